From an optimization exercise on the open Yosys and OpenROAD flow, aimed at small area and a short achievable clock period; shortcuts taken in it are not production practice.
In this exercise RTL edits were held to simulation tests only and were not proved equivalent to the original.
The runs stand in the order in which they began. Some may have run side by side, so a run need not build on the results above it, and the first need not be the original design.
Some runs may be left out. An edit can pass the tests and still lose a function that they never use. No driver is modelled on the clock port, so clocking that relies on it looks cheaper here than on a real chip.

<file path="design/flow/config.mk">
export PLATFORM = sky130hd
export DESIGN_NAME = block_data_memory
export DESIGN_NICKNAME = block_data_memory
export VERILOG_FILES = /design/flow/design.v
export SDC_FILE = /design/flow/constraint.sdc
export NUM_CORES = 4
export LEC_CHECK = 0
export CAP_MARGIN = 20
export CORE_MARGIN = 2
export CORE_UTILIZATION = 40
export SLEW_MARGIN = 20
</file>
<file path="design/flow/design.v">
module block_data_memory #(
    parameter int LATENCY    = 5,
    parameter int ADDR_WIDTH = 6,
    parameter int DATA_WIDTH = 32
) (
    input  logic                  CLOCK,
    input  logic                  RESET_N,
    input  logic                  READ,
    input  logic                  WRITE,
    input  logic [ADDR_WIDTH-1:0] ADDRESS,
    input  logic [DATA_WIDTH-1:0] WRITEDATA,
    output logic [DATA_WIDTH-1:0] READDATA,
    output logic                  BUSYWAIT
);
    localparam int         DEPTH      = 1 << ADDR_WIDTH;
    localparam logic [3:0] COUNT_LOAD = 4'(LATENCY - 1);
    typedef enum logic [1:0] {
        IDLE   = 2'd0,
        ACCESS = 2'd1,
        DONE   = 2'd2
    } state_t;
    state_t                  state;
    logic [3:0]              counter;
    logic [ADDR_WIDTH-1:0]   req_addr;
    logic [DATA_WIDTH-1:0]   req_data;
    logic                    req_write;
    logic [DATA_WIDTH-1:0]   mem [DEPTH];
    logic                    access_fire;
    assign access_fire = (state == ACCESS) && (counter == 4'd0);
    always_ff @(posedge CLOCK or negedge RESET_N) begin
        if (!RESET_N) begin
            state     <= IDLE;
            counter   <= 4'd0;
            req_addr  <= '0;
            req_data  <= '0;
            req_write <= 1'b0;
        end else begin
            case (state)
                IDLE: begin
                    if (READ || WRITE) begin
                        req_addr  <= ADDRESS;
                        req_data  <= WRITEDATA;
                        req_write <= WRITE;
                        counter   <= COUNT_LOAD;
                        state     <= ACCESS;
                    end
                end
                ACCESS: begin
                    if (counter != 4'd0) begin
                        counter <= counter - 4'd1;
                    end else begin
                        state <= DONE;
                    end
                end
                DONE: begin
                    state <= IDLE;
                end
                default: begin
                    state <= IDLE;
                end
            endcase
        end
    end
    always_ff @(posedge CLOCK or negedge RESET_N) begin
        if (!RESET_N) begin
            for (int i = 0; i < DEPTH; i++) begin
                mem[i] <= '0;
            end
        end else if (access_fire && req_write) begin
            mem[req_addr] <= req_data;
        end
    end
    always_ff @(posedge CLOCK or negedge RESET_N) begin
        if (!RESET_N) begin
            READDATA <= '0;
        end else if (access_fire && !req_write) begin
            READDATA <= mem[req_addr];
        end
    end
    always_comb begin
        BUSYWAIT = 1'b0;
        if (RESET_N) begin
            case (state)
                IDLE:    BUSYWAIT = READ | WRITE;
                ACCESS:  BUSYWAIT = 1'b1;
                DONE:    BUSYWAIT = 1'b0;
                default: BUSYWAIT = 1'b0;
            endcase
        end
    end
endmodule
</file>
<file path="design/flow/run.sh">
#!/bin/bash
# synth_recipe.tcl (not shown) runs the flow's synth.tcl, then flattens the netlist and writes it again
# the make line also repeats each setting of config.mk as NAME=value (left out here)
make -C /OpenROAD-flow-scripts/flow DESIGN_CONFIG=/design/flow/config.mk WORK_HOME=/design/flow/orfs CLKGATE_MAP_FILE= SYNTH_SCRIPT=/design/flow/synth_recipe.tcl finish
</file>
<file path="design/flow/constraint.sdc">
create_clock -name core_clock -period 5.5 [get_ports {CLOCK}]
set_input_delay 1.1000 -clock core_clock [delete_from_list [all_inputs] [get_ports {CLOCK}]]
set_output_delay 1.1000 -clock core_clock [all_outputs]
set_load 0.01 [all_outputs]
</file>
==> results of run 1 <==
==> layout make-up <==
| cell class | instances | area share |
|---|---|---|
| well taps | 3150 | 0.0368 |
| clock buffers | 342 | 0.0624 |
| repair buffers | 430 | 0.0361 |
| multi-input cells | 4075 | 0.359 |
| flip-flops and latches | 2125 | 0.497 |
| clock inverters | 67 | 0.00798 |
| inverters | 4 | 0.000140 |
| diodes | 28 | 0.000654 |
==> worst register-to-register path: stages, from the launching register on <==
cell	delay (ps)
dfrtp_2	670
buf_4	430
or4b_1	770
nor2_4	370
buf_4	350
a222oi_1	610
nand3_1	280
nor4_1	750
a21oi_1	170
==> cells in the mapped netlist, types with 15 or more instances <==
library cell,instances,area (sq um)
mux2_2,1952,22000
a32oi_1,17,149
a2111oi_0,114,998
nand4_1,158,988
nor2_1,54,203
dfrtp_1,2125,53200
buf_2,104,521
a22oi_1,594,4460
nor3_4,59,960
nand2_1,32,120
a22o_1,19,166
nand3_1,200,1000
nor4_1,65,407
a222oi_1,15,150
clkbuf_1,413,1550
mux2_1,173,1950
buf_4,188,1410
mux2i_1,16,160
a21oi_1,54,270
and3_1,338,2110
o22ai_1,31,194
==> logic make-up after synthesis <==
group / count (synthesis) / synth area share
AND/OR/NAND/NOR: 1032 / 0.0726
multiplexers: 2141 / 0.255
XOR/XNOR: 1 / 0.0000926
flip-flops: 2125 / 0.562
buffers and inverters: 727 / 0.0385
adder cells (fa/ha/maj): 2 / 0.000264
AO/OA/AOI/OAI: 899 / 0.0722
==> final timing paths <==
kind / to / depth (start not counted)
max: READDATA[8] / 8
min reg2reg: mem[49][17] / 1
max reg2reg: READDATA[8] / 8
max in group asynchronous: req_data[29] / 3
min: req_data[19] / 1
min in group core_clock: mem[49][17] / 1
==> flip-flops by register name, indices dropped and copies added, names as in the netlist <==
| register | count |
|---|---|
| state | 2 |
| req_addr | 6 |
| READDATA | 32 |
| req_data | 32 |
| req_write | 1 |
| mem | 2048 |
| counter | 4 |
==> per-layer routing <==
| metal | up-vias | global-route usage | wire length [um] |
|---|---|---|---|
| met2 | 4728 | 0.466 | 169000 |
| met5 | - | 0 | 251 |
| li1 | 25800 | - | - |
| met4 | 34 | 0.188 | 27300 |
| met1 | 36300 | 0.431 | 154000 |
| met3 | 1333 | 0.106 | 49100 |
==> metrics by stage <==
| stage | cell area (sq um) | utilization |
|---|---|---|
| final | 107000 | 0.455 |
| after global routing | 107000 | 0.455 |
| after CTS | 107000 | 0.455 |
| after detailed placement | 99400 | 0.423 |
| after global placement | 99300 | 0.422 |
| after floorplan | 94600 | - |
==> results by group, run 1 <==
Outcome
  – Status: no timing/DRC/antenna violations

Critical path
  – R2r setup slk: 950 ps
  – R2R Path Start: req_addr[1]
  – Slowest stage delay, CP: 760 ps
  – Crit-path cells: buf_4, or4b_1, nor2_4, buf_4, a222oi_1, nand3_1, nor4_1, a21oi_1
  – Crit-path leading delay family: simple AND/OR/NAND/NOR gates
  – Cell mode on critical path: buf_4
  – CP Buf/Inv Count: 2
  – Startpoint type of the worst setup path: register
  – Slowest cell on the critical path: or4b_1
  – Kind of critical path: register to register
  – Worst EP required: 6250 ps
  – Critical path capture point type: register
  – Critical Path Source: req_addr[1]
  – Signal arrival time at the worst endpoint: 5310 ps
  – Max FO, Critical Path: 22

Global routing
  – Vias in the first global route: 66,300
  – Largest net degree at the start of global routing: 195
  – Grt total ovfl: 0
  – First-pass GRT wire length: 549 mm
  – All-Layer GR Usage: 0.325
  – Initial antenna violation count: 40

Floorplanning
  – IO Pins: 75
  – Core ar.: 235,000 sq um
  – Starting density of the core: 0.402
  – Rows: 178
  – Die area: 241,000 sq um
  – DIE WIDTH: 490 um
  – Vert. Die Dim: 490 um

Routing
  – Routed Antenna Nets: 0
  – DRC violation count after routing: 0
  – Initial DRC Count: 9,668
  – Wire per inst: 39.1 um
  – Post-DR vias/cell: 6.67
  – 1st-pass router iterations: 7
  – Via Count: 68,200
  – Final wirelength: 400 mm

Place
  – IO Port Bufs: 74
  – Cells after DPL: 9,782
  – Detailed Place HPWL: 238 mm
  – Routability cong.: 0.907
  – Setup WS pre-CTS: 1090 ps

Timing
  – Fin. max-slew vios: 0
  – Minimum clock period: 4550 ps
  – Worst slew margin: 0.134
  – Final Hold Vio Count: 0
  – Final period util: 0.828
  – Final setup fails: 0
  – RSZ-0062 raised after global routing: no
  – Setup ws final: 947 ps
  – Worst-margin pin slew: 1300 ps
  – Final Skew: 51.8 ps
  – Setup TNS Final: 0 ps
  – Max Fclk: 220 MHz
  – Fin Hold WS: 39.5 ps

Layout
  – Fill cells: 21,000
  – Commonest non-fill, non-tap cell in the layout: dfrtp_1
  – Layout Cells excl Fill: 10,200
  – Area grow syn2layout: 13.1%
  – Nets: 6,902
  – Multi-input gate area: 38,400 sq um
  – Commonest cells after routing, fill and taps aside: 2,091 x dfrtp_1, 1,952 x mux2_2, 594 x a22oi_1
  – FF+latch area: 53,200 sq um
  – Fraction of layout instances using a drive strength above 1: 0.406

CTS
  – H-tree levels: 4
  – Post-CTS sizing: 0
  – Num CTS Buffers: 222
  – Post-CTS Setup Inserts: 0
  – CTS Buffer Depth: 3
  – Root buffer cell: clkbuf_16
  – Clock Latency Late Sink: 900 ps
  – CTS tree: built
  – Clk pin slew, worst setup/hold paths: 60 ps
  – Sink Count: 2,125
  – Number of hold buffers added after cts: 0

Synth
  – Yosys reg bits: 2,125
  – Asr flop ratio synth: 1.00
  – Number of synthesized flops with an enable pin: 0
  – Cells after Synth: 6,927
  – Post-synthesis sequential area ratio: 0.562
  – Syn Std Cell Area: 94,600 sq um
  – YS warnings: 2
  – Syn avg cell area: 13.7 sq um
  – Netlist cell types: 71
  – Primary FF master, synth: dfrtp_1

Hold path
  – Min-Delay Path Class: primary input to async pin

Run
  – Max-Cap Viols: 0
Power of run 1 is not shown: the default activity estimate is doubtful for this run.
==> run 2, diff against run 1 <==
==> design/flow/design.v (replaced) <==
module block_data_memory #(
    parameter int LATENCY    = 5,
    parameter int ADDR_WIDTH = 6,
    parameter int DATA_WIDTH = 32
) (
    input  logic                  CLOCK,
    input  logic                  RESET_N,
    input  logic                  READ,
    input  logic                  WRITE,
    input  logic [ADDR_WIDTH-1:0] ADDRESS,
    input  logic [DATA_WIDTH-1:0] WRITEDATA,
    output logic [DATA_WIDTH-1:0] READDATA,
    output logic                  BUSYWAIT
);
    localparam int DEPTH = 1 << ADDR_WIDTH;
    logic                  idle;         
    logic                  busy;         
    logic [LATENCY-1:0]    acc;          
    logic                  start;        
    logic                  fire;         
    logic [ADDR_WIDTH-1:0] req_addr;
    logic [DATA_WIDTH-1:0] req_data;
    logic                  req_write;
    logic [DATA_WIDTH-1:0] mem [DEPTH];
    logic [DEPTH-1:0]      valid;
    logic [DATA_WIDTH-1:0] rd_stage;
    assign start = idle & (READ | WRITE);
    assign fire  = acc[LATENCY-1];
    always_ff @(posedge CLOCK or negedge RESET_N) begin
        if (!RESET_N) begin
            idle <= 1'b1;
            busy <= 1'b0;
            acc  <= '0;
        end else begin
            idle <= (idle & ~(READ | WRITE)) | (~busy & ~idle);
            busy <= start | (busy & ~fire);
            acc  <= {acc[LATENCY-2:0], start};
        end
    end
    always_ff @(posedge CLOCK) begin
        if (start) begin
            req_addr  <= ADDRESS;
            req_data  <= WRITEDATA;
            req_write <= WRITE;
        end
    end
    always_ff @(posedge CLOCK) begin
        for (int i = 0; i < DEPTH; i++) begin
            if (fire && req_write && req_addr == ADDR_WIDTH'(i)) begin
                mem[i] <= req_data;
            end
        end
    end
    always_ff @(posedge CLOCK or negedge RESET_N) begin
        if (!RESET_N) begin
            valid <= '0;
        end else if (fire && req_write) begin
            valid[req_addr] <= 1'b1;
        end
    end
    always_ff @(posedge CLOCK) begin
        rd_stage <= valid[req_addr] ? mem[req_addr] : '0;
    end
    always_ff @(posedge CLOCK or negedge RESET_N) begin
        if (!RESET_N) begin
            READDATA <= '0;
        end else if (fire && !req_write) begin
            READDATA <= rd_stage;
        end
    end
    assign BUSYWAIT = busy | (RESET_N & start);
endmodule
==> results by group, run 2 <==
Timing
  – Setup TNS Final: 0 ps (unchanged)
  – Setup ws final: 1120 ps (+174 ps)
  – Worst-margin pin slew: 1210 ps (-87.3 ps)
  – Minimum clock period: 4380 ps (-174 ps)
  – Max Fclk: 228 MHz (+4.0%)
  – Fin Hold WS: 259 ps (+219 ps)
  – Final setup fails: 0 (unchanged)
  – RSZ-0062 raised after global routing: no
  – Worst slew margin: 0.189 (+0.0547)
  – Final Hold Vio Count: 0 (unchanged)
  – Fin. max-slew vios: 0 (unchanged)
  – Final Skew: 76.1 ps (+24.3 ps)
  – Final period util: 0.796 (-0.0317)

Place
  – Routability cong.: 0.938 (+3.5%)
  – Setup WS pre-CTS: 1270 ps (+182 ps)
  – Detailed Place HPWL: 159 mm (-33%)
  – IO Port Bufs: 74 (unchanged)

CTS
  – Num CTS Buffers: 210 (-5.4%)
  – H-tree levels: 4 (unchanged)
  – Clock Latency Late Sink: 870 ps (-30 ps)
  – Post-CTS sizing: 0 (unchanged)
  – Sink Count: 2,222 (+4.6%)
  – CTS tree: built
  – Root buffer cell: clkbuf_16
  – Number of hold buffers added after cts: 0 (unchanged)
  – Clk pin slew, worst setup/hold paths: 70 ps (about the same)
  – Post-CTS Setup Inserts: 0 (unchanged)
  – CTS Buffer Depth: 3 (unchanged)

Critical path
  – Critical Path Source: req_addr[0]
  – R2R Path Start: req_addr[0]
  – Max FO, Critical Path: 24 (+9.1%)
  – Critical Path End: rd_stage[26]
  – FF-to-FF End: rd_stage[26]
  – Signal arrival time at the worst endpoint: 5130 ps (-180 ps)
  – Critical path capture point type: register
  – Worst Reg-to-Reg Cells: 8 (unchanged)
  – Startpoint type of the worst setup path: register
  – Kind of critical path: register to register
  – Worst EP required: 6250 ps (about the same)
  – R2r setup slk: 1120 ps (+170 ps)

Routing
  – Routed Antenna Nets: 0 (unchanged)
  – Wire per inst: 33.8 um (-14%)
  – 1st-pass router iterations: 5 (-2)
  – Post-DR vias/cell: 6.26 (-6.1%)
  – Met3 WL post-DR: 28.4 mm (-42%)
  – Wl on met1: 99.1 mm (-36%)
  – Metal2 WL: 119 mm (-29%)
  – Uppermost routed layer: met5
  – DRC violation count after routing: 0 (unchanged)
  – Initial DRC Count: 7,595 (-21%)
  – Via Count: 47,900 (-30%)
  – Final wirelength: 258 mm (-35%)

Global routing
  – All-Layer GR Usage: 0.242 (-0.0830)
  – Grt total ovfl: 0 (unchanged)
  – Vias in the first global route: 45,500 (-31%)
  – First-pass GRT wire length: 360 mm (-35%)
  – Initial antenna violation count: 16 (-60%)
  – Largest net degree at the start of global routing: 69 (-65%)

Floorplanning
  – DIE WIDTH: 457 um (-6.8%)
  – Rows: 166 (-6.7%)
  – Vert. Die Dim: 457 um (-6.8%)
  – Die area: 209,000 sq um (-13%)
  – Core ar.: 204,000 sq um (-13%)
  – Starting density of the core: 0.402 (about the same)
  – IO Pins: 75 (unchanged)

Run
  – Max-Cap Viols: 0 (unchanged)

Hold path
  – Min-Delay Path Class: primary input to async pin

Synth
  – Primary FF master, synth: edfxtp_1
  – Multiplexer area fraction after synthesis: 0.0140 (-0.241)
  – Number of synthesized flops with an enable pin: 2,087 (+2,087)
  – Most common cell in the synthesized netlist: edfxtp_1
  – Largest family of logic cells by synthesized area: compound AO/OA/AOI/OAI gates
  – Asr flop ratio synth: 0.0464 (-0.954)
  – Syn Std Cell Area: 82,200 sq um (-13%)
  – Adder-cell share of the synthesized area: 0.000761 (+0.000497)
  – Cells after Synth: 4,573 (-34%)
  – Post-synthesis share of cell area spent on xor and xnor gates: 0.000426 (+0.000334)
  – Main area contributors after synthesis: edfxtp_1 76%, a22oi_1 6.2%, dfrtp_1 3.1%, and3_1 2.5%, clkbuf_1 1.1%
  – Post-synthesis sequential area ratio: 0.802 (+0.240)
  – Netlist cell types: 65 (-8.5%)
  – YS warnings: 2 (unchanged)
  – Simple logic cell fraction of the synthesized area: 0.0642 (-0.00837)
  – Synth top cells by count: 2,087 x edfxtp_1, 674 x a22oi_1, 323 x and3_1
  – Syn avg cell area: 18.0 sq um (+32%)
  – Area fraction of the dominant cell type after synthesis: 0.763 (+0.201)
  – Yosys reg bits: 2,222 (+4.6%)
  – Area leader, netlist: edfxtp_1
  – Post-synthesis compound-gate area fraction: 0.101 (+0.0289)

Layout
  – Max reg flops: 2,048 (unchanged)
  – Commonest cells after routing, fill and taps aside: 2,087 x edfxtp_1, 674 x a22oi_1, 323 x and3_1
  – Fraction of layout instances using a drive strength above 1: 0.148 (-0.258)
  – Fill cells: 17,200 (-18%)
  – Commonest non-fill, non-tap cell in the layout: edfxtp_1
  – Largest registers: mem x2048, valid x64
  – Reg with most FFs: mem
  – Nets: 4,823 (-30%)
  – Area grow syn2layout: 14.3%

Outcome
  – Status: no timing/DRC/antenna violations
run 2: per-stage QoR:
step / instance area (sq um) / utilization / std cells
finish: 93900 / 0.460 / 7643
detailed placement: 87300 / 0.427 / 7251
CTS: 93900 / 0.459 / 7636
floorplan: 82200 / - / 4573
global route: 93900 / 0.460 / 7638
global placement: 87300 / 0.427 / 7249
run 2: worst min-delay path by stage:
stage,end,slack (ps),cells past startpoint
floorplan,acc[1],330,0
global placement,acc[1],340,0
detailed placement,acc[2],340,0
CTS,READDATA[19],230,1
global route,READDATA[8],270,1
finish,READDATA[8],260,1
run 2: final cells by class:
class | count | area (sq um) | area share
diodes | 6 | 15.0 | 0.000160
clock buffers | 275 | 5610 | 0.0597
clock inverters | 110 | 966 | 0.0103
inverters | 8 | 30.0 | 0.000320
multi-input cells | 2023 | 15400 | 0.164
flip-flops and latches | 2222 | 65900 | 0.701
well taps | 2688 | 3360 | 0.0358
repair buffers | 311 | 2630 | 0.0280
run 2: cells by family after synthesis:
family	count (synthesis)
AOI/OAI and AO/OA	1038
xor gates and xnor gates	4
adders and majority gates	5
buffers and inverters	328
DFF	2222
muxes	84
and+or+nand+nor	892
run 2: layer usage:
layer  track usage  up-vias
met1         0.332    24700
met5             0        -
met4        0.0987        4
li1              -    19400
met3        0.0491      541
met2         0.380     3168
run 2: critical path, cell delays in order, from the launching register on:
cell	delay, ps
edfxtp_1	480
ha_1	430
and3b_2	480
and2_1	500
buf_4	370
a2111oi_0	660
nand3_1	410
or4_1	600
o31a_1	290
Power of run 2 is not shown: the default activity estimate is doubtful for this run.
==> run 3, diff against run 2 <==
--- a/design/flow/design.v
+++ b/design/flow/design.v
@@ -16,13 +16,15 @@
     logic                  idle;         
     logic                  busy;         
     logic [LATENCY-1:0]    acc;          
+    logic                  clr;          
     logic                  start;        
     logic                  fire;         
     logic [ADDR_WIDTH-1:0] req_addr;
     logic [DATA_WIDTH-1:0] req_data;
     logic                  req_write;
     logic [DATA_WIDTH-1:0] mem [DEPTH];
-    logic [DEPTH-1:0]      valid;
+    logic [DEPTH-1:0]      sel;          
+    logic [DATA_WIDTH-1:0] rd_word;
     logic [DATA_WIDTH-1:0] rd_stage;
     assign start = idle & (READ | WRITE);
     assign fire  = acc[LATENCY-1];
@@ -31,35 +33,62 @@
             idle <= 1'b1;
             busy <= 1'b0;
             acc  <= '0;
+            clr  <= 1'b1;
         end else begin
             idle <= (idle & ~(READ | WRITE)) | (~busy & ~idle);
             busy <= start | (busy & ~fire);
             acc  <= {acc[LATENCY-2:0], start};
+            clr  <= 1'b0;
+        end
+    end
+    always_ff @(posedge CLOCK or negedge RESET_N) begin
+        if (!RESET_N) begin
+            req_data <= '0;
+        end else if (start) begin
+            req_data <= WRITEDATA;
         end
     end
     always_ff @(posedge CLOCK) begin
         if (start) begin
             req_addr  <= ADDRESS;
-            req_data  <= WRITEDATA;
             req_write <= WRITE;
+        end
+    end
+    always_comb begin
+        for (int i = 0; i < DEPTH; i++) begin
+            sel[i] = (req_addr == ADDR_WIDTH'(i));
         end
     end
     always_ff @(posedge CLOCK) begin
         for (int i = 0; i < DEPTH; i++) begin
-            if (fire && req_write && req_addr == ADDR_WIDTH'(i)) begin
+            if (clr || (fire && req_write && sel[i])) begin
                 mem[i] <= req_data;
             end
         end
     end
-    always_ff @(posedge CLOCK or negedge RESET_N) begin
-        if (!RESET_N) begin
-            valid <= '0;
-        end else if (fire && req_write) begin
-            valid[req_addr] <= 1'b1;
+    localparam int NGRP = (DEPTH + 2) / 3;
+    logic [DATA_WIDTH-1:0] grp_n [NGRP];
+    for (genvar g = 0; g < NGRP; g++) begin : g_grp
+        localparam int W0 = 3 * g;
+        localparam int W1 = (3 * g + 1 < DEPTH) ? 3 * g + 1 : W0;
+        localparam int W2 = (3 * g + 2 < DEPTH) ? 3 * g + 2 : W0;
+        for (genvar b = 0; b < DATA_WIDTH; b++) begin : g_bit
+            bdm_aoi222 u_aoi (
+                .s0(sel[W0]), .d0(mem[W0][b]),
+                .s1((W1 != W0) ? sel[W1] : 1'b0), .d1(mem[W1][b]),
+                .s2((W2 != W0) ? sel[W2] : 1'b0), .d2(mem[W2][b]),
+                .y_n(grp_n[g][b])
+            );
+        end
+    end
+    always_comb begin
+        rd_word = '0;
+        for (int g = 0; g < NGRP; g++) begin
+            rd_word = rd_word | ~grp_n[g];
         end
     end
     always_ff @(posedge CLOCK) begin
-        rd_stage <= valid[req_addr] ? mem[req_addr] : '0;
+        rd_stage <= rd_word;
     end
     always_ff @(posedge CLOCK or negedge RESET_N) begin
         if (!RESET_N) begin
@@ -70,3 +99,9 @@
     end
     assign BUSYWAIT = busy | (RESET_N & start);
 endmodule
+module bdm_aoi222 (
+    input  logic s0, d0, s1, d1, s2, d2,
+    output logic y_n
+);
+    assign y_n = ~((s0 & d0) | (s1 & d1) | (s2 & d2));
+endmodule
--- a/design/flow/config.mk
+++ b/design/flow/config.mk
@@ -5,7 +5,10 @@
 export SDC_FILE = /design/flow/constraint.sdc
 export NUM_CORES = 4
 export LEC_CHECK = 0
+export ABC_CLOCK_PERIOD_IN_PS = 2500
 export CAP_MARGIN = 20
 export CORE_MARGIN = 2
-export CORE_UTILIZATION = 40
+export CORE_UTILIZATION = 60
+export SETUP_SLACK_MARGIN = 2.6
 export SLEW_MARGIN = 20
+export SYNTH_HIERARCHICAL = 1
==> results by group, run 3 <==
Hold path
  – Min-Delay Path Class: primary input to async pin

Synth
  – Simple logic cell fraction of the synthesized area: 0.0272 (-0.0370)
  – Netlist cell types: 33 (-49%)
  – Area fraction of the dominant cell type after synthesis: 0.827 (+0.0640)
  – Largest family of logic cells by synthesized area: compound AO/OA/AOI/OAI gates
  – Yosys reg bits: 2,159 (-2.8%)
  – Adder-cell share of the synthesized area: 0 (-0.000761)
  – Post-synthesis sequential area ratio: 0.859 (+0.0576)
  – YS warnings: 10 (+8)
  – Main area contributors after synthesis: edfxtp_1 83%, a222oi_1 9.4%, dfrtp_1 2.3%, nand4_1 1.4%, mux2_2 0.92%
  – Post-synthesis share of cell area spent on xor and xnor gates: 0 (-0.000426)
  – Multiplexer area fraction after synthesis: 0.00966 (-0.00435)
  – Synth top cells by count: 2,055 x edfxtp_1, 704 x a222oi_1, 162 x nand4_1
  – Area leader, netlist: edfxtp_1
  – Cells after Synth: 3,366 (-26%)
  – Syn Std Cell Area: 74,600 sq um (-9.2%)
  – Primary FF master, synth: edfxtp_1
  – Number of synthesized flops with an enable pin: 2,055 (-1.5%)
  – Post-synthesis compound-gate area fraction: 0.101 (+0.000251)
  – Syn avg cell area: 22.2 sq um (+23%)
  – Most common cell in the synthesized netlist: edfxtp_1
  – Asr flop ratio synth: 0.0333 (-0.0130)

Timing
  – RSZ-0062 raised after global routing: yes
  – Max Fclk: 289 MHz (+27%)
  – Worst-margin pin slew: 1130 ps (-83.8 ps)
  – Final period util: 0.628 (-0.168)
  – Worst slew margin: 0.247 (+0.0585)
  – Final setup fails: 0 (unchanged)
  – Final Hold Vio Count: 0 (unchanged)
  – Fin. max-slew vios: 0 (unchanged)
  – Minimum clock period: 3460 ps (-922 ps)
  – Final Skew: 21.3 ps (-54.8 ps)
  – Setup TNS Final: 0 ps (unchanged)

Critical path
  – FF-to-FF End: rd_stage[9]
  – Worst EP required: 6070 ps (-180 ps)
  – Startpoint type of the worst setup path: register
  – Worst Reg-to-Reg Cells: 13 (+5)
  – R2R Path Start: req_addr[2]
  – Kind of critical path: register to register
  – Signal arrival time at the worst endpoint: 4030 ps (-1100 ps)
  – Max FO, Critical Path: 6 (-75%)
  – R2r setup slk: 2040 ps (+920 ps)
  – Critical path capture point type: register

Layout
  – Commonest non-fill, non-tap cell in the layout: edfxtp_1
  – Nets: 4,050 (-16%)
  – Commonest cells after routing, fill and taps aside: 2,055 x edfxtp_1, 704 x a222oi_1, 227 x buf_4
  – Max reg flops: 2,048 (unchanged)
  – Reg with most FFs: mem
  – Fraction of layout instances using a drive strength above 1: 0.208 (+0.0602)
  – Fill cells: 7,435 (-57%)
  – Area grow syn2layout: 18.6%
  – Layout Cells excl Fill: 5,814 (-24%)

Floorplanning
  – Starting density of the core: 0.604 (+0.202)
  – Rows: 129 (-22%)
  – Core ar.: 124,000 sq um (-40%)
  – DIE WIDTH: 357 um (-22%)
  – Vert. Die Dim: 357 um (-22%)
  – IO Pins: 75 (unchanged)
  – Die area: 127,000 sq um (-39%)

Place
  – Cells after DPL: 5,288 (-27%)
  – Routability cong.: 0.978 (+4.2%)
  – Detailed Place HPWL: 124 mm (-22%)
  – IO Port Bufs: 74 (unchanged)

Routing
  – Routed Antenna Nets: 0 (unchanged)
  – Final wirelength: 228 mm (-12%)
  – DRC violation count after routing: 0 (unchanged)
  – Post-DR vias/cell: 7.35 (+17%)
  – Initial DRC Count: 9,624 (+27%)
  – Wire per inst: 39.3 um (+16%)
  – Via Count: 42,700 (-11%)
  – 1st-pass router iterations: 10 (+5)

CTS
  – CTS Buffer Depth: 3 (unchanged)
  – Root buffer cell: clkbuf_16
  – Clock Latency Late Sink: 840 ps (-30 ps)
  – Number of hold buffers added after cts: 0 (unchanged)
  – H-tree levels: 4 (unchanged)
  – Num CTS Buffers: 204 (-2.9%)
  – CTS tree: built
  – Sink Count: 2,159 (-2.8%)
  – Clk pin slew, worst setup/hold paths: 60 ps (about the same)

Outcome
  – Status: no timing/DRC/antenna violations

Global routing
  – Grt total ovfl: 0 (unchanged)
  – Largest net degree at the start of global routing: 66 (-4.3%)
  – Initial antenna violation count: 14 (-2)
  – All-Layer GR Usage: 0.358 (+0.115)
  – First-pass GRT wire length: 313 mm (-13%)
  – Vias in the first global route: 41,000 (-9.9%)

Run
  – Max-Cap Viols: 0 (unchanged)
-- run 3: cell types whose count changed after synthesis, moves of 44 or more --
cell	previous run	this run
a32oi_1	79	0
nand2_1	57	11
a2111oi_0	63	0
a22o_1	49	0
or4_1	63	0
a22oi_1	674	0
nand3_1	118	2
clkbuf_1	238	8
a222oi_1	1	704
and3_1	323	2
o21bai_1	59	15
-- run 3: modules after synthesis, one instance, submodules excluded --
module | area, sq um | cells
bdm_aoi222 | 10.0 | 1
block_data_memory | 67600 | 2662
-- run 3: timing repair --
item / in CTS / in global routing
setup buffers: 87 / 45
pin swaps: 151 / 121
endpoints found under the setup margin: 612 / 427
gates resized for setup: 203 / 65
cloned: 11 / 7
-- run 3: worst max-delay path by stage --
stage           startpoint           end  slack (ps)  depth (start not counted)
6_report       req_addr[2]   rd_stage[9]        2040                         13
5_1_grt        req_addr[2]  rd_stage[13]        2040                         10
4_1_cts        req_addr[1]   rd_stage[6]        2180                          8
3_5_place_dp   req_addr[4]   rd_stage[6]        1120                          7
3_3_place_gp   req_addr[4]  rd_stage[27]         520                          7
2_1_floorplan  req_addr[5]    mem[23][0]        2550                          4
-- run 3: cell families (layout without fill, tap and decap cells) --
logic type             after synthesis  after routing
buffers and inverters               30            771
AO/OA/AOI/OAI                      771            771
other                                1             69
AND/OR/NAND/NOR                    341            343
multiplexers                        64             64
flip-flops                        2159           2159
-- run 3: final cells by class --
cell class              instances  area [sq um]  share of cell area
clock inverters                83           742             0.00838
diodes                          4          10.0            0.000113
multi-input cells            1243         11600               0.131
flip-flops and latches       2159         64200               0.725
inverters                       2          7.51           0.0000848
repair buffers                398          4160              0.0469
clock buffers                 288          5770              0.0652
well taps                    1637          2050              0.0231
-- run 3: through the flow --
| step | util | setup slack [ps] | hold WS, ps | instance area [sq um] |
|---|---|---|---|---|
| after floorplan | - | 2550 | 331 | 74900 |
| after global placement | 0.641 | 524 | 336 | 79300 |
| after detailed placement | 0.642 | 1120 | 336 | 79400 |
| after CTS | 0.710 | 2180 | 109 | 87800 |
| after global routing | 0.716 | 2040 | 134 | 88600 |
| final | 0.716 | 2040 | 144 | 88600 |
-- run 3: routing by layer --
| metal | up-vias | GRT usage | share of wire |
|---|---|---|---|
| met5 | - | 0 | 0.00024 |
| met4 | 8 | 0.135 | 0.043 |
| met3 | 438 | 0.0977 | 0.14 |
| met2 | 3258 | 0.544 | 0.46 |
| met1 | 21900 | 0.503 | 0.36 |
| li1 | 17100 | - | - |
-- run 3: critical path, cell delays in order, from the launching register on --
cell	delay (ps)
edfxtp_1	470
buf_4	150
and2b_4	220
nand3_4	70
buf_12	120
nor2_4	50
buf_12	120
buf_12	120
buf_16	130
buf_6	120
a222oi_1	310
nand4_1	440
nor4_4	500
nand4_1	370
Power of run 3 is not shown: the default activity estimate is doubtful for this run.
==> run 4, diff against run 3 <==
==> design/flow/config.mk (replaced) <==
export PLATFORM = sky130hd
export DESIGN_NAME = block_data_memory
export DESIGN_NICKNAME = block_data_memory
export VERILOG_FILES = /design/flow/design.v
export SDC_FILE = /design/flow/constraint.sdc
export NUM_CORES = 4
export LEC_CHECK = 0
export ABC_CLOCK_PERIOD_IN_PS = 2000
export CAP_MARGIN = 20
export CORE_MARGIN = 2
export CORE_UTILIZATION = 60
export SETUP_SLACK_MARGIN = 3.2
export SLEW_MARGIN = 20
export SYNTH_HIERARCHICAL = 1
==> results by group, run 4 <==
Place
  – Cells after DPL: 5,295 (+0.13%)
  – IO Port Bufs: 74 (unchanged)
  – Placed cell areas: 79,500 sq um (+0.13%)
  – Detailed Place HPWL: 125 mm (+1.0%)
  – Routability cong.: 0.983 (+0.51%)
  – Setup WS pre-CTS: 1180 ps (+65.0 ps)

Global routing
  – M2 GR Usage: 0.531 (-0.0133)
  – Initial antenna violation count: 20 (+6)
  – Grt total ovfl: 0 (unchanged)
  – GRT busiest layer: met2
  – Largest net degree at the start of global routing: 66 (unchanged)
  – Met3 Use GR: 0.0997 (+0.00205)
  – Vias in the first global route: 40,700 (-0.75%)
  – Met1 Use GR: 0.509 (+0.00634)
  – First-pass GRT wire length: 314 mm (+0.14%)
  – All-Layer GR Usage: 0.359 (+0.00107)

Run
  – Max-Cap Viols: 0 (unchanged)

CTS
  – Clk pin slew, worst setup/hold paths: 60 ps (about the same)
  – H-tree levels: 4 (unchanged)
  – CTS tree: built
  – Num CTS Buffers: 200 (-2.0%)
  – Sink Count: 2,159 (unchanged)
  – Root buffer cell: clkbuf_16
  – Clock Latency Late Sink: 830 ps (about the same)
  – Number of hold buffers added after cts: 0 (unchanged)
  – CTS Buffer Depth: 3 (unchanged)

Layout
  – Commonest non-fill, non-tap cell in the layout: edfxtp_1
  – Fill cells: 7,457 (+0.30%)
  – Area grow syn2layout: 18.4%
  – Fraction of layout instances using a drive strength above 1: 0.215 (+0.00701)
  – Multi-input gate area: 11,800 sq um (+1.6%)
  – FF+latch area: 64,200 sq um (about the same)
  – Layout Cells excl Fill: 5,796 (-0.31%)
  – Design area: 88,400 sq um (-0.19%)
  – Nets: 4,039 (-0.27%)
  – Reg with most FFs: mem
  – Commonest cells after routing, fill and taps aside: 2,055 x edfxtp_1, 704 x a222oi_1, 213 x clkbuf_16
  – Max reg flops: 2,048 (unchanged)

Timing
  – Final period util: 0.665 (+0.0367)
  – Final setup fails: 0 (unchanged)
  – Setup TNS Final: 0 ps (unchanged)
  – Final Skew: 26.6 ps (+5.28 ps)
  – Fin. max-slew vios: 0 (unchanged)
  – RSZ-0062 raised after global routing: yes
  – Worst-margin pin slew: 1150 ps (+23.0 ps)
  – Minimum clock period: 3660 ps (+202 ps)
  – Worst slew margin: 0.234 (-0.0136)
  – Max Fclk: 273 MHz (-5.5%)
  – Setup ws final: 1840 ps (-202 ps)
  – Final Hold Vio Count: 0 (unchanged)

Synth
  – YS warnings: 10 (unchanged)
  – Syn avg cell area: 22.2 sq um (unchanged)
  – Synth top cells by count: 2,055 x edfxtp_1, 704 x a222oi_1, 162 x nand4_1
  – Asr flop ratio synth: 0.0333 (unchanged)
  – Most common cell in the synthesized netlist: edfxtp_1
  – Main area contributors after synthesis: edfxtp_1 83%, a222oi_1 9.4%, dfrtp_1 2.3%, nand4_1 1.4%, mux2_2 0.92%
  – Netlist cell types: 33 (unchanged)
  – Area fraction of the dominant cell type after synthesis: 0.827 (unchanged)
  – Number of synthesized flops with an enable pin: 2,055 (unchanged)
  – Post-synthesis sequential area ratio: 0.859 (unchanged)
  – Yosys reg bits: 2,159 (unchanged)
  – Primary FF master, synth: edfxtp_1
  – Syn Std Cell Area: 74,600 sq um (unchanged)
  – Cells after Synth: 3,366 (unchanged)
  – Area leader, netlist: edfxtp_1

Critical path
  – Critical Path End: rd_stage[31]
  – R2R Path Start: req_addr[0]
  – Critical Path Source: req_addr[0]
  – R2r setup slk: 1840 ps (-200 ps)
  – Critical path capture point type: register
  – Max FO, Critical Path: 6 (unchanged)
  – Startpoint type of the worst setup path: register
  – Worst Reg-to-Reg Cells: 9 (-4)
  – Kind of critical path: register to register
  – Worst EP required: 6060 ps (about the same)
  – FF-to-FF End: rd_stage[31]
  – Signal arrival time at the worst endpoint: 4220 ps (+190 ps)

Routing
  – DRC violation count after routing: 0 (unchanged)
  – Via Count: 42,700 (-0.049%)
  – 1st-pass router iterations: 15 (+5)
  – Routed Antenna Nets: 0 (unchanged)
  – Final wirelength: 230 mm (+0.56%)
  – Post-DR vias/cell: 7.37 (+0.26%)
  – Wire per inst: 39.6 um (+0.87%)
  – Initial DRC Count: 9,978 (+3.7%)

Hold path
  – Min-Delay Path Class: primary input to async pin

Floorplanning
  – Die area: 127,000 sq um (unchanged)
  – Vert. Die Dim: 357 um (unchanged)
  – Rows: 129 (unchanged)
  – Starting density of the core: 0.604 (unchanged)
  – IO Pins: 75 (unchanged)
  – DIE WIDTH: 357 um (unchanged)
  – Core ar.: 124,000 sq um (unchanged)

Outcome
  – Status: no timing/DRC/antenna violations
run 4: cell counts after synthesis:
No cell type changed its count.
run 4: final cells by class:
type,instances,share of cell area
diodes,1,0.0000283
clock buffers,259,0.0615
clock inverters,104,0.00896
inverters,2,0.0000849
multi-input cells,1248,0.133
flip-flops and latches,2159,0.726
well taps,1637,0.0232
repair buffers,386,0.0464
run 4: Yosys stat by module (local to each module, per instance):
module / area, sq um / flops+latches / cells / copies in the design
block_data_memory: 67600 / 2159 / 2662 / 1
bdm_aoi222: 10.0 / 0 / 1 / 704
run 4: how the worst min path moves through the flow:
| stage | to | slack, ps | cells past startpoint |
|---|---|---|---|
| floorplan | acc[1] | 330 | 0 |
| global placement | acc[2] | 340 | 0 |
| detailed placement | acc[2] | 340 | 0 |
| CTS | req_data[1] | 100 | 1 |
| global route | req_data[1] | 120 | 1 |
| finish | req_data[19] | 130 | 1 |
run 4: cell families after synthesis:
logic type | share of synthesized area
flip-flops | 0.859
AO/OA/AOI/OAI | 0.101
AND/OR/NAND/NOR | 0.0272
multiplexers | 0.00966
buffers and inverters | 0.00230
other | 0.0000502
run 4: repair_timing:
action,CTS,global route
setup buffers,56,65
pin swaps,79,96
endpoints found under the hold margin,0,0
cloned,9,6
gates resized for setup,347,122
endpoints found under the setup margin,2102,1793
run 4: per-stage QoR:
step | util | hold WS (ps)
finish | 0.715 | 134
global placement | 0.642 | 340
CTS | 0.705 | 101
detailed placement | 0.643 | 341
floorplan | - | 331
global route | 0.715 | 118
run 4: metal layers:
metal / part of all wire / wire length (um) / vias to the layer above
met5: 0.00037 / 85 / -
met4: 0.046 / 10600 / 12
met3: 0.15 / 33700 / 447
met2: 0.45 / 104000 / 3468
met1: 0.35 / 81400 / 21700
li1: - / - / 17000
run 4: critical path, cell delays in order (launching register included):
cell      delay [ps]
edfxtp_1         470
buf_4            170
nor2_4            70
nand2_2          100
nor2_4            80
buf_12           140
a222oi_1         970
nand4_1          640
nor4_4           390
nand4_1          370
Power of run 4 is not shown: the default activity estimate is doubtful for this run.
==> run 5, diff against run 4 <==
--- a/design/flow/design.v
+++ b/design/flow/design.v
@@ -12,14 +12,19 @@
     output logic [DATA_WIDTH-1:0] READDATA,
     output logic                  BUSYWAIT
 );
-    localparam int DEPTH = 1 << ADDR_WIDTH;
+    localparam int DEPTH = 1 << ADDR_WIDTH;    
+    localparam int LO_W  = ADDR_WIDTH / 2;     
+    localparam int NLO   = 1 << LO_W;          
+    localparam int NHI   = 1 << (ADDR_WIDTH - LO_W);
+    localparam int NGRP  = DEPTH / 3;          
     logic                  idle;         
     logic                  busy;         
     logic [LATENCY-1:0]    acc;          
     logic                  clr;          
     logic                  start;        
     logic                  fire;         
-    logic [ADDR_WIDTH-1:0] req_addr;
+    logic [NLO-1:0]        req_lo;       
+    logic [NHI-1:0]        req_hi;       
     logic [DATA_WIDTH-1:0] req_data;
     logic                  req_write;
     logic [DATA_WIDTH-1:0] mem [DEPTH];
@@ -50,13 +55,14 @@
     end
     always_ff @(posedge CLOCK) begin
         if (start) begin
-            req_addr  <= ADDRESS;
+            for (int j = 0; j < NLO; j++) req_lo[j] <= (ADDRESS[LO_W-1:0] == LO_W'(j));
+            for (int j = 0; j < NHI; j++) req_hi[j] <= (ADDRESS[ADDR_WIDTH-1:LO_W] == (ADDR_WIDTH-LO_W)'(j));
             req_write <= WRITE;
         end
     end
     always_comb begin
         for (int i = 0; i < DEPTH; i++) begin
-            sel[i] = (req_addr == ADDR_WIDTH'(i));
+            sel[i] = req_hi[i / NLO] & req_lo[i % NLO];
         end
     end
     always_ff @(posedge CLOCK) begin
@@ -66,26 +72,28 @@
             end
         end
     end
-    localparam int NGRP = (DEPTH + 2) / 3;
-    logic [DATA_WIDTH-1:0] grp_n [NGRP];
-    for (genvar g = 0; g < NGRP; g++) begin : g_grp
-        localparam int W0 = 3 * g;
-        localparam int W1 = (3 * g + 1 < DEPTH) ? 3 * g + 1 : W0;
-        localparam int W2 = (3 * g + 2 < DEPTH) ? 3 * g + 2 : W0;
-        for (genvar b = 0; b < DATA_WIDTH; b++) begin : g_bit
+    for (genvar b = 0; b < DATA_WIDTH; b++) begin : g_bit
+        logic [NGRP:0] grp_n;            
+        logic [5:0]    l1;
+        logic [1:0]    l2_n;
+        for (genvar g = 0; g < NGRP; g++) begin : g_grp
             bdm_aoi222 u_aoi (
-                .s0(sel[W0]), .d0(mem[W0][b]),
-                .s1((W1 != W0) ? sel[W1] : 1'b0), .d1(mem[W1][b]),
-                .s2((W2 != W0) ? sel[W2] : 1'b0), .d2(mem[W2][b]),
-                .y_n(grp_n[g][b])
+                .s0(sel[3*g]),   .d0(mem[3*g][b]),
+                .s1(sel[3*g+1]), .d1(mem[3*g+1][b]),
+                .s2(sel[3*g+2]), .d2(mem[3*g+2][b]),
+                .y_n(grp_n[g])
             );
         end
-    end
-    always_comb begin
-        rd_word = '0;
-        for (int g = 0; g < NGRP; g++) begin
-            rd_word = rd_word | ~grp_n[g];
-        end
+        bdm_nand2 u_last (.a(sel[DEPTH-1]), .b(mem[DEPTH-1][b]), .y_n(grp_n[NGRP]));
+        bdm_nand4 u_l1_0 (.a(grp_n[0]),  .b(grp_n[1]),  .c(grp_n[2]),  .d(grp_n[3]),  .y_n(l1[0]));
+        bdm_nand4 u_l1_1 (.a(grp_n[4]),  .b(grp_n[5]),  .c(grp_n[6]),  .d(grp_n[7]),  .y_n(l1[1]));
+        bdm_nand4 u_l1_2 (.a(grp_n[8]),  .b(grp_n[9]),  .c(grp_n[10]), .d(grp_n[11]), .y_n(l1[2]));
+        bdm_nand4 u_l1_3 (.a(grp_n[12]), .b(grp_n[13]), .c(grp_n[14]), .d(grp_n[15]), .y_n(l1[3]));
+        bdm_nand3 u_l1_4 (.a(grp_n[16]), .b(grp_n[17]), .c(grp_n[18]), .y_n(l1[4]));
+        bdm_nand3 u_l1_5 (.a(grp_n[19]), .b(grp_n[20]), .c(grp_n[21]), .y_n(l1[5]));
+        bdm_nor3  u_l2_0 (.a(l1[0]), .b(l1[1]), .c(l1[2]), .y_n(l2_n[0]));
+        bdm_nor3  u_l2_1 (.a(l1[3]), .b(l1[4]), .c(l1[5]), .y_n(l2_n[1]));
+        assign rd_word[b] = ~(l2_n[0] & l2_n[1]);
     end
     always_ff @(posedge CLOCK) begin
         rd_stage <= rd_word;
@@ -105,3 +113,27 @@
 );
     assign y_n = ~((s0 & d0) | (s1 & d1) | (s2 & d2));
 endmodule
+module bdm_nand2 (
+    input  logic a, b,
+    output logic y_n
+);
+    assign y_n = ~(a & b);
+endmodule
+module bdm_nand3 (
+    input  logic a, b, c,
+    output logic y_n
+);
+    assign y_n = ~(a & b & c);
+endmodule
+module bdm_nand4 (
+    input  logic a, b, c, d,
+    output logic y_n
+);
+    assign y_n = ~(a & b & c & d);
+endmodule
+module bdm_nor3 (
+    input  logic a, b, c,
+    output logic y_n
+);
+    assign y_n = ~(a | b | c);
+endmodule
--- a/design/flow/config.mk
+++ b/design/flow/config.mk
@@ -5,10 +5,9 @@
 export SDC_FILE = /design/flow/constraint.sdc
 export NUM_CORES = 4
 export LEC_CHECK = 0
-export ABC_CLOCK_PERIOD_IN_PS = 2000
 export CAP_MARGIN = 20
 export CORE_MARGIN = 2
 export CORE_UTILIZATION = 60
-export SETUP_SLACK_MARGIN = 3.2
+export SETUP_SLACK_MARGIN = 3.0
 export SLEW_MARGIN = 20
 export SYNTH_HIERARCHICAL = 1
==> results by group, run 5 <==
Routing
  – DRC violation count after routing: 0 (unchanged)
  – Final wirelength: 227 mm (-1.1%)
  – Uppermost routed layer: met5
  – Metal2 WL: 104 mm (+0.15%)
  – Wire per inst: 39.1 um (-1.3%)
  – Met3 WL post-DR: 32.6 mm (-3.4%)
  – Initial DRC Count: 9,576 (-4.0%)
  – Via Count: 42,400 (-0.74%)
  – Post-DR vias/cell: 7.30 (-0.96%)
  – 1st-pass router iterations: 7 (-8)
  – Routed Antenna Nets: 0 (unchanged)
  – Wl on met1: 81.9 mm (+0.63%)

Critical path
  – Max FO, Critical Path: 2 (-4)
  – Worst EP required: 4400 ps (-1660 ps)
  – Kind of critical path: register to output port
  – Critical path capture point type: output port
  – Signal arrival time at the worst endpoint: 1710 ps (-2510 ps)
  – R2r setup slk: 2810 ps (+970 ps)
  – Worst Reg-to-Reg Cells: 8 (-1)
  – Startpoint type of the worst setup path: register
  – FF-to-FF End: rd_stage[8]
  – R2R Path Start: req_lo[2]

Synth
  – Asr flop ratio synth: 0.0332 (-0.000154)
  – Most common cell in the synthesized netlist: edfxtp_1
  – Main area contributors after synthesis: edfxtp_1 82%, a222oi_1 8.9%, dfrtp_1 2.3%, nand4_1 1.1%, dfxtp_1 0.85%
  – Yosys reg bits: 2,169 (+0.46%)
  – Primary FF master, synth: edfxtp_1
  – Syn avg cell area: 22.0 sq um (-0.60%)
  – Area leader, netlist: edfxtp_1
  – YS warnings: 9 (-1)
  – Synth top cells by count: 2,065 x edfxtp_1, 672 x a222oi_1, 128 x nand4_1
  – Number of synthesized flops with an enable pin: 2,065 (+0.49%)
  – Post-synthesis sequential area ratio: 0.856 (-0.00396)
  – Syn Std Cell Area: 75,300 sq um (+0.93%)
  – Netlist cell types: 28 (-15%)
  – Area fraction of the dominant cell type after synthesis: 0.823 (-0.00366)
  – Cells after Synth: 3,418 (+1.5%)

Global routing
  – Vias in the first global route: 39,700 (-2.4%)
  – Grt total ovfl: 0 (unchanged)
  – First-pass GRT wire length: 299 mm (-4.6%)
  – All-Layer GR Usage: 0.340 (-0.0188)
  – Largest net degree at the start of global routing: 66 (unchanged)
  – Initial antenna violation count: 7 (-65%)

Floorplanning
  – IO Pins: 75 (unchanged)
  – Die area: 128,000 sq um (+0.92%)
  – Starting density of the core: 0.602 (-0.00141)
  – Core ar.: 125,000 sq um (+1.2%)
  – Rows: 130 (+0.78%)
  – Vert. Die Dim: 358 um (+0.46%)
  – DIE WIDTH: 358 um (+0.46%)

Timing
  – Final period util: 0.512 (-0.153)
  – Worst slew margin: 0.342 (+0.108)
  – Fin Hold WS: 179 ps (+45.0 ps)
  – Final Skew: 18.6 ps (-8.00 ps)
  – Final Hold Vio Count: 0 (unchanged)
  – Fin. max-slew vios: 0 (unchanged)
  – RSZ-0062 raised after global routing: yes
  – Max Fclk: 355 MHz (+30%)
  – Worst-margin pin slew: 987 ps (-163 ps)
  – Final setup fails: 0 (unchanged)
  – Setup TNS Final: 0 ps (unchanged)
  – Minimum clock period: 2810 ps (-844 ps)

CTS
  – Root buffer cell: clkbuf_16
  – Clk pin slew, worst setup/hold paths: 60 ps (about the same)
  – Clock Latency Late Sink: 830 ps (about the same)
  – Sink Count: 2,169 (+0.46%)
  – CTS tree: built
  – H-tree levels: 4 (unchanged)
  – Num CTS Buffers: 204 (+2.0%)
  – Number of hold buffers added after cts: 0 (unchanged)
  – CTS Buffer Depth: 3 (unchanged)

Layout
  – FF+latch area: 64,500 sq um (+0.45%)
  – Commonest cells after routing, fill and taps aside: 2,065 x edfxtp_1, 672 x a222oi_1, 234 x clkbuf_16
  – Nets: 4,026 (-0.32%)
  – Max reg flops: 2,048 (unchanged)
  – Multi-input gate area: 11,000 sq um (-6.7%)
  – Fill cells: 7,574 (+1.6%)
  – Fraction of layout instances using a drive strength above 1: 0.206 (-0.00957)
  – Commonest non-fill, non-tap cell in the layout: edfxtp_1
  – Reg with most FFs: mem
  – Area grow syn2layout: 17.1%

Hold path
  – Min-Delay Path Class: primary input to async pin

Place
  – IO Port Bufs: 74 (unchanged)
  – Detailed Place HPWL: 116 mm (-7.5%)
  – Routability cong.: 0.829 (-16%)

Run
  – Max-Cap Viols: 0 (unchanged)

Outcome
  – Status: no timing/DRC/antenna violations
-- run 5: changes by cell type after synthesis, sizes merged, moves of 32 or more --
cell    change
and4       -32
a222oi     -32
nor3       +62
nand3      +58
nor2       -75
and2       +64
nand4      -34
nand2      +55
nor4       -33
-- run 5: repair_timing --
| action | in CTS | in global routing |
|---|---|---|
| resized for setup | 235 | 200 |
| pin swaps | 61 | 135 |
| endpoints found under the setup margin | 101 | 47 |
| gates cloned | 6 | 24 |
| setup buffers | 68 | 66 |
-- run 5: cells by family (layout without fill, tap and decap cells) --
| group | Yosys count | after routing | share of synthesized area |
|---|---|---|---|
| AO/OA/AOI/OAI | 740 | 740 | 0.0960 |
| buffers and inverters | 33 | 772 | 0.00292 |
| flip-flops | 2169 | 2169 | 0.856 |
| multiplexers | 64 | 64 | 0.0111 |
| other | 1 | 3 | 0.0000498 |
| AND/OR/NAND/NOR | 411 | 411 | 0.0344 |
-- run 5: modules after synthesis, one instance, submodules excluded --
module / flip-flops and latches / cell area, sq um
bdm_nand4: 0 / 6.26
bdm_nand3: 0 / 5.00
bdm_aoi222: 0 / 10.0
bdm_nor3: 0 / 10.0
block_data_memory: 2169 / 66700
bdm_nand2: 0 / 3.75
-- run 5: how the worst max path moves through the flow --
stage	start	end	slack, ps	cells past startpoint
6_report	idle	BUSYWAIT	2690	3
5_1_grt	idle	BUSYWAIT	2630	3
4_1_cts	idle	BUSYWAIT	2640	3
3_5_place_dp	WRITE	BUSYWAIT	2020	4
3_3_place_gp	WRITE	BUSYWAIT	1980	4
2_1_floorplan	WRITE	BUSYWAIT	2650	4
-- run 5: final cells by class --
| class | instances | area share |
|---|---|---|
| Inverter | 2 | 0.0000851 |
| Clock buffer | 270 | 0.0630 |
| Clock inverter | 109 | 0.00967 |
| Tap cell | 1650 | 0.0234 |
| Multi-Input combinational cell | 1216 | 0.125 |
| Timing Repair Buffer | 391 | 0.0479 |
| Antenna cell | 2 | 0.0000567 |
| Sequential cell | 2169 | 0.731 |
-- run 5: worst max-delay path, stage by stage, from the launching register on --
cell and delay [ps]:
dfstp_2 540, o21a_2 130, a21o_1 100, buf_2 120
-- run 5: through the flow --
step	utilization	setup WS, ps	cell area [sq um]	cells
4_1_cts	0.691	2640	86400	5717
6_report	0.705	2690	88200	5809
5_1_grt	0.705	2630	88200	5809
2_1_floorplan	-	2650	75300	3418
3_5_place_dp	0.633	2020	79100	5264
3_3_place_gp	0.633	1980	79100	5264
-- run 5: routing by layer --
layer | global-route usage | vias up
li1 | - | 17000
met1 | 0.484 | 21600
met2 | 0.510 | 3419
met3 | 0.0938 | 396
met4 | 0.125 | 8
met5 | 0.0107 | -
Power of run 5 is not shown: the default activity estimate is doubtful for this run.
==> run 6, diff against run 5 <==
--- a/design/flow/config.mk
+++ b/design/flow/config.mk
@@ -8,6 +8,8 @@
 export CAP_MARGIN = 20
 export CORE_MARGIN = 2
 export CORE_UTILIZATION = 60
+export CTS_BUF_LIST = sky130_fd_sc_hd__clkbuf_8
+export CTS_CLUSTER_SIZE = 30
 export SETUP_SLACK_MARGIN = 3.0
 export SLEW_MARGIN = 20
 export SYNTH_HIERARCHICAL = 1
==> results by group, run 6 <==
Synth
  – Primary FF master, synth: edfxtp_1
  – Number of synthesized flops with an enable pin: 2,065 (unchanged)
  – Yosys reg bits: 2,169 (unchanged)
  – YS warnings: 9 (unchanged)
  – Synth top cells by count: 2,065 x edfxtp_1, 672 x a222oi_1, 128 x nand4_1
  – Main area contributors after synthesis: edfxtp_1 82%, a222oi_1 8.9%, dfrtp_1 2.3%, nand4_1 1.1%, dfxtp_1 0.85%
  – Most common cell in the synthesized netlist: edfxtp_1
  – Area leader, netlist: edfxtp_1
  – Area fraction of the dominant cell type after synthesis: 0.823 (unchanged)
  – Post-synthesis sequential area ratio: 0.856 (unchanged)
  – Asr flop ratio synth: 0.0332 (unchanged)
  – Cells after Synth: 3,418 (unchanged)
  – Syn avg cell area: 22.0 sq um (unchanged)
  – Syn Std Cell Area: 75,300 sq um (unchanged)
  – Netlist cell types: 28 (unchanged)

Layout
  – Area grow syn2layout: 16.9%
  – Reg with most FFs: mem
  – Fraction of layout instances using a drive strength above 1: 0.224 (+0.0183)
  – Max reg flops: 2,048 (unchanged)
  – Commonest cells after routing, fill and taps aside: 2,065 x edfxtp_1, 672 x a222oi_1, 374 x clkbuf_8
  – Commonest non-fill, non-tap cell in the layout: edfxtp_1
  – Nets: 4,177 (+3.8%)
  – Layout Utilization: 0.704 (-0.00142)

Outcome
  – Status: no timing/DRC/antenna violations

Timing
  – Final period util: 0.541 (+0.0294)
  – Final Hold Vio Count: 0 (unchanged)
  – Final setup fails: 0 (unchanged)
  – Final Skew: 40.5 ps (+21.9 ps)
  – Fin. max-slew vios: 0 (unchanged)
  – Setup TNS Final: 0 ps (unchanged)
  – Worst slew margin: 0.353 (+0.0114)
  – Worst-margin pin slew: 970 ps (-17.0 ps)
  – Minimum clock period: 2980 ps (+162 ps)
  – RSZ-0062 raised after global routing: yes
  – Max Fclk: 336 MHz (-5.4%)

Critical path
  – Worst EP required: 4400 ps (about the same)
  – Startpoint type of the worst setup path: register
  – Signal arrival time at the worst endpoint: 1880 ps (+170 ps)
  – Max FO, Critical Path: 2 (unchanged)
  – Kind of critical path: register to output port
  – Critical path capture point type: output port

Global routing
  – Grt total ovfl: 0 (unchanged)
  – Initial antenna violation count: 13 (+6)
  – Vias in the first global route: 41,100 (+3.5%)
  – First-pass GRT wire length: 303 mm (+1.3%)
  – Largest net degree at the start of global routing: 66 (unchanged)
  – All-Layer GR Usage: 0.344 (+0.00430)

CTS
  – Root buffer cell: clkbuf_8
  – Clk pin slew, worst setup/hold paths: 60 ps (about the same)
  – Sink Count: 2,169 (unchanged)
  – CTS Buffer Depth: 4 (+1)
  – Num CTS Buffers: 343 (+68%)
  – Clock Latency Late Sink: 1010 ps (+180 ps)
  – CTS tree: built
  – H-tree levels: 5 (+1)

Place
  – Routability cong.: 0.829 (unchanged)
  – Detailed Place HPWL: 116 mm (unchanged)
  – IO Port Bufs: 74 (unchanged)

Routing
  – Routed Antenna Nets: 0 (unchanged)
  – Via Count: 43,100 (+1.7%)
  – 1st-pass router iterations: 12 (+5)
  – DRC violation count after routing: 0 (unchanged)
  – Initial DRC Count: 9,595 (+0.20%)
  – Post-DR vias/cell: 7.14 (-2.2%)
  – Final wirelength: 229 mm (+0.59%)
  – Wire per inst: 37.9 um (-3.2%)

Floorplanning
  – Core ar.: 125,000 sq um (unchanged)
  – Die area: 128,000 sq um (unchanged)
  – Rows: 130 (unchanged)
  – Starting density of the core: 0.602 (unchanged)
  – Vert. Die Dim: 358 um (unchanged)
  – IO Pins: 75 (unchanged)
  – DIE WIDTH: 358 um (unchanged)

Hold path
  – Min-Delay Path Class: primary input to async pin

Run
  – Max-Cap Viols: 0 (unchanged)
[run 6: cell counts after synthesis]
No cell type changed its count.
[run 6: final cells by class]
cell class	instances	area (sq um)
Fill cell	7698	37000
Clock inverter	220	945
Sequential cell	2169	64500
Clock buffer	374	5150
Inverter	2	7.51
Antenna cell	4	10.0
Multi-Input combinational cell	1216	11000
Tap cell	1650	2060
Timing Repair Buffer	403	4380
[run 6: path summary, 6_finish.rpt]
kind	cells past startpoint	from	slack, ps	endpoint
max in group asynchronous	2	RESET_N	4350	req_data[25]
setup reg to reg	8	req_lo[3]	2810	rd_stage[0]
setup / recovery	3	idle	2520	BUSYWAIT
hold / removal	2	RESET_N	210	READDATA[0]
min in group core_clock	0	acc[1]	350	acc[2]
hold reg to reg	0	acc[1]	350	acc[2]
[run 6: kinds of logic (layout without fill, tap and decap cells)]
logic type | after synthesis | after routing | share of synthesized area
AO/OA/AOI/OAI | 740 | 740 | 0.0960
buffers and inverters | 33 | 999 | 0.00292
flip-flops | 2169 | 2169 | 0.856
multiplexers | 64 | 64 | 0.0111
other | 1 | 5 | 0.0000498
AND/OR/NAND/NOR | 411 | 411 | 0.0344
[run 6: modules after synthesis, one instance, submodules excluded]
module / flops+latches / cells inside / times used
bdm_nand2: 0 / 1 / 32
bdm_nand3: 0 / 1 / 64
bdm_nor3: 0 / 1 / 64
bdm_nand4: 0 / 1 / 128
bdm_aoi222: 0 / 1 / 672
block_data_memory: 2169 / 2458 / 1
[run 6: worst max-delay path, cell delays in order, from the launching register on]
cell and delay (ps):
dfstp_2 540, o21a_2 130, a21o_1 100, buf_2 120
[run 6: per-layer routing]
| layer | track usage | routed length [um] | up-vias |
|---|---|---|---|
| met3 | 0.105 | 32800 | 388 |
| met1 | 0.484 | 83100 | 21900 |
| met5 | 0.00407 | 101 | - |
| met4 | 0.132 | 7950 | 8 |
| li1 | - | - | 17300 |
| met2 | 0.514 | 105000 | 3479 |
[run 6: repair_timing]
| item | 4_1_cts | 5_1_grt |
|---|---|---|
| setup endpoints to repair | 101 | 65 |
| cloned | 8 | 21 |
| pin swaps | 69 | 126 |
| endpoints found under the hold margin | 23 | 0 |
| hold buffers | 1 | 0 |
| setup buffers | 73 | 73 |
| gates resized for setup | 272 | 153 |
[run 6: stage by stage]
stage	hold WS, ps	setup slack, ps	cells	cell area [sq um]
after detailed placement	336	2020	5264	79100
after global placement	334	1980	5264	79100
after CTS	291	2450	5940	86400
after global routing	206	2460	6037	88000
after floorplan	331	2650	3418	75300
final	207	2520	6038	88100
Power of run 6 is not shown: the default activity estimate is doubtful for this run.
==> run 7, diff against run 6 <==
--- a/design/flow/config.mk
+++ b/design/flow/config.mk
@@ -7,9 +7,7 @@
 export LEC_CHECK = 0
 export CAP_MARGIN = 20
 export CORE_MARGIN = 2
-export CORE_UTILIZATION = 60
-export CTS_BUF_LIST = sky130_fd_sc_hd__clkbuf_8
-export CTS_CLUSTER_SIZE = 30
+export CORE_UTILIZATION = 75
 export SETUP_SLACK_MARGIN = 3.0
 export SLEW_MARGIN = 20
 export SYNTH_HIERARCHICAL = 1
==> results by group, run 7 <==
Outcome
  – Status: no timing/DRC/antenna violations

Routing
  – Routed Antenna Nets: 0 (unchanged)
  – Initial DRC Count: 12,400 (+29%)
  – 1st-pass router iterations: 14 (+2)
  – Post-DR vias/cell: 8.44 (+18%)
  – Final wirelength: 244 mm (+6.8%)
  – Via Count: 46,000 (+6.7%)
  – DRC violation count after routing: 0 (unchanged)
  – Wire per inst: 44.8 um (+18%)

Floorplanning
  – Starting density of the core: 0.754 (+0.152)
  – Core ar.: 99,900 sq um (-20%)
  – Die area: 103,000 sq um (-20%)
  – Rows: 116 (-11%)
  – Vert. Die Dim: 321 um (-10%)
  – IO Pins: 75 (unchanged)
  – DIE WIDTH: 321 um (-10%)

Run
  – Max-Cap Viols: 0 (unchanged)

Place
  – Routability cong.: 0.850 (+2.6%)
  – Detailed Place HPWL: 111 mm (-4.3%)
  – Placed cell areas: 78,600 sq um (-0.62%)
  – IO Port Bufs: 74 (unchanged)

Layout
  – Design area: 87,800 sq um (-0.24%)
  – Area grow syn2layout: 16.6%
  – Commonest cells after routing, fill and taps aside: 2,065 x edfxtp_1, 672 x a222oi_1, 218 x clkbuf_16
  – Fill cells: 3,706 (-52%)
  – Reg with most FFs: mem
  – Commonest non-fill, non-tap cell in the layout: edfxtp_1
  – Fraction of layout instances using a drive strength above 1: 0.204 (-0.0200)
  – FF+latch area: 64,500 sq um (about the same)
  – Max reg flops: 2,048 (unchanged)
  – Multi-input gate area: 11,100 sq um (+0.75%)
  – Nets: 4,029 (-3.5%)

Synth
  – Post-synthesis sequential area ratio: 0.856 (unchanged)
  – Yosys reg bits: 2,169 (unchanged)
  – Syn Std Cell Area: 75,300 sq um (unchanged)
  – Netlist cell types: 28 (unchanged)
  – YS warnings: 9 (unchanged)
  – Cells after Synth: 3,418 (unchanged)
  – Number of synthesized flops with an enable pin: 2,065 (unchanged)
  – Most common cell in the synthesized netlist: edfxtp_1
  – Synth top cells by count: 2,065 x edfxtp_1, 672 x a222oi_1, 128 x nand4_1
  – Asr flop ratio synth: 0.0332 (unchanged)
  – Area leader, netlist: edfxtp_1
  – Main area contributors after synthesis: edfxtp_1 82%, a222oi_1 8.9%, dfrtp_1 2.3%, nand4_1 1.1%, dfxtp_1 0.85%
  – Area fraction of the dominant cell type after synthesis: 0.823 (unchanged)
  – Syn avg cell area: 22.0 sq um (unchanged)
  – Primary FF master, synth: edfxtp_1

CTS
  – Sink Count: 2,169 (unchanged)
  – Num CTS Buffers: 195 (-43%)
  – Root buffer cell: clkbuf_16
  – Clk pin slew, worst setup/hold paths: 70 ps (about the same)
  – CTS tree: built
  – Clock Latency Late Sink: 820 ps (-190 ps)
  – CTS Buffer Depth: 3 (-1)
  – H-tree levels: 4 (-1)

Critical path
  – Worst EP required: 6180 ps (+1780 ps)
  – Kind of critical path: register to register
  – R2R Path Start: req_hi[3]
  – Startpoint type of the worst setup path: register
  – FF-to-FF End: rd_stage[24]
  – Critical path capture point type: register
  – Worst Reg-to-Reg Cells: 8 (unchanged)
  – Signal arrival time at the worst endpoint: 3890 ps (+2010 ps)
  – Max FO, Critical Path: 6 (+4)
  – R2r setup slk: 2290 ps (-520 ps)

Global routing
  – All-Layer GR Usage: 0.448 (+0.104)
  – Initial antenna violation count: 18 (+5)
  – Grt total ovfl: 0 (unchanged)
  – Vias in the first global route: 42,700 (+3.9%)
  – First-pass GRT wire length: 316 mm (+4.4%)
  – Largest net degree at the start of global routing: 66 (unchanged)

Timing
  – Worst slew margin: 0.373 (+0.0197)
  – Fin. max-slew vios: 0 (unchanged)
  – Final Skew: 45.2 ps (+4.76 ps)
  – RSZ-0062 raised after global routing: yes
  – Max Fclk: 312 MHz (-7.2%)
  – Final Hold Vio Count: 0 (unchanged)
  – Setup TNS Final: 0 ps (unchanged)
  – Final period util: 0.583 (+0.0423)
  – Worst-margin pin slew: 937 ps (-32.4 ps)
  – Final setup fails: 0 (unchanged)
  – Minimum clock period: 3210 ps (+232 ps)

Hold path
  – Min-Delay Path Class: primary input to async pin
-- run 7: changes by cell type in the layout (fill, tap and decap cells not counted), sizes merged, moves of 3 or more --
cell and delta:
clkinvlp +3, bufinv +9, inv -128, and2 +7, buf -4, bufbuf +7, clkinv -12, clkbuf -122
-- run 7: cell type report --
class	instances	area share
Clock inverter	92	0.00816
Multi-Input combinational cell	1223	0.126
Timing Repair Buffer	396	0.0508
Inverter	2	0.0000855
Tap cell	1298	0.0185
Clock buffer	260	0.0617
Antenna cell	6	0.000171
Sequential cell	2169	0.735
-- run 7: Yosys stat by module (local to each module, per instance) --
| module | cells inside | flops+latches | cell area [sq um] | times used |
|---|---|---|---|---|
| bdm_nand2 | 1 | 0 | 3.75 | 32 |
| bdm_aoi222 | 1 | 0 | 10.0 | 672 |
| block_data_memory | 2458 | 2169 | 66700 | 1 |
| bdm_nand4 | 1 | 0 | 6.26 | 128 |
| bdm_nand3 | 1 | 0 | 5.00 | 64 |
| bdm_nor3 | 1 | 0 | 10.0 | 64 |
-- run 7: cell families (layout without fill, tap and decap cells) --
kind of cell / Yosys count / in the layout / synth area share
simple gates: 411 / 418 / 0.0344
buf+inv: 33 / 750 / 0.00292
other cells: 1 / 7 / 0.0000498
flops: 2169 / 2169 / 0.856
compound gates: 740 / 740 / 0.0960
mux: 64 / 64 / 0.0111
-- run 7: routing by layer --
layer  track usage  vias to the layer above  share of wire
met2         0.674                     5528           0.45
li1              -                    16900              -
met5             0                        -        0.00054
met3         0.138                     1173           0.18
met4         0.291                       14          0.088
met1         0.578                    22300           0.29
-- run 7: worst max-delay path, cell delays in order, from the launching register on --
cell      delay (ps)
edfxtp_1         440
buf_6            170
and2_4           200
buf_12           160
buf_4            150
a222oi_1         470
nand4_1          840
nor3_2           530
nand2_1          100
-- run 7: worst max-delay path by stage --
stage | from | endpoint | cells past startpoint
after floorplan | WRITE | BUSYWAIT | 4
after global placement | WRITE | BUSYWAIT | 4
after detailed placement | WRITE | BUSYWAIT | 4
after CTS | idle | BUSYWAIT | 3
after global routing | req_hi[3] | rd_stage[24] | 8
final | req_hi[3] | rd_stage[24] | 8
-- run 7: timing repair --
action                     4_1_cts  5_1_grt
setup buffers                   87       55
resized for setup              336       94
hold buffers                     0        0
gates cloned                    24       19
setup endpoints to repair      123       63
pin swaps                       50      156
-- run 7: through the flow --
stage          hold WS, ps  cells   util  worst slack (ps)
2_1_floorplan          331   3418      -              2650
3_3_place_gp           336   4902  0.787              1980
3_5_place_dp           338   4903  0.788              1990
4_1_cts                135   5366  0.868              2670
5_1_grt                165   5440  0.879              2400
6_report               165   5446  0.880              2290
Power of run 7 is not shown: the default activity estimate is doubtful for this run.
==> run 8, diff against run 7 <==
--- a/design/flow/design.v
+++ b/design/flow/design.v
@@ -105,7 +105,9 @@
             READDATA <= rd_stage;
         end
     end
-    assign BUSYWAIT = busy | (RESET_N & start);
+    logic bw_req_n;
+    bdm_o211ai u_bw_req (.a1(READ), .a2(WRITE), .b1(RESET_N), .c1(idle), .y_n(bw_req_n));
+    bdm_nand2b u_bw_out (.a_n(busy), .b(bw_req_n), .y(BUSYWAIT));
 endmodule
 module bdm_aoi222 (
     input  logic s0, d0, s1, d1, s2, d2,
@@ -137,3 +139,15 @@
 );
     assign y_n = ~(a | b | c);
 endmodule
+module bdm_o211ai (
+    input  logic a1, a2, b1, c1,
+    output logic y_n
+);
+    assign y_n = ~((a1 | a2) & b1 & c1);
+endmodule
+module bdm_nand2b (
+    input  logic a_n, b,
+    output logic y
+);
+    assign y = ~(~a_n & b);
+endmodule
--- a/design/flow/config.mk
+++ b/design/flow/config.mk
@@ -7,7 +7,9 @@
 export LEC_CHECK = 0
 export CAP_MARGIN = 20
 export CORE_MARGIN = 2
-export CORE_UTILIZATION = 75
+export CORE_UTILIZATION = 60
+export CTS_CLUSTER_DIAMETER = 70
+export CTS_CLUSTER_SIZE = 24
 export SETUP_SLACK_MARGIN = 3.0
 export SLEW_MARGIN = 20
 export SYNTH_HIERARCHICAL = 1
==> results by group, run 8 <==
Run
  – Max-Cap Viols: 0 (unchanged)

Floorplanning
  – Rows: 129 (+11%)
  – Die area: 128,000 sq um (+25%)
  – Vert. Die Dim: 358 um (+12%)
  – Core ar.: 124,000 sq um (+24%)
  – IO Pins: 75 (unchanged)
  – DIE WIDTH: 358 um (+12%)
  – Starting density of the core: 0.607 (-0.148)

Critical path
  – Slowest cell on the critical path: o211ai_2
  – Critical Path End: BUSYWAIT
  – Crit-path leading delay family: buffers and inverters
  – Cell mode on critical path: buf_2
  – Critical Path Source: READ
  – Signal arrival time at the worst endpoint: 1610 ps (-2280 ps)
  – CP Buf/Inv Count: 2 (-1)
  – Critical path capture point type: output port
  – Crit-path cells: buf_2, o211ai_2, nand2b_1, buf_2
  – Kind of critical path: primary input to output port
  – Startpoint type of the worst setup path: primary input
  – Worst Reg-to-Reg Cells: 8 (unchanged)
  – R2R Path Start: req_hi[4]
  – Worst EP required: 4400 ps (-1780 ps)
  – R2r setup slk: 2830 ps (+540 ps)
  – Max FO, Critical Path: 2 (-4)
  – Crit path depth: 4 (-4)
  – FF-to-FF End: rd_stage[2]
  – Slowest stage delay, CP: 170 ps (-670 ps)

Routing
  – Wire per inst: 39.9 um (-11%)
  – Met3 WL post-DR: 30.0 mm (-31%)
  – Initial DRC Count: 9,714 (-22%)
  – Final wirelength: 223 mm (-8.6%)
  – DRC violation count after routing: 0 (unchanged)
  – Routed Antenna Nets: 0 (unchanged)
  – Wl on met1: 82.2 mm (+17%)
  – Post-DR vias/cell: 7.41 (-12%)
  – Via Count: 41,500 (-9.7%)
  – 1st-pass router iterations: 9 (-5)
  – Uppermost routed layer: met5
  – Metal2 WL: 103 mm (-5.3%)

Synth
  – Post-synthesis sequential area ratio: 0.856 (about the same)
  – Syn avg cell area: 22.0 sq um (about the same)
  – Area leader, netlist: edfxtp_1
  – YS warnings: 9 (unchanged)
  – Main area contributors after synthesis: edfxtp_1 82%, a222oi_1 8.9%, dfrtp_1 2.3%, nand4_1 1.1%, dfxtp_1 0.85%
  – Yosys reg bits: 2,169 (unchanged)
  – Cells after Synth: 3,418 (unchanged)
  – Syn Std Cell Area: 75,300 sq um (about the same)
  – Netlist cell types: 32 (+14%)
  – Synth top cells by count: 2,065 x edfxtp_1, 672 x a222oi_1, 128 x nand4_1
  – Number of synthesized flops with an enable pin: 2,065 (unchanged)
  – Asr flop ratio synth: 0.0332 (unchanged)
  – Primary FF master, synth: edfxtp_1
  – Most common cell in the synthesized netlist: edfxtp_1
  – Area fraction of the dominant cell type after synthesis: 0.823 (about the same)

Timing
  – Final Skew: 31.2 ps (-14.1 ps)
  – Fin. max-slew vios: 0 (unchanged)
  – Max Fclk: 369 MHz (+18%)
  – Setup TNS Final: 0 ps (unchanged)
  – Final setup fails: 0 (unchanged)
  – Worst-margin pin slew: 893 ps (-44.6 ps)
  – Fin Hold WS: 165 ps (-0.107 ps)
  – RSZ-0062 raised after global routing: yes
  – Final period util: 0.493 (-0.0901)
  – Final Hold Vio Count: 0 (unchanged)
  – Minimum clock period: 2710 ps (-495 ps)
  – Worst slew margin: 0.405 (+0.0316)

Outcome
  – Status: no timing/DRC/antenna violations

Place
  – Detailed Place HPWL: 115 mm (+4.3%)
  – Routability cong.: 0.843 (-0.85%)
  – IO Port Bufs: 74 (unchanged)

Layout
  – Commonest non-fill, non-tap cell in the layout: edfxtp_1
  – Commonest cells after routing, fill and taps aside: 2,065 x edfxtp_1, 672 x a222oi_1, 189 x buf_4
  – Area grow syn2layout: 13.1%
  – Fraction of layout instances using a drive strength above 1: 0.177 (-0.0277)
  – Reg with most FFs: mem
  – Max reg flops: 2,048 (unchanged)
  – Nets: 3,898 (-3.3%)

CTS
  – CTS tree: built
  – Clock Latency Late Sink: 750 ps (-70 ps)
  – H-tree levels: 3 (-1)
  – Clk pin slew, worst setup/hold paths: 80 ps (about the same)
  – Num CTS Buffers: 115 (-41%)
  – Sink Count: 2,169 (unchanged)
  – Root buffer cell: clkbuf_16
  – Number of hold buffers added after cts: 0 (unchanged)
  – CTS Buffer Depth: 3 (unchanged)

Global routing
  – Grt total ovfl: 0 (unchanged)
  – First-pass GRT wire length: 299 mm (-5.5%)
  – All-Layer GR Usage: 0.339 (-0.109)
  – Largest net degree at the start of global routing: 66 (unchanged)
  – Initial antenna violation count: 15 (-3)
  – Vias in the first global route: 38,800 (-9.2%)

Hold path
  – Min-Delay Path Class: primary input to async pin
-- run 8: cell count changes after synthesis, sizes merged --
cell / delta
a21o: -2
a21oi: -1
nand2b: +1
buf: -1
o211ai: +1
o21ai: +2
-- run 8: how the worst min path moves through the flow --
stage            start            to  slack, ps  depth (start not counted)
3_5_place_dp    acc[0]        acc[1]        340                          0
3_3_place_gp    acc[2]        acc[3]        330                          0
4_1_cts        RESET_N   req_data[4]        140                          1
2_1_floorplan   acc[0]        acc[1]        330                          0
6_report       RESET_N   req_data[5]        160                          1
5_1_grt        RESET_N  req_data[11]        150                          1
-- run 8: layout make-up --
type | count | area [sq um]
Clock buffer | 160 | 3180
Multi-Input combinational cell | 1217 | 11000
Tap cell | 1637 | 2050
Fill cell | 7710 | 39000
Antenna cell | 2 | 5.00
Clock inverter | 60 | 741
Timing Repair Buffer | 351 | 3710
Sequential cell | 2169 | 64500
Inverter | 2 | 7.51
-- run 8: per-module statistics from Yosys (local to each module, per instance), a selection --
| module | copies in the design | flip-flops and latches | cells inside |
|---|---|---|---|
| bdm_nand3 | 64 | 0 | 1 |
| bdm_nor3 | 64 | 0 | 1 |
| bdm_nand2b | 1 | 0 | 1 |
| block_data_memory | 1 | 2169 | 2456 |
| bdm_nand2 | 32 | 0 | 1 |
| bdm_o211ai | 1 | 0 | 1 |
| bdm_nand4 | 128 | 0 | 1 |
-- run 8: layer usage --
| layer | vias up | GRT usage |
|---|---|---|
| li1 | 16600 | - |
| met1 | 21400 | 0.498 |
| met2 | 3083 | 0.522 |
| met3 | 369 | 0.0723 |
| met4 | 14 | 0.102 |
| met5 | - | 0 |
-- run 8: cell families (layout without fill, tap and decap cells) --
family,Yosys count,after routing,share of synthesized area
buffers and inverters,32,573,0.00252
AO/OA/AOI/OAI,740,740,0.0961
other,1,3,0.0000498
multiplexers,64,64,0.0111
flip-flops,2169,2169,0.856
AND/OR/NAND/NOR,412,412,0.0345
-- run 8: repair_timing --
| action | 4_1_cts | 5_1_grt |
|---|---|---|
| endpoints found under the setup margin | 111 | 41 |
| gates cloned | 13 | 14 |
| setup buffers | 66 | 26 |
| pin swaps | 45 | 86 |
| gates resized for setup | 258 | 105 |
-- run 8: through the flow --
| stage | std cells | cell area, sq um | worst slack, ps | utilization |
|---|---|---|---|---|
| after floorplan | 3418 | 75300 | 3070 | - |
| after global placement | 5257 | 79200 | 1810 | 0.638 |
| after detailed placement | 5257 | 79200 | 1800 | 0.638 |
| after CTS | 5556 | 84400 | 2750 | 0.680 |
| after global routing | 5596 | 85200 | 2720 | 0.686 |
| final | 5598 | 85200 | 2790 | 0.686 |
Power of run 8 is not shown: the default activity estimate is doubtful for this run.
==> run 9, diff against run 8 <==
==> design/flow/flow/run.sh (new file) <==
#!/bin/bash
# The standard layout (standard.sh, all steps), with one change in clock tree
# synthesis: larger sink clusters (24 sinks, 70 um) and no dummy loads, so the
# tree needs far fewer buffers. The make output goes to standard.log here; each
# step's own log is under orfs/logs/.
set -euo pipefail
here=$(cd "$(dirname "${BASH_SOURCE[0]}")/.." && pwd)
cd "$here"
export CTS_ARGS="-sink_clustering_enable -repair_clock_nets -dont_use_dummy_load -sink_clustering_size 24 -sink_clustering_max_diameter 70"
bash ./standard.sh > "$here/standard.log" 2>&1
==> design/flow/standard.sh (new file) <==
#!/bin/bash
# synth_recipe.tcl (not shown) runs the flow's synth.tcl, then flattens the netlist and writes it again
# the make line also repeats each setting of config.mk as NAME=value (left out here)
make -C /OpenROAD-flow-scripts/flow DESIGN_CONFIG=/design/flow/config.mk WORK_HOME=/design/flow/orfs CLKGATE_MAP_FILE= SYNTH_SCRIPT=/design/flow/synth_recipe.tcl "${@:-finish}"
--- a/design/flow/config.mk
+++ b/design/flow/config.mk
@@ -8,8 +8,6 @@
 export CAP_MARGIN = 20
 export CORE_MARGIN = 2
 export CORE_UTILIZATION = 60
-export CTS_CLUSTER_DIAMETER = 70
-export CTS_CLUSTER_SIZE = 24
 export SETUP_SLACK_MARGIN = 3.0
 export SLEW_MARGIN = 20
 export SYNTH_HIERARCHICAL = 1
removed: design/flow/run.sh
==> results by group, run 9 <==
Outcome
  – Status: no timing/DRC/antenna violations

Synth
  – Post-synthesis sequential area ratio: 0.856 (unchanged)
  – Yosys reg bits: 2,169 (unchanged)
  – Syn avg cell area: 22.0 sq um (unchanged)
  – Area leader, netlist: edfxtp_1
  – Main area contributors after synthesis: edfxtp_1 82%, a222oi_1 8.9%, dfrtp_1 2.3%, nand4_1 1.1%, dfxtp_1 0.85%
  – Post-synthesis share of cell area spent on xor and xnor gates: 0 (unchanged)
  – Cells after Synth: 3,418 (unchanged)
  – Multiplexer area fraction after synthesis: 0.0111 (unchanged)
  – Syn Std Cell Area: 75,300 sq um (unchanged)
  – Asr flop ratio synth: 0.0332 (unchanged)
  – Synth top cells by count: 2,065 x edfxtp_1, 672 x a222oi_1, 128 x nand4_1
  – Number of synthesized flops with an enable pin: 2,065 (unchanged)
  – Post-synthesis compound-gate area fraction: 0.0961 (unchanged)
  – Adder-cell share of the synthesized area: 0 (unchanged)
  – Largest family of logic cells by synthesized area: compound AO/OA/AOI/OAI gates
  – Netlist cell types: 32 (unchanged)
  – Simple logic cell fraction of the synthesized area: 0.0345 (unchanged)
  – Primary FF master, synth: edfxtp_1
  – Most common cell in the synthesized netlist: edfxtp_1
  – YS warnings: 9 (unchanged)
  – Area fraction of the dominant cell type after synthesis: 0.823 (unchanged)

Critical path
  – Max FO, Critical Path: 16 (+14)
  – Worst EP required: 6070 ps (+1670 ps)
  – Kind of critical path: register to register
  – Startpoint type of the worst setup path: register
  – Cell mode on critical path: buf_6
  – Slowest stage delay, CP: 530 ps (+360 ps)
  – Critical path capture point type: register
  – Crit-path cells: buf_6, buf_6, and2_4, buf_12, a222oi_1, nand4_1, nor3_4, nand2_1
  – Signal arrival time at the worst endpoint: 3290 ps (+1680 ps)
  – Slowest cell on the critical path: nor3_4

Place
  – IO Port Bufs: 74 (unchanged)
  – Setup WS pre-CTS: 1800 ps (unchanged)
  – Routability cong.: 0.843 (unchanged)
  – Detailed Place HPWL: 115 mm (unchanged)

CTS
  – Root buffer cell: clkbuf_16
  – CTS tree: built
  – Sink Count: 2,169 (unchanged)
  – Number of hold buffers added after cts: 0 (unchanged)
  – CTS Buffer Depth: 3 (unchanged)
  – Clock Latency Late Sink: 750 ps (about the same)
  – Num CTS Buffers: 115 (unchanged)
  – Clk pin slew, worst setup/hold paths: 100 ps (+20 ps)
  – H-tree levels: 3 (unchanged)

Layout
  – Nets: 3,915 (+0.44%)
  – Fill cells: 7,739 (+0.38%)
  – Reg with most FFs: mem
  – Commonest non-fill, non-tap cell in the layout: edfxtp_1
  – Fraction of layout instances using a drive strength above 1: 0.167 (-0.00994)
  – Area grow syn2layout: 12.0%
  – Max reg flops: 2,048 (unchanged)
  – Commonest cells after routing, fill and taps aside: 2,065 x edfxtp_1, 672 x a222oi_1, 195 x buf_4

Floorplanning
  – Rows: 129 (unchanged)
  – IO Pins: 75 (unchanged)
  – DIE WIDTH: 358 um (unchanged)
  – Starting density of the core: 0.607 (unchanged)
  – Vert. Die Dim: 358 um (unchanged)
  – Core ar.: 124,000 sq um (unchanged)
  – Die area: 128,000 sq um (unchanged)

Routing
  – Via Count: 41,200 (-0.63%)
  – Post-DR vias/cell: 7.48 (+0.92%)
  – Routed Antenna Nets: 0 (unchanged)
  – Initial DRC Count: 9,970 (+2.6%)
  – DRC violation count after routing: 0 (unchanged)
  – Wire per inst: 40.4 um (+1.4%)
  – 1st-pass router iterations: 10 (+1)
  – Final wirelength: 223 mm (-0.19%)

Timing
  – Setup TNS Final: 0 ps (unchanged)
  – Max Fclk: 369 MHz (about the same)
  – Final setup fails: 0 (unchanged)
  – Worst-margin pin slew: 901 ps (+8.63 ps)
  – Setup ws final: 2790 ps (-0.360 ps)
  – Final Skew: 59.0 ps (+27.9 ps)
  – RSZ-0062 raised after global routing: yes
  – Final period util: 0.493 (about the same)
  – Worst slew margin: 0.399 (-0.00575)
  – Fin. max-slew vios: 0 (unchanged)
  – Minimum clock period: 2710 ps (+0.360 ps)
  – Final Hold Vio Count: 0 (unchanged)

Global routing
  – Largest net degree at the start of global routing: 66 (unchanged)
  – All-Layer GR Usage: 0.339 (about the same)
  – Vias in the first global route: 38,800 (-0.070%)
  – Grt total ovfl: 0 (unchanged)
  – Initial antenna violation count: 8 (-7)
  – First-pass GRT wire length: 299 mm (about the same)

Hold path
  – Min-Delay Path Class: primary input to async pin

Run
  – Max-Cap Viols: 0 (unchanged)
[run 9: cell counts after synthesis]
Identical to the previous run, type by type.
[run 9: layout make-up]
| class | instances | area [sq um] | share of cell area |
|---|---|---|---|
| Clock buffer | 115 | 2880 | 0.0341 |
| Sequential cell | 2169 | 64500 | 0.765 |
| Timing Repair Buffer | 368 | 3940 | 0.0467 |
| Tap cell | 1637 | 2050 | 0.0243 |
| Multi-Input combinational cell | 1217 | 11000 | 0.130 |
| Antenna cell | 4 | 10.0 | 0.000119 |
| Inverter | 2 | 7.51 | 0.0000890 |
[run 9: repair_timing]
item / 4_1_cts / 5_1_grt
endpoints found under the hold margin: 0 / 0
setup endpoints to repair: 111 / 49
pin swaps: 75 / 97
setup buffers: 85 / 24
cloned: 14 / 13
gates resized for setup: 273 / 75
[run 9: routing by layer]
layer  up-vias  GRT usage  wire [um]
met4         2      0.105       7950
met5         -          0          7
met3       360     0.0810      31600
met2      3161      0.522     102000
met1     21200      0.491      81300
li1      16500          -          -
[run 9: kinds of logic after synthesis]
group	count (synthesis)
AND/OR/NAND/NOR	412
buffers and inverters	32
other	1
multiplexers	64
AO/OA/AOI/OAI	740
flip-flops	2169
[run 9: path summary, 6_finish.rpt]
path	startpoint	endpoint	slack, ps	depth (start not counted)
min in group core_clock	acc[2]	acc[3]	350	0
max in group asynchronous	RESET_N	req_data[27]	4510	2
setup reg to reg	req_hi[4]	rd_stage[2]	2790	8
setup / recovery	req_hi[4]	rd_stage[2]	2790	8
hold reg to reg	acc[2]	acc[3]	350	0
hold / removal	RESET_N	req_data[4]	190	1
[run 9: per-module statistics from Yosys, one instance, submodules excluded]
module	cell area [sq um]	flip-flops and latches	times used	cells inside
bdm_nor3	10.0	0	64	1
bdm_nand2b	6.26	0	1	1
block_data_memory	66700	2169	1	2456
bdm_o211ai	12.5	0	1	1
bdm_nand4	6.26	0	128	1
bdm_aoi222	10.0	0	672	1
bdm_nand2	3.75	0	32	1
bdm_nand3	5.00	0	64	1
[run 9: per-stage QoR]
| stage | instances | utilization | hold slack [ps] | instance area [sq um] |
|---|---|---|---|---|
| 3_3_place_gp | 5257 | 0.638 | 334 | 79200 |
| 4_1_cts | 5471 | 0.674 | 163 | 83700 |
| 5_1_grt | 5508 | 0.679 | 173 | 84300 |
| 6_report | 5512 | 0.680 | 193 | 84300 |
| 2_1_floorplan | 3418 | - | 331 | 75300 |
| 3_5_place_dp | 5257 | 0.638 | 336 | 79200 |
[run 9: critical path: cells and delay by family, from the launching register on]
| kind | cells | cell delay, ps |
|---|---|---|
| AO/OA/AOI/OAI | 1 | 340 |
| AND/OR/NAND/NOR | 4 | 1330 |
| flip-flops | 1 | 430 |
| buffers and inverters | 3 | 420 |
Power of run 9 is not shown: the default activity estimate is doubtful for this run.
==> run 10, diff against run 9 <==
--- a/design/flow/design.v
+++ b/design/flow/design.v
@@ -17,8 +17,8 @@
     localparam int NLO   = 1 << LO_W;          
     localparam int NHI   = 1 << (ADDR_WIDTH - LO_W);
     localparam int NGRP  = DEPTH / 3;          
-    logic                  idle;         
-    logic                  busy;         
+    logic                  idle_n;       
+    logic                  busy_n;       
     logic [LATENCY-1:0]    acc;          
     logic                  clr;          
     logic                  start;        
@@ -31,17 +31,17 @@
     logic [DEPTH-1:0]      sel;          
     logic [DATA_WIDTH-1:0] rd_word;
     logic [DATA_WIDTH-1:0] rd_stage;
-    assign start = idle & (READ | WRITE);
+    assign start = ~idle_n & (READ | WRITE);
     assign fire  = acc[LATENCY-1];
     always_ff @(posedge CLOCK or negedge RESET_N) begin
         if (!RESET_N) begin
-            idle <= 1'b1;
-            busy <= 1'b0;
+            idle_n <= 1'b0;
+            busy_n <= 1'b1;
             acc  <= '0;
             clr  <= 1'b1;
         end else begin
-            idle <= (idle & ~(READ | WRITE)) | (~busy & ~idle);
-            busy <= start | (busy & ~fire);
+            idle_n <= ~((~idle_n & ~(READ | WRITE)) | (busy_n & idle_n));
+            busy_n <= ~(start | (~busy_n & ~fire));
             acc  <= {acc[LATENCY-2:0], start};
             clr  <= 1'b0;
         end
@@ -106,8 +106,8 @@
         end
     end
     logic bw_req_n;
-    bdm_o211ai u_bw_req (.a1(READ), .a2(WRITE), .b1(RESET_N), .c1(idle), .y_n(bw_req_n));
-    bdm_nand2b u_bw_out (.a_n(busy), .b(bw_req_n), .y(BUSYWAIT));
+    bdm_o21ai u_bw_req (.a1(READ),   .a2(WRITE),    .b1(RESET_N), .y_n(bw_req_n));
+    bdm_o21ai u_bw_out (.a1(idle_n), .a2(bw_req_n), .b1(busy_n),  .y_n(BUSYWAIT));
 endmodule
 module bdm_aoi222 (
     input  logic s0, d0, s1, d1, s2, d2,
@@ -139,15 +139,9 @@
 );
     assign y_n = ~(a | b | c);
 endmodule
-module bdm_o211ai (
-    input  logic a1, a2, b1, c1,
+module bdm_o21ai (
+    input  logic a1, a2, b1,
     output logic y_n
 );
-    assign y_n = ~((a1 | a2) & b1 & c1);
+    assign y_n = ~((a1 | a2) & b1);
 endmodule
-module bdm_nand2b (
-    input  logic a_n, b,
-    output logic y
-);
-    assign y = ~(~a_n & b);
-endmodule
==> design/flow/run.sh (new file) <==
#!/bin/bash
# synth_recipe.tcl (not shown) runs the flow's synth.tcl, then flattens the netlist and writes it again
# the make line also repeats each setting of config.mk as NAME=value (left out here)
make -C /OpenROAD-flow-scripts/flow DESIGN_CONFIG=/design/flow/config.mk WORK_HOME=/design/flow/orfs CLKGATE_MAP_FILE= SYNTH_SCRIPT=/design/flow/synth_recipe.tcl finish
--- a/design/flow/config.mk
+++ b/design/flow/config.mk
@@ -8,6 +8,8 @@
 export CAP_MARGIN = 20
 export CORE_MARGIN = 2
 export CORE_UTILIZATION = 60
+export CTS_CLUSTER_DIAMETER = 70
+export CTS_CLUSTER_SIZE = 24
 export SETUP_SLACK_MARGIN = 3.0
 export SLEW_MARGIN = 20
 export SYNTH_HIERARCHICAL = 1
removed: design/flow/flow/run.sh
removed: design/flow/standard.sh
==> results by group, run 10 <==
Hold path
  – Min-Delay Path Class: primary input to async pin

Routing
  – Wire per inst: 41.9 um (+3.7%)
  – 1st-pass router iterations: 8 (-2)
  – DRC violation count after routing: 0 (unchanged)
  – Routed Antenna Nets: 0 (unchanged)
  – Via Count: 42,700 (+3.4%)
  – Final wirelength: 237 mm (+6.4%)
  – Post-DR vias/cell: 7.54 (+0.80%)
  – Initial DRC Count: 10,300 (+3.4%)

Synth
  – Netlist cell types: 31 (-3.1%)
  – Post-synthesis sequential area ratio: 0.856 (about the same)
  – Primary FF master, synth: edfxtp_1
  – Largest family of logic cells by synthesized area: compound AO/OA/AOI/OAI gates
  – Asr flop ratio synth: 0.0332 (unchanged)
  – Simple logic cell fraction of the synthesized area: 0.0345 (about the same)
  – Adder-cell share of the synthesized area: 0 (unchanged)
  – Syn avg cell area: 22.0 sq um (about the same)
  – YS warnings: 9 (unchanged)
  – Area leader, netlist: edfxtp_1
  – Number of synthesized flops with an enable pin: 2,065 (unchanged)
  – Syn Std Cell Area: 75,300 sq um (about the same)
  – Most common cell in the synthesized netlist: edfxtp_1
  – Synth top cells by count: 2,065 x edfxtp_1, 672 x a222oi_1, 128 x nand4_1
  – Post-synthesis compound-gate area fraction: 0.0961 (about the same)
  – Main area contributors after synthesis: edfxtp_1 82%, a222oi_1 8.9%, dfrtp_1 2.3%, nand4_1 1.1%, dfxtp_1 0.85%
  – Multiplexer area fraction after synthesis: 0.0111 (about the same)
  – Post-synthesis share of cell area spent on xor and xnor gates: 0 (unchanged)
  – Cells after Synth: 3,418 (unchanged)
  – Yosys reg bits: 2,169 (unchanged)
  – Area fraction of the dominant cell type after synthesis: 0.823 (about the same)

Global routing
  – Initial antenna violation count: 10 (+2)
  – Largest net degree at the start of global routing: 66 (unchanged)
  – Grt total ovfl: 0 (unchanged)
  – All-Layer GR Usage: 0.358 (+0.0188)
  – Vias in the first global route: 39,600 (+2.2%)
  – First-pass GRT wire length: 313 mm (+4.9%)

Timing
  – Fin. max-slew vios: 0 (unchanged)
  – Final Skew: 35.0 ps (-24.0 ps)
  – Max Fclk: 366 MHz (-0.67%)
  – Worst slew margin: 0.283 (-0.116)
  – Final period util: 0.497 (+0.00335)
  – Final Hold Vio Count: 0 (unchanged)
  – Final setup fails: 0 (unchanged)
  – Minimum clock period: 2730 ps (+18.4 ps)
  – Worst-margin pin slew: 1080 ps (+174 ps)
  – Setup TNS Final: 0 ps (unchanged)
  – RSZ-0062 raised after global routing: yes

Critical path
  – Critical Path Source: req_lo[3]
  – Kind of critical path: register to register
  – Max FO, Critical Path: 7 (-9)
  – R2r setup slk: 2770 ps (-20 ps)
  – Worst Reg-to-Reg Cells: 8 (unchanged)
  – Slowest stage delay, CP: 510 ps (-20 ps)
  – Worst EP required: 6100 ps (+30 ps)
  – Crit-path cells: buf_6, and2_4, buf_12, clkbuf_16, a222oi_1, nand4_1, nor3_4, nand2_1
  – Crit-path leading delay family: simple AND/OR/NAND/NOR gates
  – CP Buf/Inv Count: 3 (unchanged)
  – Crit path depth: 8 (unchanged)
  – Startpoint type of the worst setup path: register
  – FF-to-FF End: rd_stage[14]
  – Slowest cell on the critical path: nand4_1
  – R2R Path Start: req_lo[3]
  – Signal arrival time at the worst endpoint: 3340 ps (+50 ps)
  – Critical path capture point type: register

CTS
  – Clk pin slew, worst setup/hold paths: 90 ps (about the same)
  – Number of hold buffers added after cts: 0 (unchanged)
  – CTS tree: built
  – CTS Buffer Depth: 3 (unchanged)
  – Num CTS Buffers: 114 (-0.87%)
  – Clock Latency Late Sink: 750 ps (about the same)
  – Sink Count: 2,169 (unchanged)
  – H-tree levels: 3 (unchanged)
  – Root buffer cell: clkbuf_16

Floorplanning
  – DIE WIDTH: 358 um (about the same)
  – Starting density of the core: 0.607 (about the same)
  – Rows: 129 (unchanged)
  – Core ar.: 124,000 sq um (unchanged)
  – Vert. Die Dim: 358 um (about the same)
  – Die area: 128,000 sq um (about the same)
  – IO Pins: 75 (unchanged)

Place
  – Placed cell areas: 79,100 sq um (about the same)
  – IO Port Bufs: 74 (unchanged)
  – Routability cong.: 0.847 (+0.46%)
  – Detailed Place HPWL: 118 mm (+2.4%)

Outcome
  – Status: no timing/DRC/antenna violations

Layout
  – Design area: 86,500 sq um (+2.5%)
  – Reg with most FFs: mem
  – Commonest cells after routing, fill and taps aside: 2,065 x edfxtp_1, 672 x a222oi_1, 210 x buf_4
  – Max reg flops: 2,048 (unchanged)
  – Nets: 3,969 (+1.4%)
  – Fraction of layout instances using a drive strength above 1: 0.197 (+0.0308)
  – Commonest non-fill, non-tap cell in the layout: edfxtp_1
  – Area grow syn2layout: 14.8%
  – Layout Utilization: 0.697 (+0.0171)

Run
  – Max-Cap Viols: 0 (unchanged)
==> run 10: cell count changes in the layout (fill, tap and decap cells not counted), moves of 10 or more <==
| cell | before | now |
|---|---|---|
| buf_16 | 7 | 17 |
| nand3_1 | 63 | 49 |
| and2_1 | 42 | 20 |
| nand3_2 | 1 | 15 |
| buf_4 | 195 | 210 |
| buf_12 | 32 | 58 |
| clkbuf_1 | 0 | 25 |
| and2_4 | 21 | 44 |
| buf_6 | 39 | 28 |
| inv_8 | 0 | 10 |
==> run 10: metal layers <==
layer,vias to the layer above,global-route usage,wire length (um)
met5,-,0.00185,243
met4,10,0.125,8710
met3,409,0.0872,36000
met2,3575,0.542,109000
met1,21900,0.518,83500
li1,16800,-,-
==> run 10: worst max-delay path by stage <==
stage,end,slack [ps]
after floorplan,BUSYWAIT,3040
after global placement,BUSYWAIT,1730
after detailed placement,BUSYWAIT,1850
after CTS,BUSYWAIT,2860
after global routing,rd_stage[0],2790
final,rd_stage[14],2770
==> run 10: cell families after synthesis <==
logic type | Yosys count
compound gates | 741
other cells | 1
buf+inv | 31
flops | 2169
simple gates | 412
mux | 64
==> run 10: final cells by class <==
type,instances,area (sq um)
Timing Repair Buffer,419,4960
Tap cell,1637,2050
Inverter,1,3.75
Multi-Input combinational cell,1222,11200
Sequential cell,2169,64500
Clock buffer,147,3110
Antenna cell,7,17.5
Fill cell,7562,37600
Clock inverter,54,674
==> run 10: repair_timing <==
action / 4_1_cts / 5_1_grt
setup endpoints to repair: 246 / 78
pin swaps: 90 / 131
gates resized for setup: 370 / 92
gates cloned: 28 / 20
setup buffers: 104 / 45
==> run 10: through the flow <==
stage | setup WS [ps] | std cells | hold slack (ps)
3_3_place_gp | 1730 | 5251 | 335
5_1_grt | 2790 | 5653 | 302
2_1_floorplan | 3040 | 3418 | 331
4_1_cts | 2860 | 5584 | 272
3_5_place_dp | 1850 | 5251 | 346
6_report | 2770 | 5656 | 307
==> run 10: Yosys stat by module (local to each module, per instance) <==
module,area [sq um],times used,cells inside
block_data_memory,66700,1,2456
bdm_aoi222,10.0,672,1
bdm_nand2,3.75,32,1
bdm_nand4,6.26,128,1
bdm_nor3,10.0,64,1
bdm_o21ai,5.00,2,1
bdm_nand3,5.00,64,1
Power of run 10 is not shown: the default activity estimate is doubtful for this run.
==> run 11, diff against run 10 <==
==> design/flow/flow/run.sh (new file) <==
#!/bin/bash
# The standard layout (standard.sh, all steps), with one change in clock tree
# synthesis: larger sink clusters (24 sinks, 70 um) and no dummy loads, so the
# tree needs far fewer buffers. The make output goes to standard.log here; each
# step's own log is under orfs/logs/.
set -euo pipefail
here=$(cd "$(dirname "${BASH_SOURCE[0]}")/.." && pwd)
cd "$here"
export CTS_ARGS="-sink_clustering_enable -repair_clock_nets -dont_use_dummy_load -sink_clustering_size 24 -sink_clustering_max_diameter 70"
bash ./standard.sh > "$here/standard.log" 2>&1
==> design/flow/standard.sh (new file) <==
#!/bin/bash
# synth_recipe.tcl (not shown) runs the flow's synth.tcl, then flattens the netlist and writes it again
# the make line also repeats each setting of config.mk as NAME=value (left out here)
make -C /OpenROAD-flow-scripts/flow DESIGN_CONFIG=/design/flow/config.mk WORK_HOME=/design/flow/orfs CLKGATE_MAP_FILE= SYNTH_SCRIPT=/design/flow/synth_recipe.tcl "${@:-finish}"
--- a/design/flow/config.mk
+++ b/design/flow/config.mk
@@ -8,8 +8,6 @@
 export CAP_MARGIN = 20
 export CORE_MARGIN = 2
 export CORE_UTILIZATION = 60
-export CTS_CLUSTER_DIAMETER = 70
-export CTS_CLUSTER_SIZE = 24
 export SETUP_SLACK_MARGIN = 3.0
 export SLEW_MARGIN = 20
 export SYNTH_HIERARCHICAL = 1
removed: design/flow/run.sh
==> results by group, run 11 <==
Outcome
  – Status: no timing/DRC/antenna violations

CTS
  – H-tree levels: 3 (unchanged)
  – Clk pin slew, worst setup/hold paths: 90 ps (about the same)
  – CTS tree: built
  – Root buffer cell: clkbuf_16
  – Sink Count: 2,169 (unchanged)
  – Clock Latency Late Sink: 730 ps (-20 ps)
  – CTS Buffer Depth: 3 (unchanged)
  – Num CTS Buffers: 114 (unchanged)

Synth
  – Multiplexer area fraction after synthesis: 0.0111 (unchanged)
  – Main area contributors after synthesis: edfxtp_1 82%, a222oi_1 8.9%, dfrtp_1 2.3%, nand4_1 1.1%, dfxtp_1 0.85%
  – Most common cell in the synthesized netlist: edfxtp_1
  – Post-synthesis sequential area ratio: 0.856 (unchanged)
  – Area leader, netlist: edfxtp_1
  – Number of synthesized flops with an enable pin: 2,065 (unchanged)
  – Simple logic cell fraction of the synthesized area: 0.0345 (unchanged)
  – Synth top cells by count: 2,065 x edfxtp_1, 672 x a222oi_1, 128 x nand4_1
  – Post-synthesis share of cell area spent on xor and xnor gates: 0 (unchanged)
  – Netlist cell types: 31 (unchanged)
  – Area fraction of the dominant cell type after synthesis: 0.823 (unchanged)
  – Largest family of logic cells by synthesized area: compound AO/OA/AOI/OAI gates
  – Cells after Synth: 3,418 (unchanged)
  – Syn Std Cell Area: 75,300 sq um (unchanged)
  – Yosys reg bits: 2,169 (unchanged)
  – Asr flop ratio synth: 0.0332 (unchanged)
  – Post-synthesis compound-gate area fraction: 0.0961 (unchanged)
  – Syn avg cell area: 22.0 sq um (unchanged)
  – Primary FF master, synth: edfxtp_1
  – YS warnings: 9 (unchanged)
  – Adder-cell share of the synthesized area: 0 (unchanged)

Place
  – Detailed Place HPWL: 118 mm (unchanged)
  – IO Port Bufs: 74 (unchanged)
  – Routability cong.: 0.847 (unchanged)

Global routing
  – All-Layer GR Usage: 0.353 (-0.00568)
  – First-pass GRT wire length: 308 mm (-1.5%)
  – Vias in the first global route: 39,000 (-1.4%)
  – Largest net degree at the start of global routing: 66 (unchanged)
  – Grt total ovfl: 0 (unchanged)
  – Initial antenna violation count: 13 (+3)

Timing
  – Worst slew margin: 0.308 (+0.0247)
  – Setup TNS Final: 0 ps (unchanged)
  – Final Skew: 54.3 ps (+19.3 ps)
  – Worst-margin pin slew: 1040 ps (-37.0 ps)
  – Max Fclk: 370 MHz (+0.98%)
  – Final period util: 0.492 (-0.00484)
  – Final setup fails: 0 (unchanged)
  – Minimum clock period: 2700 ps (-26.6 ps)
  – Final Hold Vio Count: 0 (unchanged)
  – Fin. max-slew vios: 0 (unchanged)
  – RSZ-0062 raised after global routing: yes

Critical path
  – Startpoint type of the worst setup path: register
  – Kind of critical path: register to register
  – Max FO, Critical Path: 16 (+9)
  – Worst EP required: 6100 ps (about the same)
  – Signal arrival time at the worst endpoint: 3300 ps (-40 ps)
  – Critical path capture point type: register

Layout
  – Fraction of layout instances using a drive strength above 1: 0.185 (-0.0125)
  – Fill cells: 7,666 (+1.4%)
  – Area grow syn2layout: 13.5%
  – Commonest non-fill, non-tap cell in the layout: edfxtp_1
  – Nets: 3,965 (-0.10%)
  – Reg with most FFs: mem
  – FF+latch area: 64,500 sq um (unchanged)
  – Multi-input gate area: 11,200 sq um (+0.30%)
  – Commonest cells after routing, fill and taps aside: 2,065 x edfxtp_1, 672 x a222oi_1, 210 x buf_4
  – Max reg flops: 2,048 (unchanged)

Run
  – Max-Cap Viols: 0 (unchanged)

Routing
  – Initial DRC Count: 10,400 (+1.2%)
  – Final wirelength: 234 mm (-1.1%)
  – Routed Antenna Nets: 0 (unchanged)
  – DRC violation count after routing: 0 (unchanged)
  – Wire per inst: 42.1 um (+0.44%)
  – Via Count: 42,100 (-1.3%)
  – 1st-pass router iterations: 10 (+2)
  – Post-DR vias/cell: 7.56 (+0.28%)

Hold path
  – Min-Delay Path Class: primary input to async pin

Floorplanning
  – DIE WIDTH: 358 um (unchanged)
  – Die area: 128,000 sq um (unchanged)
  – Vert. Die Dim: 358 um (unchanged)
  – IO Pins: 75 (unchanged)
  – Rows: 129 (unchanged)
  – Core ar.: 124,000 sq um (unchanged)
  – Starting density of the core: 0.607 (unchanged)
[run 11: metrics by stage]
stage                     cell area (sq um)  worst slack (ps)  cells  hold WS (ps)  utilization
after global routing                  85500              2770   5562           312        0.689
after detailed placement              79100              1850   5251           346        0.637
after global placement                79100              1730   5251           335        0.637
after CTS                             83900              2850   5456           283        0.676
final                                 85500              2800   5567           312        0.689
after floorplan                       75300              3040   3418           331            -
[run 11: final timing paths]
kind / start / to / slack, ps / cells after the start
max in group asynchronous: RESET_N / req_data[21] / 3980 / 3
hold / removal: RESET_N / READDATA[19] / 310 / 2
hold reg to reg: acc[0] / acc[1] / 350 / 0
min in group core_clock: acc[0] / acc[1] / 350 / 0
setup reg to reg: req_hi[4] / rd_stage[14] / 2800 / 7
setup / recovery: req_hi[4] / rd_stage[14] / 2800 / 7
[run 11: cell families (layout without fill, tap and decap cells)]
| logic type | count (synthesis) | after routing |
|---|---|---|
| flops | 2169 | 2169 |
| compound gates | 741 | 741 |
| simple gates | 412 | 415 |
| mux | 64 | 64 |
| buf+inv | 31 | 531 |
| other cells | 1 | 10 |
[run 11: routing by layer]
layer  track usage  vias up  wire [um]
li1              -    16600          -
met4         0.116        8       7710
met3        0.0837      349      34200
met5             0        -        222
met1         0.511    21800      84100
met2         0.538     3349     108000
[run 11: critical path, cell delays in order, from the launching register on]
cell and delay [ps]:
edfxtp_1 390, buf_6 160, and2_4 200, buf_12 160
a222oi_1 390, nand4_1 600, nor3_4 540, nand2_1 100
[run 11: timing repair]
action	CTS	global route
pin swaps	74	160
hold buffers	0	0
endpoints found under the setup margin	246	59
setup buffers	72	79
gates cloned	19	23
gates resized for setup	325	121
[run 11: cell type report]
| type | instances | area share |
|---|---|---|
| Tap cell | 1637 | 0.0240 |
| Inverter | 1 | 0.0000439 |
| Sequential cell | 2169 | 0.754 |
| Antenna cell | 9 | 0.000263 |
| Timing Repair Buffer | 416 | 0.0572 |
| Multi-Input combinational cell | 1221 | 0.131 |
| Clock buffer | 114 | 0.0334 |
[run 11: per-module statistics from Yosys, one instance, submodules excluded]
module             times used  cell area [sq um]  cells  flip-flops and latches
block_data_memory           1              66700   2456                    2169
bdm_aoi222                672               10.0      1                       0
bdm_nor3                   64               10.0      1                       0
bdm_nand4                 128               6.26      1                       0
bdm_nand3                  64               5.00      1                       0
bdm_o21ai                   2               5.00      1                       0
bdm_nand2                  32               3.75      1                       0
Power of run 11 is not shown: the default activity estimate is doubtful for this run.
==> run 12, diff against run 11 <==
--- a/design/flow/design.v
+++ b/design/flow/design.v
@@ -74,8 +74,8 @@
     end
     for (genvar b = 0; b < DATA_WIDTH; b++) begin : g_bit
         logic [NGRP:0] grp_n;            
-        logic [5:0]    l1;
-        logic [1:0]    l2_n;
+        logic [7:0]    l1;
+        logic [3:0]    l2_n;
         for (genvar g = 0; g < NGRP; g++) begin : g_grp
             bdm_aoi222 u_aoi (
                 .s0(sel[3*g]),   .d0(mem[3*g][b]),
@@ -85,15 +85,19 @@
             );
         end
         bdm_nand2 u_last (.a(sel[DEPTH-1]), .b(mem[DEPTH-1][b]), .y_n(grp_n[NGRP]));
-        bdm_nand4 u_l1_0 (.a(grp_n[0]),  .b(grp_n[1]),  .c(grp_n[2]),  .d(grp_n[3]),  .y_n(l1[0]));
-        bdm_nand4 u_l1_1 (.a(grp_n[4]),  .b(grp_n[5]),  .c(grp_n[6]),  .d(grp_n[7]),  .y_n(l1[1]));
-        bdm_nand4 u_l1_2 (.a(grp_n[8]),  .b(grp_n[9]),  .c(grp_n[10]), .d(grp_n[11]), .y_n(l1[2]));
-        bdm_nand4 u_l1_3 (.a(grp_n[12]), .b(grp_n[13]), .c(grp_n[14]), .d(grp_n[15]), .y_n(l1[3]));
-        bdm_nand3 u_l1_4 (.a(grp_n[16]), .b(grp_n[17]), .c(grp_n[18]), .y_n(l1[4]));
-        bdm_nand3 u_l1_5 (.a(grp_n[19]), .b(grp_n[20]), .c(grp_n[21]), .y_n(l1[5]));
-        bdm_nor3  u_l2_0 (.a(l1[0]), .b(l1[1]), .c(l1[2]), .y_n(l2_n[0]));
-        bdm_nor3  u_l2_1 (.a(l1[3]), .b(l1[4]), .c(l1[5]), .y_n(l2_n[1]));
-        assign rd_word[b] = ~(l2_n[0] & l2_n[1]);
+        bdm_nand3 u_l1_0 (.a(grp_n[0]),  .b(grp_n[1]),  .c(grp_n[2]),  .y_n(l1[0]));
+        bdm_nand3 u_l1_1 (.a(grp_n[3]),  .b(grp_n[4]),  .c(grp_n[5]),  .y_n(l1[1]));
+        bdm_nand3 u_l1_2 (.a(grp_n[6]),  .b(grp_n[7]),  .c(grp_n[8]),  .y_n(l1[2]));
+        bdm_nand3 u_l1_3 (.a(grp_n[9]),  .b(grp_n[10]), .c(grp_n[11]), .y_n(l1[3]));
+        bdm_nand3 u_l1_4 (.a(grp_n[12]), .b(grp_n[13]), .c(grp_n[14]), .y_n(l1[4]));
+        bdm_nand3 u_l1_5 (.a(grp_n[15]), .b(grp_n[16]), .c(grp_n[17]), .y_n(l1[5]));
+        bdm_nand2 u_l1_6 (.a(grp_n[18]), .b(grp_n[19]), .y_n(l1[6]));
+        bdm_nand2 u_l1_7 (.a(grp_n[20]), .b(grp_n[21]), .y_n(l1[7]));
+        bdm_nor2  u_l2_0 (.a(l1[0]), .b(l1[1]), .y_n(l2_n[0]));
+        bdm_nor2  u_l2_1 (.a(l1[2]), .b(l1[3]), .y_n(l2_n[1]));
+        bdm_nor2  u_l2_2 (.a(l1[4]), .b(l1[5]), .y_n(l2_n[2]));
+        bdm_nor2  u_l2_3 (.a(l1[6]), .b(l1[7]), .y_n(l2_n[3]));
+        bdm_nand4 u_l3   (.a(l2_n[0]), .b(l2_n[1]), .c(l2_n[2]), .d(l2_n[3]), .y_n(rd_word[b]));
     end
     always_ff @(posedge CLOCK) begin
         rd_stage <= rd_word;
@@ -133,11 +137,11 @@
 );
     assign y_n = ~(a & b & c & d);
 endmodule
-module bdm_nor3 (
-    input  logic a, b, c,
+module bdm_nor2 (
+    input  logic a, b,
     output logic y_n
 );
-    assign y_n = ~(a | b | c);
+    assign y_n = ~(a | b);
 endmodule
 module bdm_o21ai (
     input  logic a1, a2, b1,
==> results by group, run 12 <==
Timing
  – Final period util: 0.478 (-0.0140)
  – Minimum clock period: 2630 ps (-76.8 ps)
  – Final Skew: 53.1 ps (-1.22 ps)
  – RSZ-0062 raised after global routing: yes
  – Max Fclk: 381 MHz (+2.9%)
  – Fin. max-slew vios: 0 (unchanged)
  – Final setup fails: 0 (unchanged)
  – Worst slew margin: 0.335 (+0.0273)
  – Setup TNS Final: 0 ps (unchanged)
  – Final Hold Vio Count: 0 (unchanged)
  – Worst-margin pin slew: 997 ps (-40.9 ps)

CTS
  – Clk pin slew, worst setup/hold paths: 80 ps (about the same)
  – H-tree levels: 3 (unchanged)
  – Sink Count: 2,169 (unchanged)
  – Number of hold buffers added after cts: 0 (unchanged)
  – CTS Buffer Depth: 3 (unchanged)
  – CTS tree: built
  – Root buffer cell: clkbuf_16
  – Clock Latency Late Sink: 740 ps (about the same)
  – Num CTS Buffers: 113 (-0.88%)

Outcome
  – Status: no timing/DRC/antenna violations

Hold path
  – Min-Delay Path Class: primary input to async pin

Synth
  – Yosys reg bits: 2,169 (unchanged)
  – Synth top cells by count: 2,065 x edfxtp_1, 672 x a222oi_1, 192 x nand3_1
  – Post-synthesis sequential area ratio: 0.856 (about the same)
  – Asr flop ratio synth: 0.0332 (unchanged)
  – Number of synthesized flops with an enable pin: 2,065 (unchanged)
  – Area leader, netlist: edfxtp_1
  – Syn Std Cell Area: 75,300 sq um (about the same)
  – Area fraction of the dominant cell type after synthesis: 0.823 (about the same)
  – Netlist cell types: 30 (-3.2%)
  – Cells after Synth: 3,546 (+3.7%)
  – YS warnings: 9 (unchanged)
  – Most common cell in the synthesized netlist: edfxtp_1
  – Syn avg cell area: 21.2 sq um (-3.6%)
  – Main area contributors after synthesis: edfxtp_1 82%, a222oi_1 8.9%, dfrtp_1 2.3%, nand3_1 1.3%, dfxtp_1 0.85%
  – Primary FF master, synth: edfxtp_1

Routing
  – Initial DRC Count: 8,522 (-18%)
  – Final wirelength: 211 mm (-9.8%)
  – Wire per inst: 38.1 um (-9.6%)
  – DRC violation count after routing: 0 (unchanged)
  – Via Count: 40,500 (-3.7%)
  – Routed Antenna Nets: 0 (unchanged)
  – Post-DR vias/cell: 7.30 (-3.4%)
  – 1st-pass router iterations: 10 (unchanged)

Layout
  – Commonest cells after routing, fill and taps aside: 2,065 x edfxtp_1, 672 x a222oi_1, 193 x buf_4
  – Multi-input gate area: 11,000 sq um (-1.5%)
  – Area grow syn2layout: 9.59%
  – FF+latch area: 64,500 sq um (about the same)
  – Design area: 82,600 sq um (-3.5%)
  – Max reg flops: 2,048 (unchanged)
  – Commonest non-fill, non-tap cell in the layout: edfxtp_1
  – Fraction of layout instances using a drive strength above 1: 0.141 (-0.0440)
  – Reg with most FFs: mem
  – Fill cells: 8,166 (+6.5%)
  – Nets: 3,941 (-0.61%)

Floorplanning
  – Core ar.: 125,000 sq um (+0.78%)
  – Die area: 128,000 sq um (about the same)
  – Starting density of the core: 0.602 (-0.00461)
  – IO Pins: 75 (unchanged)
  – DIE WIDTH: 358 um (about the same)
  – Vert. Die Dim: 358 um (about the same)
  – Rows: 130 (+0.78%)

Global routing
  – Grt total ovfl: 0 (unchanged)
  – Vias in the first global route: 37,700 (-3.3%)
  – All-Layer GR Usage: 0.327 (-0.0253)
  – First-pass GRT wire length: 288 mm (-6.5%)
  – Initial antenna violation count: 12 (-1)
  – Largest net degree at the start of global routing: 66 (unchanged)

Critical path
  – Worst Reg-to-Reg Cells: 6 (-1)
  – Startpoint type of the worst setup path: primary input
  – Max FO, Critical Path: 2 (-14)
  – Worst EP required: 4400 ps (-1700 ps)
  – Signal arrival time at the worst endpoint: 1530 ps (-1770 ps)
  – Critical path capture point type: output port
  – Kind of critical path: primary input to output port
  – R2r setup slk: 2970 ps (+170 ps)
  – R2R Path Start: req_hi[4]
  – FF-to-FF End: rd_stage[28]

Place
  – Placed cell areas: 79,100 sq um (about the same)
  – Detailed Place HPWL: 112 mm (-5.1%)
  – Routability cong.: 0.854 (+0.80%)
  – IO Port Bufs: 74 (unchanged)

Run
  – Max-Cap Viols: 0 (unchanged)
## run 12: what timing repair did
item | CTS | global route
setup buffers | 34 | 14
pin swaps | 1 | 4
resized for setup | 183 | 57
setup endpoints to repair | 372 | 94
cloned | 1 | 0
## run 12: Yosys stat by module, one instance, submodules excluded
module | cells inside | flip-flops and latches
bdm_nand2 | 1 | 0
bdm_nand3 | 1 | 0
bdm_nor2 | 1 | 0
block_data_memory | 2424 | 2169
bdm_aoi222 | 1 | 0
bdm_nand4 | 1 | 0
bdm_o21ai | 1 | 0
## run 12: through the flow
step	worst slack [ps]	util	hold slack (ps)	cells
after floorplan	3040	-	331	3546
after global placement	1790	0.632	336	5385
after detailed placement	1900	0.632	337	5385
after CTS	2810	0.658	256	5533
after global routing	2850	0.660	263	5547
final	2870	0.660	300	5550
## run 12: critical path, cell delays in order
cell	delay (ps)
buf_8	100
o21ai_2	120
o21ai_1	70
buf_2	140
## run 12: cell families (layout without fill, tap and decap cells)
kind of cell           count (synthesis)  after routing  share of synthesized area
AO/OA/AOI/OAI                        741            741                     0.0961
buffers and inverters                 31            382                    0.00267
flip-flops                          2169           2169                      0.856
multiplexers                          64             64                     0.0111
other                                  1              4                  0.0000498
AND/OR/NAND/NOR                      540            540                     0.0345
## run 12: worst max-delay path by stage
| stage | from | end | slack (ps) | depth (start not counted) |
|---|---|---|---|---|
| 2_1_floorplan | WRITE | BUSYWAIT | 3040 | 2 |
| 3_3_place_gp | WRITE | BUSYWAIT | 1790 | 4 |
| 3_5_place_dp | WRITE | BUSYWAIT | 1900 | 4 |
| 4_1_cts | READ | BUSYWAIT | 2810 | 4 |
| 5_1_grt | busy_n | BUSYWAIT | 2850 | 2 |
| 6_report | WRITE | BUSYWAIT | 2870 | 4 |
## run 12: layout make-up
class / instances / area share
multi-input cells: 1346 / 0.133
flip-flops and latches: 2169 / 0.781
diodes: 3 / 0.0000909
clock buffers: 113 / 0.0343
well taps: 1650 / 0.0250
inverters: 1 / 0.0000455
repair buffers: 268 / 0.0258
## run 12: routing by layer
metal / global-route usage / share of wire
met4: 0.104 / 0.035
met3: 0.0670 / 0.13
met2: 0.507 / 0.47
met1: 0.476 / 0.37
met5: 0 / 0.00042
Power of run 12 is not shown: the default activity estimate is doubtful for this run.
==> run 13, diff against run 12 <==
--- a/design/flow/design.v
+++ b/design/flow/design.v
@@ -23,9 +23,13 @@
     logic                  clr;          
     logic                  start;        
     logic                  fire;         
+    logic                  wstart;       
+    logic                  clear;        
+    logic [NLO-1:0]        in_lo;        
+    logic [NHI-1:0]        in_hi;        
+    logic [DATA_WIDTH-1:0] wbus;         
     logic [NLO-1:0]        req_lo;       
     logic [NHI-1:0]        req_hi;       
-    logic [DATA_WIDTH-1:0] req_data;
     logic                  req_write;
     logic [DATA_WIDTH-1:0] mem [DEPTH];
     logic [DEPTH-1:0]      sel;          
@@ -33,6 +37,8 @@
     logic [DATA_WIDTH-1:0] rd_stage;
     assign start = ~idle_n & (READ | WRITE);
     assign fire  = acc[LATENCY-1];
+    assign wstart = ~idle_n & WRITE;
+    assign clear  = clr & ~wstart;
     always_ff @(posedge CLOCK or negedge RESET_N) begin
         if (!RESET_N) begin
             idle_n <= 1'b0;
@@ -43,21 +49,24 @@
             idle_n <= ~((~idle_n & ~(READ | WRITE)) | (busy_n & idle_n));
             busy_n <= ~(start | (~busy_n & ~fire));
             acc  <= {acc[LATENCY-2:0], start};
-            clr  <= 1'b0;
+            clr  <= clr & wstart;
         end
+    end
+    always_comb begin
+        for (int j = 0; j < NLO; j++) in_lo[j] = (ADDRESS[LO_W-1:0] == LO_W'(j));
+        for (int j = 0; j < NHI; j++) in_hi[j] = (ADDRESS[ADDR_WIDTH-1:LO_W] == (ADDR_WIDTH-LO_W)'(j));
     end
     always_ff @(posedge CLOCK or negedge RESET_N) begin
         if (!RESET_N) begin
-            req_data <= '0;
+            req_write <= 1'b0;
         end else if (start) begin
-            req_data <= WRITEDATA;
+            req_write <= WRITE;
         end
     end
     always_ff @(posedge CLOCK) begin
         if (start) begin
-            for (int j = 0; j < NLO; j++) req_lo[j] <= (ADDRESS[LO_W-1:0] == LO_W'(j));
-            for (int j = 0; j < NHI; j++) req_hi[j] <= (ADDRESS[ADDR_WIDTH-1:LO_W] == (ADDR_WIDTH-LO_W)'(j));
-            req_write <= WRITE;
+            req_lo <= in_lo;
+            req_hi <= in_hi;
         end
     end
     always_comb begin
@@ -65,10 +74,12 @@
             sel[i] = req_hi[i / NLO] & req_lo[i % NLO];
         end
     end
+    assign wbus = WRITEDATA & {DATA_WIDTH{wstart}};
     always_ff @(posedge CLOCK) begin
         for (int i = 0; i < DEPTH; i++) begin
-            if (clr || (fire && req_write && sel[i])) begin
-                mem[i] <= req_data;
+            if ((wstart && in_hi[i / NLO] && in_lo[i % NLO]) ||
+                (clear && !(req_write && sel[i]))) begin
+                mem[i] <= wbus;
             end
         end
     end
==> results by group, run 13 <==
Timing
  – Fin. max-slew vios: 0 (unchanged)
  – Final Skew: 69.5 ps (+16.4 ps)
  – Max Fclk: 376 MHz (-1.1%)
  – Minimum clock period: 2660 ps (+28.2 ps)
  – Setup TNS Final: 0 ps (unchanged)
  – Final Hold Vio Count: 0 (unchanged)
  – Worst slew margin: 0.312 (-0.0236)
  – RSZ-0062 raised after global routing: yes
  – Final period util: 0.483 (+0.00512)
  – Final setup fails: 0 (unchanged)
  – Worst-margin pin slew: 1030 ps (+34.2 ps)

Routing
  – Initial DRC Count: 9,079 (+6.5%)
  – Final wirelength: 222 mm (+4.9%)
  – Post-DR vias/cell: 7.39 (+1.2%)
  – Routed Antenna Nets: 0 (unchanged)
  – DRC violation count after routing: 0 (unchanged)
  – Wire per inst: 38.6 um (+1.3%)
  – 1st-pass router iterations: 8 (-2)
  – Via Count: 42,500 (+4.8%)

CTS
  – Clk pin slew, worst setup/hold paths: 80 ps (about the same)
  – CTS Buffer Depth: 3 (unchanged)
  – Num CTS Buffers: 114 (+0.88%)
  – Number of hold buffers added after cts: 0 (unchanged)
  – Root buffer cell: clkbuf_16
  – Clock Latency Late Sink: 740 ps (about the same)
  – Sink Count: 2,137 (-1.5%)
  – H-tree levels: 3 (unchanged)
  – CTS tree: built

Synth
  – Syn Std Cell Area: 74,800 sq um (-0.77%)
  – Area fraction of the dominant cell type after synthesis: 0.829 (+0.00601)
  – Number of synthesized flops with an enable pin: 2,064 (-0.048%)
  – Main area contributors after synthesis: edfxtp_1 83%, a222oi_1 9.0%, nand3_1 1.3%, dfrtp_1 1.3%, dfxtp_1 0.86%
  – Yosys reg bits: 2,137 (-1.5%)
  – Netlist cell types: 32 (+6.7%)
  – Synth top cells by count: 2,064 x edfxtp_1, 672 x a222oi_1, 200 x nand3_1
  – Post-synthesis sequential area ratio: 0.851 (-0.00412)
  – Most common cell in the synthesized netlist: edfxtp_1
  – Area leader, netlist: edfxtp_1
  – Cells after Synth: 3,631 (+2.4%)
  – YS warnings: 9 (unchanged)
  – Primary FF master, synth: edfxtp_1
  – Asr flop ratio synth: 0.0192 (-0.0140)
  – Syn avg cell area: 20.6 sq um (-3.1%)

Layout
  – Area grow syn2layout: 15.0%
  – Fraction of layout instances using a drive strength above 1: 0.188 (+0.0474)
  – Nets: 4,150 (+5.3%)
  – Largest registers: mem x2048, READDATA x32, rd_stage x32
  – Fill cells: 7,777 (-4.8%)
  – Max reg flops: 2,048 (unchanged)
  – Commonest non-fill, non-tap cell in the layout: edfxtp_1
  – Commonest cells after routing, fill and taps aside: 2,064 x edfxtp_1, 672 x a222oi_1, 169 x nand3_1
  – Reg with most FFs: mem

Critical path
  – Max FO, Critical Path: 5 (+3)
  – Worst EP required: 4400 ps (about the same)
  – Critical path capture point type: output port
  – Crit-path cells: buf_16, o21ai_4, o21ai_1, buf_2
  – Crit path depth: 4 (unchanged)
  – Slowest stage delay, CP: 140 ps (about the same)
  – Worst Reg-to-Reg Cells: 8 (+2)
  – Slowest cell on the critical path: buf_2
  – CP Buf/Inv Count: 2 (unchanged)
  – Kind of critical path: primary input to output port
  – Signal arrival time at the worst endpoint: 1560 ps (+30 ps)
  – Startpoint type of the worst setup path: primary input
  – Crit-path leading delay family: buffers and inverters

Floorplanning
  – DIE WIDTH: 357 um (-0.38%)
  – Rows: 129 (-0.77%)
  – Vert. Die Dim: 357 um (-0.38%)
  – Die area: 127,000 sq um (-0.76%)
  – IO Pins: 75 (unchanged)
  – Starting density of the core: 0.605 (+0.00234)
  – Core ar.: 124,000 sq um (-1.2%)

Place
  – Detailed Place HPWL: 126 mm (+12%)
  – IO Port Bufs: 74 (unchanged)
  – Routability cong.: 0.884 (+3.6%)

Global routing
  – Vias in the first global route: 39,700 (+5.2%)
  – Largest net degree at the start of global routing: 65 (-1.5%)
  – Grt total ovfl: 0 (unchanged)
  – Initial antenna violation count: 18 (+6)
  – First-pass GRT wire length: 301 mm (+4.3%)
  – All-Layer GR Usage: 0.340 (+0.0131)

Outcome
  – Status: no timing/DRC/antenna violations

Hold path
  – Min-Delay Path Class: primary input to async pin

Run
  – Max-Cap Viols: 0 (unchanged)
-- run 13: per-layer routing --
layer  global-route usage  vias up  part of all wire
li1                     -    17200                 -
met1                0.486    21900              0.36
met2                0.536     3055              0.47
met3               0.0623      334              0.13
met4                0.122       18             0.039
met5                    0        -           0.00050
-- run 13: cell families (layout without fill, tap and decap cells) --
| logic type | after synthesis | count (layout) | synth area share |
|---|---|---|---|
| other | 0 | 3 | 0 |
| muxes | 33 | 33 | 0.00495 |
| buffers and inverters | 47 | 514 | 0.00283 |
| and+or+nand+nor | 675 | 682 | 0.0452 |
| DFF | 2137 | 2137 | 0.851 |
| AOI/OAI and AO/OA | 739 | 740 | 0.0955 |
-- run 13: Yosys stat by module (local to each module, per instance) --
module             times used  cells
bdm_nor2                  128      1
bdm_nand3                 192      1
bdm_nand4                  32      1
bdm_aoi222                672      1
bdm_o21ai                   2      1
bdm_nand2                  96      1
block_data_memory           1   2509
-- run 13: final cells by class --
type	instances	area (sq um)	share of cell area
sequential	2137	63600	0.740
multi-input combinational	1455	12900	0.150
timing repair buffer	399	4580	0.0532
clock buffer	114	2850	0.0332
tap	1637	2050	0.0238
antenna	3	7.51	0.0000873
inverter	1	3.75	0.0000436
-- run 13: worst paths after layout --
path	end	slack (ps)	startpoint
max	BUSYWAIT	2840	RESET_N
min	READDATA[18]	170	RESET_N
max reg2reg	rd_stage[23]	2890	req_lo[4]
min reg2reg	acc[1]	350	acc[0]
max in group asynchronous	READDATA[16]	4300	RESET_N
min in group core_clock	acc[1]	350	acc[0]
-- run 13: stage by stage --
stage	setup WS, ps	hold WS [ps]	utilization	instances	instance area, sq um
2_1_floorplan	2660	331	-	3631	76000
4_1_cts	2790	131	0.688	5688	85000
6_report	2840	174	0.696	5746	86000
5_1_grt	2830	148	0.695	5743	86000
3_5_place_dp	1170	337	0.648	5483	80100
3_3_place_gp	1240	340	0.648	5483	80100
-- run 13: timing repair --
action | in CTS | in global routing
setup endpoints to repair | 4166 | 1208
setup buffers | 77 | 42
gates cloned | 14 | 13
gates resized for setup | 404 | 125
pin swaps | 104 | 88
Power of run 13 is not shown: the default activity estimate is doubtful for this run.
==> run 14, diff against run 13 <==
--- a/design/flow/design.v
+++ b/design/flow/design.v
@@ -23,22 +23,15 @@
     logic                  clr;          
     logic                  start;        
     logic                  fire;         
-    logic                  wstart;       
-    logic                  clear;        
-    logic [NLO-1:0]        in_lo;        
-    logic [NHI-1:0]        in_hi;        
-    logic [DATA_WIDTH-1:0] wbus;         
     logic [NLO-1:0]        req_lo;       
     logic [NHI-1:0]        req_hi;       
+    logic [DATA_WIDTH-1:0] req_data;
     logic                  req_write;
     logic [DATA_WIDTH-1:0] mem [DEPTH];
     logic [DEPTH-1:0]      sel;          
     logic [DATA_WIDTH-1:0] rd_word;
-    logic [DATA_WIDTH-1:0] rd_stage;
     assign start = ~idle_n & (READ | WRITE);
     assign fire  = acc[LATENCY-1];
-    assign wstart = ~idle_n & WRITE;
-    assign clear  = clr & ~wstart;
     always_ff @(posedge CLOCK or negedge RESET_N) begin
         if (!RESET_N) begin
             idle_n <= 1'b0;
@@ -49,24 +42,21 @@
             idle_n <= ~((~idle_n & ~(READ | WRITE)) | (busy_n & idle_n));
             busy_n <= ~(start | (~busy_n & ~fire));
             acc  <= {acc[LATENCY-2:0], start};
-            clr  <= clr & wstart;
+            clr  <= 1'b0;
         end
-    end
-    always_comb begin
-        for (int j = 0; j < NLO; j++) in_lo[j] = (ADDRESS[LO_W-1:0] == LO_W'(j));
-        for (int j = 0; j < NHI; j++) in_hi[j] = (ADDRESS[ADDR_WIDTH-1:LO_W] == (ADDR_WIDTH-LO_W)'(j));
     end
     always_ff @(posedge CLOCK or negedge RESET_N) begin
         if (!RESET_N) begin
-            req_write <= 1'b0;
+            req_data <= '0;
         end else if (start) begin
-            req_write <= WRITE;
+            req_data <= WRITEDATA;
         end
     end
     always_ff @(posedge CLOCK) begin
         if (start) begin
-            req_lo <= in_lo;
-            req_hi <= in_hi;
+            for (int j = 0; j < NLO; j++) req_lo[j] <= (ADDRESS[LO_W-1:0] == LO_W'(j));
+            for (int j = 0; j < NHI; j++) req_hi[j] <= (ADDRESS[ADDR_WIDTH-1:LO_W] == (ADDR_WIDTH-LO_W)'(j));
+            req_write <= WRITE;
         end
     end
     always_comb begin
@@ -74,12 +64,10 @@
             sel[i] = req_hi[i / NLO] & req_lo[i % NLO];
         end
     end
-    assign wbus = WRITEDATA & {DATA_WIDTH{wstart}};
     always_ff @(posedge CLOCK) begin
         for (int i = 0; i < DEPTH; i++) begin
-            if ((wstart && in_hi[i / NLO] && in_lo[i % NLO]) ||
-                (clear && !(req_write && sel[i]))) begin
-                mem[i] <= wbus;
+            if (clr || (fire && req_write && sel[i])) begin
+                mem[i] <= req_data;
             end
         end
     end
@@ -110,14 +98,11 @@
         bdm_nor2  u_l2_3 (.a(l1[6]), .b(l1[7]), .y_n(l2_n[3]));
         bdm_nand4 u_l3   (.a(l2_n[0]), .b(l2_n[1]), .c(l2_n[2]), .d(l2_n[3]), .y_n(rd_word[b]));
     end
-    always_ff @(posedge CLOCK) begin
-        rd_stage <= rd_word;
-    end
     always_ff @(posedge CLOCK or negedge RESET_N) begin
         if (!RESET_N) begin
             READDATA <= '0;
         end else if (fire && !req_write) begin
-            READDATA <= rd_stage;
+            READDATA <= rd_word;
         end
     end
     logic bw_req_n;
==> results by group, run 14 <==
Outcome
  – Status: no timing/DRC/antenna violations

Hold path
  – Min-Delay Path Class: primary input to async pin

Routing
  – Post-DR vias/cell: 7.39 (about the same)
  – Initial DRC Count: 9,359 (+3.1%)
  – Final wirelength: 218 mm (-1.7%)
  – Wire per inst: 39.0 um (+1.2%)
  – DRC violation count after routing: 0 (unchanged)
  – Via Count: 41,300 (-2.9%)
  – 1st-pass router iterations: 10 (+2)
  – Routed Antenna Nets: 0 (unchanged)

Synth
  – Yosys reg bits: 2,137 (unchanged)
  – Cells after Synth: 3,514 (-3.2%)
  – Most common cell in the synthesized netlist: edfxtp_1
  – Syn avg cell area: 21.3 sq um (+3.2%)
  – Primary FF master, synth: edfxtp_1
  – Main area contributors after synthesis: edfxtp_1 83%, a222oi_1 9.0%, dfrtp_1 2.3%, nand3_1 1.3%, nor2_1 0.65%
  – Area leader, netlist: edfxtp_1
  – Netlist cell types: 29 (-9.4%)
  – YS warnings: 9 (unchanged)
  – Syn Std Cell Area: 74,700 sq um (about the same)
  – Area fraction of the dominant cell type after synthesis: 0.830 (+0.00105)
  – Post-synthesis sequential area ratio: 0.854 (+0.00288)
  – Number of synthesized flops with an enable pin: 2,065 (+0.048%)
  – Synth top cells by count: 2,065 x edfxtp_1, 672 x a222oi_1, 192 x nand3_1
  – Asr flop ratio synth: 0.0337 (+0.0145)

Layout
  – Commonest cells after routing, fill and taps aside: 2,065 x edfxtp_1, 672 x a222oi_1, 165 x buf_4
  – Largest registers: mem x2048, READDATA x32, req_data x32
  – Fraction of layout instances using a drive strength above 1: 0.189 (+0.000777)
  – Design area: 84,400 sq um (-1.8%)
  – Area grow syn2layout: 13.0%
  – Commonest non-fill, non-tap cell in the layout: edfxtp_1
  – Nets: 3,985 (-4.0%)
  – Reg with most FFs: mem
  – Max reg flops: 2,048 (unchanged)

CTS
  – CTS tree: built
  – H-tree levels: 3 (unchanged)
  – Clk pin slew, worst setup/hold paths: 90 ps (about the same)
  – Sink Count: 2,137 (unchanged)
  – CTS Buffer Depth: 3 (unchanged)
  – Clock Latency Late Sink: 740 ps (about the same)
  – Num CTS Buffers: 115 (+0.88%)
  – Root buffer cell: clkbuf_16

Critical path
  – Worst EP required: 6100 ps (+1700 ps)
  – CP Buf/Inv Count: 2 (unchanged)
  – Slowest cell on the critical path: edfxtp_1
  – Crit-path leading delay family: simple AND/OR/NAND/NOR gates
  – Startpoint type of the worst setup path: register
  – Slowest stage delay, CP: 440 ps (+300 ps)
  – Crit-path cells: buf_12, and2_4, buf_12, a222oi_1, nand3_2, nor2_4, nand4_1, mux2_4
  – Cell mode on critical path: buf_12
  – R2r setup slk: 2810 ps (-80 ps)
  – Critical path capture point type: register
  – Max FO, Critical Path: 8 (+3)
  – Signal arrival time at the worst endpoint: 3290 ps (+1730 ps)
  – Kind of critical path: register to register

Place
  – Routability cong.: 0.862 (-2.6%)
  – IO Port Bufs: 74 (unchanged)
  – Detailed Place HPWL: 111 mm (-12%)
  – Placed cell areas: 78,500 sq um (-2.0%)

Timing
  – Fin. max-slew vios: 0 (unchanged)
  – Worst-margin pin slew: 1000 ps (-30.0 ps)
  – Max Fclk: 372 MHz (-1.2%)
  – RSZ-0062 raised after global routing: yes
  – Final Hold Vio Count: 0 (unchanged)
  – Worst slew margin: 0.332 (+0.0208)
  – Final period util: 0.489 (+0.00586)
  – Final setup fails: 0 (unchanged)
  – Minimum clock period: 2690 ps (+32.2 ps)
  – Setup TNS Final: 0 ps (unchanged)
  – Final Skew: 56.8 ps (-12.7 ps)

Floorplanning
  – Core ar.: 124,000 sq um (unchanged)
  – Rows: 129 (unchanged)
  – Die area: 127,000 sq um (about the same)
  – Vert. Die Dim: 357 um (about the same)
  – IO Pins: 75 (unchanged)
  – DIE WIDTH: 357 um (about the same)
  – Starting density of the core: 0.604 (about the same)

Global routing
  – Largest net degree at the start of global routing: 66 (+1.5%)
  – Initial antenna violation count: 13 (-5)
  – All-Layer GR Usage: 0.333 (-0.00756)
  – Grt total ovfl: 0 (unchanged)
  – First-pass GRT wire length: 293 mm (-2.7%)
  – Vias in the first global route: 38,500 (-3.0%)

Run
  – Max-Cap Viols: 0 (unchanged)
==> run 14: changes by cell type after synthesis, sizes merged, moves of 15 or more <==
cell,previous run,this run
a21o,0,64
o22ai,64,0
dfrtp,39,70
dfxtp,32,0
and2,102,64
and3,66,10
nand2,113,98
mux2,32,64
==> run 14: worst register-to-register path, stage by stage, from the launching register on <==
cell and delay, ps:
edfxtp_1 440, buf_12 170, and2_4 200, buf_12 150
a222oi_1 400, nand3_2 290, nor2_4 220, nand4_1 300
mux2_4 380
==> run 14: repair_timing <==
action                                  CTS  global route
cloned                                   13            21
endpoints found under the setup margin   97            45
pin swaps                                66           183
resized for setup                       438           161
setup buffers                            57            25
hold buffers                              0             0
==> run 14: cells by family (layout without fill, tap and decap cells) <==
kind of cell | count (synthesis) | count (layout) | share of synthesized area
flops | 2137 | 2137 | 0.854
compound gates | 741 | 741 | 0.0969
simple gates | 540 | 546 | 0.0348
mux | 64 | 64 | 0.0112
buf+inv | 31 | 452 | 0.00270
other cells | 1 | 8 | 0.0000502
==> run 14: final cells by class <==
class	count	area [sq um]
Fill cell	7868	39200
Clock buffer	115	2880
Timing Repair Buffer	336	3750
Tap cell	1637	2050
Antenna cell	7	17.5
Inverter	1	3.75
Multi-Input combinational cell	1352	11900
Sequential cell	2137	63900
==> run 14: per-layer routing <==
metal | track usage | wire, um | vias to the layer above
met5 | 0 | 72 | -
met4 | 0.104 | 7610 | 12
met3 | 0.0924 | 31100 | 325
met2 | 0.498 | 98400 | 2878
met1 | 0.484 | 80700 | 21400
li1 | - | - | 16700
==> run 14: path summary, 6_finish.rpt <==
path	startpoint	to	cells past startpoint
max in group asynchronous	RESET_N	READDATA[21]	3
hold reg to reg	acc[3]	acc[4]	0
min in group core_clock	acc[3]	acc[4]	0
setup / recovery	req_hi[3]	READDATA[9]	8
hold / removal	RESET_N	req_data[7]	2
setup reg to reg	req_hi[3]	READDATA[9]	8
==> run 14: per-module statistics from Yosys, one instance, submodules excluded <==
module	times used	cells inside	flops+latches	area, sq um
bdm_aoi222	672	1	0	10.0
bdm_nand2	96	1	0	3.75
bdm_nand3	192	1	0	5.00
bdm_nand4	32	1	0	6.26
bdm_nor2	128	1	0	3.75
bdm_o21ai	2	1	0	5.00
block_data_memory	1	2392	2137	66000
==> run 14: stage by stage <==
stage	instances	hold WS [ps]	setup slack, ps	utilization
finish	5585	335	2810	0.683
global placement	5347	334	1820	0.635
detailed placement	5347	337	1820	0.635
CTS	5532	299	2770	0.673
global route	5580	319	2770	0.683
floorplan	3514	331	3040	-
Power of run 14 is not shown: the default activity estimate is doubtful for this run.
==> run 15, diff against run 14 <==
--- a/design/flow/design.v
+++ b/design/flow/design.v
@@ -30,6 +30,7 @@
     logic [DATA_WIDTH-1:0] mem [DEPTH];
     logic [DEPTH-1:0]      sel;          
     logic [DATA_WIDTH-1:0] rd_word;
+    logic [DATA_WIDTH-1:0] rd_stage;
     assign start = ~idle_n & (READ | WRITE);
     assign fire  = acc[LATENCY-1];
     always_ff @(posedge CLOCK or negedge RESET_N) begin
@@ -98,11 +99,14 @@
         bdm_nor2  u_l2_3 (.a(l1[6]), .b(l1[7]), .y_n(l2_n[3]));
         bdm_nand4 u_l3   (.a(l2_n[0]), .b(l2_n[1]), .c(l2_n[2]), .d(l2_n[3]), .y_n(rd_word[b]));
     end
+    always_ff @(posedge CLOCK) begin
+        rd_stage <= rd_word;
+    end
     always_ff @(posedge CLOCK or negedge RESET_N) begin
         if (!RESET_N) begin
             READDATA <= '0;
         end else if (fire && !req_write) begin
-            READDATA <= rd_word;
+            READDATA <= rd_stage;
         end
     end
     logic bw_req_n;
==> design/flow/flow/run.sh (replaced) <==
#!/bin/bash
# The standard layout (standard.sh, all steps), with one change in clock tree
# synthesis: larger sink clusters (30 sinks, 80 um) and no dummy loads, so the
# tree needs far fewer buffers. The make output goes to standard.log here; each
# step's own log is under orfs/logs/.
set -euo pipefail
here=$(cd "$(dirname "${BASH_SOURCE[0]}")/.." && pwd)
cd "$here"
export CTS_ARGS="-sink_clustering_enable -repair_clock_nets -dont_use_dummy_load -sink_clustering_size 30 -sink_clustering_max_diameter 80"
bash ./standard.sh > "$here/standard.log" 2>&1
==> results by group, run 15 <==
Synth
  – Asr flop ratio synth: 0.0332 (-0.000497)
  – Post-synthesis sequential area ratio: 0.856 (+0.00124)
  – YS warnings: 9 (unchanged)
  – Main area contributors after synthesis: edfxtp_1 82%, a222oi_1 8.9%, dfrtp_1 2.3%, nand3_1 1.3%, dfxtp_1 0.85%
  – Yosys reg bits: 2,169 (+1.5%)
  – Area leader, netlist: edfxtp_1
  – Syn Std Cell Area: 75,300 sq um (+0.86%)
  – Netlist cell types: 30 (+3.4%)
  – Most common cell in the synthesized netlist: edfxtp_1
  – Syn avg cell area: 21.2 sq um (about the same)
  – Cells after Synth: 3,546 (+0.91%)
  – Number of synthesized flops with an enable pin: 2,065 (unchanged)
  – Synth top cells by count: 2,065 x edfxtp_1, 672 x a222oi_1, 192 x nand3_1
  – Primary FF master, synth: edfxtp_1
  – Area fraction of the dominant cell type after synthesis: 0.823 (-0.00706)

CTS
  – Num CTS Buffers: 85 (-26%)
  – Sink Count: 2,169 (+1.5%)
  – Root buffer cell: clkbuf_16
  – CTS Buffer Depth: 3 (unchanged)
  – CTS tree: built
  – Clock Latency Late Sink: 710 ps (-30 ps)
  – H-tree levels: 3 (unchanged)
  – Clk pin slew, worst setup/hold paths: 100 ps (about the same)

Layout
  – Nets: 3,922 (-1.6%)
  – Reg with most FFs: mem
  – Area grow syn2layout: 8.86%
  – Max reg flops: 2,048 (unchanged)
  – Commonest cells after routing, fill and taps aside: 2,065 x edfxtp_1, 672 x a222oi_1, 201 x buf_4
  – Fill cells: 8,226 (+4.6%)
  – Commonest non-fill, non-tap cell in the layout: edfxtp_1
  – Fraction of layout instances using a drive strength above 1: 0.134 (-0.0549)

Global routing
  – Initial antenna violation count: 11 (-2)
  – Grt total ovfl: 0 (unchanged)
  – First-pass GRT wire length: 288 mm (-1.6%)
  – Vias in the first global route: 37,700 (-2.1%)
  – Largest net degree at the start of global routing: 66 (unchanged)
  – All-Layer GR Usage: 0.327 (-0.00602)

Floorplanning
  – Core ar.: 125,000 sq um (+1.2%)
  – Starting density of the core: 0.602 (-0.00186)
  – DIE WIDTH: 358 um (+0.42%)
  – IO Pins: 75 (unchanged)
  – Die area: 128,000 sq um (+0.85%)
  – Rows: 130 (+0.78%)
  – Vert. Die Dim: 358 um (+0.42%)

Critical path
  – Worst EP required: 4400 ps (-1700 ps)
  – Crit-path cells: buf_6, o21ai_2, o21ai_1, buf_2
  – Kind of critical path: primary input to output port
  – Max FO, Critical Path: 4 (-4)
  – FF-to-FF End: rd_stage[9]
  – Critical path capture point type: output port
  – Signal arrival time at the worst endpoint: 1540 ps (-1750 ps)
  – Slowest stage delay, CP: 140 ps (-300 ps)
  – Startpoint type of the worst setup path: primary input
  – Slowest cell on the critical path: buf_2
  – Worst Reg-to-Reg Cells: 6 (-2)
  – R2r setup slk: 2980 ps (+170 ps)
  – R2R Path Start: req_hi[5]

Routing
  – Initial DRC Count: 8,827 (-5.7%)
  – Via Count: 40,600 (-1.7%)
  – Post-DR vias/cell: 7.33 (-0.73%)
  – Routed Antenna Nets: 0 (unchanged)
  – Wire per inst: 38.2 um (-2.1%)
  – 1st-pass router iterations: 9 (-1)
  – Final wirelength: 211 mm (-3.1%)
  – DRC violation count after routing: 0 (unchanged)

Outcome
  – Status: no timing/DRC/antenna violations

Timing
  – Worst-margin pin slew: 1010 ps (+5.65 ps)
  – Final Hold Vio Count: 0 (unchanged)
  – Minimum clock period: 2640 ps (-47.4 ps)
  – Setup TNS Final: 0 ps (unchanged)
  – Worst slew margin: 0.329 (-0.00377)
  – Max Fclk: 379 MHz (+1.8%)
  – Fin. max-slew vios: 0 (unchanged)
  – RSZ-0062 raised after global routing: yes
  – Final setup fails: 0 (unchanged)
  – Final period util: 0.480 (-0.00862)
  – Final Skew: 56.2 ps (-0.611 ps)

Place
  – Routability cong.: 0.854 (-0.89%)
  – Detailed Place HPWL: 112 mm (+1.1%)
  – IO Port Bufs: 74 (unchanged)

Run
  – Max-Cap Viols: 0 (unchanged)

Hold path
  – Min-Delay Path Class: primary input to async pin
[run 15: cell types whose count changed in the layout (fill, tap and decap cells not counted), moves of 31 or more]
cell / change
nand3_2: -63
nor2_1: +41
buf_12: -31
buf_6: -35
nor2_4: -58
dfxtp_1: +32
nand3_1: +63
buf_4: +36
clkbuf_16: -45
[run 15: logic make-up (layout without fill, tap and decap cells)]
| kind of cell | Yosys count | after routing | synth area share |
|---|---|---|---|
| mux | 64 | 64 | 0.0111 |
| flops | 2169 | 2169 | 0.856 |
| buf+inv | 31 | 363 | 0.00267 |
| simple gates | 540 | 540 | 0.0345 |
| other cells | 1 | 5 | 0.0000498 |
| compound gates | 741 | 741 | 0.0961 |
[run 15: how the worst max path moves through the flow]
stage / startpoint / end / slack, ps / cells past startpoint
3_3_place_gp: WRITE / BUSYWAIT / 1790 / 4
4_1_cts: RESET_N / BUSYWAIT / 2780 / 4
5_1_grt: WRITE / BUSYWAIT / 2850 / 4
6_report: WRITE / BUSYWAIT / 2860 / 4
3_5_place_dp: WRITE / BUSYWAIT / 1900 / 4
2_1_floorplan: WRITE / BUSYWAIT / 3040 / 2
[run 15: area by class of cell]
cell class / instances / area (sq um) / area share
antenna: 4 / 10.0 / 0.000122
clock buffer: 85 / 2130 / 0.0259
inverter: 1 / 3.75 / 0.0000458
multi-input combinational: 1346 / 11100 / 0.135
sequential: 2169 / 64500 / 0.787
tap: 1650 / 2060 / 0.0252
timing repair buffer: 277 / 2240 / 0.0273
[run 15: critical path: cells and delay by family]
family | cells | cell delay (ps)
AO/OA/AOI/OAI | 2 | 190
buffers and inverters | 2 | 250
[run 15: what timing repair did]
item / CTS / global route
resized for setup: 156 / 71
endpoints found under the setup margin: 560 / 95
setup buffers: 53 / 4
gates cloned: 1 / 0
hold buffers: 0 / 0
pin swaps: 1 / 7
[run 15: per-stage QoR]
stage	hold slack (ps)	utilization	std cells	cell area [sq um]	setup slack, ps
after global placement	336	0.632	5385	79100	1790
after floorplan	331	-	3546	75300	3040
after global routing	303	0.656	5528	82000	2850
after CTS	148	0.654	5524	81800	2780
final	327	0.656	5532	82000	2860
after detailed placement	337	0.632	5385	79100	1900
[run 15: Yosys stat by module (local to each module, per instance)]
module             times used  area [sq um]
bdm_nand3                 192          5.00
bdm_o21ai                   2          5.00
bdm_nand4                  32          6.26
bdm_nand2                  96          3.75
bdm_aoi222                672          10.0
bdm_nor2                  128          3.75
block_data_memory           1         66600
[run 15: metal layers]
| metal | share of wire | GRT usage |
|---|---|---|
| met3 | 0.13 | 0.0681 |
| met2 | 0.47 | 0.504 |
| met1 | 0.37 | 0.474 |
| met5 | 0.00028 | 0 |
| met4 | 0.034 | 0.110 |
Power of run 15 is not shown: the default activity estimate is doubtful for this run.
==> run 16, diff against run 15 <==
==> design/flow/design.v (replaced) <==
module block_data_memory #(
    parameter int LATENCY    = 5,
    parameter int ADDR_WIDTH = 6,
    parameter int DATA_WIDTH = 32
) (
    input  logic                  CLOCK,
    input  logic                  RESET_N,
    input  logic                  READ,
    input  logic                  WRITE,
    input  logic [ADDR_WIDTH-1:0] ADDRESS,
    input  logic [DATA_WIDTH-1:0] WRITEDATA,
    output logic [DATA_WIDTH-1:0] READDATA,
    output logic                  BUSYWAIT
);
    localparam int RB   = 2;                       
    localparam int RL   = 1 << RB;                 
    localparam int NR   = 1 << (ADDR_WIDTH - RB);  
    localparam int NGRP = NR / 3;                  
    logic                       idle_n;       
    logic                       busy_n;       
    logic [LATENCY-1:0]         acc;          
    logic                       start;        
    logic                       fire;         
    logic [ADDR_WIDTH-1:0]      req_addr;
    logic [DATA_WIDTH-1:0]      req_data;
    logic                       req_write;
    logic [RB-1:0]              rot;          
    logic [RB-1:0]              pos;          
    logic [NR-1:0]              ring_sel;     
    logic [NR-1:0]              wr_ring;      
    logic [NR-1:0]              rd_sel;       
    logic                       rd_take;      
    logic [DATA_WIDTH-1:0]      ring [NR][RL];
    logic [RL-1:0]              vld  [NR];
    logic [DATA_WIDTH-1:0]      rd_word;
    logic [DATA_WIDTH-1:0]      rd_hold;
    assign start = ~idle_n & (READ | WRITE);
    assign fire  = acc[LATENCY-1];
    always_ff @(posedge CLOCK or negedge RESET_N) begin
        if (!RESET_N) begin
            idle_n <= 1'b0;
            busy_n <= 1'b1;
            acc    <= '0;
            rot    <= '0;
        end else begin
            idle_n <= ~((~idle_n & ~(READ | WRITE)) | (busy_n & idle_n));
            busy_n <= ~(start | (~busy_n & ~fire));
            acc    <= {acc[LATENCY-2:0], start};
            rot    <= rot + 1'b1;
        end
    end
    always_ff @(posedge CLOCK) begin
        if (start) begin
            req_addr  <= ADDRESS;
            req_data  <= WRITEDATA;
            req_write <= WRITE;
        end
    end
    assign pos     = req_addr[RB-1:0] + rot;
    assign rd_take = ~busy_n & (pos == '0);
    always_comb begin
        for (int r = 0; r < NR; r++) begin
            ring_sel[r] = (req_addr[ADDR_WIDTH-1:RB] == (ADDR_WIDTH-RB)'(r));
            wr_ring[r]  = ~busy_n & req_write & (pos == '1) & ring_sel[r];
            rd_sel[r]   = ring_sel[r] & vld[r][0];
        end
    end
    always_ff @(posedge CLOCK) begin
        for (int r = 0; r < NR; r++) begin
            ring[r][0] <= wr_ring[r] ? req_data : ring[r][RL-1];
            for (int k = 1; k < RL; k++) begin
                ring[r][k] <= ring[r][k-1];
            end
        end
    end
    always_ff @(posedge CLOCK or negedge RESET_N) begin
        if (!RESET_N) begin
            for (int r = 0; r < NR; r++) vld[r] <= '0;
        end else begin
            for (int r = 0; r < NR; r++) vld[r] <= {vld[r][RL-2:0], vld[r][RL-1] | wr_ring[r]};
        end
    end
    for (genvar b = 0; b < DATA_WIDTH; b++) begin : g_bit
        logic [NGRP:0] grp_n;            
        logic [1:0]    l1;
        for (genvar g = 0; g < NGRP; g++) begin : g_grp
            bdm_aoi222 u_aoi (
                .s0(rd_sel[3*g]),   .d0(ring[3*g][0][b]),
                .s1(rd_sel[3*g+1]), .d1(ring[3*g+1][0][b]),
                .s2(rd_sel[3*g+2]), .d2(ring[3*g+2][0][b]),
                .y_n(grp_n[g])
            );
        end
        bdm_nand2 u_last (.a(rd_sel[NR-1]), .b(ring[NR-1][0][b]), .y_n(grp_n[NGRP]));
        bdm_nand3 u_l1_0 (.a(grp_n[0]), .b(grp_n[1]), .c(grp_n[2]), .y_n(l1[0]));
        bdm_nand3 u_l1_1 (.a(grp_n[3]), .b(grp_n[4]), .c(grp_n[5]), .y_n(l1[1]));
        assign rd_word[b] = l1[0] | l1[1];
    end
    always_ff @(posedge CLOCK) begin
        if (rd_take) begin
            rd_hold <= rd_word;
        end
    end
    always_ff @(posedge CLOCK or negedge RESET_N) begin
        if (!RESET_N) begin
            READDATA <= '0;
        end else if (fire && !req_write) begin
            READDATA <= rd_hold;
        end
    end
    logic bw_req_n;
    bdm_o21ai u_bw_req (.a1(READ),   .a2(WRITE),    .b1(RESET_N), .y_n(bw_req_n));
    bdm_o21ai u_bw_out (.a1(idle_n), .a2(bw_req_n), .b1(busy_n),  .y_n(BUSYWAIT));
endmodule
module bdm_aoi222 (
    input  logic s0, d0, s1, d1, s2, d2,
    output logic y_n
);
    assign y_n = ~((s0 & d0) | (s1 & d1) | (s2 & d2));
endmodule
module bdm_nand2 (
    input  logic a, b,
    output logic y_n
);
    assign y_n = ~(a & b);
endmodule
module bdm_nand3 (
    input  logic a, b, c,
    output logic y_n
);
    assign y_n = ~(a & b & c);
endmodule
module bdm_o21ai (
    input  logic a1, a2, b1,
    output logic y_n
);
    assign y_n = ~((a1 | a2) & b1);
endmodule
==> design/flow/flow/run.sh (replaced) <==
#!/bin/bash
# The standard layout (standard.sh, all steps), with one change in clock tree
# synthesis: larger sink clusters (24 sinks, 70 um) and no dummy loads, so the
# tree needs far fewer buffers. The make output goes to standard.log here; each
# step's own log is under orfs/logs/.
set -euo pipefail
here=$(cd "$(dirname "${BASH_SOURCE[0]}")/.." && pwd)
cd "$here"
export CTS_ARGS="-sink_clustering_enable -repair_clock_nets -dont_use_dummy_load -sink_clustering_size 24 -sink_clustering_max_diameter 70"
bash ./standard.sh > "$here/standard.log" 2>&1
==> results by group, run 16 <==
Critical path
  – Slowest stage delay, CP: 150 ps (about the same)
  – Worst Reg-to-Reg Cells: 7 (+1)
  – Slowest cell on the critical path: o21ai_2
  – R2r setup slk: 3030 ps (+50 ps)
  – Worst EP required: 4400 ps (about the same)
  – Max FO, Critical Path: 2 (-2)
  – Kind of critical path: primary input to output port
  – Startpoint type of the worst setup path: primary input
  – Crit-path cells: buf_16, o21ai_4, o21ai_2, buf_2
  – Critical path capture point type: output port
  – Signal arrival time at the worst endpoint: 1590 ps (+50 ps)
  – R2R Path Start: rot[0]
  – Critical Path Source: RESET_N
  – Critical Path End: BUSYWAIT
  – FF-to-FF End: ring[56][10]

Synth
  – Area fraction of the dominant cell type after synthesis: 0.739 (-0.0840)
  – Number of synthesized flops with an enable pin: 71 (-97%)
  – Synth top cells by count: 2,048 x dfxtp_1, 521 x mux2_2, 160 x a222oi_1
  – Netlist cell types: 32 (+6.7%)
  – Main area contributors after synthesis: dfxtp_1 74%, mux2_2 11%, dfrtp_1 4.7%, edfxtp_1 3.8%, a222oi_1 2.9%
  – Syn Std Cell Area: 55,500 sq um (-26%)
  – Most common cell in the synthesized netlist: dfxtp_1
  – YS warnings: 11 (+2)
  – Post-synthesis sequential area ratio: 0.825 (-0.0306)
  – Primary FF master, synth: dfxtp_1
  – Syn avg cell area: 17.2 sq um (-19%)
  – Asr flop ratio synth: 0.0472 (+0.0140)
  – Cells after Synth: 3,222 (-9.1%)
  – Area leader, netlist: dfxtp_1
  – Yosys reg bits: 2,224 (+2.5%)

Run
  – Max-Cap Viols: 0 (unchanged)

Place
  – IO Port Bufs: 74 (unchanged)
  – Routability cong.: 0.745 (-13%)
  – Detailed Place HPWL: 58.7 mm (-48%)

Timing
  – Worst-margin pin slew: 898 ps (-109 ps)
  – Final setup fails: 0 (unchanged)
  – Final period util: 0.489 (+0.00890)
  – Max Fclk: 372 MHz (-1.8%)
  – Setup TNS Final: 0 ps (unchanged)
  – Final Skew: 30.5 ps (-25.6 ps)
  – Minimum clock period: 2690 ps (+49.0 ps)
  – Final Hold Vio Count: 0 (unchanged)
  – Fin. max-slew vios: 0 (unchanged)
  – RSZ-0062 raised after global routing: yes
  – Worst slew margin: 0.401 (+0.0726)

Layout
  – Max reg flops: 2,048 (unchanged)
  – Fraction of layout instances using a drive strength above 1: 0.255 (+0.121)
  – Commonest non-fill, non-tap cell in the layout: dfxtp_1
  – Area grow syn2layout: 11.1%
  – Multi-input gate area: 9530 sq um (-14%)
  – Nets: 3,481 (-11%)
  – Commonest cells after routing, fill and taps aside: 2,048 x dfxtp_1, 521 x mux2_2, 160 x a222oi_1
  – Fill cells: 6,135 (-25%)
  – FF+latch area: 45,800 sq um (-29%)
  – Largest registers: ring x2048, vld x64
  – Reg with most FFs: ring

Global routing
  – Largest net degree at the start of global routing: 68 (+3.0%)
  – All-Layer GR Usage: 0.261 (-0.0658)
  – Vias in the first global route: 26,000 (-31%)
  – First-pass GRT wire length: 179 mm (-38%)
  – Initial antenna violation count: 6 (-5)
  – Grt total ovfl: 0 (unchanged)

Routing
  – Metal2 WL: 57.7 mm (-41%)
  – Final wirelength: 129 mm (-39%)
  – Initial DRC Count: 2,554 (-71%)
  – DRC violation count after routing: 0 (unchanged)
  – Via Count: 25,600 (-37%)
  – Wl on met1: 59.9 mm (-23%)
  – Post-DR vias/cell: 5.54 (-25%)
  – Wire per inst: 28.0 um (-27%)
  – Routed Antenna Nets: 0 (unchanged)
  – Uppermost routed layer: met4
  – Met3 WL post-DR: 8.28 mm (-69%)
  – 1st-pass router iterations: 8 (-1)

CTS
  – H-tree levels: 3 (unchanged)
  – Clock Latency Late Sink: 700 ps (about the same)
  – CTS tree: built
  – CTS Buffer Depth: 3 (unchanged)
  – Clk pin slew, worst setup/hold paths: 90 ps (about the same)
  – Root buffer cell: clkbuf_16
  – Num CTS Buffers: 103 (+21%)
  – Number of hold buffers added after cts: 0 (unchanged)
  – Sink Count: 2,224 (+2.5%)

Hold path
  – Min-Delay Path Class: register to register

Floorplanning
  – Die area: 94,900 sq um (-26%)
  – Starting density of the core: 0.605 (+0.00287)
  – DIE WIDTH: 308 um (-14%)
  – IO Pins: 75 (unchanged)
  – Core ar.: 91,700 sq um (-27%)
  – Rows: 111 (-15%)
  – Vert. Die Dim: 308 um (-14%)

Outcome
  – Status: no timing/DRC/antenna violations
==> run 16: cell type report <==
type | instances | share of cell area
Sequential cell | 2224 | 0.743
Inverter | 1 | 0.0000609
Timing Repair Buffer | 188 | 0.0367
Tap cell | 1186 | 0.0241
Clock buffer | 103 | 0.0418
Antenna cell | 1 | 0.0000406
Multi-Input combinational cell | 920 | 0.155
==> run 16: repair_timing <==
| item | in CTS | in global routing |
|---|---|---|
| endpoints found under the setup margin | 608 | 245 |
| setup buffers | 39 | 32 |
| gates resized for setup | 158 | 42 |
| cloned | 14 | 12 |
| pin swaps | 30 | 33 |
==> run 16: routing by layer <==
metal	track usage	vias up
li1	-	11500
met1	0.387	13100
met2	0.399	755
met3	0.0461	183
met4	0.0643	0
met5	0	-
==> run 16: critical path: cells and delay by family <==
| family | cells | cell delay, ps |
|---|---|---|
| buffers and inverters | 2 | 260 |
| AOI/OAI and AO/OA | 2 | 210 |
==> run 16: worst min path at each step <==
stage          cells past startpoint  slack (ps)      endpoint          from
4_1_cts                            0         300   ring[51][7]   ring[50][7]
2_1_floorplan                      0         310   ring[10][0]    ring[9][0]
5_1_grt                            0         310  ring[18][13]  ring[17][13]
3_3_place_gp                       0         310   ring[43][3]   ring[42][3]
3_5_place_dp                       0         310   ring[11][1]   ring[10][1]
6_report                           0         300   ring[51][7]   ring[50][7]
==> run 16: modules after synthesis, one instance, submodules excluded <==
module	copies in the design	area, sq um	flops+latches
bdm_o21ai	2	5.00	0
block_data_memory	1	53400	2224
bdm_aoi222	160	10.0	0
bdm_nand2	32	3.75	0
bdm_nand3	64	5.00	0
==> run 16: stage by stage <==
stage	hold WS (ps)	utilization	cell area (sq um)	worst slack [ps]	cells
after floorplan	310	-	55500	3040	3222
after global placement	310	0.626	57400	1900	4422
after detailed placement	312	0.626	57400	1950	4422
after CTS	301	0.665	61000	2800	4578
after global routing	308	0.672	61600	2780	4622
final	302	0.672	61600	2810	4623
==> run 16: cell families after synthesis <==
family,count (synthesis),synth area share
flip-flops,2224,0.825
multiplexers,545,0.112
AND/OR/NAND/NOR,195,0.0224
AO/OA/AOI/OAI,162,0.0291
buffers and inverters,93,0.0109
XOR/XNOR,2,0.000586
adder cells (fa/ha/maj),1,0.000226
Power of run 16 is not shown: the default activity estimate is doubtful for this run.
==> run 17, diff against run 16 <==
--- a/design/flow/design.v
+++ b/design/flow/design.v
@@ -23,15 +23,17 @@
     logic                       fire;         
     logic [ADDR_WIDTH-1:0]      req_addr;
     logic [DATA_WIDTH-1:0]      req_data;
-    logic                       req_write;
+    logic                       req_write;    
+    logic                       cleared;      
+    logic                       clr;          
+    logic [DATA_WIDTH-1:0]      wbus;         
     logic [RB-1:0]              rot;          
     logic [RB-1:0]              pos;          
     logic [NR-1:0]              ring_sel;     
+    logic [NR-1:0]              wr_word;      
     logic [NR-1:0]              wr_ring;      
-    logic [NR-1:0]              rd_sel;       
     logic                       rd_take;      
     logic [DATA_WIDTH-1:0]      ring [NR][RL];
-    logic [RL-1:0]              vld  [NR];
     logic [DATA_WIDTH-1:0]      rd_word;
     logic [DATA_WIDTH-1:0]      rd_hold;
     assign start = ~idle_n & (READ | WRITE);
@@ -42,42 +44,49 @@
             busy_n <= 1'b1;
             acc    <= '0;
             rot    <= '0;
+            cleared <= 1'b0;
         end else begin
             idle_n <= ~((~idle_n & ~(READ | WRITE)) | (busy_n & idle_n));
             busy_n <= ~(start | (~busy_n & ~fire));
             acc    <= {acc[LATENCY-2:0], start};
             rot    <= rot + 1'b1;
+            cleared <= cleared | (rot == '1);
         end
     end
     always_ff @(posedge CLOCK) begin
         if (start) begin
             req_addr  <= ADDRESS;
             req_data  <= WRITEDATA;
+        end
+    end
+    always_ff @(posedge CLOCK or negedge RESET_N) begin
+        if (!RESET_N) begin
+            req_write <= 1'b0;
+        end else if (start) begin
             req_write <= WRITE;
         end
+    end
+    assign clr  = ~cleared;
+    for (genvar b = 0; b < DATA_WIDTH; b++) begin : g_wbus
+        bdm_and2 u_and (.a(req_data[b]), .b(cleared), .y(wbus[b]));
     end
     assign pos     = req_addr[RB-1:0] + rot;
     assign rd_take = ~busy_n & (pos == '0);
     always_comb begin
         for (int r = 0; r < NR; r++) begin
             ring_sel[r] = (req_addr[ADDR_WIDTH-1:RB] == (ADDR_WIDTH-RB)'(r));
-            wr_ring[r]  = ~busy_n & req_write & (pos == '1) & ring_sel[r];
-            rd_sel[r]   = ring_sel[r] & vld[r][0];
+            wr_word[r]  = req_write & (pos == '1) & ring_sel[r];
         end
+    end
+    for (genvar r = 0; r < NR; r++) begin : g_wr
+        bdm_xor2 u_xor (.a(clr), .b(wr_word[r]), .y(wr_ring[r]));
     end
     always_ff @(posedge CLOCK) begin
         for (int r = 0; r < NR; r++) begin
-            ring[r][0] <= wr_ring[r] ? req_data : ring[r][RL-1];
+            ring[r][0] <= wr_ring[r] ? wbus : ring[r][RL-1];
             for (int k = 1; k < RL; k++) begin
                 ring[r][k] <= ring[r][k-1];
             end
-        end
-    end
-    always_ff @(posedge CLOCK or negedge RESET_N) begin
-        if (!RESET_N) begin
-            for (int r = 0; r < NR; r++) vld[r] <= '0;
-        end else begin
-            for (int r = 0; r < NR; r++) vld[r] <= {vld[r][RL-2:0], vld[r][RL-1] | wr_ring[r]};
         end
     end
     for (genvar b = 0; b < DATA_WIDTH; b++) begin : g_bit
@@ -85,13 +94,13 @@
         logic [1:0]    l1;
         for (genvar g = 0; g < NGRP; g++) begin : g_grp
             bdm_aoi222 u_aoi (
-                .s0(rd_sel[3*g]),   .d0(ring[3*g][0][b]),
-                .s1(rd_sel[3*g+1]), .d1(ring[3*g+1][0][b]),
-                .s2(rd_sel[3*g+2]), .d2(ring[3*g+2][0][b]),
+                .s0(ring_sel[3*g]),   .d0(ring[3*g][0][b]),
+                .s1(ring_sel[3*g+1]), .d1(ring[3*g+1][0][b]),
+                .s2(ring_sel[3*g+2]), .d2(ring[3*g+2][0][b]),
                 .y_n(grp_n[g])
             );
         end
-        bdm_nand2 u_last (.a(rd_sel[NR-1]), .b(ring[NR-1][0][b]), .y_n(grp_n[NGRP]));
+        bdm_nand2 u_last (.a(ring_sel[NR-1]), .b(ring[NR-1][0][b]), .y_n(grp_n[NGRP]));
         bdm_nand3 u_l1_0 (.a(grp_n[0]), .b(grp_n[1]), .c(grp_n[2]), .y_n(l1[0]));
         bdm_nand3 u_l1_1 (.a(grp_n[3]), .b(grp_n[4]), .c(grp_n[5]), .y_n(l1[1]));
         assign rd_word[b] = l1[0] | l1[1];
@@ -130,6 +139,18 @@
 );
     assign y_n = ~(a & b & c);
 endmodule
+module bdm_xor2 (
+    input  logic a, b,
+    output logic y
+);
+    assign y = a ^ b;
+endmodule
+module bdm_and2 (
+    input  logic a, b,
+    output logic y
+);
+    assign y = a & b;
+endmodule
 module bdm_o21ai (
     input  logic a1, a2, b1,
     output logic y_n
==> results by group, run 17 <==
Synth
  – Number of synthesized flops with an enable pin: 70 (-1.4%)
  – Post-synthesis sequential area ratio: 0.822 (-0.00321)
  – Yosys reg bits: 2,161 (-2.8%)
  – Asr flop ratio synth: 0.0199 (-0.0273)
  – Area fraction of the dominant cell type after synthesis: 0.763 (+0.0235)
  – Synth top cells by count: 2,048 x dfxtp_1, 480 x mux2_2, 160 x a222oi_1
  – Primary FF master, synth: dfxtp_1
  – Syn Std Cell Area: 53,800 sq um (-3.1%)
  – Syn avg cell area: 16.8 sq um (-2.6%)
  – Netlist cell types: 29 (-9.4%)
  – Most common cell in the synthesized netlist: dfxtp_1
  – Main area contributors after synthesis: dfxtp_1 76%, mux2_2 10%, edfxtp_1 3.9%, a222oi_1 3.0%, dfrtp_1 2.0%
  – Cells after Synth: 3,206 (-0.50%)
  – YS warnings: 9 (-2)
  – Area leader, netlist: dfxtp_1

CTS
  – H-tree levels: 3 (unchanged)
  – Num CTS Buffers: 100 (-2.9%)
  – Root buffer cell: clkbuf_16
  – Sink Count: 2,161 (-2.8%)
  – CTS tree: built
  – CTS Buffer Depth: 3 (unchanged)
  – Clk pin slew, worst setup/hold paths: 100 ps (about the same)
  – Number of hold buffers added after cts: 0 (unchanged)
  – Clock Latency Late Sink: 680 ps (-20 ps)

Critical path
  – Startpoint type of the worst setup path: register
  – Worst Reg-to-Reg Cells: 9 (+2)
  – Cell mode on critical path: buf_4
  – Slowest cell on the critical path: dfrtp_1
  – R2r setup slk: 2730 ps (-300 ps)
  – Kind of critical path: register to register
  – Slowest stage delay, CP: 450 ps (+300 ps)
  – Worst EP required: 6060 ps (+1660 ps)
  – R2R Path Start: rot[0]
  – Critical path capture point type: register
  – FF-to-FF End: ring[20][18]
  – Signal arrival time at the worst endpoint: 3330 ps (+1740 ps)
  – Max FO, Critical Path: 8 (+6)
  – Crit-path cells: ha_4, buf_4, xnor3_2, buf_4, nor4_4, xor2_4, buf_12, clkbuf_16, mux2_4

Layout
  – Area grow syn2layout: 17.5%
  – Max reg flops: 2,048 (unchanged)
  – Nets: 3,521 (+1.1%)
  – Fraction of layout instances using a drive strength above 1: 0.265 (+0.0107)
  – Commonest non-fill, non-tap cell in the layout: dfxtp_1
  – # diodes: 0 (-1)
  – Reg with most FFs: ring
  – Commonest cells after routing, fill and taps aside: 2,048 x dfxtp_1, 321 x mux2_4, 194 x mux2_2

Routing
  – Routed Antenna Nets: 0 (unchanged)
  – Via Count: 25,400 (-0.64%)
  – 1st-pass router iterations: 6 (-2)
  – DRC violation count after routing: 0 (unchanged)
  – Initial DRC Count: 2,451 (-4.0%)
  – Post-DR vias/cell: 5.48 (-1.0%)
  – Final wirelength: 128 mm (-1.3%)
  – Wire per inst: 27.5 um (-1.7%)

Place
  – Detailed Place HPWL: 63.5 mm (+8.2%)
  – Routability cong.: 0.756 (+1.6%)
  – IO Port Bufs: 74 (unchanged)

Floorplanning
  – Starting density of the core: 0.606 (+0.00132)
  – IO Pins: 75 (unchanged)
  – Die area: 92,000 sq um (-3.0%)
  – DIE WIDTH: 303 um (-1.5%)
  – Core ar.: 88,600 sq um (-3.3%)
  – Vert. Die Dim: 303 um (-1.5%)
  – Rows: 109 (-1.8%)

Timing
  – Worst slew margin: 0.339 (-0.0626)
  – Final setup fails: 0 (unchanged)
  – Final period util: 0.503 (+0.0142)
  – Max Fclk: 361 MHz (-2.8%)
  – Setup TNS Final: 0 ps (unchanged)
  – RSZ-0062 raised after global routing: yes
  – Minimum clock period: 2770 ps (+77.9 ps)
  – Final Skew: 30.0 ps (-0.509 ps)
  – Fin. max-slew vios: 0 (unchanged)
  – Final Hold Vio Count: 0 (unchanged)
  – Worst-margin pin slew: 992 ps (+93.9 ps)

Global routing
  – Vias in the first global route: 25,700 (-1.4%)
  – Largest net degree at the start of global routing: 34 (-50%)
  – Initial antenna violation count: 3 (-3)
  – First-pass GRT wire length: 171 mm (-4.8%)
  – Grt total ovfl: 0 (unchanged)
  – All-Layer GR Usage: 0.255 (-0.00560)

Outcome
  – Status: no timing/DRC/antenna violations

Run
  – Max-Cap Viols: 0 (unchanged)

Hold path
  – Hold depth: 0 (unchanged)
  – Hold_sp: ring[61][16]
  – Worst Hold End: ring[62][16]
  – Min-Delay Path Class: register to register
-- run 17: cell count changes after synthesis, sizes merged, moves of 13 or more --
cell and change:
dfrtp -62, and3 -16, or2 -13, and2 +30
xor2 +15, clkbuf +22
-- run 17: worst max path at each step --
stage	depth (start not counted)	from	slack (ps)	endpoint
6_report	9	rot[0]	2730	ring[20][18]
3_5_place_dp	6	rot[0]	1820	ring[44][26]
2_1_floorplan	6	req_addr[5]	3020	rd_hold[0]
4_1_cts	6	req_addr[0]	2790	ring[24][19]
3_3_place_gp	6	rot[0]	1890	ring[56][22]
5_1_grt	9	req_addr[0]	2710	ring[20][18]
-- run 17: final cells by class --
cell class,instances,area [sq um]
sequential,2161,44200
multi-input combinational,936,11100
clock buffer,100,2500
timing repair buffer,274,3960
fill,5588,25500
tap,1165,1460
inverter,4,15.0
-- run 17: cells by family (layout without fill, tap and decap cells) --
family	after synthesis	after routing	synth area share
xor gates and xnor gates	17	19	0.00305
adders and majority gates	2	2	0.000465
AOI/OAI and AO/OA	165	165	0.0303
buffers and inverters	112	378	0.00917
DFF	2161	2161	0.822
and+or+nand+nor	204	205	0.0210
muxes	545	545	0.114
-- run 17: modules after synthesis (local to each module, per instance) --
| module | cells inside | copies in the design |
|---|---|---|
| bdm_nand2 | 1 | 32 |
| bdm_o21ai | 1 | 2 |
| bdm_xor2 | 1 | 16 |
| bdm_aoi222 | 1 | 160 |
| bdm_nand3 | 1 | 64 |
| block_data_memory | 2900 | 1 |
| bdm_and2 | 1 | 32 |
-- run 17: critical path: cells and delay by family (launching register included) --
family / cells / cell delay, ps
buffers and inverters: 4 / 690
adders and majority gates: 1 / 200
xor gates and xnor gates: 2 / 590
and+or+nand+nor: 1 / 410
muxes: 1 / 310
DFF: 1 / 450
-- run 17: per-layer routing --
metal / track usage / part of all wire
met1: 0.368 / 0.47
met2: 0.405 / 0.45
met3: 0.0411 / 0.052
met4: 0.0670 / 0.028
met5: 0 / 0.000094
-- run 17: what timing repair did --
action	in CTS	in global routing
cloned	15	29
pin swaps	45	20
resized for setup	242	361
setup buffers	73	42
endpoints found under the setup margin	631	531
-- run 17: metrics by stage --
step | std cells | area (sq um) | hold slack, ps | util | worst slack (ps)
detailed placement | 4381 | 56300 | 312 | 0.636 | 1820
global route | 4640 | 63200 | 321 | 0.713 | 2710
CTS | 4569 | 60700 | 311 | 0.684 | 2790
global placement | 4378 | 56300 | 310 | 0.635 | 1890
floorplan | 3206 | 53800 | 310 | - | 3020
finish | 4640 | 63200 | 312 | 0.713 | 2730
Power of run 17 is not shown: the default activity estimate is doubtful for this run.
==> run 18, diff against run 17 <==
--- a/design/flow/config.mk
+++ b/design/flow/config.mk
@@ -8,6 +8,6 @@
 export CAP_MARGIN = 20
 export CORE_MARGIN = 2
 export CORE_UTILIZATION = 60
-export SETUP_SLACK_MARGIN = 3.0
+export SETUP_SLACK_MARGIN = 2.85
 export SLEW_MARGIN = 20
 export SYNTH_HIERARCHICAL = 1
==> results by group, run 18 <==
Layout
  – Reg with most FFs: ring
  – Area grow syn2layout: 13.8%
  – Layout Cells excl Fill: 4,625 (-0.32%)
  – Fill cells: 5,982 (+7.1%)
  – Commonest cells after routing, fill and taps aside: 2,048 x dfxtp_1, 461 x mux2_2, 160 x a222oi_1
  – Max reg flops: 2,048 (unchanged)
  – Fraction of layout instances using a drive strength above 1: 0.258 (-0.00773)
  – Layout Utilization: 0.690 (-0.0227)
  – Nets: 3,501 (-0.57%)
  – Commonest non-fill, non-tap cell in the layout: dfxtp_1

Routing
  – Metal2 WL: 55.5 mm (-3.8%)
  – Wl on met1: 55.4 mm (-7.1%)
  – DRC violation count after routing: 0 (unchanged)
  – 1st-pass router iterations: 6 (unchanged)
  – Post-DR vias/cell: 5.38 (-1.9%)
  – Met3 WL post-DR: 5.78 mm (-13%)
  – Routed Antenna Nets: 0 (unchanged)
  – Initial DRC Count: 2,206 (-10%)
  – Final wirelength: 120 mm (-6.1%)
  – Uppermost routed layer: met4
  – Wire per inst: 25.9 um (-5.8%)
  – Via Count: 24,900 (-2.2%)

Place
  – Detailed Place HPWL: 65.3 mm (+2.9%)
  – Cells after DPL: 4,385 (+0.091%)
  – Setup WS pre-CTS: 1660 ps (-169 ps)
  – Routability cong.: 0.763 (+0.90%)
  – IO Port Bufs: 74 (unchanged)

Global routing
  – Grt total ovfl: 0 (unchanged)
  – All-Layer GR Usage: 0.250 (-0.00571)
  – First-pass GRT wire length: 168 mm (-1.8%)
  – Largest net degree at the start of global routing: 34 (unchanged)
  – Vias in the first global route: 25,700 (+0.19%)
  – Initial antenna violation count: 8 (+5)

Synth
  – Syn avg cell area: 16.8 sq um (unchanged)
  – Post-synthesis sequential area ratio: 0.822 (unchanged)
  – Cells after Synth: 3,206 (unchanged)
  – Yosys reg bits: 2,161 (unchanged)
  – YS warnings: 9 (unchanged)
  – Synth top cells by count: 2,048 x dfxtp_1, 480 x mux2_2, 160 x a222oi_1
  – Area fraction of the dominant cell type after synthesis: 0.763 (unchanged)
  – Area leader, netlist: dfxtp_1
  – Number of synthesized flops with an enable pin: 70 (unchanged)
  – Netlist cell types: 29 (unchanged)
  – Primary FF master, synth: dfxtp_1
  – Asr flop ratio synth: 0.0199 (unchanged)
  – Most common cell in the synthesized netlist: dfxtp_1
  – Main area contributors after synthesis: dfxtp_1 76%, mux2_2 10%, edfxtp_1 3.9%, a222oi_1 3.0%, dfrtp_1 2.0%
  – Syn Std Cell Area: 53,800 sq um (unchanged)

Timing
  – Max Fclk: 359 MHz (-0.62%)
  – Final setup fails: 0 (unchanged)
  – Setup ws final: 2710 ps (-17.1 ps)
  – Final Hold Vio Count: 0 (unchanged)
  – Worst slew margin: 0.226 (-0.113)
  – Worst-margin pin slew: 1160 ps (+170 ps)
  – Minimum clock period: 2790 ps (+17.1 ps)
  – Fin. max-slew vios: 0 (unchanged)
  – Final period util: 0.506 (+0.00311)
  – RSZ-0062 raised after global routing: yes
  – Setup TNS Final: 0 ps (unchanged)
  – Final Skew: 35.6 ps (+5.54 ps)

Critical path
  – Cell mode on critical path: buf_6
  – Signal arrival time at the worst endpoint: 3220 ps (-110 ps)
  – Startpoint type of the worst setup path: register
  – Max FO, Critical Path: 10 (+2)
  – Kind of critical path: register to register
  – Critical path capture point type: register
  – Worst EP required: 5930 ps (-130 ps)
  – Crit-path cells: buf_6, buf_6, nand2b_4, nor2_4, buf_12, a222oi_1, nand3_1, or2_4
  – Slowest cell on the critical path: a222oi_1
  – Slowest stage delay, CP: 800 ps (+350 ps)

CTS
  – Num CTS Buffers: 100 (unchanged)
  – Sink Count: 2,161 (unchanged)
  – CTS tree: built
  – H-tree levels: 3 (unchanged)
  – Clk pin slew, worst setup/hold paths: 90 ps (about the same)
  – CTS Buffer Depth: 3 (unchanged)
  – Root buffer cell: clkbuf_16
  – Number of hold buffers added after cts: 0 (unchanged)
  – Clock Latency Late Sink: 680 ps (about the same)

Run
  – Max-Cap Viols: 0 (unchanged)

Hold path
  – Min-Delay Path Class: register to register

Floorplanning
  – Die area: 92,000 sq um (unchanged)
  – DIE WIDTH: 303 um (unchanged)
  – Core ar.: 88,600 sq um (unchanged)
  – Vert. Die Dim: 303 um (unchanged)
  – IO Pins: 75 (unchanged)
  – Starting density of the core: 0.606 (unchanged)
  – Rows: 109 (unchanged)

Outcome
  – Status: no timing/DRC/antenna violations
==> run 18: cell counts after synthesis <==
Identical to the previous run, type by type.
==> run 18: final cells by class <==
cell class | instances | area [sq um] | area share
Multi-Input combinational cell | 936 | 10000 | 0.164
Antenna cell | 5 | 12.5 | 0.000205
Clock buffer | 100 | 2500 | 0.0409
Timing Repair Buffer | 254 | 2960 | 0.0485
Sequential cell | 2161 | 44200 | 0.722
Inverter | 4 | 15.0 | 0.000245
Tap cell | 1165 | 1460 | 0.0238
==> run 18: final timing paths <==
| kind | start | endpoint | slack (ps) | cells after the start |
|---|---|---|---|---|
| hold / removal | ring[21][29] | ring[22][29] | 300 | 0 |
| setup / recovery | req_addr[5] | rd_hold[3] | 2710 | 8 |
| min in group asynchronous | RESET_N | READDATA[20] | 500 | 2 |
| max in group asynchronous | RESET_N | cleared | 4110 | 3 |
| setup reg to reg | req_addr[5] | rd_hold[3] | 2710 | 8 |
| hold reg to reg | ring[21][29] | ring[22][29] | 300 | 0 |
==> run 18: per-stage QoR <==
stage,hold slack (ps),area [sq um]
floorplan,310,53800
global placement,310,56300
detailed placement,312,56300
CTS,293,60100
global route,297,61200
finish,299,61200
==> run 18: what timing repair did <==
action                     CTS  global route
pin swaps                   42            32
setup buffers               80            36
cloned                       5            13
resized for setup          139           104
setup endpoints to repair  577           456
==> run 18: critical path: cells and delay by family (launching register included) <==
| family | cells | cell delay, ps |
|---|---|---|
| buf+inv | 3 | 430 |
| compound gates | 1 | 800 |
| simple gates | 4 | 850 |
| flops | 1 | 450 |
==> run 18: cells by family after synthesis <==
logic type	count (synthesis)	synth area share
buffers and inverters	112	0.00917
DFF	2161	0.822
adders and majority gates	2	0.000465
xor gates and xnor gates	17	0.00305
and+or+nand+nor	204	0.0210
AOI/OAI and AO/OA	165	0.0303
muxes	545	0.114
==> run 18: routing by layer <==
layer / up-vias / track usage
met5: - / 0
met4: 0 / 0.0752
met3: 157 / 0.0338
met2: 570 / 0.396
met1: 12700 / 0.360
li1: 11500 / -
==> run 18: per-module statistics from Yosys, one instance, submodules excluded <==
module             area [sq um]  flip-flops and latches  cells
bdm_o21ai                  5.00                       0      1
bdm_aoi222                 10.0                       0      1
bdm_nand3                  5.00                       0      1
block_data_memory         51400                    2161   2900
bdm_and2                   6.26                       0      1
bdm_nand2                  3.75                       0      1
bdm_xor2                   8.76                       0      1
Power of run 18 is not shown: the default activity estimate is doubtful for this run.
==> run 19, diff against run 18 <==
--- a/design/flow/design.v
+++ b/design/flow/design.v
@@ -28,7 +28,9 @@
     logic                       clr;          
     logic [DATA_WIDTH-1:0]      wbus;         
     logic [RB-1:0]              rot;          
-    logic [RB-1:0]              pos;          
+    logic [RB-1:0]              pos_next;     
+    logic                       at_port;      
+    logic                       entering;     
     logic [NR-1:0]              ring_sel;     
     logic [NR-1:0]              wr_word;      
     logic [NR-1:0]              wr_ring;      
@@ -70,12 +72,16 @@
     for (genvar b = 0; b < DATA_WIDTH; b++) begin : g_wbus
         bdm_and2 u_and (.a(req_data[b]), .b(cleared), .y(wbus[b]));
     end
-    assign pos     = req_addr[RB-1:0] + rot;
-    assign rd_take = ~busy_n & (pos == '0);
+    assign pos_next = (start ? ADDRESS[RB-1:0] : req_addr[RB-1:0]) + rot + 1'b1;
+    always_ff @(posedge CLOCK) begin
+        at_port  <= (pos_next == '0);
+        entering <= (pos_next == '1);
+    end
+    assign rd_take = ~busy_n & at_port;
     always_comb begin
         for (int r = 0; r < NR; r++) begin
             ring_sel[r] = (req_addr[ADDR_WIDTH-1:RB] == (ADDR_WIDTH-RB)'(r));
-            wr_word[r]  = req_write & (pos == '1) & ring_sel[r];
+            wr_word[r]  = req_write & entering & ring_sel[r];
         end
     end
     for (genvar r = 0; r < NR; r++) begin : g_wr
--- a/design/flow/config.mk
+++ b/design/flow/config.mk
@@ -8,6 +8,6 @@
 export CAP_MARGIN = 20
 export CORE_MARGIN = 2
 export CORE_UTILIZATION = 60
-export SETUP_SLACK_MARGIN = 2.85
+export SETUP_SLACK_MARGIN = 2.9
 export SLEW_MARGIN = 20
 export SYNTH_HIERARCHICAL = 1
==> results by group, run 19 <==
Critical path
  – Kind of critical path: register to register
  – R2R Path Start: req_addr[3]
  – Worst EP required: 5940 ps (about the same)
  – Slowest stage delay, CP: 610 ps (-190 ps)
  – Startpoint type of the worst setup path: register
  – Crit-path leading delay family: simple AND/OR/NAND/NOR gates
  – Critical path capture point type: register
  – Cell mode on critical path: buf_4
  – R2r setup slk: 2700 ps (about the same)
  – Slowest cell on the critical path: a222oi_1
  – CP Buf/Inv Count: 3 (unchanged)
  – FF-to-FF End: rd_hold[8]
  – Max FO, Critical Path: 20 (+10)
  – Worst Reg-to-Reg Cells: 8 (unchanged)
  – Signal arrival time at the worst endpoint: 3240 ps (+20 ps)
  – Crit-path cells: buf_4, buf_4, nand2_4, nor2_4, buf_6, a222oi_1, nand3_1, or2_2

Layout
  – Reg with most FFs: ring
  – Nets: 3,433 (-1.9%)
  – Layout Cells excl Fill: 4,556 (-1.5%)
  – Fraction of layout instances using a drive strength above 1: 0.237 (-0.0208)
  – Commonest cells after routing, fill and taps aside: 2,050 x dfxtp_1, 505 x mux2_2, 160 x a222oi_1
  – Commonest non-fill, non-tap cell in the layout: dfxtp_1
  – Max reg flops: 2,048 (unchanged)
  – Area grow syn2layout: 10.8%

Timing
  – Setup ws final: 2700 ps (-14.8 ps)
  – Fin Hold WS: 299 ps (+0.684 ps)
  – Final Hold Vio Count: 0 (unchanged)
  – Setup TNS Final: 0 ps (unchanged)
  – Worst-margin pin slew: 1000 ps (-160 ps)
  – Final Skew: 44.3 ps (+8.69 ps)
  – Max Fclk: 357 MHz (-0.53%)
  – Worst slew margin: 0.332 (+0.107)
  – Final period util: 0.509 (+0.00269)
  – Final setup fails: 0 (unchanged)
  – RSZ-0062 raised after global routing: yes
  – Minimum clock period: 2800 ps (+14.8 ps)
  – Fin. max-slew vios: 0 (unchanged)

Synth
  – Cells after Synth: 3,218 (+0.37%)
  – YS warnings: 9 (unchanged)
  – Area fraction of the dominant cell type after synthesis: 0.763 (about the same)
  – Post-synthesis sequential area ratio: 0.822 (about the same)
  – Primary FF master, synth: dfxtp_1
  – Syn avg cell area: 16.7 sq um (-0.29%)
  – Netlist cell types: 29 (unchanged)
  – Most common cell in the synthesized netlist: dfxtp_1
  – Yosys reg bits: 2,163 (+0.093%)
  – Asr flop ratio synth: 0.0199 (about the same)
  – Area leader, netlist: dfxtp_1
  – Synth top cells by count: 2,050 x dfxtp_1, 505 x mux2_2, 160 x a222oi_1
  – Main area contributors after synthesis: dfxtp_1 76%, mux2_2 11%, edfxtp_1 3.9%, a222oi_1 3.0%, dfrtp_1 2.0%
  – Syn Std Cell Area: 53,800 sq um (about the same)
  – Number of synthesized flops with an enable pin: 70 (unchanged)

Routing
  – Via Count: 24,500 (-1.6%)
  – Wire per inst: 24.9 um (-3.9%)
  – 1st-pass router iterations: 8 (+2)
  – Post-DR vias/cell: 5.37 (-0.15%)
  – Routed Antenna Nets: 0 (unchanged)
  – Final wirelength: 113 mm (-5.3%)
  – DRC violation count after routing: 0 (unchanged)
  – Initial DRC Count: 1,978 (-10%)

Global routing
  – Largest net degree at the start of global routing: 42 (+24%)
  – Vias in the first global route: 25,300 (-1.8%)
  – First-pass GRT wire length: 165 mm (-1.3%)
  – Initial antenna violation count: 3 (-5)
  – All-Layer GR Usage: 0.245 (-0.00478)
  – Grt total ovfl: 0 (unchanged)

CTS
  – Clock Latency Late Sink: 680 ps (about the same)
  – Num CTS Buffers: 100 (unchanged)
  – Root buffer cell: clkbuf_16
  – Sink Count: 2,163 (+0.093%)
  – H-tree levels: 3 (unchanged)
  – CTS tree: built
  – Clk pin slew, worst setup/hold paths: 90 ps (about the same)
  – CTS Buffer Depth: 3 (unchanged)

Outcome
  – Status: no timing/DRC/antenna violations

Place
  – Routability cong.: 0.772 (+1.2%)
  – Setup WS pre-CTS: 1870 ps (+217 ps)
  – Cells after DPL: 4,389 (+0.091%)
  – IO Port Bufs: 74 (unchanged)
  – Detailed Place HPWL: 64.0 mm (-2.0%)

Hold path
  – Min-Delay Path Class: register to register
  – Worst Hold End: ring[22][3]
  – Hold depth: 0 (unchanged)
  – Hold_sp: ring[21][3]

Floorplanning
  – Die area: 92,100 sq um (about the same)
  – DIE WIDTH: 303 um (about the same)
  – IO Pins: 75 (unchanged)
  – Core ar.: 88,600 sq um (unchanged)
  – Vert. Die Dim: 303 um (about the same)
  – Rows: 109 (unchanged)
  – Starting density of the core: 0.607 (about the same)

Run
  – Max-Cap Viols: 0 (unchanged)
[run 19: cell count changes after synthesis, sizes merged, moves of 2 or more]
cell / delta
dfxtp: +2
mux2: +2
mux2i: +2
nor3: +4
nor4: -16
nor2: +17
clkbuf: -2
nand4b: +2
[run 19: how the worst max path moves through the flow]
stage	from	end	slack, ps	cells past startpoint
6_report	req_addr[3]	rd_hold[8]	2700	8
2_1_floorplan	req_addr[5]	rd_hold[0]	3040	6
4_1_cts	READ	BUSYWAIT	2460	4
3_5_place_dp	WRITE	BUSYWAIT	1870	4
3_3_place_gp	WRITE	BUSYWAIT	1850	4
5_1_grt	req_addr[3]	rd_hold[8]	2720	8
[run 19: kinds of logic (layout without fill, tap and decap cells)]
kind of cell | count (synthesis) | in the layout | share of synthesized area
adders and majority gates | 2 | 2 | 0.000465
AOI/OAI and AO/OA | 164 | 164 | 0.0304
xor gates and xnor gates | 18 | 19 | 0.00293
other | 0 | 4 | 0
muxes | 549 | 549 | 0.115
DFF | 2163 | 2163 | 0.822
and+or+nand+nor | 213 | 213 | 0.0200
buffers and inverters | 109 | 277 | 0.00916
[run 19: what timing repair did]
item,CTS,global route
hold buffers,0,0
setup buffers,47,13
endpoints found under the setup margin,499,103
cloned,0,3
pin swaps,26,34
resized for setup,60,46
[run 19: metrics by stage]
stage	utilization	area [sq um]
finish	0.673	59600
global route	0.673	59600
CTS	0.669	59300
detailed placement	0.635	56300
global placement	0.635	56200
floorplan	-	53800
[run 19: layout make-up]
class / instances / area, sq um
Clock buffer: 100 / 2500
Inverter: 4 / 17.5
Sequential cell: 2163 / 44200
Multi-Input combinational cell: 947 / 9680
Timing Repair Buffer: 173 / 1740
Antenna cell: 4 / 10.0
Tap cell: 1165 / 1460
Fill cell: 6105 / 29000
[run 19: worst register-to-register path: stages (launching register included)]
cell and delay (ps):
edfxtp_1 450, buf_4 180, buf_4 150, nand2_4 130, nor2_4 130, buf_6 230, a222oi_1 610, nand3_1 330
or2_2 370
[run 19: per-layer routing]
metal,vias up,global-route usage,routed length (um)
li1,11400,-,-
met1,12400,0.377,56200
met2,570,0.364,49200
met3,114,0.0446,6360
met4,0,0.0500,1720
met5,-,0,0
[run 19: Yosys stat by module (local to each module, per instance)]
module,copies in the design,cells
bdm_aoi222,160,1
bdm_nand2,32,1
bdm_o21ai,2,1
bdm_xor2,16,1
bdm_nand3,64,1
block_data_memory,1,2912
bdm_and2,32,1
Power of run 19 is not shown: the default activity estimate is doubtful for this run.
==> run 20, diff against run 19 <==
==> design/flow/flow/run.sh (replaced) <==
#!/bin/bash
# The standard layout (standard.sh, all steps), with one change in clock tree
# synthesis: larger sink clusters (27 sinks, 75 um) and no dummy loads, so the
# tree needs far fewer buffers. The make output goes to standard.log here; each
# step's own log is under orfs/logs/.
set -euo pipefail
here=$(cd "$(dirname "${BASH_SOURCE[0]}")/.." && pwd)
cd "$here"
export CTS_ARGS="-sink_clustering_enable -repair_clock_nets -dont_use_dummy_load -sink_clustering_size 27 -sink_clustering_max_diameter 75"
bash ./standard.sh > "$here/standard.log" 2>&1
--- a/design/flow/config.mk
+++ b/design/flow/config.mk
@@ -7,7 +7,7 @@
 export LEC_CHECK = 0
 export CAP_MARGIN = 20
 export CORE_MARGIN = 2
-export CORE_UTILIZATION = 60
+export CORE_UTILIZATION = 70
 export SETUP_SLACK_MARGIN = 2.9
 export SLEW_MARGIN = 20
 export SYNTH_HIERARCHICAL = 1
==> results by group, run 20 <==
Outcome
  – Status: no timing/DRC/antenna violations

Floorplanning
  – Die area: 79,100 sq um (-14%)
  – Rows: 101 (-7.3%)
  – Core ar.: 76,100 sq um (-14%)
  – IO Pins: 75 (unchanged)
  – Vert. Die Dim: 281 um (-7.3%)
  – DIE WIDTH: 281 um (-7.3%)
  – Starting density of the core: 0.707 (+0.100)

Global routing
  – Vias in the first global route: 25,300 (+0.15%)
  – All-Layer GR Usage: 0.283 (+0.0379)
  – Largest net degree at the start of global routing: 44 (+4.8%)
  – Grt total ovfl: 0 (unchanged)
  – Initial antenna violation count: 2 (-1)
  – First-pass GRT wire length: 163 mm (-1.3%)

CTS
  – Clock Latency Late Sink: 680 ps (about the same)
  – Root buffer cell: clkbuf_16
  – CTS Buffer Depth: 3 (unchanged)
  – Num CTS Buffers: 90 (-10%)
  – Clk pin slew, worst setup/hold paths: 90 ps (about the same)
  – Sink Count: 2,163 (unchanged)
  – CTS tree: built
  – H-tree levels: 3 (unchanged)

Layout
  – Commonest cells after routing, fill and taps aside: 2,050 x dfxtp_1, 505 x mux2_2, 160 x a222oi_1
  – Design area: 58,800 sq um (-1.4%)
  – Area grow syn2layout: 9.23%
  – Nets: 3,397 (-1.0%)
  – Reg with most FFs: ring
  – Fraction of layout instances using a drive strength above 1: 0.226 (-0.0106)
  – Commonest non-fill, non-tap cell in the layout: dfxtp_1
  – Fill cells: 4,426 (-28%)
  – Max reg flops: 2,048 (unchanged)
  – # diodes: 0 (-4)

Timing
  – Worst-margin pin slew: 983 ps (-18.6 ps)
  – Fin. max-slew vios: 0 (unchanged)
  – Final Hold Vio Count: 0 (unchanged)
  – Worst slew margin: 0.344 (+0.0115)
  – Max Fclk: 375 MHz (+5.0%)
  – Minimum clock period: 2670 ps (-134 ps)
  – Final setup fails: 0 (unchanged)
  – Final period util: 0.485 (-0.0244)
  – Final Skew: 54.4 ps (+10.2 ps)
  – RSZ-0062 raised after global routing: yes
  – Setup TNS Final: 0 ps (unchanged)

Synth
  – Post-synthesis share of cell area spent on xor and xnor gates: 0.00293 (unchanged)
  – YS warnings: 9 (unchanged)
  – Main area contributors after synthesis: dfxtp_1 76%, mux2_2 11%, edfxtp_1 3.9%, a222oi_1 3.0%, dfrtp_1 2.0%
  – Post-synthesis sequential area ratio: 0.822 (unchanged)
  – Synth top cells by count: 2,050 x dfxtp_1, 505 x mux2_2, 160 x a222oi_1
  – Syn Std Cell Area: 53,800 sq um (unchanged)
  – Primary FF master, synth: dfxtp_1
  – Syn avg cell area: 16.7 sq um (unchanged)
  – Largest family of logic cells by synthesized area: multiplexers
  – Area fraction of the dominant cell type after synthesis: 0.763 (unchanged)
  – Number of synthesized flops with an enable pin: 70 (unchanged)
  – Netlist cell types: 29 (unchanged)
  – Yosys reg bits: 2,163 (unchanged)
  – Most common cell in the synthesized netlist: dfxtp_1
  – Simple logic cell fraction of the synthesized area: 0.0200 (unchanged)
  – Multiplexer area fraction after synthesis: 0.115 (unchanged)
  – Cells after Synth: 3,218 (unchanged)
  – Post-synthesis compound-gate area fraction: 0.0304 (unchanged)
  – Area leader, netlist: dfxtp_1
  – Adder-cell share of the synthesized area: 0.000465 (unchanged)
  – Asr flop ratio synth: 0.0199 (unchanged)

Routing
  – Via Count: 24,500 (+0.31%)
  – Final wirelength: 111 mm (-2.0%)
  – Initial DRC Count: 2,272 (+15%)
  – Routed Antenna Nets: 0 (unchanged)
  – Wire per inst: 25.4 um (+2.0%)
  – Post-DR vias/cell: 5.60 (+4.3%)
  – DRC violation count after routing: 0 (unchanged)
  – 1st-pass router iterations: 6 (-2)

Hold path
  – Hold depth: 0 (unchanged)
  – Worst Hold End: ring[6][30]
  – Hold_sp: ring[5][30]
  – Min-Delay Path Class: register to register

Critical path
  – Critical path capture point type: output port
  – R2r setup slk: 2920 ps (+220 ps)
  – Kind of critical path: primary input to output port
  – Startpoint type of the worst setup path: primary input
  – R2R Path Start: req_addr[3]
  – Max FO, Critical Path: 2 (-90%)
  – Worst EP required: 4400 ps (-1540 ps)
  – Worst Reg-to-Reg Cells: 6 (-2)
  – FF-to-FF End: rd_hold[6]
  – Signal arrival time at the worst endpoint: 1570 ps (-1670 ps)

Place
  – IO Port Bufs: 74 (unchanged)
  – Placed cell areas: 56,100 sq um (-0.27%)
  – Routability cong.: 0.774 (+0.21%)
  – Detailed Place HPWL: 60.8 mm (-5.0%)

Run
  – Max-Cap Viols: 0 (unchanged)
## run 20: cell counts after synthesis
Identical to the previous run, type by type.
## run 20: logic make-up (layout without fill, tap and decap cells)
family | after synthesis | after routing
DFF | 2163 | 2163
muxes | 549 | 549
and+or+nand+nor | 213 | 213
AOI/OAI and AO/OA | 164 | 164
buffers and inverters | 109 | 242
xor gates and xnor gates | 18 | 18
adders and majority gates | 2 | 2
## run 20: layer usage
layer,vias to the layer above,wire (um),track usage
met3,160,6550,0.0429
met2,681,51500,0.450
met4,0,2570,0.0668
met1,12500,50600,0.413
li1,11200,-,-
met5,-,0,0
## run 20: how the worst max path moves through the flow
stage	start	end	slack, ps	depth (start not counted)
final	RESET_N	BUSYWAIT	2830	4
after global routing	RESET_N	BUSYWAIT	2830	4
after CTS	WRITE	BUSYWAIT	2470	4
after detailed placement	WRITE	BUSYWAIT	1920	4
after global placement	WRITE	BUSYWAIT	1910	4
after floorplan	req_addr[5]	rd_hold[0]	3040	6
## run 20: per-module statistics from Yosys (local to each module, per instance)
module,times used,area (sq um)
bdm_nand3,64,5.00
bdm_nand2,32,3.75
block_data_memory,1,51400
bdm_aoi222,160,10.0
bdm_xor2,16,8.76
bdm_o21ai,2,5.00
bdm_and2,32,6.26
## run 20: layout make-up
type | instances | area, sq um | area share
multi-input combinational | 946 | 9590 | 0.163
tap | 1030 | 1290 | 0.0219
timing repair buffer | 148 | 1400 | 0.0238
clock buffer | 90 | 2250 | 0.0383
sequential | 2163 | 44200 | 0.752
inverter | 4 | 17.5 | 0.000298
## run 20: worst max-delay path: stages
cell and delay [ps]:
buf_4 130, o21ai_2 60, o21ai_1 130, buf_2 150
## run 20: through the flow
stage	hold slack [ps]	setup WS, ps	cells	util
finish	288	2830	4381	0.773
global route	290	2830	4381	0.773
CTS	289	2470	4376	0.771
detailed placement	312	1920	4255	0.737
global placement	310	1910	4255	0.737
floorplan	310	3040	3218	-
## run 20: repair_timing
action / in CTS / in global routing
resized for setup: 63 / 34
hold buffers: 0 / 0
pin swaps: 19 / 10
gates cloned: 0 / 0
endpoints found under the setup margin: 466 / 72
setup buffers: 31 / 5
hold endpoints to repair: 0 / 0
Power of run 20 is not shown: the default activity estimate is doubtful for this run.
==> run 21, diff against run 20 <==
--- a/design/flow/design.v
+++ b/design/flow/design.v
@@ -21,7 +21,7 @@
     logic [LATENCY-1:0]         acc;          
     logic                       start;        
     logic                       fire;         
-    logic [ADDR_WIDTH-1:0]      req_addr;
+    logic [RB-1:0]              req_addr;     
     logic [DATA_WIDTH-1:0]      req_data;
     logic                       req_write;    
     logic                       cleared;      
@@ -57,7 +57,8 @@
     end
     always_ff @(posedge CLOCK) begin
         if (start) begin
-            req_addr  <= ADDRESS;
+            req_addr  <= ADDRESS[RB-1:0];
+            for (int r = 0; r < NR; r++) ring_sel[r] <= (ADDRESS[ADDR_WIDTH-1:RB] == (ADDR_WIDTH-RB)'(r));
             req_data  <= WRITEDATA;
         end
     end
@@ -72,7 +73,7 @@
     for (genvar b = 0; b < DATA_WIDTH; b++) begin : g_wbus
         bdm_and2 u_and (.a(req_data[b]), .b(cleared), .y(wbus[b]));
     end
-    assign pos_next = (start ? ADDRESS[RB-1:0] : req_addr[RB-1:0]) + rot + 1'b1;
+    assign pos_next = (start ? ADDRESS[RB-1:0] : req_addr) + rot + 1'b1;
     always_ff @(posedge CLOCK) begin
         at_port  <= (pos_next == '0);
         entering <= (pos_next == '1);
@@ -80,7 +81,6 @@
     assign rd_take = ~busy_n & at_port;
     always_comb begin
         for (int r = 0; r < NR; r++) begin
-            ring_sel[r] = (req_addr[ADDR_WIDTH-1:RB] == (ADDR_WIDTH-RB)'(r));
             wr_word[r]  = req_write & entering & ring_sel[r];
         end
     end
==> results by group, run 21 <==
Outcome
  – Status: no timing/DRC/antenna violations

Synth
  – Most common cell in the synthesized netlist: dfxtp_1
  – YS warnings: 9 (unchanged)
  – Yosys reg bits: 2,175 (+0.55%)
  – Multiplexer area fraction after synthesis: 0.114 (-0.000721)
  – Post-synthesis sequential area ratio: 0.823 (+0.00114)
  – Syn avg cell area: 16.8 sq um (+0.51%)
  – Primary FF master, synth: dfxtp_1
  – Area fraction of the dominant cell type after synthesis: 0.759 (-0.00404)
  – Largest family of logic cells by synthesized area: multiplexers
  – Post-synthesis compound-gate area fraction: 0.0302 (-0.000190)
  – Synth top cells by count: 2,052 x dfxtp_1, 505 x mux2_2, 160 x a222oi_1
  – Main area contributors after synthesis: dfxtp_1 76%, mux2_2 11%, edfxtp_1 4.4%, a222oi_1 3.0%, dfrtp_1 1.9%
  – Area leader, netlist: dfxtp_1
  – Adder-cell share of the synthesized area: 0.000462 (-0.00000291)
  – Syn Std Cell Area: 54,100 sq um (+0.63%)
  – Netlist cell types: 29 (unchanged)
  – Cells after Synth: 3,222 (+0.12%)
  – Number of synthesized flops with an enable pin: 80 (+14%)
  – Post-synthesis share of cell area spent on xor and xnor gates: 0.00291 (-0.0000184)
  – Asr flop ratio synth: 0.0198 (-0.000110)
  – Simple logic cell fraction of the synthesized area: 0.0200 (about the same)

Floorplanning
  – Vert. Die Dim: 282 um (+0.31%)
  – Core ar.: 76,200 sq um (+0.17%)
  – Die area: 79,600 sq um (+0.62%)
  – Starting density of the core: 0.711 (+0.00328)
  – DIE WIDTH: 282 um (+0.31%)
  – Rows: 101 (unchanged)
  – IO Pins: 75 (unchanged)

Critical path
  – Kind of critical path: primary input to output port
  – Critical path capture point type: output port
  – Signal arrival time at the worst endpoint: 1560 ps (about the same)
  – R2r setup slk: 2860 ps (-60 ps)
  – Max FO, Critical Path: 3 (+1)
  – Worst EP required: 4400 ps (about the same)
  – Startpoint type of the worst setup path: primary input

Routing
  – Final wirelength: 108 mm (-3.0%)
  – Post-DR vias/cell: 5.56 (-0.68%)
  – Initial DRC Count: 2,004 (-12%)
  – Wire per inst: 24.6 um (-3.0%)
  – Via Count: 24,400 (-0.73%)
  – DRC violation count after routing: 0 (unchanged)
  – Routed Antenna Nets: 0 (unchanged)
  – 1st-pass router iterations: 6 (unchanged)

CTS
  – Number of hold buffers added after cts: 0 (unchanged)
  – CTS tree: built
  – H-tree levels: 3 (unchanged)
  – Sink Count: 2,175 (+0.55%)
  – CTS Buffer Depth: 3 (unchanged)
  – Root buffer cell: clkbuf_16
  – Clock Latency Late Sink: 680 ps (about the same)
  – Clk pin slew, worst setup/hold paths: 100 ps (about the same)
  – Num CTS Buffers: 90 (unchanged)

Timing
  – Final setup fails: 0 (unchanged)
  – RSZ-0062 raised after global routing: yes
  – Minimum clock period: 2660 ps (-1.90 ps)
  – Max Fclk: 375 MHz (about the same)
  – Final period util: 0.484 (about the same)
  – Worst slew margin: 0.307 (-0.0372)
  – Final Skew: 41.7 ps (-12.7 ps)
  – Worst-margin pin slew: 1040 ps (+57.3 ps)
  – Final Hold Vio Count: 0 (unchanged)
  – Setup TNS Final: 0 ps (unchanged)
  – Fin. max-slew vios: 0 (unchanged)

Layout
  – Nets: 3,393 (-0.12%)
  – Reg with most FFs: ring
  – Commonest non-fill, non-tap cell in the layout: dfxtp_1
  – Max reg flops: 2,048 (unchanged)
  – Area grow syn2layout: 8.52%
  – Commonest cells after routing, fill and taps aside: 2,052 x dfxtp_1, 505 x mux2_2, 160 x a222oi_1
  – Fraction of layout instances using a drive strength above 1: 0.217 (-0.00929)

Global routing
  – Initial antenna violation count: 1 (-1)
  – Grt total ovfl: 0 (unchanged)
  – First-pass GRT wire length: 162 mm (-0.83%)
  – Largest net degree at the start of global routing: 36 (-18%)
  – Vias in the first global route: 26,000 (+2.8%)
  – All-Layer GR Usage: 0.274 (-0.00852)

Run
  – Max-Cap Viols: 0 (unchanged)

Hold path
  – Min-Delay Path Class: register to register

Place
  – IO Port Bufs: 74 (unchanged)
  – Routability cong.: 0.811 (+4.8%)
  – Detailed Place HPWL: 64.0 mm (+5.3%)
-- run 21: cell count changes after synthesis, sizes merged --
cell    previous run  this run
nand4              1         0
nor2              33        13
clkbuf            53        50
edfxtp            70        80
and3               0        16
nand3             65        64
dfxtp           2050      2052
nor4               0         1
nor3               4         6
inv                4         5
nand4b             2         0
or2               34        33
-- run 21: kinds of logic after synthesis --
group	Yosys count
DFF	2175
muxes	549
and+or+nand+nor	207
AOI/OAI and AO/OA	164
buffers and inverters	107
xor gates and xnor gates	18
adders and majority gates	2
-- run 21: layout make-up --
cell class	count	area, sq um
Sequential cell	2175	44600
Fill cell	4418	17400
Multi-Input combinational cell	940	9430
Clock buffer	90	2250
Tap cell	1030	1290
Timing Repair Buffer	137	1180
Inverter	5	31.3
Antenna cell	2	5.00
-- run 21: Yosys stat by module (local to each module, per instance), excerpt --
| module | cells | times used | area [sq um] |
|---|---|---|---|
| bdm_xor2 | 1 | 16 | 8.76 |
| block_data_memory | 2916 | 1 | 51700 |
| bdm_nand2 | 1 | 32 | 3.75 |
| bdm_and2 | 1 | 32 | 6.26 |
| bdm_aoi222 | 1 | 160 | 10.0 |
| bdm_o21ai | 1 | 2 | 5.00 |
-- run 21: per-stage QoR --
stage	cells	util	hold WS (ps)	worst slack [ps]	area [sq um]
floorplan	3222	-	310	2930	54100
global placement	4264	0.739	310	1830	56300
detailed placement	4264	0.739	312	1890	56300
CTS	4377	0.771	296	2250	58700
global route	4377	0.771	308	2800	58800
finish	4379	0.771	293	2840	58800
-- run 21: path summary, 6_finish.rpt --
check | start | to | depth (start not counted)
worst max register to register | ring_sel[3] | rd_hold[17] | 4
worst max-delay path | WRITE | BUSYWAIT | 4
worst min register to register | ring[54][8] | ring[55][8] | 0
min in group asynchronous | RESET_N | READDATA[25] | 2
max in group asynchronous | RESET_N | cleared | 3
worst min-delay path | ring[54][8] | ring[55][8] | 0
-- run 21: critical path, cell delays in order --
cell     delay (ps)
buf_4           140
o21ai_4         120
o21ai_2          60
buf_2           140
-- run 21: what timing repair did --
item / CTS / global route
setup buffers: 23 / 0
resized for setup: 44 / 18
setup endpoints to repair: 538 / 2
pin swaps: 17 / 3
-- run 21: layer usage --
metal / share of wire / up-vias / wire, um / track usage
met5: 0 / - / 0 / 0
met1: 0.44 / 12400 / 47400 / 0.375
met4: 0.031 / 0 / 3290 / 0.0882
met3: 0.043 / 162 / 4610 / 0.0307
met2: 0.49 / 585 / 52600 / 0.463
li1: - / 11300 / - / -
Power of run 21 is not shown: the default activity estimate is doubtful for this run.
==> run 22, diff against run 21 <==
--- a/design/flow/design.v
+++ b/design/flow/design.v
@@ -22,7 +22,8 @@
     logic                       start;        
     logic                       fire;         
     logic [RB-1:0]              req_addr;     
-    logic [DATA_WIDTH-1:0]      req_data;
+    logic [DATA_WIDTH-1:0]      xfer;         
+    logic [DATA_WIDTH-1:0]      xfer_in;
     logic                       req_write;    
     logic                       cleared;      
     logic                       clr;          
@@ -37,7 +38,6 @@
     logic                       rd_take;      
     logic [DATA_WIDTH-1:0]      ring [NR][RL];
     logic [DATA_WIDTH-1:0]      rd_word;
-    logic [DATA_WIDTH-1:0]      rd_hold;
     assign start = ~idle_n & (READ | WRITE);
     assign fire  = acc[LATENCY-1];
     always_ff @(posedge CLOCK or negedge RESET_N) begin
@@ -59,7 +59,6 @@
         if (start) begin
             req_addr  <= ADDRESS[RB-1:0];
             for (int r = 0; r < NR; r++) ring_sel[r] <= (ADDRESS[ADDR_WIDTH-1:RB] == (ADDR_WIDTH-RB)'(r));
-            req_data  <= WRITEDATA;
         end
     end
     always_ff @(posedge CLOCK or negedge RESET_N) begin
@@ -71,14 +70,14 @@
     end
     assign clr  = ~cleared;
     for (genvar b = 0; b < DATA_WIDTH; b++) begin : g_wbus
-        bdm_and2 u_and (.a(req_data[b]), .b(cleared), .y(wbus[b]));
+        bdm_and2 u_and (.a(xfer[b]), .b(cleared), .y(wbus[b]));
     end
     assign pos_next = (start ? ADDRESS[RB-1:0] : req_addr) + rot + 1'b1;
     always_ff @(posedge CLOCK) begin
         at_port  <= (pos_next == '0);
         entering <= (pos_next == '1);
     end
-    assign rd_take = ~busy_n & at_port;
+    assign rd_take = ~busy_n & ~req_write & at_port;
     always_comb begin
         for (int r = 0; r < NR; r++) begin
             wr_word[r]  = req_write & entering & ring_sel[r];
@@ -87,9 +86,17 @@
     for (genvar r = 0; r < NR; r++) begin : g_wr
         bdm_xor2 u_xor (.a(clr), .b(wr_word[r]), .y(wr_ring[r]));
     end
+    logic [DATA_WIDTH-1:0] ring_in [NR];
+    for (genvar r = 0; r < NR; r++) begin : g_port
+        logic keep;
+        assign keep = ~wr_ring[r];
+        for (genvar b = 0; b < DATA_WIDTH; b++) begin : g_bit
+            bdm_ao22 u_ao (.a1(ring[r][RL-1][b]), .a2(keep), .b1(wbus[b]), .b2(wr_ring[r]), .y(ring_in[r][b]));
+        end
+    end
     always_ff @(posedge CLOCK) begin
         for (int r = 0; r < NR; r++) begin
-            ring[r][0] <= wr_ring[r] ? wbus : ring[r][RL-1];
+            ring[r][0] <= ring_in[r];
             for (int k = 1; k < RL; k++) begin
                 ring[r][k] <= ring[r][k-1];
             end
@@ -111,16 +118,19 @@
         bdm_nand3 u_l1_1 (.a(grp_n[3]), .b(grp_n[4]), .c(grp_n[5]), .y_n(l1[1]));
         assign rd_word[b] = l1[0] | l1[1];
     end
+    for (genvar b = 0; b < DATA_WIDTH; b++) begin : g_xfer
+        bdm_ao22 u_ao (.a1(WRITEDATA[b]), .a2(start), .b1(rd_word[b]), .b2(~start), .y(xfer_in[b]));
+    end
     always_ff @(posedge CLOCK) begin
-        if (rd_take) begin
-            rd_hold <= rd_word;
+        if ((start && WRITE) || rd_take) begin
+            xfer <= xfer_in;
         end
     end
     always_ff @(posedge CLOCK or negedge RESET_N) begin
         if (!RESET_N) begin
             READDATA <= '0;
         end else if (fire && !req_write) begin
-            READDATA <= rd_hold;
+            READDATA <= xfer;
         end
     end
     logic bw_req_n;
@@ -145,6 +155,12 @@
 );
     assign y_n = ~(a & b & c);
 endmodule
+module bdm_ao22 (
+    input  logic a1, a2, b1, b2,
+    output logic y
+);
+    assign y = (a1 & a2) | (b1 & b2);
+endmodule
 module bdm_xor2 (
     input  logic a, b,
     output logic y
==> results by group, run 22 <==
Routing
  – 1st-pass router iterations: 18 (+12)
  – Uppermost routed layer: met5
  – Via Count: 26,900 (+11%)
  – Final wirelength: 121 mm (+12%)
  – Metal2 WL: 56.0 mm (+6.5%)
  – DRC violation count after routing: 0 (unchanged)
  – Wl on met1: 52.9 mm (+12%)
  – Met3 WL post-DR: 8.74 mm (+90%)
  – Initial DRC Count: 2,903 (+45%)
  – Post-DR vias/cell: 6.20 (+12%)
  – Wire per inst: 27.9 um (+13%)
  – Routed Antenna Nets: 0 (unchanged)

Floorplanning
  – Rows: 99 (-2.0%)
  – Die area: 76,200 sq um (-4.2%)
  – DIE WIDTH: 276 um (-2.1%)
  – IO Pins: 75 (unchanged)
  – Vert. Die Dim: 276 um (-2.1%)
  – Starting density of the core: 0.709 (-0.00133)
  – Core ar.: 73,100 sq um (-4.1%)

Synth
  – Asr flop ratio synth: 0.0201 (+0.000295)
  – Primary FF master, synth: dfxtp_1
  – Synth top cells by count: 2,052 x dfxtp_1, 544 x a22o_1, 160 x a222oi_1
  – Most common cell in the synthesized netlist: dfxtp_1
  – Yosys reg bits: 2,143 (-1.5%)
  – Area fraction of the dominant cell type after synthesis: 0.793 (+0.0339)
  – Post-synthesis sequential area ratio: 0.841 (+0.0182)
  – Cells after Synth: 3,147 (-2.3%)
  – Number of synthesized flops with an enable pin: 48 (-40%)
  – Netlist cell types: 29 (unchanged)
  – Syn Std Cell Area: 51,800 sq um (-4.3%)
  – Area leader, netlist: dfxtp_1
  – YS warnings: 10 (+1)
  – Syn avg cell area: 16.5 sq um (-2.0%)
  – Main area contributors after synthesis: dfxtp_1 79%, a22o_1 9.2%, a222oi_1 3.1%, edfxtp_1 2.8%, dfrtp_1 2.0%

Critical path
  – Slowest stage delay, CP: 140 ps (about the same)
  – Slowest cell on the critical path: buf_2
  – Kind of critical path: primary input to output port
  – R2r setup slk: 2950 ps (+90 ps)
  – FF-to-FF End: ring[24][19]
  – Worst EP required: 4400 ps (about the same)
  – Critical path capture point type: output port
  – Startpoint type of the worst setup path: primary input
  – Critical Path End: BUSYWAIT
  – Max FO, Critical Path: 2 (-1)
  – Worst Reg-to-Reg Cells: 6 (+2)
  – R2R Path Start: cleared
  – CP Buf/Inv Count: 2 (unchanged)
  – Signal arrival time at the worst endpoint: 1550 ps (about the same)
  – Crit-path cells: buf_8, o21ai_2, o21ai_1, buf_2
  – Crit-path leading delay family: buffers and inverters
  – Critical Path Source: READ
  – Crit path depth: 4 (unchanged)

Layout
  – Largest registers: ring x2048, READDATA x32, xfer x32
  – Fraction of layout instances using a drive strength above 1: 0.0808 (-0.136)
  – Nets: 3,425 (+0.94%)
  – Commonest non-fill, non-tap cell in the layout: dfxtp_1
  – Design area: 56,900 sq um (-3.1%)
  – Max reg flops: 2,048 (unchanged)
  – Commonest cells after routing, fill and taps aside: 2,051 x dfxtp_1, 544 x a22o_1, 160 x a222oi_1
  – Area grow syn2layout: 9.82%
  – Reg with most FFs: ring

CTS
  – Number of hold buffers added after cts: 0 (unchanged)
  – Clk pin slew, worst setup/hold paths: 90 ps (about the same)
  – H-tree levels: 3 (unchanged)
  – CTS Buffer Depth: 3 (unchanged)
  – CTS tree: built
  – Clock Latency Late Sink: 670 ps (about the same)
  – Sink Count: 2,143 (-1.5%)
  – Root buffer cell: clkbuf_16
  – Num CTS Buffers: 89 (-1.1%)

Timing
  – Final Skew: 36.5 ps (-5.27 ps)
  – Fin. max-slew vios: 0 (unchanged)
  – Worst slew margin: 0.292 (-0.0143)
  – Max Fclk: 378 MHz (+0.66%)
  – Final period util: 0.481 (-0.00319)
  – RSZ-0062 raised after global routing: yes
  – Final setup fails: 0 (unchanged)
  – Worst-margin pin slew: 1060 ps (+21.5 ps)
  – Setup TNS Final: 0 ps (unchanged)
  – Final Hold Vio Count: 0 (unchanged)
  – Minimum clock period: 2650 ps (-17.5 ps)

Place
  – Placed cell areas: 54,400 sq um (-3.4%)
  – Detailed Place HPWL: 67.4 mm (+5.4%)
  – Routability cong.: 0.789 (-2.7%)
  – IO Port Bufs: 74 (unchanged)

Global routing
  – Vias in the first global route: 27,700 (+6.5%)
  – Largest net degree at the start of global routing: 51 (+42%)
  – All-Layer GR Usage: 0.317 (+0.0425)
  – Grt total ovfl: 0 (unchanged)
  – First-pass GRT wire length: 180 mm (+11%)
  – Initial antenna violation count: 5 (+4)

Outcome
  – Status: no timing/DRC/antenna violations

Hold path
  – Min-Delay Path Class: register to register

Run
  – Max-Cap Viols: 0 (unchanged)
-- run 22: changes by cell type in the layout (fill, tap and decap cells not counted), moves of 2 or more --
cell,previous run,this run
buf_6,3,10
inv_1,3,6
edfxtp_1,80,48
clkinvlp_4,0,14
buf_12,1,3
mux2_2,505,30
nand2_1,36,39
mux2_1,38,2
a22o_1,0,544
mux2_4,4,2
-- run 22: cells by family after synthesis --
logic type                 synth area share
and+or+nand+nor                      0.0212
DFF                                   0.841
adders and majority gates          0.000483
xor gates and xnor gates            0.00304
muxes                               0.00792
AOI/OAI and AO/OA                     0.124
buffers and inverters               0.00261
-- run 22: metal layers --
layer	track usage	vias up
li1	-	11900
met1	0.454	13800
met2	0.507	1061
met3	0.0497	215
met4	0.0891	2
met5	0	-
-- run 22: layout make-up --
cell class	count	area, sq um
Antenna cell	2	5.00
Clock buffer	89	2230
Fill cell	4262	16200
Inverter	22	134
Multi-Input combinational cell	976	8410
Sequential cell	2143	43600
Tap cell	959	1200
Timing Repair Buffer	148	1330
Timing Repair inverter	1	7.51
-- run 22: stage by stage --
| stage | std cells | setup WS (ps) | hold WS (ps) | utilization |
|---|---|---|---|---|
| 2_1_floorplan | 3147 | 2400 | 310 | - |
| 3_3_place_gp | 4225 | 1900 | 310 | 0.745 |
| 3_5_place_dp | 4225 | 1830 | 312 | 0.745 |
| 4_1_cts | 4334 | 2860 | 308 | 0.778 |
| 5_1_grt | 4338 | 2820 | 320 | 0.779 |
| 6_report | 4340 | 2850 | 309 | 0.779 |
-- run 22: Yosys stat by module, one instance, submodules excluded --
module             cells inside  cell area (sq um)
bdm_ao22                      1               8.76
bdm_and2                      1               6.26
bdm_xor2                      1               8.76
bdm_nand3                     1               5.00
block_data_memory          2297              44700
bdm_aoi222                    1               10.0
bdm_o21ai                     1               5.00
bdm_nand2                     1               3.75
-- run 22: repair_timing --
| action | 4_1_cts | 5_1_grt |
|---|---|---|
| setup endpoints to repair | 594 | 137 |
| setup buffers | 19 | 3 |
| gates cloned | 1 | 0 |
| resized for setup | 72 | 5 |
| pin swaps | 2 | 2 |
-- run 22: how the worst min path moves through the flow --
stage | start | endpoint | slack (ps) | depth (start not counted)
final | ring[14][27] | ring[15][27] | 310 | 0
after global routing | ring[34][27] | ring[35][27] | 320 | 0
after CTS | ring[14][27] | ring[15][27] | 310 | 0
after detailed placement | ring[61][11] | ring[62][11] | 310 | 0
after global placement | ring[18][25] | ring[19][25] | 310 | 0
after floorplan | ring[9][0] | ring[10][0] | 310 | 0
Power of run 22 is not shown: the default activity estimate is doubtful for this run.
==> run 23, diff against run 22 <==
--- a/design/flow/design.v
+++ b/design/flow/design.v
@@ -22,8 +22,7 @@
     logic                       start;        
     logic                       fire;         
     logic [RB-1:0]              req_addr;     
-    logic [DATA_WIDTH-1:0]      xfer;         
-    logic [DATA_WIDTH-1:0]      xfer_in;
+    logic [DATA_WIDTH-1:0]      req_data;
     logic                       req_write;    
     logic                       cleared;      
     logic                       clr;          
@@ -38,6 +37,7 @@
     logic                       rd_take;      
     logic [DATA_WIDTH-1:0]      ring [NR][RL];
     logic [DATA_WIDTH-1:0]      rd_word;
+    logic [DATA_WIDTH-1:0]      rd_hold;
     assign start = ~idle_n & (READ | WRITE);
     assign fire  = acc[LATENCY-1];
     always_ff @(posedge CLOCK or negedge RESET_N) begin
@@ -59,6 +59,7 @@
         if (start) begin
             req_addr  <= ADDRESS[RB-1:0];
             for (int r = 0; r < NR; r++) ring_sel[r] <= (ADDRESS[ADDR_WIDTH-1:RB] == (ADDR_WIDTH-RB)'(r));
+            req_data  <= WRITEDATA;
         end
     end
     always_ff @(posedge CLOCK or negedge RESET_N) begin
@@ -70,14 +71,14 @@
     end
     assign clr  = ~cleared;
     for (genvar b = 0; b < DATA_WIDTH; b++) begin : g_wbus
-        bdm_and2 u_and (.a(xfer[b]), .b(cleared), .y(wbus[b]));
+        bdm_and2 u_and (.a(req_data[b]), .b(cleared), .y(wbus[b]));
     end
     assign pos_next = (start ? ADDRESS[RB-1:0] : req_addr) + rot + 1'b1;
     always_ff @(posedge CLOCK) begin
         at_port  <= (pos_next == '0);
         entering <= (pos_next == '1);
     end
-    assign rd_take = ~busy_n & ~req_write & at_port;
+    assign rd_take = ~busy_n & at_port;
     always_comb begin
         for (int r = 0; r < NR; r++) begin
             wr_word[r]  = req_write & entering & ring_sel[r];
@@ -118,19 +119,16 @@
         bdm_nand3 u_l1_1 (.a(grp_n[3]), .b(grp_n[4]), .c(grp_n[5]), .y_n(l1[1]));
         assign rd_word[b] = l1[0] | l1[1];
     end
-    for (genvar b = 0; b < DATA_WIDTH; b++) begin : g_xfer
-        bdm_ao22 u_ao (.a1(WRITEDATA[b]), .a2(start), .b1(rd_word[b]), .b2(~start), .y(xfer_in[b]));
-    end
     always_ff @(posedge CLOCK) begin
-        if ((start && WRITE) || rd_take) begin
-            xfer <= xfer_in;
+        if (rd_take) begin
+            rd_hold <= rd_word;
         end
     end
     always_ff @(posedge CLOCK or negedge RESET_N) begin
         if (!RESET_N) begin
             READDATA <= '0;
         end else if (fire && !req_write) begin
-            READDATA <= xfer;
+            READDATA <= rd_hold;
         end
     end
     logic bw_req_n;
==> design/flow/flow/run.sh (replaced) <==
#!/bin/bash
# The standard layout (standard.sh, all steps), with two changes:
# - clock tree synthesis uses larger sink clusters (27 sinks, 75 um) and no
#   dummy loads, so the tree needs far fewer buffers;
# - the port buffers that placement inserts on every input and output are
#   buf_2 cells rather than the delay cells it picks by default.
# The make output goes to standard.log here; each step's own log is under
# orfs/logs/.
set -euo pipefail
here=$(cd "$(dirname "${BASH_SOURCE[0]}")/.." && pwd)
cd "$here"
export CTS_ARGS="-sink_clustering_enable -repair_clock_nets -dont_use_dummy_load -sink_clustering_size 27 -sink_clustering_max_diameter 75"
export BUFFER_PORTS_ARGS="-buffer_cell sky130_fd_sc_hd__buf_2"
bash ./standard.sh > "$here/standard.log" 2>&1
==> results by group, run 23 <==
Outcome
  – Status: no timing/DRC/antenna violations

Timing
  – Minimum clock period: 2670 ps (+20.5 ps)
  – Setup TNS Final: 0 ps (unchanged)
  – Worst slew margin: 0.193 (-0.0992)
  – RSZ-0062 raised after global routing: yes
  – Final period util: 0.485 (+0.00372)
  – Fin Hold WS: 297 ps (-12.0 ps)
  – Max Fclk: 375 MHz (-0.77%)
  – Worst-margin pin slew: 1210 ps (+149 ps)
  – Final Skew: 35.2 ps (-1.22 ps)
  – Final Hold Vio Count: 0 (unchanged)
  – Fin. max-slew vios: 0 (unchanged)
  – Final setup fails: 0 (unchanged)

Synth
  – YS warnings: 10 (unchanged)
  – Synth top cells by count: 2,052 x dfxtp_1, 512 x a22o_1, 160 x a222oi_1
  – Area leader, netlist: dfxtp_1
  – Largest family of logic cells by synthesized area: compound AO/OA/AOI/OAI gates
  – Number of synthesized flops with an enable pin: 80 (+67%)
  – Yosys reg bits: 2,175 (+1.5%)
  – Netlist cell types: 29 (unchanged)
  – Syn Std Cell Area: 52,500 sq um (+1.3%)
  – Most common cell in the synthesized netlist: dfxtp_1
  – Area fraction of the dominant cell type after synthesis: 0.782 (-0.0101)
  – Primary FF master, synth: dfxtp_1
  – Syn avg cell area: 16.7 sq um (+1.5%)
  – Cells after Synth: 3,142 (-0.16%)
  – Adder-cell share of the synthesized area: 0.000477 (-0.00000618)
  – Post-synthesis share of cell area spent on xor and xnor gates: 0.00300 (-0.0000389)
  – Post-synthesis compound-gate area fraction: 0.117 (-0.00702)
  – Main area contributors after synthesis: dfxtp_1 78%, a22o_1 8.5%, edfxtp_1 4.6%, a222oi_1 3.1%, dfrtp_1 2.0%
  – Post-synthesis sequential area ratio: 0.849 (+0.00754)
  – Multiplexer area fraction after synthesis: 0.00817 (+0.000256)
  – Asr flop ratio synth: 0.0198 (-0.000295)
  – Simple logic cell fraction of the synthesized area: 0.0207 (-0.000509)

Routing
  – Via Count: 26,400 (-1.9%)
  – Final wirelength: 119 mm (-1.9%)
  – Post-DR vias/cell: 6.08 (-2.0%)
  – Initial DRC Count: 2,953 (+1.7%)
  – 1st-pass router iterations: 6 (-12)
  – Wire per inst: 27.3 um (-2.1%)
  – Routed Antenna Nets: 0 (unchanged)
  – DRC violation count after routing: 0 (unchanged)

Floorplanning
  – Rows: 100 (+1.0%)
  – DIE WIDTH: 278 um (+0.64%)
  – Core ar.: 74,300 sq um (+1.7%)
  – Vert. Die Dim: 278 um (+0.64%)
  – IO Pins: 75 (unchanged)
  – Starting density of the core: 0.706 (-0.00278)
  – Die area: 77,200 sq um (+1.3%)

Critical path
  – Worst EP required: 4400 ps (about the same)
  – Slowest stage delay, CP: 140 ps (about the same)
  – Startpoint type of the worst setup path: primary input
  – Worst Reg-to-Reg Cells: 4 (-2)
  – Crit-path cells: buf_12, buf_12, o21ai_4, o21ai_1, buf_2
  – R2R Path Start: ring_sel[8]
  – Cell mode on critical path: buf_12
  – Signal arrival time at the worst endpoint: 1570 ps (+20 ps)
  – R2r setup slk: 2910 ps (-40 ps)
  – FF-to-FF End: rd_hold[27]
  – Slowest cell on the critical path: buf_2
  – Kind of critical path: primary input to output port
  – Critical path capture point type: output port
  – Max FO, Critical Path: 2 (unchanged)

Layout
  – Max reg flops: 2,048 (unchanged)
  – Commonest cells after routing, fill and taps aside: 2,052 x dfxtp_1, 512 x a22o_1, 160 x a222oi_1
  – Fraction of layout instances using a drive strength above 1: 0.101 (+0.0199)
  – Fill cells: 4,365 (+2.4%)
  – Commonest non-fill, non-tap cell in the layout: dfxtp_1
  – Nets: 3,423 (-0.058%)
  – Design area: 57,500 sq um (+0.94%)
  – Reg with most FFs: ring
  – Area grow syn2layout: 9.44%

CTS
  – Sink Count: 2,175 (+1.5%)
  – Clock Latency Late Sink: 670 ps (about the same)
  – CTS tree: built
  – Clk pin slew, worst setup/hold paths: 90 ps (about the same)
  – CTS Buffer Depth: 3 (unchanged)
  – H-tree levels: 3 (unchanged)
  – Root buffer cell: clkbuf_16
  – Num CTS Buffers: 90 (+1.1%)

Hold path
  – Hold depth: 0 (unchanged)
  – Min-Delay Path Class: register to register
  – Worst Hold End: ring[35][7]
  – Hold_sp: ring[34][7]

Global routing
  – First-pass GRT wire length: 176 mm (-2.4%)
  – Initial antenna violation count: 7 (+2)
  – All-Layer GR Usage: 0.306 (-0.0105)
  – Vias in the first global route: 27,300 (-1.3%)
  – Largest net degree at the start of global routing: 51 (unchanged)
  – Grt total ovfl: 0 (unchanged)

Place
  – Routability cong.: 0.785 (-0.55%)
  – IO Port Bufs: 74 (unchanged)
  – Detailed Place HPWL: 65.9 mm (-2.4%)
  – Placed cell areas: 54,700 sq um (+0.59%)

Run
  – Max-Cap Viols: 0 (unchanged)
[run 23: metrics by stage]
| stage | cells | util | setup slack [ps] |
|---|---|---|---|
| 6_report | 4348 | 0.773 | 2830 |
| 5_1_grt | 4347 | 0.773 | 2820 |
| 4_1_cts | 4345 | 0.772 | 2830 |
| 3_5_place_dp | 4229 | 0.736 | 1330 |
| 3_3_place_gp | 4229 | 0.736 | 1500 |
| 2_1_floorplan | 3142 | - | 2400 |
[run 23: worst max-delay path, delay by kind of cell]
kind                   cells  cell delay [ps]
AOI/OAI and AO/OA          2              110
buffers and inverters      3              350
[run 23: layout make-up]
cell class,instances,area (sq um),area share
Multi-Input combinational cell,941,8160,0.142
Sequential cell,2175,44600,0.776
Antenna cell,2,5.00,0.0000871
Timing Repair inverter,3,22.5,0.000392
Timing Repair Buffer,147,1130,0.0196
Tap cell,969,1210,0.0211
Inverter,21,106,0.00185
Clock buffer,90,2250,0.0392
[run 23: timing repair]
action,CTS,global route
pin swaps,3,1
hold buffers,0,0
resized for setup,33,16
setup buffers,20,1
endpoints found under the setup margin,520,288
gates cloned,6,0
[run 23: routing by layer]
metal	wire (um)	track usage	share of wire
met5	13	0	0.00011
met4	3680	0.0912	0.031
met3	8870	0.0619	0.075
met2	53700	0.476	0.45
met1	52600	0.440	0.44
[run 23: logic make-up (layout without fill, tap and decap cells)]
logic type                 after synthesis  in the layout
xor gates and xnor gates                18             19
adders and majority gates                2              2
other                                    0              2
DFF                                   2175           2175
buffers and inverters                   27            261
muxes                                   37             37
AOI/OAI and AO/OA                      676            676
and+or+nand+nor                        207            207
[run 23: how the worst max path moves through the flow]
stage / startpoint / end / slack, ps / cells after the start
floorplan: cleared / ring[12][0] / 2400 / 4
global placement: cleared / ring[16][13] / 1500 / 5
detailed placement: cleared / ring[16][15] / 1330 / 5
CTS: RESET_N / BUSYWAIT / 2830 / 5
global route: RESET_N / BUSYWAIT / 2820 / 5
finish: RESET_N / BUSYWAIT / 2830 / 5
[run 23: modules after synthesis (local to each module, per instance)]
module / flops+latches / cell area, sq um
block_data_memory: 2175 / 45600
bdm_aoi222: 0 / 10.0
bdm_ao22: 0 / 8.76
bdm_xor2: 0 / 8.76
bdm_and2: 0 / 6.26
bdm_nand3: 0 / 5.00
bdm_o21ai: 0 / 5.00
bdm_nand2: 0 / 3.75
Power of run 23 is not shown: the default activity estimate is doubtful for this run.
==> run 24, diff against run 23 <==
--- a/design/flow/design.v
+++ b/design/flow/design.v
@@ -124,13 +124,21 @@
             rd_hold <= rd_word;
         end
     end
+    logic [DATA_WIDTH-1:0] rd_q;
+    logic                  rd_valid;
+    always_ff @(posedge CLOCK) begin
+        if (fire && !req_write) begin
+            rd_q <= rd_hold;
+        end
+    end
     always_ff @(posedge CLOCK or negedge RESET_N) begin
         if (!RESET_N) begin
-            READDATA <= '0;
+            rd_valid <= 1'b0;
         end else if (fire && !req_write) begin
-            READDATA <= rd_hold;
+            rd_valid <= 1'b1;
         end
     end
+    assign READDATA = rd_q & {DATA_WIDTH{rd_valid}};
     logic bw_req_n;
     bdm_o21ai u_bw_req (.a1(READ),   .a2(WRITE),    .b1(RESET_N), .y_n(bw_req_n));
     bdm_o21ai u_bw_out (.a1(idle_n), .a2(bw_req_n), .b1(busy_n),  .y_n(BUSYWAIT));
==> results by group, run 24 <==
Synth
  – Syn Std Cell Area: 52,500 sq um (about the same)
  – Post-synthesis share of cell area spent on xor and xnor gates: 0.00300 (about the same)
  – YS warnings: 10 (unchanged)
  – Multiplexer area fraction after synthesis: 0.00117 (-0.00701)
  – Post-synthesis compound-gate area fraction: 0.117 (about the same)
  – Main area contributors after synthesis: dfxtp_1 78%, a22o_1 8.5%, edfxtp_1 6.4%, a222oi_1 3.1%, and2_1 0.76%
  – Post-synthesis sequential area ratio: 0.852 (+0.00359)
  – Primary FF master, synth: dfxtp_1
  – Cells after Synth: 3,143 (+0.032%)
  – Synth top cells by count: 2,052 x dfxtp_1, 512 x a22o_1, 160 x a222oi_1
  – Yosys reg bits: 2,176 (+0.046%)
  – Netlist cell types: 27 (-6.9%)
  – Simple logic cell fraction of the synthesized area: 0.0246 (+0.00393)
  – Largest family of logic cells by synthesized area: compound AO/OA/AOI/OAI gates
  – Most common cell in the synthesized netlist: dfxtp_1
  – Area fraction of the dominant cell type after synthesis: 0.783 (about the same)
  – Area leader, netlist: dfxtp_1
  – Number of synthesized flops with an enable pin: 112 (+40%)
  – Adder-cell share of the synthesized area: 0.000477 (about the same)
  – Syn avg cell area: 16.7 sq um (about the same)
  – Asr flop ratio synth: 0.00551 (-0.0143)

Place
  – Cells after DPL: 4,232 (+0.071%)
  – Routability cong.: 0.818 (+4.2%)
  – Placed cell areas: 54,800 sq um (about the same)
  – IO Port Bufs: 74 (unchanged)
  – Detailed Place HPWL: 65.1 mm (-1.1%)

CTS
  – H-tree levels: 3 (unchanged)
  – Root buffer cell: clkbuf_16
  – Clk pin slew, worst setup/hold paths: 100 ps (about the same)
  – CTS tree: built
  – Clock Latency Late Sink: 680 ps (about the same)
  – CTS Buffer Depth: 3 (unchanged)
  – Num CTS Buffers: 90 (unchanged)
  – Sink Count: 2,176 (+0.046%)

Critical path
  – Worst EP required: 4400 ps (about the same)
  – Worst Reg-to-Reg Cells: 4 (unchanged)
  – Crit-path cells: buf_12, and2_1, buf_2
  – Max FO, Critical Path: 24 (+22)
  – Startpoint type of the worst setup path: register
  – Slowest stage delay, CP: 450 ps (+310 ps)
  – Critical path capture point type: output port
  – Slowest cell on the critical path: dfrtp_2
  – FF-to-FF End: rd_hold[17]
  – R2R Path Start: ring_sel[2]
  – R2r setup slk: 2840 ps (-70 ps)
  – Crit-path leading delay family: flip-flops
  – Signal arrival time at the worst endpoint: 1590 ps (+20 ps)
  – Kind of critical path: register to output port
  – CP Buf/Inv Count: 2 (-1)

Layout
  – Max reg flops: 2,048 (unchanged)
  – Multi-input gate area: 8000 sq um (-2.1%)
  – FF+latch area: 44,800 sq um (+0.42%)
  – Nets: 3,427 (+0.12%)
  – Fraction of layout instances using a drive strength above 1: 0.0932 (-0.00751)
  – Area grow syn2layout: 9.42% (about the same)
  – Layout Cells excl Fill: 4,353 (+0.11%)
  – Design area: 57,400 sq um (about the same)
  – Reg with most FFs: ring
  – Commonest cells after routing, fill and taps aside: 2,052 x dfxtp_1, 512 x a22o_1, 160 x a222oi_1
  – Fill cells: 4,385 (+0.46%)
  – Commonest non-fill, non-tap cell in the layout: dfxtp_1

Timing
  – RSZ-0062 raised after global routing: yes
  – Setup TNS Final: 0 ps (unchanged)
  – Final Hold Vio Count: 0 (unchanged)
  – Final setup fails: 0 (unchanged)
  – Final period util: 0.488 (+0.00360)
  – Worst slew margin: 0.236 (+0.0427)
  – Max Fclk: 372 MHz (-0.74%)
  – Worst-margin pin slew: 1150 ps (-64.0 ps)
  – Final Skew: 45.8 ps (+10.6 ps)
  – Fin. max-slew vios: 0 (unchanged)
  – Minimum clock period: 2690 ps (+19.8 ps)

Routing
  – Final wirelength: 120 mm (+0.69%)
  – Via Count: 26,500 (+0.11%)
  – Routed Antenna Nets: 0 (unchanged)
  – DRC violation count after routing: 0 (unchanged)
  – 1st-pass router iterations: 6 (unchanged)
  – Post-DR vias/cell: 6.08 (about the same)
  – Wire per inst: 27.5 um (+0.57%)
  – Initial DRC Count: 2,925 (-0.95%)

Global routing
  – Vias in the first global route: 27,100 (-0.93%)
  – Initial antenna violation count: 6 (-1)
  – All-Layer GR Usage: 0.310 (+0.00360)
  – First-pass GRT wire length: 176 mm (+0.50%)
  – Grt total ovfl: 0 (unchanged)
  – Largest net degree at the start of global routing: 41 (-20%)

Floorplanning
  – Die area: 77,200 sq um (about the same)
  – Vert. Die Dim: 278 um (about the same)
  – DIE WIDTH: 278 um (about the same)
  – IO Pins: 75 (unchanged)
  – Rows: 100 (unchanged)
  – Starting density of the core: 0.706 (about the same)
  – Core ar.: 74,300 sq um (unchanged)

Hold path
  – Hold_sp: ring[41][31]
  – Min-Delay Path Class: register to register
  – Worst Hold End: ring[42][31]
  – Hold depth: 0 (unchanged)

Outcome
  – Status: no timing/DRC/antenna violations

Run
  – Max-Cap Viols: 0 (unchanged)
## run 24: changes by cell type after synthesis, moves of 2 or more
cell / change
and2_1: +32
buf_6: -3
clkbuf_1: +3
dfrtp_1: -31
edfxtp_1: +32
mux2_2: -30
mux2_4: -2
## run 24: logic make-up after synthesis
family / count (synthesis)
buffers and inverters: 26
and+or+nand+nor: 240
muxes: 5
DFF: 2176
xor gates and xnor gates: 18
AOI/OAI and AO/OA: 676
adders and majority gates: 2
## run 24: per-stage QoR
stage / worst slack, ps / utilization / hold slack [ps]
after global placement: 1750 / 0.737 / 310
after detailed placement: 1570 / 0.737 / 312
after CTS: 2800 / 0.772 / 303
after floorplan: 2400 / - / 310
final: 2810 / 0.773 / 301
after global routing: 2790 / 0.773 / 311
## run 24: cell type report
type,instances,area share
repair buffers,148,0.0190
flip-flops and latches,2176,0.779
diodes,3,0.000131
inverters,21,0.00187
multi-input cells,942,0.139
clock buffers,90,0.0392
well taps,969,0.0211
repair inverters,4,0.000479
## run 24: how the worst max path moves through the flow
stage | slack (ps) | cells past startpoint | start | end
floorplan | 2400 | 4 | cleared | ring[12][0]
global placement | 1750 | 5 | cleared | ring[12][28]
detailed placement | 1570 | 5 | cleared | ring[12][23]
CTS | 2800 | 3 | rd_valid | READDATA[30]
global route | 2790 | 3 | rd_valid | READDATA[29]
finish | 2810 | 3 | rd_valid | READDATA[29]
## run 24: metal layers
layer  up-vias  part of all wire  global-route usage  wire length (um)
met2       953              0.45               0.476             53800
met4         2             0.032               0.103              3810
met3       196             0.078              0.0646              9310
li1      11800                 -                   -                 -
met1     13500              0.44               0.444             52700
met5         -          0.000058                   0                 7
## run 24: modules after synthesis (local to each module, per instance), a selection
module / area [sq um] / flops+latches
bdm_xor2: 8.76 / 0
bdm_ao22: 8.76 / 0
bdm_and2: 6.26 / 0
bdm_nand3: 5.00 / 0
bdm_aoi222: 10.0 / 0
block_data_memory: 45600 / 2176
## run 24: repair_timing
action                                  in CTS  in global routing
endpoints found under the setup margin     539                311
cloned                                       5                  0
setup buffers                               18                  3
hold buffers                                 0                  0
pin swaps                                    3                  0
gates resized for setup                     41                  8
## run 24: worst register-to-register path: stages (launching register included)
cell      delay, ps
edfxtp_1        580
buf_4           340
a222oi_1        660
nand3_1         400
or2_2           430
Power of run 24 is not shown: the default activity estimate is doubtful for this run.
==> run 25, diff against run 24 <==
--- a/design/flow/design.v
+++ b/design/flow/design.v
@@ -22,7 +22,8 @@
     logic                       start;        
     logic                       fire;         
     logic [RB-1:0]              req_addr;     
-    logic [DATA_WIDTH-1:0]      req_data;
+    logic [DATA_WIDTH-1:0]      xfer;         
+    logic [DATA_WIDTH-1:0]      xfer_in;
     logic                       req_write;    
     logic                       cleared;      
     logic                       clr;          
@@ -37,7 +38,6 @@
     logic                       rd_take;      
     logic [DATA_WIDTH-1:0]      ring [NR][RL];
     logic [DATA_WIDTH-1:0]      rd_word;
-    logic [DATA_WIDTH-1:0]      rd_hold;
     assign start = ~idle_n & (READ | WRITE);
     assign fire  = acc[LATENCY-1];
     always_ff @(posedge CLOCK or negedge RESET_N) begin
@@ -59,7 +59,6 @@
         if (start) begin
             req_addr  <= ADDRESS[RB-1:0];
             for (int r = 0; r < NR; r++) ring_sel[r] <= (ADDRESS[ADDR_WIDTH-1:RB] == (ADDR_WIDTH-RB)'(r));
-            req_data  <= WRITEDATA;
         end
     end
     always_ff @(posedge CLOCK or negedge RESET_N) begin
@@ -71,14 +70,14 @@
     end
     assign clr  = ~cleared;
     for (genvar b = 0; b < DATA_WIDTH; b++) begin : g_wbus
-        bdm_and2 u_and (.a(req_data[b]), .b(cleared), .y(wbus[b]));
+        bdm_and2 u_and (.a(xfer[b]), .b(cleared), .y(wbus[b]));
     end
     assign pos_next = (start ? ADDRESS[RB-1:0] : req_addr) + rot + 1'b1;
     always_ff @(posedge CLOCK) begin
         at_port  <= (pos_next == '0);
         entering <= (pos_next == '1);
     end
-    assign rd_take = ~busy_n & at_port;
+    assign rd_take = ~busy_n & ~req_write & at_port;
     always_comb begin
         for (int r = 0; r < NR; r++) begin
             wr_word[r]  = req_write & entering & ring_sel[r];
@@ -119,16 +118,19 @@
         bdm_nand3 u_l1_1 (.a(grp_n[3]), .b(grp_n[4]), .c(grp_n[5]), .y_n(l1[1]));
         assign rd_word[b] = l1[0] | l1[1];
     end
+    for (genvar b = 0; b < DATA_WIDTH; b++) begin : g_xfer
+        bdm_ao22 u_ao (.a1(WRITEDATA[b]), .a2(start), .b1(rd_word[b]), .b2(~start), .y(xfer_in[b]));
+    end
     always_ff @(posedge CLOCK) begin
-        if (rd_take) begin
-            rd_hold <= rd_word;
+        if ((start && WRITE) || rd_take) begin
+            xfer <= xfer_in;
         end
     end
     logic [DATA_WIDTH-1:0] rd_q;
     logic                  rd_valid;
     always_ff @(posedge CLOCK) begin
         if (fire && !req_write) begin
-            rd_q <= rd_hold;
+            rd_q <= xfer;
         end
     end
     always_ff @(posedge CLOCK or negedge RESET_N) begin
==> results by group, run 25 <==
CTS
  – H-tree levels: 3 (unchanged)
  – Sink Count: 2,144 (-1.5%)
  – Clock Latency Late Sink: 660 ps (-20 ps)
  – CTS Buffer Depth: 3 (unchanged)
  – Clk pin slew, worst setup/hold paths: 110 ps (about the same)
  – Root buffer cell: clkbuf_16
  – Number of hold buffers added after cts: 0 (unchanged)
  – Num CTS Buffers: 89 (-1.1%)
  – CTS tree: built

Layout
  – Area grow syn2layout: 9.43% (about the same)
  – Commonest cells after routing, fill and taps aside: 2,052 x dfxtp_1, 544 x a22o_1, 160 x a222oi_1
  – Fill cells: 4,278 (-2.4%)
  – Nets: 3,426 (-0.029%)
  – Commonest non-fill, non-tap cell in the layout: dfxtp_1
  – Fraction of layout instances using a drive strength above 1: 0.0914 (-0.00175)
  – Reg with most FFs: ring
  – FF+latch area: 43,800 sq um (-2.1%)
  – Max reg flops: 2,048 (unchanged)
  – Multi-input gate area: 8260 sq um (+3.3%)
  – Largest registers: ring x2048, rd_q x32, xfer x32

Global routing
  – Initial antenna violation count: 10 (+4)
  – Vias in the first global route: 27,400 (+1.4%)
  – Largest net degree at the start of global routing: 51 (+24%)
  – First-pass GRT wire length: 174 mm (-1.5%)
  – All-Layer GR Usage: 0.304 (-0.00624)
  – Grt total ovfl: 0 (unchanged)

Timing
  – Fin. max-slew vios: 0 (unchanged)
  – Max Fclk: 361 MHz (-3.2%)
  – Worst-margin pin slew: 1130 ps (-19.4 ps)
  – Final Hold Vio Count: 0 (unchanged)
  – Final period util: 0.504 (+0.0159)
  – Worst slew margin: 0.249 (+0.0129)
  – RSZ-0062 raised after global routing: yes
  – Setup TNS Final: 0 ps (unchanged)
  – Minimum clock period: 2770 ps (+87.6 ps)
  – Final Skew: 36.1 ps (-9.69 ps)
  – Final setup fails: 0 (unchanged)

Routing
  – Final wirelength: 117 mm (-2.5%)
  – Wire per inst: 26.9 um (-2.3%)
  – DRC violation count after routing: 0 (unchanged)
  – Routed Antenna Nets: 0 (unchanged)
  – Via Count: 26,700 (+0.84%)
  – Initial DRC Count: 2,773 (-5.2%)
  – Post-DR vias/cell: 6.15 (+1.1%)
  – 1st-pass router iterations: 19 (+13)

Synth
  – Syn avg cell area: 16.5 sq um (-1.4%)
  – Asr flop ratio synth: 0.00560 (+0.0000823)
  – Synth top cells by count: 2,052 x dfxtp_1, 544 x a22o_1, 160 x a222oi_1
  – Area leader, netlist: dfxtp_1
  – Number of synthesized flops with an enable pin: 80 (-29%)
  – Most common cell in the synthesized netlist: dfxtp_1
  – YS warnings: 10 (unchanged)
  – Cells after Synth: 3,148 (+0.16%)
  – Post-synthesis sequential area ratio: 0.845 (-0.00751)
  – Yosys reg bits: 2,144 (-1.5%)
  – Syn Std Cell Area: 51,800 sq um (-1.3%)
  – Area fraction of the dominant cell type after synthesis: 0.793 (+0.0101)
  – Main area contributors after synthesis: dfxtp_1 79%, a22o_1 9.2%, edfxtp_1 4.6%, a222oi_1 3.1%, and2_1 0.77%
  – Netlist cell types: 26 (-3.7%)
  – Primary FF master, synth: dfxtp_1

Outcome
  – Status: no timing/DRC/antenna violations

Place
  – Routability cong.: 0.795 (-2.8%)
  – Detailed Place HPWL: 64.5 mm (-0.99%)
  – IO Port Bufs: 74 (unchanged)

Critical path
  – R2R Path Start: ring_sel[8]
  – Critical Path Source: rd_valid
  – Kind of critical path: register to output port
  – Startpoint type of the worst setup path: register
  – Critical path capture point type: output port
  – Max FO, Critical Path: 15 (-38%)
  – Worst EP required: 4400 ps (about the same)
  – Signal arrival time at the worst endpoint: 1670 ps (+80 ps)

Floorplanning
  – Die area: 76,200 sq um (-1.3%)
  – Starting density of the core: 0.709 (+0.00280)
  – DIE WIDTH: 276 um (-0.63%)
  – IO Pins: 75 (unchanged)
  – Rows: 99 (-1.0%)
  – Core ar.: 73,100 sq um (-1.7%)
  – Vert. Die Dim: 276 um (-0.63%)

Hold path
  – Min-Delay Path Class: register to register
  – Hold_sp: ring[9][9]

Run
  – Max-Cap Viols: 0 (unchanged)
## run 25: changes by cell type after synthesis, sizes merged
cell	previous run	this run
a22o	512	544
edfxtp	112	80
nand2	36	40
inv	21	22
mux2	3	2
nor2	13	14
nor2b	2	1
o21ai	3	4
## run 25: area by class of cell
cell class | count | area share
Inverter | 22 | 0.00210
Antenna cell | 2 | 0.0000882
Sequential cell | 2144 | 0.772
Tap cell | 959 | 0.0212
Multi-Input combinational cell | 977 | 0.146
Timing Repair inverter | 1 | 0.000132
Clock buffer | 89 | 0.0393
Timing Repair Buffer | 147 | 0.0195
## run 25: kinds of logic (layout without fill, tap and decap cells)
logic type | count (synthesis) | in the layout | share of synthesized area
other cells | 0 | 2 | 0
mux | 4 | 4 | 0.000966
xor+xnor | 18 | 18 | 0.00304
simple gates | 244 | 244 | 0.0252
buf+inv | 27 | 259 | 0.00196
flops | 2144 | 2144 | 0.845
compound gates | 709 | 709 | 0.124
fa+ha+maj | 2 | 2 | 0.000483
## run 25: path summary, 6_finish.rpt
path	to	depth (start not counted)	slack (ps)
max in group asynchronous	busy_n	2	4900
worst max register to register	xfer[5]	5	2950
min in group asynchronous	rot[0]	2	360
worst max-delay path	READDATA[26]	3	2730
worst min register to register	ring[10][9]	0	290
worst min-delay path	ring[10][9]	0	290
## run 25: Yosys stat by module, one instance, submodules excluded, excerpt
module	flops+latches	cells inside
bdm_and2	0	1
bdm_ao22	0	1
bdm_nand2	0	1
bdm_nand3	0	1
bdm_o21ai	0	1
bdm_xor2	0	1
block_data_memory	2144	2298
## run 25: what timing repair did
item                       4_1_cts  5_1_grt
cloned                           1        0
resized for setup               38       17
setup endpoints to repair      560      269
setup buffers                   21        2
pin swaps                        3        2
## run 25: metrics by stage
stage	std cells	cell area (sq um)	util	hold slack, ps	setup slack, ps
final	4341	56700	0.776	288	2730
after global placement	4225	54100	0.740	310	1910
after floorplan	3148	52000	-	310	2400
after CTS	4336	56600	0.775	291	2700
after detailed placement	4225	54100	0.740	312	1760
after global routing	4339	56700	0.776	287	2690
## run 25: metal layers
| layer | routed length [um] | share of wire | track usage | vias to the layer above |
|---|---|---|---|---|
| met3 | 8710 | 0.075 | 0.0486 | 193 |
| met4 | 2830 | 0.024 | 0.0825 | 8 |
| met1 | 52800 | 0.45 | 0.450 | 13600 |
| met2 | 52300 | 0.45 | 0.471 | 1020 |
| met5 | 48 | 0.00041 | 0 | - |
| li1 | - | - | - | 11900 |
## run 25: worst max-delay path, cell delays in order (launching register included)
cell	delay, ps
dfrtp_4	540
buf_12	170
and2_1	160
buf_2	140
Power of run 25 is not shown: the default activity estimate is doubtful for this run.
==> run 26, diff against run 25 <==
--- a/design/flow/design.v
+++ b/design/flow/design.v
@@ -32,6 +32,7 @@
     logic [RB-1:0]              pos_next;     
     logic                       at_port;      
     logic                       entering;     
+    logic [ADDR_WIDTH-RB-1:0]   req_ring;     
     logic [NR-1:0]              ring_sel;     
     logic [NR-1:0]              wr_word;      
     logic [NR-1:0]              wr_ring;      
@@ -58,7 +59,7 @@
     always_ff @(posedge CLOCK) begin
         if (start) begin
             req_addr  <= ADDRESS[RB-1:0];
-            for (int r = 0; r < NR; r++) ring_sel[r] <= (ADDRESS[ADDR_WIDTH-1:RB] == (ADDR_WIDTH-RB)'(r));
+            req_ring  <= ADDRESS[ADDR_WIDTH-1:RB];
         end
     end
     always_ff @(posedge CLOCK or negedge RESET_N) begin
@@ -80,6 +81,7 @@
     assign rd_take = ~busy_n & ~req_write & at_port;
     always_comb begin
         for (int r = 0; r < NR; r++) begin
+            ring_sel[r] = (req_ring == (ADDR_WIDTH-RB)'(r));
             wr_word[r]  = req_write & entering & ring_sel[r];
         end
     end
@@ -126,21 +128,13 @@
             xfer <= xfer_in;
         end
     end
-    logic [DATA_WIDTH-1:0] rd_q;
-    logic                  rd_valid;
-    always_ff @(posedge CLOCK) begin
-        if (fire && !req_write) begin
-            rd_q <= xfer;
+    always_ff @(posedge CLOCK or negedge RESET_N) begin
+        if (!RESET_N) begin
+            READDATA <= '0;
+        end else if (fire && !req_write) begin
+            READDATA <= xfer;
         end
     end
-    always_ff @(posedge CLOCK or negedge RESET_N) begin
-        if (!RESET_N) begin
-            rd_valid <= 1'b0;
-        end else if (fire && !req_write) begin
-            rd_valid <= 1'b1;
-        end
-    end
-    assign READDATA = rd_q & {DATA_WIDTH{rd_valid}};
     logic bw_req_n;
     bdm_o21ai u_bw_req (.a1(READ),   .a2(WRITE),    .b1(RESET_N), .y_n(bw_req_n));
     bdm_o21ai u_bw_out (.a1(idle_n), .a2(bw_req_n), .b1(busy_n),  .y_n(BUSYWAIT));
==> results by group, run 26 <==
CTS
  – Root buffer cell: clkbuf_16
  – Clk pin slew, worst setup/hold paths: 100 ps (about the same)
  – Sink Count: 2,131 (-0.61%)
  – Clock Latency Late Sink: 680 ps (+20 ps)
  – CTS tree: built
  – CTS Buffer Depth: 3 (unchanged)
  – H-tree levels: 3 (unchanged)
  – Num CTS Buffers: 88 (-1.1%)

Timing
  – Setup TNS Final: 0 ps (unchanged)
  – Final Skew: 37.6 ps (+1.41 ps)
  – Max Fclk: 383 MHz (+6.2%)
  – Final setup fails: 0 (unchanged)
  – Minimum clock period: 2610 ps (-161 ps)
  – Worst-margin pin slew: 1090 ps (-34.8 ps)
  – Worst slew margin: 0.269 (+0.0206)
  – Final Hold Vio Count: 0 (unchanged)
  – Final period util: 0.475 (-0.0293)
  – RSZ-0062 raised after global routing: yes
  – Fin. max-slew vios: 0 (unchanged)

Outcome
  – Status: failed layout checks
  – Failing Checks: antenna violations

Place
  – IO Port Bufs: 74 (unchanged)
  – Detailed Place HPWL: 64.6 mm (+0.16%)
  – Routability cong.: 0.796 (about the same)
  – Placed cell areas: 53,800 sq um (-0.41%)

Routing
  – Routed Antenna Nets: 1 (+1)
  – Post-DR vias/cell: 6.18 (+0.59%)
  – Wire per inst: 28.4 um (+5.6%)
  – DRC violation count after routing: 0 (unchanged)
  – Initial DRC Count: 3,292 (+19%)
  – Final wirelength: 125 mm (+7.2%)
  – 1st-pass router iterations: 7 (-12)
  – Via Count: 27,200 (+2.1%)

Layout
  – Commonest cells after routing, fill and taps aside: 2,052 x dfxtp_1, 544 x a22o_1, 160 x a222oi_1
  – Area grow syn2layout: 11.8%
  – Design area: 57,500 sq um (+1.5%)
  – Largest registers: ring x2048, READDATA x32, xfer x32
  – Nets: 3,486 (+1.8%)
  – Reg with most FFs: ring
  – Commonest non-fill, non-tap cell in the layout: dfxtp_1
  – Max reg flops: 2,048 (unchanged)
  – Fill cells: 4,080 (-4.6%)
  – Fraction of layout instances using a drive strength above 1: 0.132 (+0.0408)

Floorplanning
  – Starting density of the core: 0.707 (-0.00252)
  – Core ar.: 72,800 sq um (-0.34%)
  – Rows: 99 (unchanged)
  – Die area: 75,700 sq um (-0.68%)
  – DIE WIDTH: 275 um (-0.34%)
  – Vert. Die Dim: 275 um (-0.34%)
  – IO Pins: 75 (unchanged)

Global routing
  – All-Layer GR Usage: 0.318 (+0.0149)
  – Vias in the first global route: 27,300 (-0.70%)
  – Initial antenna violation count: 6 (-4)
  – First-pass GRT wire length: 176 mm (+1.4%)
  – Largest net degree at the start of global routing: 44 (-14%)
  – Grt total ovfl: 0 (unchanged)

Critical path
  – Worst EP required: 4400 ps (about the same)
  – Signal arrival time at the worst endpoint: 1510 ps (-160 ps)
  – Critical path capture point type: output port
  – Crit-path cells: buf_8, o21ai_2, o21ai_1, buf_2
  – Kind of critical path: primary input to output port
  – Max FO, Critical Path: 2 (-13)
  – Slowest cell on the critical path: buf_2
  – Slowest stage delay, CP: 140 ps (-400 ps)
  – Startpoint type of the worst setup path: primary input

Synth
  – Area fraction of the dominant cell type after synthesis: 0.798 (+0.00553)
  – Most common cell in the synthesized netlist: dfxtp_1
  – Number of synthesized flops with an enable pin: 36 (-55%)
  – Syn Std Cell Area: 51,500 sq um (-0.69%)
  – Netlist cell types: 30 (+15%)
  – Yosys reg bits: 2,131 (-0.61%)
  – Cells after Synth: 3,144 (-0.13%)
  – Syn avg cell area: 16.4 sq um (-0.57%)
  – Primary FF master, synth: dfxtp_1
  – Synth top cells by count: 2,052 x dfxtp_1, 544 x a22o_1, 160 x a222oi_1
  – Area leader, netlist: dfxtp_1
  – Post-synthesis sequential area ratio: 0.840 (-0.00471)
  – YS warnings: 10 (unchanged)
  – Main area contributors after synthesis: dfxtp_1 80%, a22o_1 9.3%, a222oi_1 3.1%, edfxtp_1 2.1%, dfrtp_1 2.0%
  – Asr flop ratio synth: 0.0202 (+0.0146)

Run
  – Max-Cap Viols: 0 (unchanged)

Hold path
  – Min-Delay Path Class: register to register
==> run 26: cell types whose count changed after synthesis, moves of 2 or more <==
cell	delta
nand4b_1	+2
dfrtp_1	+31
and3_1	-16
mux2_1	+2
mux2_2	+30
nor2_1	+20
nor3_1	-2
and2_1	-32
edfxtp_1	-44
buf_6	+3
==> run 26: cell families after synthesis <==
family          synth area share
flops                      0.840
compound gates             0.124
simple gates              0.0212
mux                      0.00797
buf+inv                  0.00272
xor+xnor                 0.00306
fa+ha+maj               0.000486
==> run 26: repair_timing <==
item | CTS | global route
cloned | 5 | 11
hold buffers | 0 | 0
pin swaps | 35 | 45
resized for setup | 100 | 57
setup endpoints to repair | 545 | 429
hold endpoints to repair | 0 | 0
setup buffers | 50 | 25
==> run 26: area by class of cell <==
type,instances,area [sq um],area share
multi-input combinational,987,8820,0.153
timing repair buffer,210,1920,0.0334
sequential,2131,43200,0.751
antenna,7,17.5,0.000304
tap,959,1200,0.0209
clock buffer,88,2200,0.0383
inverter,22,131,0.00228
timing repair inverter,2,15.0,0.000261
==> run 26: worst paths after layout <==
check	startpoint	end	slack [ps]	depth (start not counted)
max reg2reg	req_ring[1]	xfer[18]	2890	8
max in group asynchronous	RESET_N	cleared	4380	2
min in group asynchronous	RESET_N	acc[1]	580	2
min	ring[62][26]	ring[63][26]	310	0
max	READ	BUSYWAIT	2890	4
min reg2reg	ring[62][26]	ring[63][26]	310	0
==> run 26: through the flow <==
| step | setup slack [ps] | hold WS (ps) | instances | utilization |
|---|---|---|---|---|
| finish | 2890 | 307 | 4406 | 0.790 |
| global route | 2860 | 313 | 4399 | 0.790 |
| CTS | 2780 | 299 | 4363 | 0.781 |
| detailed placement | 1410 | 312 | 4220 | 0.739 |
| global placement | 1500 | 310 | 4219 | 0.739 |
| floorplan | 2400 | 310 | 3144 | - |
==> run 26: Yosys stat by module, one instance, submodules excluded <==
module             area (sq um)  cells inside  flops+latches  copies in the design
bdm_xor2                   8.76             1              0                    16
bdm_nand2                  3.75             1              0                    32
bdm_o21ai                  5.00             1              0                     2
block_data_memory         44300          2294           2131                     1
bdm_aoi222                 10.0             1              0                   160
bdm_and2                   6.26             1              0                    32
bdm_ao22                   8.76             1              0                   544
bdm_nand3                  5.00             1              0                    64
==> run 26: critical path, delay by kind of cell <==
kind,cells,cell delay [ps]
buffers and inverters,2,240
AO/OA/AOI/OAI,2,180
==> run 26: per-layer routing <==
metal | share of wire | global-route usage
met1 | 0.44 | 0.468
met2 | 0.46 | 0.493
met3 | 0.078 | 0.0575
met4 | 0.027 | 0.0845
met5 | 0 | 0
Power of run 26 is not shown: the default activity estimate is doubtful for this run.
==> run 27, diff against run 26 <==
--- a/design/flow/config.mk
+++ b/design/flow/config.mk
@@ -7,7 +7,7 @@
 export LEC_CHECK = 0
 export CAP_MARGIN = 20
 export CORE_MARGIN = 2
-export CORE_UTILIZATION = 70
+export CORE_UTILIZATION = 80
 export SETUP_SLACK_MARGIN = 2.9
 export SLEW_MARGIN = 20
 export SYNTH_HIERARCHICAL = 1
==> results by group, run 27 <==
Synth
  – Post-synthesis compound-gate area fraction: 0.124 (unchanged)
  – Area fraction of the dominant cell type after synthesis: 0.798 (unchanged)
  – Primary FF master, synth: dfxtp_1
  – Post-synthesis share of cell area spent on xor and xnor gates: 0.00306 (unchanged)
  – Adder-cell share of the synthesized area: 0.000486 (unchanged)
  – Syn avg cell area: 16.4 sq um (unchanged)
  – Syn Std Cell Area: 51,500 sq um (unchanged)
  – Simple logic cell fraction of the synthesized area: 0.0212 (unchanged)
  – Main area contributors after synthesis: dfxtp_1 80%, a22o_1 9.3%, a222oi_1 3.1%, edfxtp_1 2.1%, dfrtp_1 2.0%
  – Number of synthesized flops with an enable pin: 36 (unchanged)
  – Most common cell in the synthesized netlist: dfxtp_1
  – Synth top cells by count: 2,052 x dfxtp_1, 544 x a22o_1, 160 x a222oi_1
  – Netlist cell types: 30 (unchanged)
  – Area leader, netlist: dfxtp_1
  – Cells after Synth: 3,144 (unchanged)
  – Multiplexer area fraction after synthesis: 0.00797 (unchanged)
  – Asr flop ratio synth: 0.0202 (unchanged)
  – Yosys reg bits: 2,131 (unchanged)
  – Largest family of logic cells by synthesized area: compound AO/OA/AOI/OAI gates
  – YS warnings: 10 (unchanged)
  – Post-synthesis sequential area ratio: 0.840 (unchanged)

Routing
  – Initial DRC Count: 5,040 (+53%)
  – Via Count: 30,800 (+13%)
  – Post-DR vias/cell: 7.16 (+16%)
  – Final wirelength: 157 mm (+26%)
  – Routed Antenna Nets: 0 (-1)
  – 1st-pass router iterations: 8 (+1)
  – Wire per inst: 36.5 um (+29%)
  – DRC violation count after routing: 0 (unchanged)

Critical path
  – Cell mode on critical path: buf_6
  – Worst EP required: 5910 ps (+1510 ps)
  – CP Buf/Inv Count: 3 (+1)
  – Critical path capture point type: register
  – Kind of critical path: register to register
  – Slowest stage delay, CP: 810 ps (+670 ps)
  – Slowest cell on the critical path: a222oi_1
  – Startpoint type of the worst setup path: register
  – Crit-path leading delay family: compound AO/OA/AOI/OAI gates
  – Crit-path cells: buf_6, nand2b_4, buf_6, nor2_4, buf_4, a222oi_1, nand3_1, or2_4, a22o_1
  – Signal arrival time at the worst endpoint: 3550 ps (+2040 ps)
  – Max FO, Critical Path: 7 (+5)

Place
  – IO Port Bufs: 74 (unchanged)
  – Placed cell areas: 53,600 sq um (-0.51%)
  – Routability cong.: 0.838 (+5.3%)
  – Setup WS pre-CTS: 1230 ps (-180 ps)
  – Detailed Place HPWL: 68.0 mm (+5.3%)

Floorplanning
  – Starting density of the core: 0.813 (+0.106)
  – Vert. Die Dim: 258 um (-6.4%)
  – IO Pins: 75 (unchanged)
  – Core ar.: 63,300 sq um (-13%)
  – Die area: 66,400 sq um (-12%)
  – Rows: 92 (-7.1%)
  – DIE WIDTH: 258 um (-6.4%)

Timing
  – Final Hold Vio Count: 0 (unchanged)
  – Final setup fails: 0 (unchanged)
  – Fin. max-slew vios: 0 (unchanged)
  – Final period util: 0.572 (+0.0965)
  – Worst slew margin: 0.108 (-0.161)
  – Minimum clock period: 3140 ps (+531 ps)
  – Setup ws final: 2360 ps (-531 ps)
  – RSZ-0062 raised after global routing: yes
  – Fin Hold WS: 304 ps (-2.25 ps)
  – Final Skew: 69.3 ps (+31.8 ps)
  – Max Fclk: 318 MHz (-17%)
  – Setup TNS Final: 0 ps (unchanged)
  – Worst-margin pin slew: 1340 ps (+245 ps)

Layout
  – Largest registers: ring x2048, READDATA x32, xfer x32
  – Max reg flops: 2,048 (unchanged)
  – Fraction of layout instances using a drive strength above 1: 0.136 (+0.00332)
  – Nets: 3,505 (+0.55%)
  – Commonest non-fill, non-tap cell in the layout: dfxtp_1
  – Area grow syn2layout: 12.0%
  – Reg with most FFs: ring
  – Commonest cells after routing, fill and taps aside: 2,052 x dfxtp_1, 544 x a22o_1, 160 x a222oi_1
  – Design area: 57,700 sq um (+0.20%)
  – Fill cells: 1,899 (-53%)

Global routing
  – Grt total ovfl: 0 (unchanged)
  – All-Layer GR Usage: 0.417 (+0.0985)
  – First-pass GRT wire length: 203 mm (+15%)
  – Vias in the first global route: 30,600 (+12%)
  – Initial antenna violation count: 16 (+10)
  – Largest net degree at the start of global routing: 44 (unchanged)

CTS
  – CTS Buffer Depth: 3 (unchanged)
  – Num CTS Buffers: 88 (unchanged)
  – Clk pin slew, worst setup/hold paths: 120 ps (+20 ps)
  – CTS tree: built
  – H-tree levels: 3 (unchanged)
  – Root buffer cell: clkbuf_16
  – Clock Latency Late Sink: 710 ps (+30 ps)
  – Sink Count: 2,131 (unchanged)
  – Number of hold buffers added after cts: 0 (unchanged)

Outcome
  – Status: no timing/DRC/antenna violations

Run
  – Max-Cap Viols: 0 (unchanged)

Hold path
  – Min-Delay Path Class: register to register
run 27: cell counts after synthesis:
Identical to the previous run, type by type.
run 27: layout make-up:
cell class	instances	area (sq um)	share of cell area
diodes	1	2.50	0.0000434
clock buffers	88	2200	0.0382
repair inverters	7	52.6	0.000911
well taps	846	1060	0.0184
multi-input cells	997	9050	0.157
repair buffers	214	1930	0.0335
flip-flops and latches	2131	43200	0.750
inverters	22	116	0.00202
run 27: final timing paths:
check	to	slack, ps	cells after the start	start
hold reg to reg	ring[23][29]	300	0	ring[22][29]
setup reg to reg	xfer[11]	2360	9	req_ring[2]
setup / recovery	xfer[11]	2360	9	req_ring[2]
max in group asynchronous	cleared	4290	2	RESET_N
hold / removal	ring[23][29]	300	0	ring[22][29]
min in group asynchronous	READDATA[25]	580	2	RESET_N
run 27: logic make-up (layout without fill, tap and decap cells):
group                    Yosys count  count (layout)
other                              0               1
AND/OR/NAND/NOR                  217             225
AO/OA/AOI/OAI                    709             710
flip-flops                      2131            2131
XOR/XNOR                          18              24
adder cells (fa/ha/maj)            2               2
buffers and inverters             31             331
multiplexers                      36              36
run 27: through the flow:
step	utilization	cells
2_1_floorplan	-	3144
3_3_place_gp	0.846	4089
3_5_place_dp	0.846	4090
4_1_cts	0.898	4260
5_1_grt	0.911	4305
6_report	0.911	4306
run 27: worst register-to-register path, stage by stage, from the launching register on:
cell,delay [ps]
edfxtp_1,500
buf_6,170
nand2b_4,130
buf_6,130
nor2_4,70
buf_4,160
a222oi_1,820
nand3_1,330
or2_4,330
a22o_1,200
run 27: modules after synthesis, one instance, submodules excluded, excerpt:
module,flip-flops and latches,area (sq um),cells,times used
bdm_o21ai,0,5.00,1,2
bdm_xor2,0,8.76,1,16
bdm_nand2,0,3.75,1,32
bdm_and2,0,6.26,1,32
bdm_ao22,0,8.76,1,544
bdm_nand3,0,5.00,1,64
bdm_aoi222,0,10.0,1,160
run 27: layer usage:
metal | GRT usage | part of all wire | routed length [um] | vias up
met2 | 0.676 | 0.46 | 73000 | 2755
li1 | - | - | - | 12000
met4 | 0.189 | 0.076 | 12000 | 28
met5 | 0 | 0.0010 | 158 | -
met1 | 0.551 | 0.35 | 54400 | 15200
met3 | 0.0838 | 0.11 | 17600 | 825
run 27: repair_timing:
item                       in CTS  in global routing
resized for setup             107                 84
setup buffers                  63                 37
gates cloned                   19                  7
setup endpoints to repair     545                510
pin swaps                      48                 90
Power of run 27 is not shown: the default activity estimate is doubtful for this run.
==> run 28, diff against run 27 <==
==> design/flow/flow/run.sh (replaced) <==
#!/bin/bash
# The standard layout (standard.sh, all steps), with three changes:
# - clock tree synthesis uses larger sink clusters (27 sinks, 75 um) and no
#   dummy loads, so the tree needs far fewer buffers;
# - the port buffers that placement inserts on every input and output are
#   buf_2 cells rather than the delay cells it picks by default;
# - the pins of READ, WRITE, RESET_N and BUSYWAIT are placed as one group
#   (flow/io.tcl), as BUSYWAIT depends on the other three combinationally.
# The make output goes to standard.log here; each step's own log is under
# orfs/logs/.
set -euo pipefail
here=$(cd "$(dirname "${BASH_SOURCE[0]}")/.." && pwd)
cd "$here"
export CTS_ARGS="-sink_clustering_enable -repair_clock_nets -dont_use_dummy_load -sink_clustering_size 27 -sink_clustering_max_diameter 75"
export BUFFER_PORTS_ARGS="-buffer_cell sky130_fd_sc_hd__buf_2"
export IO_CONSTRAINTS="$here/flow/io.tcl"
bash ./standard.sh > "$here/standard.log" 2>&1
==> design/flow/flow/io.tcl (new file) <==
# Keep the request inputs, the reset and BUSYWAIT next to each other on the
# die edge: BUSYWAIT depends on them combinationally.
set_io_pin_constraint -pin_names {READ WRITE RESET_N BUSYWAIT} -group -order
--- a/design/flow/config.mk
+++ b/design/flow/config.mk
@@ -7,7 +7,7 @@
 export LEC_CHECK = 0
 export CAP_MARGIN = 20
 export CORE_MARGIN = 2
-export CORE_UTILIZATION = 80
+export CORE_UTILIZATION = 70
 export SETUP_SLACK_MARGIN = 2.9
 export SLEW_MARGIN = 20
 export SYNTH_HIERARCHICAL = 1
==> results by group, run 28 <==
Layout
  – # diodes: 0 (-1)
  – Reg with most FFs: ring
  – Fraction of layout instances using a drive strength above 1: 0.124 (-0.0119)
  – Fill cells: 4,109 (+120%)
  – Commonest cells after routing, fill and taps aside: 2,052 x dfxtp_1, 544 x a22o_1, 160 x a222oi_1
  – Nets: 3,473 (-0.91%)
  – Area grow syn2layout: 11.6%
  – Commonest non-fill, non-tap cell in the layout: dfxtp_1
  – Largest registers: ring x2048, READDATA x32, xfer x32
  – Max reg flops: 2,048 (unchanged)

Global routing
  – Largest net degree at the start of global routing: 37 (-16%)
  – Initial antenna violation count: 1 (-15)
  – All-Layer GR Usage: 0.315 (-0.102)
  – Vias in the first global route: 27,300 (-11%)
  – First-pass GRT wire length: 175 mm (-14%)
  – Grt total ovfl: 0 (unchanged)

Run
  – Max-Cap Viols: 0 (unchanged)

Critical path
  – Max FO, Critical Path: 8 (+1)
  – Critical Path End: xfer[23]
  – Startpoint type of the worst setup path: register
  – Kind of critical path: register to register
  – Crit-path leading delay family: simple AND/OR/NAND/NOR gates
  – Worst EP required: 5910 ps (about the same)
  – Slowest cell on the critical path: edfxtp_1
  – Crit-path cells: nand2b_4, nor2_4, buf_12, buf_16, buf_4, a222oi_1, nand3_1, or2_4, a22o_1
  – Crit path depth: 9 (unchanged)
  – Slowest stage delay, CP: 560 ps (-250 ps)
  – Worst Reg-to-Reg Cells: 9 (unchanged)
  – Critical path capture point type: register
  – CP Buf/Inv Count: 3 (unchanged)
  – Signal arrival time at the worst endpoint: 3200 ps (-350 ps)
  – Critical Path Source: req_ring[0]
  – R2R Path Start: req_ring[0]
  – FF-to-FF End: xfer[23]
  – R2r setup slk: 2710 ps (+350 ps)

Routing
  – Via Count: 27,200 (-12%)
  – DRC violation count after routing: 0 (unchanged)
  – Met3 WL post-DR: 8.54 mm (-51%)
  – Wl on met1: 54.1 mm (-0.63%)
  – Wire per inst: 28.0 um (-23%)
  – 1st-pass router iterations: 6 (-2)
  – Routed Antenna Nets: 0 (unchanged)
  – Uppermost routed layer: met4
  – Final wirelength: 123 mm (-22%)
  – Metal2 WL: 55.9 mm (-23%)
  – Post-DR vias/cell: 6.19 (-14%)
  – Initial DRC Count: 3,148 (-38%)

Place
  – Detailed Place HPWL: 66.0 mm (-3.0%)
  – Routability cong.: 0.826 (-1.4%)
  – IO Port Bufs: 74 (unchanged)

CTS
  – Clk pin slew, worst setup/hold paths: 100 ps (-20 ps)
  – Root buffer cell: clkbuf_16
  – Clock Latency Late Sink: 680 ps (-30 ps)
  – H-tree levels: 3 (unchanged)
  – CTS tree: built
  – Num CTS Buffers: 88 (unchanged)
  – CTS Buffer Depth: 3 (unchanged)
  – Sink Count: 2,131 (unchanged)

Synth
  – Area fraction of the dominant cell type after synthesis: 0.798 (unchanged)
  – Most common cell in the synthesized netlist: dfxtp_1
  – Area leader, netlist: dfxtp_1
  – Primary FF master, synth: dfxtp_1
  – Synth top cells by count: 2,052 x dfxtp_1, 544 x a22o_1, 160 x a222oi_1
  – Syn avg cell area: 16.4 sq um (unchanged)
  – Cells after Synth: 3,144 (unchanged)
  – Yosys reg bits: 2,131 (unchanged)
  – Post-synthesis sequential area ratio: 0.840 (unchanged)
  – Netlist cell types: 30 (unchanged)
  – YS warnings: 10 (unchanged)
  – Number of synthesized flops with an enable pin: 36 (unchanged)
  – Main area contributors after synthesis: dfxtp_1 80%, a22o_1 9.3%, a222oi_1 3.1%, edfxtp_1 2.1%, dfrtp_1 2.0%
  – Asr flop ratio synth: 0.0202 (unchanged)
  – Syn Std Cell Area: 51,500 sq um (unchanged)

Timing
  – Final setup fails: 0 (unchanged)
  – Worst slew margin: 0.215 (+0.107)
  – Worst-margin pin slew: 1180 ps (-160 ps)
  – Minimum clock period: 2790 ps (-353 ps)
  – Fin. max-slew vios: 0 (unchanged)
  – Final period util: 0.507 (-0.0642)
  – Setup TNS Final: 0 ps (unchanged)
  – Max Fclk: 358 MHz (+13%)
  – Final Hold Vio Count: 0 (unchanged)
  – RSZ-0062 raised after global routing: yes
  – Final Skew: 41.0 ps (-28.3 ps)

Floorplanning
  – Rows: 99 (+7.6%)
  – Starting density of the core: 0.707 (-0.106)
  – Die area: 75,700 sq um (+14%)
  – IO Pins: 75 (unchanged)
  – Core ar.: 72,800 sq um (+15%)
  – Vert. Die Dim: 275 um (+6.8%)
  – DIE WIDTH: 275 um (+6.8%)

Outcome
  – Status: no timing/DRC/antenna violations

Hold path
  – Min-Delay Path Class: register to register
  – Hold depth: 0 (unchanged)
## run 28: cell counts after synthesis
Identical to the previous run, type by type.
## run 28: stage by stage
| stage | util | hold slack [ps] | cell area (sq um) | setup WS [ps] | cells |
|---|---|---|---|---|---|
| 2_1_floorplan | - | 310 | 51600 | 2400 | 3144 |
| 3_3_place_gp | 0.738 | 310 | 53800 | 2190 | 4212 |
| 3_5_place_dp | 0.738 | 312 | 53800 | 2080 | 4212 |
| 4_1_cts | 0.779 | 296 | 56700 | 2760 | 4342 |
| 5_1_grt | 0.788 | 312 | 57400 | 2670 | 4386 |
| 6_report | 0.788 | 301 | 57400 | 2710 | 4386 |
## run 28: timing repair
action / CTS / global route
pin swaps: 66 / 69
setup buffers: 34 / 36
hold buffers: 0 / 0
resized for setup: 99 / 52
cloned: 8 / 7
setup endpoints to repair: 490 / 457
endpoints found under the hold margin: 0 / 0
## run 28: worst min path at each step
stage | from | endpoint | slack, ps
floorplan | ring[9][0] | ring[10][0] | 310
global placement | ring[2][2] | ring[3][2] | 310
detailed placement | ring[50][18] | ring[51][18] | 310
CTS | ring[45][3] | ring[46][3] | 300
global route | ring[45][3] | ring[46][3] | 310
finish | ring[38][3] | ring[39][3] | 300
## run 28: cell type report
cell class / instances / area (sq um) / area share
sequential: 2131 / 43200 / 0.753
multi-input combinational: 985 / 8740 / 0.152
clock buffer: 88 / 2200 / 0.0383
timing repair buffer: 199 / 1920 / 0.0334
tap: 959 / 1200 / 0.0209
inverter: 22 / 108 / 0.00187
timing repair inverter: 2 / 15.0 / 0.000261
## run 28: cell families after synthesis
group | count (synthesis) | synth area share
XOR/XNOR | 18 | 0.00306
buffers and inverters | 31 | 0.00272
multiplexers | 36 | 0.00797
AO/OA/AOI/OAI | 709 | 0.124
AND/OR/NAND/NOR | 217 | 0.0212
adder cells (fa/ha/maj) | 2 | 0.000486
flip-flops | 2131 | 0.840
## run 28: per-module statistics from Yosys (local to each module, per instance)
module / times used / flops+latches / cell area [sq um] / cells inside
bdm_and2: 32 / 0 / 6.26 / 1
bdm_nand2: 32 / 0 / 3.75 / 1
bdm_ao22: 544 / 0 / 8.76 / 1
block_data_memory: 1 / 2131 / 44300 / 2294
bdm_o21ai: 2 / 0 / 5.00 / 1
bdm_xor2: 16 / 0 / 8.76 / 1
bdm_aoi222: 160 / 0 / 10.0 / 1
bdm_nand3: 64 / 0 / 5.00 / 1
## run 28: routing by layer
layer / track usage / up-vias
met2: 0.488 / 1150
met1: 0.457 / 13800
met4: 0.113 / 0
li1: - / 11900
met3: 0.0467 / 237
met5: 0 / -
Power of run 28 is not shown: the default activity estimate is doubtful for this run.
==> run 29, diff against run 28 <==
--- a/design/flow/design.v
+++ b/design/flow/design.v
@@ -32,7 +32,6 @@
     logic [RB-1:0]              pos_next;     
     logic                       at_port;      
     logic                       entering;     
-    logic [ADDR_WIDTH-RB-1:0]   req_ring;     
     logic [NR-1:0]              ring_sel;     
     logic [NR-1:0]              wr_word;      
     logic [NR-1:0]              wr_ring;      
@@ -59,7 +58,7 @@
     always_ff @(posedge CLOCK) begin
         if (start) begin
             req_addr  <= ADDRESS[RB-1:0];
-            req_ring  <= ADDRESS[ADDR_WIDTH-1:RB];
+            for (int r = 0; r < NR; r++) ring_sel[r] <= (ADDRESS[ADDR_WIDTH-1:RB] == (ADDR_WIDTH-RB)'(r));
         end
     end
     always_ff @(posedge CLOCK or negedge RESET_N) begin
@@ -81,7 +80,6 @@
     assign rd_take = ~busy_n & ~req_write & at_port;
     always_comb begin
         for (int r = 0; r < NR; r++) begin
-            ring_sel[r] = (req_ring == (ADDR_WIDTH-RB)'(r));
             wr_word[r]  = req_write & entering & ring_sel[r];
         end
     end
==> design/flow/flow/run.sh (replaced) <==
#!/bin/bash
# The standard layout (standard.sh, all steps), with two changes:
# - clock tree synthesis uses larger sink clusters (27 sinks, 75 um) and no
#   dummy loads, so the tree needs far fewer buffers;
# - the port buffers that placement inserts on every input and output are
#   buf_2 cells rather than the delay cells it picks by default.
# The make output goes to standard.log here; each step's own log is under
# orfs/logs/.
set -euo pipefail
here=$(cd "$(dirname "${BASH_SOURCE[0]}")/.." && pwd)
cd "$here"
export CTS_ARGS="-sink_clustering_enable -repair_clock_nets -dont_use_dummy_load -sink_clustering_size 27 -sink_clustering_max_diameter 75"
export BUFFER_PORTS_ARGS="-buffer_cell sky130_fd_sc_hd__buf_2"
bash ./standard.sh > "$here/standard.log" 2>&1
--- a/design/flow/config.mk
+++ b/design/flow/config.mk
@@ -8,6 +8,6 @@
 export CAP_MARGIN = 20
 export CORE_MARGIN = 2
 export CORE_UTILIZATION = 70
-export SETUP_SLACK_MARGIN = 2.9
+export SETUP_SLACK_MARGIN = 2.8
 export SLEW_MARGIN = 20
 export SYNTH_HIERARCHICAL = 1
removed: design/flow/flow/io.tcl
==> results by group, run 29 <==
CTS
  – Num CTS Buffers: 89 (+1.1%)
  – CTS tree: built
  – Number of hold buffers added after cts: 0 (unchanged)
  – Clk pin slew, worst setup/hold paths: 100 ps (about the same)
  – CTS Buffer Depth: 3 (unchanged)
  – Clock Latency Late Sink: 680 ps (about the same)
  – Root buffer cell: clkbuf_16
  – Sink Count: 2,143 (+0.56%)
  – H-tree levels: 3 (unchanged)

Global routing
  – All-Layer GR Usage: 0.303 (-0.0122)
  – First-pass GRT wire length: 174 mm (-0.54%)
  – Vias in the first global route: 27,600 (+1.1%)
  – Largest net degree at the start of global routing: 51 (+38%)
  – Initial antenna violation count: 7 (+6)
  – Grt total ovfl: 0 (unchanged)

Floorplanning
  – Vert. Die Dim: 276 um (+0.35%)
  – DIE WIDTH: 276 um (+0.35%)
  – IO Pins: 75 (unchanged)
  – Starting density of the core: 0.709 (+0.00255)
  – Core ar.: 73,100 sq um (+0.34%)
  – Rows: 99 (unchanged)
  – Die area: 76,200 sq um (+0.69%)

Critical path
  – Slowest stage delay, CP: 160 ps (-400 ps)
  – Worst EP required: 4400 ps (-1510 ps)
  – Critical path capture point type: output port
  – Startpoint type of the worst setup path: primary input
  – Max FO, Critical Path: 2 (-6)
  – Crit-path leading delay family: buffers and inverters
  – Slowest cell on the critical path: o21ai_2
  – Signal arrival time at the worst endpoint: 1630 ps (-1570 ps)
  – CP Buf/Inv Count: 3 (unchanged)
  – Kind of critical path: primary input to output port
  – Crit-path cells: buf_12, buf_12, o21ai_2, o21ai_2, buf_2

Routing
  – DRC violation count after routing: 0 (unchanged)
  – Wire per inst: 27.1 um (-3.4%)
  – Initial DRC Count: 2,758 (-12%)
  – 1st-pass router iterations: 17 (+11)
  – Post-DR vias/cell: 6.14 (-0.89%)
  – Routed Antenna Nets: 0 (unchanged)
  – Via Count: 26,700 (-1.6%)
  – Final wirelength: 118 mm (-4.1%)

Hold path
  – Min-Delay Path Class: register to register

Place
  – Detailed Place HPWL: 66.0 mm (about the same)
  – IO Port Bufs: 74 (unchanged)
  – Routability cong.: 0.822 (-0.56%)

Timing
  – Minimum clock period: 2730 ps (-61.3 ps)
  – Setup TNS Final: 0 ps (unchanged)
  – Worst-margin pin slew: 1240 ps (+67.4 ps)
  – RSZ-0062 raised after global routing: yes
  – Fin. max-slew vios: 0 (unchanged)
  – Final period util: 0.496 (-0.0112)
  – Worst slew margin: 0.170 (-0.0455)
  – Final Skew: 50.0 ps (+8.96 ps)
  – Max Fclk: 366 MHz (+2.2%)
  – Final setup fails: 0 (unchanged)
  – Final Hold Vio Count: 0 (unchanged)

Synth
  – Netlist cell types: 29 (-3.3%)
  – Area fraction of the dominant cell type after synthesis: 0.793 (-0.00557)
  – YS warnings: 10 (unchanged)
  – Primary FF master, synth: dfxtp_1
  – Main area contributors after synthesis: dfxtp_1 79%, a22o_1 9.2%, a222oi_1 3.1%, edfxtp_1 2.8%, dfrtp_1 2.0%
  – Most common cell in the synthesized netlist: dfxtp_1
  – Yosys reg bits: 2,143 (+0.56%)
  – Area leader, netlist: dfxtp_1
  – Number of synthesized flops with an enable pin: 48 (+33%)
  – Asr flop ratio synth: 0.0201 (-0.000113)
  – Syn avg cell area: 16.5 sq um (+0.61%)
  – Syn Std Cell Area: 51,800 sq um (+0.70%)
  – Cells after Synth: 3,147 (+0.095%)
  – Synth top cells by count: 2,052 x dfxtp_1, 544 x a22o_1, 160 x a222oi_1
  – Post-synthesis sequential area ratio: 0.841 (+0.00109)

Outcome
  – Status: no timing/DRC/antenna violations

Run
  – Max-Cap Viols: 0 (unchanged)

Layout
  – Fill cells: 4,286 (+4.3%)
  – Area grow syn2layout: 9.72%
  – Max reg flops: 2,048 (unchanged)
  – Commonest non-fill, non-tap cell in the layout: dfxtp_1
  – Nets: 3,438 (-1.0%)
  – Commonest cells after routing, fill and taps aside: 2,052 x dfxtp_1, 544 x a22o_1, 160 x a222oi_1
  – Largest registers: ring x2048, READDATA x32, xfer x32
  – Reg with most FFs: ring
  – Fraction of layout instances using a drive strength above 1: 0.104 (-0.0197)
==> run 29: worst reg2reg max path, delay by kind of cell (launching register included) <==
family | cells | cell delay (ps)
compound gates | 2 | 940
buf+inv | 1 | 270
simple gates | 2 | 690
flops | 1 | 580
==> run 29: cell type report <==
| cell class | count | area [sq um] | share of cell area |
|---|---|---|---|
| clock buffers | 89 | 2230 | 0.0392 |
| diodes | 4 | 10.0 | 0.000176 |
| repair inverters | 3 | 22.5 | 0.000396 |
| inverters | 22 | 115 | 0.00202 |
| flip-flops and latches | 2143 | 43600 | 0.767 |
| well taps | 959 | 1200 | 0.0211 |
| multi-input cells | 979 | 8480 | 0.149 |
| repair buffers | 156 | 1200 | 0.0212 |
==> run 29: Yosys stat by module, one instance, submodules excluded <==
| module | copies in the design | cells inside | cell area, sq um |
|---|---|---|---|
| bdm_xor2 | 16 | 1 | 8.76 |
| bdm_nand3 | 64 | 1 | 5.00 |
| bdm_nand2 | 32 | 1 | 3.75 |
| block_data_memory | 1 | 2297 | 44700 |
| bdm_and2 | 32 | 1 | 6.26 |
| bdm_aoi222 | 160 | 1 | 10.0 |
| bdm_ao22 | 544 | 1 | 8.76 |
| bdm_o21ai | 2 | 1 | 5.00 |
==> run 29: cell families (layout without fill, tap and decap cells) <==
logic type / count (synthesis) / in the layout / synth area share
other: 0 / 4 / 0
buffers and inverters: 28 / 270 / 0.00261
DFF: 2143 / 2143 / 0.841
muxes: 36 / 36 / 0.00792
adders and majority gates: 2 / 2 / 0.000483
and+or+nand+nor: 211 / 211 / 0.0212
xor gates and xnor gates: 18 / 20 / 0.00304
AOI/OAI and AO/OA: 709 / 710 / 0.124
==> run 29: worst paths after layout <==
kind                              start           end  slack, ps  cells past startpoint
setup / recovery                RESET_N      BUSYWAIT       2770                      5
hold / removal             ring[14][16]  ring[15][16]        300                      0
setup reg to reg            ring_sel[8]      xfer[27]       2800                      5
hold reg to reg            ring[14][16]  ring[15][16]        300                      0
max in group asynchronous       RESET_N  READDATA[31]       4580                      4
min in group asynchronous       RESET_N  READDATA[28]        490                      3
==> run 29: through the flow <==
step           worst slack, ps  cell area (sq um)  cells   util  hold WS, ps
2_1_floorplan             2400              52000   3147      -          310
3_3_place_gp              1300              54000   4216  0.739          310
3_5_place_dp              1270              54100   4220  0.740          312
4_1_cts                   2690              56700   4342  0.776          284
5_1_grt                   2760              56900   4354  0.778          301
6_report                  2770              56900   4355  0.778          295
==> run 29: metal layers <==
layer / vias up / GRT usage / part of all wire / wire length, um
met5: - / 0 / 0 / 0
met4: 0 / 0.0853 / 0.024 / 2790
met3: 175 / 0.0566 / 0.076 / 9010
met2: 1073 / 0.468 / 0.45 / 53500
met1: 13600 / 0.443 / 0.45 / 52600
li1: 11900 / - / - / -
==> run 29: repair_timing <==
action,CTS,global route
gates resized for setup,25,14
setup buffers,27,7
endpoints found under the setup margin,479,197
cloned,6,2
pin swaps,5,7
Power of run 29 is not shown: the default activity estimate is doubtful for this run.
==> run 30, diff against run 29 <==
--- a/design/flow/config.mk
+++ b/design/flow/config.mk
@@ -8,6 +8,6 @@
 export CAP_MARGIN = 20
 export CORE_MARGIN = 2
 export CORE_UTILIZATION = 70
-export SETUP_SLACK_MARGIN = 2.8
+export SETUP_SLACK_MARGIN = 2.9
 export SLEW_MARGIN = 20
 export SYNTH_HIERARCHICAL = 1
==> results by group, run 30 <==
Synth
  – Cells after Synth: 3,147 (unchanged)
  – Area fraction of the dominant cell type after synthesis: 0.793 (unchanged)
  – Primary FF master, synth: dfxtp_1
  – YS warnings: 10 (unchanged)
  – Post-synthesis sequential area ratio: 0.841 (unchanged)
  – Syn Std Cell Area: 51,800 sq um (unchanged)
  – Netlist cell types: 29 (unchanged)
  – Syn avg cell area: 16.5 sq um (unchanged)
  – Asr flop ratio synth: 0.0201 (unchanged)
  – Synth top cells by count: 2,052 x dfxtp_1, 544 x a22o_1, 160 x a222oi_1
  – Most common cell in the synthesized netlist: dfxtp_1
  – Main area contributors after synthesis: dfxtp_1 79%, a22o_1 9.2%, a222oi_1 3.1%, edfxtp_1 2.8%, dfrtp_1 2.0%
  – Number of synthesized flops with an enable pin: 48 (unchanged)
  – Area leader, netlist: dfxtp_1
  – Yosys reg bits: 2,143 (unchanged)

CTS
  – Clk pin slew, worst setup/hold paths: 90 ps (about the same)
  – Num CTS Buffers: 89 (unchanged)
  – Clock Latency Late Sink: 680 ps (about the same)
  – CTS tree: built
  – H-tree levels: 3 (unchanged)
  – Sink Count: 2,143 (unchanged)
  – CTS Buffer Depth: 3 (unchanged)
  – Number of hold buffers added after cts: 0 (unchanged)
  – Root buffer cell: clkbuf_16

Timing
  – Fin. max-slew vios: 0 (unchanged)
  – Max Fclk: 373 MHz (+1.7%)
  – Final period util: 0.488 (-0.00814)
  – Final Skew: 51.6 ps (+1.67 ps)
  – Final setup fails: 0 (unchanged)
  – Minimum clock period: 2680 ps (-44.8 ps)
  – Final Hold Vio Count: 0 (unchanged)
  – RSZ-0062 raised after global routing: yes
  – Worst-margin pin slew: 1090 ps (-157 ps)
  – Setup TNS Final: 0 ps (unchanged)
  – Worst slew margin: 0.275 (+0.105)

Critical path
  – CP Buf/Inv Count: 3 (unchanged)
  – Cell mode on critical path: buf_12
  – Startpoint type of the worst setup path: primary input
  – Crit path depth: 5 (unchanged)
  – Slowest stage delay, CP: 150 ps (about the same)
  – Worst Reg-to-Reg Cells: 5 (unchanged)
  – Crit-path leading delay family: buffers and inverters
  – Worst EP required: 4400 ps (about the same)
  – Max FO, Critical Path: 2 (unchanged)
  – Crit-path cells: buf_12, buf_12, o21ai_2, o21ai_1, buf_2
  – Critical path capture point type: output port
  – Slowest cell on the critical path: buf_2
  – Kind of critical path: primary input to output port
  – Signal arrival time at the worst endpoint: 1580 ps (-50 ps)

Global routing
  – Largest net degree at the start of global routing: 51 (unchanged)
  – First-pass GRT wire length: 178 mm (+2.3%)
  – All-Layer GR Usage: 0.314 (+0.0109)
  – Initial antenna violation count: 6 (-1)
  – Grt total ovfl: 0 (unchanged)
  – Vias in the first global route: 27,400 (-0.89%)

Routing
  – Post-DR vias/cell: 6.18 (+0.64%)
  – Wire per inst: 27.7 um (+2.2%)
  – Routed Antenna Nets: 0 (unchanged)
  – DRC violation count after routing: 0 (unchanged)
  – Initial DRC Count: 2,977 (+7.9%)
  – Final wirelength: 120 mm (+1.9%)
  – Via Count: 26,800 (+0.37%)
  – 1st-pass router iterations: 18 (+1)

Layout
  – Fraction of layout instances using a drive strength above 1: 0.101 (-0.00297)
  – Max reg flops: 2,048 (unchanged)
  – Area grow syn2layout: 9.36%
  – Commonest cells after routing, fill and taps aside: 2,051 x dfxtp_1, 544 x a22o_1, 160 x a222oi_1
  – Largest registers: ring x2048, READDATA x32, xfer x32
  – Layout Cells excl Fill: 4,343 (-0.28%)
  – Fill cells: 4,280 (-0.14%)
  – Nets: 3,429 (-0.26%)
  – Commonest non-fill, non-tap cell in the layout: dfxtp_1
  – Reg with most FFs: ring

Run
  – Max-Cap Viols: 0 (unchanged)

Floorplanning
  – Core ar.: 73,100 sq um (unchanged)
  – Starting density of the core: 0.709 (unchanged)
  – Vert. Die Dim: 276 um (unchanged)
  – Rows: 99 (unchanged)
  – IO Pins: 75 (unchanged)
  – Die area: 76,200 sq um (unchanged)
  – DIE WIDTH: 276 um (unchanged)

Hold path
  – Hold depth: 0 (unchanged)
  – Min-Delay Path Class: register to register

Place
  – IO Port Bufs: 74 (unchanged)
  – Routability cong.: 0.809 (-1.5%)
  – Detailed Place HPWL: 67.7 mm (+2.6%)
  – Cells after DPL: 4,226 (+0.14%)

Outcome
  – Status: no timing/DRC/antenna violations
run 30: cell types whose count changed in the layout (fill, tap and decap cells not counted), moves of 2 or more:
cell,change
buf_6,-5
buf_12,+4
buf_16,-4
clkinvlp_4,-3
diode_2,-3
and2_1,+2
and2_2,-2
xor2_4,-2
run 30: per-stage QoR:
step,util,worst slack [ps],instance area [sq um],hold slack (ps)
floorplan,-,2400,52000,310
global placement,0.740,2200,54100,310
detailed placement,0.740,2160,54100,312
CTS,0.775,2820,56600,288
global route,0.776,2790,56700,291
finish,0.776,2820,56700,286
run 30: routing by layer:
metal  wire [um]  GRT usage  vias to the layer above  part of all wire
met5          41          0                        -           0.00034
met4        3010     0.0862                        6             0.025
met3        8250     0.0505                      192             0.069
met2       54000      0.482                      997              0.45
met1       54800      0.468                    13800              0.46
li1            -          -                    11900                 -
run 30: path summary, 6_finish.rpt:
path	start	endpoint	slack, ps
worst max-delay path	RESET_N	BUSYWAIT	2820
worst min-delay path	ring[10][29]	ring[11][29]	290
worst max register to register	ring_sel[11]	xfer[8]	2950
worst min register to register	ring[10][29]	ring[11][29]	290
max in group asynchronous	RESET_N	READDATA[8]	4710
min in group asynchronous	RESET_N	READDATA[23]	490
run 30: kinds of logic (layout without fill, tap and decap cells):
kind of cell	count (synthesis)	count (layout)	synth area share
AOI/OAI and AO/OA	709	709	0.124
and+or+nand+nor	211	211	0.0212
muxes	36	36	0.00792
xor gates and xnor gates	18	18	0.00304
other	0	1	0
buffers and inverters	28	264	0.00261
adders and majority gates	2	2	0.000483
DFF	2143	2143	0.841
run 30: Yosys stat by module, one instance, submodules excluded:
module	times used	area (sq um)
bdm_o21ai	2	5.00
block_data_memory	1	44700
bdm_nand2	32	3.75
bdm_and2	32	6.26
bdm_nand3	64	5.00
bdm_ao22	544	8.76
bdm_aoi222	160	10.0
bdm_xor2	16	8.76
run 30: layout make-up:
class | instances | area, sq um | area share
Clock buffer | 89 | 2230 | 0.0393
Timing Repair inverter | 1 | 7.51 | 0.000132
Multi-Input combinational cell | 976 | 8410 | 0.148
Tap cell | 959 | 1200 | 0.0212
Inverter | 22 | 113 | 0.00199
Antenna cell | 1 | 2.50 | 0.0000442
Sequential cell | 2143 | 43600 | 0.769
Timing Repair Buffer | 152 | 1110 | 0.0197
run 30: what timing repair did:
action	4_1_cts	5_1_grt
gates cloned	3	0
setup buffers	22	1
endpoints found under the setup margin	409	120
pin swaps	2	1
resized for setup	21	7
Power of run 30 is not shown: the default activity estimate is doubtful for this run.
==> run 31, diff against run 30 <==
==> design/flow/flow/run.sh (replaced) <==
#!/bin/bash
# The standard layout (standard.sh, all steps), with one change in clock tree
# synthesis: larger sink clusters (27 sinks, 75 um) and no dummy loads, so the
# tree needs far fewer buffers. The make output goes to standard.log here; each
# step's own log is under orfs/logs/.
set -euo pipefail
here=$(cd "$(dirname "${BASH_SOURCE[0]}")/.." && pwd)
cd "$here"
export CTS_ARGS="-sink_clustering_enable -repair_clock_nets -dont_use_dummy_load -sink_clustering_size 27 -sink_clustering_max_diameter 75"
bash ./standard.sh > "$here/standard.log" 2>&1
--- a/design/flow/config.mk
+++ b/design/flow/config.mk
@@ -8,6 +8,6 @@
 export CAP_MARGIN = 20
 export CORE_MARGIN = 2
 export CORE_UTILIZATION = 70
-export SETUP_SLACK_MARGIN = 2.9
+export SETUP_SLACK_MARGIN = 3.1
 export SLEW_MARGIN = 20
 export SYNTH_HIERARCHICAL = 1
==> results by group, run 31 <==
CTS
  – CTS tree: built
  – Sink Count: 2,143 (unchanged)
  – Clock Latency Late Sink: 680 ps (about the same)
  – Root buffer cell: clkbuf_16
  – Clk pin slew, worst setup/hold paths: 100 ps (about the same)
  – Number of hold buffers added after cts: 0 (unchanged)
  – H-tree levels: 3 (unchanged)
  – CTS Buffer Depth: 3 (unchanged)
  – Num CTS Buffers: 89 (unchanged)

Synth
  – Cells after Synth: 3,147 (unchanged)
  – Syn Std Cell Area: 51,800 sq um (unchanged)
  – Main area contributors after synthesis: dfxtp_1 79%, a22o_1 9.2%, a222oi_1 3.1%, edfxtp_1 2.8%, dfrtp_1 2.0%
  – Asr flop ratio synth: 0.0201 (unchanged)
  – Area fraction of the dominant cell type after synthesis: 0.793 (unchanged)
  – Number of synthesized flops with an enable pin: 48 (unchanged)
  – YS warnings: 10 (unchanged)
  – Yosys reg bits: 2,143 (unchanged)
  – Area leader, netlist: dfxtp_1
  – Most common cell in the synthesized netlist: dfxtp_1
  – Netlist cell types: 29 (unchanged)
  – Synth top cells by count: 2,052 x dfxtp_1, 544 x a22o_1, 160 x a222oi_1
  – Syn avg cell area: 16.5 sq um (unchanged)
  – Post-synthesis sequential area ratio: 0.841 (unchanged)
  – Primary FF master, synth: dfxtp_1

Critical path
  – Signal arrival time at the worst endpoint: 1580 ps (about the same)
  – R2r setup slk: 3120 ps (+170 ps)
  – Worst Reg-to-Reg Cells: 5 (unchanged)
  – Startpoint type of the worst setup path: primary input
  – FF-to-FF End: xfer[6]
  – Kind of critical path: primary input to output port
  – Max FO, Critical Path: 3 (+1)
  – R2R Path Start: ring_sel[4]
  – Critical path capture point type: output port
  – Worst EP required: 4400 ps (about the same)

Global routing
  – Largest net degree at the start of global routing: 44 (-14%)
  – All-Layer GR Usage: 0.328 (+0.0141)
  – Initial antenna violation count: 5 (-1)
  – Grt total ovfl: 0 (unchanged)
  – First-pass GRT wire length: 185 mm (+3.9%)
  – Vias in the first global route: 28,500 (+4.2%)

Hold path
  – Hold_sp: ring[21][26]
  – Hold depth: 0 (unchanged)
  – Worst Hold End: ring[22][26]
  – Min-Delay Path Class: register to register

Layout
  – FF+latch area: 43,600 sq um (about the same)
  – Area grow syn2layout: 10.4%
  – Nets: 3,465 (+1.0%)
  – Fill cells: 4,153 (-3.0%)
  – Commonest cells after routing, fill and taps aside: 2,052 x dfxtp_1, 544 x a22o_1, 160 x a222oi_1
  – Commonest non-fill, non-tap cell in the layout: dfxtp_1
  – Fraction of layout instances using a drive strength above 1: 0.101 (-0.000187)
  – Layout Cells excl Fill: 4,378 (+0.81%)
  – Max reg flops: 2,048 (unchanged)
  – Reg with most FFs: ring
  – # diodes: 0 (-1)
  – Largest registers: ring x2048, READDATA x32, xfer x32
  – Layout Utilization: 0.783 (+0.00772)
  – Multi-input gate area: 8420 sq um (+0.13%)

Place
  – Cells after DPL: 4,230 (+0.095%)
  – Routability cong.: 0.813 (+0.43%)
  – IO Port Bufs: 74 (unchanged)
  – Detailed Place HPWL: 69.0 mm (+1.9%)

Floorplanning
  – Vert. Die Dim: 276 um (unchanged)
  – DIE WIDTH: 276 um (unchanged)
  – Die area: 76,200 sq um (unchanged)
  – Starting density of the core: 0.709 (unchanged)
  – Core ar.: 73,100 sq um (unchanged)
  – IO Pins: 75 (unchanged)
  – Rows: 99 (unchanged)

Routing
  – Post-DR vias/cell: 6.27 (+1.5%)
  – Via Count: 27,500 (+2.3%)
  – 1st-pass router iterations: 17 (-1)
  – Wire per inst: 28.8 um (+4.0%)
  – Final wirelength: 126 mm (+4.8%)
  – Routed Antenna Nets: 0 (unchanged)
  – Initial DRC Count: 3,107 (+4.4%)
  – DRC violation count after routing: 0 (unchanged)

Timing
  – Final setup fails: 0 (unchanged)
  – Max Fclk: 373 MHz (+0.12%)
  – RSZ-0062 raised after global routing: yes
  – Worst slew margin: 0.260 (-0.0148)
  – Worst-margin pin slew: 1110 ps (+22.2 ps)
  – Fin. max-slew vios: 0 (unchanged)
  – Minimum clock period: 2680 ps (-3.10 ps)
  – Final Skew: 39.5 ps (-12.1 ps)
  – Final Hold Vio Count: 0 (unchanged)
  – Final period util: 0.488 (-0.000564)
  – Setup TNS Final: 0 ps (unchanged)

Outcome
  – Status: no timing/DRC/antenna violations

Run
  – Max-Cap Viols: 0 (unchanged)
-- run 31: cell types whose count changed in the layout (fill, tap and decap cells not counted), moves of 5 or more --
cell,previous run,this run
clkinvlp_4,8,15
inv_1,11,6
clkdlybuf4s50_1,0,38
buf_2,72,28
buf_4,65,94
buf_12,6,11
-- run 31: cells by family (layout without fill, tap and decap cells) --
family / count (synthesis) / after routing / share of synthesized area
xor+xnor: 18 / 18 / 0.00304
flops: 2143 / 2143 / 0.841
compound gates: 709 / 709 / 0.124
simple gates: 211 / 211 / 0.0212
buf+inv: 28 / 300 / 0.00261
mux: 36 / 36 / 0.00792
fa+ha+maj: 2 / 2 / 0.000483
-- run 31: worst max-delay path by stage --
stage | startpoint | to | depth (start not counted)
final | WRITE | BUSYWAIT | 4
after detailed placement | WRITE | BUSYWAIT | 4
after global placement | WRITE | BUSYWAIT | 4
after global routing | WRITE | BUSYWAIT | 4
after floorplan | cleared | ring[12][0] | 4
after CTS | READ | BUSYWAIT | 4
-- run 31: layout make-up --
| cell class | instances | area share |
|---|---|---|
| timing repair inverter | 1 | 0.000131 |
| multi-input combinational | 976 | 0.147 |
| clock buffer | 89 | 0.0389 |
| sequential | 2143 | 0.762 |
| tap | 959 | 0.0210 |
| inverter | 22 | 0.00240 |
| timing repair buffer | 188 | 0.0288 |
-- run 31: what timing repair did --
action / in CTS / in global routing
resized for setup: 141 / 28
gates cloned: 1 / 0
setup buffers: 48 / 10
endpoints found under the setup margin: 595 / 50
pin swaps: 4 / 10
-- run 31: worst max-delay path, cell delays in order --
cell,delay [ps]
buf_8,110
o21ai_4,160
o21ai_2,80
buf_2,140
-- run 31: per-module statistics from Yosys (local to each module, per instance), a selection --
module | times used | cells inside | flip-flops and latches
bdm_and2 | 32 | 1 | 0
bdm_ao22 | 544 | 1 | 0
bdm_nand2 | 32 | 1 | 0
bdm_nand3 | 64 | 1 | 0
bdm_o21ai | 2 | 1 | 0
bdm_xor2 | 16 | 1 | 0
block_data_memory | 1 | 2297 | 2143
-- run 31: per-layer routing --
metal	global-route usage	routed length, um	vias to the layer above
met5	0	38	-
met4	0.146	5930	6
met3	0.0586	10200	290
met2	0.496	55700	1244
met1	0.468	54000	14000
li1	-	-	12000
-- run 31: through the flow --
| step | setup WS (ps) | instance area [sq um] | hold WS [ps] |
|---|---|---|---|
| 6_report | 2820 | 57200 | 299 |
| 5_1_grt | 2800 | 57200 | 303 |
| 4_1_cts | 2730 | 57200 | 297 |
| 3_5_place_dp | 1990 | 54500 | 312 |
| 3_3_place_gp | 1970 | 54500 | 310 |
| 2_1_floorplan | 2400 | 52000 | 310 |
Power of run 31 is not shown: the default activity estimate is doubtful for this run.
==> run 32, diff against run 31 <==
--- a/design/flow/config.mk
+++ b/design/flow/config.mk
@@ -7,7 +7,7 @@
 export LEC_CHECK = 0
 export CAP_MARGIN = 20
 export CORE_MARGIN = 2
-export CORE_UTILIZATION = 70
-export SETUP_SLACK_MARGIN = 3.1
+export CORE_UTILIZATION = 65
+export SETUP_SLACK_MARGIN = 2.9
 export SLEW_MARGIN = 20
 export SYNTH_HIERARCHICAL = 1
==> results by group, run 32 <==
Floorplanning
  – Vert. Die Dim: 286 um (+3.7%)
  – Die area: 82,000 sq um (+7.6%)
  – DIE WIDTH: 286 um (+3.7%)
  – Core ar.: 79,000 sq um (+8.1%)
  – IO Pins: 75 (unchanged)
  – Starting density of the core: 0.656 (-0.0531)
  – Rows: 103 (+4.0%)

Layout
  – Fraction of layout instances using a drive strength above 1: 0.0833 (-0.0176)
  – Max reg flops: 2,048 (unchanged)
  – Largest registers: ring x2048, READDATA x32, xfer x32
  – Commonest cells after routing, fill and taps aside: 2,052 x dfxtp_1, 544 x a22o_1, 160 x a222oi_1
  – Reg with most FFs: ring
  – Commonest non-fill, non-tap cell in the layout: dfxtp_1
  – Nets: 3,431 (-0.98%)
  – Fill cells: 5,074 (+22%)
  – Area grow syn2layout: 10.2%

Routing
  – 1st-pass router iterations: 6 (-11)
  – Final wirelength: 120 mm (-5.1%)
  – Wire per inst: 26.9 um (-6.3%)
  – Post-DR vias/cell: 5.97 (-4.8%)
  – Initial DRC Count: 2,506 (-19%)
  – DRC violation count after routing: 0 (unchanged)
  – Routed Antenna Nets: 0 (unchanged)
  – Via Count: 26,500 (-3.5%)

Global routing
  – First-pass GRT wire length: 177 mm (-4.7%)
  – Initial antenna violation count: 10 (+5)
  – Largest net degree at the start of global routing: 51 (+16%)
  – Grt total ovfl: 0 (unchanged)
  – Vias in the first global route: 27,400 (-4.0%)
  – All-Layer GR Usage: 0.290 (-0.0374)

Critical path
  – Slowest stage delay, CP: 140 ps (-20 ps)
  – Kind of critical path: primary input to output port
  – Slowest cell on the critical path: buf_2
  – Startpoint type of the worst setup path: primary input
  – Signal arrival time at the worst endpoint: 1540 ps (-40 ps)
  – Critical path capture point type: output port
  – Critical Path Source: WRITE
  – Crit-path cells: buf_8, o21ai_2, o21ai_1, buf_2
  – R2R Path Start: ring_sel[6]
  – Max FO, Critical Path: 3 (unchanged)
  – Worst EP required: 4400 ps (about the same)

Timing
  – Setup TNS Final: 0 ps (unchanged)
  – Minimum clock period: 2640 ps (-42.2 ps)
  – Final period util: 0.480 (-0.00767)
  – RSZ-0062 raised after global routing: yes
  – Worst slew margin: 0.207 (-0.0534)
  – Worst-margin pin slew: 1190 ps (+80.1 ps)
  – Final setup fails: 0 (unchanged)
  – Final Skew: 42.6 ps (+3.06 ps)
  – Final Hold Vio Count: 0 (unchanged)
  – Fin. max-slew vios: 0 (unchanged)
  – Max Fclk: 379 MHz (+1.6%)

Outcome
  – Status: no timing/DRC/antenna violations

Synth
  – Primary FF master, synth: dfxtp_1
  – Number of synthesized flops with an enable pin: 48 (unchanged)
  – Synth top cells by count: 2,052 x dfxtp_1, 544 x a22o_1, 160 x a222oi_1
  – Most common cell in the synthesized netlist: dfxtp_1
  – Netlist cell types: 29 (unchanged)
  – Area leader, netlist: dfxtp_1
  – Syn Std Cell Area: 51,800 sq um (unchanged)
  – Main area contributors after synthesis: dfxtp_1 79%, a22o_1 9.2%, a222oi_1 3.1%, edfxtp_1 2.8%, dfrtp_1 2.0%
  – Syn avg cell area: 16.5 sq um (unchanged)
  – Yosys reg bits: 2,143 (unchanged)
  – Post-synthesis sequential area ratio: 0.841 (unchanged)
  – Cells after Synth: 3,147 (unchanged)
  – Area fraction of the dominant cell type after synthesis: 0.793 (unchanged)
  – Asr flop ratio synth: 0.0201 (unchanged)
  – YS warnings: 10 (unchanged)

Place
  – IO Port Bufs: 74 (unchanged)
  – Routability cong.: 0.799 (-1.7%)
  – Detailed Place HPWL: 67.9 mm (-1.6%)

Hold path
  – Min-Delay Path Class: register to register
  – Hold_sp: ring[30][12]

CTS
  – CTS tree: built
  – H-tree levels: 3 (unchanged)
  – Root buffer cell: clkbuf_16
  – Num CTS Buffers: 89 (unchanged)
  – Clk pin slew, worst setup/hold paths: 100 ps (about the same)
  – Clock Latency Late Sink: 680 ps (about the same)
  – Number of hold buffers added after cts: 0 (unchanged)
  – CTS Buffer Depth: 3 (unchanged)
  – Sink Count: 2,143 (unchanged)

Run
  – Max-Cap Viols: 0 (unchanged)
==> run 32: cell types whose count changed in the layout (fill, tap and decap cells not counted), moves of 2 or more <==
cell             previous run  this run
clkbuf_2                    3         0
dlygate4sd2_1               0        32
clkdlybuf4s15_2             3         0
clkinv_2                    0         2
buf_2                      28         2
dfrtp_2                     1         3
diode_2                     0         3
buf_6                       7        10
dfrtp_1                    40        38
buf_4                      94        64
buf_12                     11         6
==> run 32: cell families (layout without fill, tap and decap cells) <==
kind of cell / count (synthesis) / count (layout) / synth area share
and+or+nand+nor: 211 / 211 / 0.0212
xor gates and xnor gates: 18 / 18 / 0.00304
AOI/OAI and AO/OA: 709 / 709 / 0.124
adders and majority gates: 2 / 2 / 0.000483
DFF: 2143 / 2143 / 0.841
other: 0 / 3 / 0
muxes: 36 / 36 / 0.00792
buffers and inverters: 28 / 266 / 0.00261
==> run 32: critical path, delay by kind of cell <==
kind,cells,cell delay (ps)
buffers and inverters,2,240
AOI/OAI and AO/OA,2,200
==> run 32: what timing repair did <==
action	4_1_cts	5_1_grt
gates cloned	1	0
pin swaps	5	4
resized for setup	69	23
setup buffers	23	3
setup endpoints to repair	482	163
==> run 32: layer usage <==
layer / routed length (um) / track usage / vias to the layer above
met5: 103 / 0.00698 / -
met4: 2750 / 0.0793 / 6
met3: 8930 / 0.0570 / 177
met2: 53400 / 0.445 / 886
met1: 54400 / 0.425 / 13500
li1: - / - / 11900
==> run 32: final timing paths <==
kind                       slack, ps  depth (start not counted)            to
hold / removal                   300                          0  ring[31][12]
max in group asynchronous       4430                          2  READDATA[24]
min in group asynchronous        560                          2   READDATA[0]
setup reg to reg                2870                          6       xfer[1]
setup / recovery                2860                          4      BUSYWAIT
hold reg to reg                  300                          0  ring[31][12]
==> run 32: stage by stage <==
stage,hold slack [ps],util,instance area (sq um),worst slack (ps),instances
after global placement,310,0.691,54500,1910,4319
after floorplan,310,-,52000,2400,3147
after detailed placement,312,0.691,54500,1950,4319
after CTS,296,0.722,57000,2620,4432
final,298,0.723,57100,2860,4438
after global routing,309,0.723,57100,2810,4436
==> run 32: area by class of cell <==
class | count | area, sq um | share of cell area
sequential | 2143 | 43600 | 0.763
multi-input combinational | 976 | 8420 | 0.147
clock buffer | 89 | 2230 | 0.0390
timing repair buffer | 154 | 1410 | 0.0247
tap | 1050 | 1310 | 0.0230
inverter | 22 | 134 | 0.00234
timing repair inverter | 1 | 7.51 | 0.000131
antenna | 3 | 7.51 | 0.000131
==> run 32: per-module statistics from Yosys, one instance, submodules excluded <==
module / area, sq um / cells inside / copies in the design / flip-flops and latches
bdm_and2: 6.26 / 1 / 32 / 0
bdm_ao22: 8.76 / 1 / 544 / 0
bdm_aoi222: 10.0 / 1 / 160 / 0
bdm_nand2: 3.75 / 1 / 32 / 0
bdm_nand3: 5.00 / 1 / 64 / 0
bdm_o21ai: 5.00 / 1 / 2 / 0
bdm_xor2: 8.76 / 1 / 16 / 0
block_data_memory: 44700 / 2297 / 1 / 2143
Power of run 32 is not shown: the default activity estimate is doubtful for this run.
==> run 33, diff against run 32 <==
==> design/flow/config.mk (replaced) <==
export PLATFORM = sky130hd
export DESIGN_NAME = block_data_memory
export DESIGN_NICKNAME = block_data_memory
export VERILOG_FILES = /design/flow/design.v
export SDC_FILE = /design/flow/constraint.sdc
export NUM_CORES = 4
export LEC_CHECK = 0
export CAP_MARGIN = 10
export CORE_MARGIN = 2
export CORE_UTILIZATION = 70
export SETUP_SLACK_MARGIN = 2.9
export SLEW_MARGIN = 10
export SYNTH_HIERARCHICAL = 1
==> results by group, run 33 <==
Synth
  – Primary FF master, synth: dfxtp_1
  – YS warnings: 10 (unchanged)
  – Yosys reg bits: 2,143 (unchanged)
  – Syn Std Cell Area: 51,800 sq um (unchanged)
  – Asr flop ratio synth: 0.0201 (unchanged)
  – Main area contributors after synthesis: dfxtp_1 79%, a22o_1 9.2%, a222oi_1 3.1%, edfxtp_1 2.8%, dfrtp_1 2.0%
  – Syn avg cell area: 16.5 sq um (unchanged)
  – Synth top cells by count: 2,052 x dfxtp_1, 544 x a22o_1, 160 x a222oi_1
  – Most common cell in the synthesized netlist: dfxtp_1
  – Cells after Synth: 3,147 (unchanged)
  – Area leader, netlist: dfxtp_1
  – Post-synthesis sequential area ratio: 0.841 (unchanged)
  – Area fraction of the dominant cell type after synthesis: 0.793 (unchanged)
  – Number of synthesized flops with an enable pin: 48 (unchanged)
  – Netlist cell types: 29 (unchanged)

Run
  – Max-Cap Viols: 0 (unchanged)

Floorplanning
  – DIE WIDTH: 276 um (-3.6%)
  – Vert. Die Dim: 276 um (-3.6%)
  – IO Pins: 75 (unchanged)
  – Rows: 99 (-3.9%)
  – Die area: 76,200 sq um (-7.0%)
  – Core ar.: 73,100 sq um (-7.5%)
  – Starting density of the core: 0.709 (+0.0531)

Global routing
  – Largest net degree at the start of global routing: 51 (unchanged)
  – First-pass GRT wire length: 178 mm (+0.71%)
  – Grt total ovfl: 0 (unchanged)
  – All-Layer GR Usage: 0.315 (+0.0243)
  – Initial antenna violation count: 6 (-4)
  – Vias in the first global route: 27,600 (+0.69%)

CTS
  – CTS tree: built
  – CTS Buffer Depth: 3 (unchanged)
  – Clk pin slew, worst setup/hold paths: 90 ps (about the same)
  – Clock Latency Late Sink: 680 ps (about the same)
  – Sink Count: 2,143 (unchanged)
  – Root buffer cell: clkbuf_16
  – H-tree levels: 3 (unchanged)
  – Number of hold buffers added after cts: 0 (unchanged)
  – Num CTS Buffers: 89 (unchanged)

Layout
  – Max reg flops: 2,048 (unchanged)
  – Layout Cells excl Fill: 4,347 (-2.1%)
  – Reg with most FFs: ring
  – Nets: 3,432 (+0.029%)
  – Commonest cells after routing, fill and taps aside: 2,051 x dfxtp_1, 544 x a22o_1, 160 x a222oi_1
  – Commonest non-fill, non-tap cell in the layout: dfxtp_1
  – Fill cells: 4,281 (-16%)
  – Largest registers: ring x2048, READDATA x32, xfer x32
  – Multi-input gate area: 8420 sq um (unchanged)
  – FF+latch area: 43,600 sq um (about the same)
  – Fraction of layout instances using a drive strength above 1: 0.0830 (-0.000320)
  – Area grow syn2layout: 9.93%

Routing
  – Wire per inst: 27.8 um (+3.3%)
  – Post-DR vias/cell: 6.17 (+3.4%)
  – 1st-pass router iterations: 18 (+12)
  – Routed Antenna Nets: 0 (unchanged)
  – DRC violation count after routing: 0 (unchanged)
  – Via Count: 26,800 (+1.2%)
  – Final wirelength: 121 mm (+1.2%)
  – Initial DRC Count: 2,912 (+16%)

Critical path
  – R2R Path Start: ring_sel[0]
  – Startpoint type of the worst setup path: primary input
  – Critical Path Source: READ
  – FF-to-FF End: xfer[27]
  – Kind of critical path: primary input to output port
  – R2r setup slk: 2870 ps (about the same)
  – Critical Path End: BUSYWAIT
  – Signal arrival time at the worst endpoint: 1540 ps (about the same)
  – Critical path capture point type: output port
  – Worst EP required: 4400 ps (about the same)
  – Worst Reg-to-Reg Cells: 5 (-1)
  – Max FO, Critical Path: 2 (-1)

Timing
  – Setup TNS Final: 0 ps (unchanged)
  – Worst slew margin: 0.215 (+0.00875)
  – Final Skew: 45.4 ps (+2.79 ps)
  – Final period util: 0.480 (about the same)
  – RSZ-0062 raised after global routing: yes
  – Max Fclk: 379 MHz (about the same)
  – Final Hold Vio Count: 0 (unchanged)
  – Worst-margin pin slew: 1180 ps (-13.1 ps)
  – Fin. max-slew vios: 0 (unchanged)
  – Final setup fails: 0 (unchanged)
  – Minimum clock period: 2640 ps (+0.630 ps)
  – Setup ws final: 2860 ps (-0.630 ps)

Place
  – Cells after DPL: 4,225 (-2.2%)
  – Detailed Place HPWL: 67.3 mm (-0.91%)
  – IO Port Bufs: 74 (unchanged)
  – Routability cong.: 0.789 (-1.3%)
  – Setup WS pre-CTS: 1840 ps (-111 ps)

Outcome
  – Status: no timing/DRC/antenna violations

Hold path
  – Min-Delay Path Class: register to register
## run 33: cell counts after synthesis
Identical to the previous run, type by type.
## run 33: critical path, stage by stage
cell     delay, ps
buf_8          100
o21ai_4        140
o21ai_1         60
buf_2          130
## run 33: per-layer routing
layer	global-route usage	wire length, um	up-vias
li1	-	-	11900
met1	0.442	51700	13600
met2	0.500	55600	1124
met3	0.0647	9800	225
met4	0.0940	3820	6
met5	0	37	-
## run 33: worst min path at each step
| stage | slack [ps] | depth (start not counted) | startpoint | end |
|---|---|---|---|---|
| final | 290 | 0 | ring[13][27] | ring[14][27] |
| after global routing | 290 | 0 | ring[13][27] | ring[14][27] |
| after CTS | 290 | 0 | ring[13][27] | ring[14][27] |
| after detailed placement | 310 | 0 | ring[61][11] | ring[62][11] |
| after global placement | 310 | 0 | ring[18][25] | ring[19][25] |
| after floorplan | 310 | 0 | ring[9][0] | ring[10][0] |
## run 33: Yosys stat by module (local to each module, per instance)
module / times used / cell area, sq um
bdm_nand2: 32 / 3.75
bdm_ao22: 544 / 8.76
bdm_and2: 32 / 6.26
bdm_nand3: 64 / 5.00
block_data_memory: 1 / 44700
bdm_xor2: 16 / 8.76
bdm_o21ai: 2 / 5.00
bdm_aoi222: 160 / 10.0
## run 33: what timing repair did
action,4_1_cts,5_1_grt
setup buffers,22,7
pin swaps,2,1
endpoints found under the setup margin,594,92
resized for setup,77,5
cloned,1,1
## run 33: logic make-up (layout without fill, tap and decap cells)
kind of cell | count (synthesis) | in the layout | synth area share
AO/OA/AOI/OAI | 709 | 709 | 0.124
buffers and inverters | 28 | 267 | 0.00261
other | 0 | 2 | 0
adder cells (fa/ha/maj) | 2 | 2 | 0.000483
flip-flops | 2143 | 2143 | 0.841
XOR/XNOR | 18 | 18 | 0.00304
multiplexers | 36 | 36 | 0.00792
AND/OR/NAND/NOR | 211 | 211 | 0.0212
## run 33: layout make-up
class | instances | area share
repair buffers | 154 | 0.0240
clock buffers | 89 | 0.0391
well taps | 959 | 0.0211
inverters | 22 | 0.00248
multi-input cells | 976 | 0.148
diodes | 2 | 0.0000878
flip-flops and latches | 2143 | 0.765
repair inverters | 2 | 0.000220
## run 33: stage by stage
step                       util  area [sq um]  hold slack [ps]
after floorplan               -         52000              310
after global placement    0.745         54400              310
after detailed placement  0.745         54400              312
final                     0.780         57000              288
after global routing      0.780         57000              291
after CTS                 0.778         56900              293
Power of run 33 is not shown: the default activity estimate is doubtful for this run.

==> re-timing with driven ports <==
In the flow no input, the clock included, has a driving cell. The finished layouts below were timed again as built, in two steps.
Step 1: set_driving_cell puts a clkbuf_16 on CLOCK and a buf_2 on each other input, an assumption about the parent block.
Step 2, shift: input delay + t, output delay - t, t = (earliest + latest rising clock arrival at the registers) / 2. This alone moves slack from input paths to output paths.
Three values: no drivers, after step 1, after step 2; two values: the first two.
run | t (ns) | setup WS [ns] | latest minus earliest clock arrival (ns) | worst register clock-pin slew, ns | cell pins on the clock port's net
run 1 | 0.974 | 0.947 / 0.947 / 0.947 | 0.061 / 0.061 | 0.07 / 0.07 | 1
run 2 | 0.935 | 1.122 / 1.122 / 1.122 | 0.080 / 0.080 | 0.07 / 0.07 | 1
run 3 | 0.901 | 2.044 / 2.044 / 2.044 | 0.031 / 0.031 | 0.07 / 0.07 | 1
run 4 | 0.897 | 1.842 / 1.842 / 1.842 | 0.028 / 0.028 | 0.07 / 0.07 | 1
run 5 | 0.897 | 2.686 / 2.607 / 2.677 | 0.022 / 0.022 | 0.07 / 0.07 | 1
run 6 | 1.068 | 2.524 / 2.454 / 2.557 | 0.054 / 0.054 | 0.07 / 0.07 | 1
run 7 | 0.876 | 2.292 / 2.292 / 2.292 | 0.052 / 0.052 | 0.08 / 0.08 | 1
run 8 | 0.818 | 2.787 / 2.576 / 2.560 | 0.039 / 0.038 | 0.10 / 0.10 | 1
run 9 | 0.789 | 2.787 / 2.564 / 2.560 | 0.060 / 0.060 | 0.10 / 0.10 | 1
run 10 | 0.803 | 2.769 / 2.769 / 2.611 | 0.040 / 0.040 | 0.10 / 0.10 | 1
run 11 | 0.784 | 2.795 / 2.795 / 2.330 | 0.069 / 0.069 | 0.09 / 0.09 | 1
run 12 | 0.793 | 2.872 / 2.745 / 2.745 | 0.057 / 0.056 | 0.09 / 0.09 | 1
run 13 | 0.782 | 2.844 / 2.758 / 2.192 | 0.072 / 0.072 | 0.09 / 0.09 | 1
run 14 | 0.792 | 2.812 / 2.754 / 2.754 | 0.060 / 0.059 | 0.10 / 0.10 | 1
run 15 | 0.766 | 2.859 / 2.755 / 2.755 | 0.058 / 0.059 | 0.12 / 0.12 | 1
run 16 | 0.744 | 2.810 / 2.725 / 2.725 | 0.042 / 0.043 | 0.10 / 0.10 | 1
run 17 | 0.730 | 2.732 / 2.732 / 2.636 | 0.032 / 0.033 | 0.10 / 0.10 | 1
run 18 | 0.728 | 2.715 / 2.715 / 2.715 | 0.040 / 0.041 | 0.09 / 0.09 | 1
run 19 | 0.722 | 2.700 / 2.700 / 2.650 | 0.046 / 0.046 | 0.09 / 0.09 | 1
run 20 | 0.721 | 2.835 / 2.714 / 2.640 | 0.056 / 0.056 | 0.10 / 0.10 | 1
run 21 | 0.723 | 2.837 / 2.792 / 2.742 | 0.043 / 0.044 | 0.10 / 0.10 | 1
run 22 | 0.722 | 2.854 / 2.814 / 2.388 | 0.041 / 0.041 | 0.10 / 0.10 | 1
run 23 | 0.720 | 2.834 / 2.769 / 2.632 | 0.039 / 0.038 | 0.10 / 0.10 | 1
run 24 | 0.726 | 2.814 / 2.744 / 2.701 | 0.051 / 0.051 | 0.10 / 0.10 | 1
run 25 | 0.716 | 2.726 / 2.657 / 2.336 | 0.040 / 0.041 | 0.11 / 0.11 | 1
run 26 | 0.726 | 2.887 / 2.795 / 2.366 | 0.041 / 0.041 | 0.10 / 0.10 | 1
run 27 | 0.748 | 2.356 / 2.356 / 2.068 | 0.071 / 0.071 | 0.12 / 0.12 | 1
run 28 | 0.728 | 2.709 / 2.709 / 2.357 | 0.046 / 0.046 | 0.10 / 0.10 | 1
run 29 | 0.719 | 2.771 / 2.699 / 2.337 | 0.056 / 0.056 | 0.10 / 0.10 | 1
run 30 | 0.730 | 2.815 / 2.745 / 2.384 | 0.053 / 0.053 | 0.11 / 0.11 | 1
run 31 | 0.720 | 2.819 / 2.777 / 2.599 | 0.047 / 0.047 | 0.10 / 0.10 | 1
run 32 | 0.717 | 2.861 / 2.820 / 2.529 | 0.046 / 0.046 | 0.10 / 0.10 | 1
run 33 | 0.726 | 2.860 / 2.819 / 2.350 | 0.049 / 0.049 | 0.10 / 0.10 | 1
For run 13, which loses most, drivers alone change the setup slack by -0.086 ns; drivers and shift together by -0.652 ns.
